Source: an optimization exercise on an open RTL-to-GDS flow (aim: small area and a short achievable clock period). Production flows keep margins and buffers that such runs may drop. At most, simulation tests tie the RTL to the original design; equivalence was not proved. The runs stand in the order in which they began. Some may have run side by side, so a run need not build on the results above it, and the first need not be the original design. Some runs may be left out. An edit can pass the tests and still lose a function that they never use. No functional check of the RTL was part of runs 3 and 10. No activity file was given, so power comes from the tool's default toggle rates.

File: design/flow/run.sh
#!/bin/bash
# synth_recipe.tcl (not shown) runs the flow's synth.tcl, then flattens the netlist and writes it again
# the make line also repeats each setting of config.mk as NAME=value (left out here)
make -C /OpenROAD-flow-scripts/flow DESIGN_CONFIG=/design/flow/config.mk WORK_HOME=/design/flow/orfs CLKGATE_MAP_FILE= SYNTH_SCRIPT=/design/flow/synth_recipe.tcl finish
File: design/flow/config.mk
export PLATFORM = sky130hd
export DESIGN_NAME = approx_err_monitor
export DESIGN_NICKNAME = approx_err_monitor
export VERILOG_FILES = /design/flow/design.v
export SDC_FILE = /design/flow/constraint.sdc
export NUM_CORES = 4
export LEC_CHECK = 0
export CAP_MARGIN = 20
export CORE_MARGIN = 2
export CORE_UTILIZATION = 40
export SLEW_MARGIN = 20
File: design/flow/constraint.sdc
create_clock -name core_clock -period 7.2 [get_ports {clk}]
set_input_delay 1.4400 -clock core_clock [delete_from_list [all_inputs] [get_ports {clk}]]
set_output_delay 1.4400 -clock core_clock [all_outputs]
set_load 0.01 [all_outputs]
File: design/flow/design.v
package approx_mon_pkg;
  localparam int W     = 16;
  localparam int CNT_W = 32;
  localparam int ACC_W = 64;
  typedef enum logic [1:0] {
    IDLE  = 2'd0,
    RUN   = 2'd1,
    DRAIN = 2'd2,
    DONE  = 2'd3
  } mon_state_t;
endpackage
module approx_err_calc #(
  parameter int W = approx_mon_pkg::W
) (
  input  logic                  clk,
  input  logic                  rst,
  input  logic                  smp_valid,
  input  logic [W-1:0]          a,
  input  logic [W-1:0]          b,
  input  logic [2*W-1:0]        prod,
  output logic                  res_valid,
  output logic [W-1:0]          res_a,
  output logic [W-1:0]          res_b,
  output logic signed [2*W:0]   diff,
  output logic [2*W-1:0]        ed,
  output logic                  ne
);
  logic                s1_valid;
  logic [W-1:0]        s1_a;
  logic [W-1:0]        s1_b;
  logic [2*W-1:0]      s1_prod;
  logic [2*W-1:0]      exact;
  logic signed [2*W:0] diff_c;
  assign exact  = (2*W)'(s1_a) * (2*W)'(s1_b);
  assign diff_c = $signed({1'b0, s1_prod}) - $signed({1'b0, exact});
  always_ff @(posedge clk) begin
    if (rst) begin
      s1_valid  <= 1'b0;
      s1_a      <= '0;
      s1_b      <= '0;
      s1_prod   <= '0;
      res_valid <= 1'b0;
      res_a     <= '0;
      res_b     <= '0;
      diff      <= '0;
      ed        <= '0;
      ne        <= 1'b0;
    end else begin
      s1_valid  <= smp_valid;
      s1_a      <= a;
      s1_b      <= b;
      s1_prod   <= prod;
      res_valid <= s1_valid;
      res_a     <= s1_a;
      res_b     <= s1_b;
      diff      <= diff_c;
      ed        <= diff_c[2*W] ? (2*W)'(-diff_c) : diff_c[2*W-1:0];
      ne        <= (diff_c != '0);
    end
  end
endmodule
module approx_err_monitor #(
  parameter int W     = approx_mon_pkg::W,
  parameter int CNT_W = approx_mon_pkg::CNT_W,
  parameter int ACC_W = approx_mon_pkg::ACC_W
) (
  input  logic                 clk,
  input  logic                 rst,
  input  logic                 in_valid,
  output logic                 in_ready,
  input  logic [W-1:0]         a,
  input  logic [W-1:0]         b,
  input  logic [2*W-1:0]       prod,
  input  logic                 start,
  input  logic [CNT_W-1:0]     win_len,
  output logic                 busy,
  output logic                 done,
  output logic [CNT_W-1:0]     smp_cnt,
  output logic [CNT_W-1:0]     err_cnt,
  output logic [ACC_W-1:0]     sum_ed,
  output logic [ACC_W-1:0]     sum_bias,
  output logic [2*W-1:0]       max_ed,
  output logic [W-1:0]         max_a,
  output logic [W-1:0]         max_b
);
  approx_mon_pkg::mon_state_t state, state_nxt;
  logic [CNT_W-1:0]    win_q;
  logic [CNT_W-1:0]    issued;
  logic                ready_c, accept, clr, done_nxt;
  logic                res_valid, res_ne;
  logic [W-1:0]        res_a, res_b;
  logic signed [2*W:0] res_diff;
  logic [2*W-1:0]      res_ed;
  approx_err_calc #(.W(W)) u_calc (
    .clk       (clk),
    .rst       (rst),
    .smp_valid (accept),
    .a         (a),
    .b         (b),
    .prod      (prod),
    .res_valid (res_valid),
    .res_a     (res_a),
    .res_b     (res_b),
    .diff      (res_diff),
    .ed        (res_ed),
    .ne        (res_ne)
  );
  assign in_ready = ready_c;
  assign accept       = in_valid && ready_c;
  assign busy         = (state == approx_mon_pkg::RUN) || (state == approx_mon_pkg::DRAIN);
  always_comb begin
    state_nxt = state;
    ready_c   = 1'b0;
    clr       = 1'b0;
    done_nxt  = 1'b0;
    case (state)
      approx_mon_pkg::IDLE, approx_mon_pkg::DONE: begin
        if (start && !done) begin
          clr = 1'b1;
          if (win_len == '0) begin
            state_nxt = approx_mon_pkg::DONE;
            done_nxt  = 1'b1;
          end else begin
            state_nxt = approx_mon_pkg::RUN;
          end
        end
      end
      approx_mon_pkg::RUN: begin
        ready_c = (issued < win_q);
        if (in_valid && ready_c && (issued + CNT_W'(1) == win_q)) state_nxt = approx_mon_pkg::DRAIN;
      end
      approx_mon_pkg::DRAIN: begin
        if (res_valid && (smp_cnt + CNT_W'(1) == win_q)) begin
          state_nxt = approx_mon_pkg::DONE;
          done_nxt  = 1'b1;
        end
      end
      default: state_nxt = approx_mon_pkg::IDLE;
    endcase
  end
  always_ff @(posedge clk) begin
    if (rst) begin
      state    <= approx_mon_pkg::IDLE;
      done     <= 1'b0;
      win_q    <= '0;
      issued   <= '0;
      smp_cnt  <= '0;
      err_cnt  <= '0;
      sum_ed   <= '0;
      sum_bias <= '0;
      max_ed   <= '0;
      max_a    <= '0;
      max_b    <= '0;
    end else begin
      state <= state_nxt;
      done  <= done_nxt;
      if (clr) begin
        win_q    <= win_len;
        issued   <= '0;
        smp_cnt  <= '0;
        err_cnt  <= '0;
        sum_ed   <= '0;
        sum_bias <= '0;
        max_ed   <= '0;
        max_a    <= '0;
        max_b    <= '0;
      end else begin
        if (accept) issued <= issued + CNT_W'(1);
        if (res_valid) begin
          smp_cnt  <= smp_cnt + CNT_W'(1);
          err_cnt  <= err_cnt + CNT_W'(res_ne);
          sum_ed   <= sum_ed + ACC_W'(res_ed);
          sum_bias <= sum_bias + ACC_W'(res_diff);
          if (res_ed > max_ed) begin
            max_ed <= res_ed;
            max_a  <= res_a;
            max_b  <= res_b;
          end
        end
      end
    end
  end
endmodule
==> summary.txt, run 1 <==
CTS
  – Num CTS Buffers: 58
  – CTS H-Tree Depth: 2
  – Root Driver: clkbuf_16
  – CTS sink count: a little under 500
  – Clk buf depth: 3
  – CTS tree: done
  – Clk Latency, worst-skew pair: roughly 0.65 ns
  – Reg clk slew, reported paths: 0.06 ns

Final layout
  – Seq. cell area: 9770 sq um
  – Final Util: between 40% and 50%
  – Fraction of layout cells with a size suffix above 1: between 6 and 7%
  – FILL cells: about 8,700
  – Final net count: ~5,200
  – Area occupied by multi-input gates: between 20,000 and 25,000 sq um
  – Synthesis-to-finish area growth: 20.4%

Placement
  – PortBufs: 358
  – Place WS: -0.00622 ns
  – Final GP Congestion: 0.907
  – DP HPWL: between 80 and 90 mm

Routing
  – Detailed Route WL: approximately 110 mm
  – Wire length per cell: 18.1 um
  – DR pass1 iterations: 8
  – Initial DRC count: roughly 1,800
  – Remaining DRCs: 0
  – Vias per cell: 5.21
  – ANT nets after route: 0
  – Routed vias: ~30,000

Worst setup path
  – FF-to-FF setup slack: ~0.26 ns
  – Most used cell, CP: fa_1
  – Critical R2R Capture: u_calc.ed[31]$_SDFF_PP0_
  – Crit path required time: between 7 and 8 ns
  – Critical path launch point type: flip-flop
  – Critical path capture point type: flip-flop
  – Type of the worst setup path: reg2reg
  – Critical Path Max Stage Delay: 0.58 ns
  – Critical Path Fanout Max: 6
  – Crit path DAT: roughly 7.4 ns
  – CP max-delay cell: or4_4
  – Crit-path cells: nand2_1, fa_1, fa_1, fa_1, fa_1, fa_1, inv_1, fa_1, inv_1, ha_1, and2_1, a221o_1, or4_4, nand3_1, xnor2_1, nor4b_2, buf_4, nand4_1, o31ai_2, xor2_1, nor2_1
  – RR Startpoint: u_calc.s1_a[15]$_SDFF_PP0_
  – R2R cell count: 21

Global routing
  – Vias in the first global route: 29,700
  – Grt ovf: 0
  – First-pass GRT wire length: 166 mm
  – Gr usage total: 22.4%
  – Initial antenna violation count: 1
  – Largest net degree at the start of global routing: 95

Pwr
  – PD cells: slightly above 300 nW/um^2
  – Overall Power: 0.0134 W
  – P_leak: about 18 nW
  – Worst IR Drop VDD: around 350 uV

Synthesis
  – Synth cell count leaders: dfxtp_1 (486), nand2_1 (432), inv_1 (424), nor2_1 (402), ha_1 (272)
  – Register area share after synthesis: a little over a quarter
  – Synth top area cells: dfxtp_1 (27%), fa_1 (13%), ha_1 (9.5%)
  – Post-synth top flop: dfxtp_1
  – Synth warn: 2
  – Library cells used by synthesis: 86
  – Post-synth top area cell: dfxtp_1
  – Post-synth EDFFs: 0
  – Post-Syn Area: ~36,000 sq um
  – Share of the synthesized area in the top cell type: between 20 and 30%
  – Count leader, synth: dfxtp_1
  – FF+latch count, synth: a little under 500
  – Post-synthesis cell count: 4,279
  – Post-Syn Nets: 4,881
  – Avg Cell Area, Syn: 8.41 sq um
  – Fraction of registers with async set or reset after synthesis: 0%

Timing
  – TNS Setup: 0 ns
  – Setup violators final: 0
  – Final Cycle Share: a little over nine tenths
  – Fmax: between 0.1 and 0.15 GHz
  – Tmin final: between 6 and 7 ns
  – Final Max Slew Viols: 0
  – Slew HR: 32.1%
  – Final Worst Setup Slack: 0.260 ns
  – Hold Violations, Final: 0
  – Worst Tran Pin Value: approximately 1 ns
  – Clk_skew: about 0.036 ns

Die
  – Num rows: 110
  – Full die area: 92,400 sq um
  – Core area: 89,600 sq um
  – IO Count: between 300 and 400
  – Die Ht: a little over 300 um
  – Initial core utilization: around two fifths
  – Die width: roughly 300 um

Worst hold path
  – Hold EP: u_calc.res_valid$_SDFF_PP0_
  – Worst min path class: reg2reg
  – Worst Hold Launch: u_calc.s1_valid$_SDFF_PP0_
  – Hold path depth: 1

Outcome
  – Status: timing/DRC/antenna clean

Flow run
  – MaxCap Viol Count: 0
[where the power goes]
group	internal, W	total [W]	switching, W
Sequential	0.00296	0.00327	0.000306
Combinational	0.00287	0.00695	0.00409
Clock	0.00188	0.00315	0.00126
[worst max-delay path by stage]
stage / startpoint / end / depth (start not counted)
after floorplan: u_calc.s1_b[15]$_SDFF_PP0_ / u_calc.ed[31]$_SDFF_PP0_ / 23
after global placement: u_calc.s1_a[4]$_SDFF_PP0_ / u_calc.ed[31]$_SDFF_PP0_ / 23
after detailed placement: u_calc.s1_a[4]$_SDFF_PP0_ / u_calc.ed[31]$_SDFF_PP0_ / 23
after CTS: u_calc.s1_b[12]$_SDFF_PP0_ / u_calc.ed[31]$_SDFF_PP0_ / 23
after global routing: u_calc.s1_a[7]$_SDFF_PP0_ / u_calc.ed[31]$_SDFF_PP0_ / 26
final: u_calc.s1_a[15]$_SDFF_PP0_ / u_calc.ed[31]$_SDFF_PP0_ / 21
[worst max-delay path: cells and delay by family, from the launching register on]
| family | cells | cell delay, ns |
|---|---|---|
| adders and majority gates | 7 | 3.46 |
| and+or+nand+nor | 7 | 1.55 |
| AOI/OAI and AO/OA | 2 | 0.68 |
| buffers and inverters | 3 | 0.26 |
| xor gates and xnor gates | 2 | 0.28 |
| DFF | 1 | 0.56 |
[placed cells by master, fill, tap and decap left out, types with 8 or more instances in the layout]
cell type	n
dfxtp_1	463
nand2_1	431
inv_1	423
nor2_1	400
clkdlybuf4s50_1	357
ha_1	272
a21oi_1	240
fa_1	229
xnor2_1	163
and2_1	147
o21ai_0	147
xor2_1	138
nor2b_1	130
mux2i_1	128
nand3_1	101
buf_4	101
a21o_1	89
nand4_1	63
clkbuf_16	59
nor3_1	50
and3_1	47
or3_1	33
nor4_1	32
a31oi_1	30
a211oi_1	25
o31ai_1	25
nand2b_1	24
dfxtp_2	20
o21a_1	17
o21bai_1	17
o211ai_1	15
and4_1	13
clkinv_2	12
or4_1	11
clkbuf_1	9
a2111oi_0	8
bufinv_16	8
clkbuf_8	8
[metrics by stage]
step                hold WS (ns)  area, sq um  cells
finish                     0.438        43300   5838
global route               0.449        43300   5838
CTS                        0.440        43200   5834
detailed placement         0.427        41100   5726
global placement           0.422        41100   5726
floorplan                  0.414        36000   4279
[per-layer routing]
metal / vias to the layer above / wire [um] / global-route usage, %
met4: 0 / 3450 / 7.53
met2: 750 / 50300 / 37.8
met5: - / 0 / 0
met3: 172 / 4920 / 2.88
met1: 14500 / 47200 / 29.5
li1: 15000 / - / -
[layout make-up]
cell class / instances / share of cell area (%)
multi-input combinational: 3179 / 55.4
clock inverter: 32 / 1.02
sequential: 486 / 22.5
timing repair buffer: 464 / 10.2
antenna: 1 / 0.00577
clock buffer: 76 / 3.74
inverter: 424 / 3.67
tap: 1176 / 3.39
[flip-flops by register name, indices dropped and copies added (netlist names), 16 cells and up]
register,cells
err_cnt,32
issued,32
max_a,16
max_b,16
max_ed,32
smp_cnt,32
sum_bias,64
sum_ed,64
u_calc.diff,32
u_calc.ed,32
u_calc.res_a,16
u_calc.res_b,16
u_calc.s1_a,16
u_calc.s1_b,16
u_calc.s1_prod,32
win_q,32
[logic make-up (layout without fill, tap and decap cells)]
family,count (synthesis),in the layout,share of synthesized area [%]
and+or+nand+nor,1527,1527,20.6
AOI/OAI and AO/OA,714,714,12.5
buffers and inverters,614,996,6.51
adders and majority gates,502,502,22.2
DFF,486,486,27.0
xor gates and xnor gates,307,307,7.53
muxes,129,129,3.59
other,0,1,0
[what timing repair did]
action,4_1_cts,5_1_grt
setup buffers,0,3
setup endpoints to repair,1,32
gates resized for setup,2,47
hold buffers,0,0
pin swaps,0,9
==> inputs of run 2 (changes only) <==
==> design/flow/design.v (replaced) <==
package approx_mon_pkg;
  localparam int W     = 16;
  localparam int CNT_W = 32;
  localparam int ACC_W = 64;
  typedef enum logic [1:0] {
    IDLE  = 2'd0,
    RUN   = 2'd1,
    DRAIN = 2'd2,
    DONE  = 2'd3
  } mon_state_t;
endpackage
module approx_err_calc #(
  parameter int W = approx_mon_pkg::W
) (
  input  logic                  clk,
  input  logic                  rst,
  input  logic                  smp_valid,
  input  logic [W-1:0]          a,
  input  logic [W-1:0]          b,
  input  logic [2*W-1:0]        prod,
  output logic                  res_valid,
  output logic [W-1:0]          res_a,
  output logic [W-1:0]          res_b,
  output logic [2*W:0]          diff
);
  logic                s1_valid;
  logic [W-1:0]        s1_a;
  logic [W-1:0]        s1_b;
  logic [2*W-1:0]      s1_prod;
  logic [2*W:0]        tree_x, tree_y, sum_y;
  logic                keep;
  wire bo0 = s1_b[0] ^ 1'b0;
  wire bt0 = (s1_b[1] & ~s1_b[0] & ~1'b0) | (~s1_b[1] & s1_b[0] & 1'b0);
  wire bn0 = s1_b[1];
  wire bo1 = s1_b[2] ^ s1_b[1];
  wire bt1 = (s1_b[3] & ~s1_b[2] & ~s1_b[1]) | (~s1_b[3] & s1_b[2] & s1_b[1]);
  wire bn1 = s1_b[3];
  wire bo2 = s1_b[4] ^ s1_b[3];
  wire bt2 = (s1_b[5] & ~s1_b[4] & ~s1_b[3]) | (~s1_b[5] & s1_b[4] & s1_b[3]);
  wire bn2 = s1_b[5];
  wire bo3 = s1_b[6] ^ s1_b[5];
  wire bt3 = (s1_b[7] & ~s1_b[6] & ~s1_b[5]) | (~s1_b[7] & s1_b[6] & s1_b[5]);
  wire bn3 = s1_b[7];
  wire bo4 = s1_b[8] ^ s1_b[7];
  wire bt4 = (s1_b[9] & ~s1_b[8] & ~s1_b[7]) | (~s1_b[9] & s1_b[8] & s1_b[7]);
  wire bn4 = s1_b[9];
  wire bo5 = s1_b[10] ^ s1_b[9];
  wire bt5 = (s1_b[11] & ~s1_b[10] & ~s1_b[9]) | (~s1_b[11] & s1_b[10] & s1_b[9]);
  wire bn5 = s1_b[11];
  wire bo6 = s1_b[12] ^ s1_b[11];
  wire bt6 = (s1_b[13] & ~s1_b[12] & ~s1_b[11]) | (~s1_b[13] & s1_b[12] & s1_b[11]);
  wire bn6 = s1_b[13];
  wire bo7 = s1_b[14] ^ s1_b[13];
  wire bt7 = (s1_b[15] & ~s1_b[14] & ~s1_b[13]) | (~s1_b[15] & s1_b[14] & s1_b[13]);
  wire bn7 = s1_b[15];
  wire pp0_0 = ((s1_a[0] & bo0) | (1'b0 & bt0)) ^ bn0;
  wire pp0_1 = ((s1_a[1] & bo0) | (s1_a[0] & bt0)) ^ bn0;
  wire pp0_2 = ((s1_a[2] & bo0) | (s1_a[1] & bt0)) ^ bn0;
  wire pp0_3 = ((s1_a[3] & bo0) | (s1_a[2] & bt0)) ^ bn0;
  wire pp0_4 = ((s1_a[4] & bo0) | (s1_a[3] & bt0)) ^ bn0;
  wire pp0_5 = ((s1_a[5] & bo0) | (s1_a[4] & bt0)) ^ bn0;
  wire pp0_6 = ((s1_a[6] & bo0) | (s1_a[5] & bt0)) ^ bn0;
  wire pp0_7 = ((s1_a[7] & bo0) | (s1_a[6] & bt0)) ^ bn0;
  wire pp0_8 = ((s1_a[8] & bo0) | (s1_a[7] & bt0)) ^ bn0;
  wire pp0_9 = ((s1_a[9] & bo0) | (s1_a[8] & bt0)) ^ bn0;
  wire pp0_10 = ((s1_a[10] & bo0) | (s1_a[9] & bt0)) ^ bn0;
  wire pp0_11 = ((s1_a[11] & bo0) | (s1_a[10] & bt0)) ^ bn0;
  wire pp0_12 = ((s1_a[12] & bo0) | (s1_a[11] & bt0)) ^ bn0;
  wire pp0_13 = ((s1_a[13] & bo0) | (s1_a[12] & bt0)) ^ bn0;
  wire pp0_14 = ((s1_a[14] & bo0) | (s1_a[13] & bt0)) ^ bn0;
  wire pp0_15 = ((s1_a[15] & bo0) | (s1_a[14] & bt0)) ^ bn0;
  wire pp0_16 = ((1'b0 & bo0) | (s1_a[15] & bt0)) ^ bn0;
  wire ns0 = ~bn0;
  wire pp1_0 = ((s1_a[0] & bo1) | (1'b0 & bt1)) ^ bn1;
  wire pp1_1 = ((s1_a[1] & bo1) | (s1_a[0] & bt1)) ^ bn1;
  wire pp1_2 = ((s1_a[2] & bo1) | (s1_a[1] & bt1)) ^ bn1;
  wire pp1_3 = ((s1_a[3] & bo1) | (s1_a[2] & bt1)) ^ bn1;
  wire pp1_4 = ((s1_a[4] & bo1) | (s1_a[3] & bt1)) ^ bn1;
  wire pp1_5 = ((s1_a[5] & bo1) | (s1_a[4] & bt1)) ^ bn1;
  wire pp1_6 = ((s1_a[6] & bo1) | (s1_a[5] & bt1)) ^ bn1;
  wire pp1_7 = ((s1_a[7] & bo1) | (s1_a[6] & bt1)) ^ bn1;
  wire pp1_8 = ((s1_a[8] & bo1) | (s1_a[7] & bt1)) ^ bn1;
  wire pp1_9 = ((s1_a[9] & bo1) | (s1_a[8] & bt1)) ^ bn1;
  wire pp1_10 = ((s1_a[10] & bo1) | (s1_a[9] & bt1)) ^ bn1;
  wire pp1_11 = ((s1_a[11] & bo1) | (s1_a[10] & bt1)) ^ bn1;
  wire pp1_12 = ((s1_a[12] & bo1) | (s1_a[11] & bt1)) ^ bn1;
  wire pp1_13 = ((s1_a[13] & bo1) | (s1_a[12] & bt1)) ^ bn1;
  wire pp1_14 = ((s1_a[14] & bo1) | (s1_a[13] & bt1)) ^ bn1;
  wire pp1_15 = ((s1_a[15] & bo1) | (s1_a[14] & bt1)) ^ bn1;
  wire pp1_16 = ((1'b0 & bo1) | (s1_a[15] & bt1)) ^ bn1;
  wire ns1 = ~bn1;
  wire pp2_0 = ((s1_a[0] & bo2) | (1'b0 & bt2)) ^ bn2;
  wire pp2_1 = ((s1_a[1] & bo2) | (s1_a[0] & bt2)) ^ bn2;
  wire pp2_2 = ((s1_a[2] & bo2) | (s1_a[1] & bt2)) ^ bn2;
  wire pp2_3 = ((s1_a[3] & bo2) | (s1_a[2] & bt2)) ^ bn2;
  wire pp2_4 = ((s1_a[4] & bo2) | (s1_a[3] & bt2)) ^ bn2;
  wire pp2_5 = ((s1_a[5] & bo2) | (s1_a[4] & bt2)) ^ bn2;
  wire pp2_6 = ((s1_a[6] & bo2) | (s1_a[5] & bt2)) ^ bn2;
  wire pp2_7 = ((s1_a[7] & bo2) | (s1_a[6] & bt2)) ^ bn2;
  wire pp2_8 = ((s1_a[8] & bo2) | (s1_a[7] & bt2)) ^ bn2;
  wire pp2_9 = ((s1_a[9] & bo2) | (s1_a[8] & bt2)) ^ bn2;
  wire pp2_10 = ((s1_a[10] & bo2) | (s1_a[9] & bt2)) ^ bn2;
  wire pp2_11 = ((s1_a[11] & bo2) | (s1_a[10] & bt2)) ^ bn2;
  wire pp2_12 = ((s1_a[12] & bo2) | (s1_a[11] & bt2)) ^ bn2;
  wire pp2_13 = ((s1_a[13] & bo2) | (s1_a[12] & bt2)) ^ bn2;
  wire pp2_14 = ((s1_a[14] & bo2) | (s1_a[13] & bt2)) ^ bn2;
  wire pp2_15 = ((s1_a[15] & bo2) | (s1_a[14] & bt2)) ^ bn2;
  wire pp2_16 = ((1'b0 & bo2) | (s1_a[15] & bt2)) ^ bn2;
  wire ns2 = ~bn2;
  wire pp3_0 = ((s1_a[0] & bo3) | (1'b0 & bt3)) ^ bn3;
  wire pp3_1 = ((s1_a[1] & bo3) | (s1_a[0] & bt3)) ^ bn3;
  wire pp3_2 = ((s1_a[2] & bo3) | (s1_a[1] & bt3)) ^ bn3;
  wire pp3_3 = ((s1_a[3] & bo3) | (s1_a[2] & bt3)) ^ bn3;
  wire pp3_4 = ((s1_a[4] & bo3) | (s1_a[3] & bt3)) ^ bn3;
  wire pp3_5 = ((s1_a[5] & bo3) | (s1_a[4] & bt3)) ^ bn3;
  wire pp3_6 = ((s1_a[6] & bo3) | (s1_a[5] & bt3)) ^ bn3;
  wire pp3_7 = ((s1_a[7] & bo3) | (s1_a[6] & bt3)) ^ bn3;
  wire pp3_8 = ((s1_a[8] & bo3) | (s1_a[7] & bt3)) ^ bn3;
  wire pp3_9 = ((s1_a[9] & bo3) | (s1_a[8] & bt3)) ^ bn3;
  wire pp3_10 = ((s1_a[10] & bo3) | (s1_a[9] & bt3)) ^ bn3;
  wire pp3_11 = ((s1_a[11] & bo3) | (s1_a[10] & bt3)) ^ bn3;
  wire pp3_12 = ((s1_a[12] & bo3) | (s1_a[11] & bt3)) ^ bn3;
  wire pp3_13 = ((s1_a[13] & bo3) | (s1_a[12] & bt3)) ^ bn3;
  wire pp3_14 = ((s1_a[14] & bo3) | (s1_a[13] & bt3)) ^ bn3;
  wire pp3_15 = ((s1_a[15] & bo3) | (s1_a[14] & bt3)) ^ bn3;
  wire pp3_16 = ((1'b0 & bo3) | (s1_a[15] & bt3)) ^ bn3;
  wire ns3 = ~bn3;
  wire pp4_0 = ((s1_a[0] & bo4) | (1'b0 & bt4)) ^ bn4;
  wire pp4_1 = ((s1_a[1] & bo4) | (s1_a[0] & bt4)) ^ bn4;
  wire pp4_2 = ((s1_a[2] & bo4) | (s1_a[1] & bt4)) ^ bn4;
  wire pp4_3 = ((s1_a[3] & bo4) | (s1_a[2] & bt4)) ^ bn4;
  wire pp4_4 = ((s1_a[4] & bo4) | (s1_a[3] & bt4)) ^ bn4;
  wire pp4_5 = ((s1_a[5] & bo4) | (s1_a[4] & bt4)) ^ bn4;
  wire pp4_6 = ((s1_a[6] & bo4) | (s1_a[5] & bt4)) ^ bn4;
  wire pp4_7 = ((s1_a[7] & bo4) | (s1_a[6] & bt4)) ^ bn4;
  wire pp4_8 = ((s1_a[8] & bo4) | (s1_a[7] & bt4)) ^ bn4;
  wire pp4_9 = ((s1_a[9] & bo4) | (s1_a[8] & bt4)) ^ bn4;
  wire pp4_10 = ((s1_a[10] & bo4) | (s1_a[9] & bt4)) ^ bn4;
  wire pp4_11 = ((s1_a[11] & bo4) | (s1_a[10] & bt4)) ^ bn4;
  wire pp4_12 = ((s1_a[12] & bo4) | (s1_a[11] & bt4)) ^ bn4;
  wire pp4_13 = ((s1_a[13] & bo4) | (s1_a[12] & bt4)) ^ bn4;
  wire pp4_14 = ((s1_a[14] & bo4) | (s1_a[13] & bt4)) ^ bn4;
  wire pp4_15 = ((s1_a[15] & bo4) | (s1_a[14] & bt4)) ^ bn4;
  wire pp4_16 = ((1'b0 & bo4) | (s1_a[15] & bt4)) ^ bn4;
  wire ns4 = ~bn4;
  wire pp5_0 = ((s1_a[0] & bo5) | (1'b0 & bt5)) ^ bn5;
  wire pp5_1 = ((s1_a[1] & bo5) | (s1_a[0] & bt5)) ^ bn5;
  wire pp5_2 = ((s1_a[2] & bo5) | (s1_a[1] & bt5)) ^ bn5;
  wire pp5_3 = ((s1_a[3] & bo5) | (s1_a[2] & bt5)) ^ bn5;
  wire pp5_4 = ((s1_a[4] & bo5) | (s1_a[3] & bt5)) ^ bn5;
  wire pp5_5 = ((s1_a[5] & bo5) | (s1_a[4] & bt5)) ^ bn5;
  wire pp5_6 = ((s1_a[6] & bo5) | (s1_a[5] & bt5)) ^ bn5;
  wire pp5_7 = ((s1_a[7] & bo5) | (s1_a[6] & bt5)) ^ bn5;
  wire pp5_8 = ((s1_a[8] & bo5) | (s1_a[7] & bt5)) ^ bn5;
  wire pp5_9 = ((s1_a[9] & bo5) | (s1_a[8] & bt5)) ^ bn5;
  wire pp5_10 = ((s1_a[10] & bo5) | (s1_a[9] & bt5)) ^ bn5;
  wire pp5_11 = ((s1_a[11] & bo5) | (s1_a[10] & bt5)) ^ bn5;
  wire pp5_12 = ((s1_a[12] & bo5) | (s1_a[11] & bt5)) ^ bn5;
  wire pp5_13 = ((s1_a[13] & bo5) | (s1_a[12] & bt5)) ^ bn5;
  wire pp5_14 = ((s1_a[14] & bo5) | (s1_a[13] & bt5)) ^ bn5;
  wire pp5_15 = ((s1_a[15] & bo5) | (s1_a[14] & bt5)) ^ bn5;
  wire pp5_16 = ((1'b0 & bo5) | (s1_a[15] & bt5)) ^ bn5;
  wire ns5 = ~bn5;
  wire pp6_0 = ((s1_a[0] & bo6) | (1'b0 & bt6)) ^ bn6;
  wire pp6_1 = ((s1_a[1] & bo6) | (s1_a[0] & bt6)) ^ bn6;
  wire pp6_2 = ((s1_a[2] & bo6) | (s1_a[1] & bt6)) ^ bn6;
  wire pp6_3 = ((s1_a[3] & bo6) | (s1_a[2] & bt6)) ^ bn6;
  wire pp6_4 = ((s1_a[4] & bo6) | (s1_a[3] & bt6)) ^ bn6;
  wire pp6_5 = ((s1_a[5] & bo6) | (s1_a[4] & bt6)) ^ bn6;
  wire pp6_6 = ((s1_a[6] & bo6) | (s1_a[5] & bt6)) ^ bn6;
  wire pp6_7 = ((s1_a[7] & bo6) | (s1_a[6] & bt6)) ^ bn6;
  wire pp6_8 = ((s1_a[8] & bo6) | (s1_a[7] & bt6)) ^ bn6;
  wire pp6_9 = ((s1_a[9] & bo6) | (s1_a[8] & bt6)) ^ bn6;
  wire pp6_10 = ((s1_a[10] & bo6) | (s1_a[9] & bt6)) ^ bn6;
  wire pp6_11 = ((s1_a[11] & bo6) | (s1_a[10] & bt6)) ^ bn6;
  wire pp6_12 = ((s1_a[12] & bo6) | (s1_a[11] & bt6)) ^ bn6;
  wire pp6_13 = ((s1_a[13] & bo6) | (s1_a[12] & bt6)) ^ bn6;
  wire pp6_14 = ((s1_a[14] & bo6) | (s1_a[13] & bt6)) ^ bn6;
  wire pp6_15 = ((s1_a[15] & bo6) | (s1_a[14] & bt6)) ^ bn6;
  wire pp6_16 = ((1'b0 & bo6) | (s1_a[15] & bt6)) ^ bn6;
  wire ns6 = ~bn6;
  wire pp7_0 = ((s1_a[0] & bo7) | (1'b0 & bt7)) ^ bn7;
  wire pp7_1 = ((s1_a[1] & bo7) | (s1_a[0] & bt7)) ^ bn7;
  wire pp7_2 = ((s1_a[2] & bo7) | (s1_a[1] & bt7)) ^ bn7;
  wire pp7_3 = ((s1_a[3] & bo7) | (s1_a[2] & bt7)) ^ bn7;
  wire pp7_4 = ((s1_a[4] & bo7) | (s1_a[3] & bt7)) ^ bn7;
  wire pp7_5 = ((s1_a[5] & bo7) | (s1_a[4] & bt7)) ^ bn7;
  wire pp7_6 = ((s1_a[6] & bo7) | (s1_a[5] & bt7)) ^ bn7;
  wire pp7_7 = ((s1_a[7] & bo7) | (s1_a[6] & bt7)) ^ bn7;
  wire pp7_8 = ((s1_a[8] & bo7) | (s1_a[7] & bt7)) ^ bn7;
  wire pp7_9 = ((s1_a[9] & bo7) | (s1_a[8] & bt7)) ^ bn7;
  wire pp7_10 = ((s1_a[10] & bo7) | (s1_a[9] & bt7)) ^ bn7;
  wire pp7_11 = ((s1_a[11] & bo7) | (s1_a[10] & bt7)) ^ bn7;
  wire pp7_12 = ((s1_a[12] & bo7) | (s1_a[11] & bt7)) ^ bn7;
  wire pp7_13 = ((s1_a[13] & bo7) | (s1_a[12] & bt7)) ^ bn7;
  wire pp7_14 = ((s1_a[14] & bo7) | (s1_a[13] & bt7)) ^ bn7;
  wire pp7_15 = ((s1_a[15] & bo7) | (s1_a[14] & bt7)) ^ bn7;
  wire pp7_16 = ((1'b0 & bo7) | (s1_a[15] & bt7)) ^ bn7;
  wire ns7 = ~bn7;
  wire pq_0 = s1_a[0] & s1_b[15];
  wire pq_1 = s1_a[1] & s1_b[15];
  wire pq_2 = s1_a[2] & s1_b[15];
  wire pq_3 = s1_a[3] & s1_b[15];
  wire pq_4 = s1_a[4] & s1_b[15];
  wire pq_5 = s1_a[5] & s1_b[15];
  wire pq_6 = s1_a[6] & s1_b[15];
  wire pq_7 = s1_a[7] & s1_b[15];
  wire pq_8 = s1_a[8] & s1_b[15];
  wire pq_9 = s1_a[9] & s1_b[15];
  wire pq_10 = s1_a[10] & s1_b[15];
  wire pq_11 = s1_a[11] & s1_b[15];
  wire pq_12 = s1_a[12] & s1_b[15];
  wire pq_13 = s1_a[13] & s1_b[15];
  wire pq_14 = s1_a[14] & s1_b[15];
  wire pq_15 = s1_a[15] & s1_b[15];
  wire np_0 = ~s1_prod[0];
  wire np_1 = ~s1_prod[1];
  wire np_2 = ~s1_prod[2];
  wire np_3 = ~s1_prod[3];
  wire np_4 = ~s1_prod[4];
  wire np_5 = ~s1_prod[5];
  wire np_6 = ~s1_prod[6];
  wire np_7 = ~s1_prod[7];
  wire np_8 = ~s1_prod[8];
  wire np_9 = ~s1_prod[9];
  wire np_10 = ~s1_prod[10];
  wire np_11 = ~s1_prod[11];
  wire np_12 = ~s1_prod[12];
  wire np_13 = ~s1_prod[13];
  wire np_14 = ~s1_prod[14];
  wire np_15 = ~s1_prod[15];
  wire np_16 = ~s1_prod[16];
  wire np_17 = ~s1_prod[17];
  wire np_18 = ~s1_prod[18];
  wire np_19 = ~s1_prod[19];
  wire np_20 = ~s1_prod[20];
  wire np_21 = ~s1_prod[21];
  wire np_22 = ~s1_prod[22];
  wire np_23 = ~s1_prod[23];
  wire np_24 = ~s1_prod[24];
  wire np_25 = ~s1_prod[25];
  wire np_26 = ~s1_prod[26];
  wire np_27 = ~s1_prod[27];
  wire np_28 = ~s1_prod[28];
  wire np_29 = ~s1_prod[29];
  wire np_30 = ~s1_prod[30];
  wire np_31 = ~s1_prod[31];
  wire s1 = pp0_14 ^ pp1_12;
  wire c2 = pp0_14 & pp1_12;
  wire s3 = pp0_15 ^ pp1_13;
  wire c4 = pp0_15 & pp1_13;
  wire s5 = pp0_16 ^ pp1_14 ^ pp2_12;
  wire c6 = (pp0_16 & pp1_14) | (pp0_16 & pp2_12) | (pp1_14 & pp2_12);
  wire s7 = ns0 ^ pp1_15 ^ pp2_13;
  wire c8 = (ns0 & pp1_15) | (ns0 & pp2_13) | (pp1_15 & pp2_13);
  wire s9 = pp3_11 ^ pp4_9;
  wire c10 = pp3_11 & pp4_9;
  wire s11 = pp1_16 ^ pp2_14 ^ pp3_12;
  wire c12 = (pp1_16 & pp2_14) | (pp1_16 & pp3_12) | (pp2_14 & pp3_12);
  wire s13 = pp4_10 ^ pp5_8;
  wire c14 = pp4_10 & pp5_8;
  wire s15 = ns1 ^ pp2_15 ^ pp3_13;
  wire c16 = (ns1 & pp2_15) | (ns1 & pp3_13) | (pp2_15 & pp3_13);
  wire s17 = pp2_16 ^ pp3_14;
  wire c18 = pp2_16 & pp3_14;
  wire s19 = pp0_8 ^ pp1_6;
  wire c20 = pp0_8 & pp1_6;
  wire s21 = pp0_9 ^ pp1_7;
  wire c22 = pp0_9 & pp1_7;
  wire s23 = pp0_10 ^ pp1_8 ^ pp2_6;
  wire c24 = (pp0_10 & pp1_8) | (pp0_10 & pp2_6) | (pp1_8 & pp2_6);
  wire s25 = pp3_4 ^ pp4_2;
  wire c26 = pp3_4 & pp4_2;
  wire s27 = pp0_11 ^ pp1_9 ^ pp2_7;
  wire c28 = (pp0_11 & pp1_9) | (pp0_11 & pp2_7) | (pp1_9 & pp2_7);
  wire s29 = pp3_5 ^ pp4_3;
  wire c30 = pp3_5 & pp4_3;
  wire s31 = pp0_12 ^ pp1_10 ^ pp2_8;
  wire c32 = (pp0_12 & pp1_10) | (pp0_12 & pp2_8) | (pp1_10 & pp2_8);
  wire s33 = pp3_6 ^ pp4_4 ^ pp5_2;
  wire c34 = (pp3_6 & pp4_4) | (pp3_6 & pp5_2) | (pp4_4 & pp5_2);
  wire s35 = pp6_0 ^ bn6;
  wire c36 = pp6_0 & bn6;
  wire s37 = pp0_13 ^ pp1_11 ^ pp2_9;
  wire c38 = (pp0_13 & pp1_11) | (pp0_13 & pp2_9) | (pp1_11 & pp2_9);
  wire s39 = pp3_7 ^ pp4_5 ^ pp5_3;
  wire c40 = (pp3_7 & pp4_5) | (pp3_7 & pp5_3) | (pp4_5 & pp5_3);
  wire s41 = pp6_1 ^ np_13;
  wire c42 = pp6_1 & np_13;
  wire s43 = s1 ^ pp2_10 ^ pp3_8;
  wire c44 = (s1 & pp2_10) | (s1 & pp3_8) | (pp2_10 & pp3_8);
  wire s45 = pp4_6 ^ pp5_4 ^ pp6_2;
  wire c46 = (pp4_6 & pp5_4) | (pp4_6 & pp6_2) | (pp5_4 & pp6_2);
  wire s47 = pp7_0 ^ bn7 ^ np_14;
  wire c48 = (pp7_0 & bn7) | (pp7_0 & np_14) | (bn7 & np_14);
  wire s49 = c2 ^ s3 ^ pp2_11;
  wire c50 = (c2 & s3) | (c2 & pp2_11) | (s3 & pp2_11);
  wire s51 = pp3_9 ^ pp4_7 ^ pp5_5;
  wire c52 = (pp3_9 & pp4_7) | (pp3_9 & pp5_5) | (pp4_7 & pp5_5);
  wire s53 = pp6_3 ^ pp7_1 ^ np_15;
  wire c54 = (pp6_3 & pp7_1) | (pp6_3 & np_15) | (pp7_1 & np_15);
  wire s55 = c4 ^ s5 ^ pp3_10;
  wire c56 = (c4 & s5) | (c4 & pp3_10) | (s5 & pp3_10);
  wire s57 = pp4_8 ^ pp5_6 ^ pp6_4;
  wire c58 = (pp4_8 & pp5_6) | (pp4_8 & pp6_4) | (pp5_6 & pp6_4);
  wire s59 = pp7_2 ^ pq_0 ^ np_16;
  wire c60 = (pp7_2 & pq_0) | (pp7_2 & np_16) | (pq_0 & np_16);
  wire s61 = c6 ^ s7 ^ s9;
  wire c62 = (c6 & s7) | (c6 & s9) | (s7 & s9);
  wire s63 = pp5_7 ^ pp6_5 ^ pp7_3;
  wire c64 = (pp5_7 & pp6_5) | (pp5_7 & pp7_3) | (pp6_5 & pp7_3);
  wire s65 = pq_1 ^ np_17 ^ 1'b1;
  wire c66 = (pq_1 & np_17) | (pq_1 & 1'b1) | (np_17 & 1'b1);
  wire s67 = c8 ^ c10 ^ s11;
  wire c68 = (c8 & c10) | (c8 & s11) | (c10 & s11);
  wire s69 = s13 ^ pp6_6 ^ pp7_4;
  wire c70 = (s13 & pp6_6) | (s13 & pp7_4) | (pp6_6 & pp7_4);
  wire s71 = pq_2 ^ np_18 ^ 1'b1;
  wire c72 = (pq_2 & np_18) | (pq_2 & 1'b1) | (np_18 & 1'b1);
  wire s73 = c12 ^ c14 ^ s15;
  wire c74 = (c12 & c14) | (c12 & s15) | (c14 & s15);
  wire s75 = pp4_11 ^ pp5_9 ^ pp6_7;
  wire c76 = (pp4_11 & pp5_9) | (pp4_11 & pp6_7) | (pp5_9 & pp6_7);
  wire s77 = pp7_5 ^ pq_3 ^ np_19;
  wire c78 = (pp7_5 & pq_3) | (pp7_5 & np_19) | (pq_3 & np_19);
  wire s79 = c16 ^ s17 ^ pp4_12;
  wire c80 = (c16 & s17) | (c16 & pp4_12) | (s17 & pp4_12);
  wire s81 = pp5_10 ^ pp6_8 ^ pp7_6;
  wire c82 = (pp5_10 & pp6_8) | (pp5_10 & pp7_6) | (pp6_8 & pp7_6);
  wire s83 = pq_4 ^ np_20 ^ 1'b1;
  wire c84 = (pq_4 & np_20) | (pq_4 & 1'b1) | (np_20 & 1'b1);
  wire s85 = c18 ^ ns2 ^ pp3_15;
  wire c86 = (c18 & ns2) | (c18 & pp3_15) | (ns2 & pp3_15);
  wire s87 = pp4_13 ^ pp5_11 ^ pp6_9;
  wire c88 = (pp4_13 & pp5_11) | (pp4_13 & pp6_9) | (pp5_11 & pp6_9);
  wire s89 = pp7_7 ^ pq_5 ^ np_21;
  wire c90 = (pp7_7 & pq_5) | (pp7_7 & np_21) | (pq_5 & np_21);
  wire s91 = pp3_16 ^ pp4_14 ^ pp5_12;
  wire c92 = (pp3_16 & pp4_14) | (pp3_16 & pp5_12) | (pp4_14 & pp5_12);
  wire s93 = pp6_10 ^ pp7_8 ^ pq_6;
  wire c94 = (pp6_10 & pp7_8) | (pp6_10 & pq_6) | (pp7_8 & pq_6);
  wire s95 = np_22 ^ 1'b1;
  wire c96 = np_22 & 1'b1;
  wire s97 = ns3 ^ pp4_15 ^ pp5_13;
  wire c98 = (ns3 & pp4_15) | (ns3 & pp5_13) | (pp4_15 & pp5_13);
  wire s99 = pp6_11 ^ pp7_9 ^ pq_7;
  wire c100 = (pp6_11 & pp7_9) | (pp6_11 & pq_7) | (pp7_9 & pq_7);
  wire s101 = pp4_16 ^ pp5_14 ^ pp6_12;
  wire c102 = (pp4_16 & pp5_14) | (pp4_16 & pp6_12) | (pp5_14 & pp6_12);
  wire s103 = pp7_10 ^ pq_8;
  wire c104 = pp7_10 & pq_8;
  wire s105 = ns4 ^ pp5_15 ^ pp6_13;
  wire c106 = (ns4 & pp5_15) | (ns4 & pp6_13) | (pp5_15 & pp6_13);
  wire s107 = pp5_16 ^ pp6_14;
  wire c108 = pp5_16 & pp6_14;
  wire s109 = pp0_4 ^ pp1_2;
  wire c110 = pp0_4 & pp1_2;
  wire s111 = pp0_5 ^ pp1_3;
  wire c112 = pp0_5 & pp1_3;
  wire s113 = pp0_6 ^ pp1_4 ^ pp2_2;
  wire c114 = (pp0_6 & pp1_4) | (pp0_6 & pp2_2) | (pp1_4 & pp2_2);
  wire s115 = pp3_0 ^ bn3;
  wire c116 = pp3_0 & bn3;
  wire s117 = pp0_7 ^ pp1_5 ^ pp2_3;
  wire c118 = (pp0_7 & pp1_5) | (pp0_7 & pp2_3) | (pp1_5 & pp2_3);
  wire s119 = pp3_1 ^ np_7;
  wire c120 = pp3_1 & np_7;
  wire s121 = s19 ^ pp2_4 ^ pp3_2;
  wire c122 = (s19 & pp2_4) | (s19 & pp3_2) | (pp2_4 & pp3_2);
  wire s123 = pp4_0 ^ bn4 ^ np_8;
  wire c124 = (pp4_0 & bn4) | (pp4_0 & np_8) | (bn4 & np_8);
  wire s125 = c20 ^ s21 ^ pp2_5;
  wire c126 = (c20 & s21) | (c20 & pp2_5) | (s21 & pp2_5);
  wire s127 = pp3_3 ^ pp4_1 ^ np_9;
  wire c128 = (pp3_3 & pp4_1) | (pp3_3 & np_9) | (pp4_1 & np_9);
  wire s129 = c22 ^ s23 ^ s25;
  wire c130 = (c22 & s23) | (c22 & s25) | (s23 & s25);
  wire s131 = pp5_0 ^ bn5 ^ np_10;
  wire c132 = (pp5_0 & bn5) | (pp5_0 & np_10) | (bn5 & np_10);
  wire s133 = c24 ^ c26 ^ s27;
  wire c134 = (c24 & c26) | (c24 & s27) | (c26 & s27);
  wire s135 = s29 ^ pp5_1 ^ np_11;
  wire c136 = (s29 & pp5_1) | (s29 & np_11) | (pp5_1 & np_11);
  wire s137 = c28 ^ c30 ^ s31;
  wire c138 = (c28 & c30) | (c28 & s31) | (c30 & s31);
  wire s139 = s33 ^ s35 ^ np_12;
  wire c140 = (s33 & s35) | (s33 & np_12) | (s35 & np_12);
  wire s141 = c32 ^ c34 ^ c36;
  wire c142 = (c32 & c34) | (c32 & c36) | (c34 & c36);
  wire s143 = s37 ^ s39 ^ s41;
  wire c144 = (s37 & s39) | (s37 & s41) | (s39 & s41);
  wire s145 = c38 ^ c40 ^ c42;
  wire c146 = (c38 & c40) | (c38 & c42) | (c40 & c42);
  wire s147 = s43 ^ s45 ^ s47;
  wire c148 = (s43 & s45) | (s43 & s47) | (s45 & s47);
  wire s149 = c44 ^ c46 ^ c48;
  wire c150 = (c44 & c46) | (c44 & c48) | (c46 & c48);
  wire s151 = s49 ^ s51 ^ s53;
  wire c152 = (s49 & s51) | (s49 & s53) | (s51 & s53);
  wire s153 = c50 ^ c52 ^ c54;
  wire c154 = (c50 & c52) | (c50 & c54) | (c52 & c54);
  wire s155 = s55 ^ s57 ^ s59;
  wire c156 = (s55 & s57) | (s55 & s59) | (s57 & s59);
  wire s157 = c56 ^ c58 ^ c60;
  wire c158 = (c56 & c58) | (c56 & c60) | (c58 & c60);
  wire s159 = s61 ^ s63 ^ s65;
  wire c160 = (s61 & s63) | (s61 & s65) | (s63 & s65);
  wire s161 = c62 ^ c64 ^ c66;
  wire c162 = (c62 & c64) | (c62 & c66) | (c64 & c66);
  wire s163 = s67 ^ s69 ^ s71;
  wire c164 = (s67 & s69) | (s67 & s71) | (s69 & s71);
  wire s165 = c68 ^ c70 ^ c72;
  wire c166 = (c68 & c70) | (c68 & c72) | (c70 & c72);
  wire s167 = s73 ^ s75 ^ s77;
  wire c168 = (s73 & s75) | (s73 & s77) | (s75 & s77);
  wire s169 = c74 ^ c76 ^ c78;
  wire c170 = (c74 & c76) | (c74 & c78) | (c76 & c78);
  wire s171 = s79 ^ s81 ^ s83;
  wire c172 = (s79 & s81) | (s79 & s83) | (s81 & s83);
  wire s173 = c80 ^ c82 ^ c84;
  wire c174 = (c80 & c82) | (c80 & c84) | (c82 & c84);
  wire s175 = s85 ^ s87 ^ s89;
  wire c176 = (s85 & s87) | (s85 & s89) | (s87 & s89);
  wire s177 = c86 ^ c88 ^ c90;
  wire c178 = (c86 & c88) | (c86 & c90) | (c88 & c90);
  wire s179 = s91 ^ s93 ^ s95;
  wire c180 = (s91 & s93) | (s91 & s95) | (s93 & s95);
  wire s181 = c92 ^ c94 ^ c96;
  wire c182 = (c92 & c94) | (c92 & c96) | (c94 & c96);
  wire s183 = s97 ^ s99 ^ np_23;
  wire c184 = (s97 & s99) | (s97 & np_23) | (s99 & np_23);
  wire s185 = c98 ^ c100 ^ s101;
  wire c186 = (c98 & c100) | (c98 & s101) | (c100 & s101);
  wire s187 = s103 ^ np_24 ^ 1'b1;
  wire c188 = (s103 & np_24) | (s103 & 1'b1) | (np_24 & 1'b1);
  wire s189 = c102 ^ c104 ^ s105;
  wire c190 = (c102 & c104) | (c102 & s105) | (c104 & s105);
  wire s191 = pp7_11 ^ pq_9 ^ np_25;
  wire c192 = (pp7_11 & pq_9) | (pp7_11 & np_25) | (pq_9 & np_25);
  wire s193 = c106 ^ s107 ^ pp7_12;
  wire c194 = (c106 & s107) | (c106 & pp7_12) | (s107 & pp7_12);
  wire s195 = pq_10 ^ np_26 ^ 1'b1;
  wire c196 = (pq_10 & np_26) | (pq_10 & 1'b1) | (np_26 & 1'b1);
  wire s197 = c108 ^ ns5 ^ pp6_15;
  wire c198 = (c108 & ns5) | (c108 & pp6_15) | (ns5 & pp6_15);
  wire s199 = pp7_13 ^ pq_11 ^ np_27;
  wire c200 = (pp7_13 & pq_11) | (pp7_13 & np_27) | (pq_11 & np_27);
  wire s201 = pp6_16 ^ pp7_14 ^ pq_12;
  wire c202 = (pp6_16 & pp7_14) | (pp6_16 & pq_12) | (pp7_14 & pq_12);
  wire s203 = np_28 ^ 1'b1;
  wire c204 = np_28 & 1'b1;
  wire s205 = ns6 ^ pp7_15 ^ pq_13;
  wire c206 = (ns6 & pp7_15) | (ns6 & pq_13) | (pp7_15 & pq_13);
  wire s207 = pp7_16 ^ pq_14;
  wire c208 = pp7_16 & pq_14;
  wire s209 = pp0_2 ^ pp1_0;
  wire c210 = pp0_2 & pp1_0;
  wire s211 = pp0_3 ^ pp1_1;
  wire c212 = pp0_3 & pp1_1;
  wire s213 = s109 ^ pp2_0 ^ bn2;
  wire c214 = (s109 & pp2_0) | (s109 & bn2) | (pp2_0 & bn2);
  wire s215 = c110 ^ s111 ^ pp2_1;
  wire c216 = (c110 & s111) | (c110 & pp2_1) | (s111 & pp2_1);
  wire s217 = c112 ^ s113 ^ s115;
  wire c218 = (c112 & s113) | (c112 & s115) | (s113 & s115);
  wire s219 = c114 ^ c116 ^ s117;
  wire c220 = (c114 & c116) | (c114 & s117) | (c116 & s117);
  wire s221 = c118 ^ c120 ^ s121;
  wire c222 = (c118 & c120) | (c118 & s121) | (c120 & s121);
  wire s223 = c122 ^ c124 ^ s125;
  wire c224 = (c122 & c124) | (c122 & s125) | (c124 & s125);
  wire s225 = c126 ^ c128 ^ s129;
  wire c226 = (c126 & c128) | (c126 & s129) | (c128 & s129);
  wire s227 = c130 ^ c132 ^ s133;
  wire c228 = (c130 & c132) | (c130 & s133) | (c132 & s133);
  wire s229 = c134 ^ c136 ^ s137;
  wire c230 = (c134 & c136) | (c134 & s137) | (c136 & s137);
  wire s231 = c138 ^ c140 ^ s141;
  wire c232 = (c138 & c140) | (c138 & s141) | (c140 & s141);
  wire s233 = c142 ^ c144 ^ s145;
  wire c234 = (c142 & c144) | (c142 & s145) | (c144 & s145);
  wire s235 = c146 ^ c148 ^ s149;
  wire c236 = (c146 & c148) | (c146 & s149) | (c148 & s149);
  wire s237 = c150 ^ c152 ^ s153;
  wire c238 = (c150 & c152) | (c150 & s153) | (c152 & s153);
  wire s239 = c154 ^ c156 ^ s157;
  wire c240 = (c154 & c156) | (c154 & s157) | (c156 & s157);
  wire s241 = c158 ^ c160 ^ s161;
  wire c242 = (c158 & c160) | (c158 & s161) | (c160 & s161);
  wire s243 = c162 ^ c164 ^ s165;
  wire c244 = (c162 & c164) | (c162 & s165) | (c164 & s165);
  wire s245 = c166 ^ c168 ^ s169;
  wire c246 = (c166 & c168) | (c166 & s169) | (c168 & s169);
  wire s247 = c170 ^ c172 ^ s173;
  wire c248 = (c170 & c172) | (c170 & s173) | (c172 & s173);
  wire s249 = c174 ^ c176 ^ s177;
  wire c250 = (c174 & c176) | (c174 & s177) | (c176 & s177);
  wire s251 = c178 ^ c180 ^ s181;
  wire c252 = (c178 & c180) | (c178 & s181) | (c180 & s181);
  wire s253 = c182 ^ c184 ^ s185;
  wire c254 = (c182 & c184) | (c182 & s185) | (c184 & s185);
  wire s255 = c186 ^ c188 ^ s189;
  wire c256 = (c186 & c188) | (c186 & s189) | (c188 & s189);
  wire s257 = c190 ^ c192 ^ s193;
  wire c258 = (c190 & c192) | (c190 & s193) | (c192 & s193);
  wire s259 = c194 ^ c196 ^ s197;
  wire c260 = (c194 & c196) | (c194 & s197) | (c196 & s197);
  wire s261 = c198 ^ c200 ^ s201;
  wire c262 = (c198 & c200) | (c198 & s201) | (c200 & s201);
  wire s263 = c202 ^ c204 ^ s205;
  wire c264 = (c202 & c204) | (c202 & s205) | (c204 & s205);
  wire s265 = c206 ^ s207 ^ np_30;
  wire c266 = (c206 & s207) | (c206 & np_30) | (s207 & np_30);
  wire s267 = c208 ^ ns7 ^ pq_15;
  wire c268 = (c208 & ns7) | (c208 & pq_15) | (ns7 & pq_15);
  wire s269 = pp0_0 ^ bn0;
  wire c270 = pp0_0 & bn0;
  wire s271 = pp0_1 ^ np_1;
  wire c272 = pp0_1 & np_1;
  wire s273 = s209 ^ bn1 ^ np_2;
  wire c274 = (s209 & bn1) | (s209 & np_2) | (bn1 & np_2);
  wire s275 = c210 ^ s211 ^ np_3;
  wire c276 = (c210 & s211) | (c210 & np_3) | (s211 & np_3);
  wire s277 = c212 ^ s213 ^ np_4;
  wire c278 = (c212 & s213) | (c212 & np_4) | (s213 & np_4);
  wire s279 = c214 ^ s215 ^ np_5;
  wire c280 = (c214 & s215) | (c214 & np_5) | (s215 & np_5);
  wire s281 = c216 ^ s217 ^ np_6;
  wire c282 = (c216 & s217) | (c216 & np_6) | (s217 & np_6);
  wire s283 = c218 ^ s219 ^ s119;
  wire c284 = (c218 & s219) | (c218 & s119) | (s219 & s119);
  wire s285 = c220 ^ s221 ^ s123;
  wire c286 = (c220 & s221) | (c220 & s123) | (s221 & s123);
  wire s287 = c222 ^ s223 ^ s127;
  wire c288 = (c222 & s223) | (c222 & s127) | (s223 & s127);
  wire s289 = c224 ^ s225 ^ s131;
  wire c290 = (c224 & s225) | (c224 & s131) | (s225 & s131);
  wire s291 = c226 ^ s227 ^ s135;
  wire c292 = (c226 & s227) | (c226 & s135) | (s227 & s135);
  wire s293 = c228 ^ s229 ^ s139;
  wire c294 = (c228 & s229) | (c228 & s139) | (s229 & s139);
  wire s295 = c230 ^ s231 ^ s143;
  wire c296 = (c230 & s231) | (c230 & s143) | (s231 & s143);
  wire s297 = c232 ^ s233 ^ s147;
  wire c298 = (c232 & s233) | (c232 & s147) | (s233 & s147);
  wire s299 = c234 ^ s235 ^ s151;
  wire c300 = (c234 & s235) | (c234 & s151) | (s235 & s151);
  wire s301 = c236 ^ s237 ^ s155;
  wire c302 = (c236 & s237) | (c236 & s155) | (s237 & s155);
  wire s303 = c238 ^ s239 ^ s159;
  wire c304 = (c238 & s239) | (c238 & s159) | (s239 & s159);
  wire s305 = c240 ^ s241 ^ s163;
  wire c306 = (c240 & s241) | (c240 & s163) | (s241 & s163);
  wire s307 = c242 ^ s243 ^ s167;
  wire c308 = (c242 & s243) | (c242 & s167) | (s243 & s167);
  wire s309 = c244 ^ s245 ^ s171;
  wire c310 = (c244 & s245) | (c244 & s171) | (s245 & s171);
  wire s311 = c246 ^ s247 ^ s175;
  wire c312 = (c246 & s247) | (c246 & s175) | (s247 & s175);
  wire s313 = c248 ^ s249 ^ s179;
  wire c314 = (c248 & s249) | (c248 & s179) | (s249 & s179);
  wire s315 = c250 ^ s251 ^ s183;
  wire c316 = (c250 & s251) | (c250 & s183) | (s251 & s183);
  wire s317 = c252 ^ s253 ^ s187;
  wire c318 = (c252 & s253) | (c252 & s187) | (s253 & s187);
  wire s319 = c254 ^ s255 ^ s191;
  wire c320 = (c254 & s255) | (c254 & s191) | (s255 & s191);
  wire s321 = c256 ^ s257 ^ s195;
  wire c322 = (c256 & s257) | (c256 & s195) | (s257 & s195);
  wire s323 = c258 ^ s259 ^ s199;
  wire c324 = (c258 & s259) | (c258 & s199) | (s259 & s199);
  wire s325 = c260 ^ s261 ^ s203;
  wire c326 = (c260 & s261) | (c260 & s203) | (s261 & s203);
  wire s327 = c262 ^ s263 ^ np_29;
  wire c328 = (c262 & s263) | (c262 & np_29) | (s263 & np_29);
  wire s329 = c264 ^ s265 ^ 1'b1;
  wire c330 = (c264 & s265) | (c264 & 1'b1) | (s265 & 1'b1);
  wire s331 = c266 ^ s267 ^ np_31;
  wire c332 = (c266 & s267) | (c266 & np_31) | (s267 & np_31);
  assign tree_x = {c332, c330, c328, c326, c324, c322, c320, c318, c316, c314, c312, c310, c308, c306, c304, c302, c300, c298, c296, c294, c292, c290, c288, c286, c284, c282, c280, c278, c276, c274, c272, c270, s269};
  assign tree_y = {c268, s331, s329, s327, s325, s323, s321, s319, s317, s315, s313, s311, s309, s307, s305, s303, s301, s299, s297, s295, s293, s291, s289, s287, s285, s283, s281, s279, s277, s275, s273, s271, np_0};
  assign sum_y = tree_x + tree_y;
  assign keep  = s1_valid && !rst;
  always_ff @(posedge clk) begin
    s1_valid  <= smp_valid && !rst;
    s1_a      <= a;
    s1_b      <= b;
    s1_prod   <= prod;
    res_valid <= keep;
    res_a     <= s1_a;
    res_b     <= s1_b;
    diff      <= keep ? ~sum_y : '0;
  end
endmodule
module approx_err_monitor #(
  parameter int W     = approx_mon_pkg::W,
  parameter int CNT_W = approx_mon_pkg::CNT_W,
  parameter int ACC_W = approx_mon_pkg::ACC_W
) (
  input  logic                 clk,
  input  logic                 rst,
  input  logic                 in_valid,
  output logic                 in_ready,
  input  logic [W-1:0]         a,
  input  logic [W-1:0]         b,
  input  logic [2*W-1:0]       prod,
  input  logic                 start,
  input  logic [CNT_W-1:0]     win_len,
  output logic                 busy,
  output logic                 done,
  output logic [CNT_W-1:0]     smp_cnt,
  output logic [CNT_W-1:0]     err_cnt,
  output logic [ACC_W-1:0]     sum_ed,
  output logic [ACC_W-1:0]     sum_bias,
  output logic [2*W-1:0]       max_ed,
  output logic [W-1:0]         max_a,
  output logic [W-1:0]         max_b
);
  logic                run, dr1, dr2;
  logic [CNT_W-1:0]    rem;           
  logic                accept, last, clr, clr_all, len_nz;
  logic                res_valid;
  logic [W-1:0]        res_a, res_b;
  logic [2*W:0]        res_diff;
  logic                sgn, ne, gt;
  logic [2*W-1:0]      mag1;          
  logic [2*W:0]        cmp;
  logic [ACC_W:0]      ed_sum;
  approx_err_calc #(.W(W)) u_calc (
    .clk       (clk),
    .rst       (rst),
    .smp_valid (accept),
    .a         (a),
    .b         (b),
    .prod      (prod),
    .res_valid (res_valid),
    .res_a     (res_a),
    .res_b     (res_b),
    .diff      (res_diff)
  );
  assign in_ready = run;
  assign busy     = run | dr1 | dr2;
  assign accept   = in_valid & run;
  assign last     = (rem == CNT_W'(1));
  assign clr      = start & ~done & ~busy;
  assign clr_all  = rst | clr;
  assign len_nz   = (win_len != '0);
  assign sgn    = res_diff[2*W];
  assign mag1   = res_diff[2*W-1:0] ^ {(2*W){sgn}};
  assign ne     = (res_diff[2*W-1:0] != '0);
  assign cmp    = {1'b0, mag1} + {1'b0, ~max_ed} + (2*W+1)'(sgn);
  assign gt     = cmp[2*W];
  assign ed_sum = {sum_ed, sgn} + {(ACC_W-2*W)'(0), mag1, sgn};
  always_ff @(posedge clk) begin
    if (rst) begin
      run  <= 1'b0;
      dr1  <= 1'b0;
      dr2  <= 1'b0;
      done <= 1'b0;
    end else begin
      run  <= clr ? len_nz : (run & ~(accept & last));
      dr1  <= accept & last;
      dr2  <= dr1;
      done <= dr2 | (clr & ~len_nz);
    end
  end
  always_ff @(posedge clk) begin
    if (clr) rem <= win_len;
    else if (accept) rem <= rem - CNT_W'(1);
  end
  always_ff @(posedge clk) begin
    if (clr_all) begin
      smp_cnt  <= '0;
      err_cnt  <= '0;
      sum_ed   <= '0;
      sum_bias <= '0;
      max_ed   <= '0;
      max_a    <= '0;
      max_b    <= '0;
    end else begin
      smp_cnt  <= smp_cnt + CNT_W'(res_valid);
      err_cnt  <= err_cnt + CNT_W'(ne);
      sum_ed   <= ed_sum[ACC_W:1];
      sum_bias <= sum_bias + {{(ACC_W-2*W-1){sgn}}, res_diff};
      if (gt) begin
        max_ed <= mag1 + (2*W)'(sgn);
        max_a  <= res_a;
        max_b  <= res_b;
      end
    end
  end
endmodule
==> run 2 against run 1 <==
Effect of this change: power decreased by 1.5%; largest cell class unchanged; worst setup slack improved by 0.48 ns; final cell count decreased by 11%; area after synthesis decreased by 14%; worst hold slack got worse by 0.025 ns; clock skew increased by 0.013 ns; critical endpoint is now u_calc.diff[32]$_SDFF_PN0_; non-clock buffer count decreased by 39; register-to-register slack improved by 0.48 ns; first-iteration DRC count increased by 28%.
==> summary.txt, run 2 <==
Outcome
  – Status: timing/DRC/antenna clean

Timing
  – Clk_skew: 0.0487 ns (+0.0126 ns)
  – Slew HR: 28.0% (-4.1 points)
  – Setup violators final: 0 (unchanged)
  – Worst hold margin: 0.412 ns (-0.0253 ns)
  – Worst Tran Pin Value: 1.07 ns (+0.0613 ns)
  – Final Cycle Share: 89.8% (-6.6 points)
  – TNS Setup: 0 ns (unchanged)
  – Hold Violations, Final: 0 (unchanged)
  – Final Max Slew Viols: 0 (unchanged)
  – Unrepaired setup endpoints after global routing: false
  – Fmax: 0.155 GHz (+7.4%)
  – Tmin final: 6.46 ns (-0.477 ns)

Final layout
  – Most common cell after layout, fill and taps aside: nor2_1
  – Commonest cells after routing, fill and taps aside: nor2_1 (426), dfxtp_1 (388), a21oi_1 (387), clkdlybuf4s50_1 (358), nand2_1 (313)
  – Fin cells: 5,192 (-11%)
  – FILL cells: 7,655 (-12%)
  – Diodes inserted: 0 (-1)
  – Final Util: 48.3% (-0.10 points)
  – Largest registers: sum_bias: 64 flops, sum_ed: 64 flops, u_calc.diff: 33 flops
  – Synthesis-to-finish area growth: 19.9%
  – Fraction of layout cells with a size suffix above 1: 4.41% (-1.7 points)
  – Final net count: 4,537 (-13%)

Synthesis
  – Synth top area cells: dfxtp_1 (25%), fa_1 (8.4%), ha_1 (7.9%)
  – Post-Syn Area: 31,000 sq um (-14%)
  – Synth warn: 2 (unchanged)
  – Post-synth top area cell: dfxtp_1
  – Library cells used by synthesis: 86 (unchanged)
  – Avg Cell Area, Syn: 7.96 sq um (-5.3%)
  – Post-synthesis cell count: 3,898 (-8.9%)
  – FF+latch count, synth: 423 (-13%)
  – Register area share after synthesis: 28.3% (+1.3 points)
  – Post-synth EDFFs: 32 (+32)
  – Share of the synthesized area in the top cell type: 25.2% (-1.8 points)
  – Fraction of registers with async set or reset after synthesis: 0% (unchanged)
  – Synth cell count leaders: nor2_1 (428), dfxtp_1 (391), a21oi_1 (387), nand2_1 (313), inv_1 (255)
  – Post-Syn Nets: 4,323 (-11%)
  – Post-synth top flop: dfxtp_1
  – Count leader, synth: nor2_1

Worst hold path
  – Worst min path class: reg2reg

Worst setup path
  – Crit path required time: 7.75 ns (+0.07 ns)
  – Critical path launch point type: flip-flop
  – CP delay by family, top: adder cells
  – Crit-path cells: and2_1, nand2_1, a21oi_1, nor2_1, a221oi_1, fa_1, fa_1, fa_1, inv_1, fa_1, inv_1, fa_1, ha_1, a21o_1, a21o_1, a21oi_1, o2111ai_1, a41o_1, a31o_2, o21a_1, or3_1, a21oi_1
  – Type of the worst setup path: reg2reg
  – FF-to-FF setup slack: 0.74 ns (+0.48 ns)
  – Crit path buf inv count: 2 (-1)
  – Critical Path Fanout Max: 15 (+9)
  – CP max-delay cell: dfxtp_1
  – Critical Path Max Stage Delay: 0.61 ns (+0.03 ns)
  – Most used cell, CP: fa_1
  – Crit path DAT: 7.01 ns (-0.41 ns)
  – Critical path capture point type: flip-flop

Flow run
  – MaxCap Viol Count: 0 (unchanged)

Placement
  – DP HPWL: 76.3 mm (-8.7%)
  – PortBufs: 358 (unchanged)
  – Final GP Congestion: 0.908 (+0.12%)
  – Placed cells: 5,097 (-11%)

CTS
  – CTS tree: done
  – Post-CTS Setup Inserts: 0 (unchanged)
  – Clk buf depth: 3 (unchanged)
  – Reg clk slew, reported paths: 0.06 ns (about the same)
  – Root Driver: clkbuf_16
  – Num CTS Buffers: 52 (-10%)
  – CTS sink count: 423 (-13%)
  – # resized after CTS: 0 (-2)
  – Cts hold-fix bufs: 0 (unchanged)
  – Clk Latency, worst-skew pair: 0.64 ns (about the same)
  – CTS H-Tree Depth: 2 (unchanged)

Routing
  – Detailed Route WL: 98.9 mm (-6.5%)
  – DR pass1 iterations: 9 (+1)
  – Routed vias: 28,700 (-5.8%)
  – Remaining DRCs: 0 (unchanged)
  – Vias per cell: 5.52 (+5.9%)
  – Wire length per cell: 19.1 um (+5.1%)
  – ANT nets after route: 0 (unchanged)
  – Initial DRC count: 2,281 (+28%)

Pwr
  – PD cells: 354 nW/um^2 (+15%)
  – Worst IR Drop VDD: 627 uV (+78%)
  – P_leak: 14.9 nW (-18%)
  – Overall Power: 0.0132 W (-1.5%)

Global routing
  – Grt ovf: 0 (unchanged)
  – Gr usage total: 24.1% (+1.7 points)
  – Largest net degree at the start of global routing: 70 (-26%)
  – Vias in the first global route: 26,400 (-11%)
  – Initial antenna violation count: 1 (unchanged)
  – First-pass GRT wire length: 152 mm (-8.5%)

Die
  – IO Count: 359 (unchanged)
  – Core area: 77,100 sq um (-14%)
  – Die width: 283 um (-7.0%)
  – Num rows: 102 (-7.3%)
  – Die Ht: 283 um (-7.0%)
  – Initial core utilization: 40.3% (+0.098 points)
  – Full die area: 79,800 sq um (-14%)
-- run 2: final timing paths --
| check | startpoint | to | depth (start not counted) |
|---|---|---|---|
| worst min-delay path | u_calc.s1_a[5]$_DFF_P_ | u_calc.res_a[5]$_DFF_P_ | 0 |
| worst max register to register | u_calc.s1_b[3]$_DFF_P_ | u_calc.diff[32]$_SDFF_PN0_ | 22 |
| worst max-delay path | u_calc.s1_b[3]$_DFF_P_ | u_calc.diff[32]$_SDFF_PN0_ | 22 |
| worst min register to register | u_calc.s1_a[5]$_DFF_P_ | u_calc.res_a[5]$_DFF_P_ | 0 |
-- run 2: final cells by class --
cell class                      instances  area [sq um]  share of cell area, %
Clock buffer                           78          1520                   4.09
Clock inverter                         16           241                  0.649
Inverter                              257           965                   2.59
Multi-Input combinational cell       2953         20300                   54.6
Sequential cell                       423          8790                   23.6
Tap cell                             1040          1300                   3.50
Timing Repair Buffer                  425          4090                   11.0
-- run 2: power breakdown --
part           total (W)  internal (W)  switching (W)
Clock            0.00269       0.00158        0.00111
Combinational    0.00771       0.00296        0.00475
Sequential       0.00276       0.00256       0.000197
Total             0.0132       0.00710        0.00606
-- run 2: per-layer routing --
layer,part of all wire (%),global-route usage (%),routed length (um)
met5,0,0,0
met4,2.6,6.34,2560
met3,6.1,2.82,6020
met2,45,39.1,44800
met1,46,33.8,45500
-- run 2: worst reg2reg max path, cell delays in order, from the launching register on --
cell and delay [ns]:
dfxtp_1 0.61, and2_1 0.42, nand2_1 0.10, a21oi_1 0.14
nor2_1 0.05, a221oi_1 0.29, fa_1 0.51, fa_1 0.50
fa_1 0.43, inv_1 0.08, fa_1 0.41, inv_1 0.08
fa_1 0.42, ha_1 0.36, a21o_1 0.20, a21o_1 0.17
a21oi_1 0.23, o2111ai_1 0.18, a41o_1 0.34, a31o_2 0.29
o21a_1 0.17, or3_1 0.30, a21oi_1 0.13
-- run 2: kinds of logic after synthesis --
logic type / share of synthesized area (%)
flops: 28.3
fa+ha+maj: 16.9
xor+xnor: 7.36
simple gates: 18.8
mux: 1.16
buf+inv: 6.40
compound gates: 21.1
-- run 2: per-stage QoR --
step / setup slack [ns] / cell area (sq um)
finish: 0.737 / 37200
global route: 0.235 / 37200
CTS: 0.747 / 37200
detailed placement: 0.740 / 35400
global placement: 0.834 / 35400
floorplan: 0.948 / 31000
==> run 3: too many edits to list; what changed since run 2 <==
design/flow/design.v: 692 -> 2540 lines; modules unchanged: 0
  approx_err_calc: edited, 583 -> 874 lines, not shown
  approx_err_monitor: edited, 98 -> 1655 lines, shown in part
==> module approx_err_monitor, changes in run 3, first 48 of 1627 lines <==
@@ -24,14 +24,16 @@
 );
   logic                run, dr1, dr2;
   logic [CNT_W-1:0]    rem;           
+  logic [CNT_W-1:0]    rem_n;
   logic                accept, last, clr, clr_all, len_nz;
   logic                res_valid;
   logic [W-1:0]        res_a, res_b;
   logic [2*W:0]        res_diff;
   logic                sgn, ne, gt;
   logic [2*W-1:0]      mag1;          
-  logic [2*W:0]        cmp;
-  logic [ACC_W:0]      ed_sum;
+  logic [ACC_W-1:0]    sum_ed_n, sum_bias_n;
+  logic [CNT_W-1:0]    smp_n, err_n;
+  logic [2*W-1:0]      max_n;
   approx_err_calc #(.W(W)) u_calc (
     .clk       (clk),
     .rst       (rst),
@@ -47,16 +49,1572 @@
   assign in_ready = run;
   assign busy     = run | dr1 | dr2;
   assign accept   = in_valid & run;
-  assign last     = (rem == CNT_W'(1));
+  assign last     = rem[0] & ~(|rem[CNT_W-1:1]);
   assign clr      = start & ~done & ~busy;
   assign clr_all  = rst | clr;
   assign len_nz   = (win_len != '0);
-  assign sgn    = res_diff[2*W];
-  assign mag1   = res_diff[2*W-1:0] ^ {(2*W){sgn}};
-  assign ne     = (res_diff[2*W-1:0] != '0);
-  assign cmp    = {1'b0, mag1} + {1'b0, ~max_ed} + (2*W+1)'(sgn);
-  assign gt     = cmp[2*W];
-  assign ed_sum = {sum_ed, sgn} + {(ACC_W-2*W)'(0), mag1, sgn};
+  assign sgn  = res_diff[2*W];
+  assign mag1 = res_diff[2*W-1:0] ^ {(2*W){sgn}};
+  assign ne   = (res_diff[2*W-1:0] != '0);
+  wire q1 = mag1[0] & sum_ed[0];
+  wire q2 = mag1[1] & sum_ed[1];
+  wire q3 = mag1[2] & sum_ed[2];
+  wire q4 = mag1[3] & sum_ed[3];
+  wire q5 = mag1[4] & sum_ed[4];
+  wire q6 = mag1[5] & sum_ed[5];
+  wire q7 = mag1[6] & sum_ed[6];
+  wire q8 = mag1[7] & sum_ed[7];
+  wire q9 = mag1[8] & sum_ed[8];
+  wire q10 = mag1[9] & sum_ed[9];
+  wire q11 = mag1[10] & sum_ed[10];
--- a/design/flow/config.mk
+++ b/design/flow/config.mk
@@ -8,4 +8,5 @@
 export CAP_MARGIN = 20
 export CORE_MARGIN = 2
 export CORE_UTILIZATION = 40
+export SETUP_SLACK_MARGIN = 3.0
 export SLEW_MARGIN = 20
==> run 3 against run 2 <==
Effect of this change: still clean; non-clock buffer count is 30 higher; critical path depth is 4 lower; power is 32% higher; worst setup slack better by 1.6 ns; register-to-register slack better by 1.6 ns; cell area is 7.5% lower; synthesized cell count is 27% lower; area after synthesis is 14% lower.
==> summary.txt, run 3 <==
Synthesis
  – Library cells used by synthesis: 73 (-15%)
  – Synth cell count leaders: dfxtp_1 (438), inv_1 (270), xnor2_1 (263), nor2_1 (231), ha_1 (229)
  – Synth top area cells: dfxtp_1 (33%), fa_1 (14%), ha_1 (11%)
  – Share of the synthesized area in the top cell type: 32.8% (+7.6 points)
  – Fraction of registers with async set or reset after synthesis: 0% (unchanged)
  – Count leader, synth: dfxtp_1
  – Adder-cell share of the synthesized area: 24.7% (+7.9 points)
  – FF+latch count, synth: 438 (+3.5%)
  – Post-synth top area cell: dfxtp_1
  – Simple-Gate Fraction of Synth Area: 13.6% (-5.2 points)
  – Avg Cell Area, Syn: 9.46 sq um (+19%)
  – Post-Syn Area: 26,700 sq um (-14%)
  – Post-synth top flop: dfxtp_1
  – Post-Syn Nets: 3,342 (-23%)
  – Post-synthesis cell count: 2,827 (-27%)
  – Synth warn: 2 (unchanged)
  – Register area share after synthesis: 32.8% (+4.5 points)
  – Mux share of post-synthesis cell area: 0.0374% (-1.1 points)
  – Xor/xnor share of the synthesized area: 10.8% (+3.4 points)
  – Post-synth EDFFs: 0 (-100%)
  – Post-synthesis compound-gate area fraction: 12.0% (-9.2 points)
  – Largest family of logic cells by synthesized area: adder cells

Worst setup path
  – RR Startpoint: u_calc.s1_bt[2]$_DFF_P_
  – Type of the worst setup path: reg2reg
  – Critical path capture point type: flip-flop
  – Setup crit end: u_calc.diff[29]$_SDFF_PN0_
  – FF-to-FF setup slack: 2.31 ns (+1.57 ns)
  – Critical Path Fanout Max: 16 (+1)
  – Critical path launch point type: flip-flop
  – Crit path required time: 7.68 ns (-0.07 ns)
  – Crit path DAT: 5.36 ns (-1.65 ns)
  – R2R cell count: 18 (-18%)
  – Critical R2R Capture: u_calc.diff[29]$_SDFF_PN0_
  – CP startpoint: u_calc.s1_bt[2]$_DFF_P_

Routing
  – ANT nets after route: 0 (unchanged)
  – Top Layer Used: met5
  – Vias per cell: 5.27 (-4.5%)
  – Routed vias: 21,600 (-25%)
  – Initial DRC count: 1,774 (-22%)
  – Wl on met1: 34.8 mm (-24%)
  – Wire length per cell: 19.8 um (+4.2%)
  – Metal2 WL: 38.3 mm (-15%)
  – Met3 routed WL: 5.92 mm (-1.7%)
  – Detailed Route WL: 81.2 mm (-18%)
  – DR pass1 iterations: 5 (-4)
  – Remaining DRCs: 0 (unchanged)

Timing
  – Slew HR: 30.8% (+2.8 points)
  – Unrepaired setup endpoints after global routing: true
  – Setup violators final: 0 (unchanged)
  – Clk_skew: 0.0239 ns (-0.0248 ns)
  – Final Worst Setup Slack: 2.31 ns (+1.57 ns)
  – Tmin final: 4.89 ns (-1.57 ns)
  – Worst Tran Pin Value: 1.04 ns (-0.0324 ns)
  – Hold Violations, Final: 0 (unchanged)
  – Final Cycle Share: 67.9% (-22 points)
  – TNS Setup: 0 ns (unchanged)
  – Final Max Slew Viols: 0 (unchanged)
  – Fmax: 0.205 GHz (+32%)

Placement
  – Final GP Congestion: 0.911 (+0.33%)
  – Placed cells: 3,920 (-23%)
  – Place WS: 1.64 ns (+0.897 ns)
  – DP HPWL: 59.9 mm (-22%)
  – PortBufs: 358 (unchanged)

Flow run
  – MaxCap Viol Count: 0 (unchanged)

Pwr
  – Worst IR Drop VDD: 747 uV (+19%)
  – P_leak: 14.9 nW (about the same)
  – PD cells: 505 nW/um^2 (+43%)

Die
  – Die width: 263 um (-7.1%)
  – Die Ht: 263 um (-7.1%)
  – Core area: 66,000 sq um (-14%)
  – IO Count: 359 (unchanged)
  – Num rows: 94 (-7.8%)
  – Initial core utilization: 40.5% (+0.25 points)
  – Full die area: 68,900 sq um (-14%)

CTS
  – CTS sink count: 438 (+3.5%)
  – CTS H-Tree Depth: 2 (unchanged)
  – Cts hold-fix bufs: 0 (unchanged)
  – Clk Latency, worst-skew pair: 0.60 ns (-0.04 ns)
  – Reg clk slew, reported paths: 0.06 ns (about the same)
  – CTS tree: done
  – Clk buf depth: 3 (unchanged)
  – Num CTS Buffers: 50 (-3.8%)
  – Root Driver: clkbuf_16

Final layout
  – Most common cell after layout, fill and taps aside: dfxtp_1
  – Fraction of layout cells with a size suffix above 1: 11.5% (+7.1 points)
  – Fin cells: 4,093 (-21%)
  – Largest registers: sum_bias: 64 flops, sum_ed: 64 flops, u_calc.diff: 33 flops
  – Commonest cells after routing, fill and taps aside: dfxtp_1 (397), clkdlybuf4s50_1 (358), inv_1 (265), xnor2_1 (254), nor2_1 (226)
  – Final net count: 3,702 (-18%)
  – Synthesis-to-finish area growth: 28.7%
  – FILL cells: 5,945 (-22%)
  – Final Util: 52.2% (+3.9 points)

Global routing
  – Grt ovf: 0 (unchanged)
  – Largest net degree at the start of global routing: 95 (+36%)
  – Initial antenna violation count: 4 (+3)
  – Vias in the first global route: 21,600 (-18%)
  – First-pass GRT wire length: 125 mm (-18%)
  – Gr usage total: 23.0% (-1.1 points)

Worst hold path
  – Worst min path class: reg2reg
  – Worst Hold Launch: u_calc.s1_b[2]$_DFF_P_

Outcome
  – Status: timing/DRC/antenna clean
[run 3: changes by cell type in the layout (fill, tap and decap cells not counted), sizes merged, moves of 58 or more]
| cell | previous run | this run |
|---|---|---|
| xnor2 | 129 | 264 |
| nand2 | 313 | 153 |
| xor2 | 132 | 64 |
| o21ai | 225 | 102 |
| a21oi | 389 | 90 |
| a22oi | 43 | 127 |
| nor2 | 428 | 231 |
| and2 | 32 | 90 |
[run 3: per-stage QoR]
stage | area (sq um) | hold slack [ns] | total power, W
2_1_floorplan | 27100 | 0.310 | 0.00931
3_3_place_gp | 31100 | 0.310 | 0.0113
3_5_place_dp | 31100 | 0.313 | 0.0114
4_1_cts | 34000 | 0.327 | 0.0160
5_1_grt | 34400 | 0.332 | 0.0184
6_report | 34400 | 0.326 | 0.0174
[run 3: layer usage]
metal  vias up  track usage (%)
met1     10500             30.0
li1      10100                -
met5         -                0
met4         2             6.40
met2       805             38.8
met3       150             4.27
[run 3: cell type report]
cell class | instances | area, sq um | area share [%]
diodes | 2 | 5.00 | 0.0145
clock buffers | 64 | 1370 | 3.99
well taps | 864 | 1080 | 3.14
flip-flops and latches | 438 | 8910 | 25.9
multi-input cells | 1969 | 17100 | 49.7
inverters | 273 | 1040 | 3.01
clock inverters | 28 | 378 | 1.10
repair buffers | 455 | 4530 | 13.2
[run 3: logic make-up after synthesis]
| family | count (synthesis) |
|---|---|
| AO/OA/AOI/OAI | 483 |
| XOR/XNOR | 328 |
| adder cells (fa/ha/maj) | 417 |
| buffers and inverters | 421 |
| AND/OR/NAND/NOR | 739 |
| multiplexers | 1 |
| flip-flops | 438 |
[run 3: worst min-delay path by stage]
stage	to	slack [ns]	cells after the start
after CTS	u_calc.res_b[2]$_DFF_P_	0.33	0
after detailed placement	u_calc.res_b[2]$_DFF_P_	0.31	0
after global routing	u_calc.res_b[8]$_DFF_P_	0.33	0
after global placement	u_calc.res_b[8]$_DFF_P_	0.31	0
after floorplan	u_calc.res_b[10]$_DFF_P_	0.31	0
final	u_calc.res_b[2]$_DFF_P_	0.33	0
[run 3: critical path: stages, from the launching register on]
cell	delay [ns]
dfxtp_4	0.52
a22oi_2	0.11
xor2_2	0.17
fa_1	0.54
fa_1	0.51
inv_1	0.06
fa_1	0.46
fa_1	0.54
ha_4	0.22
a21o_1	0.17
a21oi_2	0.17
nor2b_1	0.08
a311oi_2	0.21
o31a_1	0.25
o21a_4	0.20
nor2_4	0.06
a311oi_2	0.26
xnor2_1	0.16
nor2_1	0.07
[run 3: where the power goes]
part / switching (W) / internal, W
registers: 0.000277 / 0.00265
clock network: 0.00108 / 0.00164
logic: 0.00634 / 0.00539
[run 3: timing repair]
item	4_1_cts	5_1_grt
gates resized for setup	168	57
endpoints found under the setup margin	129	48
pin swaps	76	42
setup buffers	63	13
cloned	3	0
## Run 4: large edit since run 3, in outline
design/flow/design.v: 2540 -> 2914 lines; modules unchanged: 0
  approx_err_calc: edited, 874 -> 782 lines, not shown
  approx_err_monitor: edited, 1655 -> 2121 lines, shown in part
==> module approx_err_monitor as of run 4, first 53 of 2121 lines <==
module approx_err_monitor #(
  parameter int W     = approx_mon_pkg::W,
  parameter int CNT_W = approx_mon_pkg::CNT_W,
  parameter int ACC_W = approx_mon_pkg::ACC_W
) (
  input  logic                 clk,
  input  logic                 rst,
  input  logic                 in_valid,
  output logic                 in_ready,
  input  logic [W-1:0]         a,
  input  logic [W-1:0]         b,
  input  logic [2*W-1:0]       prod,
  input  logic                 start,
  input  logic [CNT_W-1:0]     win_len,
  output logic                 busy,
  output logic                 done,
  output logic [CNT_W-1:0]     smp_cnt,
  output logic [CNT_W-1:0]     err_cnt,
  output logic [ACC_W-1:0]     sum_ed,
  output logic [ACC_W-1:0]     sum_bias,
  output logic [2*W-1:0]       max_ed,
  output logic [W-1:0]         max_a,
  output logic [W-1:0]         max_b
);
  logic                run, dr1, dr2;
  logic [CNT_W-1:0]    rem;           
  logic [CNT_W-1:0]    rem_n;
  logic                accept, last, clr, clr_all, len_nz;
  logic                res_valid;
  logic [W-1:0]        res_a, res_b;
  logic [2*W:0]        res_diff;
  logic                sgn, ne, gt;
  logic [2*W-1:0]      mag1;          
  logic [ACC_W-1:0]    sum_ed_n, sum_bias_n;
  logic [CNT_W-1:0]    smp_n, err_n;
  logic [2*W-1:0]      max_n;
  approx_err_calc #(.W(W)) u_calc (
    .clk       (clk),
    .rst       (rst),
    .smp_valid (accept),
    .a         (a),
    .b         (b),
    .prod      (prod),
    .res_valid (res_valid),
    .res_a     (res_a),
    .res_b     (res_b),
    .diff      (res_diff)
  );
  assign in_ready = run;
  assign busy     = run | dr1 | dr2;
  assign accept   = in_valid & run;
  assign last     = rem[0] & ~(|rem[CNT_W-1:1]);
  assign clr      = start & ~done & ~busy;
--- a/design/flow/config.mk
+++ b/design/flow/config.mk
@@ -7,6 +7,6 @@
 export LEC_CHECK = 0
 export CAP_MARGIN = 20
 export CORE_MARGIN = 2
-export CORE_UTILIZATION = 40
+export CORE_UTILIZATION = 60
 export SETUP_SLACK_MARGIN = 3.0
 export SLEW_MARGIN = 20
==> run 4 against run 3 <==
Effect of this change: power shrank 6.1%; fmax is essentially flat; global-route usage grew 7.4 points; worst hold slack is essentially flat; worst setup slack lost 0.0044 ns; sequential share of layout area grew 0.25 points.
==> summary.txt, run 4 <==
Outcome
  – Status: timing/DRC/antenna clean

Synthesis
  – Post-synthesis compound-gate area fraction: 14.3% (+2.3 points)
  – Mux share of post-synthesis cell area: 0.549% (+0.51 points)
  – Synth top area cells: dfxtp_1 (32%), xnor2_1 (10%), ha_1 (9.7%)
  – Post-synth EDFFs: 0 (unchanged)
  – Post-synth top flop: dfxtp_1
  – Xor/xnor share of the synthesized area: 12.8% (+2.0 points)
  – Avg Cell Area, Syn: 8.87 sq um (-6.2%)
  – Post-Syn Nets: 3,520 (+5.3%)
  – FF+latch count, synth: 439 (+0.23%)
  – Register area share after synthesis: 32.1% (-0.67 points)
  – Count leader, synth: dfxtp_1
  – Library cells used by synthesis: 84 (+15%)
  – Fraction of registers with async set or reset after synthesis: 0% (unchanged)
  – Simple-Gate Fraction of Synth Area: 15.8% (+2.2 points)
  – Post-Syn Area: 27,400 sq um (+2.3%)
  – Synth warn: 2 (unchanged)
  – Post-synthesis cell count: 3,085 (+9.1%)
  – Adder-cell share of the synthesized area: 18.8% (-5.9 points)
  – Synth cell count leaders: dfxtp_1 (439), xnor2_1 (313), nor2_1 (297), inv_1 (252), ha_1 (212)
  – Largest family of logic cells by synthesized area: adder cells
  – Share of the synthesized area in the top cell type: 32.1% (-0.67 points)
  – Post-synth top area cell: dfxtp_1

Routing
  – Routed vias: 23,200 (+7.7%)
  – ANT nets after route: 0 (unchanged)
  – Detailed Route WL: 74.0 mm (-8.9%)
  – DR pass1 iterations: 6 (+1)
  – Initial DRC count: 1,835 (+3.4%)
  – Wire length per cell: 18.2 um (-8.1%)
  – Remaining DRCs: 0 (unchanged)
  – Vias per cell: 5.72 (+8.6%)

Worst setup path
  – Crit path buf inv count: 3 (+2)
  – CP max-delay cell: fa_1
  – Crit path required time: 7.68 ns (about the same)
  – Critical path launch point type: flip-flop
  – Type of the worst setup path: reg2reg
  – Critical Path Max Stage Delay: 0.50 ns (-0.04 ns)
  – Most used cell, CP: fa_1
  – CP delay by family, top: adder cells
  – Crit-path cells: buf_4, nand2_1, xnor2_1, fa_1, fa_1, inv_1, fa_1, fa_1, ha_4, nand2_1, nor2_2, nand3_1, o21ai_2, o41ai_2, buf_4, o311ai_1, a21oi_1, xnor2_1, nor2_1
  – Crit path DAT: 5.37 ns (about the same)
  – Critical path capture point type: flip-flop
  – FF-to-FF setup slack: 2.31 ns (about the same)
  – Critical Path Fanout Max: 11 (-5)

Pwr
  – Worst IR Drop VDD: 696 uV (-6.8%)
  – P_leak: 14.3 nW (-4.0%)
  – PD cells: 477 nW/um^2 (-5.4%)
  – Overall Power: 0.0163 W (-6.1%)

Global routing
  – Vias in the first global route: 22,600 (+4.5%)
  – Gr usage total: 30.4% (+7.4 points)
  – First-pass GRT wire length: 117 mm (-7.0%)
  – Initial antenna violation count: 1 (-3)
  – Grt ovf: 0 (unchanged)
  – Largest net degree at the start of global routing: 137 (+44%)

Placement
  – DP HPWL: 55.1 mm (-8.0%)
  – Final GP Congestion: 0.895 (-1.8%)
  – PortBufs: 358 (unchanged)

Final layout
  – Diodes inserted: 0 (-2)
  – Commonest cells after routing, fill and taps aside: dfxtp_1 (400), clkdlybuf4s50_1 (353), xnor2_1 (306), nor2_1 (291), inv_1 (247)
  – Largest registers: sum_bias: 64 flops, sum_ed: 64 flops
  – Fraction of layout cells with a size suffix above 1: 9.34% (-2.2 points)
  – Most common cell after layout, fill and taps aside: dfxtp_1
  – Synthesis-to-finish area growth: 24.9%
  – FILL cells: 3,265 (-45%)
  – Final net count: 3,865 (+4.4%)

Die
  – Core area: 45,200 sq um (-32%)
  – Full die area: 47,300 sq um (-31%)
  – Die Ht: 218 um (-17%)
  – IO Count: 359 (unchanged)
  – Initial core utilization: 60.5% (+20 points)
  – Die width: 218 um (-17%)
  – Num rows: 78 (-17%)

Timing
  – Hold Violations, Final: 0 (unchanged)
  – Clk_skew: 0.0294 ns (+0.00550 ns)
  – Final Cycle Share: 68.0% (about the same)
  – Fmax: 0.204 GHz (about the same)
  – Unrepaired setup endpoints after global routing: true
  – Worst Tran Pin Value: 0.901 ns (-0.137 ns)
  – Tmin final: 4.89 ns (+0.00438 ns)
  – Slew HR: 39.4% (+8.6 points)
  – Setup violators final: 0 (unchanged)
  – Worst hold margin: 0.326 ns (+0.000167 ns)
  – Final Max Slew Viols: 0 (unchanged)
  – TNS Setup: 0 ns (unchanged)

CTS
  – Clk Latency, worst-skew pair: 0.60 ns (about the same)
  – Reg clk slew, reported paths: 0.06 ns (about the same)
  – CTS sink count: 439 (+0.23%)
  – CTS H-Tree Depth: 2 (unchanged)
  – Clk buf depth: 3 (unchanged)
  – Root Driver: clkbuf_16
  – Num CTS Buffers: 49 (-2.0%)
  – CTS tree: done

Worst hold path
  – Worst min path class: reg2reg

Flow run
  – MaxCap Viol Count: 0 (unchanged)
## run 4: what timing repair did
action / 4_1_cts / 5_1_grt
hold buffers: 0 / 0
setup buffers: 43 / 31
endpoints found under the setup margin: 38 / 37
pin swaps: 8 / 26
gates resized for setup: 122 / 71
## run 4: routing by layer
layer  GRT usage [%]  routed length, um  vias up
met5               0                  0        -
met4            8.58               1840        0
met3            3.77               4320      135
met2            51.4              35400      774
met1            40.8              32400    11100
li1                -                  -    11200
## run 4: final timing paths
| path | from | to | cells past startpoint |
|---|---|---|---|
| hold / removal | u_calc.s1_b[8]$_DFF_P_ | u_calc.res_b[8]$_DFF_P_ | 0 |
| setup / recovery | u_calc.s1_a[15]$_DFF_P_ | u_calc.diff[29]$_SDFF_PN0_ | 19 |
| setup reg to reg | u_calc.s1_a[15]$_DFF_P_ | u_calc.diff[29]$_SDFF_PN0_ | 19 |
| hold reg to reg | u_calc.s1_b[8]$_DFF_P_ | u_calc.res_b[8]$_DFF_P_ | 0 |
## run 4: worst reg2reg max path: stages (launching register included)
cell      delay [ns]
dfxtp_4         0.44
buf_4           0.15
nand2_1         0.05
xnor2_1         0.34
fa_1            0.50
fa_1            0.46
inv_1           0.10
fa_1            0.42
fa_1            0.49
ha_4            0.32
nand2_1         0.13
nor2_2          0.15
nand3_1         0.10
o21ai_2         0.22
o41ai_2         0.12
buf_4           0.15
o311ai_1        0.29
a21oi_1         0.14
xnor2_1         0.17
nor2_1          0.06
## run 4: where the power goes
part           total, W  internal, W  switching [W]
registers       0.00296      0.00269       0.000266
clock network   0.00232      0.00131        0.00101
logic            0.0110      0.00501        0.00602
## run 4: kinds of logic (layout without fill, tap and decap cells)
kind of cell	after synthesis	in the layout
AND/OR/NAND/NOR	894	894
AO/OA/AOI/OAI	594	594
flip-flops	439	439
buffers and inverters	407	782
XOR/XNOR	399	399
adder cells (fa/ha/maj)	337	337
multiplexers	15	15
## run 4: layout make-up
type | count | area, sq um | share of cell area [%]
Clock inverter | 14 | 130 | 0.381
Timing Repair Buffer | 444 | 4350 | 12.7
Clock buffer | 67 | 1340 | 3.93
Inverter | 257 | 988 | 2.89
Multi-Input combinational cell | 2239 | 17700 | 51.7
Sequential cell | 439 | 8930 | 26.2
Tap cell | 600 | 751 | 2.20
## run 4: stage by stage
step	worst slack (ns)	cells	util, %	instance area [sq um]
floorplan	2.42	3085	-	27800
detailed placement	1.62	3904	69.5	31400
CTS	2.25	4028	74.3	33600
finish	2.31	4060	75.6	34200
global placement	1.73	3904	69.5	31400
global route	2.06	4060	75.6	34200
==> inputs of run 5 (changes only) <==
--- a/design/flow/config.mk
+++ b/design/flow/config.mk
@@ -7,6 +7,6 @@
 export LEC_CHECK = 0
 export CAP_MARGIN = 20
 export CORE_MARGIN = 2
-export CORE_UTILIZATION = 60
+export CORE_UTILIZATION = 40
 export SETUP_SLACK_MARGIN = 3.0
 export SLEW_MARGIN = 20
==> run 5 against run 4 <==
Effect of this change: clock power rose by 17%; critical path type unchanged; fmax rose by 1.3%; flip-flop and latch count did not move; highest routed layer unchanged; sequential share of layout area fell by 0.70 points; combinational power fell by 5%.
==> summary.txt, run 5 <==
Timing
  – Final Cycle Share: 67.1% (-0.87 points)
  – Hold Violations, Final: 0 (unchanged)
  – Tmin final: 4.83 ns (-0.0627 ns)
  – Setup violators final: 0 (unchanged)
  – Slew HR: 41.4% (+2.1 points)
  – Clk_skew: 0.0395 ns (+0.0101 ns)
  – Worst Tran Pin Value: 0.878 ns (-0.0228 ns)
  – TNS Setup: 0 ns (unchanged)
  – Fmax: 0.207 GHz (+1.3%)
  – Final Worst Setup Slack: 2.37 ns (+0.0627 ns)
  – Unrepaired setup endpoints after global routing: true
  – Final Max Slew Viols: 0 (unchanged)

Final layout
  – Final net count: 3,883 (+0.47%)
  – Synthesis-to-finish area growth: 28.2%
  – Commonest cells after routing, fill and taps aside: dfxtp_1 (400), clkdlybuf4s50_1 (352), xnor2_1 (301), nor2_1 (291), inv_1 (245)
  – Largest registers: sum_bias: 64 flops, sum_ed: 64 flops
  – Most common cell after layout, fill and taps aside: dfxtp_1
  – Fraction of layout cells with a size suffix above 1: 10.8% (+1.5 points)
  – Diodes inserted: 0 (unchanged)

Global routing
  – First-pass GRT wire length: 118 mm (+1.0%)
  – Initial antenna violation count: 0 (-1)
  – Grt ovf: 0 (unchanged)
  – Gr usage total: 20.8% (-9.5 points)
  – Largest net degree at the start of global routing: 111 (-19%)
  – Vias in the first global route: 21,400 (-5.4%)

Worst setup path
  – Critical path launch point type: flip-flop
  – FF-to-FF setup slack: 2.37 ns (+0.06 ns)
  – CP startpoint: u_calc.s1_b[5]$_DFF_P_
  – Type of the worst setup path: reg2reg
  – Crit path DAT: 5.31 ns (-0.06 ns)
  – Critical path capture point type: flip-flop
  – Critical Path Fanout Max: 7 (-4)
  – R2R cell count: 17 (-2)
  – Crit path required time: 7.68 ns (about the same)
  – Critical R2R Capture: u_calc.diff[31]$_SDFF_PN0_
  – RR Startpoint: u_calc.s1_b[5]$_DFF_P_

CTS
  – CTS tree: done
  – Root Driver: clkbuf_16
  – Reg clk slew, reported paths: 0.06 ns (about the same)
  – Cts hold-fix bufs: 0 (unchanged)
  – Num CTS Buffers: 50 (+2.0%)
  – Clk buf depth: 3 (unchanged)
  – CTS H-Tree Depth: 2 (unchanged)
  – Clk Latency, worst-skew pair: 0.60 ns (about the same)
  – CTS sink count: 439 (unchanged)

Routing
  – ANT nets after route: 0 (unchanged)
  – Routed vias: 22,300 (-3.9%)
  – DR pass1 iterations: 7 (+1)
  – Initial DRC count: 1,312 (-29%)
  – Wire length per cell: 17.3 um (-4.9%)
  – Vias per cell: 5.12 (-11%)
  – Remaining DRCs: 0 (unchanged)
  – Detailed Route WL: 75.6 mm (+2.2%)

Synthesis
  – Library cells used by synthesis: 84 (unchanged)
  – Share of the synthesized area in the top cell type: 32.1% (unchanged)
  – Post-synthesis cell count: 3,085 (unchanged)
  – Fraction of registers with async set or reset after synthesis: 0% (unchanged)
  – Register area share after synthesis: 32.1% (unchanged)
  – Post-synth top flop: dfxtp_1
  – Post-synth top area cell: dfxtp_1
  – Synth cell count leaders: dfxtp_1 (439), xnor2_1 (313), nor2_1 (297), inv_1 (252), ha_1 (212)
  – Post-Syn Area: 27,400 sq um (unchanged)
  – Avg Cell Area, Syn: 8.87 sq um (unchanged)
  – Count leader, synth: dfxtp_1
  – Synth warn: 2 (unchanged)
  – Post-Syn Nets: 3,520 (unchanged)
  – Synth top area cells: dfxtp_1 (32%), xnor2_1 (10%), ha_1 (9.7%)
  – FF+latch count, synth: 439 (unchanged)
  – Post-synth EDFFs: 0 (unchanged)

Worst hold path
  – Worst min path class: reg2reg
  – Worst Hold Launch: u_calc.s1_b[2]$_DFF_P_
  – Hold path depth: 0 (unchanged)
  – Hold EP: u_calc.res_b[2]$_DFF_P_

Die
  – Num rows: 95 (+22%)
  – Die width: 266 um (+22%)
  – Die Ht: 266 um (+22%)
  – Initial core utilization: 40.6% (-20 points)
  – IO Count: 359 (unchanged)
  – Full die area: 70,500 sq um (+49%)
  – Core area: 67,400 sq um (+49%)

Pwr
  – Worst IR Drop VDD: 702 uV (+0.77%)
  – P_leak: 14.6 nW (+1.9%)
  – PD cells: 459 nW/um^2 (-3.8%)

Placement
  – DP HPWL: 57.0 mm (+3.4%)
  – PortBufs: 358 (unchanged)
  – Final GP Congestion: 0.874 (-2.3%)
  – Place WS: 1.66 ns (+0.0440 ns)

Outcome
  – Status: timing/DRC/antenna clean

Flow run
  – MaxCap Viol Count: 0 (unchanged)
[run 5: cell families (layout without fill, tap and decap cells)]
logic type	after synthesis	after routing	synth area share, %
and+or+nand+nor	894	894	15.8
buffers and inverters	407	812	5.72
DFF	439	439	32.1
xor gates and xnor gates	399	399	12.8
muxes	15	15	0.549
adders and majority gates	337	337	18.8
AOI/OAI and AO/OA	594	594	14.3
[run 5: through the flow]
stage	util (%)	power (W)	std cells	area [sq um]	hold slack [ns]
floorplan	-	0.00954	3085	27800	0.310
global placement	47.1	0.0114	4182	31800	0.311
detailed placement	47.1	0.0114	4182	31800	0.315
CTS	51.2	0.0151	4332	34500	0.329
global route	52.0	0.0175	4363	35100	0.333
finish	52.0	0.0161	4363	35100	0.329
[run 5: final cells by class]
type / count / area, sq um
fill: 6288 / 32300
multi-input combinational: 2239 / 17800
sequential: 439 / 8930
timing repair buffer: 461 / 4520
clock buffer: 67 / 1440
tap: 873 / 1090
inverter: 257 / 981
clock inverter: 27 / 322
[run 5: where the power goes]
part,switching [W],total [W],internal [W]
Combinational,0.00571,0.0105,0.00476
Sequential,0.000249,0.00294,0.00269
Clock,0.00108,0.00271,0.00163
Total,0.00704,0.0161,0.00907
[run 5: critical path, stage by stage, from the launching register on]
cell	delay [ns]
dfxtp_4	0.35
buf_4	0.17
buf_4	0.14
xnor2_1	0.27
fa_1	0.51
fa_2	0.39
fa_1	0.54
fa_1	0.46
ha_4	0.27
a21oi_1	0.13
nor2b_1	0.08
o41ai_2	0.26
o21ai_2	0.10
o41ai_2	0.39
o21ai_1	0.15
a311oi_2	0.30
xnor2_1	0.15
nor2_1	0.05
[run 5: what timing repair did]
item                       CTS  global route
setup buffers               56            31
pin swaps                   30            15
setup endpoints to repair   51            68
resized for setup          147            70
[run 5: worst max-delay path by stage]
stage	end	slack (ns)	cells past startpoint
2_1_floorplan	u_calc.diff[31]$_SDFF_PN0_	2.42	21
3_3_place_gp	u_calc.s1_pre[32]$_DFF_P_	1.82	13
3_5_place_dp	u_calc.diff[31]$_SDFF_PN0_	1.66	17
4_1_cts	u_calc.diff[31]$_SDFF_PN0_	2.33	18
5_1_grt	u_calc.diff[31]$_SDFF_PN0_	2.07	17
6_report	u_calc.diff[31]$_SDFF_PN0_	2.37	17
[run 5: metal layers]
metal,wire length [um],vias to the layer above,track usage (%)
li1,-,11200,-
met4,2070,0,6.09
met3,4250,103,3.71
met1,34300,10400,27.7
met5,0,-,0
met2,35000,568,34.5
==> inputs of run 6 (changes only) <==
--- a/design/flow/config.mk
+++ b/design/flow/config.mk
@@ -5,6 +5,7 @@
 export SDC_FILE = /design/flow/constraint.sdc
 export NUM_CORES = 4
 export LEC_CHECK = 0
+export ABC_AREA = 1
 export CAP_MARGIN = 20
 export CORE_MARGIN = 2
 export CORE_UTILIZATION = 40
==> run 6 against run 5 <==
Effect of this change: core utilization is 0.17 points higher; flip-flop and latch count stayed put; critical path type unchanged; register-to-register slack better by 0.42 ns; non-clock buffer count is 50 higher; worst setup slack better by 0.42 ns; still clean; critical endpoint unchanged; sequential share of layout area is 2.6 points lower; worst hold slack better by 0.0045 ns; clock skew is 0.0075 ns lower; highest routed layer unchanged.
==> summary.txt, run 6 <==
Worst setup path
  – RR Startpoint: u_calc.s1_a[11]$_DFF_P_
  – Crit path required time: 7.73 ns (+0.05 ns)
  – CP max-delay cell: fa_1
  – Critical path capture point type: flip-flop
  – CP delay by family, top: adder cells
  – Type of the worst setup path: reg2reg
  – Crit path DAT: 4.94 ns (-0.37 ns)
  – FF-to-FF setup slack: 2.79 ns (+0.42 ns)
  – Crit-path cells: clkinvlp_4, o22ai_1, xor2_1, fa_2, inv_2, fa_1, inv_1, fa_1, fa_1, ha_4, a21oi_1, o21ai_1, a21oi_1, o211ai_1, a21oi_1, nand2_1, nand2_1, nor2_1
  – Critical R2R Capture: u_calc.diff[31]$_SDFF_PN0_
  – Critical Path Fanout Max: 5 (-2)
  – Crit path buf inv count: 3 (+1)
  – Critical Path Max Stage Delay: 0.60 ns (+0.06 ns)
  – R2R cell count: 18 (+1)
  – Critical path launch point type: flip-flop

Routing
  – Routed vias: 28,200 (+26%)
  – Initial DRC count: 1,881 (+43%)
  – Remaining DRCs: 0 (unchanged)
  – DR pass1 iterations: 6 (-1)
  – ANT nets after route: 0 (unchanged)
  – Vias per cell: 4.98 (-2.7%)
  – Detailed Route WL: 91.5 mm (+21%)
  – Wire length per cell: 16.2 um (-6.7%)

Synthesis
  – Post-Syn Nets: 4,632 (+32%)
  – Synth cell count leaders: nand2_1 (767), inv_1 (674), nor2_1 (499), dfxtp_1 (439), a21oi_1 (367)
  – Register area share after synthesis: 29.2% (-3.0 points)
  – Avg Cell Area, Syn: 7.18 sq um (-19%)
  – Post-synthesis cell count: 4,197 (+36%)
  – Post-synth EDFFs: 0 (unchanged)
  – Largest family of logic cells by synthesized area: simple AND/OR/NAND/NOR gates
  – Fraction of registers with async set or reset after synthesis: 0% (unchanged)
  – Post-synthesis compound-gate area fraction: 13.0% (-1.3 points)
  – Share of the synthesized area in the top cell type: 29.2% (-3.0 points)
  – Simple-Gate Fraction of Synth Area: 22.5% (+6.8 points)
  – Synth warn: 2 (unchanged)
  – Synth top area cells: dfxtp_1 (29%), nand2_1 (9.6%), ha_1 (8.8%)
  – Post-synth top area cell: dfxtp_1
  – Count leader, synth: nand2_1
  – Library cells used by synthesis: 51 (-39%)
  – Mux share of post-synthesis cell area: 0.262% (-0.29 points)
  – Post-Syn Area: 30,100 sq um (+10%)
  – Adder-cell share of the synthesized area: 17.0% (-1.8 points)
  – FF+latch count, synth: 439 (unchanged)
  – Xor/xnor share of the synthesized area: 7.57% (-5.2 points)
  – Post-synth top flop: dfxtp_1

Placement
  – DP HPWL: 67.9 mm (+19%)
  – Final GP Congestion: 0.910 (+4.1%)
  – PortBufs: 358 (unchanged)
  – Placed cells: 5,412 (+29%)
  – Place WS: 2.14 ns (+0.477 ns)

CTS
  – Root Driver: clkbuf_16
  – Num CTS Buffers: 52 (+4.0%)
  – Reg clk slew, reported paths: 0.06 ns (about the same)
  – CTS H-Tree Depth: 2 (unchanged)
  – Clk Latency, worst-skew pair: 0.63 ns (+0.03 ns)
  – Clk buf depth: 3 (unchanged)
  – CTS tree: done
  – CTS sink count: 439 (unchanged)

Timing
  – Setup violators final: 0 (unchanged)
  – Hold Violations, Final: 0 (unchanged)
  – Worst Tran Pin Value: 0.890 ns (+0.0118 ns)
  – Final Max Slew Viols: 0 (unchanged)
  – Unrepaired setup endpoints after global routing: true
  – Final Worst Setup Slack: 2.79 ns (+0.417 ns)
  – Fmax: 0.227 GHz (+9.5%)
  – Tmin final: 4.41 ns (-0.417 ns)
  – Slew HR: 40.3% (-1.2 points)
  – Clk_skew: 0.0319 ns (-0.00755 ns)
  – Final Cycle Share: 61.3% (-5.8 points)
  – TNS Setup: 0 ns (unchanged)

Final layout
  – FILL cells: 7,148 (+14%)
  – Synthesis-to-finish area growth: 29.0%
  – Commonest cells after routing, fill and taps aside: nand2_1 (750), inv_1 (626), nor2_1 (479), dfxtp_1 (399), clkdlybuf4s50_1 (358)
  – Largest registers: sum_bias: 64 flops, sum_ed: 64 flops
  – Final net count: 5,081 (+31%)
  – Fin cells: 5,658 (+30%)
  – Most common cell after layout, fill and taps aside: nand2_1
  – Fraction of layout cells with a size suffix above 1: 11.8% (+1.0 points)

Global routing
  – Grt ovf: 0 (unchanged)
  – Largest net degree at the start of global routing: 88 (-21%)
  – Met1 Use GR: 29.5% (+1.7 points)
  – Initial antenna violation count: 2 (+2)
  – Gr busiest metal: met2
  – Vias in the first global route: 27,000 (+27%)
  – Gr usage total: 23.1% (+2.2 points)
  – Met3 GRT Util: 3.24% (-0.47 points)
  – First-pass GRT wire length: 144 mm (+23%)
  – Met2 GRT Util: 39.8% (+5.3 points)

Die
  – IO Count: 359 (unchanged)
  – Die width: 278 um (+4.9%)
  – Initial core utilization: 40.5% (-0.12 points)
  – Die Ht: 278 um (+4.9%)
  – Core area: 74,400 sq um (+10%)
  – Full die area: 77,500 sq um (+10%)
  – Num rows: 100 (+5.3%)

Pwr
  – P_leak: 17.3 nW (+19%)
  – PD cells: 456 nW/um^2 (-0.80%)
  – Worst IR Drop VDD: 626 uV (-11%)
  – Overall Power: 0.0177 W (+9.9%)

Worst hold path
  – Hold path depth: 0 (unchanged)
  – Worst Hold Launch: u_calc.s1_b[14]$_DFF_P_
  – Hold EP: u_calc.res_b[14]$_DFF_P_
  – Worst min path class: reg2reg

Flow run
  – MaxCap Viol Count: 0 (unchanged)

Outcome
  – Status: timing/DRC/antenna clean
run 6: changes by cell type in the layout (fill, tap and decap cells not counted), moves of 100 or more:
cell,previous run,this run
nand2_1,177,750
inv_1,245,626
xnor2_1,301,50
a21oi_1,131,345
nor2_1,291,479
nand3_1,116,223
a22oi_1,100,0
run 6: cell type report:
| cell class | count | area [sq um] | share of cell area, % |
|---|---|---|---|
| clock buffer | 72 | 1520 | 3.90 |
| antenna | 2 | 5.00 | 0.0129 |
| timing repair buffer | 511 | 4920 | 12.7 |
| inverter | 688 | 2710 | 6.98 |
| sequential | 439 | 8880 | 22.9 |
| clock inverter | 23 | 355 | 0.914 |
| tap | 969 | 1210 | 3.12 |
| timing repair inverter | 9 | 67.6 | 0.174 |
| multi-input combinational | 2945 | 19200 | 49.4 |
run 6: worst max-delay path by stage:
stage | slack (ns) | depth (start not counted) | endpoint | start
2_1_floorplan | 2.99 | 19 | u_calc.diff[31]$_SDFF_PN0_ | u_calc.s1_b[3]$_DFF_P_
3_3_place_gp | 2.15 | 18 | u_calc.diff[25]$_SDFF_PN0_ | u_calc.s1_b[1]$_DFF_P_
3_5_place_dp | 2.14 | 18 | u_calc.diff[25]$_SDFF_PN0_ | u_calc.s1_b[1]$_DFF_P_
4_1_cts | 2.83 | 18 | u_calc.diff[31]$_SDFF_PN0_ | u_calc.s1_b[7]$_DFF_P_
5_1_grt | 2.54 | 20 | u_calc.diff[31]$_SDFF_PN0_ | u_calc.s1_a[11]$_DFF_P_
6_report | 2.79 | 18 | u_calc.diff[31]$_SDFF_PN0_ | u_calc.s1_a[11]$_DFF_P_
run 6: metrics by stage:
stage | util, % | hold slack, ns | area [sq um]
2_1_floorplan | - | 0.310 | 30200
3_3_place_gp | 46.3 | 0.313 | 34500
3_5_place_dp | 46.3 | 0.317 | 34500
4_1_cts | 51.5 | 0.332 | 38400
5_1_grt | 52.2 | 0.340 | 38900
6_report | 52.2 | 0.333 | 38900
run 6: kinds of logic (layout without fill, tap and decap cells):
logic type	after synthesis	after routing
AO/OA/AOI/OAI	715	715
XOR/XNOR	245	245
adder cells (fa/ha/maj)	335	335
buffers and inverters	813	1303
flip-flops	439	439
multiplexers	7	7
other	0	2
AND/OR/NAND/NOR	1643	1643
run 6: metal layers:
layer  wire, um  vias to the layer above
met5          0                        -
met4       3290                        0
met3       4980                      191
met2      43000                      776
met1      40200                    12800
li1           -                    14400
run 6: report_power, final:
part / switching, W / internal, W / total [W] / leakage (nW)
Sequential: 0.000222 / 0.00269 / 0.00291 / 3.61
Clock: 0.00114 / 0.00173 / 0.00287 / 0.926
Combinational: 0.00700 / 0.00493 / 0.0119 / 12.8
run 6: worst register-to-register path: stages, from the launching register on:
cell and delay, ns:
dfxtp_4 0.39, clkinvlp_4 0.21, o22ai_1 0.26, xor2_1 0.23, fa_2 0.25, inv_2 0.05
fa_1 0.51, inv_1 0.06, fa_1 0.48, fa_1 0.60, ha_4 0.23, a21oi_1 0.19
o21ai_1 0.15, a21oi_1 0.15, o211ai_1 0.16, a21oi_1 0.23, nand2_1 0.07, nand2_1 0.06
nor2_1 0.05
run 6: timing repair:
action,4_1_cts,5_1_grt
gates cloned,9,0
setup buffers,122,18
resized for setup,244,83
hold buffers,0,0
endpoints found under the hold margin,0,0
pin swaps,60,27
endpoints found under the setup margin,41,32
==> inputs of run 7 (changes only) <==
==> design/flow/config.mk (replaced) <==
export PLATFORM = sky130hd
export DESIGN_NAME = approx_err_monitor
export DESIGN_NICKNAME = approx_err_monitor
export VERILOG_FILES = /design/flow/design.v
export SDC_FILE = /design/flow/constraint.sdc
export NUM_CORES = 4
export LEC_CHECK = 0
export CAP_MARGIN = 20
export CORE_MARGIN = 2
export CORE_UTILIZATION = 50
export SETUP_SLACK_MARGIN = 3.5
export SLEW_MARGIN = 20
export SYNTH_HIERARCHICAL = 1
==> run 7 against run 6 <==
Effect of this change: still clean; fmax decreased by 1.3%; worst hold slack got worse by 0.0078 ns; non-clock buffer count increased by 13; critical path type unchanged; largest power group unchanged.
==> summary.txt, run 7 <==
Timing
  – Clk_skew: 0.0219 ns (-0.0100 ns)
  – Tmin final: 4.47 ns (+0.0603 ns)
  – Setup violators final: 0 (unchanged)
  – Final Cycle Share: 62.1% (+0.84 points)
  – Final Max Slew Viols: 0 (unchanged)
  – Unrepaired setup endpoints after global routing: true
  – Fmax: 0.224 GHz (-1.3%)
  – TNS Setup: 0 ns (unchanged)
  – Worst Tran Pin Value: 0.803 ns (-0.0872 ns)
  – Slew HR: 46.0% (+5.7 points)
  – Hold Violations, Final: 0 (unchanged)

Final layout
  – Diodes inserted: 0 (-2)
  – Fraction of layout cells with a size suffix above 1: 15.5% (+3.6 points)
  – Synthesis-to-finish area growth: 31.7%
  – Largest registers: sum_bias: 64 flops, sum_ed: 64 flops
  – Most common cell after layout, fill and taps aside: dfxtp_1
  – Final net count: 4,036 (-21%)
  – Final Util: 66.9% (+15 points)
  – Commonest cells after routing, fill and taps aside: dfxtp_1 (397), clkdlybuf4s50_1 (350), nor2_1 (278), xnor2_1 (259), nand2_1 (256)

CTS
  – Num CTS Buffers: 50 (-3.8%)
  – Clk Latency, worst-skew pair: 0.61 ns (-0.02 ns)
  – Root Driver: clkbuf_16
  – Clk buf depth: 3 (unchanged)
  – Cts hold-fix bufs: 0 (unchanged)
  – CTS sink count: 439 (unchanged)
  – CTS tree: done
  – Reg clk slew, reported paths: 0.06 ns (about the same)
  – CTS H-Tree Depth: 2 (unchanged)

Synthesis
  – Library cells used by synthesis: 91 (+78%)
  – Register area share after synthesis: 31.2% (+2.0 points)
  – Avg Cell Area, Syn: 8.86 sq um (+23%)
  – Count leader, synth: dfxtp_1
  – Post-Syn Area: 28,200 sq um (-6.5%)
  – Share of the synthesized area in the top cell type: 31.2% (+2.0 points)
  – Synth cell count leaders: dfxtp_1 (439), xnor2_1 (298), nor2_1 (284), nand2_1 (264), inv_1 (254)
  – Post-Syn Nets: 3,615 (-22%)
  – Fraction of registers with async set or reset after synthesis: 0% (unchanged)
  – Synth warn: 8 (+6)
  – Post-synth EDFFs: 0 (unchanged)
  – Post-synthesis cell count: 3,180 (-24%)
  – FF+latch count, synth: 439 (unchanged)
  – Post-synth top flop: dfxtp_1
  – Post-synth top area cell: dfxtp_1
  – Synth top area cells: dfxtp_1 (31%), ha_1 (9.4%), xnor2_1 (9.3%)

Routing
  – Vias per cell: 5.45 (+9.6%)
  – ANT nets after route: 0 (unchanged)
  – DR pass1 iterations: 7 (+1)
  – Met3 routed WL: 4.01 mm (-20%)
  – Wire length per cell: 18.2 um (+13%)
  – Metal2 WL: 37.7 mm (-12%)
  – Detailed Route WL: 80.0 mm (-13%)
  – Initial DRC count: 1,387 (-26%)
  – Remaining DRCs: 0 (unchanged)
  – Top Layer Used: met4
  – Wl on met1: 35.7 mm (-11%)
  – Routed vias: 23,900 (-15%)

Worst setup path
  – CP max-delay cell: fa_1
  – Crit-path cells: clkinvlp_4, buf_6, xnor2_4, fa_2, fa_1, inv_1, fa_1, fa_1, ha_4, nand2_4, o21a_1, nand2_1, a31oi_4, a311o_1, a21oi_2, o21ai_1, nor3b_2
  – CP delay by family, top: adder cells
  – Crit path DAT: 4.93 ns (about the same)
  – Crit path buf inv count: 3 (unchanged)
  – RR Startpoint: u_calc.s1_b[3]$_DFF_P_
  – Type of the worst setup path: reg2reg
  – Critical R2R Capture: u_calc.diff[32]$_SDFF_PN0_
  – Critical path capture point type: flip-flop
  – Most used cell, CP: fa_1
  – Crit path required time: 7.66 ns (-0.07 ns)
  – R2R cell count: 17 (-1)
  – Critical Path Max Stage Delay: 0.56 ns (-0.04 ns)
  – Critical Path Fanout Max: 7 (+2)
  – FF-to-FF setup slack: 2.73 ns (-0.06 ns)
  – Critical path launch point type: flip-flop

Worst hold path
  – Hold EP: u_calc.res_b[8]$_DFF_P_
  – Hold path depth: 0 (unchanged)
  – Worst min path class: reg2reg
  – Worst Hold Launch: u_calc.s1_b[8]$_DFF_P_

Flow run
  – MaxCap Viol Count: 0 (unchanged)

Global routing
  – Grt ovf: 0 (unchanged)
  – Initial antenna violation count: 0 (-2)
  – First-pass GRT wire length: 123 mm (-15%)
  – Gr usage total: 26.4% (+3.4 points)
  – Largest net degree at the start of global routing: 122 (+39%)
  – Vias in the first global route: 22,900 (-15%)

Die
  – Initial core utilization: 50.8% (+10 points)
  – Die Ht: 241 um (-13%)
  – Full die area: 58,200 sq um (-25%)
  – IO Count: 359 (unchanged)
  – Die width: 241 um (-13%)
  – Num rows: 86 (-14%)
  – Core area: 55,400 sq um (-26%)

Placement
  – DP HPWL: 58.2 mm (-14%)
  – Final GP Congestion: 0.911 (about the same)
  – PortBufs: 358 (unchanged)

Outcome
  – Status: timing/DRC/antenna clean

Pwr
  – PD cells: 520 nW/um^2 (+14%)
  – Worst IR Drop VDD: 802 uV (+28%)
  – P_leak: 15.3 nW (-12%)
==> run 7: layout make-up <==
class                      instances  area (sq um)
fill                            4466         18300
clock buffer                      69          1450
timing repair buffer             524          5120
multi-input combinational       2328         19400
tap                              748           936
clock inverter                    18           230
sequential                       439          8940
inverter                         258           993
==> run 7: layer usage <==
| metal | vias to the layer above | global-route usage [%] |
|---|---|---|
| met5 | - | 0 |
| met4 | 0 | 9.07 |
| met3 | 155 | 3.24 |
| met2 | 660 | 44.4 |
| met1 | 11400 | 35.2 |
| li1 | 11700 | - |
==> run 7: metrics by stage <==
step / worst slack, ns / std cells / hold slack [ns] / power, W / area [sq um]
CTS: 2.75 / 4345 / 0.327 / 0.0181 / 36000
floorplan: 2.81 / 3180 / 0.310 / 0.0110 / 28800
global placement: 2.09 / 4143 / 0.311 / 0.0130 / 32400
global route: 2.59 / 4384 / 0.332 / 0.0205 / 37100
finish: 2.73 / 4384 / 0.325 / 0.0193 / 37100
detailed placement: 1.96 / 4143 / 0.313 / 0.0130 / 32400
==> run 7: worst reg2reg max path: cells and delay by family, from the launching register on <==
kind | cells | cell delay (ns)
AO/OA/AOI/OAI | 5 | 0.88
adder cells (fa/ha/maj) | 5 | 2.27
flip-flops | 1 | 0.36
buffers and inverters | 3 | 0.32
AND/OR/NAND/NOR | 3 | 0.34
XOR/XNOR | 1 | 0.15
==> run 7: report_power, final <==
group          switching (W)  total (W)  internal [W]
clock                0.00105    0.00261       0.00155
combinational        0.00727     0.0137       0.00643
sequential          0.000308    0.00300       0.00269
total                0.00863     0.0193        0.0107
==> run 7: how the worst max path moves through the flow <==
| stage | start | to | slack [ns] | depth (start not counted) |
|---|---|---|---|---|
| final | u_calc.s1_b[3]$_DFF_P_ | u_calc.diff[32]$_SDFF_PN0_ | 2.73 | 17 |
| after global routing | u_calc.s1_bt[3]$_DFF_P_ | u_calc.diff[32]$_SDFF_PN0_ | 2.59 | 17 |
| after CTS | u_calc.s1_a[11]$_DFF_P_ | u_calc.diff[32]$_SDFF_PN0_ | 2.75 | 16 |
| after detailed placement | u_calc.s1_b[3]$_DFF_P_ | u_calc.diff[31]$_SDFF_PN0_ | 1.96 | 15 |
| after global placement | u_calc.s1_bo[6]$_DFF_P_ | u_calc.diff[31]$_SDFF_PN0_ | 2.09 | 16 |
| after floorplan | u_calc.s1_a[11]$_DFF_P_ | u_calc.diff[31]$_SDFF_PN0_ | 2.81 | 18 |
==> run 7: cells by family (layout without fill, tap and decap cells) <==
kind of cell	after synthesis	in the layout	synth area share [%]
buffers and inverters	413	869	5.76
AO/OA/AOI/OAI	607	607	14.5
flip-flops	439	439	31.2
AND/OR/NAND/NOR	927	927	15.8
multiplexers	63	63	2.24
adder cells (fa/ha/maj)	336	336	18.2
XOR/XNOR	395	395	12.3
==> run 7: timing repair <==
action                     CTS  global route
setup endpoints to repair  137           126
resized for setup          229           134
gates cloned                 0             1
pin swaps                   64            86
setup buffers              115            38
==> inputs of run 8 (changes only) <==
==> design/flow/flow/run.sh (new file) <==
#!/bin/bash
# Layout flow: the standard ORFS flow, with the port buffers made of the smallest buffer
# cell (sky130_fd_sc_hd__buf_1) instead of the flow's default pick.
set -euo pipefail
bash standard.sh BUFFER_PORTS_ARGS="-buffer_cell sky130_fd_sc_hd__buf_1" finish > flow_standard.log 2>&1
==> design/flow/standard.sh (new file) <==
#!/bin/bash
# synth_recipe.tcl (not shown) runs the flow's synth.tcl, then flattens the netlist and writes it again
# the make line also repeats each setting of config.mk as NAME=value (left out here)
make -C /OpenROAD-flow-scripts/flow DESIGN_CONFIG=/design/flow/config.mk WORK_HOME=/design/flow/orfs CLKGATE_MAP_FILE= SYNTH_SCRIPT=/design/flow/synth_recipe.tcl "${@:-finish}"
--- a/design/flow/config.mk
+++ b/design/flow/config.mk
@@ -8,6 +8,6 @@
 export CAP_MARGIN = 20
 export CORE_MARGIN = 2
 export CORE_UTILIZATION = 50
-export SETUP_SLACK_MARGIN = 3.5
+export SETUP_SLACK_MARGIN = 4.5
 export SLEW_MARGIN = 20
 export SYNTH_HIERARCHICAL = 1
removed: design/flow/run.sh
==> run 8 against run 7 <==
Effect of this change: still clean on timing, DRC and antenna; clock power grew 2%; die area unchanged; routed wire length up 10%; first-iteration DRC count is 12% higher; cell area rose by 5.3%; fmax decreased by 2.4%; combinational power rose by 26%; via count is 5.5% higher; synthesized cell count unchanged; clock skew decreased by 0.0075 ns; non-clock buffer count up 174.
==> summary.txt, run 8 <==
CTS
  – Reg clk slew, reported paths: 0.06 ns (about the same)
  – Root Driver: clkbuf_16
  – Num CTS Buffers: 50 (unchanged)
  – CTS tree: done
  – Cts hold-fix bufs: 0 (unchanged)
  – CTS sink count: 439 (unchanged)
  – CTS H-Tree Depth: 2 (unchanged)
  – Clk Latency, worst-skew pair: 0.60 ns (about the same)
  – Clk buf depth: 3 (unchanged)

Routing
  – DR pass1 iterations: 5 (-2)
  – Detailed Route WL: 88.2 mm (+10%)
  – Wire length per cell: 19.3 um (+5.9%)
  – Vias per cell: 5.52 (+1.2%)
  – ANT nets after route: 0 (unchanged)
  – Routed vias: 25,200 (+5.5%)
  – Remaining DRCs: 0 (unchanged)
  – Initial DRC count: 1,559 (+12%)

Synthesis
  – Post-synth EDFFs: 0 (unchanged)
  – Share of the synthesized area in the top cell type: 31.2% (unchanged)
  – Post-Syn Area: 28,200 sq um (unchanged)
  – Synth warn: 8 (unchanged)
  – Post-synth top flop: dfxtp_1
  – Register area share after synthesis: 31.2% (unchanged)
  – Synth cell count leaders: dfxtp_1 (439), xnor2_1 (298), nor2_1 (284), nand2_1 (264), inv_1 (254)
  – Count leader, synth: dfxtp_1
  – Fraction of registers with async set or reset after synthesis: 0% (unchanged)
  – Post-synthesis cell count: 3,180 (unchanged)
  – Synth top area cells: dfxtp_1 (31%), ha_1 (9.4%), xnor2_1 (9.3%)
  – Avg Cell Area, Syn: 8.86 sq um (unchanged)
  – Post-Syn Nets: 3,615 (unchanged)
  – FF+latch count, synth: 439 (unchanged)
  – Library cells used by synthesis: 91 (unchanged)
  – Post-synth top area cell: dfxtp_1

Die
  – Initial core utilization: 50.8% (unchanged)
  – Die width: 241 um (unchanged)
  – Core area: 55,400 sq um (unchanged)
  – Die Ht: 241 um (unchanged)
  – IO Count: 359 (unchanged)
  – Num rows: 86 (unchanged)
  – Full die area: 58,200 sq um (unchanged)

Final layout
  – Synthesis-to-finish area growth: 38.7%
  – Diodes inserted: 0 (unchanged)
  – Commonest cells after routing, fill and taps aside: dfxtp_1 (361), buf_1 (312), nor2_1 (269), xnor2_1 (248), nand2_1 (244)
  – Largest registers: sum_bias: 64 flops, sum_ed: 64 flops
  – Fraction of layout cells with a size suffix above 1: 27.9% (+12 points)
  – Final Util: 70.5% (+3.6 points)
  – Final net count: 4,215 (+4.4%)
  – Most common cell after layout, fill and taps aside: dfxtp_1

Flow run
  – MaxCap Viol Count: 0 (unchanged)

Worst setup path
  – Critical path capture point type: flip-flop
  – Critical Path Fanout Max: 16 (+9)
  – Critical path launch point type: flip-flop
  – Crit path required time: 7.73 ns (+0.07 ns)
  – Crit path DAT: 5.11 ns (+0.18 ns)
  – Type of the worst setup path: reg2reg

Timing
  – Setup violators final: 0 (unchanged)
  – Final Max Slew Viols: 0 (unchanged)
  – Final Cycle Share: 63.6% (+1.5 points)
  – Hold Violations, Final: 0 (unchanged)
  – TNS Setup: 0 ns (unchanged)
  – Tmin final: 4.58 ns (+0.108 ns)
  – Unrepaired setup endpoints after global routing: true
  – Slew HR: 49.2% (+3.3 points)
  – Worst Tran Pin Value: 0.761 ns (-0.0417 ns)
  – Clk_skew: 0.0144 ns (-0.00749 ns)
  – Fmax: 0.218 GHz (-2.4%)

Placement
  – PortBufs: 358 (unchanged)
  – Final GP Congestion: 0.909 (-0.24%)
  – DP HPWL: 58.2 mm (about the same)

Global routing
  – First-pass GRT wire length: 133 mm (+8.3%)
  – Gr usage total: 28.8% (+2.3 points)
  – Initial antenna violation count: 0 (unchanged)
  – Vias in the first global route: 24,700 (+7.8%)
  – Grt ovf: 0 (unchanged)
  – Largest net degree at the start of global routing: 86 (-30%)

Worst hold path
  – Worst min path class: reg2reg

Pwr
  – Overall Power: 0.0229 W (+19%)
  – Worst IR Drop VDD: 733 uV (-8.6%)
  – PD cells: 587 nW/um^2 (+13%)
  – P_leak: 16.1 nW (+5.8%)

Outcome
  – Status: timing/DRC/antenna clean
## run 8: cell counts after synthesis
No cell type changed its count.
## run 8: area by class of cell
| type | count | area, sq um |
|---|---|---|
| Clock inverter | 21 | 250 |
| Multi-Input combinational cell | 2333 | 21300 |
| Tap cell | 748 | 936 |
| Clock buffer | 71 | 1470 |
| Fill cell | 4232 | 16300 |
| Timing Repair Buffer | 698 | 5100 |
| Inverter | 258 | 1040 |
| Sequential cell | 439 | 8990 |
## run 8: cells by family after synthesis
group,Yosys count,synth area share (%)
AND/OR/NAND/NOR,927,15.8
AO/OA/AOI/OAI,607,14.5
flip-flops,439,31.2
buffers and inverters,413,5.76
XOR/XNOR,395,12.3
adder cells (fa/ha/maj),336,18.2
multiplexers,63,2.24
## run 8: what timing repair did
| action | in CTS | in global routing |
|---|---|---|
| endpoints found under the setup margin | 321 | 301 |
| gates resized for setup | 539 | 223 |
| pin swaps | 199 | 152 |
| setup buffers | 242 | 75 |
| cloned | 14 | 4 |
## run 8: final timing paths
kind / startpoint / endpoint / slack [ns] / cells past startpoint
worst max register to register: u_calc.s1_bt[6]$_DFF_P_ / u_calc.diff[31]$_SDFF_PN0_ / 2.62 / 16
worst max-delay path: u_calc.s1_bt[6]$_DFF_P_ / u_calc.diff[31]$_SDFF_PN0_ / 2.62 / 16
worst min-delay path: u_calc.s1_b[8]$_DFF_P_ / u_calc.res_b[8]$_DFF_P_ / 0.33 / 0
worst min register to register: u_calc.s1_b[8]$_DFF_P_ / u_calc.res_b[8]$_DFF_P_ / 0.33 / 0
## run 8: critical path, cell delays in order (launching register included)
cell	delay (ns)
dfxtp_4	0.48
a22oi_1	0.13
xnor2_1	0.17
ha_1	0.35
inv_1	0.07
fa_1	0.49
inv_1	0.05
fa_1	0.47
fa_1	0.62
ha_4	0.24
a21o_1	0.18
a31oi_2	0.19
o211ai_1	0.15
o21ai_2	0.28
o41ai_4	0.14
a221oi_2	0.26
mux2i_1	0.22
## run 8: metal layers
metal | wire length, um | GRT usage [%] | vias to the layer above
met3 | 4560 | 3.89 | 209
li1 | - | - | 12100
met5 | 0 | 0 | -
met1 | 37400 | 36.8 | 12200
met4 | 4010 | 12.2 | 0
met2 | 42200 | 48.9 | 743
## run 8: report_power, final
part / leakage (nW) / internal, W / switching, W
combinational: 11.7 / 0.00873 / 0.00855
sequential: 3.63 / 0.00270 / 0.000305
clock: 0.842 / 0.00158 / 0.00108
total: 16.1 / 0.0130 / 0.00994
## run 8: stage by stage
step / setup slack [ns] / std cells / cell area, sq um / hold slack [ns]
after detailed placement: 1.91 / 4141 / 31000 / 0.312
final: 2.62 / 4568 / 39100 / 0.327
after global routing: 2.48 / 4568 / 39100 / 0.331
after floorplan: 2.81 / 3180 / 29900 / 0.310
after CTS: 2.69 / 4489 / 37500 / 0.326
after global placement: 1.95 / 4141 / 31000 / 0.311
==> inputs of run 9 (changes only) <==
--- a/design/flow/config.mk
+++ b/design/flow/config.mk
@@ -8,6 +8,6 @@
 export CAP_MARGIN = 20
 export CORE_MARGIN = 2
 export CORE_UTILIZATION = 50
-export SETUP_SLACK_MARGIN = 4.5
+export SETUP_SLACK_MARGIN = 3.5
 export SLEW_MARGIN = 20
 export SYNTH_HIERARCHICAL = 1
==> run 9 against run 8 <==
Effect of this change: power decreased by 9.9%; core utilization is 7.1 points lower; non-clock buffer count fell by 171; still clean; largest power group unchanged; critical path depth is the same; clock skew increased by 0.0017 ns; worst setup slack better by 0.045 ns; area after synthesis is the same; highest routed layer unchanged; global-route usage fell by 3.0 points; register-to-register slack better by 0.04 ns; largest cell class unchanged; clock power up 7%.
==> summary.txt, run 9 <==
Timing
  – TNS Setup: 0 ns (unchanged)
  – Clk_skew: 0.0161 ns (+0.00166 ns)
  – Worst Tran Pin Value: 0.863 ns (+0.102 ns)
  – Tmin final: 4.54 ns (-0.0448 ns)
  – Slew HR: 41.9% (-7.3 points)
  – Setup violators final: 0 (unchanged)
  – Final Max Slew Viols: 0 (unchanged)
  – Fmax: 0.220 GHz (+0.99%)
  – Hold Violations, Final: 0 (unchanged)
  – Unrepaired setup endpoints after global routing: true
  – Final Cycle Share: 63.0% (-0.62 points)

Pwr
  – P_int: 0.0115 W (-12%)
  – Psw: 0.00918 W (-7.6%)
  – Sequential share of power: 14.4% (+1.3 points)
  – Comb power frac: 71.8% (-3.5 points)
  – Worst IR Drop VDD: 787 uV (+7.3%)
  – Clock power frac: 13.8% (+2.2 points)
  – P_leak: 14.6 nW (-9.5%)
  – Net Sw Frac: 44.4% (+1.1 points)
  – PD cells: 589 nW/um^2 (+0.24%)

Synthesis
  – Synth top area cells: dfxtp_1 (31%), ha_1 (9.4%), xnor2_1 (9.3%)
  – Synth warn: 8 (unchanged)
  – Share of the synthesized area in the top cell type: 31.2% (unchanged)
  – Post-Syn Nets: 3,615 (unchanged)
  – FF+latch count, synth: 439 (unchanged)
  – Post-synthesis cell count: 3,180 (unchanged)
  – Post-synth EDFFs: 0 (unchanged)
  – Post-Syn Area: 28,200 sq um (unchanged)
  – Count leader, synth: dfxtp_1
  – Synth cell count leaders: dfxtp_1 (439), xnor2_1 (298), nor2_1 (284), nand2_1 (264), inv_1 (254)
  – Register area share after synthesis: 31.2% (unchanged)
  – Library cells used by synthesis: 91 (unchanged)
  – Avg Cell Area, Syn: 8.86 sq um (unchanged)
  – Post-synth top area cell: dfxtp_1
  – Fraction of registers with async set or reset after synthesis: 0% (unchanged)
  – Post-synth top flop: dfxtp_1

Routing
  – Detailed Route WL: 78.7 mm (-11%)
  – Wire length per cell: 17.9 um (-7.2%)
  – Vias per cell: 5.42 (-1.8%)
  – Routed vias: 23,800 (-5.6%)
  – ANT nets after route: 0 (unchanged)
  – Initial DRC count: 1,384 (-11%)
  – Remaining DRCs: 0 (unchanged)
  – DR pass1 iterations: 5 (unchanged)

Die
  – IO Count: 359 (unchanged)
  – Num rows: 86 (unchanged)
  – Die width: 241 um (unchanged)
  – Full die area: 58,200 sq um (unchanged)
  – Die Ht: 241 um (unchanged)
  – Core area: 55,400 sq um (unchanged)
  – Initial core utilization: 50.8% (unchanged)

Worst setup path
  – RR Startpoint: u_calc.s1_bt[3]$_DFF_P_
  – R2R cell count: 16 (unchanged)
  – Crit-path cells: buf_2, a22oi_2, xnor2_1, fa_2, fa_1, inv_1, fa_1, fa_1, ha_4, a21oi_4, o211ai_1, o31ai_4, buf_4, o21ai_4, nand4_1, a31o_2
  – Critical R2R Capture: u_calc.diff[30]$_SDFF_PN0_
  – Crit path required time: 7.69 ns (-0.04 ns)
  – Critical path capture point type: flip-flop
  – Critical Path Max Stage Delay: 0.54 ns (-0.08 ns)
  – CP max-delay cell: fa_1
  – Critical path launch point type: flip-flop
  – Crit path DAT: 5.03 ns (-0.08 ns)
  – FF-to-FF setup slack: 2.66 ns (+0.04 ns)
  – Critical Path Fanout Max: 7 (-9)
  – Type of the worst setup path: reg2reg
  – Most used cell, CP: fa_1

Global routing
  – Gr usage total: 25.8% (-3.0 points)
  – Grt ovf: 0 (unchanged)
  – Initial antenna violation count: 0 (unchanged)
  – First-pass GRT wire length: 120 mm (-9.4%)
  – Largest net degree at the start of global routing: 122 (+42%)
  – Vias in the first global route: 22,800 (-7.8%)

Placement
  – DP HPWL: 57.4 mm (-1.5%)
  – PortBufs: 358 (unchanged)
  – Final GP Congestion: 0.913 (+0.44%)
  – Area after DPL: 30,100 sq um (-2.8%)

Final layout
  – Final net count: 4,038 (-4.2%)
  – Commonest cells after routing, fill and taps aside: dfxtp_1 (397), buf_1 (356), nor2_1 (277), nand2_1 (254), xnor2_1 (250)
  – Final instance area: 35,100 sq um (-10%)
  – Fraction of layout cells with a size suffix above 1: 16.6% (-11 points)
  – Seq. cell area: 8940 sq um (-0.50%)
  – FILL cells: 4,749 (+12%)
  – Most common cell after layout, fill and taps aside: dfxtp_1
  – Diodes inserted: 0 (unchanged)
  – Area occupied by multi-input gates: 19,500 sq um (-8.2%)
  – Synthesis-to-finish area growth: 24.7%
  – Largest registers: sum_bias: 64 flops, sum_ed: 64 flops

Outcome
  – Status: timing/DRC/antenna clean

CTS
  – CTS tree: done
  – Clk buf depth: 3 (unchanged)
  – CTS H-Tree Depth: 2 (unchanged)
  – Root Driver: clkbuf_16
  – Clk Latency, worst-skew pair: 0.60 ns (about the same)
  – Reg clk slew, reported paths: 0.06 ns (about the same)
  – CTS sink count: 439 (unchanged)
  – Num CTS Buffers: 49 (-2.0%)

Worst hold path
  – Hold path depth: 0 (unchanged)
  – Hold EP: u_calc.res_b[14]$_DFF_P_
  – Worst Hold Launch: u_calc.s1_b[14]$_DFF_P_
  – Worst min path class: reg2reg

Flow run
  – MaxCap Viol Count: 0 (unchanged)
-- run 9: what timing repair did --
item,4_1_cts,5_1_grt
cloned,0,1
hold buffers,0,0
setup buffers,117,40
gates resized for setup,249,165
setup endpoints to repair,131,85
pin swaps,95,121
-- run 9: cell type report --
type | instances | area share [%]
timing repair buffer | 527 | 8.12
inverter | 258 | 2.84
clock inverter | 29 | 1.30
sequential | 439 | 25.5
clock buffer | 62 | 3.95
tap | 748 | 2.67
multi-input combinational | 2328 | 55.6
-- run 9: worst max-delay path by stage --
| stage | startpoint | slack (ns) | depth (start not counted) | endpoint |
|---|---|---|---|---|
| 3_5_place_dp | u_calc.s1_b[3]$_DFF_P_ | 1.94 | 15 | u_calc.diff[31]$_SDFF_PN0_ |
| 5_1_grt | u_calc.s1_bt[0]$_DFF_P_ | 2.54 | 15 | u_calc.diff[31]$_SDFF_PN0_ |
| 2_1_floorplan | u_calc.s1_a[11]$_DFF_P_ | 2.81 | 18 | u_calc.diff[31]$_SDFF_PN0_ |
| 6_report | u_calc.s1_bt[3]$_DFF_P_ | 2.66 | 16 | u_calc.diff[30]$_SDFF_PN0_ |
| 4_1_cts | u_calc.s1_bt[0]$_DFF_P_ | 2.77 | 16 | u_calc.diff[32]$_SDFF_PN0_ |
| 3_3_place_gp | u_calc.s1_b[3]$_DFF_P_ | 2.05 | 15 | u_calc.diff[31]$_SDFF_PN0_ |
-- run 9: kinds of logic after synthesis --
| group | count (synthesis) | synth area share, % |
|---|---|---|
| xor gates and xnor gates | 395 | 12.3 |
| and+or+nand+nor | 927 | 15.8 |
| DFF | 439 | 31.2 |
| muxes | 63 | 2.24 |
| adders and majority gates | 336 | 18.2 |
| AOI/OAI and AO/OA | 607 | 14.5 |
| buffers and inverters | 413 | 5.76 |
-- run 9: power groups by stage --
stage	Sequential [W]	Clock (W)	Combinational, W
after floorplan	0.00294	0	0.00808
after CTS	0.00296	0.00291	0.0129
final	0.00299	0.00285	0.0148
after global placement	0.00303	0	0.00990
after detailed placement	0.00304	0	0.00988
after global routing	0.00301	0.00301	0.0159
-- run 9: routing by layer --
metal	track usage (%)	part of all wire, %	up-vias
met5	0	0	-
met4	7.89	3.0	0
met3	3.53	5.4	142
met2	42.7	47	688
met1	35.1	45	11300
li1	-	-	11700
-- run 9: stage by stage --
stage / hold slack, ns / std cells / utilization [%] / setup WS [ns] / power, W
after floorplan: 0.310 / 3180 / - / 2.81 / 0.0110
after global placement: 0.311 / 4142 / 54.4 / 2.05 / 0.0129
after detailed placement: 0.312 / 4142 / 54.4 / 1.94 / 0.0129
after CTS: 0.319 / 4350 / 61.2 / 2.77 / 0.0187
after global routing: 0.319 / 4391 / 63.4 / 2.54 / 0.0220
final: 0.317 / 4391 / 63.4 / 2.66 / 0.0207
-- run 9: critical path, delay by kind of cell (launching register included) --
| family | cells | cell delay, ns |
|---|---|---|
| compound gates | 6 | 1.05 |
| xor+xnor | 1 | 0.16 |
| fa+ha+maj | 5 | 2.23 |
| buf+inv | 3 | 0.44 |
| flops | 1 | 0.42 |
| simple gates | 1 | 0.15 |
==> inputs of run 10 (changes only) <==
--- a/design/flow/design.v
+++ b/design/flow/design.v
@@ -30,6 +30,7 @@
   logic [2*W:0]        s1_pre;     
   logic [2*W:0]        pre, pre_r;
   logic [2*W:0]        y;
+  logic [2*W:0]        tx, ty;
   logic                keep;
   logic [7:0]          bo, bt;
   logic [W:0]          bx;
@@ -439,344 +440,9 @@
   wire m394 = (s1_pre[30] & m336) | (s1_pre[30] & pp7_16) | (m336 & pp7_16);
   wire m395 = ns7 ^ s1_pre[31];
   wire m396 = ns7 & s1_pre[31];
-  wire m397 = s1_pre[0] & pp0_0;
-  wire m398 = s1_pre[1] & pp0_1;
-  wire m399 = pp1_0 & m337;
-  wire m400 = m338 & m339;
-  wire m401 = m340 & m341;
-  wire m402 = m342 & m343;
-  wire m403 = m344 & m345;
-  wire m404 = m346 & m347;
-  wire m405 = m348 & m349;
-  wire m406 = m350 & m351;
-  wire m407 = m352 & m353;
-  wire m408 = m354 & m355;
-  wire m409 = m356 & m357;
-  wire m410 = m358 & m359;
-  wire m411 = m360 & m361;
-  wire m412 = m362 & m363;
-  wire m413 = m364 & m365;
-  wire m414 = m366 & m367;
-  wire m415 = m368 & m369;
-  wire m416 = m370 & m371;
-  wire m417 = m372 & m373;
-  wire m418 = m374 & m375;
-  wire m419 = m376 & m377;
-  wire m420 = m378 & m379;
-  wire m421 = m380 & m381;
-  wire m422 = m383 & m382;
-  wire m423 = m384 & m385;
-  wire m424 = m386 & m387;
-  wire m425 = m389 & m388;
-  wire m426 = m390 & m391;
-  wire m427 = m393 & m392;
-  wire m428 = m395 & m394;
-  wire m429 = s1_pre[32] & m396;
-  wire m430 = s1_pre[0] ^ pp0_0;
-  wire m431 = s1_pre[1] ^ pp0_1;
-  wire m432 = pp1_0 ^ m337;
-  wire m433 = m338 ^ m339;
-  wire m434 = m340 ^ m341;
-  wire m435 = m342 ^ m343;
-  wire m436 = m344 ^ m345;
-  wire m437 = m346 ^ m347;
-  wire m438 = m348 ^ m349;
-  wire m439 = m350 ^ m351;
-  wire m440 = m352 ^ m353;
-  wire m441 = m354 ^ m355;
-  wire m442 = m356 ^ m357;
-  wire m443 = m358 ^ m359;
-  wire m444 = m360 ^ m361;
-  wire m445 = m362 ^ m363;
-  wire m446 = m364 ^ m365;
-  wire m447 = m366 ^ m367;
-  wire m448 = m368 ^ m369;
-  wire m449 = m370 ^ m371;
-  wire m450 = m372 ^ m373;
-  wire m451 = m374 ^ m375;
-  wire m452 = m376 ^ m377;
-  wire m453 = m378 ^ m379;
-  wire m454 = m380 ^ m381;
-  wire m455 = m383 ^ m382;
-  wire m456 = m384 ^ m385;
-  wire m457 = m386 ^ m387;
-  wire m458 = m389 ^ m388;
-  wire m459 = m390 ^ m391;
-  wire m460 = m393 ^ m392;
-  wire m461 = m395 ^ m394;
-  wire m462 = s1_pre[32] ^ m396;
-  wire m463 = m398 | (m431 & m397);
-  wire m464 = m399 | (m432 & m398);
-  wire m465 = m432 & m431;
-  wire m466 = m400 | (m433 & m399);
-  wire m467 = m433 & m432;
-  wire m468 = m401 | (m434 & m400);
-  wire m469 = m434 & m433;
-  wire m470 = m402 | (m435 & m401);
-  wire m471 = m435 & m434;
-  wire m472 = m403 | (m436 & m402);
-  wire m473 = m436 & m435;
-  wire m474 = m404 | (m437 & m403);
-  wire m475 = m437 & m436;
-  wire m476 = m405 | (m438 & m404);
-  wire m477 = m438 & m437;
-  wire m478 = m406 | (m439 & m405);
-  wire m479 = m439 & m438;
-  wire m480 = m407 | (m440 & m406);
-  wire m481 = m440 & m439;
-  wire m482 = m408 | (m441 & m407);
-  wire m483 = m441 & m440;
-  wire m484 = m409 | (m442 & m408);
-  wire m485 = m442 & m441;
-  wire m486 = m410 | (m443 & m409);
-  wire m487 = m443 & m442;
-  wire m488 = m411 | (m444 & m410);
-  wire m489 = m444 & m443;
-  wire m490 = m412 | (m445 & m411);
-  wire m491 = m445 & m444;
-  wire m492 = m413 | (m446 & m412);
-  wire m493 = m446 & m445;
-  wire m494 = m414 | (m447 & m413);
-  wire m495 = m447 & m446;
-  wire m496 = m415 | (m448 & m414);
-  wire m497 = m448 & m447;
-  wire m498 = m416 | (m449 & m415);
-  wire m499 = m449 & m448;
-  wire m500 = m417 | (m450 & m416);
-  wire m501 = m450 & m449;
-  wire m502 = m418 | (m451 & m417);
-  wire m503 = m451 & m450;
-  wire m504 = m419 | (m452 & m418);
-  wire m505 = m452 & m451;
-  wire m506 = m420 | (m453 & m419);
-  wire m507 = m453 & m452;
-  wire m508 = m421 | (m454 & m420);
-  wire m509 = m454 & m453;
-  wire m510 = m422 | (m455 & m421);
-  wire m511 = m455 & m454;
-  wire m512 = m423 | (m456 & m422);
-  wire m513 = m456 & m455;
-  wire m514 = m424 | (m457 & m423);
-  wire m515 = m457 & m456;
-  wire m516 = m425 | (m458 & m424);
-  wire m517 = m458 & m457;
-  wire m518 = m426 | (m459 & m425);
-  wire m519 = m459 & m458;
-  wire m520 = m427 | (m460 & m426);
-  wire m521 = m460 & m459;
-  wire m522 = m428 | (m461 & m427);
-  wire m523 = m461 & m460;
-  wire m524 = m429 | (m462 & m428);
-  wire m525 = m462 & m461;
-  wire m526 = m464 | (m465 & m397);
-  wire m527 = m466 | (m467 & m463);
-  wire m528 = m468 | (m469 & m464);
-  wire m529 = m469 & m465;
-  wire m530 = m470 | (m471 & m466);
-  wire m531 = m471 & m467;
-  wire m532 = m472 | (m473 & m468);
-  wire m533 = m473 & m469;
-  wire m534 = m474 | (m475 & m470);
-  wire m535 = m475 & m471;
-  wire m536 = m476 | (m477 & m472);
-  wire m537 = m477 & m473;
-  wire m538 = m478 | (m479 & m474);
-  wire m539 = m479 & m475;
-  wire m540 = m480 | (m481 & m476);
-  wire m541 = m481 & m477;
-  wire m542 = m482 | (m483 & m478);
-  wire m543 = m483 & m479;
-  wire m544 = m484 | (m485 & m480);
-  wire m545 = m485 & m481;
-  wire m546 = m486 | (m487 & m482);
-  wire m547 = m487 & m483;
-  wire m548 = m488 | (m489 & m484);
-  wire m549 = m489 & m485;
-  wire m550 = m490 | (m491 & m486);
-  wire m551 = m491 & m487;
-  wire m552 = m492 | (m493 & m488);
-  wire m553 = m493 & m489;
-  wire m554 = m494 | (m495 & m490);
-  wire m555 = m495 & m491;
-  wire m556 = m496 | (m497 & m492);
-  wire m557 = m497 & m493;
-  wire m558 = m498 | (m499 & m494);
-  wire m559 = m499 & m495;
-  wire m560 = m500 | (m501 & m496);
-  wire m561 = m501 & m497;
-  wire m562 = m502 | (m503 & m498);
-  wire m563 = m503 & m499;
-  wire m564 = m504 | (m505 & m500);
-  wire m565 = m505 & m501;
-  wire m566 = m506 | (m507 & m502);
-  wire m567 = m507 & m503;
-  wire m568 = m508 | (m509 & m504);
-  wire m569 = m509 & m505;
-  wire m570 = m510 | (m511 & m506);
-  wire m571 = m511 & m507;
-  wire m572 = m512 | (m513 & m508);
-  wire m573 = m513 & m509;
-  wire m574 = m514 | (m515 & m510);
-  wire m575 = m515 & m511;
-  wire m576 = m516 | (m517 & m512);
-  wire m577 = m517 & m513;
-  wire m578 = m518 | (m519 & m514);
-  wire m579 = m519 & m515;
-  wire m580 = m520 | (m521 & m516);
-  wire m581 = m521 & m517;
-  wire m582 = m522 | (m523 & m518);
-  wire m583 = m523 & m519;
-  wire m584 = m524 | (m525 & m520);
-  wire m585 = m525 & m521;
-  wire m586 = m528 | (m529 & m397);
-  wire m587 = m530 | (m531 & m463);
-  wire m588 = m532 | (m533 & m526);
-  wire m589 = m534 | (m535 & m527);
-  wire m590 = m536 | (m537 & m528);
-  wire m591 = m537 & m529;
-  wire m592 = m538 | (m539 & m530);
-  wire m593 = m539 & m531;
-  wire m594 = m540 | (m541 & m532);
-  wire m595 = m541 & m533;
-  wire m596 = m542 | (m543 & m534);
-  wire m597 = m543 & m535;
-  wire m598 = m544 | (m545 & m536);
-  wire m599 = m545 & m537;
-  wire m600 = m546 | (m547 & m538);
-  wire m601 = m547 & m539;
-  wire m602 = m548 | (m549 & m540);
-  wire m603 = m549 & m541;
-  wire m604 = m550 | (m551 & m542);
-  wire m605 = m551 & m543;
-  wire m606 = m552 | (m553 & m544);
-  wire m607 = m553 & m545;
-  wire m608 = m554 | (m555 & m546);
-  wire m609 = m555 & m547;
-  wire m610 = m556 | (m557 & m548);
-  wire m611 = m557 & m549;
-  wire m612 = m558 | (m559 & m550);
-  wire m613 = m559 & m551;
-  wire m614 = m560 | (m561 & m552);
-  wire m615 = m561 & m553;
-  wire m616 = m562 | (m563 & m554);
-  wire m617 = m563 & m555;
-  wire m618 = m564 | (m565 & m556);
-  wire m619 = m565 & m557;
-  wire m620 = m566 | (m567 & m558);
-  wire m621 = m567 & m559;
-  wire m622 = m568 | (m569 & m560);
-  wire m623 = m569 & m561;
-  wire m624 = m570 | (m571 & m562);
-  wire m625 = m571 & m563;
-  wire m626 = m572 | (m573 & m564);
-  wire m627 = m573 & m565;
-  wire m628 = m574 | (m575 & m566);
-  wire m629 = m575 & m567;
-  wire m630 = m576 | (m577 & m568);
-  wire m631 = m577 & m569;
-  wire m632 = m578 | (m579 & m570);
-  wire m633 = m579 & m571;
-  wire m634 = m580 | (m581 & m572);
-  wire m635 = m581 & m573;
-  wire m636 = m582 | (m583 & m574);
-  wire m637 = m583 & m575;
-  wire m638 = m584 | (m585 & m576);
-  wire m639 = m585 & m577;
-  wire m640 = m590 | (m591 & m397);
-  wire m641 = m592 | (m593 & m463);
-  wire m642 = m594 | (m595 & m526);
-  wire m643 = m596 | (m597 & m527);
-  wire m644 = m598 | (m599 & m586);
-  wire m645 = m600 | (m601 & m587);
-  wire m646 = m602 | (m603 & m588);
-  wire m647 = m604 | (m605 & m589);
-  wire m648 = m606 | (m607 & m590);
-  wire m649 = m607 & m591;
-  wire m650 = m608 | (m609 & m592);
-  wire m651 = m609 & m593;
-  wire m652 = m610 | (m611 & m594);
-  wire m653 = m611 & m595;
-  wire m654 = m612 | (m613 & m596);
-  wire m655 = m613 & m597;
-  wire m656 = m614 | (m615 & m598);
-  wire m657 = m615 & m599;
-  wire m658 = m616 | (m617 & m600);
-  wire m659 = m617 & m601;
-  wire m660 = m618 | (m619 & m602);
-  wire m661 = m619 & m603;
-  wire m662 = m620 | (m621 & m604);
-  wire m663 = m621 & m605;
-  wire m664 = m622 | (m623 & m606);
-  wire m665 = m623 & m607;
-  wire m666 = m624 | (m625 & m608);
-  wire m667 = m625 & m609;
-  wire m668 = m626 | (m627 & m610);
-  wire m669 = m627 & m611;
-  wire m670 = m628 | (m629 & m612);
-  wire m671 = m629 & m613;
-  wire m672 = m630 | (m631 & m614);
-  wire m673 = m631 & m615;
-  wire m674 = m632 | (m633 & m616);
-  wire m675 = m633 & m617;
-  wire m676 = m634 | (m635 & m618);
-  wire m677 = m635 & m619;
-  wire m678 = m636 | (m637 & m620);
-  wire m679 = m637 & m621;
-  wire m680 = m638 | (m639 & m622);
-  wire m681 = m639 & m623;
-  wire m682 = m648 | (m649 & m397);
-  wire m683 = m650 | (m651 & m463);
-  wire m684 = m652 | (m653 & m526);
-  wire m685 = m654 | (m655 & m527);
-  wire m686 = m656 | (m657 & m586);
-  wire m687 = m658 | (m659 & m587);
-  wire m688 = m660 | (m661 & m588);
-  wire m689 = m662 | (m663 & m589);
-  wire m690 = m664 | (m665 & m640);
-  wire m691 = m666 | (m667 & m641);
-  wire m692 = m668 | (m669 & m642);
-  wire m693 = m670 | (m671 & m643);
-  wire m694 = m672 | (m673 & m644);
-  wire m695 = m674 | (m675 & m645);
-  wire m696 = m676 | (m677 & m646);
-  wire m697 = m678 | (m679 & m647);
-  wire m698 = m680 | (m681 & m648);
-  wire m699 = m681 & m649;
-  wire m700 = m698 | (m699 & m397);
-  wire m701 = m430 ^ 1'b0;
-  wire m702 = m431 ^ m397;
-  wire m703 = m432 ^ m463;
-  wire m704 = m433 ^ m526;
-  wire m705 = m434 ^ m527;
-  wire m706 = m435 ^ m586;
-  wire m707 = m436 ^ m587;
-  wire m708 = m437 ^ m588;
-  wire m709 = m438 ^ m589;
-  wire m710 = m439 ^ m640;
-  wire m711 = m440 ^ m641;
-  wire m712 = m441 ^ m642;
-  wire m713 = m442 ^ m643;
-  wire m714 = m443 ^ m644;
-  wire m715 = m444 ^ m645;
-  wire m716 = m445 ^ m646;
-  wire m717 = m446 ^ m647;
-  wire m718 = m447 ^ m682;
-  wire m719 = m448 ^ m683;
-  wire m720 = m449 ^ m684;
-  wire m721 = m450 ^ m685;
-  wire m722 = m451 ^ m686;
-  wire m723 = m452 ^ m687;
-  wire m724 = m453 ^ m688;
-  wire m725 = m454 ^ m689;
-  wire m726 = m455 ^ m690;
-  wire m727 = m456 ^ m691;
-  wire m728 = m457 ^ m692;
-  wire m729 = m458 ^ m693;
-  wire m730 = m459 ^ m694;
-  wire m731 = m460 ^ m695;
-  wire m732 = m461 ^ m696;
-  wire m733 = m462 ^ m697;
-  assign y = {m733, m732, m731, m730, m729, m728, m727, m726, m725, m724, m723, m722, m721, m720, m719, m718, m717, m716, m715, m714, m713, m712, m711, m710, m709, m708, m707, m706, m705, m704, m703, m702, m701};
+  assign tx = {s1_pre[32], m395, m393, m390, m389, m386, m384, m383, m380, m378, m376, m374, m372, m370, m368, m366, m364, m362, m360, m358, m356, m354, m352, m350, m348, m346, m344, m342, m340, m338, pp1_0, s1_pre[1], s1_pre[0]};
+  assign ty = {m396, m394, m392, m391, m388, m387, m385, m382, m381, m379, m377, m375, m373, m371, m369, m367, m365, m363, m361, m359, m357, m355, m353, m351, m349, m347, m345, m343, m341, m339, m337, pp0_1, pp0_0};
+  approx_err_cpa u_cpa (.x(tx), .y(ty), .s(y));
   assign keep = s1_valid && !rst;
   always_ff @(posedge clk) begin
     s1_valid  <= smp_valid && !rst;
@@ -791,6 +457,350 @@
     diff      <= keep ? ~y : '0;
   end
 endmodule
+module approx_err_cpa (
+  input  logic [32:0] x,
+  input  logic [32:0] y,
+  output logic [32:0] s
+);
+  wire k1 = x[0] & y[0];
+  wire k2 = x[1] & y[1];
+  wire k3 = x[2] & y[2];
+  wire k4 = x[3] & y[3];
+  wire k5 = x[4] & y[4];
+  wire k6 = x[5] & y[5];
+  wire k7 = x[6] & y[6];
+  wire k8 = x[7] & y[7];
+  wire k9 = x[8] & y[8];
+  wire k10 = x[9] & y[9];
+  wire k11 = x[10] & y[10];
+  wire k12 = x[11] & y[11];
+  wire k13 = x[12] & y[12];
+  wire k14 = x[13] & y[13];
+  wire k15 = x[14] & y[14];
+  wire k16 = x[15] & y[15];
+  wire k17 = x[16] & y[16];
+  wire k18 = x[17] & y[17];
+  wire k19 = x[18] & y[18];
+  wire k20 = x[19] & y[19];
+  wire k21 = x[20] & y[20];
+  wire k22 = x[21] & y[21];
+  wire k23 = x[22] & y[22];
+  wire k24 = x[23] & y[23];
+  wire k25 = x[24] & y[24];
+  wire k26 = x[25] & y[25];
+  wire k27 = x[26] & y[26];
+  wire k28 = x[27] & y[27];
+  wire k29 = x[28] & y[28];
+  wire k30 = x[29] & y[29];
+  wire k31 = x[30] & y[30];
+  wire k32 = x[31] & y[31];
+  wire k33 = x[32] & y[32];
+  wire k34 = x[0] ^ y[0];
+  wire k35 = x[1] ^ y[1];
+  wire k36 = x[2] ^ y[2];
+  wire k37 = x[3] ^ y[3];
+  wire k38 = x[4] ^ y[4];
+  wire k39 = x[5] ^ y[5];
+  wire k40 = x[6] ^ y[6];
+  wire k41 = x[7] ^ y[7];
+  wire k42 = x[8] ^ y[8];
+  wire k43 = x[9] ^ y[9];
+  wire k44 = x[10] ^ y[10];
+  wire k45 = x[11] ^ y[11];
+  wire k46 = x[12] ^ y[12];
+  wire k47 = x[13] ^ y[13];
+  wire k48 = x[14] ^ y[14];
+  wire k49 = x[15] ^ y[15];
+  wire k50 = x[16] ^ y[16];
+  wire k51 = x[17] ^ y[17];
+  wire k52 = x[18] ^ y[18];
+  wire k53 = x[19] ^ y[19];
+  wire k54 = x[20] ^ y[20];
+  wire k55 = x[21] ^ y[21];
+  wire k56 = x[22] ^ y[22];
+  wire k57 = x[23] ^ y[23];
+  wire k58 = x[24] ^ y[24];
+  wire k59 = x[25] ^ y[25];
+  wire k60 = x[26] ^ y[26];
+  wire k61 = x[27] ^ y[27];
+  wire k62 = x[28] ^ y[28];
+  wire k63 = x[29] ^ y[29];
+  wire k64 = x[30] ^ y[30];
+  wire k65 = x[31] ^ y[31];
+  wire k66 = x[32] ^ y[32];
+  wire k67 = k2 | (k35 & k1);
+  wire k68 = k3 | (k36 & k2);
+  wire k69 = k36 & k35;
+  wire k70 = k4 | (k37 & k3);
+  wire k71 = k37 & k36;
+  wire k72 = k5 | (k38 & k4);
+  wire k73 = k38 & k37;
+  wire k74 = k6 | (k39 & k5);
+  wire k75 = k39 & k38;
+  wire k76 = k7 | (k40 & k6);
+  wire k77 = k40 & k39;
+  wire k78 = k8 | (k41 & k7);
+  wire k79 = k41 & k40;
+  wire k80 = k9 | (k42 & k8);
+  wire k81 = k42 & k41;
+  wire k82 = k10 | (k43 & k9);
+  wire k83 = k43 & k42;
+  wire k84 = k11 | (k44 & k10);
+  wire k85 = k44 & k43;
+  wire k86 = k12 | (k45 & k11);
+  wire k87 = k45 & k44;
+  wire k88 = k13 | (k46 & k12);
+  wire k89 = k46 & k45;
+  wire k90 = k14 | (k47 & k13);
+  wire k91 = k47 & k46;
+  wire k92 = k15 | (k48 & k14);
+  wire k93 = k48 & k47;
+  wire k94 = k16 | (k49 & k15);
+  wire k95 = k49 & k48;
+  wire k96 = k17 | (k50 & k16);
+  wire k97 = k50 & k49;
+  wire k98 = k18 | (k51 & k17);
+  wire k99 = k51 & k50;
+  wire k100 = k19 | (k52 & k18);
+  wire k101 = k52 & k51;
+  wire k102 = k20 | (k53 & k19);
+  wire k103 = k53 & k52;
+  wire k104 = k21 | (k54 & k20);
+  wire k105 = k54 & k53;
+  wire k106 = k22 | (k55 & k21);
+  wire k107 = k55 & k54;
+  wire k108 = k23 | (k56 & k22);
+  wire k109 = k56 & k55;
+  wire k110 = k24 | (k57 & k23);
+  wire k111 = k57 & k56;
+  wire k112 = k25 | (k58 & k24);
+  wire k113 = k58 & k57;
+  wire k114 = k26 | (k59 & k25);
+  wire k115 = k59 & k58;
+  wire k116 = k27 | (k60 & k26);
+  wire k117 = k60 & k59;
+  wire k118 = k28 | (k61 & k27);
+  wire k119 = k61 & k60;
+  wire k120 = k29 | (k62 & k28);
+  wire k121 = k62 & k61;
+  wire k122 = k30 | (k63 & k29);
+  wire k123 = k63 & k62;
+  wire k124 = k31 | (k64 & k30);
+  wire k125 = k64 & k63;
+  wire k126 = k32 | (k65 & k31);
+  wire k127 = k65 & k64;
+  wire k128 = k33 | (k66 & k32);
+  wire k129 = k66 & k65;
+  wire k130 = k68 | (k69 & k1);
+  wire k131 = k70 | (k71 & k67);
+  wire k132 = k72 | (k73 & k68);
+  wire k133 = k73 & k69;
+  wire k134 = k74 | (k75 & k70);
+  wire k135 = k75 & k71;
+  wire k136 = k76 | (k77 & k72);
+  wire k137 = k77 & k73;
+  wire k138 = k78 | (k79 & k74);
+  wire k139 = k79 & k75;
+  wire k140 = k80 | (k81 & k76);
+  wire k141 = k81 & k77;
+  wire k142 = k82 | (k83 & k78);
+  wire k143 = k83 & k79;
+  wire k144 = k84 | (k85 & k80);
+  wire k145 = k85 & k81;
+  wire k146 = k86 | (k87 & k82);
+  wire k147 = k87 & k83;
+  wire k148 = k88 | (k89 & k84);
+  wire k149 = k89 & k85;
+  wire k150 = k90 | (k91 & k86);
+  wire k151 = k91 & k87;
+  wire k152 = k92 | (k93 & k88);
+  wire k153 = k93 & k89;
+  wire k154 = k94 | (k95 & k90);
+  wire k155 = k95 & k91;
+  wire k156 = k96 | (k97 & k92);
+  wire k157 = k97 & k93;
+  wire k158 = k98 | (k99 & k94);
+  wire k159 = k99 & k95;
+  wire k160 = k100 | (k101 & k96);
+  wire k161 = k101 & k97;
+  wire k162 = k102 | (k103 & k98);
+  wire k163 = k103 & k99;
+  wire k164 = k104 | (k105 & k100);
+  wire k165 = k105 & k101;
+  wire k166 = k106 | (k107 & k102);
+  wire k167 = k107 & k103;
+  wire k168 = k108 | (k109 & k104);
+  wire k169 = k109 & k105;
+  wire k170 = k110 | (k111 & k106);
+  wire k171 = k111 & k107;
+  wire k172 = k112 | (k113 & k108);
+  wire k173 = k113 & k109;
+  wire k174 = k114 | (k115 & k110);
+  wire k175 = k115 & k111;
+  wire k176 = k116 | (k117 & k112);
+  wire k177 = k117 & k113;
+  wire k178 = k118 | (k119 & k114);
+  wire k179 = k119 & k115;
+  wire k180 = k120 | (k121 & k116);
+  wire k181 = k121 & k117;
+  wire k182 = k122 | (k123 & k118);
+  wire k183 = k123 & k119;
+  wire k184 = k124 | (k125 & k120);
+  wire k185 = k125 & k121;
+  wire k186 = k126 | (k127 & k122);
+  wire k187 = k127 & k123;
+  wire k188 = k128 | (k129 & k124);
+  wire k189 = k129 & k125;
+  wire k190 = k132 | (k133 & k1);
+  wire k191 = k134 | (k135 & k67);
+  wire k192 = k136 | (k137 & k130);
+  wire k193 = k138 | (k139 & k131);
+  wire k194 = k140 | (k141 & k132);
+  wire k195 = k141 & k133;
+  wire k196 = k142 | (k143 & k134);
+  wire k197 = k143 & k135;
+  wire k198 = k144 | (k145 & k136);
+  wire k199 = k145 & k137;
+  wire k200 = k146 | (k147 & k138);
+  wire k201 = k147 & k139;
+  wire k202 = k148 | (k149 & k140);
+  wire k203 = k149 & k141;
+  wire k204 = k150 | (k151 & k142);
+  wire k205 = k151 & k143;
+  wire k206 = k152 | (k153 & k144);
+  wire k207 = k153 & k145;
+  wire k208 = k154 | (k155 & k146);
+  wire k209 = k155 & k147;
+  wire k210 = k156 | (k157 & k148);
+  wire k211 = k157 & k149;
+  wire k212 = k158 | (k159 & k150);
+  wire k213 = k159 & k151;
+  wire k214 = k160 | (k161 & k152);
+  wire k215 = k161 & k153;
+  wire k216 = k162 | (k163 & k154);
+  wire k217 = k163 & k155;
+  wire k218 = k164 | (k165 & k156);
+  wire k219 = k165 & k157;
+  wire k220 = k166 | (k167 & k158);
+  wire k221 = k167 & k159;
+  wire k222 = k168 | (k169 & k160);
+  wire k223 = k169 & k161;
+  wire k224 = k170 | (k171 & k162);
+  wire k225 = k171 & k163;
+  wire k226 = k172 | (k173 & k164);
+  wire k227 = k173 & k165;
+  wire k228 = k174 | (k175 & k166);
+  wire k229 = k175 & k167;
+  wire k230 = k176 | (k177 & k168);
+  wire k231 = k177 & k169;
+  wire k232 = k178 | (k179 & k170);
+  wire k233 = k179 & k171;
+  wire k234 = k180 | (k181 & k172);
+  wire k235 = k181 & k173;
+  wire k236 = k182 | (k183 & k174);
+  wire k237 = k183 & k175;
+  wire k238 = k184 | (k185 & k176);
+  wire k239 = k185 & k177;
+  wire k240 = k186 | (k187 & k178);
+  wire k241 = k187 & k179;
+  wire k242 = k188 | (k189 & k180);
+  wire k243 = k189 & k181;
+  wire k244 = k194 | (k195 & k1);
+  wire k245 = k196 | (k197 & k67);
+  wire k246 = k198 | (k199 & k130);
+  wire k247 = k200 | (k201 & k131);
+  wire k248 = k202 | (k203 & k190);
+  wire k249 = k204 | (k205 & k191);
+  wire k250 = k206 | (k207 & k192);
+  wire k251 = k208 | (k209 & k193);
+  wire k252 = k210 | (k211 & k194);
+  wire k253 = k211 & k195;
+  wire k254 = k212 | (k213 & k196);
+  wire k255 = k213 & k197;
+  wire k256 = k214 | (k215 & k198);
+  wire k257 = k215 & k199;
+  wire k258 = k216 | (k217 & k200);
+  wire k259 = k217 & k201;
+  wire k260 = k218 | (k219 & k202);
+  wire k261 = k219 & k203;
+  wire k262 = k220 | (k221 & k204);
+  wire k263 = k221 & k205;
+  wire k264 = k222 | (k223 & k206);
+  wire k265 = k223 & k207;
+  wire k266 = k224 | (k225 & k208);
+  wire k267 = k225 & k209;
+  wire k268 = k226 | (k227 & k210);
+  wire k269 = k227 & k211;
+  wire k270 = k228 | (k229 & k212);
+  wire k271 = k229 & k213;
+  wire k272 = k230 | (k231 & k214);
+  wire k273 = k231 & k215;
+  wire k274 = k232 | (k233 & k216);
+  wire k275 = k233 & k217;
+  wire k276 = k234 | (k235 & k218);
+  wire k277 = k235 & k219;
+  wire k278 = k236 | (k237 & k220);
+  wire k279 = k237 & k221;
+  wire k280 = k238 | (k239 & k222);
+  wire k281 = k239 & k223;
+  wire k282 = k240 | (k241 & k224);
+  wire k283 = k241 & k225;
+  wire k284 = k242 | (k243 & k226);
+  wire k285 = k243 & k227;
+  wire k286 = k252 | (k253 & k1);
+  wire k287 = k254 | (k255 & k67);
+  wire k288 = k256 | (k257 & k130);
+  wire k289 = k258 | (k259 & k131);
+  wire k290 = k260 | (k261 & k190);
+  wire k291 = k262 | (k263 & k191);
+  wire k292 = k264 | (k265 & k192);
+  wire k293 = k266 | (k267 & k193);
+  wire k294 = k268 | (k269 & k244);
+  wire k295 = k270 | (k271 & k245);
+  wire k296 = k272 | (k273 & k246);
+  wire k297 = k274 | (k275 & k247);
+  wire k298 = k276 | (k277 & k248);
+  wire k299 = k278 | (k279 & k249);
+  wire k300 = k280 | (k281 & k250);
+  wire k301 = k282 | (k283 & k251);
+  wire k302 = k284 | (k285 & k252);
+  wire k303 = k285 & k253;
+  wire k304 = k302 | (k303 & k1);
+  wire k305 = k34 ^ 1'b0;
+  wire k306 = k35 ^ k1;
+  wire k307 = k36 ^ k67;
+  wire k308 = k37 ^ k130;
+  wire k309 = k38 ^ k131;
+  wire k310 = k39 ^ k190;
+  wire k311 = k40 ^ k191;
+  wire k312 = k41 ^ k192;
+  wire k313 = k42 ^ k193;
+  wire k314 = k43 ^ k244;
+  wire k315 = k44 ^ k245;
+  wire k316 = k45 ^ k246;
+  wire k317 = k46 ^ k247;
+  wire k318 = k47 ^ k248;
+  wire k319 = k48 ^ k249;
+  wire k320 = k49 ^ k250;
+  wire k321 = k50 ^ k251;
+  wire k322 = k51 ^ k286;
+  wire k323 = k52 ^ k287;
+  wire k324 = k53 ^ k288;
+  wire k325 = k54 ^ k289;
+  wire k326 = k55 ^ k290;
+  wire k327 = k56 ^ k291;
+  wire k328 = k57 ^ k292;
+  wire k329 = k58 ^ k293;
+  wire k330 = k59 ^ k294;
+  wire k331 = k60 ^ k295;
+  wire k332 = k61 ^ k296;
+  wire k333 = k62 ^ k297;
+  wire k334 = k63 ^ k298;
+  wire k335 = k64 ^ k299;
+  wire k336 = k65 ^ k300;
+  wire k337 = k66 ^ k301;
+  assign s = {k337, k336, k335, k334, k333, k332, k331, k330, k329, k328, k327, k326, k325, k324, k323, k322, k321, k320, k319, k318, k317, k316, k315, k314, k313, k312, k311, k310, k309, k308, k307, k306, k305};
+endmodule
 module approx_err_monitor #(
   parameter int W     = approx_mon_pkg::W,
   parameter int CNT_W = approx_mon_pkg::CNT_W,
==> design/flow/flow/run.sh (replaced) <==
#!/bin/bash
# Layout flow: the standard ORFS flow (standard.sh) with two changes:
#  - in synthesis, ABC maps modules approx_err_cpa (the multiplier's final adder) and
#    approx_err_monitor (the statistics stage) with ORFS's delay-driven "area" ABC script
#    (abc_area.script, map -B 0.9) and the other modules with the default script. Everything
#    else is ORFS's synth.tcl run through synth_recipe.tcl, so the registers are the standard
#    synthesis's;
#  - the port buffers use the smallest buffer cell (sky130_fd_sc_hd__buf_1).
set -euo pipefail
here=$(pwd)
python3 - "$FLOW_HOME/scripts/synth.tcl" "$here/synth_mix.tcl" <<'PY'
import sys
s = open(sys.argv[1]).read()
old = '  log_cmd abc {*}$abc_args\n'
assert s.count(old) == 1
new = ('  set abc_args_area [lreplace $abc_args 1 1 $::env(SCRIPTS_DIR)/abc_area.script]\n'
       '  log_cmd abc {*}$abc_args_area approx_err_cpa approx_err_monitor\n'
       '  log_cmd abc {*}$abc_args * approx_err_cpa %d approx_err_monitor %d\n')
open(sys.argv[2], 'w').write(s.replace(old, new))
PY
grep -q 'source $::env(SCRIPTS_DIR)/synth.tcl' synth_recipe.tcl
sed "s#source \$::env(SCRIPTS_DIR)/synth.tcl#source $here/synth_mix.tcl#" synth_recipe.tcl > "$here/synth_recipe_mix.tcl"
bash standard.sh SYNTH_SCRIPT="$here/synth_recipe_mix.tcl" \
  BUFFER_PORTS_ARGS="-buffer_cell sky130_fd_sc_hd__buf_1" finish > flow_standard.log 2>&1
==> run 10 against run 9 <==
Effect of this change: cell area grew 3.8%; critical endpoint is now u_calc.diff[29]$_SDFF_PN0_; largest cell class unchanged; fmax grew 12%; worst setup slack gained 0.48 ns; non-clock buffer count shrank 51; routed wire length grew 11%; area after synthesis grew 10%; still clean; flip-flop and latch count is the same; via count grew 17%; core utilization shrank 4.1 points; first-iteration DRC count grew 42%; critical path type unchanged; register-to-register slack gained 0.48 ns; worst hold slack gained 0.0076 ns.
==> summary.txt, run 10 <==
Outcome
  – Status: timing/DRC/antenna clean

Final layout
  – Synthesis-to-finish area growth: 17.5%
  – Fraction of layout cells with a size suffix above 1: 11.8% (-4.8 points)
  – FILL cells: 5,878 (+24%)
  – Final Util: 59.3% (-4.1 points)
  – Most common cell after layout, fill and taps aside: nand2_1
  – Final net count: 5,041 (+25%)
  – Largest registers: sum_bias: 64 flops, sum_ed: 64 flops
  – Commonest cells after routing, fill and taps aside: nand2_1 (850), inv_1 (567), nor2_1 (463), dfxtp_1 (405), buf_1 (357)
  – Diodes inserted: 0 (unchanged)
  – Final instance area: 36,500 sq um (+3.8%)

Pwr
  – P_leak: 16.7 nW (+14%)
  – PD cells: 516 nW/um^2 (-12%)
  – Worst IR Drop VDD: 648 uV (-18%)

Timing
  – TNS Setup: 0 ns (unchanged)
  – Hold Violations, Final: 0 (unchanged)
  – Fmax: 0.246 GHz (+12%)
  – Final Max Slew Viols: 0 (unchanged)
  – Slew HR: 19.5% (-22 points)
  – Final Cycle Share: 56.4% (-6.7 points)
  – Clk_skew: 0.0179 ns (+0.00186 ns)
  – Unrepaired setup endpoints after global routing: true
  – Worst hold margin: 0.325 ns (+0.00763 ns)
  – Setup violators final: 0 (unchanged)
  – Tmin final: 4.06 ns (-0.480 ns)
  – Worst Tran Pin Value: 1.21 ns (+0.345 ns)

Worst setup path
  – Critical path launch point type: flip-flop
  – Critical Path Fanout Max: 7 (unchanged)
  – Critical path capture point type: flip-flop
  – Crit path required time: 7.68 ns (about the same)
  – Type of the worst setup path: reg2reg
  – Crit path DAT: 4.54 ns (-0.49 ns)
  – R2R cell count: 19 (+3)

CTS
  – Reg clk slew, reported paths: 0.06 ns (about the same)
  – CTS tree: done
  – Num CTS Buffers: 50 (+2.0%)
  – Clk buf depth: 3 (unchanged)
  – CTS sink count: 439 (unchanged)
  – Root Driver: clkbuf_16
  – Clk Latency, worst-skew pair: 0.61 ns (about the same)
  – CTS H-Tree Depth: 2 (unchanged)

Global routing
  – Vias in the first global route: 25,500 (+12%)
  – First-pass GRT wire length: 135 mm (+12%)
  – Largest net degree at the start of global routing: 165 (+35%)
  – Initial antenna violation count: 0 (unchanged)
  – Grt ovf: 0 (unchanged)
  – Gr usage total: 26.3% (+0.46 points)

Synthesis
  – Post-Syn Area: 31,000 sq um (+10%)
  – Synth warn: 8 (unchanged)
  – Synth top area cells: dfxtp_1 (28%), nand2_1 (11%), ha_1 (8.5%)
  – Library cells used by synthesis: 74 (-19%)
  – Synth cell count leaders: nand2_1 (913), inv_1 (595), nor2_1 (481), dfxtp_1 (439), a21oi_1 (281)
  – Post-synth top flop: dfxtp_1
  – Fraction of registers with async set or reset after synthesis: 0% (unchanged)
  – Avg Cell Area, Syn: 7.25 sq um (-18%)
  – Post-synth EDFFs: 0 (unchanged)
  – Post-synthesis cell count: 4,278 (+35%)
  – FF+latch count, synth: 439 (unchanged)
  – Post-Syn Nets: 4,713 (+30%)
  – Share of the synthesized area in the top cell type: 28.3% (-2.9 points)
  – Register area share after synthesis: 28.3% (-2.9 points)
  – Count leader, synth: nand2_1
  – Post-synth top area cell: dfxtp_1

Placement
  – DP HPWL: 64.0 mm (+12%)
  – Area after DPL: 32,900 sq um (+9.2%)
  – PortBufs: 358 (unchanged)
  – Final GP Congestion: 0.885 (-3.0%)

Routing
  – ANT nets after route: 0 (unchanged)
  – Initial DRC count: 1,963 (+42%)
  – Metal2 WL: 41.0 mm (+11%)
  – Vias per cell: 5.12 (-5.4%)
  – Wl on met1: 39.3 mm (+11%)
  – Routed vias: 27,900 (+17%)
  – Remaining DRCs: 0 (unchanged)
  – Met3 routed WL: 4.58 mm (+7.2%)
  – Detailed Route WL: 87.6 mm (+11%)
  – Top Layer Used: met4
  – DR pass1 iterations: 6 (+1)
  – Wire length per cell: 16.1 um (-10%)

Worst hold path
  – Hold path depth: 0 (unchanged)
  – Worst min path class: reg2reg

Die
  – Die Ht: 253 um (+4.9%)
  – Initial core utilization: 50.5% (-0.36 points)
  – Num rows: 91 (+5.8%)
  – Full die area: 64,100 sq um (+10%)
  – IO Count: 359 (unchanged)
  – Die width: 253 um (+4.9%)
  – Core area: 61,500 sq um (+11%)

Flow run
  – MaxCap Viol Count: 0 (unchanged)
## run 10: metrics by stage
| stage | cells | worst slack [ns] | power, W |
|---|---|---|---|
| 2_1_floorplan | 4278 | 3.24 | 0.0134 |
| 3_5_place_dp | 5245 | 2.52 | 0.0145 |
| 6_report | 5436 | 3.14 | 0.0188 |
| 3_3_place_gp | 5245 | 2.55 | 0.0145 |
| 5_1_grt | 5436 | 2.96 | 0.0206 |
| 4_1_cts | 5376 | 3.18 | 0.0180 |
## run 10: worst paths after layout
check / start / end / slack, ns
max: u_calc.s1_a[11]$_DFF_P_ / u_calc.diff[29]$_SDFF_PN0_ / 3.14
min: u_calc.s1_b[2]$_DFF_P_ / u_calc.res_b[2]$_DFF_P_ / 0.32
max reg2reg: u_calc.s1_a[11]$_DFF_P_ / u_calc.diff[29]$_SDFF_PN0_ / 3.14
min reg2reg: u_calc.s1_b[2]$_DFF_P_ / u_calc.res_b[2]$_DFF_P_ / 0.32
## run 10: logic make-up after synthesis
group                      after synthesis  synth area share [%]
DFF                                    439                  28.3
and+or+nand+nor                       1814                  24.8
xor gates and xnor gates               275                  8.01
adders and majority gates              335                  16.5
buffers and inverters                  806                  10.6
AOI/OAI and AO/OA                      609                  11.8
## run 10: cell type report
type	instances	area, sq um	area share, %
Clock inverter	24	278	0.762
Multi-Input combinational cell	3033	20000	55.0
Sequential cell	439	8920	24.5
Clock buffer	68	1440	3.95
Timing Repair Buffer	476	2500	6.86
Tap cell	790	988	2.71
Inverter	606	2280	6.26
## run 10: per-module statistics from Yosys (local to each module, per instance), excerpt
module | copies in the design | cell area (sq um)
approx_err_cpa | 1 | 2700
approx_err_monitor | 1 | 17700
## run 10: layer usage
| metal | vias to the layer above | global-route usage (%) |
|---|---|---|
| li1 | 14300 | - |
| met1 | 12700 | 34.4 |
| met2 | 737 | 45.0 |
| met3 | 175 | 3.43 |
| met4 | 0 | 8.40 |
| met5 | - | 0 |
## run 10: what timing repair did
item / 4_1_cts / 5_1_grt
resized for setup: 130 / 145
pin swaps: 22 / 84
hold buffers: 0 / 0
gates cloned: 0 / 2
setup buffers: 39 / 58
setup endpoints to repair: 121 / 48
## run 10: where the power goes
part / internal (W) / switching [W]
sequential: 0.00270 / 0.000259
combinational: 0.00518 / 0.00799
clock: 0.00159 / 0.00109
total: 0.00947 / 0.00934
## run 10: critical path, stage by stage (launching register included)
cell and delay [ns]:
dfxtp_4 0.45, buf_12 0.17, a22oi_2 0.08, xnor2_2 0.16, fa_1 0.53, inv_2 0.06, fa_2 0.36, fa_1 0.51
inv_2 0.04, fa_1 0.49, ha_4 0.35, nand2_4 0.07, nor2_2 0.14, nand2_1 0.13, nor2_2 0.13, nand2_2 0.06
nand2_1 0.06, nand2_1 0.04, nand2_1 0.05, nor2_1 0.04
==> run 11: too many edits to list; what changed since run 10 <==
design/flow/design.v: 2924 -> 2312 lines; modules unchanged: 1
  approx_err_calc: edited, 448 -> 302 lines, not shown
  approx_err_monitor: edited, 2121 -> 1655 lines, shown in part
==> module approx_err_monitor as of run 11, first 53 of 1655 lines <==
module approx_err_monitor #(
  parameter int W     = approx_mon_pkg::W,
  parameter int CNT_W = approx_mon_pkg::CNT_W,
  parameter int ACC_W = approx_mon_pkg::ACC_W
) (
  input  logic                 clk,
  input  logic                 rst,
  input  logic                 in_valid,
  output logic                 in_ready,
  input  logic [W-1:0]         a,
  input  logic [W-1:0]         b,
  input  logic [2*W-1:0]       prod,
  input  logic                 start,
  input  logic [CNT_W-1:0]     win_len,
  output logic                 busy,
  output logic                 done,
  output logic [CNT_W-1:0]     smp_cnt,
  output logic [CNT_W-1:0]     err_cnt,
  output logic [ACC_W-1:0]     sum_ed,
  output logic [ACC_W-1:0]     sum_bias,
  output logic [2*W-1:0]       max_ed,
  output logic [W-1:0]         max_a,
  output logic [W-1:0]         max_b
);
  logic                run, dr1, dr2;
  logic [CNT_W-1:0]    rem;           
  logic [CNT_W-1:0]    rem_n;
  logic                accept, last, clr, clr_all, len_nz;
  logic                res_valid;
  logic [W-1:0]        res_a, res_b;
  logic [2*W:0]        res_diff;
  logic                sgn, ne, gt;
  logic [2*W-1:0]      mag1;          
  logic [ACC_W-1:0]    sum_ed_n, sum_bias_n;
  logic [CNT_W-1:0]    smp_n, err_n;
  logic [2*W-1:0]      max_n;
  approx_err_calc #(.W(W)) u_calc (
    .clk       (clk),
    .rst       (rst),
    .smp_valid (accept),
    .a         (a),
    .b         (b),
    .prod      (prod),
    .res_valid (res_valid),
    .res_a     (res_a),
    .res_b     (res_b),
    .diff      (res_diff)
  );
  assign in_ready = run;
  assign busy     = run | dr1 | dr2;
  assign accept   = in_valid & run;
  assign last     = rem[0] & ~(|rem[CNT_W-1:1]);
  assign clr      = start & ~done & ~busy;
==> run 11 against run 10 <==
Effect of this change: register-to-register slack better by 0.13 ns; final cell count shrank 8.8%; synthesized cell count decreased by 11%; clock power about the same; sequential power rose by 6%; via count decreased by 9.7%.
==> summary.txt, run 11 <==
CTS
  – Num CTS Buffers: 53 (+6.0%)
  – CTS sink count: 461 (+5.0%)
  – CTS tree: done
  – CTS H-Tree Depth: 2 (unchanged)
  – Reg clk slew, reported paths: 0.06 ns (about the same)
  – Clk buf depth: 3 (unchanged)
  – Cts hold-fix bufs: 0 (unchanged)
  – Clk Latency, worst-skew pair: 0.60 ns (about the same)
  – Root Driver: clkbuf_16

Timing
  – Slew HR: 39.8% (+20 points)
  – Unrepaired setup endpoints after global routing: true
  – Worst hold margin: 0.325 ns (+0.000567 ns)
  – TNS Setup: 0 ns (unchanged)
  – Hold Violations, Final: 0 (unchanged)
  – Worst Tran Pin Value: 0.903 ns (-0.305 ns)
  – Setup violators final: 0 (unchanged)
  – Fmax: 0.255 GHz (+3.4%)
  – Tmin final: 3.92 ns (-0.135 ns)
  – Final Max Slew Viols: 0 (unchanged)
  – Clk_skew: 0.0301 ns (+0.0121 ns)
  – Final Cycle Share: 54.5% (-1.9 points)

Synthesis
  – Avg Cell Area, Syn: 7.90 sq um (+8.9%)
  – Library cells used by synthesis: 72 (-2.7%)
  – Post-synth EDFFs: 0 (unchanged)
  – Post-Syn Area: 30,200 sq um (-2.6%)
  – Count leader, synth: nand2_1
  – Register area share after synthesis: 30.6% (+2.2 points)
  – Synth cell count leaders: nand2_1 (626), inv_1 (589), nor2_1 (479), dfxtp_1 (461), ha_1 (291)
  – Post-synthesis cell count: 3,824 (-11%)
  – Synth warn: 8 (unchanged)
  – Post-Syn Nets: 4,328 (-8.2%)
  – Post-synth top area cell: dfxtp_1
  – FF+latch count, synth: 461 (+5.0%)
  – Post-synth top flop: dfxtp_1
  – Synth top area cells: dfxtp_1 (31%), ha_1 (12%), nand2_1 (7.8%)
  – Share of the synthesized area in the top cell type: 30.6% (+2.2 points)
  – Fraction of registers with async set or reset after synthesis: 0% (unchanged)

Routing
  – Top Layer Used: met4
  – ANT nets after route: 0 (unchanged)
  – Vias per cell: 5.07 (-1.1%)
  – Wire length per cell: 15.7 um (-2.8%)
  – DR pass1 iterations: 8 (+2)
  – Initial DRC count: 1,629 (-17%)
  – Met3 routed WL: 3.60 mm (-21%)
  – Wl on met1: 34.6 mm (-12%)
  – Metal2 WL: 36.8 mm (-10%)
  – Detailed Route WL: 77.7 mm (-11%)
  – Remaining DRCs: 0 (unchanged)
  – Routed vias: 25,100 (-9.7%)

Global routing
  – Initial antenna violation count: 0 (unchanged)
  – First-pass GRT wire length: 124 mm (-7.9%)
  – Gr usage total: 24.5% (-1.8 points)
  – Vias in the first global route: 23,800 (-6.7%)
  – Largest net degree at the start of global routing: 105 (-36%)
  – Grt ovf: 0 (unchanged)

Die
  – Initial core utilization: 50.3% (-0.13 points)
  – Die width: 250 um (-1.3%)
  – Full die area: 62,400 sq um (-2.6%)
  – IO Count: 359 (unchanged)
  – Core area: 60,000 sq um (-2.4%)
  – Die Ht: 250 um (-1.3%)
  – Num rows: 90 (-1.1%)

Pwr
  – Worst IR Drop VDD: 475 uV (-27%)
  – P_leak: 16.6 nW (-0.44%)
  – PD cells: 465 nW/um^2 (-9.9%)

Placement
  – DP HPWL: 58.6 mm (-8.4%)
  – Final GP Congestion: 0.902 (+1.9%)
  – PortBufs: 358 (unchanged)

Worst hold path
  – Hold path depth: 0 (unchanged)
  – Worst Hold Launch: u_calc.s1_b[7]$_DFF_P_
  – Hold EP: u_calc.res_b[7]$_DFF_P_
  – Worst min path class: reg2reg

Final layout
  – Largest registers: sum_bias: 64 flops, sum_ed: 64 flops
  – Synthesis-to-finish area growth: 16.8%
  – Diodes inserted: 0 (unchanged)
  – Fraction of layout cells with a size suffix above 1: 11.0% (-0.76 points)
  – Commonest cells after routing, fill and taps aside: nand2_1 (575), inv_1 (568), nor2_1 (460), dfxtp_1 (421), buf_1 (356)
  – Final net count: 4,644 (-7.9%)
  – Most common cell after layout, fill and taps aside: nand2_1

Worst setup path
  – Critical path capture point type: flip-flop
  – Crit path DAT: 4.40 ns (-0.14 ns)
  – FF-to-FF setup slack: 3.28 ns (+0.13 ns)
  – R2R cell count: 20 (+1)
  – Crit path required time: 7.68 ns (about the same)
  – RR Startpoint: u_calc.s1_sel[3]$_DFF_P_
  – Type of the worst setup path: reg2reg
  – Critical path launch point type: flip-flop
  – Critical Path Fanout Max: 6 (-1)
  – Critical R2R Capture: u_calc.diff[32]$_SDFF_PN0_

Flow run
  – MaxCap Viol Count: 0 (unchanged)

Outcome
  – Status: timing/DRC/antenna clean
-- run 11: cell types whose count changed after synthesis, sizes merged, moves of 64 or more --
cell | previous run | this run
ha | 212 | 291
nand2 | 924 | 636
a21oi | 284 | 160
nand3 | 190 | 126
a221oi | 5 | 71
a22oi | 120 | 14
a22o | 0 | 75
-- run 11: metrics by stage --
step / setup WS, ns / utilization, % / instances / area, sq um / power [W]
2_1_floorplan: 3.10 / - / 3824 / 30800 / 0.0116
3_3_place_gp: 2.54 / 53.7 / 4797 / 32200 / 0.0123
3_5_place_dp: 2.50 / 53.7 / 4797 / 32200 / 0.0123
4_1_cts: 3.40 / 57.7 / 4930 / 34600 / 0.0154
5_1_grt: 3.15 / 58.8 / 4959 / 35300 / 0.0179
6_report: 3.28 / 58.8 / 4959 / 35300 / 0.0164
-- run 11: worst max-delay path by stage --
stage                                   startpoint                    endpoint  slack, ns  cells past startpoint
after floorplan                              b[15]   u_calc.s1_pre[32]$_DFF_P_       3.10                     14
after detailed placement                     b[14]   u_calc.s1_pre[32]$_DFF_P_       2.50                     13
after global routing      u_calc.s1_sel[3]$_DFF_P_  u_calc.diff[14]$_SDFF_PN0_       3.15                     17
after global placement                       b[14]   u_calc.s1_pre[32]$_DFF_P_       2.54                     13
final                     u_calc.s1_sel[3]$_DFF_P_  u_calc.diff[32]$_SDFF_PN0_       3.28                     20
after CTS                 u_calc.s1_sel[3]$_DFF_P_  u_calc.diff[32]$_SDFF_PN0_       3.40                     19
-- run 11: what timing repair did --
item	4_1_cts	5_1_grt
pin swaps	16	83
setup buffers	41	28
gates cloned	0	1
gates resized for setup	109	115
endpoints found under the setup margin	105	53
-- run 11: per-module statistics from Yosys, one instance, submodules excluded, a selection --
module	cells	flip-flops and latches	area [sq um]
approx_err_cpa	555	0	2700
approx_err_monitor	2155	292	16700
-- run 11: cell type report --
cell class                 instances  area, sq um
tap                              782          978
timing repair buffer             441         2130
clock buffer                      77         1540
multi-input combinational       2587        18900
inverter                         596         2250
fill                            5662        24700
sequential                       461         9340
clock inverter                    15          184
-- run 11: logic make-up (layout without fill, tap and decap cells) --
family	Yosys count	after routing	share of synthesized area, %
simple gates	1369	1369	18.8
other cells	1	1	0.0124
buf+inv	776	1129	10.6
xor+xnor	299	299	8.92
fa+ha+maj	404	404	19.5
compound gates	514	514	11.6
flops	461	461	30.6
-- run 11: critical path, cell delays in order, from the launching register on --
cell and delay, ns:
dfxtp_4 0.37, buf_6 0.14, a22o_1 0.21, a221oi_2 0.23, xnor2_1 0.16, fa_2 0.40, fa_1 0.49, inv_1 0.05
fa_1 0.48, ha_4 0.31, nand2_2 0.05, inv_2 0.07, nand2_2 0.08, nor3_2 0.16, nand2_1 0.10, nand2_2 0.15
nand2_1 0.09, nand2_1 0.06, nand2_1 0.05, nand2_2 0.11, nor2_4 0.05
-- run 11: layer usage --
layer | vias to the layer above | GRT usage, %
li1 | 12900 | -
met1 | 11500 | 31.4
met2 | 605 | 42.1
met3 | 153 | 3.32
met4 | 0 | 8.86
met5 | - | 0
-- run 11: where the power goes --
group | switching (W) | leakage [nW] | internal (W)
logic | 0.00633 | 12.0 | 0.00423
registers | 0.000311 | 3.80 | 0.00283
clock network | 0.00110 | 0.844 | 0.00158
total | 0.00774 | 16.6 | 0.00865
==> inputs of run 12 (changes only) <==
--- a/design/flow/design.v
+++ b/design/flow/design.v
@@ -29,24 +29,20 @@
   logic [19:0]         s1_sel;          
   logic [17:0]         s1_a3;           
   logic [2*W:0]        s1_pre;     
-  logic [2*W:0]        pre, pre_r;
+  logic [2*W:0]        pre;
+  logic [17:0]         a3;
   logic [2*W:0]        y;
   logic [2*W:0]        tx, ty;
   logic                keep;
   logic [19:0]         sel;
-  logic [17:0]         bx;
-  assign bx = {1'b0, b, 1'b0};
-  assign pre_r = {1'b0, (b[15] & b[14]) ? {a, 1'b0} : ((b[15] ^ b[14]) ? {1'b0, a} : 17'd0),
-                  2'b00, b[14], 2'b00, b[11], 2'b00, b[8], 2'b00, b[5], 2'b00, b[2]};
-  assign pre   = {1'b0, ~prod} + pre_r + 33'd3067871232;
-  always_comb begin
-    for (int i = 0; i < 5; i++) begin
-      logic [2:0] v, m;
-      v = {1'b0, bx[3*i+2], 1'b0} + {2'b00, bx[3*i+1]} + {2'b00, bx[3*i]};
-      m = bx[3*i+3] ? 3'd4 - v : v;
-      for (int k = 1; k <= 4; k++) sel[4*i+k-1] = (m == 3'(k));
-    end
-  end
+  approx_err_s1 u_s1 (
+    .a    (a),
+    .b    (b),
+    .prod (prod),
+    .pre  (pre),
+    .a3   (a3),
+    .sel  (sel)
+  );
   wire pp0_0 = ((s1_a[0] & s1_sel[0]) | (s1_a3[0] & s1_sel[2])) ^ s1_b[2];
   wire pp0_1 = ((s1_a[1] & s1_sel[0]) | (s1_a[0] & s1_sel[1]) | (s1_a3[1] & s1_sel[2])) ^ s1_b[2];
   wire pp0_2 = ((s1_a[2] & s1_sel[0]) | (s1_a[1] & s1_sel[1]) | (s1_a3[2] & s1_sel[2]) | (s1_a[0] & s1_sel[3])) ^ s1_b[2];
@@ -303,7 +299,7 @@
     s1_a      <= a;
     s1_b      <= b;
     s1_sel    <= sel;
-    s1_a3     <= 18'(a) + {1'b0, a, 1'b0};
+    s1_a3     <= a3;
     s1_pre    <= pre;
     res_valid <= keep;
     res_a     <= s1_a;
@@ -655,6 +651,30 @@
   wire k337 = k66 ^ k301;
   assign s = {k337, k336, k335, k334, k333, k332, k331, k330, k329, k328, k327, k326, k325, k324, k323, k322, k321, k320, k319, k318, k317, k316, k315, k314, k313, k312, k311, k310, k309, k308, k307, k306, k305};
 endmodule
+module approx_err_s1 (
+  input  logic [15:0] a,
+  input  logic [15:0] b,
+  input  logic [31:0] prod,
+  output logic [32:0] pre,
+  output logic [17:0] a3,
+  output logic [19:0] sel
+);
+  logic [17:0] bx;
+  logic [32:0] pre_r;
+  assign bx = {1'b0, b, 1'b0};
+  assign a3 = 18'(a) + {1'b0, a, 1'b0};
+  assign pre_r = {1'b0, (b[15] & b[14]) ? {a, 1'b0} : ((b[15] ^ b[14]) ? {1'b0, a} : 17'd0),
+                  2'b00, b[14], 2'b00, b[11], 2'b00, b[8], 2'b00, b[5], 2'b00, b[2]};
+  assign pre   = {1'b0, ~prod} + pre_r + 33'd3067871232;
+  always_comb begin
+    for (int i = 0; i < 5; i++) begin
+      logic [2:0] v, m;
+      v = {1'b0, bx[3*i+2], 1'b0} + {2'b00, bx[3*i+1]} + {2'b00, bx[3*i]};
+      m = bx[3*i+3] ? 3'd4 - v : v;
+      for (int k = 1; k <= 4; k++) sel[4*i+k-1] = (m == 3'(k));
+    end
+  end
+endmodule
 module approx_err_monitor #(
   parameter int W     = approx_mon_pkg::W,
   parameter int CNT_W = approx_mon_pkg::CNT_W,
==> design/flow/flow/run.sh (replaced) <==
#!/bin/bash
# Layout flow: the standard ORFS flow (standard.sh) with two changes:
#  - synthesis: full/half-adder cells are extracted only in module approx_err_tree (the
#    multiplier's carry-save tree), and ABC maps modules approx_err_s1, approx_err_cpa and
#    approx_err_monitor with ORFS's delay-driven "area" script (abc_area.script, map -B 0.9),
#    the others with the default script. Everything else is ORFS's synth.tcl run through
#    synth_recipe.tcl, so the registers are the standard synthesis's;
#  - the port buffers use the smallest buffer cell (sky130_fd_sc_hd__buf_1).
set -euo pipefail
here=$(pwd)
python3 - "$FLOW_HOME/scripts/synth.tcl" "$here/synth_mix.tcl" <<'PY'
import sys
s = open(sys.argv[1]).read()
old = '  log_cmd abc {*}$abc_args\n'
assert s.count(old) == 1
new = ('  set abc_args_area [lreplace $abc_args 1 1 $::env(SCRIPTS_DIR)/abc_area.script]\n'
       '  log_cmd abc {*}$abc_args_area approx_err_cpa approx_err_monitor approx_err_s1\n'
       '  log_cmd abc {*}$abc_args * approx_err_cpa %d approx_err_monitor %d approx_err_s1 %d\n')
s = s.replace(old, new)
old = 'extract_fa {*}[dont_use_extract_fa_args]\n'
assert s.count(old) == 1
s = s.replace(old, 'extract_fa {*}[dont_use_extract_fa_args] approx_err_tree\n')
open(sys.argv[2], 'w').write(s)
PY
grep -q 'source $::env(SCRIPTS_DIR)/synth.tcl' synth_recipe.tcl
sed "s#source \$::env(SCRIPTS_DIR)/synth.tcl#source $here/synth_mix.tcl#" synth_recipe.tcl > "$here/synth_recipe_mix.tcl"
bash standard.sh SYNTH_SCRIPT="$here/synth_recipe_mix.tcl" \
  BUFFER_PORTS_ARGS="-buffer_cell sky130_fd_sc_hd__buf_1" finish > flow_standard.log 2>&1
==> run 12 against run 11 <==
Effect of this change: global-route usage increased by 2.8 points; power down 18%; largest power group unchanged; flip-flop and latch count increased by 1; sequential power shrank 1%; die area rose by 0.69%; worst hold slack about the same; routed wire length up 14%; critical endpoint is now u_calc.diff[31]$_SDFF_PN0_; sequential share of layout area grew 0.84 points; still clean on timing, DRC and antenna; first-iteration DRC count increased by 17%; largest cell class unchanged.
==> summary.txt, run 12 <==
Outcome
  – Status: timing/DRC/antenna clean

Worst hold path
  – Worst min path class: reg2reg
  – Hold EP: u_calc.res_b[10]$_DFF_P_
  – Worst Hold Launch: u_calc.s1_b[10]$_DFF_P_
  – Hold path depth: 0 (unchanged)

Die
  – IO Count: 359 (unchanged)
  – Core area: 60,200 sq um (+0.38%)
  – Die width: 251 um (+0.34%)
  – Die Ht: 251 um (+0.34%)
  – Full die area: 62,800 sq um (+0.69%)
  – Initial core utilization: 50.5% (+0.16 points)
  – Num rows: 90 (unchanged)

Routing
  – Top Layer Used: met4
  – DR pass1 iterations: 7 (-1)
  – Remaining DRCs: 0 (unchanged)
  – Initial DRC count: 1,910 (+17%)
  – Wl on met1: 40.0 mm (+16%)
  – Routed vias: 29,200 (+16%)
  – ANT nets after route: 0 (unchanged)
  – Detailed Route WL: 88.6 mm (+14%)
  – Metal2 WL: 41.2 mm (+12%)
  – Met3 routed WL: 4.95 mm (+38%)
  – Wire length per cell: 15.5 um (-1.0%)
  – Vias per cell: 5.11 (+0.87%)

Pwr
  – Psw: 0.00630 W (-19%)
  – P_leak: 15.6 nW (-6.1%)
  – PD cells: 391 nW/um^2 (-16%)
  – Worst IR Drop VDD: 377 uV (-21%)
  – Sequential share of power: 23.2% (+4.0 points)
  – Comb power frac: 55.9% (-8.5 points)
  – Clock power frac: 20.9% (+4.5 points)
  – Net Sw Frac: 46.9% (-0.33 points)
  – P_int: 0.00713 W (-18%)

Worst setup path
  – FF-to-FF setup slack: 3.70 ns (+0.42 ns)
  – Most used cell, CP: nand2_1
  – Type of the worst setup path: reg2reg
  – Crit path required time: 7.67 ns (about the same)
  – CP max-delay cell: xor3_1
  – Critical R2R Capture: u_calc.diff[31]$_SDFF_PN0_
  – RR Startpoint: u_calc.s1_a[14]$_DFF_P_
  – R2R cell count: 17 (-15%)
  – Critical Path Fanout Max: 16 (+10)
  – Critical path capture point type: flip-flop
  – Crit path DAT: 3.98 ns (-0.42 ns)
  – Crit-path cells: a222oi_1, xor2_1, xnor2_1, xor3_1, maj3_1, nand2_1, nand2_1, inv_1, nand2_1, nor2_2, nand2_1, nor2_1, nand2_1, nand2_1, nand2_1, nand2_1, nor2_1
  – Critical Path Max Stage Delay: 0.51 ns (+0.02 ns)
  – Critical path launch point type: flip-flop

CTS
  – CTS tree: done
  – Root Driver: clkbuf_16
  – CTS H-Tree Depth: 2 (unchanged)
  – CTS sink count: 462 (+0.22%)
  – Clk Latency, worst-skew pair: 0.61 ns (about the same)
  – Num CTS Buffers: 50 (-5.7%)
  – Clk buf depth: 3 (unchanged)
  – Cts hold-fix bufs: 0 (unchanged)
  – Reg clk slew, reported paths: 0.06 ns (about the same)

Synthesis
  – Synth warn: 10 (+2)
  – Post-Syn Nets: 4,713 (+8.9%)
  – Register area share after synthesis: 30.4% (-0.15 points)
  – Library cells used by synthesis: 74 (+2.8%)
  – Count leader, synth: nand2_1
  – Share of the synthesized area in the top cell type: 30.4% (-0.15 points)
  – Post-synth EDFFs: 0 (unchanged)
  – Synth top area cells: dfxtp_1 (30%), nand2_1 (14%), nor2_1 (7.8%)
  – FF+latch count, synth: 462 (+0.22%)
  – Fraction of registers with async set or reset after synthesis: 0% (unchanged)
  – Post-synthesis cell count: 4,613 (+21%)
  – Post-Syn Area: 30,400 sq um (+0.70%)
  – Avg Cell Area, Syn: 6.59 sq um (-17%)
  – Post-synth top area cell: dfxtp_1
  – Post-synth top flop: dfxtp_1
  – Synth cell count leaders: nand2_1 (1,112), nor2_1 (630), inv_1 (590), dfxtp_1 (462), a21oi_1 (249)

Timing
  – TNS Setup: 0 ns (unchanged)
  – Final Max Slew Viols: 0 (unchanged)
  – Fmax: 0.285 GHz (+12%)
  – Final Worst Setup Slack: 3.70 ns (+0.419 ns)
  – Slew HR: 38.7% (-1.2 points)
  – Worst Tran Pin Value: 0.911 ns (+0.00897 ns)
  – Final Cycle Share: 48.7% (-5.8 points)
  – Clk_skew: 0.0265 ns (-0.00356 ns)
  – Setup violators final: 0 (unchanged)
  – Hold Violations, Final: 0 (unchanged)
  – Unrepaired setup endpoints after global routing: true
  – Tmin final: 3.50 ns (-0.419 ns)
  – Worst hold margin: 0.325 ns (+0.000153 ns)

Global routing
  – Gr usage total: 27.2% (+2.8 points)
  – First-pass GRT wire length: 139 mm (+12%)
  – Initial antenna violation count: 2 (+2)
  – Grt ovf: 0 (unchanged)
  – Vias in the first global route: 26,200 (+9.9%)
  – Largest net degree at the start of global routing: 190 (+81%)

Final layout
  – Largest registers: sum_bias: 64 flops, sum_ed: 64 flops
  – Final Util: 57.0% (-1.8 points)
  – Synthesis-to-finish area growth: 12.8%
  – Final net count: 4,991 (+7.5%)
  – FILL cells: 6,057 (+7.0%)
  – Fraction of layout cells with a size suffix above 1: 8.84% (-2.1 points)
  – Most common cell after layout, fill and taps aside: nand2_1
  – Commonest cells after routing, fill and taps aside: nand2_1 (1,107), nor2_1 (622), inv_1 (590), dfxtp_1 (422), buf_1 (358)

Placement
  – Place WS: 2.74 ns (+0.242 ns)
  – PortBufs: 358 (unchanged)
  – Final GP Congestion: 0.902 (unchanged)
  – DP HPWL: 67.6 mm (+15%)

Flow run
  – MaxCap Viol Count: 0 (unchanged)
[run 12: cell types whose count changed in the layout (fill, tap and decap cells not counted), sizes merged, moves of 96 or more]
cell | previous run | this run
ha | 291 | 0
fa | 113 | 0
o21ai | 80 | 250
nor2 | 484 | 676
nand2 | 636 | 1162
a21oi | 160 | 256
[run 12: through the flow]
stage / instances / instance area [sq um] / power [W]
2_1_floorplan: 4613 / 30400 / 0.00956
3_5_place_dp: 5589 / 31800 / 0.0104
3_3_place_gp: 5589 / 31800 / 0.0104
6_report: 5714 / 34300 / 0.0134
5_1_grt: 5714 / 34300 / 0.0146
4_1_cts: 5683 / 33700 / 0.0133
[run 12: repair_timing]
| action | CTS | global route |
|---|---|---|
| setup buffers | 2 | 30 |
| setup endpoints to repair | 108 | 78 |
| pin swaps | 1 | 18 |
| gates resized for setup | 33 | 91 |
[run 12: layer usage]
metal,global-route usage (%),vias up
met4,8.14,0
met1,35.9,13000
li1,-,15300
met2,46.4,783
met3,3.57,148
met5,0,-
[run 12: final cells by class]
cell class,count,area [sq um],share of cell area [%]
Multi-Input combinational cell,3351,18000,52.5
Timing Repair Buffer,402,1780,5.18
Antenna cell,1,2.50,0.00729
Clock buffer,65,1420,4.14
Inverter,624,2350,6.86
Tap cell,782,978,2.85
Sequential cell,462,9380,27.3
Clock inverter,27,397,1.16
[run 12: cells by family after synthesis]
kind of cell / Yosys count / synth area share, %
xor+xnor: 342 / 10.4
simple gates: 2183 / 30.4
fa+ha+maj: 54 / 1.86
flops: 462 / 30.4
compound gates: 771 / 15.8
other cells: 1 / 0.0123
buf+inv: 800 / 11.2
[run 12: critical path, delay by kind of cell, from the launching register on]
kind / cells / cell delay, ns
buffers and inverters: 1 / 0.10
adders and majority gates: 1 / 0.36
xor gates and xnor gates: 3 / 0.92
DFF: 1 / 0.44
and+or+nand+nor: 11 / 1.06
AOI/OAI and AO/OA: 1 / 0.50
[run 12: power groups by stage]
stage / Sequential, W / Combinational, W / Clock (W)
6_report: 0.00311 / 0.00751 / 0.00281
5_1_grt: 0.00313 / 0.00851 / 0.00297
4_1_cts: 0.00311 / 0.00729 / 0.00286
3_5_place_dp: 0.00316 / 0.00724 / 0
3_3_place_gp: 0.00316 / 0.00720 / 0
2_1_floorplan: 0.00303 / 0.00653 / 0
[run 12: how the worst max path moves through the flow]
| stage | startpoint | endpoint | slack, ns | cells after the start |
|---|---|---|---|---|
| after floorplan | in_valid | rem[23]$_DFF_P_ | 3.80 | 19 |
| after global placement | start | smp_cnt[11]$_SDFF_PP0_ | 2.78 | 9 |
| after detailed placement | start | smp_cnt[11]$_SDFF_PP0_ | 2.74 | 9 |
| after CTS | u_calc.s1_a[2]$_DFF_P_ | u_calc.diff[30]$_SDFF_PN0_ | 3.51 | 19 |
| after global routing | u_calc.s1_a[8]$_DFF_P_ | u_calc.diff[20]$_SDFF_PN0_ | 3.44 | 18 |
| final | u_calc.s1_a[14]$_DFF_P_ | u_calc.diff[31]$_SDFF_PN0_ | 3.70 | 17 |
[run 12: modules after synthesis (local to each module, per instance), a selection]
module,times used,cells inside,flip-flops and latches
approx_err_s1,1,723,0
approx_err_cpa,1,634,0
approx_err_monitor,1,2489,292
==> inputs of run 13 (changes only) <==
--- a/design/flow/config.mk
+++ b/design/flow/config.mk
@@ -8,6 +8,6 @@
 export CAP_MARGIN = 20
 export CORE_MARGIN = 2
 export CORE_UTILIZATION = 50
-export SETUP_SLACK_MARGIN = 3.5
+export SETUP_SLACK_MARGIN = 4.0
 export SLEW_MARGIN = 20
 export SYNTH_HIERARCHICAL = 1
==> run 13 against run 12 <==
Effect of this change: first-iteration DRC count grew 34%; fmax grew 0.53%; power grew 19%; still clean; count of clock-buffer cells in the layout grew 7; cell area grew 8.9%; area after synthesis is the same; synthesized cell count is the same; worst hold slack lost 0.00083 ns; critical path depth grew 4; worst setup slack gained 0.018 ns; die area is the same.
==> summary.txt, run 13 <==
Final layout
  – FILL cells: 5,566 (-8.1%)
  – Fraction of layout cells with a size suffix above 1: 17.8% (+9.0 points)
  – Final instance area: 37,400 sq um (+8.9%)
  – Synthesis-to-finish area growth: 22.9%
  – Largest registers: sum_bias: 64 flops, sum_ed: 64 flops
  – Final net count: 5,165 (+3.5%)
  – Commonest cells after routing, fill and taps aside: nand2_1 (1,009), nor2_1 (583), inv_1 (561), dfxtp_1 (412), buf_1 (354)
  – Fin cells: 5,889 (+3.1%)
  – Most common cell after layout, fill and taps aside: nand2_1

Timing
  – Unrepaired setup endpoints after global routing: true
  – Clk_skew: 0.0436 ns (+0.0171 ns)
  – TNS Setup: 0 ns (unchanged)
  – Tmin final: 3.49 ns (-0.0183 ns)
  – Worst Tran Pin Value: 0.811 ns (-0.100 ns)
  – Final Max Slew Viols: 0 (unchanged)
  – Fmax: 0.287 GHz (+0.53%)
  – Hold Violations, Final: 0 (unchanged)
  – Final Cycle Share: 48.4% (-0.25 points)
  – Setup violators final: 0 (unchanged)
  – Slew HR: 45.4% (+6.7 points)

Synthesis
  – Mux share of post-synthesis cell area: 0% (unchanged)
  – Share of the synthesized area in the top cell type: 30.4% (unchanged)
  – Register area share after synthesis: 30.4% (unchanged)
  – Xor/xnor share of the synthesized area: 10.4% (unchanged)
  – Simple-Gate Fraction of Synth Area: 30.4% (unchanged)
  – Post-Syn Nets: 4,713 (unchanged)
  – Post-synth top area cell: dfxtp_1
  – Post-synthesis cell count: 4,613 (unchanged)
  – Post-synth top flop: dfxtp_1
  – Synth top area cells: dfxtp_1 (30%), nand2_1 (14%), nor2_1 (7.8%)
  – Count leader, synth: nand2_1
  – Adder-cell share of the synthesized area: 1.86% (unchanged)
  – Post-Syn Area: 30,400 sq um (unchanged)
  – Avg Cell Area, Syn: 6.59 sq um (unchanged)
  – Synth warn: 10 (unchanged)
  – FF+latch count, synth: 462 (unchanged)
  – Library cells used by synthesis: 74 (unchanged)
  – Fraction of registers with async set or reset after synthesis: 0% (unchanged)
  – Post-synth EDFFs: 0 (unchanged)
  – Post-synthesis compound-gate area fraction: 15.8% (unchanged)
  – Synth cell count leaders: nand2_1 (1,112), nor2_1 (630), inv_1 (590), dfxtp_1 (462), a21oi_1 (249)
  – Largest family of logic cells by synthesized area: simple AND/OR/NAND/NOR gates

Die
  – Full die area: 62,800 sq um (unchanged)
  – Die width: 251 um (unchanged)
  – Core area: 60,200 sq um (unchanged)
  – Initial core utilization: 50.5% (unchanged)
  – Num rows: 90 (unchanged)
  – Die Ht: 251 um (unchanged)
  – IO Count: 359 (unchanged)

Worst setup path
  – Critical Path Max Stage Delay: 0.38 ns (-0.13 ns)
  – FF-to-FF setup slack: 3.71 ns (+0.02 ns)
  – Critical path capture point type: flip-flop
  – Crit path required time: 7.75 ns (+0.08 ns)
  – Critical Path Fanout Max: 6 (-10)
  – Crit path DAT: 4.04 ns (+0.06 ns)
  – Crit-path cells: buf_6, buf_4, a22o_1, a221oi_2, xnor2_1, xnor2_1, xnor2_2, maj3_2, nor2_2, inv_1, nand2_2, nor2_4, nand2_1, nand2_2, a21oi_4, nand2_4, nand2_2, nand2_1, nand2_1, nand2_1, nor2_2
  – CP max-delay cell: dfxtp_4
  – Most used cell, CP: nand2_1
  – Type of the worst setup path: reg2reg
  – Critical path launch point type: flip-flop

Routing
  – Wire length per cell: 16.6 um (+7.1%)
  – Met3 routed WL: 6.19 mm (+25%)
  – DR pass1 iterations: 8 (+1)
  – Top Layer Used: met5
  – Remaining DRCs: 0 (unchanged)
  – Routed vias: 30,900 (+5.9%)
  – Detailed Route WL: 97.8 mm (+10%)
  – Metal2 WL: 45.4 mm (+10%)
  – Wl on met1: 42.2 mm (+5.4%)
  – ANT nets after route: 0 (unchanged)
  – Vias per cell: 5.25 (+2.7%)
  – Initial DRC count: 2,561 (+34%)

CTS
  – Reg clk slew, reported paths: 0.08 ns (+0.02 ns)
  – Num CTS Buffers: 52 (+4.0%)
  – Root Driver: clkbuf_16
  – CTS sink count: 462 (unchanged)
  – Clk Latency, worst-skew pair: 0.63 ns (+0.02 ns)
  – Clk buf depth: 3 (unchanged)
  – CTS H-Tree Depth: 2 (unchanged)
  – CTS tree: done

Placement
  – Final GP Congestion: 0.914 (+1.3%)
  – DP HPWL: 68.2 mm (+0.84%)
  – Area after DPL: 31,900 sq um (+0.21%)
  – Placed cells: 5,589 (unchanged)
  – PortBufs: 358 (unchanged)

Global routing
  – First-pass GRT wire length: 143 mm (+3.1%)
  – Gr usage total: 28.3% (+1.0 points)
  – Vias in the first global route: 26,700 (+2.1%)
  – Grt ovf: 0 (unchanged)
  – Largest net degree at the start of global routing: 190 (unchanged)
  – Initial antenna violation count: 3 (+1)

Pwr
  – Sequential share of power: 19.5% (-3.7 points)
  – P_leak: 17.0 nW (+9.1%)
  – Worst IR Drop VDD: 521 uV (+38%)
  – Net Sw Frac: 47.8% (+0.89 points)
  – Psw: 0.00761 W (+21%)
  – Comb power frac: 62.8% (+6.9 points)
  – P_int: 0.00831 W (+17%)
  – PD cells: 426 nW/um^2 (+8.8%)
  – Clock power frac: 17.7% (-3.2 points)

Flow run
  – MaxCap Viol Count: 0 (unchanged)

Worst hold path
  – Worst min path class: reg2reg

Outcome
  – Status: timing/DRC/antenna clean
==> run 13: cell counts after synthesis <==
Identical to the previous run, type by type.
==> run 13: worst paths after layout <==
check,from,endpoint,cells after the start
max reg2reg,u_calc.s1_a[6]$_DFF_P_,u_calc.diff[23]$_SDFF_PN0_,21
min,u_calc.s1_b[3]$_DFF_P_,u_calc.res_b[3]$_DFF_P_,0
min reg2reg,u_calc.s1_b[3]$_DFF_P_,u_calc.res_b[3]$_DFF_P_,0
max,u_calc.s1_a[6]$_DFF_P_,u_calc.diff[23]$_SDFF_PN0_,21
==> run 13: critical path, delay by kind of cell, from the launching register on <==
family,cells,cell delay [ns]
AO/OA/AOI/OAI,3,0.75
buffers and inverters,3,0.37
XOR/XNOR,3,0.64
AND/OR/NAND/NOR,11,0.94
adder cells (fa/ha/maj),1,0.34
flip-flops,1,0.38
==> run 13: cells by family (layout without fill, tap and decap cells) <==
logic type | after synthesis | count (layout)
xor gates and xnor gates | 342 | 342
AOI/OAI and AO/OA | 771 | 771
adders and majority gates | 54 | 54
buffers and inverters | 800 | 1292
and+or+nand+nor | 2183 | 2183
DFF | 462 | 462
other | 1 | 3
==> run 13: cell type report <==
type | instances | area [sq um] | share of cell area (%)
diodes | 2 | 5.00 | 0.0134
well taps | 782 | 978 | 2.62
repair buffers | 573 | 3200 | 8.57
inverters | 624 | 2390 | 6.39
multi-input cells | 3351 | 19600 | 52.4
clock buffers | 72 | 1480 | 3.95
repair inverters | 1 | 8.76 | 0.0234
flip-flops and latches | 462 | 9410 | 25.2
clock inverters | 22 | 329 | 0.880
==> run 13: repair_timing <==
item | CTS | global route
hold buffers | 0 | 0
cloned | 0 | 3
setup endpoints to repair | 170 | 163
setup buffers | 102 | 99
resized for setup | 200 | 345
pin swaps | 60 | 177
==> run 13: metrics by stage <==
stage / worst slack (ns) / util (%) / power (W) / hold WS [ns]
detailed placement: 3.16 / 52.9 / 0.0104 / 0.312
floorplan: 3.85 / - / 0.00958 / 0.310
CTS: 3.90 / 58.4 / 0.0139 / 0.324
global placement: 3.18 / 52.9 / 0.0104 / 0.310
global route: 3.54 / 62.0 / 0.0171 / 0.332
finish: 3.71 / 62.0 / 0.0159 / 0.324
==> run 13: power groups by stage <==
stage / Combinational (W) / Sequential [W] / Clock [W]
finish: 0.0100 / 0.00310 / 0.00282
global route: 0.0110 / 0.00312 / 0.00297
CTS: 0.00799 / 0.00309 / 0.00286
global placement: 0.00725 / 0.00316 / 0
detailed placement: 0.00725 / 0.00316 / 0
floorplan: 0.00655 / 0.00303 / 0
==> run 13: per-module statistics from Yosys, one instance, submodules excluded, a selection <==
module | cells inside | flip-flops and latches
approx_err_monitor | 2489 | 292
approx_err_cpa | 634 | 0
approx_err_s1 | 723 | 0
==> run 13: layer usage <==
| metal | GRT usage [%] | vias up |
|---|---|---|
| met5 | 0 | - |
| met4 | 9.80 | 2 |
| met3 | 3.40 | 293 |
| met2 | 47.5 | 1055 |
| met1 | 37.4 | 13900 |
| li1 | - | 15700 |
==> inputs of run 14 (changes only) <==
--- a/design/flow/config.mk
+++ b/design/flow/config.mk
@@ -7,7 +7,7 @@
 export LEC_CHECK = 0
 export CAP_MARGIN = 20
 export CORE_MARGIN = 2
-export CORE_UTILIZATION = 50
+export CORE_UTILIZATION = 65
 export SETUP_SLACK_MARGIN = 4.0
 export SLEW_MARGIN = 20
 export SYNTH_HIERARCHICAL = 1
==> run 14 against run 13 <==
Effect of this change: synthesized cell count stayed put; power up 0.10%; still clean on timing, DRC and antenna; clock skew is 0.0099 ns lower; sequential power is essentially flat; core utilization grew 17 points; largest cell class unchanged; worst hold slack worse by 0.00080 ns; register-to-register slack got worse by 0.54 ns; sequential share of layout area increased by 0.46 points; combinational power barely moved; non-clock buffer count shrank 30.
==> summary.txt, run 14 <==
Die
  – Die width: 220 um (-12%)
  – Die Ht: 220 um (-12%)
  – IO Count: 359 (unchanged)
  – Num rows: 79 (-12%)
  – Full die area: 48,500 sq um (-23%)
  – Initial core utilization: 65.6% (+15 points)
  – Core area: 46,400 sq um (-23%)

Synthesis
  – Count leader, synth: nand2_1
  – Synth top area cells: dfxtp_1 (30%), nand2_1 (14%), nor2_1 (7.8%)
  – Post-synth EDFFs: 0 (unchanged)
  – Avg Cell Area, Syn: 6.59 sq um (unchanged)
  – Register area share after synthesis: 30.4% (unchanged)
  – Synth warn: 10 (unchanged)
  – Post-Syn Nets: 4,713 (unchanged)
  – Synth cell count leaders: nand2_1 (1,112), nor2_1 (630), inv_1 (590), dfxtp_1 (462), a21oi_1 (249)
  – Post-Syn Area: 30,400 sq um (unchanged)
  – Share of the synthesized area in the top cell type: 30.4% (unchanged)
  – Post-synth top area cell: dfxtp_1
  – Post-synth top flop: dfxtp_1
  – Library cells used by synthesis: 74 (unchanged)
  – Fraction of registers with async set or reset after synthesis: 0% (unchanged)
  – Post-synthesis cell count: 4,613 (unchanged)
  – FF+latch count, synth: 462 (unchanged)

CTS
  – Clk Latency, worst-skew pair: 0.64 ns (about the same)
  – Reg clk slew, reported paths: 0.06 ns (-0.02 ns)
  – CTS tree: done
  – Cts hold-fix bufs: 0 (unchanged)
  – Root Driver: clkbuf_16
  – CTS sink count: 462 (unchanged)
  – Num CTS Buffers: 49 (-5.8%)
  – CTS H-Tree Depth: 2 (unchanged)
  – Clk buf depth: 3 (unchanged)

Worst setup path
  – Critical Path Fanout Max: 10 (+4)
  – Crit path required time: 7.69 ns (-0.06 ns)
  – Critical path capture point type: flip-flop
  – Crit path DAT: 4.51 ns (+0.47 ns)
  – Critical path launch point type: flip-flop
  – Type of the worst setup path: reg2reg

Final layout
  – Synthesis-to-finish area growth: 20.5%
  – Final net count: 5,131 (-0.66%)
  – FILL cells: 3,405 (-39%)
  – Largest registers: sum_bias: 64 flops, sum_ed: 64 flops
  – Most common cell after layout, fill and taps aside: nand2_1
  – Final Util: 79.1% (+17 points)
  – Commonest cells after routing, fill and taps aside: nand2_1 (1,022), nor2_1 (594), inv_1 (570), dfxtp_1 (419), buf_1 (356)
  – Fraction of layout cells with a size suffix above 1: 16.3% (-1.5 points)

Placement
  – DP HPWL: 63.5 mm (-6.9%)
  – PortBufs: 358 (unchanged)
  – Final GP Congestion: 0.952 (+4.2%)

Routing
  – Detailed Route WL: 103 mm (+5.4%)
  – Remaining DRCs: 0 (unchanged)
  – Initial DRC count: 3,747 (+46%)
  – ANT nets after route: 0 (unchanged)
  – DR pass1 iterations: 11 (+3)
  – Routed vias: 32,900 (+6.5%)
  – Met3 routed WL: 10.8 mm (+74%)
  – Metal2 WL: 46.2 mm (+1.8%)
  – Top Layer Used: met4
  – Wl on met1: 38.3 mm (-9.2%)
  – Wire length per cell: 18.2 um (+9.3%)
  – Vias per cell: 5.80 (+10%)

Timing
  – TNS Setup: 0 ns (unchanged)
  – Worst hold margin: 0.324 ns (-0.000802 ns)
  – Tmin final: 4.03 ns (+0.541 ns)
  – Final Max Slew Viols: 0 (unchanged)
  – Hold Violations, Final: 0 (unchanged)
  – Slew HR: 22.6% (-23 points)
  – Worst Tran Pin Value: 1.16 ns (+0.350 ns)
  – Setup violators final: 0 (unchanged)
  – Unrepaired setup endpoints after global routing: true
  – Fmax: 0.248 GHz (-13%)
  – Final Cycle Share: 55.9% (+7.5 points)
  – Clk_skew: 0.0337 ns (-0.00993 ns)

Global routing
  – First-pass GRT wire length: 141 mm (-1.5%)
  – Gr usage total: 36.1% (+7.9 points)
  – Initial antenna violation count: 5 (+2)
  – Vias in the first global route: 28,000 (+4.6%)
  – Grt ovf: 0 (unchanged)
  – Largest net degree at the start of global routing: 190 (unchanged)

Flow run
  – MaxCap Viol Count: 0 (unchanged)

Pwr
  – Worst IR Drop VDD: 396 uV (-24%)
  – P_leak: 16.8 nW (-1.2%)
  – PD cells: 435 nW/um^2 (+2.1%)

Outcome
  – Status: timing/DRC/antenna clean

Worst hold path
  – Worst min path class: reg2reg
[run 14: area by class of cell]
| cell class | instances | area, sq um | share of cell area, % |
|---|---|---|---|
| clock inverters | 24 | 367 | 1.00 |
| clock buffers | 67 | 1390 | 3.80 |
| multi-input cells | 3351 | 19400 | 52.9 |
| repair buffers | 543 | 2980 | 8.14 |
| well taps | 607 | 759 | 2.07 |
| diodes | 2 | 5.00 | 0.0137 |
| inverters | 624 | 2360 | 6.44 |
| flip-flops and latches | 462 | 9400 | 25.6 |
[run 14: routing by layer]
| metal | global-route usage, % | up-vias |
|---|---|---|
| met5 | 0 | - |
| met4 | 19.5 | 0 |
| met3 | 6.43 | 665 |
| met2 | 59.9 | 1918 |
| met1 | 44.6 | 14700 |
| li1 | - | 15600 |
[run 14: report_power, final]
part           internal (W)  switching, W  total, W
logic               0.00368       0.00636    0.0100
clock network       0.00162       0.00114   0.00276
registers           0.00279      0.000335   0.00313
total               0.00810       0.00784    0.0159
[run 14: timing repair]
item                                    CTS  global route
setup buffers                           106            63
cloned                                    0             3
resized for setup                       239           233
endpoints found under the setup margin  160           148
pin swaps                               120           116
[run 14: worst paths after layout]
| path | depth (start not counted) | slack [ns] | to | from |
|---|---|---|---|---|
| setup / recovery | 19 | 3.17 | u_calc.diff[30]$_SDFF_PN0_ | u_calc.s1_a[15]$_DFF_P_ |
| hold / removal | 0 | 0.32 | u_calc.res_b[1]$_DFF_P_ | u_calc.s1_b[1]$_DFF_P_ |
| setup reg to reg | 19 | 3.17 | u_calc.diff[30]$_SDFF_PN0_ | u_calc.s1_a[15]$_DFF_P_ |
| hold reg to reg | 0 | 0.32 | u_calc.res_b[1]$_DFF_P_ | u_calc.s1_b[1]$_DFF_P_ |
[run 14: critical path: stages (launching register included)]
cell	delay, ns
dfxtp_4	0.40
buf_4	0.17
a222oi_1	0.99
xnor2_1	0.28
maj3_1	0.47
maj3_1	0.39
nand2_1	0.11
inv_1	0.06
nor2_2	0.17
inv_2	0.07
nor2_2	0.11
nand2_1	0.08
inv_2	0.08
nand2_1	0.08
nor2_1	0.10
nand2_1	0.08
nand2_1	0.07
nand2_1	0.04
nand2_1	0.08
nor2_1	0.04
[run 14: cells by family (layout without fill, tap and decap cells)]
group | count (synthesis) | count (layout) | synth area share (%)
flops | 462 | 462 | 30.4
buf+inv | 800 | 1258 | 11.2
fa+ha+maj | 54 | 54 | 1.86
compound gates | 771 | 771 | 15.8
other cells | 1 | 3 | 0.0123
xor+xnor | 342 | 342 | 10.4
simple gates | 2183 | 2183 | 30.4
[run 14: through the flow]
step / cell area (sq um) / instances / total power [W] / setup slack (ns)
5_1_grt: 36700 / 5680 / 0.0168 / 3.13
4_1_cts: 35100 / 5612 / 0.0142 / 3.84
6_report: 36700 / 5680 / 0.0159 / 3.17
2_1_floorplan: 30500 / 4613 / 0.00958 / 3.85
3_5_place_dp: 31700 / 5415 / 0.0104 / 2.97
3_3_place_gp: 31700 / 5415 / 0.0103 / 3.00
[run 14: modules after synthesis (local to each module, per instance), a selection]
module / copies in the design / cells inside / area [sq um]
approx_err_cpa: 1 / 634 / 2860
approx_err_monitor: 1 / 2489 / 15800
approx_err_s1: 1 / 723 / 3380
==> inputs of run 15 (changes only) <==
--- a/design/flow/config.mk
+++ b/design/flow/config.mk
@@ -7,7 +7,9 @@
 export LEC_CHECK = 0
 export CAP_MARGIN = 20
 export CORE_MARGIN = 2
-export CORE_UTILIZATION = 65
-export SETUP_SLACK_MARGIN = 4.0
+export CORE_UTILIZATION = 50
+export CTS_BUF_LIST = sky130_fd_sc_hd__clkbuf_8
+export CTS_CLUSTER_SIZE = 30
+export SETUP_SLACK_MARGIN = 3.5
 export SLEW_MARGIN = 20
 export SYNTH_HIERARCHICAL = 1
==> run 15 against run 14 <==
Effect of this change: power decreased by 18%; worst hold slack got worse by 0.0017 ns; register-to-register slack improved by 0.54 ns; non-clock buffer count fell by 123; count of clock-buffer cells in the layout up 29; still clean on timing, DRC and antenna; clock power down 14%; via count decreased by 11%; core utilization down 22 points; sequential power about the same.
==> summary.txt, run 15 <==
Global routing
  – Gr usage total: 27.4% (-8.8 points)
  – Grt ovf: 0 (unchanged)
  – Largest net degree at the start of global routing: 190 (unchanged)
  – Initial antenna violation count: 2 (-3)
  – Vias in the first global route: 26,500 (-5.2%)
  – First-pass GRT wire length: 139 mm (-1.3%)

Placement
  – Place WS: 2.74 ns (-0.223 ns)
  – Final GP Congestion: 0.902 (-5.3%)
  – DP HPWL: 67.6 mm (+6.6%)
  – PortBufs: 358 (unchanged)

Worst setup path
  – Crit path required time: 7.78 ns (+0.09 ns)
  – Critical path capture point type: flip-flop
  – Critical R2R Capture: u_calc.diff[28]$_SDFF_PN0_
  – FF-to-FF setup slack: 3.71 ns (+0.54 ns)
  – CP max-delay cell: nor3_2
  – Crit path DAT: 4.12 ns (-0.39 ns)
  – R2R cell count: 19 (unchanged)
  – Critical path launch point type: input pin
  – Crit-path cells: buf_1, inv_1, nor3_2, nor2_4, buf_12, inv_4, buf_4, nor2_1, o21a_1
  – Critical Path Fanout Max: 189 (+179)
  – Critical Path Max Stage Delay: 0.80 ns (-0.19 ns)
  – Type of the worst setup path: in2reg
  – RR Startpoint: u_calc.s1_a[11]$_DFF_P_

Pwr
  – Worst IR Drop VDD: 372 uV (-5.9%)
  – PD cells: 381 nW/um^2 (-12%)
  – P_leak: 15.7 nW (-6.5%)

Flow run
  – MaxCap Viol Count: 0 (unchanged)

Timing
  – Slew HR: 34.1% (+11 points)
  – Final Worst Setup Slack: 3.66 ns (+0.481 ns)
  – Worst Tran Pin Value: 0.984 ns (-0.177 ns)
  – Hold Violations, Final: 0 (unchanged)
  – Tmin final: 3.54 ns (-0.481 ns)
  – Unrepaired setup endpoints after global routing: false
  – Final Max Slew Viols: 0 (unchanged)
  – TNS Setup: 0 ns (unchanged)
  – Setup violators final: 0 (unchanged)
  – Final Cycle Share: 49.2% (-6.7 points)
  – Clk_skew: 0.0449 ns (+0.0112 ns)
  – Fmax: 0.282 GHz (+14%)
  – Worst hold margin: 0.322 ns (-0.00173 ns)

Synthesis
  – Post-Syn Area: 30,400 sq um (unchanged)
  – FF+latch count, synth: 462 (unchanged)
  – Avg Cell Area, Syn: 6.59 sq um (unchanged)
  – Post-synth top area cell: dfxtp_1
  – Share of the synthesized area in the top cell type: 30.4% (unchanged)
  – Synth top area cells: dfxtp_1 (30%), nand2_1 (14%), nor2_1 (7.8%)
  – Post-synth top flop: dfxtp_1
  – Register area share after synthesis: 30.4% (unchanged)
  – Fraction of registers with async set or reset after synthesis: 0% (unchanged)
  – Synth warn: 10 (unchanged)
  – Post-Syn Nets: 4,713 (unchanged)
  – Post-synthesis cell count: 4,613 (unchanged)
  – Count leader, synth: nand2_1
  – Library cells used by synthesis: 74 (unchanged)
  – Synth cell count leaders: nand2_1 (1,112), nor2_1 (630), inv_1 (590), dfxtp_1 (462), a21oi_1 (249)
  – Post-synth EDFFs: 0 (unchanged)

Final layout
  – Most common cell after layout, fill and taps aside: nand2_1
  – Final Util: 56.8% (-22 points)
  – Commonest cells after routing, fill and taps aside: nand2_1 (1,108), nor2_1 (621), inv_1 (612), dfxtp_1 (422), buf_1 (358)
  – Largest registers: sum_bias: 64 flops, sum_ed: 64 flops
  – Final net count: 5,040 (-1.8%)
  – Fraction of layout cells with a size suffix above 1: 9.64% (-6.7 points)
  – Synthesis-to-finish area growth: 12.5%

Die
  – Die Ht: 251 um (+14%)
  – Full die area: 62,800 sq um (+29%)
  – Num rows: 90 (+14%)
  – Initial core utilization: 50.5% (-15 points)
  – IO Count: 359 (unchanged)
  – Die width: 251 um (+14%)
  – Core area: 60,200 sq um (+30%)

CTS
  – Clk Latency, worst-skew pair: 0.70 ns (+0.06 ns)
  – CTS H-Tree Depth: 3 (+1)
  – Root Driver: clkbuf_8
  – CTS sink count: 462 (unchanged)
  – Num CTS Buffers: 81 (+65%)
  – CTS tree: done
  – Clk buf depth: 3 (unchanged)
  – Reg clk slew, reported paths: 0.06 ns (about the same)

Routing
  – Wire length per cell: 15.4 um (-15%)
  – Initial DRC count: 1,946 (-48%)
  – Remaining DRCs: 0 (unchanged)
  – ANT nets after route: 0 (unchanged)
  – DR pass1 iterations: 9 (-2)
  – Vias per cell: 5.10 (-12%)
  – Detailed Route WL: 88.9 mm (-14%)
  – Routed vias: 29,500 (-11%)

Outcome
  – Status: timing/DRC/antenna clean

Worst hold path
  – Hold EP: u_calc.res_b[1]$_DFF_P_
  – Worst min path class: reg2reg
  – Hold path depth: 0 (unchanged)
  – Worst Hold Launch: u_calc.s1_b[1]$_DFF_P_
## run 15: critical path: cells and delay by family
| kind | cells | cell delay (ns) |
|---|---|---|
| buffers and inverters | 5 | 1.43 |
| and+or+nand+nor | 3 | 0.94 |
| AOI/OAI and AO/OA | 1 | 0.11 |
## run 15: per-stage QoR
stage	total power, W	area, sq um	instances
final	0.0130	34200	5775
after global routing	0.0142	34200	5775
after CTS	0.0128	33500	5727
after detailed placement	0.0104	31800	5589
after global placement	0.0104	31800	5589
after floorplan	0.00956	30400	4613
## run 15: worst max path at each step
stage                           start                         end  depth (start not counted)
6_report                        start      smp_cnt[11]$_SDFF_PP0_                          9
5_1_grt        u_calc.s1_a[9]$_DFF_P_  u_calc.diff[25]$_SDFF_PN0_                         20
4_1_cts        u_calc.s1_a[6]$_DFF_P_  u_calc.diff[30]$_SDFF_PN0_                         20
3_5_place_dp                    start      smp_cnt[11]$_SDFF_PP0_                          9
3_3_place_gp                    start      smp_cnt[11]$_SDFF_PP0_                          9
2_1_floorplan                in_valid             rem[23]$_DFF_P_                         19
## run 15: modules after synthesis (local to each module, per instance), a selection
module	cells	times used
approx_err_monitor	2489	1
approx_err_s1	723	1
approx_err_cpa	634	1
## run 15: timing repair
item,CTS,global route
setup endpoints to repair,95,76
hold buffers,0,0
hold endpoints to repair,0,0
setup buffers,4,46
pin swaps,2,20
gates resized for setup,33,97
## run 15: layout make-up
cell class,instances,area (sq um)
fillers,6102,26000
inverters,624,2350
repair buffers,420,1920
diodes,2,5.00
well taps,782,978
flip-flops and latches,462,9380
clock inverters,38,254
clock buffers,96,1320
multi-input cells,3351,18000
## run 15: where the power goes
part	leakage (nW)	total, W	switching [W]	internal [W]
Clock	0.900	0.00238	0.00110	0.00128
Sequential	3.81	0.00311	0.000317	0.00280
Combinational	11.0	0.00754	0.00487	0.00266
## run 15: cell families (layout without fill, tap and decap cells)
family                     after synthesis  in the layout  synth area share [%]
and+or+nand+nor                       2183           2183                  30.4
xor gates and xnor gates               342            342                  10.4
buffers and inverters                  800           1178                  11.2
other                                    1              3                0.0123
adders and majority gates               54             54                  1.86
AOI/OAI and AO/OA                      771            771                  15.8
DFF                                    462            462                  30.4
## run 15: metal layers
metal	vias up	part of all wire, %	GRT usage [%]
met4	0	2.6	8.49
met3	156	5.5	4.17
met1	13100	45	35.7
li1	15400	-	-
met5	-	0	0
met2	809	47	46.6
==> inputs of run 16 (changes only) <==
--- a/design/flow/config.mk
+++ b/design/flow/config.mk
@@ -8,8 +8,6 @@
 export CAP_MARGIN = 20
 export CORE_MARGIN = 2
 export CORE_UTILIZATION = 50
-export CTS_BUF_LIST = sky130_fd_sc_hd__clkbuf_8
-export CTS_CLUSTER_SIZE = 30
-export SETUP_SLACK_MARGIN = 3.5
+export SETUP_SLACK_MARGIN = 3.0
 export SLEW_MARGIN = 20
 export SYNTH_HIERARCHICAL = 1
==> run 16 against run 15 <==
Effect of this change: still clean on timing, DRC and antenna; cell area down 1.6%; sequential share of layout area up 0.12 points; core utilization down 0.92 points; final cell count down 1.6%; count of clock-buffer cells in the layout down 31.
==> summary.txt, run 16 <==
Worst hold path
  – Worst min path class: reg2reg

Worst setup path
  – Type of the worst setup path: reg2reg
  – Crit path DAT: 4.40 ns (+0.28 ns)
  – Crit-path cells: a22o_1, a221oi_2, xnor2_1, xnor3_1, xnor3_1, maj3_2, nand2_1, nand2_1, inv_1, nand2_1, nor2_1, nand2_1, nor2_1, nand2_1, nand2_1, nand2_1, nand2_1, nor2_1
  – Critical Path Fanout Max: 16 (-92%)
  – CP max-delay cell: dfxtp_1
  – Critical path capture point type: flip-flop
  – Crit path buf inv count: 1 (-4)
  – Most used cell, CP: nand2_1
  – Crit path required time: 7.67 ns (-0.11 ns)
  – CP delay by family, top: XOR/XNOR gates
  – Critical path launch point type: flip-flop
  – Critical Path Max Stage Delay: 0.79 ns (about the same)

Placement
  – Final GP Congestion: 0.902 (unchanged)
  – DP HPWL: 67.6 mm (unchanged)
  – Place WS: 2.74 ns (unchanged)
  – PortBufs: 358 (unchanged)

Pwr
  – Overall Power: 0.0132 W (+1.1%)
  – P_leak: 15.3 nW (-2.5%)
  – PD cells: 392 nW/um^2 (+2.8%)
  – Worst IR Drop VDD: 371 uV (-0.31%)

Die
  – Die Ht: 251 um (unchanged)
  – Core area: 60,200 sq um (unchanged)
  – Initial core utilization: 50.5% (unchanged)
  – IO Count: 359 (unchanged)
  – Full die area: 62,800 sq um (unchanged)
  – Die width: 251 um (unchanged)
  – Num rows: 90 (unchanged)

Synthesis
  – Avg Cell Area, Syn: 6.59 sq um (unchanged)
  – Synth cell count leaders: nand2_1 (1,112), nor2_1 (630), inv_1 (590), dfxtp_1 (462), a21oi_1 (249)
  – Fraction of registers with async set or reset after synthesis: 0% (unchanged)
  – Synth top area cells: dfxtp_1 (30%), nand2_1 (14%), nor2_1 (7.8%)
  – Count leader, synth: nand2_1
  – Post-Syn Nets: 4,713 (unchanged)
  – Post-Syn Area: 30,400 sq um (unchanged)
  – Register area share after synthesis: 30.4% (unchanged)
  – Synth warn: 10 (unchanged)
  – Post-synthesis cell count: 4,613 (unchanged)
  – Post-synth EDFFs: 0 (unchanged)
  – Post-synth top flop: dfxtp_1
  – Library cells used by synthesis: 74 (unchanged)
  – Post-synth top area cell: dfxtp_1
  – FF+latch count, synth: 462 (unchanged)
  – Share of the synthesized area in the top cell type: 30.4% (unchanged)

CTS
  – CTS H-Tree Depth: 2 (-1)
  – Root Driver: clkbuf_16
  – Clk Latency, worst-skew pair: 0.61 ns (-0.09 ns)
  – Num CTS Buffers: 50 (-38%)
  – CTS sink count: 462 (unchanged)
  – Clk buf depth: 3 (unchanged)
  – CTS tree: done
  – Reg clk slew, reported paths: 0.06 ns (about the same)

Outcome
  – Status: timing/DRC/antenna clean

Final layout
  – Largest registers: sum_bias: 64 flops, sum_ed: 64 flops
  – Area occupied by multi-input gates: 17,800 sq um (-1.3%)
  – Commonest cells after routing, fill and taps aside: nand2_1 (1,111), nor2_1 (629), inv_1 (590), dfxtp_1 (452), buf_1 (358)
  – Synthesis-to-finish area growth: 10.7%
  – Fraction of layout cells with a size suffix above 1: 6.92% (-2.7 points)
  – FILL cells: 6,113 (+0.18%)
  – Seq. cell area: 9260 sq um (-1.2%)
  – Final net count: 4,960 (-1.6%)
  – Most common cell after layout, fill and taps aside: nand2_1

Routing
  – Routed vias: 29,000 (-1.5%)
  – ANT nets after route: 0 (unchanged)
  – Remaining DRCs: 0 (unchanged)
  – Wire length per cell: 15.4 um (+0.27%)
  – Detailed Route WL: 87.7 mm (-1.3%)
  – Vias per cell: 5.10 (about the same)
  – Initial DRC count: 1,864 (-4.2%)
  – DR pass1 iterations: 7 (-2)

Timing
  – Setup violators final: 0 (unchanged)
  – Final Cycle Share: 54.5% (+5.3 points)
  – Worst hold margin: 0.325 ns (+0.00338 ns)
  – TNS Setup: 0 ns (unchanged)
  – Hold Violations, Final: 0 (unchanged)
  – Tmin final: 3.92 ns (+0.380 ns)
  – Fmax: 0.255 GHz (-9.7%)
  – Final Max Slew Viols: 0 (unchanged)
  – Unrepaired setup endpoints after global routing: false
  – Worst Tran Pin Value: 1.01 ns (+0.0234 ns)
  – Slew HR: 32.5% (-1.6 points)
  – Final Worst Setup Slack: 3.28 ns (-0.380 ns)
  – Clk_skew: 0.0250 ns (-0.0199 ns)

Global routing
  – First-pass GRT wire length: 139 mm (-0.51%)
  – Initial antenna violation count: 1 (-1)
  – Largest net degree at the start of global routing: 190 (unchanged)
  – Vias in the first global route: 26,100 (-1.4%)
  – Gr usage total: 27.1% (-0.24 points)
  – Grt ovf: 0 (unchanged)

Flow run
  – MaxCap Viol Count: 0 (unchanged)
## run 16: cell counts after synthesis
Identical to the previous run, type by type.
## run 16: final cells by class
type                            instances  share of cell area, %
Tap cell                              782                   2.91
Timing Repair Buffer                  371                   4.38
Sequential cell                       462                   27.5
Multi-Input combinational cell       3351                   52.8
Antenna cell                            1                0.00743
Clock buffer                           65                   4.21
Clock inverter                         27                   1.18
Inverter                              624                   6.97
## run 16: path summary, 6_finish.rpt
path,slack [ns],end,cells past startpoint,start
worst max-delay path,3.28,u_calc.diff[31]$_SDFF_PN0_,18,u_calc.s1_a[10]$_DFF_P_
worst min-delay path,0.33,u_calc.res_b[10]$_DFF_P_,0,u_calc.s1_b[10]$_DFF_P_
worst max register to register,3.28,u_calc.diff[31]$_SDFF_PN0_,18,u_calc.s1_a[10]$_DFF_P_
worst min register to register,0.33,u_calc.res_b[10]$_DFF_P_,0,u_calc.s1_b[10]$_DFF_P_
## run 16: power by group
part / switching, W / internal [W] / leakage (nW)
clock: 0.00111 / 0.00169 / 0.882
combinational: 0.00473 / 0.00253 / 10.6
sequential: 0.000324 / 0.00279 / 3.79
## run 16: per-module statistics from Yosys, one instance, submodules excluded, a selection
module              area, sq um  times used  cells  flip-flops and latches
approx_err_monitor        15800           1   2489                     292
approx_err_s1              3380           1    723                       0
approx_err_cpa             2860           1    634                       0
## run 16: logic make-up (layout without fill, tap and decap cells)
logic type / Yosys count / after routing / synth area share [%]
compound gates: 771 / 771 / 15.8
xor+xnor: 342 / 342 / 10.4
fa+ha+maj: 54 / 54 / 1.86
buf+inv: 800 / 1087 / 11.2
flops: 462 / 462 / 30.4
other cells: 1 / 2 / 0.0123
simple gates: 2183 / 2183 / 30.4
## run 16: routing by layer
metal  GRT usage, %  routed length, um
met1           35.8              39700
met2           46.2              40700
met3           3.62               4900
met4           8.02               2460
met5              0                  0
## run 16: repair_timing
item	4_1_cts	5_1_grt
hold buffers	0	0
setup buffers	0	1
cloned	0	0
resized for setup	1	13
setup endpoints to repair	32	65
## run 16: per-stage QoR
stage / instances / utilization (%) / cell area [sq um]
after floorplan: 4613 / - / 30400
after global placement: 5589 / 52.8 / 31800
after detailed placement: 5589 / 52.8 / 31800
after CTS: 5681 / 55.8 / 33600
after global routing: 5683 / 55.9 / 33700
final: 5683 / 55.9 / 33700
==> inputs of run 17 (changes only) <==
--- a/design/flow/config.mk
+++ b/design/flow/config.mk
@@ -7,7 +7,7 @@
 export LEC_CHECK = 0
 export CAP_MARGIN = 20
 export CORE_MARGIN = 2
-export CORE_UTILIZATION = 50
-export SETUP_SLACK_MARGIN = 3.0
+export CORE_UTILIZATION = 45
+export SETUP_SLACK_MARGIN = 3.5
 export SLEW_MARGIN = 20
 export SYNTH_HIERARCHICAL = 1
==> run 17 against run 16 <==
Effect of this change: highest routed layer unchanged; global-route usage fell by 2.4 points; sequential share of layout area fell by 0.25 points; first-iteration DRC count rose by 7.2%; worst hold slack improved by 0.00090 ns; worst setup slack improved by 0.47 ns; clock skew rose by 0.027 ns; register-to-register slack improved by 0.47 ns; still clean on timing, DRC and antenna; final cell count rose by 2.1%; core utilization fell by 4.6 points.
==> summary.txt, run 17 <==
Timing
  – TNS Setup: 0 ns (unchanged)
  – Tmin final: 3.45 ns (-0.475 ns)
  – Clk_skew: 0.0516 ns (+0.0266 ns)
  – Setup violators final: 0 (unchanged)
  – Final Cycle Share: 47.9% (-6.6 points)
  – Slew HR: 45.0% (+12 points)
  – Unrepaired setup endpoints after global routing: false
  – Final Max Slew Viols: 0 (unchanged)
  – Hold Violations, Final: 0 (unchanged)
  – Fmax: 0.290 GHz (+14%)
  – Worst Tran Pin Value: 0.824 ns (-0.183 ns)

Final layout
  – Most common cell after layout, fill and taps aside: nand2_1
  – Largest registers: sum_bias: 64 flops, sum_ed: 64 flops
  – Final instance area: 34,400 sq um (+2.1%)
  – Commonest cells after routing, fill and taps aside: nand2_1 (1,108), nor2_1 (624), inv_1 (590), dfxtp_1 (425), buf_1 (358)
  – Final net count: 4,983 (+0.46%)
  – Fraction of layout cells with a size suffix above 1: 8.71% (+1.8 points)
  – FILL cells: 6,879 (+13%)
  – Area occupied by multi-input gates: 18,000 sq um (+1.3%)
  – Final Util: 51.3% (-4.6 points)
  – Synthesis-to-finish area growth: 13.0%
  – Seq. cell area: 9370 sq um (+1.1%)
  – Fin cells: 5,801 (+2.1%)

Routing
  – ANT nets after route: 0 (unchanged)
  – Initial DRC count: 1,998 (+7.2%)
  – Remaining DRCs: 0 (unchanged)
  – Routed vias: 29,400 (+1.3%)
  – Detailed Route WL: 88.7 mm (+1.1%)
  – Vias per cell: 5.07 (-0.72%)
  – Wire length per cell: 15.3 um (-0.99%)
  – DR pass1 iterations: 7 (unchanged)

Global routing
  – Grt ovf: 0 (unchanged)
  – Vias in the first global route: 26,800 (+2.6%)
  – First-pass GRT wire length: 142 mm (+2.1%)
  – Largest net degree at the start of global routing: 155 (-18%)
  – Gr usage total: 24.8% (-2.4 points)
  – Initial antenna violation count: 2 (+1)

Synthesis
  – FF+latch count, synth: 462 (unchanged)
  – Post-Syn Nets: 4,713 (unchanged)
  – Post-synth top area cell: dfxtp_1
  – Register area share after synthesis: 30.4% (unchanged)
  – Library cells used by synthesis: 74 (unchanged)
  – Fraction of registers with async set or reset after synthesis: 0% (unchanged)
  – Post-synthesis cell count: 4,613 (unchanged)
  – Count leader, synth: nand2_1
  – Synth top area cells: dfxtp_1 (30%), nand2_1 (14%), nor2_1 (7.8%)
  – Share of the synthesized area in the top cell type: 30.4% (unchanged)
  – Avg Cell Area, Syn: 6.59 sq um (unchanged)
  – Synth cell count leaders: nand2_1 (1,112), nor2_1 (630), inv_1 (590), dfxtp_1 (462), a21oi_1 (249)
  – Post-Syn Area: 30,400 sq um (unchanged)
  – Synth warn: 10 (unchanged)
  – Post-synth EDFFs: 0 (unchanged)
  – Post-synth top flop: dfxtp_1

Die
  – IO Count: 359 (unchanged)
  – Core area: 67,000 sq um (+11%)
  – Die width: 264 um (+5.3%)
  – Initial core utilization: 45.4% (-5.1 points)
  – Full die area: 69,700 sq um (+11%)
  – Num rows: 95 (+5.6%)
  – Die Ht: 264 um (+5.3%)

Worst setup path
  – Critical Path Fanout Max: 13 (-3)
  – CP max-delay cell: dfxtp_4
  – Critical R2R Capture: u_calc.diff[26]$_SDFF_PN0_
  – Critical path capture point type: flip-flop
  – Critical Path Max Stage Delay: 0.41 ns (-0.38 ns)
  – Crit path required time: 7.71 ns (+0.04 ns)
  – Most used cell, CP: nand2_1
  – Critical path launch point type: flip-flop
  – Crit-path cells: a22o_1, a221oi_1, xnor2_1, xnor2_1, xnor2_1, xnor2_2, xor3_1, nand2_1, nand2_2, nor2_2, inv_1, nor2_1, nand2_1, nor2_1, nand2_1, nand2_1, nand2_1, nand2_1, nor2_1
  – Crit path DAT: 3.96 ns (-0.44 ns)
  – Type of the worst setup path: reg2reg
  – RR Startpoint: u_calc.s1_sel[3]$_DFF_P_
  – FF-to-FF setup slack: 3.75 ns (+0.47 ns)
  – R2R cell count: 19 (+1)

Pwr
  – P_leak: 15.6 nW (+1.8%)
  – Worst IR Drop VDD: 312 uV (-16%)
  – PD cells: 393 nW/um^2 (+0.33%)
  – Overall Power: 0.0135 W (+2.4%)

Flow run
  – MaxCap Viol Count: 0 (unchanged)

CTS
  – CTS tree: done
  – CTS H-Tree Depth: 2 (unchanged)
  – Num CTS Buffers: 52 (+4.0%)
  – Clk buf depth: 3 (unchanged)
  – Cts hold-fix bufs: 0 (unchanged)
  – Root Driver: clkbuf_16
  – Clk Latency, worst-skew pair: 0.62 ns (about the same)
  – CTS sink count: 462 (unchanged)
  – Reg clk slew, reported paths: 0.06 ns (about the same)

Placement
  – Area after DPL: 31,900 sq um (+0.38%)
  – DP HPWL: 68.2 mm (+0.80%)
  – Placed cells: 5,681 (+1.6%)
  – PortBufs: 358 (unchanged)
  – Final GP Congestion: 0.927 (+2.8%)

Worst hold path
  – Worst Hold Launch: u_calc.s1_b[7]$_DFF_P_
  – Worst min path class: reg2reg
  – Hold EP: u_calc.res_b[7]$_DFF_P_
  – Hold path depth: 0 (unchanged)

Outcome
  – Status: timing/DRC/antenna clean
==> run 17: cell counts after synthesis <==
Identical to the previous run, type by type.
==> run 17: cell families (layout without fill, tap and decap cells) <==
kind of cell	Yosys count	in the layout	share of synthesized area, %
compound gates	771	771	15.8
xor+xnor	342	342	10.4
simple gates	2183	2183	30.4
buf+inv	800	1114	11.2
fa+ha+maj	54	54	1.86
other cells	1	2	0.0123
flops	462	462	30.4
==> run 17: cell type report <==
| cell class | count | area share, % |
|---|---|---|
| antenna | 1 | 0.00728 |
| clock buffer | 66 | 4.14 |
| clock inverter | 32 | 1.27 |
| inverter | 624 | 6.83 |
| multi-input combinational | 3351 | 52.5 |
| sequential | 462 | 27.3 |
| tap | 873 | 3.18 |
| timing repair buffer | 392 | 4.86 |
==> run 17: per-module statistics from Yosys (local to each module, per instance), excerpt <==
module | flops+latches | cells | times used
approx_err_monitor | 292 | 2489 | 1
approx_err_cpa | 0 | 634 | 1
approx_err_s1 | 0 | 723 | 1
==> run 17: worst max-delay path by stage <==
stage                                     from                         end  slack (ns)  cells past startpoint
floorplan                             in_valid             rem[23]$_DFF_P_        3.80                     19
global placement    u_calc.diff[32]$_SDFF_PN0_       sum_ed[63]$_SDFF_PP0_        3.33                     21
detailed placement  u_calc.diff[32]$_SDFF_PN0_       sum_ed[63]$_SDFF_PP0_        3.30                     21
CTS                  u_calc.s1_sel[18]$_DFF_P_  u_calc.diff[20]$_SDFF_PN0_        3.49                     20
global route          u_calc.s1_sel[3]$_DFF_P_  u_calc.diff[26]$_SDFF_PN0_        3.48                     20
finish                u_calc.s1_sel[3]$_DFF_P_  u_calc.diff[26]$_SDFF_PN0_        3.75                     19
==> run 17: critical path, delay by kind of cell (launching register included) <==
kind	cells	cell delay (ns)
buffers and inverters	1	0.06
and+or+nand+nor	11	1.11
DFF	1	0.41
AOI/OAI and AO/OA	2	0.49
xor gates and xnor gates	5	1.27
==> run 17: power by group <==
part	switching, W	total (W)	internal [W]
Sequential	0.000331	0.00312	0.00279
Clock	0.00118	0.00289	0.00171
Combinational	0.00488	0.00749	0.00262
Total	0.00639	0.0135	0.00712
==> run 17: repair_timing <==
action	CTS	global route
gates resized for setup	13	104
pin swaps	0	16
cloned	0	0
endpoints found under the setup margin	65	72
endpoints found under the hold margin	0	0
setup buffers	1	20
==> run 17: metrics by stage <==
| stage | setup slack, ns | hold WS (ns) |
|---|---|---|
| after detailed placement | 3.30 | 0.314 |
| after CTS | 3.49 | 0.328 |
| after global placement | 3.33 | 0.310 |
| final | 3.75 | 0.326 |
| after global routing | 3.48 | 0.335 |
| after floorplan | 3.80 | 0.310 |
==> run 17: routing by layer <==
metal	up-vias	track usage (%)	part of all wire (%)
met4	0	8.08	3.3
met5	-	0	0
met2	750	41.9	46
met1	13100	32.8	46
met3	185	2.95	5.0
li1	15300	-	-
==> inputs of run 18 (changes only) <==
--- a/design/flow/config.mk
+++ b/design/flow/config.mk
@@ -7,7 +7,8 @@
 export LEC_CHECK = 0
 export CAP_MARGIN = 20
 export CORE_MARGIN = 2
-export CORE_UTILIZATION = 45
+export CORE_UTILIZATION = 50
+export PLACE_DENSITY = 0.7
 export SETUP_SLACK_MARGIN = 3.5
 export SLEW_MARGIN = 20
 export SYNTH_HIERARCHICAL = 1
==> run 18 against run 17 <==
Effect of this change: still clean on timing, DRC and antenna; first-iteration DRC count up 2.0%; area after synthesis unchanged; non-clock buffer count down 8; clock skew down 0.0043 ns; register-to-register slack worse by 0.12 ns; critical path depth up 1; power down 2.5%; final cell count down 1.7%; worst hold slack worse by 0.0011 ns; count of clock-buffer cells in the layout up 8; sequential power about the same; die area down 9.9%; critical endpoint is now u_calc.diff[20]$_SDFF_PN0_; largest power group unchanged.
==> summary.txt, run 18 <==
Outcome
  – Status: timing/DRC/antenna clean

Worst setup path
  – Crit path required time: 7.71 ns (about the same)
  – RR Startpoint: u_calc.s1_a[1]$_DFF_P_
  – Critical path capture point type: flip-flop
  – Crit-path cells: a22o_1, a221oi_2, xnor2_2, maj3_2, xor3_1, xnor2_1, xnor2_1, inv_1, nand2_1, nand2_1, nor2_2, inv_1, nor2_2, nand2_1, inv_1, nand3_1, nand3_1, nand2_1, nand2_1, nor2_1
  – Critical Path Max Stage Delay: 0.43 ns (+0.02 ns)
  – Critical R2R Capture: u_calc.diff[20]$_SDFF_PN0_
  – Crit path DAT: 4.07 ns (+0.11 ns)
  – FF-to-FF setup slack: 3.63 ns (-0.12 ns)
  – Type of the worst setup path: reg2reg
  – Setup crit end: u_calc.diff[20]$_SDFF_PN0_
  – Most used cell, CP: nand2_1
  – R2R cell count: 20 (+1)
  – CP startpoint: u_calc.s1_a[1]$_DFF_P_
  – CP max-delay cell: dfxtp_2
  – Critical Path Fanout Max: 16 (+3)
  – Critical path launch point type: flip-flop

Timing
  – Setup violators final: 0 (unchanged)
  – Slew HR: 29.8% (-15 points)
  – Fmax: 0.280 GHz (-3.3%)
  – Hold Violations, Final: 0 (unchanged)
  – Final Max Slew Viols: 0 (unchanged)
  – Unrepaired setup endpoints after global routing: false
  – TNS Setup: 0 ns (unchanged)
  – Clk_skew: 0.0473 ns (-0.00430 ns)
  – Worst Tran Pin Value: 1.05 ns (+0.229 ns)
  – Final Cycle Share: 49.6% (+1.6 points)
  – Tmin final: 3.57 ns (+0.118 ns)

CTS
  – Cts hold-fix bufs: 0 (unchanged)
  – CTS sink count: 462 (unchanged)
  – Root Driver: clkbuf_16
  – Clk Latency, worst-skew pair: 0.63 ns (about the same)
  – Reg clk slew, reported paths: 0.06 ns (about the same)
  – CTS H-Tree Depth: 2 (unchanged)
  – Num CTS Buffers: 53 (+1.9%)
  – Clk buf depth: 3 (unchanged)
  – CTS tree: done

Synthesis
  – Synth cell count leaders: nand2_1 (1,112), nor2_1 (630), inv_1 (590), dfxtp_1 (462), a21oi_1 (249)
  – Post-synth top area cell: dfxtp_1
  – Share of the synthesized area in the top cell type: 30.4% (unchanged)
  – Avg Cell Area, Syn: 6.59 sq um (unchanged)
  – Post-synthesis cell count: 4,613 (unchanged)
  – Fraction of registers with async set or reset after synthesis: 0% (unchanged)
  – Post-synth top flop: dfxtp_1
  – Post-synth EDFFs: 0 (unchanged)
  – Post-Syn Area: 30,400 sq um (unchanged)
  – FF+latch count, synth: 462 (unchanged)
  – Synth top area cells: dfxtp_1 (30%), nand2_1 (14%), nor2_1 (7.8%)
  – Library cells used by synthesis: 74 (unchanged)
  – Register area share after synthesis: 30.4% (unchanged)
  – Count leader, synth: nand2_1
  – Post-Syn Nets: 4,713 (unchanged)
  – Synth warn: 10 (unchanged)

Die
  – Die width: 251 um (-5.1%)
  – Full die area: 62,800 sq um (-9.9%)
  – IO Count: 359 (unchanged)
  – Core area: 60,200 sq um (-10%)
  – Initial core utilization: 50.5% (+5.1 points)
  – Die Ht: 251 um (-5.1%)
  – Num rows: 90 (-5.3%)

Pwr
  – Worst IR Drop VDD: 342 uV (+9.6%)
  – PD cells: 386 nW/um^2 (-1.6%)
  – Comb power frac: 55.2% (-0.3 points)
  – Sequential share of power: 23.6% (+0.5 points)
  – P_int: 0.00702 W (-1.3%)
  – Psw: 0.00614 W (-3.8%)
  – Net Sw Frac: 46.7% (-0.64 points)
  – Clock power frac: 21.2% (-0.2 points)
  – P_leak: 15.5 nW (-0.57%)

Placement
  – PortBufs: 358 (unchanged)
  – DP HPWL: 65.0 mm (-4.6%)
  – Placed cells: 5,589 (-1.6%)
  – Final GP Congestion: 0.937 (+1.0%)

Routing
  – DR pass1 iterations: 6 (-1)
  – ANT nets after route: 0 (unchanged)
  – Vias per cell: 5.14 (+1.5%)
  – Initial DRC count: 2,038 (+2.0%)
  – Routed vias: 29,300 (-0.23%)
  – Detailed Route WL: 84.0 mm (-5.3%)
  – Remaining DRCs: 0 (unchanged)
  – Wire length per cell: 14.7 um (-3.7%)

Global routing
  – Largest net degree at the start of global routing: 109 (-30%)
  – First-pass GRT wire length: 134 mm (-5.3%)
  – Initial antenna violation count: 1 (-1)
  – Grt ovf: 0 (unchanged)
  – Gr usage total: 25.8% (+1.0 points)
  – Vias in the first global route: 26,500 (-1.2%)

Final layout
  – Final net count: 4,976 (-0.14%)
  – Area occupied by multi-input gates: 18,000 sq um (-0.44%)
  – Commonest cells after routing, fill and taps aside: nand2_1 (1,111), nor2_1 (623), inv_1 (590), dfxtp_1 (424), buf_1 (358)
  – Most common cell after layout, fill and taps aside: nand2_1
  – Seq. cell area: 9370 sq um (about the same)
  – Fin cells: 5,702 (-1.7%)
  – Synthesis-to-finish area growth: 12.0%
  – Fraction of layout cells with a size suffix above 1: 8.34% (-0.37 points)
  – Largest registers: sum_bias: 64 flops, sum_ed: 64 flops
  – FILL cells: 5,958 (-13%)

Flow run
  – MaxCap Viol Count: 0 (unchanged)

Worst hold path
  – Hold path depth: 0 (unchanged)
  – Worst min path class: reg2reg
## run 18: changes by cell type in the layout (fill, tap and decap cells not counted), moves of 4 or more
cell / delta
a221oi_2: +4
xnor2_2: -5
clkbuf_8: +4
xnor2_1: +6
bufinv_16: -4
buf_4: -5
## run 18: worst min path at each step
stage / start / endpoint / slack (ns)
floorplan: u_calc.s1_b[0]$_DFF_P_ / u_calc.res_b[0]$_DFF_P_ / 0.31
global placement: u_calc.s1_b[0]$_DFF_P_ / u_calc.res_b[0]$_DFF_P_ / 0.31
detailed placement: u_calc.s1_b[4]$_DFF_P_ / u_calc.res_b[4]$_DFF_P_ / 0.31
CTS: u_calc.s1_b[4]$_DFF_P_ / u_calc.res_b[4]$_DFF_P_ / 0.33
global route: u_calc.s1_b[9]$_DFF_P_ / u_calc.res_b[9]$_DFF_P_ / 0.33
finish: u_calc.s1_b[7]$_DFF_P_ / u_calc.res_b[7]$_DFF_P_ / 0.33
## run 18: cell type report
| type | count | area share (%) |
|---|---|---|
| inverter | 624 | 6.90 |
| timing repair buffer | 384 | 4.67 |
| clock inverter | 24 | 0.823 |
| multi-input combinational | 3351 | 52.7 |
| clock buffer | 74 | 4.54 |
| sequential | 462 | 27.5 |
| tap | 782 | 2.87 |
| antenna | 1 | 0.00734 |
## run 18: kinds of logic after synthesis
family	synth area share, %
AOI/OAI and AO/OA	15.8
adders and majority gates	1.86
xor gates and xnor gates	10.4
other	0.0123
DFF	30.4
and+or+nand+nor	30.4
buffers and inverters	11.2
## run 18: repair_timing
item / CTS / global route
resized for setup: 17 / 88
pin swaps: 0 / 15
endpoints found under the setup margin: 89 / 101
setup buffers: 0 / 14
## run 18: metrics by stage
| stage | area (sq um) | util, % | hold slack (ns) | setup WS [ns] | total power [W] |
|---|---|---|---|---|---|
| floorplan | 30400 | - | 0.310 | 3.80 | 0.00956 |
| global placement | 31800 | 52.8 | 0.310 | 3.29 | 0.0102 |
| detailed placement | 31800 | 52.8 | 0.314 | 3.25 | 0.0103 |
| CTS | 33600 | 55.8 | 0.327 | 3.50 | 0.0131 |
| global route | 34100 | 56.6 | 0.330 | 3.43 | 0.0143 |
| finish | 34100 | 56.6 | 0.325 | 3.63 | 0.0132 |
## run 18: critical path, delay by kind of cell, from the launching register on
family	cells	cell delay [ns]
and+or+nand+nor	10	1.03
xor gates and xnor gates	4	0.90
AOI/OAI and AO/OA	2	0.50
DFF	1	0.43
adders and majority gates	1	0.38
buffers and inverters	3	0.24
## run 18: power groups by stage
stage / clock network [W] / registers, W / logic (W)
floorplan: 0 / 0.00303 / 0.00653
finish: 0.00279 / 0.00311 / 0.00727
CTS: 0.00284 / 0.00310 / 0.00715
global route: 0.00295 / 0.00313 / 0.00823
global placement: 0 / 0.00315 / 0.00708
detailed placement: 0 / 0.00315 / 0.00712
## run 18: layer usage
metal | part of all wire (%) | global-route usage [%] | routed length [um]
met3 | 6.2 | 3.62 | 5210
met5 | 0 | 0 | 0
met4 | 3.4 | 9.63 | 2870
met2 | 46 | 43.6 | 38600
met1 | 44 | 33.5 | 37300
## run 18: modules after synthesis, one instance, submodules excluded, a selection
module              cell area (sq um)  flops+latches  cells  copies in the design
approx_err_cpa                   2860              0    634                     1
approx_err_monitor              15800            292   2489                     1
approx_err_s1                    3380              0    723                     1
## Run 19: large edit since run 18, in outline
design/flow/design.v: 2332 -> 2052 lines; modules unchanged: 3
  approx_err_monitor: edited, 1655 -> 1375 lines, shown in part
==> module approx_err_monitor as of run 19, first 53 of 1375 lines <==
module approx_err_monitor #(
  parameter int W     = approx_mon_pkg::W,
  parameter int CNT_W = approx_mon_pkg::CNT_W,
  parameter int ACC_W = approx_mon_pkg::ACC_W
) (
  input  logic                 clk,
  input  logic                 rst,
  input  logic                 in_valid,
  output logic                 in_ready,
  input  logic [W-1:0]         a,
  input  logic [W-1:0]         b,
  input  logic [2*W-1:0]       prod,
  input  logic                 start,
  input  logic [CNT_W-1:0]     win_len,
  output logic                 busy,
  output logic                 done,
  output logic [CNT_W-1:0]     smp_cnt,
  output logic [CNT_W-1:0]     err_cnt,
  output logic [ACC_W-1:0]     sum_ed,
  output logic [ACC_W-1:0]     sum_bias,
  output logic [2*W-1:0]       max_ed,
  output logic [W-1:0]         max_a,
  output logic [W-1:0]         max_b
);
  logic                run, dr1, dr2;
  logic [CNT_W-1:0]    rem;           
  logic [CNT_W-1:0]    rem_n;
  logic                accept, last, clr, clr_all, len_nz;
  logic                res_valid;
  logic [W-1:0]        res_a, res_b;
  logic [2*W:0]        res_diff;
  logic                sgn, ne, gt;
  logic [2*W-1:0]      mag1;          
  logic [ACC_W-1:0]    sum_ed_n, sum_bias_n;
  logic [CNT_W-1:0]    smp_n, err_n;
  logic [2*W-1:0]      max_n;
  approx_err_calc #(.W(W)) u_calc (
    .clk       (clk),
    .rst       (rst),
    .smp_valid (accept),
    .a         (a),
    .b         (b),
    .prod      (prod),
    .res_valid (res_valid),
    .res_a     (res_a),
    .res_b     (res_b),
    .diff      (res_diff)
  );
  assign in_ready = run;
  assign busy     = run | dr1 | dr2;
  assign accept   = in_valid & run;
  assign last     = rem[0] & ~(|rem[CNT_W-1:1]);
  assign clr      = start & ~done & ~busy;
==> design/flow/flow/run.sh (replaced) <==
#!/bin/bash
# Layout flow: the standard ORFS flow (standard.sh) with two changes:
#  - synthesis extracts no full/half-adder cells (ABC maps all arithmetic and sees whole
#    paths), and ABC maps each module with its own script: approx_err_cpa and approx_err_s1
#    with ORFS's delay-driven area script (map -B 0.9), approx_err_monitor with a single &nf
#    pass, the rest with ORFS's default speed script. Everything else is ORFS's synth.tcl run
#    through synth_recipe.tcl, so the registers are the standard synthesis's;
#  - the port buffers use the smallest buffer cell (sky130_fd_sc_hd__buf_1).
set -euo pipefail
here=$(pwd)
python3 - "$FLOW_HOME/scripts/synth.tcl" "$here/synth_mix.tcl" <<'PY'
import sys
s = open(sys.argv[1]).read()
MAP = "+strash;dch;map,-B,0.9;topo;stime,-c;buffer,-c;upsize,-c;dnsize,-c"
NF = "+&get,-n;&st;&dch;&nf;&put;buffer,-c;upsize,-c;dnsize,-c"
def a(x):
    return '[lreplace $abc_args 1 1 "' + x + '"]'
old = '  log_cmd abc {*}$abc_args\n'
assert s.count(old) == 1
new = (f'  log_cmd abc {{*}}{a(MAP)} approx_err_cpa\n'
       f'  log_cmd abc {{*}}{a(NF)} approx_err_monitor\n'
       f'  log_cmd abc {{*}}{a(MAP)} approx_err_s1\n'
       '  log_cmd abc {*}$abc_args * approx_err_cpa %d approx_err_monitor %d approx_err_s1 %d\n')
s = s.replace(old, new)
old = 'extract_fa {*}[dont_use_extract_fa_args]\n'
assert s.count(old) == 1
s = s.replace(old, 'extract_fa {*}[dont_use_extract_fa_args] approx_err_none\n')
open(sys.argv[2], 'w').write(s)
PY
grep -q 'source $::env(SCRIPTS_DIR)/synth.tcl' synth_recipe.tcl
sed "s#source \$::env(SCRIPTS_DIR)/synth.tcl#source $here/synth_mix.tcl#" synth_recipe.tcl > "$here/synth_recipe_mix.tcl"
bash standard.sh SYNTH_SCRIPT="$here/synth_recipe_mix.tcl" \
  BUFFER_PORTS_ARGS="-buffer_cell sky130_fd_sc_hd__buf_1" finish > flow_standard.log 2>&1
--- a/design/flow/config.mk
+++ b/design/flow/config.mk
@@ -7,8 +7,7 @@
 export LEC_CHECK = 0
 export CAP_MARGIN = 20
 export CORE_MARGIN = 2
-export CORE_UTILIZATION = 50
-export PLACE_DENSITY = 0.7
+export CORE_UTILIZATION = 45
 export SETUP_SLACK_MARGIN = 3.5
 export SLEW_MARGIN = 20
 export SYNTH_HIERARCHICAL = 1
==> run 19 against run 18 <==
Effect of this change: final cell count down 11%; register-to-register slack worse by 0.08 ns; sequential power about the same; largest cell class unchanged; still clean.
==> summary.txt, run 19 <==
Pwr
  – PD cells: 406 nW/um^2 (+5.1%)
  – Net Sw Frac: 47.0% (+0.30 points)
  – P_leak: 14.0 nW (-9.8%)
  – Comb power frac: 57.7% (+2.5 points)
  – P_int: 0.00724 W (+3.1%)
  – Sequential share of power: 23.0% (-0.6 points)
  – Clock power frac: 19.3% (-1.9 points)
  – Psw: 0.00641 W (+4.4%)
  – Worst IR Drop VDD: 389 uV (+14%)

Timing
  – Tmin final: 3.64 ns (+0.0764 ns)
  – Hold Violations, Final: 0 (unchanged)
  – Worst Tran Pin Value: 0.927 ns (-0.126 ns)
  – Final Worst Setup Slack: 3.56 ns (-0.0764 ns)
  – TNS Setup: 0 ns (unchanged)
  – Setup violators final: 0 (unchanged)
  – Clk_skew: 0.0261 ns (-0.0212 ns)
  – Slew HR: 38.2% (+8.4 points)
  – Final Max Slew Viols: 0 (unchanged)
  – Unrepaired setup endpoints after global routing: true
  – Final Cycle Share: 50.6% (+1.1 points)
  – Fmax: 0.274 GHz (-2.1%)

Synthesis
  – Xor/xnor share of the synthesized area: 15.3% (+4.9 points)
  – Share of the synthesized area in the top cell type: 31.6% (+1.2 points)
  – Largest family of logic cells by synthesized area: simple AND/OR/NAND/NOR gates
  – Post-synth top area cell: dfxtp_1
  – Post-synthesis cell count: 3,913 (-15%)
  – Avg Cell Area, Syn: 7.48 sq um (+13%)
  – Synth warn: 10 (unchanged)
  – Post-Syn Area: 29,300 sq um (-3.8%)
  – Count leader, synth: nand2_1
  – Adder-cell share of the synthesized area: 2.70% (+0.84 points)
  – Post-synthesis compound-gate area fraction: 18.7% (+2.9 points)
  – Library cells used by synthesis: 96 (+30%)
  – Post-Syn Nets: 4,013 (-15%)
  – Post-synth EDFFs: 0 (unchanged)
  – Simple-Gate Fraction of Synth Area: 23.6% (-6.7 points)
  – Fraction of registers with async set or reset after synthesis: 0% (unchanged)
  – Synth cell count leaders: nand2_1 (659), dfxtp_1 (462), nor2_1 (365), xnor2_1 (317), inv_1 (314)
  – FF+latch count, synth: 462 (unchanged)
  – Register area share after synthesis: 31.6% (+1.2 points)
  – Synth top area cells: dfxtp_1 (32%), xnor2_1 (9.5%), nand2_1 (8.5%)
  – Post-synth top flop: dfxtp_1
  – Mux share of post-synthesis cell area: 0.0684% (+0.068 points)

Global routing
  – Grt ovf: 0 (unchanged)
  – First-pass GRT wire length: 129 mm (-4.1%)
  – Gr usage total: 23.4% (-2.4 points)
  – Initial antenna violation count: 1 (unchanged)
  – Vias in the first global route: 24,500 (-7.5%)
  – Largest net degree at the start of global routing: 111 (+1.8%)

Outcome
  – Status: timing/DRC/antenna clean

Worst hold path
  – Worst Hold Launch: u_calc.s1_b[12]$_DFF_P_
  – Hold path depth: 0 (unchanged)
  – Worst min path class: reg2reg

Final layout
  – Synthesis-to-finish area growth: 14.9%
  – Most common cell after layout, fill and taps aside: nand2_1
  – Commonest cells after routing, fill and taps aside: nand2_1 (648), dfxtp_1 (421), buf_1 (358), nor2_1 (354), inv_1 (312)
  – Final net count: 4,285 (-14%)
  – Largest registers: sum_bias: 64 flops, sum_ed: 64 flops
  – FILL cells: 6,421 (+7.8%)
  – Fraction of layout cells with a size suffix above 1: 11.4% (+3.1 points)

Die
  – Die Ht: 259 um (+3.3%)
  – Num rows: 93 (+3.3%)
  – IO Count: 359 (unchanged)
  – Initial core utilization: 45.5% (-5.0 points)
  – Die width: 259 um (+3.3%)
  – Core area: 64,300 sq um (+6.8%)
  – Full die area: 67,100 sq um (+6.8%)

Routing
  – Wire length per cell: 16.2 um (+10%)
  – Remaining DRCs: 0 (unchanged)
  – ANT nets after route: 0 (unchanged)
  – Routed vias: 26,500 (-9.8%)
  – Detailed Route WL: 82.6 mm (-1.7%)
  – Vias per cell: 5.21 (+1.3%)
  – DR pass1 iterations: 6 (unchanged)
  – Initial DRC count: 1,615 (-21%)

Worst setup path
  – Crit path required time: 7.65 ns (-0.06 ns)
  – Number of cells on the critical path: 14 (-30%)
  – Crit path DAT: 4.09 ns (+0.02 ns)
  – CP startpoint: u_calc.diff[32]$_SDFF_PN0_
  – Type of the worst setup path: reg2reg
  – Crit path buf inv count: 4 (+1)
  – Critical path launch point type: flip-flop
  – CP delay by family, top: simple AND/OR/NAND/NOR gates
  – R2R cell count: 14 (-30%)
  – CP max-delay cell: or4_1
  – Critical Path Max Stage Delay: 0.62 ns (+0.19 ns)
  – Critical path capture point type: flip-flop
  – Crit-path cells: buf_4, xnor2_2, xor2_1, or4_1, o311ai_4, a221oi_4, nor4b_4, buf_4, a21o_2, buf_4, buf_4, nand4_1, xor2_1, nor2_1
  – Most used cell, CP: buf_4
  – Critical Path Fanout Max: 12 (-4)
  – RR Startpoint: u_calc.diff[32]$_SDFF_PN0_

Placement
  – DP HPWL: 62.5 mm (-3.9%)
  – Place WS: 2.73 ns (-0.525 ns)
  – PortBufs: 358 (unchanged)
  – Final GP Congestion: 0.892 (-4.8%)

CTS
  – Cts hold-fix bufs: 0 (unchanged)
  – Reg clk slew, reported paths: 0.06 ns (about the same)
  – Num CTS Buffers: 50 (-5.7%)
  – CTS H-Tree Depth: 2 (unchanged)
  – CTS tree: done
  – Clk buf depth: 3 (unchanged)
  – Root Driver: clkbuf_16
  – Clk Latency, worst-skew pair: 0.60 ns (-0.03 ns)
  – CTS sink count: 462 (unchanged)

Flow run
  – MaxCap Viol Count: 0 (unchanged)
## run 19: cell types whose count changed after synthesis, moves of 25 or more
cell and delta:
nor2_1 -265, xnor2_1 +87, a21oi_1 +25, nand2_1 -453, nand2b_1 +26, xor2_1 +61, nor3_1 +28, nand3_1 -50
inv_1 -276
## run 19: modules after synthesis, one instance, submodules excluded, excerpt
module,flip-flops and latches,times used
approx_err_monitor,292,1
approx_err_cpa,0,1
approx_err_s1,0,1
## run 19: final timing paths
kind / end / slack [ns]
setup reg to reg: sum_ed[35]$_SDFF_PP0_ / 3.56
hold / removal: u_calc.res_b[12]$_DFF_P_ / 0.32
setup / recovery: sum_ed[35]$_SDFF_PP0_ / 3.56
hold reg to reg: u_calc.res_b[12]$_DFF_P_ / 0.32
## run 19: power by group through the flow
stage / registers, W / logic (W) / clock network (W)
after detailed placement: 0.00318 / 0.00708 / 0
after CTS: 0.00313 / 0.00723 / 0.00270
after floorplan: 0.00305 / 0.00646 / 0
after global routing: 0.00317 / 0.00884 / 0.00281
after global placement: 0.00318 / 0.00703 / 0
final: 0.00314 / 0.00788 / 0.00264
## run 19: area by class of cell
cell class	count	area (sq um)	area share, %
Multi-Input combinational cell	2927	18300	54.5
Inverter	331	1250	3.71
Clock buffer	73	1480	4.40
Sequential cell	462	9370	27.8
Clock inverter	19	238	0.707
Timing Repair Buffer	413	1890	5.63
Tap cell	855	1070	3.18
Antenna cell	1	2.50	0.00744
## run 19: timing repair
| item | CTS | global route |
|---|---|---|
| setup buffers | 10 | 30 |
| gates cloned | 2 | 3 |
| hold endpoints to repair | 0 | 0 |
| pin swaps | 4 | 44 |
| setup endpoints to repair | 124 | 117 |
| gates resized for setup | 45 | 148 |
## run 19: cells by family after synthesis
kind of cell,Yosys count
simple gates,1504
compound gates,849
buf+inv,528
xor+xnor,491
flops,462
fa+ha+maj,76
mux,2
other cells,1
## run 19: metrics by stage
stage                     hold WS [ns]  area, sq um  total power (W)  utilization (%)  instances
after floorplan                  0.310        29300          0.00951                -       3913
after global placement           0.310        30700           0.0102             47.7       4942
after detailed placement         0.312        30700           0.0103             47.8       4943
after CTS                        0.322        32700           0.0131             50.8       5047
after global routing             0.332        33600           0.0148             52.3       5081
final                            0.324        33600           0.0137             52.3       5081
## run 19: worst reg2reg max path: stages, from the launching register on
cell and delay, ns:
dfxtp_4 0.41, buf_4 0.17, xnor2_2 0.29, xor2_1 0.19, or4_1 0.62, o311ai_4 0.40
a221oi_4 0.14, nor4b_4 0.33, buf_4 0.20, a21o_2 0.18, buf_4 0.13, buf_4 0.12
nand4_1 0.13, xor2_1 0.15, nor2_1 0.05
## run 19: layer usage
metal  routed length [um]  track usage (%)  up-vias
met5                   60                0        -
met4                 2460             7.56        2
met3                 4110             3.41      153
met2                39900             40.9      611
met1                36000             29.6    12000
li1                     -                -    13700
==> inputs of run 20 (changes only) <==
--- a/design/flow/config.mk
+++ b/design/flow/config.mk
@@ -7,7 +7,7 @@
 export LEC_CHECK = 0
 export CAP_MARGIN = 20
 export CORE_MARGIN = 2
-export CORE_UTILIZATION = 45
+export CORE_UTILIZATION = 50
 export SETUP_SLACK_MARGIN = 3.5
 export SLEW_MARGIN = 20
 export SYNTH_HIERARCHICAL = 1
==> run 20 against run 19 <==
Effect of this change: worst hold slack better by 0.0026 ns; highest routed layer is now met4; worst setup slack gained 0.086 ns; die area down 9.9%; routed wire length decreased by 0.18%.
==> summary.txt, run 20 <==
Global routing
  – Largest net degree at the start of global routing: 97 (-13%)
  – First-pass GRT wire length: 128 mm (-0.58%)
  – Initial antenna violation count: 0 (-1)
  – Met1 Use GR: 34.0% (+4.4 points)
  – Gr usage total: 25.9% (+2.5 points)
  – Gr busiest metal: met2
  – Met3 GRT Util: 3.31% (-0.10 points)
  – Met2 GRT Util: 44.3% (+3.4 points)
  – Grt ovf: 0 (unchanged)
  – Vias in the first global route: 24,200 (-1.2%)

Synthesis
  – Post-synth top flop: dfxtp_1
  – Avg Cell Area, Syn: 7.48 sq um (unchanged)
  – Post-synth EDFFs: 0 (unchanged)
  – Fraction of registers with async set or reset after synthesis: 0% (unchanged)
  – Post-synthesis cell count: 3,913 (unchanged)
  – Synth warn: 10 (unchanged)
  – Register area share after synthesis: 31.6% (unchanged)
  – Post-Syn Nets: 4,013 (unchanged)
  – Share of the synthesized area in the top cell type: 31.6% (unchanged)
  – Post-synth top area cell: dfxtp_1
  – Synth cell count leaders: nand2_1 (659), dfxtp_1 (462), nor2_1 (365), xnor2_1 (317), inv_1 (314)
  – Library cells used by synthesis: 96 (unchanged)
  – Synth top area cells: dfxtp_1 (32%), xnor2_1 (9.5%), nand2_1 (8.5%)
  – Count leader, synth: nand2_1
  – FF+latch count, synth: 462 (unchanged)
  – Post-Syn Area: 29,300 sq um (unchanged)

Worst setup path
  – Crit path buf inv count: 0 (-4)
  – Critical Path Fanout Max: 8 (-4)
  – CP delay by family, top: compound AO/OA/AOI/OAI gates
  – Number of cells on the critical path: 13 (-1)
  – CP max-delay cell: dfxtp_4
  – Type of the worst setup path: reg2reg
  – Crit-path cells: mux2i_1, maj3_2, maj3_2, a21boi_4, a211oi_4, o311ai_4, a221oi_4, nor4b_4, a21o_4, nor3b_4, and4_1, xnor2_1, nor2_1
  – Crit path required time: 7.66 ns (about the same)
  – Most used cell, CP: maj3_2
  – Critical path capture point type: flip-flop
  – Critical Path Max Stage Delay: 0.45 ns (-0.17 ns)
  – Critical path launch point type: flip-flop
  – R2R cell count: 13 (-1)
  – Crit path DAT: 4.02 ns (-0.07 ns)

Die
  – Die width: 246 um (-5.1%)
  – Full die area: 60,500 sq um (-9.9%)
  – Initial core utilization: 50.6% (+5.1 points)
  – Core area: 57,800 sq um (-10%)
  – IO Count: 359 (unchanged)
  – Die Ht: 246 um (-5.1%)
  – Num rows: 88 (-5.4%)

Final layout
  – Final instance area: 33,600 sq um (about the same)
  – Commonest cells after routing, fill and taps aside: nand2_1 (646), dfxtp_1 (417), buf_1 (358), nor2_1 (355), inv_1 (312)
  – Synthesis-to-finish area growth: 15.0% (about the same)
  – Fraction of layout cells with a size suffix above 1: 11.8% (+0.36 points)
  – Final net count: 4,294 (+0.21%)
  – Most common cell after layout, fill and taps aside: nand2_1
  – Diodes inserted: 0 (-1)
  – Largest registers: sum_bias: 64 flops, sum_ed: 64 flops

Timing
  – Hold Violations, Final: 0 (unchanged)
  – Fmax: 0.281 GHz (+2.4%)
  – Final Max Slew Viols: 0 (unchanged)
  – Final Cycle Share: 49.4% (-1.2 points)
  – Clk_skew: 0.0321 ns (+0.00595 ns)
  – Unrepaired setup endpoints after global routing: true
  – TNS Setup: 0 ns (unchanged)
  – Worst Tran Pin Value: 1.00 ns (+0.0747 ns)
  – Slew HR: 33.1% (-5.0 points)
  – Setup violators final: 0 (unchanged)
  – Tmin final: 3.56 ns (-0.0864 ns)

Routing
  – Routed vias: 26,700 (+0.99%)
  – Wire length per cell: 16.5 um (+1.5%)
  – DR pass1 iterations: 6 (unchanged)
  – Remaining DRCs: 0 (unchanged)
  – Detailed Route WL: 82.4 mm (-0.18%)
  – ANT nets after route: 0 (unchanged)
  – Initial DRC count: 1,635 (+1.2%)
  – Vias per cell: 5.35 (+2.7%)

Worst hold path
  – Hold path depth: 0 (unchanged)
  – Worst min path class: reg2reg

Outcome
  – Status: timing/DRC/antenna clean

CTS
  – Root Driver: clkbuf_16
  – CTS sink count: 462 (unchanged)
  – Clk buf depth: 3 (unchanged)
  – Clk Latency, worst-skew pair: 0.61 ns (about the same)
  – CTS H-Tree Depth: 2 (unchanged)
  – Num CTS Buffers: 51 (+2.0%)
  – CTS tree: done
  – Reg clk slew, reported paths: 0.06 ns (about the same)

Pwr
  – PD cells: 403 nW/um^2 (-0.72%)
  – Worst IR Drop VDD: 304 uV (-22%)
  – P_int: 0.00727 W (+0.39%)
  – Clock power frac: 20.0% (+0.7 points)
  – Psw: 0.00629 W (-1.9%)
  – Net Sw Frac: 46.4% (-0.57 points)
  – Sequential share of power: 23.3% (+0.3 points)
  – Comb power frac: 56.7% (-1.0 points)
  – P_leak: 14.1 nW (+0.81%)

Placement
  – PortBufs: 358 (unchanged)
  – Final GP Congestion: 0.912 (+2.2%)
  – DP HPWL: 62.3 mm (-0.36%)
  – Area after DPL: 30,600 sq um (-0.50%)

Flow run
  – MaxCap Viol Count: 0 (unchanged)
run 20: cell counts after synthesis:
Identical to the previous run, type by type.
run 20: path summary, 6_finish.rpt:
kind,slack [ns],startpoint,endpoint
hold reg to reg,0.33,u_calc.s1_b[13]$_DFF_P_,u_calc.res_b[13]$_DFF_P_
setup reg to reg,3.64,u_calc.diff[32]$_SDFF_PN0_,sum_ed[63]$_SDFF_PP0_
setup / recovery,3.64,u_calc.diff[32]$_SDFF_PN0_,sum_ed[63]$_SDFF_PP0_
hold / removal,0.33,u_calc.s1_b[13]$_DFF_P_,u_calc.res_b[13]$_DFF_P_
run 20: power groups by stage:
stage          sequential [W]  combinational (W)  clock, W
2_1_floorplan         0.00305            0.00646         0
6_report              0.00316            0.00769   0.00271
4_1_cts               0.00313            0.00707   0.00277
5_1_grt               0.00318            0.00866   0.00288
3_5_place_dp          0.00319            0.00701         0
3_3_place_gp          0.00319            0.00698         0
run 20: timing repair:
item,in CTS,in global routing
pin swaps,4,43
endpoints found under the setup margin,132,111
setup buffers,11,42
hold buffers,0,0
gates cloned,0,2
gates resized for setup,47,151
run 20: cells by family after synthesis:
family                   share of synthesized area (%)
multiplexers                                    0.0684
adder cells (fa/ha/maj)                           2.70
AND/OR/NAND/NOR                                   23.6
AO/OA/AOI/OAI                                     18.7
other                                           0.0128
XOR/XNOR                                          15.3
flip-flops                                        31.6
buffers and inverters                             8.02
run 20: stage by stage:
stage	total power [W]	util [%]	hold WS [ns]	cells	worst slack [ns]
6_report	0.0136	58.2	0.326	4998	3.64
2_1_floorplan	0.00951	-	0.310	3913	3.77
5_1_grt	0.0147	58.2	0.334	4998	3.44
4_1_cts	0.0130	56.4	0.327	4954	3.47
3_3_place_gp	0.0102	52.9	0.310	4851	2.65
3_5_place_dp	0.0102	52.9	0.313	4851	2.55
run 20: Yosys stat by module (local to each module, per instance), excerpt:
module / times used / flip-flops and latches / cell area (sq um) / cells inside
approx_err_monitor: 1 / 292 / 14500 / 1785
approx_err_s1: 1 / 0 / 3510 / 727
approx_err_cpa: 1 / 0 / 2860 / 634
run 20: layout make-up:
type	instances	area (sq um)
Clock buffer	70	1460
Clock inverter	22	304
Fill cell	5494	24200
Inverter	331	1250
Multi-Input combinational cell	2924	18400
Sequential cell	462	9360
Tap cell	765	957
Timing Repair Buffer	424	1960
run 20: layer usage:
metal,vias to the layer above,wire length [um]
li1,13700,-
met1,12100,37100
met2,741,38600
met3,136,4530
met4,0,2170
met5,-,0
==> inputs of run 21 (changes only) <==
--- a/design/flow/config.mk
+++ b/design/flow/config.mk
@@ -7,7 +7,7 @@
 export LEC_CHECK = 0
 export CAP_MARGIN = 20
 export CORE_MARGIN = 2
-export CORE_UTILIZATION = 50
+export CORE_UTILIZATION = 55
 export SETUP_SLACK_MARGIN = 3.5
 export SLEW_MARGIN = 20
 export SYNTH_HIERARCHICAL = 1
==> run 21 against run 20 <==
Effect of this change: critical endpoint is now max_ed[3]$_SDFFE_PP0P_; sequential power barely moved; first-iteration DRC count up 20%; power rose by 0.68%; critical path type unchanged; worst hold slack worse by 0.0017 ns; critical path depth grew 1; clock skew fell by 0.0061 ns; area after synthesis unchanged.
==> summary.txt, run 21 <==
Timing
  – Worst hold margin: 0.325 ns (-0.00172 ns)
  – Unrepaired setup endpoints after global routing: true
  – Final Cycle Share: 50.3% (+0.93 points)
  – Slew HR: 47.1% (+14 points)
  – Setup violators final: 0 (unchanged)
  – Final Max Slew Viols: 0 (unchanged)
  – Clk_skew: 0.0260 ns (-0.00605 ns)
  – TNS Setup: 0 ns (unchanged)
  – Worst Tran Pin Value: 0.794 ns (-0.208 ns)
  – Fmax: 0.276 GHz (-1.8%)
  – Hold Violations, Final: 0 (unchanged)
  – Tmin final: 3.62 ns (+0.0667 ns)

Worst setup path
  – R2R cell count: 14 (+1)
  – Crit path required time: 7.67 ns (about the same)
  – Critical path launch point type: flip-flop
  – Critical Path Max Stage Delay: 0.44 ns (about the same)
  – Critical Path Fanout Max: 8 (unchanged)
  – Type of the worst setup path: reg2reg
  – FF-to-FF setup slack: 3.58 ns (-0.07 ns)
  – Crit-path cells: buf_8, buf_4, xnor2_2, a221oi_1, o2111ai_1, a311oi_1, nor2_1, a211oi_1, o31ai_1, a211oi_2, or3_4, buf_4, a21boi_0, nor3_1
  – Critical R2R Capture: max_ed[3]$_SDFFE_PP0P_
  – Critical path capture point type: flip-flop
  – Most used cell, CP: buf_4
  – CP max-delay cell: dfxtp_4
  – Crit path DAT: 4.10 ns (+0.08 ns)
  – Crit path buf inv count: 3 (+3)
  – CP delay by family, top: compound AO/OA/AOI/OAI gates
  – RR Startpoint: u_calc.diff[32]$_SDFF_PN0_

Synthesis
  – Post-synth top area cell: dfxtp_1
  – Library cells used by synthesis: 96 (unchanged)
  – Fraction of registers with async set or reset after synthesis: 0% (unchanged)
  – Post-synth top flop: dfxtp_1
  – Avg Cell Area, Syn: 7.48 sq um (unchanged)
  – Post-Syn Nets: 4,013 (unchanged)
  – Share of the synthesized area in the top cell type: 31.6% (unchanged)
  – Synth cell count leaders: nand2_1 (659), dfxtp_1 (462), nor2_1 (365), xnor2_1 (317), inv_1 (314)
  – Register area share after synthesis: 31.6% (unchanged)
  – Post-synthesis cell count: 3,913 (unchanged)
  – Post-synth EDFFs: 0 (unchanged)
  – Post-Syn Area: 29,300 sq um (unchanged)
  – Synth warn: 10 (unchanged)
  – FF+latch count, synth: 462 (unchanged)
  – Synth top area cells: dfxtp_1 (32%), xnor2_1 (9.5%), nand2_1 (8.5%)
  – Count leader, synth: nand2_1

Final layout
  – Commonest cells after routing, fill and taps aside: nand2_1 (650), dfxtp_1 (416), buf_1 (358), nor2_1 (355), inv_1 (314)
  – Largest registers: sum_bias: 64 flops, sum_ed: 64 flops
  – Fraction of layout cells with a size suffix above 1: 11.9% (+0.080 points)
  – Synthesis-to-finish area growth: 15.3%
  – Area occupied by multi-input gates: 18,400 sq um (+0.21%)
  – Seq. cell area: 9370 sq um (+0.15%)
  – FILL cells: 4,864 (-11%)
  – Most common cell after layout, fill and taps aside: nand2_1
  – Final net count: 4,296 (+0.047%)

Die
  – Core area: 52,600 sq um (-9.1%)
  – Full die area: 55,100 sq um (-8.9%)
  – Die Ht: 235 um (-4.6%)
  – Num rows: 84 (-4.5%)
  – Die width: 235 um (-4.6%)
  – Initial core utilization: 55.7% (+5.1 points)
  – IO Count: 359 (unchanged)

Routing
  – Vias per cell: 5.47 (+2.3%)
  – Initial DRC count: 1,962 (+20%)
  – Wire length per cell: 17.0 um (+2.9%)
  – Remaining DRCs: 0 (unchanged)
  – Detailed Route WL: 83.6 mm (+1.4%)
  – ANT nets after route: 0 (unchanged)
  – Routed vias: 26,900 (+0.82%)
  – DR pass1 iterations: 9 (+3)

CTS
  – Clk Latency, worst-skew pair: 0.61 ns (about the same)
  – CTS H-Tree Depth: 2 (unchanged)
  – Clk buf depth: 3 (unchanged)
  – Root Driver: clkbuf_16
  – Num CTS Buffers: 50 (-2.0%)
  – CTS sink count: 462 (unchanged)
  – Reg clk slew, reported paths: 0.06 ns (about the same)
  – CTS tree: done

Pwr
  – PD cells: 405 nW/um^2 (+0.41%)
  – Worst IR Drop VDD: 308 uV (+1.3%)
  – P_leak: 14.2 nW (+0.73%)

Worst hold path
  – Hold path depth: 0 (unchanged)
  – Worst Hold Launch: u_calc.s1_b[10]$_DFF_P_
  – Worst min path class: reg2reg
  – Hold EP: u_calc.res_b[10]$_DFF_P_

Global routing
  – Largest net degree at the start of global routing: 124 (+28%)
  – Gr usage total: 28.5% (+2.6 points)
  – Initial antenna violation count: 0 (unchanged)
  – Vias in the first global route: 24,700 (+1.9%)
  – First-pass GRT wire length: 130 mm (+1.4%)
  – Grt ovf: 0 (unchanged)

Placement
  – Final GP Congestion: 0.906 (-0.66%)
  – PortBufs: 358 (unchanged)
  – DP HPWL: 61.9 mm (-0.62%)

Flow run
  – MaxCap Viol Count: 0 (unchanged)

Outcome
  – Status: timing/DRC/antenna clean
[run 21: modules after synthesis (local to each module, per instance), excerpt]
module,flip-flops and latches,cells inside
approx_err_cpa,0,634
approx_err_monitor,292,1785
approx_err_s1,0,727
[run 21: how the worst max path moves through the flow]
stage	start	end	slack, ns	cells past startpoint
floorplan	in_valid	rem[21]$_DFF_P_	3.77	10
global placement	u_calc.diff[32]$_SDFF_PN0_	max_b[5]$_SDFFE_PP0P_	2.78	11
finish	u_calc.diff[32]$_SDFF_PN0_	max_ed[3]$_SDFFE_PP0P_	3.58	14
global route	smp_cnt[0]$_SDFF_PP0_	smp_cnt[31]$_SDFF_PP0_	3.40	13
detailed placement	u_calc.diff[32]$_SDFF_PN0_	max_a[7]$_SDFFE_PP0P_	2.71	11
CTS	u_calc.s1_sel[12]$_DFF_P_	u_calc.diff[30]$_SDFF_PN0_	3.50	19
[run 21: per-stage QoR]
| stage | total power (W) | utilization, % | cell area (sq um) | setup WS (ns) | std cells |
|---|---|---|---|---|---|
| floorplan | 0.00951 | - | 29300 | 3.77 | 3913 |
| global placement | 0.0101 | 58.0 | 30500 | 2.78 | 4773 |
| detailed placement | 0.0102 | 58.0 | 30500 | 2.71 | 4773 |
| CTS | 0.0133 | 62.1 | 32600 | 3.50 | 4881 |
| global route | 0.0148 | 64.2 | 33700 | 3.40 | 4926 |
| finish | 0.0137 | 64.2 | 33700 | 3.58 | 4927 |
[run 21: power by group]
group / switching (W) / internal (W) / leakage, nW
clock network: 0.00109 / 0.00174 / 0.910
registers: 0.000340 / 0.00280 / 3.81
logic: 0.00483 / 0.00284 / 9.47
[run 21: cell families (layout without fill, tap and decap cells)]
| family | Yosys count | in the layout | share of synthesized area [%] |
|---|---|---|---|
| and+or+nand+nor | 1504 | 1506 | 23.6 |
| AOI/OAI and AO/OA | 849 | 850 | 18.7 |
| muxes | 2 | 2 | 0.0684 |
| buffers and inverters | 528 | 850 | 8.02 |
| other | 1 | 2 | 0.0128 |
| xor gates and xnor gates | 491 | 491 | 15.3 |
| DFF | 462 | 462 | 31.6 |
| adders and majority gates | 76 | 76 | 2.70 |
[run 21: area by class of cell]
| cell class | instances | share of cell area [%] |
|---|---|---|
| Tap cell | 688 | 2.55 |
| Clock buffer | 71 | 4.45 |
| Clock inverter | 23 | 1.05 |
| Sequential cell | 462 | 27.8 |
| Inverter | 331 | 3.70 |
| Multi-Input combinational cell | 2926 | 54.6 |
| Timing Repair Buffer | 425 | 5.91 |
| Antenna cell | 1 | 0.00742 |
[run 21: per-layer routing]
metal  wire (um)  track usage, %  vias up
li1            -               -    13700
met1       35900            35.8    12300
met2       40200            49.9      728
met3        4100            3.36      189
met4        3310            11.1        0
met5           0               0        -
[run 21: timing repair]
| action | CTS | global route |
|---|---|---|
| setup buffers | 12 | 42 |
| pin swaps | 7 | 34 |
| setup endpoints to repair | 132 | 100 |
| cloned | 2 | 3 |
| hold buffers | 0 | 0 |
| resized for setup | 52 | 150 |
==> inputs of run 22 (changes only) <==
--- a/design/flow/config.mk
+++ b/design/flow/config.mk
@@ -7,7 +7,7 @@
 export LEC_CHECK = 0
 export CAP_MARGIN = 20
 export CORE_MARGIN = 2
-export CORE_UTILIZATION = 55
-export SETUP_SLACK_MARGIN = 3.5
+export CORE_UTILIZATION = 50
+export SETUP_SLACK_MARGIN = 3.65
 export SLEW_MARGIN = 20
 export SYNTH_HIERARCHICAL = 1
==> run 22 against run 21 <==
Effect of this change: still clean; critical path depth fell by 1; sequential share of layout area fell by 0.56 points; global-route usage fell by 2.1 points; area after synthesis did not move; register-to-register slack improved by 0.11 ns; via count rose by 0.17%; sequential power barely moved.
==> summary.txt, run 22 <==
Worst setup path
  – Crit path DAT: 3.95 ns (-0.15 ns)
  – Critical Path Fanout Max: 7 (-1)
  – FF-to-FF setup slack: 3.69 ns (+0.11 ns)
  – Crit path required time: 7.64 ns (-0.03 ns)
  – Type of the worst setup path: reg2reg
  – Critical path launch point type: flip-flop
  – Critical path capture point type: flip-flop

Synthesis
  – Simple-Gate Fraction of Synth Area: 23.6% (unchanged)
  – FF+latch count, synth: 462 (unchanged)
  – Post-Syn Area: 29,300 sq um (unchanged)
  – Largest family of logic cells by synthesized area: simple AND/OR/NAND/NOR gates
  – Synth warn: 10 (unchanged)
  – Count leader, synth: nand2_1
  – Library cells used by synthesis: 96 (unchanged)
  – Post-synthesis compound-gate area fraction: 18.7% (unchanged)
  – Mux share of post-synthesis cell area: 0.0684% (unchanged)
  – Avg Cell Area, Syn: 7.48 sq um (unchanged)
  – Synth top area cells: dfxtp_1 (32%), xnor2_1 (9.5%), nand2_1 (8.5%)
  – Post-synth EDFFs: 0 (unchanged)
  – Synth cell count leaders: nand2_1 (659), dfxtp_1 (462), nor2_1 (365), xnor2_1 (317), inv_1 (314)
  – Post-synth top flop: dfxtp_1
  – Xor/xnor share of the synthesized area: 15.3% (unchanged)
  – Post-Syn Nets: 4,013 (unchanged)
  – Share of the synthesized area in the top cell type: 31.6% (unchanged)
  – Post-synth top area cell: dfxtp_1
  – Post-synthesis cell count: 3,913 (unchanged)
  – Fraction of registers with async set or reset after synthesis: 0% (unchanged)
  – Register area share after synthesis: 31.6% (unchanged)
  – Adder-cell share of the synthesized area: 2.70% (unchanged)

Global routing
  – Initial antenna violation count: 0 (unchanged)
  – Vias in the first global route: 24,500 (-0.70%)
  – Largest net degree at the start of global routing: 94 (-24%)
  – First-pass GRT wire length: 130 mm (+0.60%)
  – Grt ovf: 0 (unchanged)
  – Gr usage total: 26.5% (-2.1 points)

Routing
  – DR pass1 iterations: 6 (-3)
  – Initial DRC count: 1,514 (-23%)
  – Remaining DRCs: 0 (unchanged)
  – Detailed Route WL: 84.5 mm (+1.2%)
  – ANT nets after route: 0 (unchanged)
  – Vias per cell: 5.36 (-2.0%)
  – Routed vias: 27,000 (+0.17%)
  – Wire length per cell: 16.8 um (-1.0%)

CTS
  – Reg clk slew, reported paths: 0.06 ns (about the same)
  – CTS H-Tree Depth: 2 (unchanged)
  – Root Driver: clkbuf_16
  – CTS tree: done
  – Clk buf depth: 3 (unchanged)
  – Clk Latency, worst-skew pair: 0.61 ns (about the same)
  – Cts hold-fix bufs: 0 (unchanged)
  – CTS sink count: 462 (unchanged)
  – Num CTS Buffers: 51 (+2.0%)

Placement
  – DP HPWL: 62.3 mm (+0.62%)
  – PortBufs: 358 (unchanged)
  – Final GP Congestion: 0.912 (+0.66%)

Final layout
  – Final net count: 4,331 (+0.81%)
  – Most common cell after layout, fill and taps aside: nand2_1
  – Largest registers: sum_bias: 64 flops, sum_ed: 64 flops
  – Commonest cells after routing, fill and taps aside: nand2_1 (625), dfxtp_1 (407), buf_1 (358), nor2_1 (345), inv_1 (306)
  – Synthesis-to-finish area growth: 18.1%
  – Diodes inserted: 0 (-1)
  – Fraction of layout cells with a size suffix above 1: 14.8% (+3.0 points)

Die
  – Core area: 57,800 sq um (+10%)
  – Die Ht: 246 um (+4.8%)
  – Full die area: 60,500 sq um (+9.8%)
  – Initial core utilization: 50.6% (-5.1 points)
  – IO Count: 359 (unchanged)
  – Die width: 246 um (+4.8%)
  – Num rows: 88 (+4.8%)

Timing
  – Unrepaired setup endpoints after global routing: true
  – Tmin final: 3.51 ns (-0.115 ns)
  – Worst Tran Pin Value: 0.983 ns (+0.189 ns)
  – TNS Setup: 0 ns (unchanged)
  – Clk_skew: 0.0348 ns (+0.00877 ns)
  – Final Cycle Share: 48.7% (-1.6 points)
  – Setup violators final: 0 (unchanged)
  – Fmax: 0.285 GHz (+3.3%)
  – Slew HR: 34.4% (-13 points)
  – Hold Violations, Final: 0 (unchanged)
  – Final Max Slew Viols: 0 (unchanged)

Outcome
  – Status: timing/DRC/antenna clean

Pwr
  – PD cells: 420 nW/um^2 (+3.6%)
  – Overall Power: 0.0145 W (+6.2%)
  – Worst IR Drop VDD: 356 uV (+16%)
  – P_leak: 14.4 nW (+1.7%)

Worst hold path
  – Worst min path class: reg2reg

Flow run
  – MaxCap Viol Count: 0 (unchanged)
-- run 22: logic make-up after synthesis --
group                    after synthesis
AND/OR/NAND/NOR                     1504
multiplexers                           2
XOR/XNOR                             491
other                                  1
buffers and inverters                528
AO/OA/AOI/OAI                        849
flip-flops                           462
adder cells (fa/ha/maj)               76
-- run 22: per-layer routing --
metal	GRT usage [%]	up-vias	part of all wire [%]
met5	0	-	0
met4	8.24	0	2.7
met3	3.53	151	5.3
met2	45.1	746	47
met1	34.6	12300	45
li1	-	13800	-
-- run 22: worst paths after layout --
path                        startpoint                        to  cells past startpoint
max reg2reg  u_calc.diff[9]$_SDFF_PN0_    err_cnt[31]$_SDFF_PP0_                     13
max          u_calc.diff[9]$_SDFF_PN0_    err_cnt[31]$_SDFF_PP0_                     13
min reg2reg    u_calc.s1_b[13]$_DFF_P_  u_calc.res_b[13]$_DFF_P_                      0
min            u_calc.s1_b[13]$_DFF_P_  u_calc.res_b[13]$_DFF_P_                      0
-- run 22: layout make-up --
type                    count  area, sq um
inverters                 331         1250
clock buffers              70         1460
well taps                 765          957
repair buffers            461         2340
clock inverters            22          304
multi-input cells        2924        18800
flip-flops and latches    462         9400
fillers                  5417        23200
-- run 22: worst max-delay path, stage by stage (launching register included) --
cell,delay [ns]
dfxtp_4,0.38
nor4_4,0.42
nand4_1,0.23
o31a_2,0.45
nor4bb_4,0.18
and2_2,0.23
and4_4,0.22
and3_4,0.20
and4_4,0.20
and3_1,0.20
and2_2,0.22
and3_4,0.21
a21oi_2,0.14
a311oi_1,0.06
-- run 22: Yosys stat by module (local to each module, per instance), excerpt --
module | flops+latches | area, sq um | cells
approx_err_cpa | 0 | 2860 | 634
approx_err_s1 | 0 | 3510 | 727
approx_err_monitor | 292 | 14500 | 1785
-- run 22: where the power goes --
group          internal (W)  switching (W)
combinational       0.00330        0.00532
clock               0.00163        0.00108
sequential          0.00280       0.000360
total               0.00774        0.00676
-- run 22: timing repair --
action,4_1_cts,5_1_grt
setup buffers,24,63
gates cloned,2,3
resized for setup,107,237
endpoints found under the setup margin,146,118
pin swaps,11,90
-- run 22: stage by stage --
| step | instances | setup slack [ns] | utilization [%] | instance area (sq um) | hold WS (ns) |
|---|---|---|---|---|---|
| after floorplan | 3913 | 3.77 | - | 29300 | 0.310 |
| after global placement | 4851 | 2.65 | 52.9 | 30600 | 0.310 |
| after detailed placement | 4851 | 2.55 | 52.9 | 30600 | 0.313 |
| after CTS | 4969 | 3.61 | 57.1 | 33000 | 0.327 |
| after global routing | 5035 | 3.48 | 59.8 | 34600 | 0.334 |
| final | 5035 | 3.69 | 59.8 | 34600 | 0.326 |
==> inputs of run 23 (changes only) <==
--- a/design/flow/config.mk
+++ b/design/flow/config.mk
@@ -8,6 +8,7 @@
 export CAP_MARGIN = 20
 export CORE_MARGIN = 2
 export CORE_UTILIZATION = 50
-export SETUP_SLACK_MARGIN = 3.65
+export GPL_ROUTABILITY_DRIVEN = 0
+export SETUP_SLACK_MARGIN = 3.5
 export SLEW_MARGIN = 20
 export SYNTH_HIERARCHICAL = 1
==> run 23 against run 22 <==
Effect of this change: sequential power about the same; worst hold slack about the same; routed wire length shrank 2.5%; worst setup slack got worse by 0.048 ns; area after synthesis unchanged; global-route usage decreased by 0.55 points; clock power hardly changed; fmax down 1.3%; synthesized cell count stayed put; final cell count decreased by 0.73%; combinational power is 11% lower; power down 6.5%.
==> summary.txt, run 23 <==
Synthesis
  – Post-synth EDFFs: 0 (unchanged)
  – Post-Syn Nets: 4,013 (unchanged)
  – Post-synthesis cell count: 3,913 (unchanged)
  – Synth warn: 10 (unchanged)
  – Share of the synthesized area in the top cell type: 31.6% (unchanged)
  – FF+latch count, synth: 462 (unchanged)
  – Register area share after synthesis: 31.6% (unchanged)
  – Synth top area cells: dfxtp_1 (32%), xnor2_1 (9.5%), nand2_1 (8.5%)
  – Post-synth top flop: dfxtp_1
  – Post-synth top area cell: dfxtp_1
  – Library cells used by synthesis: 96 (unchanged)
  – Avg Cell Area, Syn: 7.48 sq um (unchanged)
  – Count leader, synth: nand2_1
  – Synth cell count leaders: nand2_1 (659), dfxtp_1 (462), nor2_1 (365), xnor2_1 (317), inv_1 (314)
  – Post-Syn Area: 29,300 sq um (unchanged)
  – Fraction of registers with async set or reset after synthesis: 0% (unchanged)

Final layout
  – Commonest cells after routing, fill and taps aside: nand2_1 (646), dfxtp_1 (417), buf_1 (358), nor2_1 (355), inv_1 (312)
  – Most common cell after layout, fill and taps aside: nand2_1
  – Final net count: 4,294 (-0.85%)
  – Fraction of layout cells with a size suffix above 1: 11.8% (-3.0 points)
  – Synthesis-to-finish area growth: 15.0%
  – Largest registers: sum_bias: 64 flops, sum_ed: 64 flops
  – Diodes inserted: 0 (unchanged)

Global routing
  – Initial antenna violation count: 0 (unchanged)
  – Vias in the first global route: 24,200 (-1.2%)
  – Grt ovf: 0 (unchanged)
  – Gr usage total: 25.9% (-0.55 points)
  – Largest net degree at the start of global routing: 97 (+3.2%)
  – First-pass GRT wire length: 128 mm (-2.0%)

CTS
  – CTS sink count: 462 (unchanged)
  – Cts hold-fix bufs: 0 (unchanged)
  – Clk Latency, worst-skew pair: 0.61 ns (about the same)
  – Num CTS Buffers: 51 (unchanged)
  – Reg clk slew, reported paths: 0.06 ns (about the same)
  – Clk buf depth: 3 (unchanged)
  – Root Driver: clkbuf_16
  – CTS tree: done
  – CTS H-Tree Depth: 2 (unchanged)

Worst setup path
  – RR Startpoint: u_calc.diff[32]$_SDFF_PN0_
  – Most used cell, CP: maj3_2
  – Crit path required time: 7.66 ns (+0.02 ns)
  – Setup crit end: sum_ed[63]$_SDFF_PP0_
  – R2R cell count: 13 (unchanged)
  – Critical path capture point type: flip-flop
  – Crit path buf inv count: 0 (unchanged)
  – CP delay by family, top: compound AO/OA/AOI/OAI gates
  – FF-to-FF setup slack: 3.64 ns (-0.05 ns)
  – CP max-delay cell: dfxtp_4
  – Critical Path Fanout Max: 8 (+1)
  – Number of cells on the critical path: 13 (unchanged)
  – Crit path DAT: 4.02 ns (+0.07 ns)
  – CP startpoint: u_calc.diff[32]$_SDFF_PN0_
  – Type of the worst setup path: reg2reg
  – Critical path launch point type: flip-flop
  – Crit-path cells: mux2i_1, maj3_2, maj3_2, a21boi_4, a211oi_4, o311ai_4, a221oi_4, nor4b_4, a21o_4, nor3b_4, and4_1, xnor2_1, nor2_1
  – Critical Path Max Stage Delay: 0.45 ns (about the same)
  – Critical R2R Capture: sum_ed[63]$_SDFF_PP0_

Die
  – Initial core utilization: 50.6% (unchanged)
  – Num rows: 88 (unchanged)
  – IO Count: 359 (unchanged)
  – Full die area: 60,500 sq um (unchanged)
  – Die Ht: 246 um (unchanged)
  – Die width: 246 um (unchanged)
  – Core area: 57,800 sq um (unchanged)

Placement
  – PortBufs: 358 (unchanged)
  – DP HPWL: 62.3 mm (unchanged)
  – Place WS: 2.55 ns (unchanged)

Pwr
  – Clock power frac: 20.0% (+1.3 points)
  – P_int: 0.00727 W (-6.0%)
  – Net Sw Frac: 46.4% (-0.25 points)
  – Overall Power: 0.0136 W (-6.5%)
  – PD cells: 403 nW/um^2 (-3.9%)
  – Sequential share of power: 23.3% (+1.5 points)
  – P_leak: 14.1 nW (-2.4%)
  – Worst IR Drop VDD: 304 uV (-15%)
  – Psw: 0.00629 W (-7.0%)
  – Comb power frac: 56.7% (-2.7 points)

Routing
  – Detailed Route WL: 82.4 mm (-2.5%)
  – Routed vias: 26,700 (-0.98%)
  – Remaining DRCs: 0 (unchanged)
  – ANT nets after route: 0 (unchanged)
  – Initial DRC count: 1,635 (+8.0%)
  – DR pass1 iterations: 6 (unchanged)
  – Vias per cell: 5.35 (-0.25%)
  – Wire length per cell: 16.5 um (-1.8%)

Flow run
  – MaxCap Viol Count: 0 (unchanged)

Timing
  – Final Worst Setup Slack: 3.64 ns (-0.0480 ns)
  – Unrepaired setup endpoints after global routing: true
  – Final Cycle Share: 49.4% (+0.67 points)
  – Setup violators final: 0 (unchanged)
  – Fmax: 0.281 GHz (-1.3%)
  – Worst hold margin: 0.326 ns (-0.0000280 ns)
  – Slew HR: 33.1% (-1.3 points)
  – Final Max Slew Viols: 0 (unchanged)
  – Clk_skew: 0.0321 ns (-0.00272 ns)
  – Hold Violations, Final: 0 (unchanged)
  – Worst Tran Pin Value: 1.00 ns (+0.0190 ns)
  – TNS Setup: 0 ns (unchanged)
  – Tmin final: 3.56 ns (+0.0480 ns)

Worst hold path
  – Worst min path class: reg2reg

Outcome
  – Status: timing/DRC/antenna clean
[run 23: cell count changes in the layout (fill, tap and decap cells not counted), moves of 7 or more]
cell      delta
xnor2_2      -8
a21oi_1      +8
xnor2_1     +10
a21oi_2      -7
buf_4       -29
a221oi_1    +13
nand2_2     -17
dfxtp_1     +10
nand2_1     +21
dfxtp_4     -14
a221oi_2    -10
nor2_1      +10
[run 23: per-module statistics from Yosys (local to each module, per instance), a selection]
module	area, sq um	cells	flops+latches	copies in the design
approx_err_monitor	14500	1785	292	1
approx_err_s1	3510	727	0	1
approx_err_cpa	2860	634	0	1
[run 23: power by group through the flow]
stage | clock network, W | registers [W] | logic (W)
6_report | 0.00271 | 0.00316 | 0.00769
3_5_place_dp | 0 | 0.00319 | 0.00701
5_1_grt | 0.00288 | 0.00318 | 0.00866
4_1_cts | 0.00277 | 0.00313 | 0.00707
2_1_floorplan | 0 | 0.00305 | 0.00646
3_3_place_gp | 0 | 0.00319 | 0.00698
[run 23: how the worst min path moves through the flow]
| stage | startpoint | endpoint | slack, ns | cells after the start |
|---|---|---|---|---|
| 2_1_floorplan | u_calc.s1_b[0]$_DFF_P_ | u_calc.res_b[0]$_DFF_P_ | 0.31 | 0 |
| 3_3_place_gp | u_calc.s1_b[7]$_DFF_P_ | u_calc.res_b[7]$_DFF_P_ | 0.31 | 0 |
| 3_5_place_dp | u_calc.s1_b[0]$_DFF_P_ | u_calc.res_b[0]$_DFF_P_ | 0.31 | 0 |
| 4_1_cts | u_calc.s1_b[0]$_DFF_P_ | u_calc.res_b[0]$_DFF_P_ | 0.33 | 0 |
| 5_1_grt | u_calc.s1_b[0]$_DFF_P_ | u_calc.res_b[0]$_DFF_P_ | 0.33 | 0 |
| 6_report | u_calc.s1_b[13]$_DFF_P_ | u_calc.res_b[13]$_DFF_P_ | 0.33 | 0 |
[run 23: cells by family (layout without fill, tap and decap cells)]
family / count (synthesis) / after routing / synth area share [%]
other cells: 1 / 1 / 0.0128
xor+xnor: 491 / 491 / 15.3
mux: 2 / 2 / 0.0684
flops: 462 / 462 / 31.6
compound gates: 849 / 849 / 18.7
buf+inv: 528 / 847 / 8.02
simple gates: 1504 / 1505 / 23.6
fa+ha+maj: 76 / 76 / 2.70
[run 23: layer usage]
metal / GRT usage (%) / wire, um
met3: 3.31 / 4530
met2: 44.3 / 38600
met5: 0 / 0
met4: 7.81 / 2170
met1: 34.0 / 37100
[run 23: what timing repair did]
action | CTS | global route
resized for setup | 47 | 151
pin swaps | 4 | 43
gates cloned | 0 | 2
setup buffers | 11 | 42
setup endpoints to repair | 132 | 111
[run 23: area by class of cell]
class	instances	area [sq um]
fillers	5494	24200
multi-input cells	2924	18400
flip-flops and latches	462	9360
repair buffers	424	1960
clock buffers	70	1460
inverters	331	1250
well taps	765	957
clock inverters	22	304
[run 23: stage by stage]
stage	utilization [%]	area, sq um	instances
after floorplan	-	29300	3913
after global placement	52.9	30600	4851
after detailed placement	52.9	30600	4851
after CTS	56.4	32600	4954
after global routing	58.2	33600	4998
final	58.2	33600	4998
==> inputs of run 24 (changes only) <==
--- a/design/flow/config.mk
+++ b/design/flow/config.mk
@@ -8,7 +8,7 @@
 export CAP_MARGIN = 20
 export CORE_MARGIN = 2
 export CORE_UTILIZATION = 50
-export GPL_ROUTABILITY_DRIVEN = 0
+export GPL_TIMING_DRIVEN = 0
 export SETUP_SLACK_MARGIN = 3.5
 export SLEW_MARGIN = 20
 export SYNTH_HIERARCHICAL = 1
==> run 24 against run 23 <==
Effect of this change: routed wire length up 13%; sequential power down 4%; area after synthesis unchanged; fmax down 3.9%; final cell count up 3.9%; power up 17%; cell area up 7.9%; core utilization up 4.6 points; count of clock-buffer cells in the layout unchanged.
==> summary.txt, run 24 <==
Outcome
  – Status: timing/DRC/antenna clean

Synthesis
  – Post-synth top area cell: dfxtp_1
  – Post-synth EDFFs: 0 (unchanged)
  – Xor/xnor share of the synthesized area: 15.3% (unchanged)
  – Post-synthesis cell count: 3,913 (unchanged)
  – Post-Syn Nets: 4,013 (unchanged)
  – Synth warn: 10 (unchanged)
  – Simple-Gate Fraction of Synth Area: 23.6% (unchanged)
  – Avg Cell Area, Syn: 7.48 sq um (unchanged)
  – Post-synth top flop: dfxtp_1
  – Largest family of logic cells by synthesized area: simple AND/OR/NAND/NOR gates
  – Library cells used by synthesis: 96 (unchanged)
  – Adder-cell share of the synthesized area: 2.70% (unchanged)
  – Mux share of post-synthesis cell area: 0.0684% (unchanged)
  – Post-Syn Area: 29,300 sq um (unchanged)
  – Register area share after synthesis: 31.6% (unchanged)
  – Fraction of registers with async set or reset after synthesis: 0% (unchanged)
  – Share of the synthesized area in the top cell type: 31.6% (unchanged)
  – Synth top area cells: dfxtp_1 (32%), xnor2_1 (9.5%), nand2_1 (8.5%)
  – FF+latch count, synth: 462 (unchanged)
  – Post-synthesis compound-gate area fraction: 18.7% (unchanged)
  – Count leader, synth: nand2_1
  – Synth cell count leaders: nand2_1 (659), dfxtp_1 (462), nor2_1 (365), xnor2_1 (317), inv_1 (314)

CTS
  – Root Driver: clkbuf_16
  – CTS tree: done
  – Cts hold-fix bufs: 0 (unchanged)
  – CTS sink count: 462 (unchanged)
  – Num CTS Buffers: 52 (+2.0%)
  – Reg clk slew, reported paths: 0.06 ns (about the same)
  – Clk Latency, worst-skew pair: 0.62 ns (about the same)
  – CTS H-Tree Depth: 2 (unchanged)
  – Clk buf depth: 3 (unchanged)

Final layout
  – Most common cell after layout, fill and taps aside: nand2_1
  – Synthesis-to-finish area growth: 24.0%
  – Diodes inserted: 0 (unchanged)
  – Final net count: 4,487 (+4.5%)
  – Fraction of layout cells with a size suffix above 1: 18.0% (+6.2 points)
  – Largest registers: sum_bias: 64 flops, sum_ed: 64 flops
  – Final Util: 62.8% (+4.6 points)
  – Commonest cells after routing, fill and taps aside: nand2_1 (617), dfxtp_1 (438), buf_1 (359), nor2_1 (338), inv_1 (304)
  – FILL cells: 5,317 (-3.2%)

Worst hold path
  – Worst Hold Launch: u_calc.s1_b[10]$_DFF_P_
  – Hold path depth: 0 (unchanged)
  – Hold EP: u_calc.res_b[10]$_DFF_P_
  – Worst min path class: reg2reg

Worst setup path
  – Type of the worst setup path: reg2reg
  – R2R cell count: 15 (+2)
  – Crit path required time: 7.68 ns (+0.02 ns)
  – Critical R2R Capture: sum_ed[63]$_SDFF_PP0_
  – Critical path capture point type: flip-flop
  – Crit path buf inv count: 4 (+4)
  – CP max-delay cell: or4_4
  – Critical path launch point type: flip-flop
  – CP delay by family, top: simple AND/OR/NAND/NOR gates
  – Number of cells on the critical path: 15 (+2)
  – Crit-path cells: buf_8, buf_16, buf_12, xor2_4, xnor2_2, or4_4, o311ai_4, a221oi_2, buf_4, nor4b_4, a21o_4, nor3b_4, and4_4, xnor2_1, nor2_1
  – Crit path DAT: 4.18 ns (+0.16 ns)
  – Critical Path Max Stage Delay: 0.52 ns (+0.07 ns)
  – Critical Path Fanout Max: 6 (-2)
  – RR Startpoint: u_calc.diff[32]$_SDFF_PN0_
  – FF-to-FF setup slack: 3.50 ns (-0.15 ns)

Timing
  – Final Cycle Share: 51.4% (+2.0 points)
  – Hold Violations, Final: 0 (unchanged)
  – TNS Setup: 0 ns (unchanged)
  – Worst hold margin: 0.321 ns (-0.00497 ns)
  – Final Max Slew Viols: 0 (unchanged)
  – Slew HR: 32.5% (-0.66 points)
  – Unrepaired setup endpoints after global routing: true
  – Fmax: 0.270 GHz (-3.9%)
  – Clk_skew: 0.0225 ns (-0.00961 ns)
  – Tmin final: 3.70 ns (+0.146 ns)
  – Worst Tran Pin Value: 1.01 ns (+0.0110 ns)
  – Setup violators final: 0 (unchanged)

Routing
  – Detailed Route WL: 93.3 mm (+13%)
  – Remaining DRCs: 0 (unchanged)
  – ANT nets after route: 0 (unchanged)
  – Initial DRC count: 1,725 (+5.5%)
  – DR pass1 iterations: 7 (+1)
  – Routed vias: 27,900 (+4.3%)
  – Wire length per cell: 18.0 um (+9.0%)
  – Vias per cell: 5.37 (+0.34%)

Pwr
  – Psw: 0.00722 W (+15%)
  – Sequential share of power: 19.2% (-4.1 points)
  – PD cells: 437 nW/um^2 (+8.5%)
  – Clock power frac: 17.8% (-2.2 points)
  – Comb power frac: 63.1% (+6.4 points)
  – P_int: 0.00865 W (+19%)
  – Net Sw Frac: 45.5% (-0.89 points)
  – P_leak: 15.3 nW (+8.7%)
  – Worst IR Drop VDD: 410 uV (+35%)

Die
  – Die width: 246 um (unchanged)
  – Die Ht: 246 um (unchanged)
  – Num rows: 88 (unchanged)
  – IO Count: 359 (unchanged)
  – Initial core utilization: 50.6% (unchanged)
  – Full die area: 60,500 sq um (unchanged)
  – Core area: 57,800 sq um (unchanged)

Global routing
  – Grt ovf: 0 (unchanged)
  – Largest net degree at the start of global routing: 15 (-85%)
  – Vias in the first global route: 25,200 (+3.9%)
  – Initial antenna violation count: 1 (+1)
  – First-pass GRT wire length: 140 mm (+9.3%)
  – Gr usage total: 29.2% (+3.3 points)

Placement
  – Final GP Congestion: around 0.97
  – PortBufs: 358 (unchanged)
  – DP HPWL: 72.2 mm (+16%)

Flow run
  – MaxCap Viol Count: 0 (unchanged)
-- run 24: cell counts after synthesis --
Identical to the previous run, type by type.
-- run 24: worst max-delay path by stage --
stage,slack (ns),to,from
finish,3.50,sum_ed[63]$_SDFF_PP0_,u_calc.diff[32]$_SDFF_PN0_
global route,3.40,u_calc.diff[29]$_SDFF_PN0_,u_calc.s1_sel[11]$_DFF_P_
CTS,3.46,max_ed[5]$_SDFFE_PP0P_,u_calc.diff[32]$_SDFF_PN0_
detailed placement,2.57,max_ed[31]$_SDFFE_PP0P_,u_calc.diff[32]$_SDFF_PN0_
global placement,2.53,max_b[15]$_SDFFE_PP0P_,u_calc.diff[32]$_SDFF_PN0_
floorplan,3.77,rem[21]$_DFF_P_,in_valid
-- run 24: routing by layer --
layer  global-route usage [%]  wire length (um)
met1                     35.9             39100
met3                     3.83              4900
met4                     11.7              4150
met5                        0                 0
met2                     51.5             45200
-- run 24: per-module statistics from Yosys, one instance, submodules excluded, a selection --
| module | area, sq um | copies in the design | cells inside |
|---|---|---|---|
| approx_err_monitor | 14500 | 1 | 1785 |
| approx_err_cpa | 2860 | 1 | 634 |
| approx_err_s1 | 3510 | 1 | 727 |
-- run 24: cell type report --
| cell class | count | area, sq um | share of cell area [%] |
|---|---|---|---|
| plain buffers | 197 | 1520 | 4.19 |
| clock buffers | 70 | 1490 | 4.10 |
| clock inverters | 25 | 344 | 0.948 |
| inverters | 331 | 1250 | 3.44 |
| multi-input cells | 2924 | 19500 | 53.9 |
| flip-flops and latches | 462 | 9290 | 25.6 |
| well taps | 765 | 957 | 2.64 |
| repair buffers | 419 | 1900 | 5.22 |
-- run 24: per-stage QoR --
| step | setup slack [ns] | instance area [sq um] | total power [W] | std cells |
|---|---|---|---|---|
| 2_1_floorplan | 3.77 | 29300 | 0.00951 | 3913 |
| 3_3_place_gp | 2.53 | 31600 | 0.0113 | 5036 |
| 3_5_place_dp | 2.57 | 31600 | 0.0113 | 5036 |
| 4_1_cts | 3.46 | 34200 | 0.0145 | 5142 |
| 5_1_grt | 3.40 | 36300 | 0.0171 | 5193 |
| 6_report | 3.50 | 36300 | 0.0159 | 5193 |
-- run 24: power by group through the flow --
stage / clock, W / combinational [W] / sequential (W)
5_1_grt: 0.00298 / 0.0110 / 0.00307
4_1_cts: 0.00286 / 0.00865 / 0.00303
3_5_place_dp: 0 / 0.00823 / 0.00307
2_1_floorplan: 0 / 0.00646 / 0.00305
3_3_place_gp: 0 / 0.00819 / 0.00307
6_report: 0.00282 / 0.0100 / 0.00304
-- run 24: worst reg2reg max path: stages (launching register included) --
cell	delay, ns
dfxtp_2	0.33
buf_8	0.14
buf_16	0.15
buf_12	0.14
xor2_4	0.20
xnor2_2	0.17
or4_4	0.52
o311ai_4	0.36
a221oi_2	0.10
buf_4	0.17
nor4b_4	0.33
a21o_4	0.25
nor3b_4	0.29
and4_4	0.27
xnor2_1	0.12
nor2_1	0.05
-- run 24: timing repair --
item | CTS | global route
resized for setup | 165 | 421
cloned | 0 | 5
endpoints found under the setup margin | 129 | 127
endpoints found under the hold margin | 0 | 0
setup buffers | 11 | 46
pin swaps | 26 | 117
-- run 24: cell families (layout without fill, tap and decap cells) --
family	Yosys count	after routing
AND/OR/NAND/NOR	1504	1504
AO/OA/AOI/OAI	849	850
buffers and inverters	528	1042
XOR/XNOR	491	491
flip-flops	462	462
adder cells (fa/ha/maj)	76	76
multiplexers	2	2
other	1	1
==> inputs of run 25 (changes only) <==
--- a/design/flow/config.mk
+++ b/design/flow/config.mk
@@ -8,7 +8,7 @@
 export CAP_MARGIN = 20
 export CORE_MARGIN = 2
 export CORE_UTILIZATION = 50
-export GPL_TIMING_DRIVEN = 0
+export CTS_BUF_LIST = sky130_fd_sc_hd__clkbuf_4
 export SETUP_SLACK_MARGIN = 3.5
 export SLEW_MARGIN = 20
 export SYNTH_HIERARCHICAL = 1
==> run 25 against run 24 <==
Effect of this change: cell area shrank 8.4%; worst setup slack improved by 0.15 ns; flip-flop and latch count stayed put; routed wire length fell by 11%; core utilization down 5.3 points.
==> summary.txt, run 25 <==
Worst setup path
  – Crit path buf inv count: 0 (-4)
  – Critical Path Max Stage Delay: 0.43 ns (-0.09 ns)
  – CP delay by family, top: simple AND/OR/NAND/NOR gates
  – Critical Path Fanout Max: 7 (+1)
  – Crit path DAT: 4.30 ns (+0.12 ns)
  – Crit path required time: 7.95 ns (+0.27 ns)
  – RR Startpoint: u_calc.diff[8]$_SDFF_PN0_
  – Crit-path cells: nor4_4, nand4_1, o31a_2, nor4bb_4, and2_2, and4_1, and3_4, and4_4, and3_1, and2_1, and3_1, a21oi_1, a311oi_1
  – FF-to-FF setup slack: 3.64 ns (+0.15 ns)
  – Type of the worst setup path: reg2reg
  – Most used cell, CP: and3_1
  – Critical path launch point type: flip-flop
  – Critical path capture point type: flip-flop
  – CP max-delay cell: dfxtp_1
  – R2R cell count: 13 (-2)
  – Critical R2R Capture: err_cnt[31]$_SDFF_PP0_

Synthesis
  – Post-synth top area cell: dfxtp_1
  – Share of the synthesized area in the top cell type: 31.6% (unchanged)
  – Post-synthesis cell count: 3,913 (unchanged)
  – Fraction of registers with async set or reset after synthesis: 0% (unchanged)
  – Avg Cell Area, Syn: 7.48 sq um (unchanged)
  – Post-synth EDFFs: 0 (unchanged)
  – Post-Syn Area: 29,300 sq um (unchanged)
  – Post-Syn Nets: 4,013 (unchanged)
  – Synth warn: 10 (unchanged)
  – Count leader, synth: nand2_1
  – Post-synth top flop: dfxtp_1
  – Library cells used by synthesis: 96 (unchanged)
  – Synth top area cells: dfxtp_1 (32%), xnor2_1 (9.5%), nand2_1 (8.5%)
  – Register area share after synthesis: 31.6% (unchanged)
  – Synth cell count leaders: nand2_1 (659), dfxtp_1 (462), nor2_1 (365), xnor2_1 (317), inv_1 (314)
  – FF+latch count, synth: 462 (unchanged)

Die
  – Core area: 57,800 sq um (unchanged)
  – Num rows: 88 (unchanged)
  – Die Ht: 246 um (unchanged)
  – Full die area: 60,500 sq um (unchanged)
  – Die width: 246 um (unchanged)
  – IO Count: 359 (unchanged)
  – Initial core utilization: 50.6% (unchanged)

Pwr
  – Worst IR Drop VDD: 302 uV (-26%)
  – P_leak: 14.0 nW (-8.5%)
  – PD cells: 393 nW/um^2 (-10%)

Timing
  – Tmin final: 3.56 ns (-0.148 ns)
  – Final Max Slew Viols: 0 (unchanged)
  – Setup violators final: 0 (unchanged)
  – Slew HR: 36.2% (+3.7 points)
  – Fmax: 0.281 GHz (+4.2%)
  – Clk_skew: 0.0655 ns (+0.0430 ns)
  – Unrepaired setup endpoints after global routing: true
  – Hold Violations, Final: 0 (unchanged)
  – TNS Setup: 0 ns (unchanged)
  – Worst Tran Pin Value: 0.957 ns (-0.0563 ns)
  – Final Cycle Share: 49.4% (-2.1 points)

Final layout
  – Largest registers: sum_bias: 64 flops, sum_ed: 64 flops
  – Fin cells: 5,107 (-1.7%)
  – Final net count: 4,346 (-3.1%)
  – Commonest cells after routing, fill and taps aside: nand2_1 (648), dfxtp_1 (417), buf_1 (358), nor2_1 (355), inv_1 (312)
  – Fraction of layout cells with a size suffix above 1: 13.2% (-4.8 points)
  – Synthesis-to-finish area growth: 13.6%
  – Most common cell after layout, fill and taps aside: nand2_1

CTS
  – Num CTS Buffers: 121 (+130%)
  – Cts hold-fix bufs: 0 (unchanged)
  – Reg clk slew, reported paths: 0.06 ns (about the same)
  – CTS tree: done
  – Root Driver: clkbuf_4
  – CTS H-Tree Depth: 3 (+1)
  – CTS sink count: 462 (unchanged)
  – Clk Latency, worst-skew pair: 0.92 ns (+0.30 ns)
  – Clk buf depth: 3 (unchanged)

Outcome
  – Status: timing/DRC/antenna clean

Worst hold path
  – Worst min path class: reg2reg
  – Worst Hold Launch: u_calc.s1_b[13]$_DFF_P_
  – Hold EP: u_calc.res_b[13]$_DFF_P_
  – Hold path depth: 0 (unchanged)

Global routing
  – Grt ovf: 0 (unchanged)
  – Largest net degree at the start of global routing: 97 (+82)
  – Vias in the first global route: 24,900 (-1.1%)
  – First-pass GRT wire length: 129 mm (-7.5%)
  – Gr usage total: 26.3% (-2.9 points)
  – Initial antenna violation count: 1 (unchanged)

Routing
  – Detailed Route WL: 83.4 mm (-11%)
  – Initial DRC count: 1,387 (-20%)
  – Wire length per cell: 16.3 um (-9.1%)
  – Vias per cell: 5.30 (-1.2%)
  – ANT nets after route: 0 (unchanged)
  – Routed vias: 27,100 (-2.8%)
  – DR pass1 iterations: 8 (+1)
  – Remaining DRCs: 0 (unchanged)

Placement
  – Placed cells: 4,851 (-3.7%)
  – Final GP Congestion: 0.912 (-5.7%)
  – DP HPWL: 62.3 mm (-14%)
  – PortBufs: 358 (unchanged)

Flow run
  – MaxCap Viol Count: 0 (unchanged)
-- run 25: cell counts after synthesis --
No cell type changed its count.
-- run 25: report_power, final --
part / leakage, nW / internal, W / switching, W
Sequential: 3.81 / 0.00280 / 0.000354
Combinational: 9.30 / 0.00282 / 0.00481
Clock: 0.909 / 0.00117 / 0.00111
Total: 14.0 / 0.00680 / 0.00627
-- run 25: repair_timing --
action                                  4_1_cts  5_1_grt
resized for setup                            43      150
endpoints found under the setup margin      133      109
setup buffers                                 9       25
gates cloned                                  0        3
pin swaps                                     4       41
-- run 25: area by class of cell --
class | count | area (sq um)
Clock inverter | 45 | 255
Timing Repair Buffer | 405 | 1820
Antenna cell | 2 | 5.00
Fill cell | 5645 | 24600
Inverter | 331 | 1250
Sequential cell | 462 | 9350
Clock buffer | 172 | 1290
Tap cell | 765 | 957
Multi-Input combinational cell | 2925 | 18300
-- run 25: worst register-to-register path, cell delays in order (launching register included) --
cell and delay [ns]:
dfxtp_1 0.43, nor4_4 0.41, nand4_1 0.23, o31a_2 0.39, nor4bb_4 0.18, and2_2 0.23
and4_1 0.25, and3_4 0.22, and4_4 0.20, and3_1 0.20, and2_1 0.20, and3_1 0.24
a21oi_1 0.18, a311oi_1 0.07
-- run 25: worst max path at each step --
| stage | startpoint | endpoint | slack (ns) | cells past startpoint |
|---|---|---|---|---|
| 6_report | u_calc.diff[8]$_SDFF_PN0_ | err_cnt[31]$_SDFF_PP0_ | 3.64 | 13 |
| 5_1_grt | u_calc.s1_sel[11]$_DFF_P_ | u_calc.diff[27]$_SDFF_PN0_ | 3.40 | 21 |
| 4_1_cts | u_calc.diff[32]$_SDFF_PN0_ | sum_ed[63]$_SDFF_PP0_ | 3.50 | 13 |
| 3_5_place_dp | u_calc.diff[32]$_SDFF_PN0_ | max_b[0]$_SDFFE_PP0P_ | 2.55 | 13 |
| 3_3_place_gp | u_calc.diff[32]$_SDFF_PN0_ | max_ed[5]$_SDFFE_PP0P_ | 2.65 | 13 |
| 2_1_floorplan | in_valid | rem[21]$_DFF_P_ | 3.77 | 10 |
-- run 25: stage by stage --
stage	worst slack, ns	hold WS [ns]	util (%)	area, sq um	power [W]
3_3_place_gp	2.65	0.310	52.9	30600	0.0102
5_1_grt	3.40	0.334	57.5	33200	0.0143
3_5_place_dp	2.55	0.313	52.9	30600	0.0102
2_1_floorplan	3.77	0.310	-	29300	0.00951
4_1_cts	3.50	0.329	55.9	32300	0.0126
6_report	3.64	0.328	57.5	33200	0.0131
-- run 25: metal layers --
layer  global-route usage (%)  up-vias  share of wire, %
met2                     44.3      776                47
met4                     9.96        0               3.5
li1                         -    13900                 -
met5                        0        -                 0
met1                     33.7    12200                44
met3                     4.23      185               5.6
-- run 25: kinds of logic after synthesis --
kind of cell	count (synthesis)	synth area share (%)
xor gates and xnor gates	491	15.3
muxes	2	0.0684
DFF	462	31.6
buffers and inverters	528	8.02
other	1	0.0128
adders and majority gates	76	2.70
AOI/OAI and AO/OA	849	18.7
and+or+nand+nor	1504	23.6
-- run 25: Yosys stat by module (local to each module, per instance), excerpt --
module	times used	cells inside
approx_err_s1	1	727
approx_err_cpa	1	634
approx_err_monitor	1	1785
==> inputs of run 26 (changes only) <==
--- a/design/flow/config.mk
+++ b/design/flow/config.mk
@@ -8,7 +8,7 @@
 export CAP_MARGIN = 20
 export CORE_MARGIN = 2
 export CORE_UTILIZATION = 50
-export CTS_BUF_LIST = sky130_fd_sc_hd__clkbuf_4
+export CTS_BUF_LIST = sky130_fd_sc_hd__clkbuf_2
 export SETUP_SLACK_MARGIN = 3.5
 export SLEW_MARGIN = 20
 export SYNTH_HIERARCHICAL = 1
==> run 26 against run 25 <==
Effect of this change: global-route usage up 0.14 points; largest cell class unchanged; count of clock-buffer cells in the layout up 3; fmax rose by 0.46%; cell area is 0.88% lower; register-to-register slack better by 0.02 ns; critical path type unchanged; first-iteration DRC count is 17% higher; die area unchanged; power decreased by 3.3%; non-clock buffer count up 18; critical endpoint unchanged.
==> summary.txt, run 26 <==
Outcome
  – Status: timing/DRC/antenna clean

Timing
  – Worst Tran Pin Value: 0.967 ns (+0.0104 ns)
  – Setup violators final: 0 (unchanged)
  – Tmin final: 3.54 ns (-0.0164 ns)
  – Final Cycle Share: 49.2% (-0.23 points)
  – Hold Violations, Final: 0 (unchanged)
  – Slew HR: 35.5% (-0.63 points)
  – Clk_skew: 0.0713 ns (+0.00579 ns)
  – TNS Setup: 0 ns (unchanged)
  – Fmax: 0.283 GHz (+0.46%)
  – Unrepaired setup endpoints after global routing: true
  – Final Max Slew Viols: 0 (unchanged)
  – Final Worst Setup Slack: 3.66 ns (+0.0164 ns)

Die
  – Die Ht: 246 um (unchanged)
  – Num rows: 88 (unchanged)
  – Initial core utilization: 50.6% (unchanged)
  – Die width: 246 um (unchanged)
  – IO Count: 359 (unchanged)
  – Core area: 57,800 sq um (unchanged)
  – Full die area: 60,500 sq um (unchanged)

Worst setup path
  – Critical path capture point type: flip-flop
  – R2R cell count: 13 (unchanged)
  – Critical path launch point type: flip-flop
  – Number of cells on the critical path: 13 (unchanged)
  – Most used cell, CP: and3_1
  – Crit-path cells: nor4_2, nand4_1, o31a_2, nor4bb_4, and2_2, and4_1, and3_4, and4_4, and3_1, and2_1, and3_1, a21oi_1, a311oi_1
  – Type of the worst setup path: reg2reg
  – FF-to-FF setup slack: 3.66 ns (+0.02 ns)
  – Critical R2R Capture: err_cnt[31]$_SDFF_PP0_
  – Crit path DAT: 4.55 ns (+0.25 ns)
  – Critical Path Max Stage Delay: 0.42 ns (about the same)
  – Crit path required time: 8.21 ns (+0.26 ns)
  – RR Startpoint: u_calc.diff[27]$_SDFF_PN0_
  – Crit path buf inv count: 0 (unchanged)
  – CP delay by family, top: simple AND/OR/NAND/NOR gates
  – Critical Path Fanout Max: 7 (unchanged)
  – CP max-delay cell: nor4_2

Placement
  – DP HPWL: 62.3 mm (unchanged)
  – PortBufs: 358 (unchanged)
  – Final GP Congestion: 0.912 (unchanged)
  – Place WS: 2.55 ns (unchanged)

Routing
  – Initial DRC count: 1,624 (+17%)
  – Detailed Route WL: 83.4 mm (about the same)
  – Vias per cell: 5.30 (about the same)
  – Wire length per cell: 16.3 um (-0.27%)
  – Routed vias: 27,200 (+0.26%)
  – DR pass1 iterations: 6 (-2)
  – ANT nets after route: 0 (unchanged)
  – Remaining DRCs: 0 (unchanged)

Synthesis
  – Post-synthesis compound-gate area fraction: 18.7% (unchanged)
  – Avg Cell Area, Syn: 7.48 sq um (unchanged)
  – Post-synth top area cell: dfxtp_1
  – Count leader, synth: nand2_1
  – Synth cell count leaders: nand2_1 (659), dfxtp_1 (462), nor2_1 (365), xnor2_1 (317), inv_1 (314)
  – Fraction of registers with async set or reset after synthesis: 0% (unchanged)
  – Xor/xnor share of the synthesized area: 15.3% (unchanged)
  – Adder-cell share of the synthesized area: 2.70% (unchanged)
  – Post-Syn Area: 29,300 sq um (unchanged)
  – Synth warn: 10 (unchanged)
  – Library cells used by synthesis: 96 (unchanged)
  – Post-synth EDFFs: 0 (unchanged)
  – Register area share after synthesis: 31.6% (unchanged)
  – FF+latch count, synth: 462 (unchanged)
  – Post-synthesis cell count: 3,913 (unchanged)
  – Share of the synthesized area in the top cell type: 31.6% (unchanged)
  – Simple-Gate Fraction of Synth Area: 23.6% (unchanged)
  – Post-Syn Nets: 4,013 (unchanged)
  – Largest family of logic cells by synthesized area: simple AND/OR/NAND/NOR gates
  – Mux share of post-synthesis cell area: 0.0684% (unchanged)
  – Post-synth top flop: dfxtp_1
  – Synth top area cells: dfxtp_1 (32%), xnor2_1 (9.5%), nand2_1 (8.5%)

Worst hold path
  – Hold EP: u_calc.res_b[15]$_DFF_P_
  – Worst Hold Launch: u_calc.s1_b[15]$_DFF_P_
  – Hold path depth: 0 (unchanged)
  – Worst min path class: reg2reg

Final layout
  – Fraction of layout cells with a size suffix above 1: 13.6% (+0.35 points)
  – FILL cells: 5,647 (+0.035%)
  – Final net count: 4,360 (+0.32%)
  – Synthesis-to-finish area growth: 12.6%
  – Final Util: 57.0% (-0.51 points)
  – Largest registers: sum_bias: 64 flops, sum_ed: 64 flops
  – Commonest cells after routing, fill and taps aside: nand2_1 (649), dfxtp_1 (417), buf_1 (358), nor2_1 (355), inv_1 (313)
  – Most common cell after layout, fill and taps aside: nand2_1

Pwr
  – Sequential share of power: 25.0% (+0.8 points)
  – PD cells: 383 nW/um^2 (-2.4%)
  – Worst IR Drop VDD: 347 uV (+15%)
  – Comb power frac: 60.1% (+1.7 points)
  – Clock power frac: 14.9% (-2.5 points)
  – P_leak: 14.0 nW (+0.17%)
  – P_int: 0.00637 W (-6.3%)
  – Psw: 0.00627 W (about the same)
  – Overall Power: 0.0126 W (-3.3%)
  – Net Sw Frac: 49.6% (+1.6 points)

CTS
  – Num CTS Buffers: 118 (-2.5%)
  – CTS H-Tree Depth: 3 (unchanged)
  – Root Driver: clkbuf_2
  – Reg clk slew, reported paths: 0.10 ns (+0.04 ns)
  – CTS sink count: 462 (unchanged)
  – CTS tree: done
  – Clk buf depth: 3 (unchanged)
  – Clk Latency, worst-skew pair: 1.19 ns (+0.27 ns)

Global routing
  – First-pass GRT wire length: 130 mm (+0.46%)
  – Gr usage total: 26.4% (+0.14 points)
  – Largest net degree at the start of global routing: 97 (unchanged)
  – Grt ovf: 0 (unchanged)
  – Initial antenna violation count: 2 (+1)
  – Vias in the first global route: 24,900 (+0.028%)

Flow run
  – MaxCap Viol Count: 0 (unchanged)
[run 26: how the worst max path moves through the flow]
stage	start	end	slack, ns
2_1_floorplan	in_valid	rem[21]$_DFF_P_	3.77
3_3_place_gp	u_calc.diff[32]$_SDFF_PN0_	max_ed[5]$_SDFFE_PP0P_	2.65
3_5_place_dp	u_calc.diff[32]$_SDFF_PN0_	max_b[0]$_SDFFE_PP0P_	2.55
4_1_cts	u_calc.s1_sel[19]$_DFF_P_	u_calc.diff[20]$_SDFF_PN0_	3.51
5_1_grt	u_calc.s1_sel[11]$_DFF_P_	u_calc.diff[28]$_SDFF_PN0_	3.44
6_report	u_calc.diff[27]$_SDFF_PN0_	err_cnt[31]$_SDFF_PP0_	3.66
[run 26: area by class of cell]
cell class	count	area, sq um	share of cell area (%)
multi-input combinational	2924	18300	55.5
sequential	462	9360	28.4
timing repair buffer	423	1960	5.95
inverter	331	1250	3.79
tap	765	957	2.90
clock buffer	175	876	2.66
clock inverter	38	254	0.771
antenna	2	5.00	0.0152
[run 26: cells by family (layout without fill, tap and decap cells)]
logic type,after synthesis,after routing
flip-flops,462,462
AO/OA/AOI/OAI,849,849
adder cells (fa/ha/maj),76,76
multiplexers,2,2
AND/OR/NAND/NOR,1504,1505
XOR/XNOR,491,491
other,1,3
buffers and inverters,528,967
[run 26: per-layer routing]
layer	part of all wire (%)	GRT usage, %	up-vias
met1	45	34.0	12300
met5	0	0	-
li1	-	-	13900
met4	3.1	9.18	0
met2	47	44.5	758
met3	5.2	4.50	179
[run 26: what timing repair did]
item / CTS / global route
setup buffers: 11 / 41
gates cloned: 0 / 2
gates resized for setup: 38 / 147
pin swaps: 3 / 31
setup endpoints to repair: 132 / 110
hold buffers: 0 / 0
[run 26: modules after synthesis, one instance, submodules excluded, excerpt]
module / flops+latches / cells / copies in the design / cell area [sq um]
approx_err_cpa: 0 / 634 / 1 / 2860
approx_err_monitor: 292 / 1785 / 1 / 14500
approx_err_s1: 0 / 727 / 1 / 3510
[run 26: metrics by stage]
step	hold slack (ns)	cell area, sq um	instances
2_1_floorplan	0.310	29300	3913
6_report	0.329	33000	5120
5_1_grt	0.321	33000	5119
3_5_place_dp	0.313	30600	4851
4_1_cts	0.337	32000	5075
3_3_place_gp	0.310	30600	4851
[run 26: worst register-to-register path, delay by kind of cell (launching register included)]
family	cells	cell delay [ns]
compound gates	3	0.61
flops	1	0.40
simple gates	10	2.40
[run 26: power groups by stage]
| stage | clock (W) | sequential (W) | combinational (W) |
|---|---|---|---|
| after detailed placement | 0 | 0.00319 | 0.00701 |
| after global placement | 0 | 0.00319 | 0.00698 |
| after CTS | 0.00196 | 0.00313 | 0.00708 |
| final | 0.00189 | 0.00315 | 0.00759 |
| after floorplan | 0 | 0.00305 | 0.00646 |
| after global routing | 0.00209 | 0.00318 | 0.00858 |

-- afterwards: timing with drivers on the ports --
How much do the figures lean on ideal ports? The routed layouts below were timed once more, with nothing changed but the port constraints. Step 1 sets driving cells, clkbuf_16 on the clock port and buf_2 on the other inputs (assumed; they add their load-dependent delay and slew). Step 2, shift: input delay + t, output delay - t, t = (earliest + latest rising clock arrival at the registers) / 2. This alone moves slack from input paths to output paths. Three values: ideal ports, drivers, drivers and shift; two values: the first two.
run	t (ns)	setup WS [ns]	worst data-port slew with drivers (ns)	cell pins on the clock port's net
run 1	0.702	0.260 / 0.260 / 0.260	0.08	1
run 2	0.684	0.737 / 0.737 / 0.737	0.12	1
run 3	0.653	2.310 / 2.310 / 2.310	0.16	1
run 4	0.647	2.306 / 2.306 / 2.306	0.05	1
run 5	0.645	2.369 / 2.369 / 2.369	0.08	1
run 6	0.673	2.786 / 2.786 / 2.565	0.07	1
run 7	0.661	2.726 / 2.726 / 2.726	0.06	1
run 8	0.655	2.618 / 2.618 / 2.618	0.21	1
run 9	0.651	2.662 / 2.662 / 2.662	0.04	1
run 10	0.655	3.143 / 3.143 / 2.953	0.04	1
run 11	0.648	3.278 / 3.278 / 2.795	0.07	1
run 12	0.659	3.696 / 3.696 / 3.246	0.09	1
run 13	0.671	3.715 / 3.715 / 3.360	0.08	1
run 14	0.681	3.174 / 3.174 / 3.174	0.11	1
run 15	0.731	3.655 / 3.686 / 2.955	0.09	1
run 16	0.655	3.275 / 3.275 / 2.744	0.09	1
run 17	0.658	3.750 / 3.750 / 3.343	0.07	1
run 18	0.660	3.632 / 3.632 / 3.191	0.07	1
run 19	0.647	3.556 / 3.556 / 3.435	0.07	1
run 20	0.656	3.642 / 3.642 / 3.331	0.06	1
run 21	0.661	3.576 / 3.576 / 3.418	0.06	1
run 22	0.653	3.690 / 3.690 / 3.320	0.06	1
run 23	0.656	3.642 / 3.642 / 3.331	0.06	1
run 24	0.665	3.497 / 3.497 / 3.120	0.06	1
run 25	0.944	3.645 / 3.645 / 3.317	0.06	1
run 26	1.210	3.661 / 3.661 / 3.358	0.06	1
After both steps every run listed still meets setup and hold. For run 15, which loses most, drivers alone change the setup slack by +0.031 ns; drivers and shift together by -0.700 ns.
